From an optimization exercise on the open Yosys and OpenROAD flow, aimed at small area, a short achievable clock period and few clock cycles; shortcuts taken in it are not production practice.
Where RTL was checked, it was by simulation tests only, not by an equivalence proof against the original.
Runs are listed by start time; runs that overlapped did not see each other's results, and the first one shown may already differ from the original design.
The series may have gaps, and a smaller design here may also do less where the tests do not look.
The RTL of runs 2, 3, 12, 14, 15 and 17 to 20 was laid out without a check of its function.
Power is estimated from default activity; no workload was simulated.

<file path="constraint.sdc">
create_clock -name core_clock -period 11.0 [get_ports {clk}]
set_input_delay 2.2000 -clock core_clock [delete_from_list [all_inputs] [get_ports {clk}]]
set_output_delay 2.2000 -clock core_clock [all_outputs]
set_load 0.01 [all_outputs]
</file>
<file path="run.sh">
#!/bin/bash
# synth_recipe.tcl (not shown) runs the flow's synth.tcl, then flattens the netlist and writes it again
# the make line also repeats each setting of config.mk as NAME=value (left out here)
make -C /OpenROAD-flow-scripts/flow DESIGN_CONFIG=/design/flow/config.mk WORK_HOME=/design/flow/orfs CLKGATE_MAP_FILE= SYNTH_SCRIPT=/design/flow/synth_recipe.tcl finish
</file>
<file path="config.mk">
export PLATFORM = sky130hd
export DESIGN_NAME = ex_unit_top
export DESIGN_NICKNAME = ex_unit_top
export VERILOG_FILES = /design/flow/design.v
export SDC_FILE = /design/flow/constraint.sdc
export NUM_CORES = 4
export LEC_CHECK = 0
export CAP_MARGIN = 20
export CORE_MARGIN = 2
export CORE_UTILIZATION = 40
export SLEW_MARGIN = 20
</file>
<file path="design.v">
`default_nettype none
package rv_isa_pkg;
    localparam int xlen = 32;
    typedef logic [xlen-1:0] word_t;
    localparam int opc_lsb   = 0;
    localparam int f3_lsb    = 12;
    localparam int imm_u_lsb = 12;
    localparam int imm_i_lsb = 20;
    localparam int f7_lsb    = 25;
    localparam logic [6:0] opc_op     = 7'b0110011;
    localparam logic [6:0] opc_op_imm = 7'b0010011;
    localparam logic [6:0] opc_lui    = 7'b0110111;
    localparam logic [6:0] opc_op_fp  = 7'b1010011;
    localparam logic [6:0] f7_base = 7'b0000000;
    localparam logic [6:0] f7_alt  = 7'b0100000;
    localparam logic [6:0] f7_fadd = 7'b0000000;
    localparam logic [6:0] f7_fsub = 7'b0000100;
    localparam logic [2:0] f3_add  = 3'b000;
    localparam logic [2:0] f3_sub  = 3'b000;
    localparam logic [2:0] f3_sll  = 3'b001;
    localparam logic [2:0] f3_slt  = 3'b010;
    localparam logic [2:0] f3_sltu = 3'b011;
    localparam logic [2:0] f3_xor  = 3'b100;
    localparam logic [2:0] f3_srl  = 3'b101;
    localparam logic [2:0] f3_sra  = 3'b101;
    localparam logic [2:0] f3_or   = 3'b110;
    localparam logic [2:0] f3_and  = 3'b111;
endpackage
`default_nettype wire
`default_nettype none
package ex_ctrl_pkg;
    localparam int fp_exp_w = 8;
    localparam int fp_man_w = 23;
    localparam int fp_bias  = 127;
    typedef enum logic [1:0] {
        unit_none = 2'd0,
        unit_alu  = 2'd1,
        unit_fpu  = 2'd2
    } unit_e;
    typedef enum logic [3:0] {
        alu_add    = 4'd0,
        alu_sub    = 4'd1,
        alu_sll    = 4'd2,
        alu_slt    = 4'd3,
        alu_sltu   = 4'd4,
        alu_xor    = 4'd5,
        alu_srl    = 4'd6,
        alu_sra    = 4'd7,
        alu_or     = 4'd8,
        alu_and    = 4'd9,
        alu_pass_b = 4'd10
    } alu_op_e;
    typedef struct packed {
        unit_e   unit;
        alu_op_e alu_op;
        logic    fp_sub;
    } ex_ctrl_t;
endpackage
`default_nettype wire
`default_nettype none
module ex_decode (
    input  logic     clk,
    input  logic     rst,
    input  logic     launch,
    input  rv_isa_pkg::word_t     inst,
    input  rv_isa_pkg::word_t     rs1_data,
    input  rv_isa_pkg::word_t     rs2_data,
    input  rv_isa_pkg::word_t     frs1_data,
    input  rv_isa_pkg::word_t     frs2_data,
    output logic                  op_issue,
    output ex_ctrl_pkg::ex_ctrl_t op_ctrl,
    output rv_isa_pkg::word_t     op_a,
    output rv_isa_pkg::word_t     op_b
);
    logic [6:0] opcode;
    logic [2:0] funct3;
    logic [6:0] funct7;
    rv_isa_pkg::word_t      imm_i;
    rv_isa_pkg::word_t      imm_u;
    ex_ctrl_pkg::ex_ctrl_t   ctrl_d;
    rv_isa_pkg::word_t      op_a_d;
    rv_isa_pkg::word_t      op_b_d;
    assign opcode = inst[rv_isa_pkg::opc_lsb +: 7];
    assign funct3 = inst[rv_isa_pkg::f3_lsb +: 3];
    assign funct7 = inst[rv_isa_pkg::f7_lsb +: 7];
    assign imm_i = {{20{inst[rv_isa_pkg::xlen-1]}}, inst[rv_isa_pkg::imm_i_lsb +: 12]};
    assign imm_u = {inst[rv_isa_pkg::imm_u_lsb +: 20], 12'd0};
    always_comb begin
        ctrl_d = {ex_ctrl_pkg::unit_none, ex_ctrl_pkg::alu_add, 1'b0};
        op_a_d = rs1_data;
        op_b_d = rs2_data;
        case (opcode)
            rv_isa_pkg::opc_op: begin
                ctrl_d.unit = ex_ctrl_pkg::unit_alu;
                case ({funct7, funct3})
                    {rv_isa_pkg::f7_base, rv_isa_pkg::f3_add}:  ctrl_d.alu_op = ex_ctrl_pkg::alu_add;
                    {rv_isa_pkg::f7_alt,  rv_isa_pkg::f3_sub}:  ctrl_d.alu_op = ex_ctrl_pkg::alu_sub;
                    {rv_isa_pkg::f7_base, rv_isa_pkg::f3_sll}:  ctrl_d.alu_op = ex_ctrl_pkg::alu_sll;
                    {rv_isa_pkg::f7_base, rv_isa_pkg::f3_slt}:  ctrl_d.alu_op = ex_ctrl_pkg::alu_slt;
                    {rv_isa_pkg::f7_base, rv_isa_pkg::f3_sltu}: ctrl_d.alu_op = ex_ctrl_pkg::alu_sltu;
                    {rv_isa_pkg::f7_base, rv_isa_pkg::f3_xor}:  ctrl_d.alu_op = ex_ctrl_pkg::alu_xor;
                    {rv_isa_pkg::f7_base, rv_isa_pkg::f3_srl}:  ctrl_d.alu_op = ex_ctrl_pkg::alu_srl;
                    {rv_isa_pkg::f7_alt,  rv_isa_pkg::f3_sra}:  ctrl_d.alu_op = ex_ctrl_pkg::alu_sra;
                    {rv_isa_pkg::f7_base, rv_isa_pkg::f3_or}:   ctrl_d.alu_op = ex_ctrl_pkg::alu_or;
                    {rv_isa_pkg::f7_base, rv_isa_pkg::f3_and}:  ctrl_d.alu_op = ex_ctrl_pkg::alu_and;
                    default:            ctrl_d.unit   = ex_ctrl_pkg::unit_none;
                endcase
            end
            rv_isa_pkg::opc_op_imm: begin
                ctrl_d.unit = ex_ctrl_pkg::unit_alu;
                op_b_d      = imm_i;
                case (funct3)
                    rv_isa_pkg::f3_add:  ctrl_d.alu_op = ex_ctrl_pkg::alu_add;
                    rv_isa_pkg::f3_slt:  ctrl_d.alu_op = ex_ctrl_pkg::alu_slt;
                    rv_isa_pkg::f3_sltu: ctrl_d.alu_op = ex_ctrl_pkg::alu_sltu;
                    rv_isa_pkg::f3_xor:  ctrl_d.alu_op = ex_ctrl_pkg::alu_xor;
                    rv_isa_pkg::f3_or:   ctrl_d.alu_op = ex_ctrl_pkg::alu_or;
                    rv_isa_pkg::f3_and:  ctrl_d.alu_op = ex_ctrl_pkg::alu_and;
                    rv_isa_pkg::f3_sll: begin
                        ctrl_d.alu_op = ex_ctrl_pkg::alu_sll;
                        if (funct7 != rv_isa_pkg::f7_base) ctrl_d.unit = ex_ctrl_pkg::unit_none;
                    end
                    default: begin
                        ctrl_d.alu_op = (funct7 == rv_isa_pkg::f7_alt) ? ex_ctrl_pkg::alu_sra : ex_ctrl_pkg::alu_srl;
                        if (funct7 != rv_isa_pkg::f7_base && funct7 != rv_isa_pkg::f7_alt) begin
                            ctrl_d.unit = ex_ctrl_pkg::unit_none;
                        end
                    end
                endcase
            end
            rv_isa_pkg::opc_lui: begin
                ctrl_d.unit   = ex_ctrl_pkg::unit_alu;
                ctrl_d.alu_op = ex_ctrl_pkg::alu_pass_b;
                op_b_d        = imm_u;
            end
            rv_isa_pkg::opc_op_fp: begin
                op_a_d = frs1_data;
                op_b_d = frs2_data;
                if (funct7 == rv_isa_pkg::f7_fadd || funct7 == rv_isa_pkg::f7_fsub) begin
                    ctrl_d.unit   = ex_ctrl_pkg::unit_fpu;
                    ctrl_d.fp_sub = (funct7 == rv_isa_pkg::f7_fsub);
                end
            end
            default: ctrl_d.unit = ex_ctrl_pkg::unit_none;
        endcase
    end
    always_ff @(posedge clk or posedge rst) begin
        if (rst) begin
            op_issue <= 1'b0;
            op_ctrl  <= {ex_ctrl_pkg::unit_none, ex_ctrl_pkg::alu_add, 1'b0};
        end else begin
            op_issue <= launch;
            if (launch) op_ctrl <= ctrl_d;
        end
    end
    always_ff @(posedge clk) begin
        if (launch) begin
            op_a <= op_a_d;
            op_b <= op_b_d;
        end
    end
endmodule
`default_nettype wire
`default_nettype none
module int_alu (
    input  logic    clk,
    input  logic    rst,
    input  logic                  op_issue,
    input  ex_ctrl_pkg::ex_ctrl_t op_ctrl,
    input  rv_isa_pkg::word_t     op_a,
    input  rv_isa_pkg::word_t     op_b,
    output logic                  alu_valid,
    output rv_isa_pkg::word_t     alu_result
);
    rv_isa_pkg::word_t      res_d;
    logic [4:0] shamt;
    logic       take;
    assign shamt = op_b[4:0];
    assign take  = op_issue && (op_ctrl.unit == ex_ctrl_pkg::unit_alu);
    always_comb begin
        res_d = '0;
        case (op_ctrl.alu_op)
            ex_ctrl_pkg::alu_add:    res_d = op_a + op_b;
            ex_ctrl_pkg::alu_sub:    res_d = op_a - op_b;
            ex_ctrl_pkg::alu_sll:    res_d = op_a << shamt;
            ex_ctrl_pkg::alu_slt:    res_d[0] = $signed(op_a) < $signed(op_b);
            ex_ctrl_pkg::alu_sltu:   res_d[0] = op_a < op_b;
            ex_ctrl_pkg::alu_xor:    res_d = op_a ^ op_b;
            ex_ctrl_pkg::alu_srl:    res_d = op_a >> shamt;
            ex_ctrl_pkg::alu_sra:    res_d = $signed(op_a) >>> shamt;
            ex_ctrl_pkg::alu_or:     res_d = op_a | op_b;
            ex_ctrl_pkg::alu_and:    res_d = op_a & op_b;
            ex_ctrl_pkg::alu_pass_b: res_d = op_b;
            default:    res_d = '0;
        endcase
    end
    always_ff @(posedge clk or posedge rst) begin
        if (rst) begin
            alu_valid <= 1'b0;
        end else begin
            alu_valid <= take;
        end
    end
    always_ff @(posedge clk) begin
        if (take) alu_result <= res_d;
    end
endmodule
`default_nettype wire
`default_nettype none
module fp_adder (
    input  logic    clk,
    input  logic    rst,
    input  logic                  op_issue,
    input  ex_ctrl_pkg::ex_ctrl_t op_ctrl,
    input  rv_isa_pkg::word_t     op_a,
    input  rv_isa_pkg::word_t     op_b,
    output logic                  fp_valid,
    output rv_isa_pkg::word_t     fp_result
);
    localparam int exp_max = 2 * ex_ctrl_pkg::fp_bias + 1;
    localparam int lz_w    = $clog2(ex_ctrl_pkg::fp_man_w + 1);
    logic                sign_a, sign_b;
    logic [ex_ctrl_pkg::fp_exp_w-1:0] exp_a, exp_b;
    logic [ex_ctrl_pkg::fp_man_w:0]   man_a, man_b;
    logic                a_big;
    logic [ex_ctrl_pkg::fp_exp_w-1:0] big_exp, diff;
    logic [ex_ctrl_pkg::fp_man_w:0]   big_man, small_man;
    logic [ex_ctrl_pkg::fp_man_w+1:0] sum_d;
    logic                take;
    logic                s1_valid;
    logic                s1_sign;
    logic [ex_ctrl_pkg::fp_exp_w-1:0] s1_exp;
    logic [ex_ctrl_pkg::fp_man_w+1:0] s1_sum;
    logic [lz_w-1:0]     lz;
    logic [ex_ctrl_pkg::fp_man_w:0]   norm_man;
    logic [ex_ctrl_pkg::fp_exp_w+1:0] exp_n;
    rv_isa_pkg::word_t               res_d;
    assign take = op_issue && (op_ctrl.unit == ex_ctrl_pkg::unit_fpu);
    assign sign_a = op_a[rv_isa_pkg::xlen-1];
    assign sign_b = op_b[rv_isa_pkg::xlen-1] ^ op_ctrl.fp_sub;
    assign exp_a  = op_a[ex_ctrl_pkg::fp_man_w +: ex_ctrl_pkg::fp_exp_w];
    assign exp_b  = op_b[ex_ctrl_pkg::fp_man_w +: ex_ctrl_pkg::fp_exp_w];
    assign man_a  = (exp_a == '0) ? '0 : {1'b1, op_a[ex_ctrl_pkg::fp_man_w-1:0]};
    assign man_b  = (exp_b == '0) ? '0 : {1'b1, op_b[ex_ctrl_pkg::fp_man_w-1:0]};
    assign a_big     = {exp_a, man_a} >= {exp_b, man_b};
    assign big_exp   = a_big ? exp_a : exp_b;
    assign diff      = a_big ? exp_a - exp_b : exp_b - exp_a;
    assign big_man   = a_big ? man_a : man_b;
    assign small_man = (a_big ? man_b : man_a) >> diff;
    assign sum_d = (sign_a ^ sign_b) ? {1'b0, big_man} - {1'b0, small_man}
                                     : {1'b0, big_man} + {1'b0, small_man};
    always_ff @(posedge clk or posedge rst) begin
        if (rst) begin
            s1_valid <= 1'b0;
            fp_valid <= 1'b0;
        end else begin
            s1_valid <= take;
            fp_valid <= s1_valid;
        end
    end
    always_ff @(posedge clk) begin
        if (take) begin
            s1_sign <= a_big ? sign_a : sign_b;
            s1_exp  <= big_exp;
            s1_sum  <= sum_d;
        end
        if (s1_valid) fp_result <= res_d;
    end
    always_comb begin
        lz = '0;
        for (int i = 0; i <= ex_ctrl_pkg::fp_man_w; i++) begin
            if (s1_sum[i]) lz = lz_w'(ex_ctrl_pkg::fp_man_w - i);
        end
    end
    always_comb begin
        if (s1_sum[ex_ctrl_pkg::fp_man_w+1]) begin
            norm_man = s1_sum[ex_ctrl_pkg::fp_man_w+1:1];
            exp_n    = {2'b00, s1_exp} + 1'b1;
        end else begin
            norm_man = s1_sum[ex_ctrl_pkg::fp_man_w:0] << lz;
            exp_n    = {2'b00, s1_exp} - {{(ex_ctrl_pkg::fp_exp_w + 2 - lz_w){1'b0}}, lz};
        end
        if (s1_sum == '0 || exp_n[ex_ctrl_pkg::fp_exp_w+1] || exp_n == '0) begin
            res_d = '0;
        end else if (exp_n >= (ex_ctrl_pkg::fp_exp_w + 2)'(exp_max)) begin
            res_d = {s1_sign, {ex_ctrl_pkg::fp_exp_w{1'b1}}, {ex_ctrl_pkg::fp_man_w{1'b0}}};
        end else begin
            res_d = {s1_sign, exp_n[ex_ctrl_pkg::fp_exp_w-1:0], norm_man[ex_ctrl_pkg::fp_man_w-1:0]};
        end
    end
endmodule
`default_nettype wire
`default_nettype none
module ex_result (
    input  logic    clk,
    input  logic    rst,
    input  logic    req,
    output logic    launch,
    input  logic                  op_issue,
    input  ex_ctrl_pkg::ex_ctrl_t op_ctrl,
    input  logic                  alu_valid,
    input  logic                  fp_valid,
    input  rv_isa_pkg::word_t     alu_result,
    input  rv_isa_pkg::word_t     fp_result,
    output logic                  ack,
    output logic                  illegal,
    output rv_isa_pkg::word_t     result
);
    typedef enum logic [1:0] {
        st_idle = 2'd0,
        st_busy = 2'd1,
        st_done = 2'd2
    } state_e;
    state_e state;
    logic   bad_issue;
    assign bad_issue = op_issue && (op_ctrl.unit == ex_ctrl_pkg::unit_none);
    assign launch = (state == st_idle) && req;
    assign ack    = (state == st_done);
    always_ff @(posedge clk or posedge rst) begin
        if (rst) begin
            state <= st_idle;
        end else begin
            case (state)
                st_idle: if (req) state <= st_busy;
                st_busy: if (alu_valid || fp_valid || bad_issue) state <= st_done;
                st_done: if (!req) state <= st_idle;
                default: state <= st_idle;
            endcase
        end
    end
    always_ff @(posedge clk) begin
        if (state == st_busy) begin
            if (alu_valid) begin
                result  <= alu_result;
                illegal <= 1'b0;
            end else if (fp_valid) begin
                result  <= fp_result;
                illegal <= 1'b0;
            end else if (bad_issue) begin
                result  <= '0;
                illegal <= 1'b1;
            end
        end
    end
endmodule
`default_nettype wire
`default_nettype none
module ex_unit_top (
    input  logic  clk,
    input  logic  rst,
    input  logic  req,
    input  rv_isa_pkg::word_t inst,
    input  rv_isa_pkg::word_t rs1_data,
    input  rv_isa_pkg::word_t rs2_data,
    input  rv_isa_pkg::word_t frs1_data,
    input  rv_isa_pkg::word_t frs2_data,
    output logic  ack,
    output logic  illegal,
    output rv_isa_pkg::word_t result
);
    logic  launch;
    logic  alu_valid;
    logic  fp_valid;
    rv_isa_pkg::word_t alu_result;
    rv_isa_pkg::word_t fp_result;
    logic                  op_issue;
    ex_ctrl_pkg::ex_ctrl_t op_ctrl;
    rv_isa_pkg::word_t                 op_a;
    rv_isa_pkg::word_t                 op_b;
    ex_decode u_ex_decode (
        .clk       (clk),
        .rst       (rst),
        .launch    (launch),
        .inst      (inst),
        .rs1_data  (rs1_data),
        .rs2_data  (rs2_data),
        .frs1_data (frs1_data),
        .frs2_data (frs2_data),
        .op_issue  (op_issue),
        .op_ctrl   (op_ctrl),
        .op_a      (op_a),
        .op_b      (op_b)
    );
    int_alu u_int_alu (
        .clk        (clk),
        .rst        (rst),
        .op_issue   (op_issue),
        .op_ctrl    (op_ctrl),
        .op_a       (op_a),
        .op_b       (op_b),
        .alu_valid  (alu_valid),
        .alu_result (alu_result)
    );
    fp_adder u_fp_adder (
        .clk       (clk),
        .rst       (rst),
        .op_issue  (op_issue),
        .op_ctrl   (op_ctrl),
        .op_a      (op_a),
        .op_b      (op_b),
        .fp_valid  (fp_valid),
        .fp_result (fp_result)
    );
    ex_result u_ex_result (
        .clk        (clk),
        .rst        (rst),
        .req        (req),
        .launch     (launch),
        .op_issue   (op_issue),
        .op_ctrl    (op_ctrl),
        .alu_valid  (alu_valid),
        .fp_valid   (fp_valid),
        .alu_result (alu_result),
        .fp_result  (fp_result),
        .ack        (ack),
        .illegal    (illegal),
        .result     (result)
    );
endmodule
`default_nettype wire
</file>
==> results of run 1 <==
## final cells by class
class / instances / area, µm² / area share, %
multi-input combinational: 2371 / 16260 / 59.90
sequential: 208 / 6181 / 22.77
timing repair buffer: 262 / 2452 / 9.033
tap: 773 / 967.2 / 3.563
clock buffer: 27 / 611.8 / 2.254
inverter: 132 / 495.5 / 1.825
clock inverter: 17 / 172.7 / 0.6360
antenna: 2 / 5.005 / 0.01843
## cells by family (layout without fill, tap and decap cells)
family / Yosys count / count (layout) / synth area share [%]
buf+inv: 342 / 438 / 5.769
mux: 249 / 249 / 11.89
fa+ha+maj: 166 / 166 / 8.936
other cells: 0 / 2 / 0
simple gates: 960 / 960 / 18.76
xor+xnor: 62 / 62 / 2.381
compound gates: 934 / 934 / 26.24
flops: 208 / 208 / 26.03
## stage by stage
stage / instances / setup slack [ns] / utilization (%)
after global routing: 3790 / 0.5652 / 46.08
final: 3792 / 1.048 / 46.09
after detailed placement: 3746 / 1.320 / 44.74
after CTS: 3790 / 1.289 / 46.07
after global placement: 3745 / 1.536 / 44.72
after floorplan: 2921 / 2.681 / -
## registers in the layout, summed over array words and instances, names as in the netlist, 2 cells and up
| signal | count |
|---|---|
| u_fp_adder.fp_result | 32 |
| u_fp_adder.s1_exp | 8 |
| u_ex_decode.op_ctrl | 7 |
| u_fp_adder.s1_sum | 25 |
| u_ex_result.result | 32 |
| u_ex_decode.op_b | 32 |
| u_ex_result.state | 2 |
| u_int_alu.alu_result | 32 |
| u_ex_decode.op_a | 32 |
## synthesized netlist by cell type (33+ instances only)
cell type                  count  share of area [%]
sky130_fd_sc_hd__nor2b_1      35               0.92
sky130_fd_sc_hd__nor3_1       75                1.6
sky130_fd_sc_hd__nand2b_1     35               0.92
sky130_fd_sc_hd__xnor2_1      40                1.5
sky130_fd_sc_hd__o211ai_1     37                1.2
sky130_fd_sc_hd__o22ai_1      33               0.87
sky130_fd_sc_hd__ha_1        160                8.4
sky130_fd_sc_hd__nand3_1     115                2.4
sky130_fd_sc_hd__nor2_1      315                5.0
sky130_fd_sc_hd__clkbuf_1    158                2.5
sky130_fd_sc_hd__a21o_1       41                1.3
sky130_fd_sc_hd__a21oi_1     207                4.4
sky130_fd_sc_hd__a22o_1       38                1.4
sky130_fd_sc_hd__nand2_1     264                4.2
sky130_fd_sc_hd__o21ai_0     233                4.9
sky130_fd_sc_hd__edfxtp_1    195                 25
sky130_fd_sc_hd__inv_1       128                2.0
sky130_fd_sc_hd__mux2i_1     179                7.5
sky130_fd_sc_hd__mux2_2       47                2.2
## worst max-delay path by stage
stage / startpoint / endpoint / slack [ns] / cells after the start
2_1_floorplan: u_ex_decode.op_a[30] / u_fp_adder.s1_sum[24] / 2.68 / 36
3_3_place_gp: u_ex_decode.op_a[30] / u_fp_adder.s1_sum[22] / 1.54 / 35
3_5_place_dp: u_ex_decode.op_a[30] / u_fp_adder.s1_sum[24] / 1.32 / 34
4_1_cts: u_ex_decode.op_a[30] / u_fp_adder.s1_sum[22] / 1.29 / 34
5_1_grt: u_ex_decode.op_a[30] / u_fp_adder.s1_sum[24] / 0.57 / 34
6_report: u_ex_decode.op_a[30] / u_fp_adder.s1_sum[22] / 1.05 / 34
## metal layers
metal	wire, µm	vias to the layer above	track usage, %
met5	29	-	0
met4	6006	4	16.48
met3	9698	200	7.050
met2	43550	1194	49.95
met1	41050	11500	42.02
li1	-	11080	-
==> flow_metrics.env, run 1 <==
export IMPL_min_path_cells=1
export IMPL_post_synth_instance_area_um2=23750
export IMPL_first_pass_grt_wire_length_mm=147.9
export IMPL_cp_buffers_inverters=4
export IMPL_io_buffer_count=191
export IMPL_placeableCoreArea_um2=58910
export IMPL_max_slew_worst_pin_slew_ns=1.078
export IMPL_clock_tree_buffer_depth=3
export IMPL_clock_skew_final_ns=0.01434
export IMPL_gr_total_overflow=0
export IMPL_final_hold_viol_count=0
export IMPL_r2r_end="u_fp_adder.s1_sum[22]"
export IMPL_die_h_um=247.7
export IMPL_final_cell_area_um2=27150
export IMPL_tns_ns=0
export IMPL_ys_seq_area_share_pct=26.03
export IMPL_initial_antenna_violation_count=5
export IMPL_most_common_layout_cells="sky130_fd_sc_hd__nor2_1, sky130_fd_sc_hd__nand2_1, sky130_fd_sc_hd__o21ai_0"
export IMPL_postSynthCellCount=2921
export IMPL_final_common_cell="sky130_fd_sc_hd__nor2_1"
export IMPL_hold_buffers=0
export IMPL_postSynthRegisterBits=208
export IMPL_hold_path_class="reg2reg"
export IMPL_maxSlewHeadroom_pct=27.98
export IMPL_timing_hold_worst_endpoint="u_ex_result.result[7]"
export IMPL_worst_setup_path_start_kind="flip-flop"
export IMPL_synthesis_nets=3250
export IMPL_clock_sinks=208
export IMPL_ff2ff_setup_slack_ns=1.05
export IMPL_flip_flop_cell_with_the_highest_count_after_synthesis="sky130_fd_sc_hd__edfxtp_1"
export IMPL_drt_antenna_violating_nets=0
export IMPL_tritoncts="built"
export IMPL_routed_wirelength_mm=100.3
export IMPL_final_fill_count=5877
export IMPL_critical_path_top_delay_family="compound AO/OA/AOI/OAI gates"
export IMPL_critical_path_max_stage_delay_ns=0.60
export IMPL_achievable_frequency_ghz=0.1005
export IMPL_grt_start_max_net_pins=71
export IMPL_finalNetCount=3328
export IMPL_cts_root_buf="sky130_fd_sc_hd__clkbuf_16"
export IMPL_number_of_clock_buffers_inserted_by_tritoncts=24
export IMPL_area_growth_syn_to_layout_pct=14.32
export IMPL_die_x_um=247.7
export IMPL_ff2ff_path_depth=34
export IMPL_setup_viol_count_final=0
export IMPL_synth_area_per_cell_um2=8.130
export IMPL_hold_start="u_fp_adder.fp_result[7]"
export IMPL_synth_edf_count=195
export IMPL_synthDistinctLibCells=103
export IMPL_status="timing/DRC/antenna clean"
export IMPL_fin_hold_ws_ns=0.5248
export IMPL_critPathKind="reg2reg"
export IMPL_worst_r2r_startpoint="u_ex_decode.op_a[30]"
export IMPL_period_needed_ns=9.952
export IMPL_grt_pass1_vias=23060
export IMPL_worstPathRequired_ns=11.28
export IMPL_grt_setup_unrepaired="false"
export IMPL_fraction_of_synthesis_flops_using_an_asynchronous_set_or_reset_pin_pct=6.250
export IMPL_design_die_area_um2=61340
export IMPL_timing_max_cap_violations=0
export IMPL_post_cts_buffers=0
export IMPL_ios=197
export IMPL_gp_congestion=0.9930
export IMPL_grt_util_all_layers_pct=32.19
export IMPL_clkSlewWorstSetupHoldPaths_ns=0.06
export IMPL_yosys_warnings=4
export IMPL_cp_max_fo=31
export IMPL_drt_first_pass_iters=6
export IMPL_rows=89
export IMPL_data_arrival_time_of_the_critical_path_ns=10.23
export IMPL_drive_above_1_share_pct=8.286
export IMPL_post_cts_resize_count=0
export IMPL_post_route_drc_count=0
export IMPL_start_util_pct=40.31
export IMPL_ctsHtreeMaxLevel=1
export IMPL_postPlaceCellArea_um2=26360
export IMPL_end_kind="flip-flop"
export IMPL_period_share_pct=90.47
export IMPL_average_detailed_routed_wire_length_per_instance_um=26.46
export IMPL_total_via_count_in_the_routed_design=23980
export IMPL_insertion_delay_ns=0.55
export IMPL_critPathSlowestCell="sky130_fd_sc_hd__or4b_2"
export IMPL_dr_first_iter_drc_count=2710
export IMPL_dpl_hpwl_mm=77.72
export IMPL_slew_viol_final=0
export IMPL_routed_via_density=6.323
Testbench counts, summed over its fixed seeds: cycles 74,952.
Power of run 1 is not shown: the default activity estimate is doubtful for this run.
==> run 2, diff against run 1 <==
==> design.v (replaced) <==
`default_nettype none
package rv_isa_pkg;
    localparam int xlen = 32;
    typedef logic [xlen-1:0] word_t;
    localparam int opc_lsb   = 0;
    localparam int f3_lsb    = 12;
    localparam int imm_u_lsb = 12;
    localparam int imm_i_lsb = 20;
    localparam int f7_lsb    = 25;
    localparam logic [6:0] opc_op     = 7'b0110011;
    localparam logic [6:0] opc_op_imm = 7'b0010011;
    localparam logic [6:0] opc_lui    = 7'b0110111;
    localparam logic [6:0] opc_op_fp  = 7'b1010011;
    localparam logic [6:0] f7_base = 7'b0000000;
    localparam logic [6:0] f7_alt  = 7'b0100000;
    localparam logic [6:0] f7_fadd = 7'b0000000;
    localparam logic [6:0] f7_fsub = 7'b0000100;
    localparam logic [2:0] f3_add  = 3'b000;
    localparam logic [2:0] f3_sub  = 3'b000;
    localparam logic [2:0] f3_sll  = 3'b001;
    localparam logic [2:0] f3_slt  = 3'b010;
    localparam logic [2:0] f3_sltu = 3'b011;
    localparam logic [2:0] f3_xor  = 3'b100;
    localparam logic [2:0] f3_srl  = 3'b101;
    localparam logic [2:0] f3_sra  = 3'b101;
    localparam logic [2:0] f3_or   = 3'b110;
    localparam logic [2:0] f3_and  = 3'b111;
endpackage
`default_nettype wire
`default_nettype none
package ex_ctrl_pkg;
    localparam int fp_exp_w = 8;
    localparam int fp_man_w = 23;
    localparam int fp_bias  = 127;
    typedef enum logic [1:0] {
        unit_none = 2'd0,
        unit_alu  = 2'd1,
        unit_fpu  = 2'd2
    } unit_e;
    typedef enum logic [3:0] {
        alu_add    = 4'd0,
        alu_sub    = 4'd1,
        alu_sll    = 4'd2,
        alu_slt    = 4'd3,
        alu_sltu   = 4'd4,
        alu_xor    = 4'd5,
        alu_srl    = 4'd6,
        alu_sra    = 4'd7,
        alu_or     = 4'd8,
        alu_and    = 4'd9,
        alu_pass_b = 4'd10
    } alu_op_e;
    typedef struct packed {
        unit_e   unit;
        alu_op_e alu_op;
        logic    fp_sub;
    } ex_ctrl_t;
endpackage
`default_nettype wire
`default_nettype none
module ex_decode (
    input  rv_isa_pkg::word_t inst,
    output logic              legal,
    output logic              is_fp
);
    logic [6:0] opcode, funct7;
    logic [2:0] funct3;
    logic       f7_zero, f7_alt;
    assign opcode  = inst[6:0];
    assign funct3  = inst[14:12];
    assign funct7  = inst[31:25];
    assign f7_zero = (funct7 == 7'b0000000);
    assign f7_alt  = (funct7 == 7'b0100000);
    always_comb begin
        is_fp = 1'b0;
        case (opcode)
            rv_isa_pkg::opc_op:     legal = f7_zero | (f7_alt & (funct3 == 3'b000 || funct3 == 3'b101));
            rv_isa_pkg::opc_op_imm: legal = (funct3 == 3'b001) ? f7_zero :
                                            (funct3 == 3'b101) ? (f7_zero | f7_alt) : 1'b1;
            rv_isa_pkg::opc_lui:    legal = 1'b1;
            rv_isa_pkg::opc_op_fp: begin
                is_fp = 1'b1;
                legal = (funct7 == rv_isa_pkg::f7_fadd) || (funct7 == rv_isa_pkg::f7_fsub);
            end
            default:                legal = 1'b0;
        endcase
    end
endmodule
`default_nettype wire
`default_nettype none
module int_alu (
    input  rv_isa_pkg::word_t inst,
    input  rv_isa_pkg::word_t rs1_data,
    input  rv_isa_pkg::word_t rs2_data,
    output rv_isa_pkg::word_t alu_result
);
    logic [2:0]  funct3;
    logic        is_op, is_lui;
    logic [31:0] a, b, b_inv, sr_in, sr_out, rev_in, rev_out, shv;
    logic [32:0] sum;
    logic        neg, fill, lt, ltu;
    logic [4:0]  shamt;
    assign funct3 = inst[14:12];
    assign is_op  = inst[5];
    assign is_lui = inst[2];
    assign a = rs1_data;
    assign b = is_op ? rs2_data : {{20{inst[31]}}, inst[31:20]};
    assign neg   = (funct3 != 3'b000) | (is_op & inst[30]);
    assign b_inv = b ^ {32{neg}};
    assign sum   = {1'b0, a} + {1'b0, b_inv} + {32'd0, neg};
    assign ltu   = ~sum[32];
    assign lt    = (a[31] ^ b[31]) ? a[31] : sum[31];
    assign shamt = b[4:0];
    always_comb begin
        for (int i = 0; i < 32; i++) rev_in[i] = a[31-i];
    end
    assign sr_in  = (funct3 == 3'b001) ? rev_in : a;
    assign fill   = inst[30] & a[31] & funct3[2];
    assign sr_out = $signed({fill, sr_in}) >>> shamt;
    always_comb begin
        for (int i = 0; i < 32; i++) rev_out[i] = sr_out[31-i];
    end
    assign shv = (funct3 == 3'b001) ? rev_out : sr_out;
    always_comb begin
        if (is_lui) begin
            alu_result = {inst[31:12], 12'd0};
        end else begin
            case (funct3)
                3'b000:  alu_result = sum[31:0];
                3'b001:  alu_result = shv;
                3'b010:  alu_result = {31'd0, lt};
                3'b011:  alu_result = {31'd0, ltu};
                3'b100:  alu_result = a ^ b;
                3'b101:  alu_result = shv;
                3'b110:  alu_result = a | b;
                default: alu_result = a & b;
            endcase
        end
    end
endmodule
`default_nettype wire
`default_nettype none
module fp_adder (
    input  logic              clk,
    input  rv_isa_pkg::word_t op_a,
    input  rv_isa_pkg::word_t op_b,
    input  logic              fp_sub,
    output rv_isa_pkg::word_t fp_result
);
    logic        sign_a, sign_b, a_big, s;
    logic [7:0]  exp_a, exp_b, big_exp, diff;
    logic [23:0] man_a, man_b, big_man, small_man;
    logic [24:0] sum;
    logic [4:0]  lz;
    logic [23:0] norm_man;
    logic [9:0]  exp_n;
    logic        s_q;
    logic [7:0]  big_exp_q;
    logic [24:0] sum_q;
    assign sign_a = op_a[31];
    assign sign_b = op_b[31] ^ fp_sub;
    assign exp_a  = op_a[30:23];
    assign exp_b  = op_b[30:23];
    assign man_a  = (exp_a == 8'd0) ? 24'd0 : {1'b1, op_a[22:0]};
    assign man_b  = (exp_b == 8'd0) ? 24'd0 : {1'b1, op_b[22:0]};
    assign a_big     = {exp_a, man_a} >= {exp_b, man_b};
    assign big_exp   = a_big ? exp_a : exp_b;
    assign diff      = a_big ? exp_a - exp_b : exp_b - exp_a;
    assign big_man   = a_big ? man_a : man_b;
    assign small_man = (a_big ? man_b : man_a) >> diff;
    assign s         = a_big ? sign_a : sign_b;
    assign sum = (sign_a ^ sign_b) ? {1'b0, big_man} - {1'b0, small_man}
                                   : {1'b0, big_man} + {1'b0, small_man};
    always_ff @(posedge clk) begin
        s_q       <= s;
        big_exp_q <= big_exp;
        sum_q     <= sum;
    end
    always_comb begin
        lz = 5'd0;
        for (int i = 0; i <= 23; i++) begin
            if (sum_q[i]) lz = 5'(23 - i);
        end
    end
    always_comb begin
        if (sum_q[24]) begin
            norm_man = sum_q[24:1];
            exp_n    = {2'b00, big_exp_q} + 10'd1;
        end else begin
            norm_man = sum_q[23:0] << lz;
            exp_n    = {2'b00, big_exp_q} - {5'd0, lz};
        end
        if (sum_q == 25'd0 || exp_n[9] || exp_n == 10'd0) begin
            fp_result = 32'd0;
        end else if (exp_n >= 10'd255) begin
            fp_result = {s_q, 8'hff, 23'd0};
        end else begin
            fp_result = {s_q, exp_n[7:0], norm_man[22:0]};
        end
    end
endmodule
`default_nettype wire
`default_nettype none
module ex_result (
    input  logic              legal,
    input  logic              is_fp,
    input  rv_isa_pkg::word_t alu_result,
    input  rv_isa_pkg::word_t fp_result,
    output logic              illegal,
    output rv_isa_pkg::word_t result
);
    assign illegal = ~legal;
    assign result  = !legal ? 32'd0 : is_fp ? fp_result : alu_result;
endmodule
`default_nettype wire
`default_nettype none
module ex_unit_top (
    input  logic  clk,
    input  logic  rst,
    input  logic  req,
    input  rv_isa_pkg::word_t inst,
    input  rv_isa_pkg::word_t rs1_data,
    input  rv_isa_pkg::word_t rs2_data,
    input  rv_isa_pkg::word_t frs1_data,
    input  rv_isa_pkg::word_t frs2_data,
    output logic  ack,
    output logic  illegal,
    output rv_isa_pkg::word_t result
);
    logic              legal, is_fp, fp_ready;
    rv_isa_pkg::word_t alu_result, fp_result;
    ex_decode u_ex_decode (
        .inst  (inst),
        .legal (legal),
        .is_fp (is_fp)
    );
    int_alu u_int_alu (
        .inst       (inst),
        .rs1_data   (rs1_data),
        .rs2_data   (rs2_data),
        .alu_result (alu_result)
    );
    fp_adder u_fp_adder (
        .clk       (clk),
        .op_a      (frs1_data),
        .op_b      (frs2_data),
        .fp_sub    (inst[27]),
        .fp_result (fp_result)
    );
    ex_result u_ex_result (
        .legal      (legal),
        .is_fp      (is_fp),
        .alu_result (alu_result),
        .fp_result  (fp_result),
        .illegal    (illegal),
        .result     (result)
    );
    always_ff @(posedge clk or posedge rst) begin
        if (rst) fp_ready <= 1'b0;
        else     fp_ready <= req;
    end
    assign ack = req & (fp_ready | (inst[6:0] != rv_isa_pkg::opc_op_fp));
endmodule
`default_nettype wire
--- a/config.mk
+++ b/config.mk
@@ -5,6 +5,7 @@
 export SDC_FILE = /design/flow/constraint.sdc
 export NUM_CORES = 4
 export LEC_CHECK = 0
+export ABC_AREA = 1
 export CAP_MARGIN = 20
 export CORE_MARGIN = 2
 export CORE_UTILIZATION = 40
==> run 2 against run 1 <==
- still clean
- critical path depth grew 12
- final area shrank 35%
- synthesized area fell by 36%
- global-route usage is 1.8 points higher
- final cell count is 11% lower
- sequential share of layout area down 19 points
- die area down 36%
- critical endpoint is now u_fp_adder.sum_q[23]
- largest cell class unchanged
==> flow_metrics.env, run 2 <==
export IMPL_status="timing/DRC/antenna clean"
export IMPL_drt_first_pass_iters=6
export IMPL_number_of_clock_buffers_inserted_by_tritoncts=5
export IMPL_clkSlewWorstSetupHoldPaths_ns=0.05
export IMPL_leakagePower_nw=8.597
export IMPL_initial_antenna_violation_count=0
export IMPL_start_util_pct=40.37
export IMPL_yosys_warnings=4
export IMPL_yosys_area_top_type_share_pct=18.01
export IMPL_io_buffer_count=191
export IMPL_area_growth_syn_to_layout_pct=16.60
export IMPL_max_slew_worst_pin_slew_ns=1.026
export IMPL_synthesis_nets=3094
export IMPL_average_detailed_routed_wire_length_per_instance_um=20.31
export IMPL_final_cell_area_um2=17650
export IMPL_end_kind="flip-flop"
export IMPL_instances_no_fill=3377
export IMPL_hold_buffers=0
export IMPL_critical_path_top_delay_family="compound AO/OA/AOI/OAI gates"
export IMPL_design_die_area_um2=39400
export IMPL_cts_root_buf="sky130_fd_sc_hd__clkbuf_16"
export IMPL_synth_edf_count=0
export IMPL_final_common_cell="sky130_fd_sc_hd__nand2_1"
export IMPL_data_arrival_time_of_the_critical_path_ns=10.26
export IMPL_die_x_um=198.5
export IMPL_grt_start_max_net_pins=70
export IMPL_registers_top_by_ff_count="u_fp_adder.sum_q"
export IMPL_final_fill_count=4258
export IMPL_finalNetCount=3198
export IMPL_commonest_cells_in_the_netlist="sky130_fd_sc_hd__nand2_1, sky130_fd_sc_hd__o21ai_0, sky130_fd_sc_hd__nand3_1"
export IMPL_final_hold_viol_count=0
export IMPL_gr_total_overflow=0
export IMPL_detail_route_wirelength_met1_mm=29.86
export IMPL_period_share_pct=91.79
export IMPL_maxSlewHeadroom_pct=31.39
export IMPL_tritoncts="built"
export IMPL_largestRegisters="u_fp_adder.sum_q x25, u_fp_adder.big_exp_q x8"
export IMPL_grt_pass1_vias=17830
export IMPL_worstPathRequired_ns=11.17
export IMPL_achievable_frequency_ghz=0.09904
export IMPL_hold_path_class="in2async"
export IMPL_setup_viol_count_final=0
export IMPL_cp_max_fo=69
export IMPL_grt_setup_unrepaired="false"
export IMPL_power_density_nw_per_um2=158.6
export IMPL_synth_top_area_cell="sky130_fd_sc_hd__nand2_1"
export IMPL_cp_buffers_inverters=8
export IMPL_synth_area_top_cells="sky130_fd_sc_hd__nand2_1, sky130_fd_sc_hd__ha_1, sky130_fd_sc_hd__o21ai_0"
export IMPL_dr_first_iter_drc_count=1612
export IMPL_postSynthCellCount=2761
export IMPL_critPathSlowestCell="sky130_fd_sc_hd__clkdlybuf4s50_1"
export IMPL_timing_max_cap_violations=0
export IMPL_met2RoutedLength_mm=31.42
export IMPL_yosys_cell_count_top_type="sky130_fd_sc_hd__nand2_1"
export IMPL_first_pass_grt_wire_length_mm=103.8
export IMPL_post_synth_instance_area_um2=15130
export IMPL_critPathMostFrequentCell="sky130_fd_sc_hd__nand2_1"
export IMPL_total_via_count_in_the_routed_design=19360
export IMPL_die_h_um=198.5
export IMPL_grt_util_all_layers_pct=33.96
export IMPL_clock_tree_buffer_depth=2
export IMPL_top_layer_used="met4"
export IMPL_placeableCoreArea_um2=37490
export IMPL_drive_above_1_share_pct=4.990
export IMPL_synth_area_per_cell_um2=5.481
export IMPL_most_common_layout_cells="sky130_fd_sc_hd__nand2_1, sky130_fd_sc_hd__o21ai_0, sky130_fd_sc_hd__nand3_1"
export IMPL_ctsHtreeMaxLevel=2
export IMPL_routed_wirelength_mm=68.58
export IMPL_rows=71
export IMPL_post_route_drc_count=0
export IMPL_critPathKind="in2reg"
export IMPL_worst_setup_path_start_kind="input port"
export IMPL_period_needed_ns=10.10
export IMPL_dpl_hpwl_mm=56.06
export IMPL_placedCellCount=3367
export IMPL_slew_viol_final=0
export IMPL_met3_wirelength_mm=3.761
export IMPL_irDropWorstVdd_v=0.0001900
export IMPL_postPlaceCellArea_um2=17470
export IMPL_ios=197
export IMPL_fraction_of_synthesis_flops_using_an_asynchronous_set_or_reset_pin_pct=2.857
export IMPL_fin_hold_ws_ns=2.132
export IMPL_gp_congestion=0.9954
export IMPL_largest_register_ffs=25
export IMPL_drt_antenna_violating_nets=0
export IMPL_synthDistinctLibCells=62
export IMPL_ys_seq_area_share_pct=4.663
export IMPL_routed_via_density=5.734
export IMPL_n_antenna_cell=0
export IMPL_postSynthRegisterBits=35
export IMPL_clock_sinks=35
export IMPL_tns_ns=0
export IMPL_flip_flop_cell_with_the_highest_count_after_synthesis="sky130_fd_sc_hd__dfxtp_1"
export IMPL_critical_path_max_stage_delay_ns=0.46
-- run 2: cell types whose count changed in the layout (fill, tap and decap cells not counted), moves of 33 or more --
cell,change
sky130_fd_sc_hd__nor2_1,-162
sky130_fd_sc_hd__nand3_1,+201
sky130_fd_sc_hd__nand2_1,+463
sky130_fd_sc_hd__nor3_1,-56
sky130_fd_sc_hd__mux2i_1,-176
sky130_fd_sc_hd__mux2_2,-47
sky130_fd_sc_hd__inv_1,+157
sky130_fd_sc_hd__nand2b_1,-35
sky130_fd_sc_hd__dfxtp_1,+33
sky130_fd_sc_hd__edfxtp_1,-195
sky130_fd_sc_hd__a22o_1,-38
sky130_fd_sc_hd__nor2b_1,-34
sky130_fd_sc_hd__o21ai_0,+92
sky130_fd_sc_hd__a21o_1,-36
-- run 2: layer usage --
layer  GRT usage [%]  vias up
li1                -     9523
met1           44.26     8926
met2           57.00      754
met3           2.899      161
met4           15.26        0
met5               0        -
-- run 2: layout make-up --
| type | count | area, µm² | area share [%] |
|---|---|---|---|
| Timing Repair Buffer | 244 | 2347 | 13.30 |
| Sequential cell | 35 | 706.9 | 4.006 |
| Clock inverter | 3 | 20.02 | 0.1135 |
| Tap cell | 511 | 639.4 | 3.623 |
| Multi-Input combinational cell | 2275 | 12660 | 71.73 |
| Clock buffer | 5 | 125.1 | 0.7091 |
| Inverter | 304 | 1150 | 6.516 |
-- run 2: logic make-up after synthesis --
family	share of synthesized area (%)
compound gates	25.72
xor+xnor	5.391
fa+ha+maj	14.30
buf+inv	11.91
flops	4.663
mux	0.1984
simple gates	37.81
-- run 2: final timing paths --
| kind | end | slack [ns] | startpoint | cells past startpoint |
|---|---|---|---|---|
| worst min-delay path | fp_ready | 2.13 | rst | 2 |
| max in group asynchronous | fp_ready | 8.70 | rst | 2 |
| worst max-delay path | u_fp_adder.sum_q[23] | 0.90 | frs1_data[24] | 46 |
| min in group core_clock | fp_ready | 2.41 | req | 1 |
-- run 2: repair_timing --
action / CTS / global route
setup buffers: 0 / 2
hold endpoints to repair: 0 / 0
resized for setup: 0 / 2
setup endpoints to repair: 0 / 2
-- run 2: report_power, final --
part           switching (W)  total (W)  leakage (nW)  internal (W)
sequential          0.000102   0.000295         0.299      0.000193
clock              0.0000516   0.000135        0.0658     0.0000832
combinational        0.00157    0.00237          8.23      0.000804
-- run 2: through the flow --
stage	total power, W	utilization (%)	setup WS, ns
5_1_grt	0.003101	47.07	0.02584
3_3_place_gp	0.002598	46.60	0.6814
2_1_floorplan	0.001960	-	2.898
3_5_place_dp	0.002606	46.60	0.5537
4_1_cts	0.002760	46.98	0.7987
6_report	0.002799	47.07	0.9028
==> run 3, diff against run 2 <==
--- a/config.mk
+++ b/config.mk
@@ -5,7 +5,6 @@
 export SDC_FILE = /design/flow/constraint.sdc
 export NUM_CORES = 4
 export LEC_CHECK = 0
-export ABC_AREA = 1
 export CAP_MARGIN = 20
 export CORE_MARGIN = 2
 export CORE_UTILIZATION = 40
==> run 3 against run 2 <==
- hold slack worse by 0.081 ns
- utilization is 1.1 points higher
- critical path depth is 26 lower
- final area is 2.5% higher
- clock power is about 20% higher
- synthesized cell count is 20% lower
- total power is 4.1% lower
- critical path type is now in2out
- global-route usage is 2.8 points lower
- via count is 9.4% lower
- clock-buffer cell count is 1 higher
==> flow_metrics.env, run 3 <==
export IMPL_setup_viol_count_final=0
export IMPL_synthDistinctLibCells=101
export IMPL_synth_top_area_cell="sky130_fd_sc_hd__ha_1"
export IMPL_dr_first_iter_drc_count=1502
export IMPL_die_x_um=199.2
export IMPL_grt_pass1_vias=16820
export IMPL_final_fill_count=3860
export IMPL_drive_above_1_share_pct=7.993
export IMPL_critical_path_cell_by_cell="clkdlybuf4s50_1, a2111oi_4, buf_4, mux2i_1, fa_1, a21oi_1, o21bai_1, a21oi_1, o211ai_1, a221oi_1, o21ai_0, a21boi_0, o21ai_0, o41a_1, a31oi_1, nor2b_1, nor4_1, a2111oi_0, a211oi_1, clkdlybuf4s50_1"
export IMPL_yosys_area_top_type_share_pct=13.55
export IMPL_power_density_nw_per_um2=148.5
export IMPL_post_cts_resize_count=0
export IMPL_critical_path_max_stage_delay_ns=0.61
export IMPL_postSynthCellCount=2217
export IMPL_grt_start_max_net_pins=63
export IMPL_registers_top_by_ff_count="u_fp_adder.sum_q"
export IMPL_postSynthRegisterBits=35
export IMPL_worstPathRequired_ns=8.80
export IMPL_data_arrival_time_of_the_critical_path_ns=8.48
export IMPL_initial_antenna_violation_count=0
export IMPL_clkSlewWorstSetupHoldPaths_ns=0.06
export IMPL_first_pass_grt_wire_length_mm=96.86
export IMPL_ctsHtreeMaxLevel=2
export IMPL_seq_area_um2=705.7
export IMPL_total_via_count_in_the_routed_design=17540
export IMPL_placeableCoreArea_um2=37580
export IMPL_clock_tree_buffer_depth=2
export IMPL_design_die_area_um2=39660
export IMPL_multiInputGateArea_um2=13530
export IMPL_status="timing/DRC/antenna clean"
export IMPL_area_growth_syn_to_layout_pct=18.69
export IMPL_critPathKind="in2out"
export IMPL_synth_edf_count=0
export IMPL_post_route_drc_count=0
export IMPL_synthesis_nets=2550
export IMPL_average_detailed_routed_wire_length_per_instance_um=22.00
export IMPL_yosys_warnings=4
export IMPL_grt_util_all_layers_pct=31.19
export IMPL_grt_setup_unrepaired="false"
export IMPL_leakagePower_nw=7.832
export IMPL_slew_viol_final=0
export IMPL_fraction_of_synthesis_flops_using_an_asynchronous_set_or_reset_pin_pct=2.857
export IMPL_largestRegisters="u_fp_adder.sum_q x25, u_fp_adder.big_exp_q x8"
export IMPL_drt_first_pass_iters=6
export IMPL_maxSlewHeadroom_pct=25.14
export IMPL_dpl_hpwl_mm=51.26
export IMPL_worst_setup_path_start_kind="input port"
export IMPL_synth_area_top_cells="sky130_fd_sc_hd__ha_1, sky130_fd_sc_hd__mux2i_1, sky130_fd_sc_hd__nand2_1"
export IMPL_rows=71
export IMPL_routed_wirelength_mm=62.99
export IMPL_number_of_clock_buffers_inserted_by_tritoncts=5
export IMPL_commonest_cells_in_the_netlist="sky130_fd_sc_hd__nand2_1, sky130_fd_sc_hd__nor2_1, sky130_fd_sc_hd__a21oi_1"
export IMPL_max_slew_worst_pin_slew_ns=1.120
export IMPL_io_buffer_count=191
export IMPL_cts_root_buf="sky130_fd_sc_hd__clkbuf_16"
export IMPL_final_hold_viol_count=0
export IMPL_design_power_total_w=0.002685
export IMPL_gp_congestion=0.9807
export IMPL_gr_total_overflow=0
export IMPL_end_kind="output port"
export IMPL_synth_area_per_cell_um2=6.872
export IMPL_tritoncts="built"
export IMPL_period_needed_ns=10.68
export IMPL_cp_max_fo=11
export IMPL_timing_max_cap_violations=0
export IMPL_achievable_frequency_ghz=0.09364
export IMPL_ys_seq_area_share_pct=4.632
export IMPL_clock_sinks=35
export IMPL_critPathSlowestCell="sky130_fd_sc_hd__clkdlybuf4s50_1"
export IMPL_irDropWorstVdd_v=0.0001640
export IMPL_n_antenna_cell=0
export IMPL_post_synth_instance_area_um2=15230
export IMPL_tns_ns=0
export IMPL_yosys_cell_count_top_type="sky130_fd_sc_hd__nand2_1"
export IMPL_most_common_layout_cells="sky130_fd_sc_hd__nand2_1, sky130_fd_sc_hd__nor2_1, sky130_fd_sc_hd__clkdlybuf4s50_1"
export IMPL_period_share_pct=97.09
export IMPL_die_h_um=199.2
export IMPL_final_common_cell="sky130_fd_sc_hd__nand2_1"
export IMPL_drt_antenna_violating_nets=0
export IMPL_post_cts_buffers=0
export IMPL_hold_buffers=0
export IMPL_finalNetCount=2684
export IMPL_hold_path_class="in2async"
export IMPL_ios=197
export IMPL_start_util_pct=40.54
export IMPL_largest_register_ffs=25
export IMPL_flip_flop_cell_with_the_highest_count_after_synthesis="sky130_fd_sc_hd__dfxtp_1"
export IMPL_routed_via_density=6.126
run 3: changes by cell type after synthesis, moves of 20 or more:
cell                      previous run  this run
sky130_fd_sc_hd__nor2_1            150       191
sky130_fd_sc_hd__o21ai_0           328       171
sky130_fd_sc_hd__nor3_1             19        39
sky130_fd_sc_hd__inv_1             285       120
sky130_fd_sc_hd__nand4_1            30         9
sky130_fd_sc_hd__mux2i_1             3       173
sky130_fd_sc_hd__nand3_1           316        32
sky130_fd_sc_hd__a21oi_1           213       187
sky130_fd_sc_hd__and2_1              5        34
sky130_fd_sc_hd__mux2_2              0        30
sky130_fd_sc_hd__nand2_1           726       283
run 3: area by class of cell:
cell class	count	share of cell area (%)
clock buffers	6	0.7681
repair buffers	275	14.18
well taps	511	3.536
inverters	126	2.616
flip-flops and latches	35	3.903
multi-input cells	1908	74.80
clock inverters	2	0.1937
run 3: critical path, delay by kind of cell:
family,cells,cell delay (ns)
adder cells (fa/ha/maj),1,0.43
AND/OR/NAND/NOR,2,0.55
AO/OA/AOI/OAI,13,3.72
multiplexers,1,0.18
buffers and inverters,3,1.38
run 3: worst paths after layout:
check	startpoint	endpoint	slack (ns)
worst max-delay path	inst[30]	result[28]	0.32
worst min-delay path	rst	fp_ready	2.05
min in group core_clock	req	fp_ready	2.39
max in group asynchronous	rst	fp_ready	8.86
run 3: stage by stage:
step                worst slack [ns]  std cells  utilization (%)  area, µm²  hold WS (ns)
floorplan                      1.171       2217                -      15230         1.929
global placement              0.4373       2855            47.65      17910         2.344
detailed placement            0.4140       2855            47.65      17910         2.351
CTS                           0.4504       2863            48.11      18080         2.044
global route                 0.01421       2863            48.12      18080         2.042
finish                        0.3202       2863            48.12      18080         2.052
run 3: power breakdown:
part | internal [W] | switching (W) | leakage [nW]
clock | 0.000112 | 0.0000498 | 0.0868
combinational | 0.000926 | 0.00130 | 7.45
sequential | 0.000190 | 0.000103 | 0.298
run 3: metal layers:
layer | vias to the layer above | global-route usage [%] | share of wire, %
met3 | 145 | 2.582 | 5.3
li1 | 8424 | - | -
met5 | - | 0 | 0
met4 | 0 | 17.97 | 6.7
met2 | 667 | 54.25 | 47
met1 | 8304 | 37.65 | 41
run 3: logic make-up (layout without fill, tap and decap cells):
logic type,count (synthesis),after routing,share of synthesized area (%)
buf+inv,274,409,7.120
fa+ha+maj,170,170,14.21
simple gates,706,706,21.33
compound gates,706,706,30.30
xor+xnor,103,103,5.922
mux,223,223,16.49
flops,35,35,4.632
==> run 4, diff against run 3 <==
--- a/design.v
+++ b/design.v
@@ -96,7 +96,7 @@
 );
     logic [2:0]  funct3;
     logic        is_op, is_lui;
-    logic [31:0] a, b, b_inv, sr_in, sr_out, rev_in, rev_out, shv;
+    logic [31:0] a, b, bx, p, g, sr_in, sr_out, rev_in, rev_out, shv;
     logic [32:0] sum;
     logic        neg, fill, lt, ltu;
     logic [4:0]  shamt;
@@ -105,9 +105,11 @@
     assign is_lui = inst[2];
     assign a = rs1_data;
     assign b = is_op ? rs2_data : {{20{inst[31]}}, inst[31:20]};
-    assign neg   = (funct3 != 3'b000) | (is_op & inst[30]);
-    assign b_inv = b ^ {32{neg}};
-    assign sum   = {1'b0, a} + {1'b0, b_inv} + {32'd0, neg};
+    assign neg = ((funct3 == 3'b000) & is_op & inst[30]) | (funct3[2:1] == 2'b01);
+    assign bx  = b ^ {32{neg}};
+    assign p   = a ^ bx;
+    assign g   = a & bx;
+    assign sum = {1'b0, a} + {1'b0, bx} + {32'd0, neg};
     assign ltu   = ~sum[32];
     assign lt    = (a[31] ^ b[31]) ? a[31] : sum[31];
     assign shamt = b[4:0];
@@ -130,10 +132,10 @@
                 3'b001:  alu_result = shv;
                 3'b010:  alu_result = {31'd0, lt};
                 3'b011:  alu_result = {31'd0, ltu};
-                3'b100:  alu_result = a ^ b;
+                3'b100:  alu_result = p;
                 3'b101:  alu_result = shv;
-                3'b110:  alu_result = a | b;
-                default: alu_result = a & b;
+                3'b110:  alu_result = p | g;
+                default: alu_result = g;
             endcase
         end
     end
@@ -147,30 +149,44 @@
     input  logic              fp_sub,
     output rv_isa_pkg::word_t fp_result
 );
-    logic        sign_a, sign_b, a_big, s;
-    logic [7:0]  exp_a, exp_b, big_exp, diff;
-    logic [23:0] man_a, man_b, big_man, small_man;
+    logic        sign_a, sign_b, zero_a, zero_b, exp_lt, exp_eq, frac_lt;
+    logic        a_big, eff_sub, s;
+    logic [7:0]  exp_a, exp_b, diff, big_exp;
+    logic [8:0]  d_ab, d_ba;
+    logic [22:0] frac_a, frac_b;
+    logic [23:0] man_a, man_b, big_man, small_man, aligned;
     logic [24:0] sum;
-    logic [4:0]  lz;
-    logic [23:0] norm_man;
-    logic [9:0]  exp_n;
     logic        s_q;
     logic [7:0]  big_exp_q;
     logic [24:0] sum_q;
+    logic [4:0]  lz;
+    logic [23:0] norm_man;
+    logic [7:0]  exp_out;
+    logic        res_zero, res_inf;
     assign sign_a = op_a[31];
     assign sign_b = op_b[31] ^ fp_sub;
     assign exp_a  = op_a[30:23];
     assign exp_b  = op_b[30:23];
-    assign man_a  = (exp_a == 8'd0) ? 24'd0 : {1'b1, op_a[22:0]};
-    assign man_b  = (exp_b == 8'd0) ? 24'd0 : {1'b1, op_b[22:0]};
-    assign a_big     = {exp_a, man_a} >= {exp_b, man_b};
+    assign zero_a = (exp_a == 8'd0);
+    assign zero_b = (exp_b == 8'd0);
+    assign frac_a = zero_a ? 23'd0 : op_a[22:0];
+    assign frac_b = zero_b ? 23'd0 : op_b[22:0];
+    assign man_a  = {~zero_a, frac_a};
+    assign man_b  = {~zero_b, frac_b};
+    assign d_ab    = {1'b0, exp_a} - {1'b0, exp_b};
+    assign d_ba    = {1'b0, exp_b} - {1'b0, exp_a};
+    assign exp_lt  = d_ab[8];
+    assign exp_eq  = (exp_a == exp_b);
+    assign frac_lt = (frac_a < frac_b);
+    assign a_big   = ~exp_lt & ~(exp_eq & frac_lt);
+    assign diff    = exp_lt ? d_ba[7:0] : d_ab[7:0];
+    assign big_man   = a_big ? man_a : man_b;
+    assign small_man = a_big ? man_b : man_a;
     assign big_exp   = a_big ? exp_a : exp_b;
-    assign diff      = a_big ? exp_a - exp_b : exp_b - exp_a;
-    assign big_man   = a_big ? man_a : man_b;
-    assign small_man = (a_big ? man_b : man_a) >> diff;
     assign s         = a_big ? sign_a : sign_b;
-    assign sum = (sign_a ^ sign_b) ? {1'b0, big_man} - {1'b0, small_man}
-                                   : {1'b0, big_man} + {1'b0, small_man};
+    assign aligned = (diff[7:5] != 3'd0) ? 24'd0 : small_man >> diff[4:0];
+    assign eff_sub = sign_a ^ sign_b;
+    assign sum     = {1'b0, big_man} + ({1'b0, aligned} ^ {25{eff_sub}}) + {24'd0, eff_sub};
     always_ff @(posedge clk) begin
         s_q       <= s;
         big_exp_q <= big_exp;
@@ -185,18 +201,18 @@
     always_comb begin
         if (sum_q[24]) begin
             norm_man = sum_q[24:1];
-            exp_n    = {2'b00, big_exp_q} + 10'd1;
+            exp_out  = big_exp_q + 8'd1;
+            res_zero = 1'b0;
+            res_inf  = (big_exp_q >= 8'd254);
         end else begin
             norm_man = sum_q[23:0] << lz;
-            exp_n    = {2'b00, big_exp_q} - {5'd0, lz};
+            exp_out  = big_exp_q - {3'd0, lz};
+            res_zero = ({3'd0, lz} >= big_exp_q) | (sum_q[23:0] == 24'd0);
+            res_inf  = (lz == 5'd0) & (big_exp_q == 8'd255);
         end
-        if (sum_q == 25'd0 || exp_n[9] || exp_n == 10'd0) begin
-            fp_result = 32'd0;
-        end else if (exp_n >= 10'd255) begin
-            fp_result = {s_q, 8'hff, 23'd0};
-        end else begin
-            fp_result = {s_q, exp_n[7:0], norm_man[22:0]};
-        end
+        fp_result = res_zero ? 32'd0 :
+                    res_inf  ? {s_q, 8'hff, 23'd0} :
+                               {s_q, exp_out, norm_man[22:0]};
     end
 endmodule
 `default_nettype wire
--- a/config.mk
+++ b/config.mk
@@ -5,7 +5,8 @@
 export SDC_FILE = /design/flow/constraint.sdc
 export NUM_CORES = 4
 export LEC_CHECK = 0
+export ABC_AREA = 1
 export CAP_MARGIN = 20
 export CORE_MARGIN = 2
-export CORE_UTILIZATION = 40
+export CORE_UTILIZATION = 50
 export SLEW_MARGIN = 20
==> run 4 against run 3 <==
- still clean on timing, DRC and antenna
- sequential power is 18% lower
- total power is 10% lower
- sequential cell count stayed put
- utilization is 11 points higher
- final cell count is 7.6% higher
- sequential share of layout area is 0.41 points higher
- hold slack better by 0.0023 ns
- combinational power is 9% lower
- fmax is 4.6% higher
- final area is 9.4% lower
- routed wire length is 2.3% lower
==> flow_metrics.env, run 4 <==
export IMPL_design_power_total_w=0.002414
export IMPL_ios=197
export IMPL_yosys_warnings=4
export IMPL_timing_max_cap_violations=0
export IMPL_ctsHtreeMaxLevel=2
export IMPL_dr_first_iter_drc_count=2154
export IMPL_number_of_clock_buffers_inserted_by_tritoncts=5
export IMPL_drt_antenna_violating_nets=0
export IMPL_finalNetCount=3001
export IMPL_io_buffer_count=191
export IMPL_clkSlewWorstSetupHoldPaths_ns=0.05
export IMPL_data_arrival_time_of_the_critical_path_ns=8.01
export IMPL_multiInputGateArea_um2=11750
export IMPL_commonest_cells_in_the_netlist="sky130_fd_sc_hd__nand2_1, sky130_fd_sc_hd__inv_1, sky130_fd_sc_hd__o21ai_0"
export IMPL_worst_setup_path_start_kind="input port"
export IMPL_cp_max_fo=17
export IMPL_post_synth_instance_area_um2=14060
export IMPL_timing_final_ws_setup_ns=0.7942
export IMPL_registers_top_by_ff_count="u_fp_adder.sum_q"
export IMPL_cp_buffers_inverters=5
export IMPL_drt_first_pass_iters=6
export IMPL_leakagePower_nw=7.891
export IMPL_drive_above_1_share_pct=3.515
export IMPL_achievable_frequency_ghz=0.09798
export IMPL_gr_total_overflow=0
export IMPL_period_needed_ns=10.21
export IMPL_postSynthRegisterBits=35
export IMPL_largestRegisters="u_fp_adder.sum_q x25, u_fp_adder.big_exp_q x8"
export IMPL_synthesis_nets=2897
export IMPL_grt_util_all_layers_pct=40.92
export IMPL_initial_antenna_violation_count=1
export IMPL_die_x_um=171.7
export IMPL_critPathSlowestCell="sky130_fd_sc_hd__clkdlybuf4s50_1"
export IMPL_fraction_of_synthesis_flops_using_an_asynchronous_set_or_reset_pin_pct=2.857
export IMPL_rows=61
export IMPL_synth_area_per_cell_um2=5.410
export IMPL_grt_pass1_vias=17470
export IMPL_gp_congestion=1.054
export IMPL_die_h_um=171.7
export IMPL_largest_register_ffs=25
export IMPL_maxSlewHeadroom_pct=24.63
export IMPL_design_die_area_um2=29470
export IMPL_first_pass_grt_wire_length_mm=94.39
export IMPL_critPathMostFrequentCell="sky130_fd_sc_hd__nand2_1"
export IMPL_flip_flop_cell_with_the_highest_count_after_synthesis="sky130_fd_sc_hd__dfxtp_1"
export IMPL_irDropWorstVdd_v=0.0001909
export IMPL_cts_root_buf="sky130_fd_sc_hd__clkbuf_16"
export IMPL_placeableCoreArea_um2=27710
export IMPL_synthDistinctLibCells=59
export IMPL_most_common_layout_cells="sky130_fd_sc_hd__nand2_1, sky130_fd_sc_hd__inv_1, sky130_fd_sc_hd__o21ai_0"
export IMPL_post_cts_resize_count=0
export IMPL_critical_path_max_stage_delay_ns=0.56
export IMPL_grt_setup_unrepaired="false"
export IMPL_grt_start_max_net_pins=48
export IMPL_critical_path_top_delay_family="simple AND/OR/NAND/NOR gates"
export IMPL_dpl_hpwl_mm=49.52
export IMPL_synth_top_area_cell="sky130_fd_sc_hd__nand2_1"
export IMPL_clock_sinks=35
export IMPL_period_share_pct=92.78
export IMPL_end_kind="output port"
export IMPL_total_via_count_in_the_routed_design=18690
export IMPL_post_route_drc_count=0
export IMPL_setup_viol_count_final=0
export IMPL_clock_tree_buffer_depth=2
export IMPL_tns_ns=0
export IMPL_status="timing/DRC/antenna clean"
export IMPL_ys_seq_area_share_pct=5.020
export IMPL_final_hold_viol_count=0
export IMPL_critPathKind="in2out"
export IMPL_yosys_area_top_type_share_pct=18.03
export IMPL_routed_via_density=6.063
export IMPL_power_density_nw_per_um2=147.4
export IMPL_post_cts_buffers=0
export IMPL_final_fill_count=2917
export IMPL_average_detailed_routed_wire_length_per_instance_um=19.97
export IMPL_fin_hold_ws_ns=2.054
export IMPL_hold_buffers=0
export IMPL_postSynthCellCount=2598
export IMPL_yosys_cell_count_top_type="sky130_fd_sc_hd__nand2_1"
export IMPL_hold_path_class="in2async"
export IMPL_tritoncts="built"
export IMPL_synth_area_top_cells="sky130_fd_sc_hd__nand2_1, sky130_fd_sc_hd__ha_1, sky130_fd_sc_hd__o21ai_0"
export IMPL_routed_wirelength_mm=61.54
export IMPL_slew_viol_final=0
export IMPL_worstPathRequired_ns=8.80
export IMPL_synth_edf_count=0
export IMPL_preCtsSetupSlack_ns=0.9902
export IMPL_area_growth_syn_to_layout_pct=16.52
export IMPL_final_core_utilization_pct=59.12
export IMPL_seq_area_um2=705.7
export IMPL_start_util_pct=50.73
export IMPL_max_slew_worst_pin_slew_ns=1.127
export IMPL_final_common_cell="sky130_fd_sc_hd__nand2_1"
run 4: layer usage:
metal  up-vias  track usage, %  wire, µm  share of wire, %
li1       9007               -         -                 -
met5         -               0         0                 0
met2       956           69.01     28120                46
met1      8468           47.36     23450                38
met3       255           5.177      4568               7.4
met4         0           30.47      5401               8.8
run 4: where the power goes:
part	internal (W)	switching, W	total [W]
clock network	0.0000834	0.0000506	0.000134
logic	0.000670	0.00137	0.00204
registers	0.000184	0.0000568	0.000240
run 4: kinds of logic (layout without fill, tap and decap cells):
logic type | Yosys count | after routing | synth area share, %
AND/OR/NAND/NOR | 1167 | 1167 | 34.97
AO/OA/AOI/OAI | 733 | 733 | 29.38
adder cells (fa/ha/maj) | 136 | 136 | 12.37
XOR/XNOR | 89 | 89 | 5.599
buffers and inverters | 425 | 530 | 11.71
multiplexers | 13 | 13 | 0.9525
flip-flops | 35 | 35 | 5.020
other | 0 | 1 | 0
run 4: final cells by class:
cell class                      count  share of cell area, %
Antenna cell                        1                0.01528
Clock buffer                        6                 0.7869
Clock inverter                      2                0.07639
Inverter                          289                  6.623
Multi-Input combinational cell   2138                  71.73
Sequential cell                    35                  4.309
Tap cell                          378                  2.888
Timing Repair Buffer              233                  13.57
run 4: stage by stage:
stage,instance area (µm²),cells
after CTS,16380,3081
after floorplan,14060,2598
after detailed placement,16230,3073
after global placement,16230,3073
final,16380,3082
after global routing,16380,3081
run 4: worst max-delay path by stage:
stage / from / to / depth (start not counted)
after floorplan: inst[5] / result[26] / 31
after global placement: inst[14] / result[22] / 30
after global routing: inst[14] / result[22] / 30
after CTS: inst[14] / result[22] / 30
after detailed placement: inst[14] / result[22] / 30
final: inst[14] / result[22] / 30
Testbench counts for the RTL of run 4, summed over its fixed seeds: cycles 27,666.
==> run 5, diff against run 4 <==
==> flow/run.sh (new file) <==
#!/bin/bash
set -o pipefail
cp standard.sh standard_sh.txt
export BUFFER_PORTS_ARGS="-buffer_cell sky130_fd_sc_hd__buf_1"
bash standard.sh > standard.log 2>&1
==> standard.sh (new file) <==
#!/bin/bash
# synth_recipe.tcl (not shown) runs the flow's synth.tcl, then flattens the netlist and writes it again
# the make line also repeats each setting of config.mk as NAME=value (left out here)
make -C /OpenROAD-flow-scripts/flow DESIGN_CONFIG=/design/flow/config.mk WORK_HOME=/design/flow/orfs CLKGATE_MAP_FILE= SYNTH_SCRIPT=/design/flow/synth_recipe.tcl "${@:-finish}"
removed: run.sh
==> run 5 against run 4 <==
- still clean
- die area unchanged
- combinational power down 2%
- hold slack worse by 0.33 ns
- clock-buffer cell count up 1
- clock power up 15%
- global-route usage down 0.52 points
- sequential cell count unchanged
- final cell count down 0.26%
- largest power group unchanged
==> flow_metrics.env, run 5 <==
export IMPL_ys_seq_area_share_pct=5.020
export IMPL_period_share_pct=83.65
export IMPL_die_x_um=171.7
export IMPL_grt_util_all_layers_pct=40.40
export IMPL_cp_max_fo=29
export IMPL_clock_tree_buffer_depth=2
export IMPL_preCtsSetupSlack_ns=1.415
export IMPL_clkSlewWorstSetupHoldPaths_ns=0.05
export IMPL_drive_above_1_share_pct=3.228
export IMPL_status="timing/DRC/antenna clean"
export IMPL_leakagePower_nw=7.364
export IMPL_max_slew_worst_pin_slew_ns=1.044
export IMPL_postPlaceCellArea_um2=14990
export IMPL_critical_path_max_stage_delay_ns=0.43
export IMPL_final_hold_viol_count=0
export IMPL_gr_total_overflow=0
export IMPL_synth_area_top_cells="sky130_fd_sc_hd__nand2_1, sky130_fd_sc_hd__ha_1, sky130_fd_sc_hd__o21ai_0"
export IMPL_multiInputGateArea_um2=11760
export IMPL_postSynthRegisterBits=35
export IMPL_die_h_um=171.7
export IMPL_routed_via_density=6.070
export IMPL_ctsHtreeMaxLevel=2
export IMPL_yosys_cell_count_top_type="sky130_fd_sc_hd__nand2_1"
export IMPL_cts_root_buf="sky130_fd_sc_hd__clkbuf_16"
export IMPL_end_kind="output port"
export IMPL_postSynthCellCount=2598
export IMPL_final_cell_area_um2=15160
export IMPL_synth_edf_count=0
export IMPL_start_util_pct=50.73
export IMPL_critical_path_top_delay_family="compound AO/OA/AOI/OAI gates"
export IMPL_timing_final_ws_setup_ns=1.798
export IMPL_number_of_clock_buffers_inserted_by_tritoncts=5
export IMPL_synth_top_area_cell="sky130_fd_sc_hd__nand2_1"
export IMPL_maxSlewHeadroom_pct=30.27
export IMPL_commonest_cells_in_the_netlist="sky130_fd_sc_hd__nand2_1, sky130_fd_sc_hd__inv_1, sky130_fd_sc_hd__o21ai_0"
export IMPL_worst_setup_path_start_kind="input port"
export IMPL_post_synth_instance_area_um2=14060
export IMPL_post_cts_buffers=0
export IMPL_ios=197
export IMPL_yosys_area_top_type_share_pct=18.03
export IMPL_hold_buffers=0
export IMPL_grt_setup_unrepaired="false"
export IMPL_dr_first_iter_drc_count=1974
export IMPL_average_detailed_routed_wire_length_per_instance_um=19.78
export IMPL_drt_antenna_violating_nets=0
export IMPL_clock_sinks=35
export IMPL_critPathSlowestCell="sky130_fd_sc_hd__buf_4"
export IMPL_largestRegisters="u_fp_adder.sum_q x25, u_fp_adder.big_exp_q x8"
export IMPL_tritoncts="built"
export IMPL_gp_congestion=1.067
export IMPL_synthDistinctLibCells=59
export IMPL_final_common_cell="sky130_fd_sc_hd__nand2_1"
export IMPL_period_needed_ns=9.202
export IMPL_tns_ns=0
export IMPL_grt_start_max_net_pins=52
export IMPL_routed_wirelength_mm=60.79
export IMPL_seq_area_um2=705.7
export IMPL_total_via_count_in_the_routed_design=18660
export IMPL_yosys_warnings=4
export IMPL_fraction_of_synthesis_flops_using_an_asynchronous_set_or_reset_pin_pct=2.857
export IMPL_synth_area_per_cell_um2=5.410
export IMPL_grt_pass1_vias=17200
export IMPL_data_arrival_time_of_the_critical_path_ns=7.00
export IMPL_critPathKind="in2out"
export IMPL_registers_top_by_ff_count="u_fp_adder.sum_q"
export IMPL_irDropWorstVdd_v=0.0002388
export IMPL_dpl_hpwl_mm=48.83
export IMPL_power_density_nw_per_um2=158.4
export IMPL_first_pass_grt_wire_length_mm=92.89
export IMPL_setup_viol_count_final=0
export IMPL_io_buffer_count=191
export IMPL_flip_flop_cell_with_the_highest_count_after_synthesis="sky130_fd_sc_hd__dfxtp_1"
export IMPL_hold_path_class="in2async"
export IMPL_worstPathRequired_ns=8.80
export IMPL_post_cts_resize_count=0
export IMPL_synthesis_nets=2897
export IMPL_drt_first_pass_iters=6
export IMPL_finalNetCount=2993
export IMPL_rows=61
export IMPL_placeableCoreArea_um2=27710
export IMPL_post_route_drc_count=0
export IMPL_most_common_layout_cells="sky130_fd_sc_hd__nand2_1, sky130_fd_sc_hd__inv_1, sky130_fd_sc_hd__o21ai_0"
export IMPL_achievable_frequency_ghz=0.1087
export IMPL_largest_register_ffs=25
export IMPL_critPathMostFrequentCell="sky130_fd_sc_hd__nand2_1"
export IMPL_cp_buffers_inverters=6
export IMPL_final_fill_count=3076
export IMPL_design_die_area_um2=29470
export IMPL_slew_viol_final=0
export IMPL_timing_max_cap_violations=0
export IMPL_area_growth_syn_to_layout_pct=7.860
export IMPL_initial_antenna_violation_count=1
==> run 5: cell counts after synthesis <==
No cell type changed its count.
==> run 5: metal layers <==
metal | vias up | global-route usage (%) | share of wire [%]
met5 | - | 0 | 0
met2 | 931 | 67.42 | 45
met3 | 247 | 4.740 | 7.4
met1 | 8502 | 47.66 | 39
met4 | 0 | 29.81 | 8.5
li1 | 8980 | - | -
==> run 5: cell families (layout without fill, tap and decap cells) <==
| group | Yosys count | after routing | synth area share [%] |
|---|---|---|---|
| simple gates | 1167 | 1167 | 34.97 |
| compound gates | 733 | 733 | 29.38 |
| mux | 13 | 13 | 0.9525 |
| fa+ha+maj | 136 | 136 | 12.37 |
| flops | 35 | 35 | 5.020 |
| buf+inv | 425 | 522 | 11.71 |
| xor+xnor | 89 | 89 | 5.599 |
| other cells | 0 | 1 | 0 |
==> run 5: path summary, 6_finish.rpt <==
check / start / end / slack, ns / depth (start not counted)
worst max-delay path: inst[5] / result[22] / 1.80 / 30
worst min-delay path: rst / fp_ready / 1.73 / 2
max in group asynchronous: rst / fp_ready / 9.18 / 2
min in group core_clock: req / fp_ready / 2.06 / 1
==> run 5: layout make-up <==
cell class	instances	share of cell area (%)
inverters	289	7.155
repair buffers	225	6.421
multi-input cells	2138	77.56
well taps	378	3.120
flip-flops and latches	35	4.655
clock buffers	7	0.8748
clock inverters	1	0.1981
diodes	1	0.01651
==> run 5: report_power, final <==
part | switching (W) | internal [W]
logic | 0.00137 | 0.000622
registers | 0.0000685 | 0.000184
clock network | 0.0000470 | 0.000107
total | 0.00149 | 0.000913
==> run 5: through the flow <==
stage	hold WS [ns]	total power [W]	utilization [%]	instances
2_1_floorplan	1.929	0.001640	-	2598
3_3_place_gp	2.009	0.002161	54.12	3065
3_5_place_dp	2.018	0.002172	54.12	3065
4_1_cts	1.724	0.002340	54.70	3073
5_1_grt	1.745	0.002641	54.72	3074
6_report	1.727	0.002401	54.72	3074
==> run 6, diff against run 5 <==
--- a/config.mk
+++ b/config.mk
@@ -9,4 +9,5 @@
 export CAP_MARGIN = 20
 export CORE_MARGIN = 2
 export CORE_UTILIZATION = 50
+export SETUP_SLACK_MARGIN = 2.5
 export SLEW_MARGIN = 20
==> run 6 against run 5 <==
- die area stayed put
- sequential power hardly changed
- worst setup slack better by 0.84 ns
- routed wire length is 3.2% higher
- synthesized cell count stayed put
- utilization is 2.0 points higher
- clock power hardly changed
- first-iteration DRC count is 1.5% lower
- largest cell class unchanged
- final area is 3.6% higher
- critical endpoint is now result[31]
- final cell count is 0.78% higher
- clock-buffer cell count stayed put
==> flow_metrics.env, run 6 <==
export IMPL_status="timing/DRC/antenna clean"
export IMPL_number_of_clock_buffers_inserted_by_tritoncts=5
export IMPL_synthDistinctLibCells=59
export IMPL_postPlaceCellArea_um2=14990
export IMPL_max_slew_worst_pin_slew_ns=1.109
export IMPL_die_x_um=171.7
export IMPL_drt_antenna_violating_nets=0
export IMPL_synthesis_nets=2897
export IMPL_clock_sinks=35
export IMPL_routed_via_density=6.116
export IMPL_gp_congestion=1.067
export IMPL_final_common_cell="sky130_fd_sc_hd__nand2_1"
export IMPL_gr_total_overflow=0
export IMPL_yosys_area_top_type_share_pct=18.03
export IMPL_largestRegisters="u_fp_adder.sum_q x25, u_fp_adder.big_exp_q x8"
export IMPL_tritoncts="built"
export IMPL_grt_pass1_vias=17280
export IMPL_drt_first_pass_iters=5
export IMPL_design_die_area_um2=29470
export IMPL_dr_first_iter_drc_count=1945
export IMPL_grt_setup_unrepaired="true"
export IMPL_cp_max_fo=17
export IMPL_hold_path_class="in2async"
export IMPL_finalNetCount=3016
export IMPL_synth_area_top_cells="sky130_fd_sc_hd__nand2_1, sky130_fd_sc_hd__ha_1, sky130_fd_sc_hd__o21ai_0"
export IMPL_first_pass_grt_wire_length_mm=93.35
export IMPL_start_util_pct=50.73
export IMPL_final_cell_area_um2=15710
export IMPL_yosys_cell_count_top_type="sky130_fd_sc_hd__nand2_1"
export IMPL_largest_register_ffs=25
export IMPL_fin_hold_ws_ns=1.726
export IMPL_post_route_drc_count=0
export IMPL_final_core_utilization_pct=56.72
export IMPL_synth_top_area_cell="sky130_fd_sc_hd__nand2_1"
export IMPL_critPathKind="in2out"
export IMPL_fraction_of_synthesis_flops_using_an_asynchronous_set_or_reset_pin_pct=2.857
export IMPL_synth_area_per_cell_um2=5.410
export IMPL_die_h_um=171.7
export IMPL_irDropWorstVdd_v=0.0002563
export IMPL_cts_root_buf="sky130_fd_sc_hd__clkbuf_16"
export IMPL_period_share_pct=75.98
export IMPL_area_growth_syn_to_layout_pct=11.79
export IMPL_maxSlewHeadroom_pct=25.77
export IMPL_ctsHtreeMaxLevel=2
export IMPL_postSynthCellCount=2598
export IMPL_power_density_nw_per_um2=155.9
export IMPL_achievable_frequency_ghz=0.1197
export IMPL_flip_flop_cell_with_the_highest_count_after_synthesis="sky130_fd_sc_hd__dfxtp_1"
export IMPL_grt_util_all_layers_pct=40.63
export IMPL_io_buffer_count=191
export IMPL_worst_setup_path_start_kind="input port"
export IMPL_leakagePower_nw=7.559
export IMPL_registers_top_by_ff_count="u_fp_adder.sum_q"
export IMPL_total_via_count_in_the_routed_design=18950
export IMPL_grt_start_max_net_pins=52
export IMPL_postSynthRegisterBits=35
export IMPL_yosys_warnings=4
export IMPL_worstPathRequired_ns=8.80
export IMPL_drive_above_1_share_pct=6.071
export IMPL_most_common_layout_cells="sky130_fd_sc_hd__nand2_1, sky130_fd_sc_hd__inv_1, sky130_fd_sc_hd__o21ai_0"
export IMPL_hold_buffers=0
export IMPL_setup_viol_count_final=0
export IMPL_post_synth_instance_area_um2=14060
export IMPL_design_power_total_w=0.002451
export IMPL_clock_tree_buffer_depth=2
export IMPL_commonest_cells_in_the_netlist="sky130_fd_sc_hd__nand2_1, sky130_fd_sc_hd__inv_1, sky130_fd_sc_hd__o21ai_0"
export IMPL_rows=61
export IMPL_period_needed_ns=8.357
export IMPL_timing_max_cap_violations=0
export IMPL_slew_viol_final=0
export IMPL_final_hold_viol_count=0
export IMPL_end_kind="output port"
export IMPL_routed_wirelength_mm=62.73
export IMPL_average_detailed_routed_wire_length_per_instance_um=20.25
export IMPL_placeableCoreArea_um2=27710
export IMPL_initial_antenna_violation_count=1
export IMPL_clkSlewWorstSetupHoldPaths_ns=0.05
export IMPL_synth_edf_count=0
export IMPL_data_arrival_time_of_the_critical_path_ns=6.16
export IMPL_dpl_hpwl_mm=48.83
export IMPL_tns_ns=0
export IMPL_ios=197
export IMPL_ys_seq_area_share_pct=5.020
[run 6: cell types whose count changed in the layout (fill, tap and decap cells not counted), moves of 5 or more]
cell	delta
sky130_fd_sc_hd__a21oi_1	-6
sky130_fd_sc_hd__a21oi_2	+7
sky130_fd_sc_hd__buf_1	-6
sky130_fd_sc_hd__buf_4	+8
sky130_fd_sc_hd__nand2_1	-5
sky130_fd_sc_hd__nand2_4	+7
sky130_fd_sc_hd__o21ai_0	-20
sky130_fd_sc_hd__o21ai_1	+9
sky130_fd_sc_hd__o21ai_2	+10
[run 6: cells by family (layout without fill, tap and decap cells)]
family | Yosys count | after routing | synth area share (%)
buffers and inverters | 425 | 538 | 11.71
DFF | 35 | 35 | 5.020
other | 0 | 2 | 0
adders and majority gates | 136 | 136 | 12.37
AOI/OAI and AO/OA | 733 | 735 | 29.38
muxes | 13 | 13 | 0.9525
and+or+nand+nor | 1167 | 1172 | 34.97
xor gates and xnor gates | 89 | 89 | 5.599
[run 6: layout make-up]
cell class | count | area [µm²]
repair inverters | 1 | 5.005
clock inverters | 1 | 30.03
fillers | 3022 | 11990
repair buffers | 240 | 1170
well taps | 378 | 473.0
clock buffers | 7 | 132.6
diodes | 2 | 5.005
flip-flops and latches | 35 | 705.7
inverters | 289 | 1095
multi-input cells | 2145 | 12100
[run 6: path summary, 6_finish.rpt]
check / start / to / slack, ns / cells past startpoint
min in group core_clock: req / fp_ready / 2.06 / 1
hold / removal: rst / fp_ready / 1.73 / 2
setup / recovery: inst[14] / result[31] / 2.64 / 25
max in group asynchronous: rst / fp_ready / 9.18 / 2
[run 6: timing repair]
item	in CTS	in global routing
resized for setup	29	78
setup endpoints to repair	38	36
pin swaps	3	11
setup buffers	3	11
cloned	2	7
[run 6: routing by layer]
metal | track usage (%) | wire [µm] | part of all wire, % | vias up
met1 | 48.13 | 24140 | 38 | 8585
met5 | 0 | 0 | 0 | -
met2 | 67.49 | 28260 | 45 | 1058
met4 | 30.21 | 5417 | 8.6 | 0
li1 | - | - | - | 9046
met3 | 4.671 | 4914 | 7.8 | 258
[run 6: through the flow]
stage	setup WS [ns]	std cells
6_report	2.643	3098
5_1_grt	2.272	3097
4_1_cts	2.474	3078
3_5_place_dp	1.415	3065
3_3_place_gp	1.508	3065
2_1_floorplan	2.708	2598
[run 6: critical path: stages]
cell,delay [ns]
sky130_fd_sc_hd__clkbuf_2,0.14
sky130_fd_sc_hd__inv_4,0.15
sky130_fd_sc_hd__nand2_1,0.10
sky130_fd_sc_hd__nor2_2,0.12
sky130_fd_sc_hd__nand2_2,0.13
sky130_fd_sc_hd__nand2_4,0.17
sky130_fd_sc_hd__buf_12,0.19
sky130_fd_sc_hd__xor2_1,0.24
sky130_fd_sc_hd__ha_1,0.35
sky130_fd_sc_hd__a21oi_4,0.22
sky130_fd_sc_hd__o21ai_0,0.12
sky130_fd_sc_hd__a21oi_1,0.12
sky130_fd_sc_hd__nand2_1,0.16
sky130_fd_sc_hd__nand2_1,0.11
sky130_fd_sc_hd__nand2_1,0.11
sky130_fd_sc_hd__a21o_1,0.21
sky130_fd_sc_hd__nand2_1,0.06
sky130_fd_sc_hd__nand2_1,0.13
sky130_fd_sc_hd__nand3_1,0.11
sky130_fd_sc_hd__nand2_1,0.07
sky130_fd_sc_hd__xor2_1,0.16
sky130_fd_sc_hd__o21ai_1,0.19
sky130_fd_sc_hd__nand2_1,0.11
sky130_fd_sc_hd__a211oi_1,0.27
sky130_fd_sc_hd__buf_1,0.19
[run 6: where the power goes]
group	internal [W]	switching [W]	leakage, nW
registers	0.000184	0.0000669	0.298
clock network	0.000107	0.0000471	0.0781
logic	0.000641	0.00140	7.18
==> run 7, diff against run 6 <==
--- a/design.v
+++ b/design.v
@@ -92,17 +92,23 @@
     input  rv_isa_pkg::word_t inst,
     input  rv_isa_pkg::word_t rs1_data,
     input  rv_isa_pkg::word_t rs2_data,
-    output rv_isa_pkg::word_t alu_result
+    input  logic              fp_mode,
+    input  logic [23:0]       fp_norm_in,
+    input  logic [4:0]        fp_lz,
+    output rv_isa_pkg::word_t alu_result,
+    output logic [23:0]       fp_norm_out
 );
     logic [2:0]  funct3;
-    logic        is_op, is_lui;
-    logic [31:0] a, b, bx, p, g, sr_in, sr_out, rev_in, rev_out, shv;
+    logic        is_op, is_lui, is_sll, left;
+    logic [31:0] a, b, bx, p, g, rev_a, rev_fp, sr_in, rev_out, shv;
+    logic [31:0] s16, s8, s4, s2, s1;
     logic [32:0] sum;
     logic        neg, fill, lt, ltu;
     logic [4:0]  shamt;
     assign funct3 = inst[14:12];
     assign is_op  = inst[5];
     assign is_lui = inst[2];
+    assign is_sll = (funct3 == 3'b001);
     assign a = rs1_data;
     assign b = is_op ? rs2_data : {{20{inst[31]}}, inst[31:20]};
     assign neg = ((funct3 == 3'b000) & is_op & inst[30]) | (funct3[2:1] == 2'b01);
@@ -110,19 +116,26 @@
     assign p   = a ^ bx;
     assign g   = a & bx;
     assign sum = {1'b0, a} + {1'b0, bx} + {32'd0, neg};
-    assign ltu   = ~sum[32];
-    assign lt    = (a[31] ^ b[31]) ? a[31] : sum[31];
-    assign shamt = b[4:0];
+    assign ltu = ~sum[32];
+    assign lt  = (a[31] ^ b[31]) ? a[31] : sum[31];
     always_comb begin
-        for (int i = 0; i < 32; i++) rev_in[i] = a[31-i];
+        for (int i = 0; i < 32; i++) rev_a[i] = a[31-i];
+        for (int i = 0; i < 32; i++) rev_fp[i] = (i < 24) ? fp_norm_in[23-i] : 1'b0;
     end
-    assign sr_in  = (funct3 == 3'b001) ? rev_in : a;
-    assign fill   = inst[30] & a[31] & funct3[2];
-    assign sr_out = $signed({fill, sr_in}) >>> shamt;
+    assign left  = fp_mode | is_sll;
+    assign sr_in = fp_mode ? rev_fp : is_sll ? rev_a : a;
+    assign shamt = fp_mode ? fp_lz : b[4:0];
+    assign fill  = ~fp_mode & inst[30] & a[31] & funct3[2];
+    assign s16 = shamt[4] ? {{16{fill}}, sr_in[31:16]} : sr_in;
+    assign s8  = shamt[3] ? {{8{fill}}, s16[31:8]} : s16;
+    assign s4  = shamt[2] ? {{4{fill}}, s8[31:4]} : s8;
+    assign s2  = shamt[1] ? {{2{fill}}, s4[31:2]} : s4;
+    assign s1  = shamt[0] ? {fill, s2[31:1]} : s2;
     always_comb begin
-        for (int i = 0; i < 32; i++) rev_out[i] = sr_out[31-i];
+        for (int i = 0; i < 32; i++) rev_out[i] = s1[31-i];
     end
-    assign shv = (funct3 == 3'b001) ? rev_out : sr_out;
+    assign shv         = left ? rev_out : s1;
+    assign fp_norm_out = rev_out[31:8];
     always_comb begin
         if (is_lui) begin
             alu_result = {inst[31:12], 12'd0};
@@ -147,72 +160,129 @@
     input  rv_isa_pkg::word_t op_a,
     input  rv_isa_pkg::word_t op_b,
     input  logic              fp_sub,
+    output logic [23:0]       norm_in,
+    output logic [4:0]        lz,
+    input  logic [23:0]       norm_out,
     output rv_isa_pkg::word_t fp_result
 );
+    logic        s, s_q;
+    logic [7:0]  big_exp, big_exp_q;
+    logic [24:0] sum, sum_q;
+    fp_align u_fp_align (
+        .op_a    (op_a),
+        .op_b    (op_b),
+        .fp_sub  (fp_sub),
+        .sign    (s),
+        .big_exp (big_exp),
+        .sum     (sum)
+    );
+    always_ff @(posedge clk) begin
+        s_q       <= s;
+        big_exp_q <= big_exp;
+        sum_q     <= sum;
+    end
+    fp_norm u_fp_norm (
+        .sign      (s_q),
+        .big_exp   (big_exp_q),
+        .sum       (sum_q),
+        .lz        (lz),
+        .norm_in   (norm_in),
+        .norm_out  (norm_out),
+        .fp_result (fp_result)
+    );
+endmodule
+module fp_align (
+    input  rv_isa_pkg::word_t op_a,
+    input  rv_isa_pkg::word_t op_b,
+    input  logic              fp_sub,
+    output logic              sign,
+    output logic [7:0]        big_exp,
+    output logic [24:0]       sum
+);
     logic        sign_a, sign_b, zero_a, zero_b, exp_lt, exp_eq, frac_lt;
-    logic        a_big, eff_sub, s;
-    logic [7:0]  exp_a, exp_b, diff, big_exp;
+    logic        a_big, eff_sub;
+    logic [7:0]  exp_a, exp_b, diff;
     logic [8:0]  d_ab, d_ba;
-    logic [22:0] frac_a, frac_b;
     logic [23:0] man_a, man_b, big_man, small_man, aligned;
-    logic [24:0] sum;
-    logic        s_q;
-    logic [7:0]  big_exp_q;
-    logic [24:0] sum_q;
-    logic [4:0]  lz;
-    logic [23:0] norm_man;
-    logic [7:0]  exp_out;
-    logic        res_zero, res_inf;
     assign sign_a = op_a[31];
     assign sign_b = op_b[31] ^ fp_sub;
     assign exp_a  = op_a[30:23];
     assign exp_b  = op_b[30:23];
     assign zero_a = (exp_a == 8'd0);
     assign zero_b = (exp_b == 8'd0);
-    assign frac_a = zero_a ? 23'd0 : op_a[22:0];
-    assign frac_b = zero_b ? 23'd0 : op_b[22:0];
-    assign man_a  = {~zero_a, frac_a};
-    assign man_b  = {~zero_b, frac_b};
+    assign man_a  = zero_a ? 24'd0 : {1'b1, op_a[22:0]};
+    assign man_b  = zero_b ? 24'd0 : {1'b1, op_b[22:0]};
     assign d_ab    = {1'b0, exp_a} - {1'b0, exp_b};
     assign d_ba    = {1'b0, exp_b} - {1'b0, exp_a};
     assign exp_lt  = d_ab[8];
     assign exp_eq  = (exp_a == exp_b);
-    assign frac_lt = (frac_a < frac_b);
-    assign a_big   = ~exp_lt & ~(exp_eq & frac_lt);
+    assign frac_lt = (op_a[22:0] < op_b[22:0]);
+    assign a_big   = ~exp_lt & ~(exp_eq & ~zero_a & frac_lt);
     assign diff    = exp_lt ? d_ba[7:0] : d_ab[7:0];
     assign big_man   = a_big ? man_a : man_b;
     assign small_man = a_big ? man_b : man_a;
     assign big_exp   = a_big ? exp_a : exp_b;
-    assign s         = a_big ? sign_a : sign_b;
+    assign sign      = a_big ? sign_a : sign_b;
     assign aligned = (diff[7:5] != 3'd0) ? 24'd0 : small_man >> diff[4:0];
     assign eff_sub = sign_a ^ sign_b;
     assign sum     = {1'b0, big_man} + ({1'b0, aligned} ^ {25{eff_sub}}) + {24'd0, eff_sub};
-    always_ff @(posedge clk) begin
-        s_q       <= s;
-        big_exp_q <= big_exp;
-        sum_q     <= sum;
-    end
+endmodule
+module fp_norm (
+    input  logic              sign,
+    input  logic [7:0]        big_exp,
+    input  logic [24:0]       sum,
+    output logic [4:0]        lz,
+    output logic [23:0]       norm_in,
+    input  logic [23:0]       norm_out,
+    output rv_isa_pkg::word_t fp_result
+);
+    logic [23:0] norm_man;
+    logic [7:0]  exp_out;
+    logic        res_zero, res_inf;
+    logic [31:0] x;
+    logic [15:0] v1, c1;
+    logic [7:0]  v2;
+    logic [15:0] c2;
+    logic [3:0]  v4;
+    logic [11:0] c4;
+    logic [1:0]  v8;
+    logic [7:0]  c8;
+    assign x = {sum[23:0], 8'd0};
     always_comb begin
-        lz = 5'd0;
-        for (int i = 0; i <= 23; i++) begin
-            if (sum_q[i]) lz = 5'(23 - i);
+        for (int i = 0; i < 16; i++) begin
+            v1[i] = x[2*i+1] | x[2*i];
+            c1[i] = ~x[2*i+1];
+        end
+        for (int i = 0; i < 8; i++) begin
+            v2[i]         = v1[2*i+1] | v1[2*i];
+            c2[2*i +: 2]  = v1[2*i+1] ? {1'b0, c1[2*i+1]} : {1'b1, c1[2*i]};
+        end
+        for (int i = 0; i < 4; i++) begin
+            v4[i]         = v2[2*i+1] | v2[2*i];
+            c4[3*i +: 3]  = v2[2*i+1] ? {1'b0, c2[2*(2*i+1) +: 2]} : {1'b1, c2[2*(2*i) +: 2]};
+        end
+        for (int i = 0; i < 2; i++) begin
+            v8[i]         = v4[2*i+1] | v4[2*i];
+            c8[4*i +: 4]  = v4[2*i+1] ? {1'b0, c4[3*(2*i+1) +: 3]} : {1'b1, c4[3*(2*i) +: 3]};
         end
+        lz = v8[1] ? {1'b0, c8[7:4]} : {1'b1, c8[3:0]};
     end
+    assign norm_in = sum[23:0];
     always_comb begin
-        if (sum_q[24]) begin
-            norm_man = sum_q[24:1];
-            exp_out  = big_exp_q + 8'd1;
+        if (sum[24]) begin
+            norm_man = sum[24:1];
+            exp_out  = big_exp + 8'd1;
             res_zero = 1'b0;
-            res_inf  = (big_exp_q >= 8'd254);
+            res_inf  = (big_exp >= 8'd254);
         end else begin
-            norm_man = sum_q[23:0] << lz;
-            exp_out  = big_exp_q - {3'd0, lz};
-            res_zero = ({3'd0, lz} >= big_exp_q) | (sum_q[23:0] == 24'd0);
-            res_inf  = (lz == 5'd0) & (big_exp_q == 8'd255);
+            norm_man = norm_out;
+            exp_out  = big_exp - {3'd0, lz};
+            res_zero = ({3'd0, lz} >= big_exp) | (sum[23:0] == 24'd0);
+            res_inf  = (lz == 5'd0) & (big_exp == 8'd255);
         end
         fp_result = res_zero ? 32'd0 :
-                    res_inf  ? {s_q, 8'hff, 23'd0} :
-                               {s_q, exp_out, norm_man[22:0]};
+                    res_inf  ? {sign, 8'hff, 23'd0} :
+                               {sign, exp_out, norm_man[22:0]};
     end
 endmodule
 `default_nettype wire
@@ -245,22 +315,31 @@
 );
     logic              legal, is_fp, fp_ready;
     rv_isa_pkg::word_t alu_result, fp_result;
+    logic [23:0]       fp_norm_in, fp_norm_out;
+    logic [4:0]        fp_lz;
     ex_decode u_ex_decode (
         .inst  (inst),
         .legal (legal),
         .is_fp (is_fp)
     );
     int_alu u_int_alu (
-        .inst       (inst),
-        .rs1_data   (rs1_data),
-        .rs2_data   (rs2_data),
-        .alu_result (alu_result)
+        .inst        (inst),
+        .rs1_data    (rs1_data),
+        .rs2_data    (rs2_data),
+        .fp_mode     (inst[6]),
+        .fp_norm_in  (fp_norm_in),
+        .fp_lz       (fp_lz),
+        .alu_result  (alu_result),
+        .fp_norm_out (fp_norm_out)
     );
     fp_adder u_fp_adder (
         .clk       (clk),
         .op_a      (frs1_data),
         .op_b      (frs2_data),
         .fp_sub    (inst[27]),
+        .norm_in   (fp_norm_in),
+        .lz        (fp_lz),
+        .norm_out  (fp_norm_out),
         .fp_result (fp_result)
     );
     ex_result u_ex_result (
==> flow/run.sh (replaced) <==
#!/bin/bash
set -o pipefail
cp standard.sh standard_sh.txt
export BUFFER_PORTS_ARGS="-buffer_cell sky130_fd_sc_hd__buf_1"
export RECOVER_POWER=100
bash standard.sh > standard.log 2>&1
==> run 7 against run 6 <==
- die area rose by 0.85%
- utilization decreased by 1.5 points
- sequential share of layout area up 0.099 points
- non-clock buffer count shrank 13
- sequential cell count unchanged
- synthesized cell count up 0.81%
- sequential power grew 9.6%
- routed wire length increased by 3.2%
- via count down 0.39%
- fmax shrank 12%
- critical endpoint is now result[28]
- the layout now fails its checks (max-capacitance violations, max-slew violations)
- final cell count is 0.39% higher
==> flow_metrics.env, run 7 <==
export IMPL_ios=197
export IMPL_critPathMostFrequentCell="sky130_fd_sc_hd__a21oi_1"
export IMPL_hold_path_class="in2async"
export IMPL_period_needed_ns=9.519
export IMPL_grt_util_all_layers_pct=41.24
export IMPL_drt_antenna_violating_nets=0
export IMPL_gr_total_overflow=0
export IMPL_dpl_hpwl_mm=50.53
export IMPL_hold_buffers=0
export IMPL_tns_ns=0
export IMPL_critical_path_top_delay_family="buffers and inverters"
export IMPL_synth_edf_count=0
export IMPL_largestRegisters="u_fp_adder.sum_q x25, u_fp_adder.big_exp_q x8"
export IMPL_checkFailReasons="max-capacitance violations, max-slew violations"
export IMPL_period_share_pct=86.53
export IMPL_yosys_cell_count_top_type="sky130_fd_sc_hd__nand2_1"
export IMPL_placeableCoreArea_um2=27860
export IMPL_postPlaceCellArea_um2=14960
export IMPL_io_buffer_count=191
export IMPL_power_density_nw_per_um2=136.8
export IMPL_grt_start_max_net_pins=58
export IMPL_n_antenna_cell=0
export IMPL_synth_top_area_cell="sky130_fd_sc_hd__nand2_1"
export IMPL_final_hold_viol_count=0
export IMPL_clock_tree_buffer_depth=2
export IMPL_cp_buffers_inverters=6
export IMPL_status="complete, but fails checks"
export IMPL_end_kind="output port"
export IMPL_largest_register_ffs=25
export IMPL_postSynthCellCount=2619
export IMPL_initial_antenna_violation_count=0
export IMPL_post_synth_instance_area_um2=14180
export IMPL_area_growth_syn_to_layout_pct=8.446
export IMPL_number_of_clock_buffers_inserted_by_tritoncts=5
export IMPL_grt_pass1_vias=16630
export IMPL_data_arrival_time_of_the_critical_path_ns=7.32
export IMPL_maxSlewHeadroom_pct=-2.507
export IMPL_rows=61
export IMPL_drive_above_1_share_pct=5.271
export IMPL_synth_area_per_cell_um2=5.413
export IMPL_fraction_of_synthesis_flops_using_an_asynchronous_set_or_reset_pin_pct=2.857
export IMPL_design_die_area_um2=29720
export IMPL_achievable_frequency_ghz=0.1051
export IMPL_commonest_cells_in_the_netlist="sky130_fd_sc_hd__nand2_1, sky130_fd_sc_hd__nand3_1, sky130_fd_sc_hd__inv_1"
export IMPL_max_slew_worst_pin_slew_ns=1.538
export IMPL_gp_congestion=1.121
export IMPL_dr_first_iter_drc_count=2188
export IMPL_grt_setup_unrepaired="true"
export IMPL_critPathSlowestCell="sky130_fd_sc_hd__a21oi_1"
export IMPL_synthDistinctLibCells=59
export IMPL_irDropWorstVdd_v=0.00007363
export IMPL_cp_max_fo=26
export IMPL_start_util_pct=50.89
export IMPL_worst_setup_path_start_kind="input port"
export IMPL_clock_sinks=35
export IMPL_critical_path_cell_by_cell="clkbuf_1, clkbuf_1, nor2_1, buf_4, inv_1, a21oi_1, a21oi_1, inv_1, nand2_1, a21oi_1, buf_1"
export IMPL_cts_root_buf="sky130_fd_sc_hd__clkbuf_16"
export IMPL_final_cell_area_um2=15370
export IMPL_critical_path_max_stage_delay_ns=1.18
export IMPL_slew_viol_final=20
export IMPL_yosys_area_top_type_share_pct=18.08
export IMPL_first_pass_grt_wire_length_mm=93.46
export IMPL_leakagePower_nw=7.506
export IMPL_routed_wirelength_mm=64.77
export IMPL_postSynthRegisterBits=35
export IMPL_post_route_drc_count=0
export IMPL_total_via_count_in_the_routed_design=18870
export IMPL_registers_top_by_ff_count="u_fp_adder.sum_q"
export IMPL_clkSlewWorstSetupHoldPaths_ns=0.06
export IMPL_final_common_cell="sky130_fd_sc_hd__nand2_1"
export IMPL_drt_first_pass_iters=7
export IMPL_ys_seq_area_share_pct=4.977
export IMPL_synth_area_top_cells="sky130_fd_sc_hd__nand2_1, sky130_fd_sc_hd__ha_1, sky130_fd_sc_hd__nand3_1"
export IMPL_synthesis_nets=2918
export IMPL_die_h_um=172.4
export IMPL_finalNetCount=3030
export IMPL_routed_via_density=6.069
export IMPL_average_detailed_routed_wire_length_per_instance_um=20.83
export IMPL_critPathKind="in2out"
export IMPL_worstPathRequired_ns=8.80
export IMPL_flip_flop_cell_with_the_highest_count_after_synthesis="sky130_fd_sc_hd__dfxtp_1"
export IMPL_yosys_warnings=5
export IMPL_die_x_um=172.4
export IMPL_setup_viol_count_final=0
export IMPL_tritoncts="built"
export IMPL_timing_max_cap_violations=1
export IMPL_most_common_layout_cells="sky130_fd_sc_hd__nand2_1, sky130_fd_sc_hd__nand3_1, sky130_fd_sc_hd__inv_1"
export IMPL_ctsHtreeMaxLevel=2
==> run 7: changes by cell type in the layout (fill, tap and decap cells not counted), moves of 11 or more <==
cell | before | now
sky130_fd_sc_hd__nor2_1 | 155 | 208
sky130_fd_sc_hd__a21oi_1 | 242 | 215
sky130_fd_sc_hd__buf_4 | 42 | 31
sky130_fd_sc_hd__nand3_1 | 242 | 284
sky130_fd_sc_hd__inv_2 | 8 | 22
sky130_fd_sc_hd__nand2_1 | 669 | 683
sky130_fd_sc_hd__o21ai_0 | 248 | 209
sky130_fd_sc_hd__nand3_2 | 2 | 18
sky130_fd_sc_hd__o21ai_1 | 53 | 67
==> run 7: stage by stage <==
stage	total power [W]	cells	util, %	hold WS [ns]	worst slack [ns]
floorplan	0.001400	2619	-	1.929	3.154
global placement	0.001851	3080	53.69	2.008	1.723
detailed placement	0.001871	3080	53.69	2.013	1.627
CTS	0.002019	3091	54.48	1.713	2.487
global route	0.002271	3110	55.19	1.728	1.252
finish	0.002103	3110	55.19	1.717	1.481
==> run 7: path summary, 6_finish.rpt <==
kind	from	endpoint	slack, ns	cells past startpoint
max	inst[6]	result[28]	1.48	11
min	rst	fp_ready	1.72	2
max in group asynchronous	rst	fp_ready	9.19	2
min in group core_clock	req	fp_ready	2.05	1
==> run 7: layer usage <==
metal,track usage (%),part of all wire [%],vias to the layer above
li1,-,-,8971
met1,46.99,36,8513
met2,68.30,44,1103
met3,6.615,9.2,287
met4,33.14,10,0
met5,0,0,-
==> run 7: power breakdown <==
group / internal, W / switching (W)
registers: 0.000183 / 0.0000921
logic: 0.000524 / 0.00117
clock network: 0.0000832 / 0.0000508
==> run 7: area by class of cell <==
class,instances,area (µm²)
fill,3078,12480
clock inverter,3,20.02
multi-input combinational,2154,11890
clock buffer,5,125.1
inverter,307,1161
timing repair buffer,227,996.0
sequential,35,705.7
timing repair inverter,1,7.507
tap,378,473.0
==> run 7: repair_timing <==
| action | 4_1_cts | 5_1_grt |
|---|---|---|
| gates cloned | 2 | 6 |
| pin swaps | 3 | 6 |
| gates resized for setup | 10 | 33 |
| endpoints found under the setup margin | 31 | 35 |
| setup buffers | 1 | 13 |
==> run 7: logic make-up (layout without fill, tap and decap cells) <==
logic type	after synthesis	in the layout	share of synthesized area, %
AO/OA/AOI/OAI	631	633	25.00
XOR/XNOR	88	88	5.595
adder cells (fa/ha/maj)	136	136	12.27
buffers and inverters	437	543	12.35
flip-flops	35	35	4.977
multiplexers	13	13	0.9178
AND/OR/NAND/NOR	1279	1284	38.89
Testbench counts for the RTL of run 7, summed over its fixed seeds: cycles 27,666.
==> run 8, diff against run 7 <==
==> flow/run.sh (replaced) <==
#!/bin/bash
set -o pipefail
cp standard.sh standard_sh.txt
export BUFFER_PORTS_ARGS="-buffer_cell sky130_fd_sc_hd__buf_1"
bash standard.sh > standard.log 2>&1
--- a/config.mk
+++ b/config.mk
@@ -8,6 +8,6 @@
 export ABC_AREA = 1
 export CAP_MARGIN = 20
 export CORE_MARGIN = 2
-export CORE_UTILIZATION = 50
+export CORE_UTILIZATION = 65
 export SETUP_SLACK_MARGIN = 2.5
 export SLEW_MARGIN = 20
==> run 8 against run 7 <==
- now clean on timing, DRC and antenna
- non-clock buffer count is 1 higher
- fmax grew 11%
- highest routed layer is now met5
- worst setup slack improved by 0.97 ns
- critical path type unchanged
==> flow_metrics.env, run 8 <==
export IMPL_status="timing/DRC/antenna clean"
export IMPL_postSynthRegisterBits=35
export IMPL_drt_first_pass_iters=9
export IMPL_globalRouteMet3Util_pct=15.93
export IMPL_tritoncts="built"
export IMPL_area_growth_syn_to_layout_pct=9.302
export IMPL_finalNetCount=3033
export IMPL_post_route_drc_count=0
export IMPL_end_kind="output port"
export IMPL_post_synth_instance_area_um2=14180
export IMPL_timing_max_cap_violations=0
export IMPL_tns_ns=0
export IMPL_first_pass_grt_wire_length_mm=91.53
export IMPL_power_density_nw_per_um2=140.8
export IMPL_final_common_cell="sky130_fd_sc_hd__nand2_1"
export IMPL_critPathKind="in2out"
export IMPL_setup_viol_count_final=0
export IMPL_rows=54
export IMPL_registers_top_by_ff_count="u_fp_adder.sum_q"
export IMPL_preCtsSetupSlack_ns=1.829
export IMPL_start_util_pct=65.57
export IMPL_timing_final_ws_setup_ns=2.449
export IMPL_gp_congestion=1.194
export IMPL_die_x_um=151.7
export IMPL_yosys_warnings=5
export IMPL_routed_via_density=6.565
export IMPL_achievable_frequency_ghz=0.1169
export IMPL_number_of_clock_buffers_inserted_by_tritoncts=5
export IMPL_yosys_area_top_type_share_pct=18.08
export IMPL_ys_seq_area_share_pct=4.977
export IMPL_grt_start_max_net_pins=46
export IMPL_ios=197
export IMPL_flip_flop_cell_with_the_highest_count_after_synthesis="sky130_fd_sc_hd__dfxtp_1"
export IMPL_grt_setup_unrepaired="true"
export IMPL_grt_util_all_layers_pct=51.59
export IMPL_most_common_layout_cells="sky130_fd_sc_hd__nand2_1, sky130_fd_sc_hd__nand3_1, sky130_fd_sc_hd__inv_1"
export IMPL_largestRegisters="u_fp_adder.sum_q x25, u_fp_adder.big_exp_q x8"
export IMPL_period_needed_ns=8.551
export IMPL_grt_pass1_vias=16980
export IMPL_initial_antenna_violation_count=3
export IMPL_clock_tree_buffer_depth=2
export IMPL_drive_above_1_share_pct=6.618
export IMPL_commonest_cells_in_the_netlist="sky130_fd_sc_hd__nand2_1, sky130_fd_sc_hd__nand3_1, sky130_fd_sc_hd__inv_1"
export IMPL_clkSlewWorstSetupHoldPaths_ns=0.05
export IMPL_final_hold_viol_count=0
export IMPL_placeableCoreArea_um2=21620
export IMPL_period_share_pct=77.74
export IMPL_met1_usage_pct=56.65
export IMPL_largest_register_ffs=25
export IMPL_yosys_cell_count_top_type="sky130_fd_sc_hd__nand2_1"
export IMPL_clock_sinks=35
export IMPL_postSynthCellCount=2619
export IMPL_cp_max_fo=23
export IMPL_design_die_area_um2=23010
export IMPL_maxSlewHeadroom_pct=30.55
export IMPL_slew_viol_final=0
export IMPL_synthDistinctLibCells=59
export IMPL_synth_top_area_cell="sky130_fd_sc_hd__nand2_1"
export IMPL_hold_path_class="in2async"
export IMPL_synthesis_nets=2918
export IMPL_worst_setup_path_start_kind="input port"
export IMPL_synth_edf_count=0
export IMPL_worstPathRequired_ns=8.80
export IMPL_fraction_of_synthesis_flops_using_an_asynchronous_set_or_reset_pin_pct=2.857
export IMPL_max_slew_worst_pin_slew_ns=1.035
export IMPL_die_h_um=151.7
export IMPL_ctsHtreeMaxLevel=2
export IMPL_routed_wirelength_mm=63.78
export IMPL_gr_total_overflow=0
export IMPL_io_buffer_count=191
export IMPL_grt_util_met2_pct=80.29
export IMPL_data_arrival_time_of_the_critical_path_ns=6.35
export IMPL_dpl_hpwl_mm=46.96
export IMPL_gr_max_usage_layer="met2"
export IMPL_cts_root_buf="sky130_fd_sc_hd__clkbuf_16"
export IMPL_leakagePower_nw=7.584
export IMPL_average_detailed_routed_wire_length_per_instance_um=21.15
export IMPL_synth_area_top_cells="sky130_fd_sc_hd__nand2_1, sky130_fd_sc_hd__ha_1, sky130_fd_sc_hd__nand3_1"
export IMPL_irDropWorstVdd_v=0.0001015
export IMPL_synth_area_per_cell_um2=5.413
export IMPL_total_via_count_in_the_routed_design=19800
export IMPL_dr_first_iter_drc_count=2700
export IMPL_drt_antenna_violating_nets=0
## run 8: per-layer routing
| metal | up-vias | part of all wire [%] |
|---|---|---|
| li1 | 9000 | - |
| met1 | 8601 | 33 |
| met2 | 1685 | 41 |
| met3 | 510 | 14 |
| met4 | 4 | 12 |
| met5 | - | 0.039 |
## run 8: repair_timing
item,in CTS,in global routing
pin swaps,2,8
gates cloned,2,8
gates resized for setup,12,59
setup buffers,0,13
setup endpoints to repair,19,36
hold buffers,0,0
hold endpoints to repair,0,0
## run 8: layout make-up
class                      instances  area [µm²]
multi-input combinational       2156       12060
fill                            1980        6125
inverter                         307        1164
timing repair buffer             228        1035
sequential                        35       705.7
tap                              280       350.3
clock buffer                       6       138.9
clock inverter                     2       35.03
timing repair inverter             1       5.005
antenna                            1       2.502
## run 8: path summary, 6_finish.rpt
check,startpoint,slack [ns],end,cells past startpoint
worst max-delay path,inst[5],2.45,result[30],20
worst min-delay path,rst,1.72,fp_ready,2
max in group asynchronous,rst,9.20,fp_ready,2
min in group core_clock,req,2.04,fp_ready,1
## run 8: critical path, cell delays in order
cell and delay (ns):
sky130_fd_sc_hd__buf_6 0.22, sky130_fd_sc_hd__inv_1 0.20, sky130_fd_sc_hd__nand2_1 0.30, sky130_fd_sc_hd__clkinvlp_2 0.58
sky130_fd_sc_hd__a21oi_1 0.33, sky130_fd_sc_hd__xor2_1 0.13, sky130_fd_sc_hd__ha_1 0.39, sky130_fd_sc_hd__nand2_1 0.11
sky130_fd_sc_hd__o21ai_0 0.48, sky130_fd_sc_hd__nand3_1 0.16, sky130_fd_sc_hd__nand2_1 0.12, sky130_fd_sc_hd__a21oi_1 0.08
sky130_fd_sc_hd__nand3_1 0.10, sky130_fd_sc_hd__nand3_1 0.08, sky130_fd_sc_hd__nand3b_1 0.09, sky130_fd_sc_hd__nand2_1 0.10
sky130_fd_sc_hd__nand2_1 0.12, sky130_fd_sc_hd__nand2_1 0.07, sky130_fd_sc_hd__a21oi_1 0.25, sky130_fd_sc_hd__buf_1 0.18
## run 8: report_power, final
group	total, W	leakage [nW]	switching, W	internal (W)
Clock	0.000164	0.0869	0.0000516	0.000113
Sequential	0.000273	0.298	0.0000904	0.000183
Combinational	0.00174	7.20	0.00121	0.000538
## run 8: kinds of logic (layout without fill, tap and decap cells)
| logic type | after synthesis | count (layout) | synth area share (%) |
|---|---|---|---|
| multiplexers | 13 | 13 | 0.9178 |
| buffers and inverters | 437 | 544 | 12.35 |
| XOR/XNOR | 88 | 88 | 5.595 |
| AND/OR/NAND/NOR | 1279 | 1286 | 38.89 |
| adder cells (fa/ha/maj) | 136 | 136 | 12.27 |
| flip-flops | 35 | 35 | 4.977 |
| AO/OA/AOI/OAI | 631 | 633 | 25.00 |
| other | 0 | 1 | 0 |
## run 8: stage by stage
step	hold WS, ns	std cells	power (W)	utilization [%]	instance area, µm²
after floorplan	1.929	2619	0.001400	-	14180
after global placement	2.008	2984	0.001803	68.67	14850
after detailed placement	2.009	2984	0.001838	68.67	14850
after CTS	1.715	2994	0.002016	69.90	15110
after global routing	1.737	3015	0.002321	71.66	15490
final	1.717	3016	0.002182	71.67	15500
==> run 9, diff against run 8 <==
--- a/config.mk
+++ b/config.mk
@@ -8,6 +8,6 @@
 export ABC_AREA = 1
 export CAP_MARGIN = 20
 export CORE_MARGIN = 2
-export CORE_UTILIZATION = 65
-export SETUP_SLACK_MARGIN = 2.5
+export CORE_UTILIZATION = 50
+export SETUP_SLACK_MARGIN = 3.0
 export SLEW_MARGIN = 20
==> run 9 against run 8 <==
- die area is 29% higher
- fmax is 4.7% higher
- combinational power is 2% higher
- critical path depth is 1 higher
- synthesized area stayed put
- largest power group unchanged
- first-iteration DRC count is 18% lower
- non-clock buffer count is 29 higher
- critical path type unchanged
- hold slack worse by 0.0026 ns
- utilization is 14 points lower
- routed wire length is 3.9% higher
==> flow_metrics.env, run 9 <==
export IMPL_maxSlewHeadroom_pct=23.13
export IMPL_synthDistinctLibCells=59
export IMPL_most_common_layout_cells="sky130_fd_sc_hd__nand2_1, sky130_fd_sc_hd__nand3_1, sky130_fd_sc_hd__inv_1"
export IMPL_rows=61
export IMPL_synth_area_top_cells="sky130_fd_sc_hd__nand2_1, sky130_fd_sc_hd__ha_1, sky130_fd_sc_hd__nand3_1"
export IMPL_die_x_um=172.4
export IMPL_critical_path_cell_by_cell="clkbuf_16, buf_6, mux2i_4, inv_1, nand2_1, nand2_4, clkinv_8, o21ai_1, or2_2, o21ai_1, nand2_1, nand3_1, nand3_1, nand3_1, nand3_1, nand3b_1, nand2_2, nand2_1, nand2_1, nor2_1, clkbuf_2"
export IMPL_ios=197
export IMPL_yosys_cell_count_top_type="sky130_fd_sc_hd__nand2_1"
export IMPL_status="timing/DRC/antenna clean"
export IMPL_area_growth_syn_to_layout_pct=13.94
export IMPL_synthesis_nets=2918
export IMPL_clkSlewWorstSetupHoldPaths_ns=0.06
export IMPL_leakagePower_nw=7.779
export IMPL_flip_flop_cell_with_the_highest_count_after_synthesis="sky130_fd_sc_hd__dfxtp_1"
export IMPL_timing_max_cap_violations=0
export IMPL_final_common_cell="sky130_fd_sc_hd__nand2_1"
export IMPL_number_of_clock_buffers_inserted_by_tritoncts=5
export IMPL_preCtsSetupSlack_ns=1.627
export IMPL_clock_sinks=35
export IMPL_synth_edf_count=0
export IMPL_ys_seq_area_share_pct=4.977
export IMPL_timing_final_ws_setup_ns=2.832
export IMPL_commonest_cells_in_the_netlist="sky130_fd_sc_hd__nand2_1, sky130_fd_sc_hd__nand3_1, sky130_fd_sc_hd__inv_1"
export IMPL_slew_viol_final=0
export IMPL_post_synth_instance_area_um2=14180
export IMPL_die_h_um=172.4
export IMPL_critical_path_max_stage_delay_ns=0.44
export IMPL_largestRegisters="u_fp_adder.sum_q x25, u_fp_adder.big_exp_q x8"
export IMPL_grt_setup_unrepaired="true"
export IMPL_grt_util_all_layers_pct=42.60
export IMPL_period_needed_ns=8.168
export IMPL_postSynthCellCount=2619
export IMPL_yosys_area_top_type_share_pct=18.08
export IMPL_clock_tree_buffer_depth=2
export IMPL_total_via_count_in_the_routed_design=19160
export IMPL_ctsHtreeMaxLevel=2
export IMPL_registers_top_by_ff_count="u_fp_adder.sum_q"
export IMPL_max_slew_worst_pin_slew_ns=1.139
export IMPL_worst_setup_path_start_kind="input port"
export IMPL_first_pass_grt_wire_length_mm=96.07
export IMPL_period_share_pct=74.26
export IMPL_yosys_warnings=5
export IMPL_hold_path_class="in2async"
export IMPL_postSynthRegisterBits=35
export IMPL_grt_pass1_vias=17010
export IMPL_final_hold_viol_count=0
export IMPL_worstPathRequired_ns=8.80
export IMPL_synth_top_area_cell="sky130_fd_sc_hd__nand2_1"
export IMPL_synth_area_per_cell_um2=5.413
export IMPL_end_kind="output port"
export IMPL_data_arrival_time_of_the_critical_path_ns=5.97
export IMPL_achievable_frequency_ghz=0.1224
export IMPL_post_route_drc_count=0
export IMPL_tns_ns=0
export IMPL_largest_register_ffs=25
export IMPL_gr_total_overflow=0
export IMPL_critPathSlowestCell="sky130_fd_sc_hd__nand3_1"
export IMPL_routed_wirelength_mm=66.27
export IMPL_placeableCoreArea_um2=27860
export IMPL_routed_via_density=6.096
export IMPL_irDropWorstVdd_v=0.00007583
export IMPL_power_density_nw_per_um2=135.6
export IMPL_grt_start_max_net_pins=58
export IMPL_io_buffer_count=191
export IMPL_drt_antenna_violating_nets=0
export IMPL_cp_buffers_inverters=5
export IMPL_cts_root_buf="sky130_fd_sc_hd__clkbuf_16"
export IMPL_critical_path_top_delay_family="simple AND/OR/NAND/NOR gates"
export IMPL_hold_buffers=0
export IMPL_cp_max_fo=28
export IMPL_finalNetCount=3062
export IMPL_average_detailed_routed_wire_length_per_instance_um=21.09
export IMPL_dr_first_iter_drc_count=2203
export IMPL_setup_viol_count_final=0
export IMPL_initial_antenna_violation_count=0
export IMPL_design_die_area_um2=29720
export IMPL_fraction_of_synthesis_flops_using_an_asynchronous_set_or_reset_pin_pct=2.857
export IMPL_drive_above_1_share_pct=9.298
export IMPL_start_util_pct=50.89
export IMPL_dpl_hpwl_mm=50.53
export IMPL_critPathKind="in2out"
export IMPL_final_fill_count=2968
export IMPL_tritoncts="built"
export IMPL_gp_congestion=1.121
export IMPL_drt_first_pass_iters=8
run 9: routing by layer:
metal | part of all wire [%] | track usage, % | up-vias
met5 | 0 | 0 | -
met4 | 10 | 38.00 | 0
met3 | 9.7 | 7.736 | 316
met2 | 44 | 68.70 | 1193
met1 | 36 | 48.05 | 8598
li1 | - | - | 9052
run 9: worst paths after layout:
path,from,to,cells after the start
max in group asynchronous,rst,fp_ready,2
setup / recovery,inst[5],result[20],21
hold / removal,rst,fp_ready,2
min in group core_clock,req,fp_ready,1
run 9: power by group:
| group | leakage [nW] | switching, W | internal (W) | total [W] |
|---|---|---|---|---|
| sequential | 0.298 | 0.0000929 | 0.000183 | 0.000276 |
| clock | 0.0658 | 0.0000518 | 0.0000832 | 0.000135 |
| combinational | 7.42 | 0.00121 | 0.000569 | 0.00178 |
| total | 7.78 | 0.00136 | 0.000835 | 0.00219 |
run 9: kinds of logic (layout without fill, tap and decap cells):
family / Yosys count / after routing / share of synthesized area, %
xor+xnor: 88 / 88 / 5.595
flops: 35 / 35 / 4.977
compound gates: 631 / 634 / 25.00
buf+inv: 437 / 574 / 12.35
other cells: 0 / 1 / 0
simple gates: 1279 / 1284 / 38.89
fa+ha+maj: 136 / 136 / 12.27
mux: 13 / 13 / 0.9178
run 9: cell type report:
cell class	count	area, µm²	area share (%)
timing repair inverter	2	12.51	0.07745
clock inverter	3	20.02	0.1239
clock buffer	5	125.1	0.7745
tap	378	473.0	2.928
multi-input combinational	2155	12310	76.20
sequential	35	705.7	4.368
timing repair buffer	257	1324	8.195
antenna	1	2.502	0.01549
inverter	307	1182	7.319
run 9: what timing repair did:
action                                  4_1_cts  5_1_grt
endpoints found under the setup margin       38       35
gates resized for setup                      53       96
pin swaps                                    10       21
cloned                                        7        5
setup buffers                                19       23
run 9: through the flow:
stage	cell area (µm²)	instances	util (%)	hold slack (ns)	total power [W]
finish	16150	3143	57.99	1.714	0.002190
detailed placement	14960	3080	53.69	2.013	0.001871
global placement	14960	3080	53.69	2.008	0.001851
floorplan	14180	2619	-	1.929	0.001400
global route	16150	3142	57.98	1.728	0.002354
CTS	15550	3114	55.81	1.713	0.002050
==> run 10, diff against run 9 <==
--- a/config.mk
+++ b/config.mk
@@ -9,5 +9,5 @@
 export CAP_MARGIN = 20
 export CORE_MARGIN = 2
 export CORE_UTILIZATION = 50
-export SETUP_SLACK_MARGIN = 3.0
+export SETUP_SLACK_MARGIN = 2.0
 export SLEW_MARGIN = 20
==> run 10 against run 9 <==
- fmax is 6.8% lower
- via count is 3.1% lower
- die area stayed put
- clock-buffer cell count stayed put
- worst setup slack worse by 0.60 ns
- sequential share of layout area is 0.28 points higher
- largest cell class unchanged
==> flow_metrics.env, run 10 <==
export IMPL_fraction_of_synthesis_flops_using_an_asynchronous_set_or_reset_pin_pct=2.857
export IMPL_yosys_warnings=5
export IMPL_swShare_pct=62.36
export IMPL_io_buffer_count=191
export IMPL_synthDistinctLibCells=59
export IMPL_clock_tree_buffer_depth=2
export IMPL_drt_first_pass_iters=8
export IMPL_clkSlewWorstSetupHoldPaths_ns=0.06
export IMPL_number_of_clock_buffers_inserted_by_tritoncts=5
export IMPL_end_kind="output port"
export IMPL_power_report_internal_total_w=0.0007854
export IMPL_fin_hold_ws_ns=1.718
export IMPL_die_x_um=172.4
export IMPL_drive_above_1_share_pct=4.571
export IMPL_achievable_frequency_ghz=0.1141
export IMPL_grt_start_max_net_pins=92
export IMPL_tritoncts="built"
export IMPL_post_synth_instance_area_um2=14180
export IMPL_routed_wirelength_mm=63.10
export IMPL_final_fill_count=3082
export IMPL_ios=197
export IMPL_worst_setup_path_start_kind="input port"
export IMPL_gr_total_overflow=0
export IMPL_synth_top_area_cell="sky130_fd_sc_hd__nand2_1"
export IMPL_synthesis_nets=2918
export IMPL_gp_congestion=1.121
export IMPL_synth_area_per_cell_um2=5.413
export IMPL_ctsHtreeMaxLevel=2
export IMPL_total_via_count_in_the_routed_design=18570
export IMPL_data_arrival_time_of_the_critical_path_ns=6.56
export IMPL_leakagePower_nw=7.434
export IMPL_design_die_area_um2=29720
export IMPL_die_h_um=172.4
export IMPL_period_needed_ns=8.764
export IMPL_postSynthCellCount=2619
export IMPL_slew_viol_final=0
export IMPL_final_common_cell="sky130_fd_sc_hd__nand2_1"
export IMPL_ys_seq_area_share_pct=4.977
export IMPL_maxSlewHeadroom_pct=22.51
export IMPL_hold_path_class="in2async"
export IMPL_flip_flop_cell_with_the_highest_count_after_synthesis="sky130_fd_sc_hd__dfxtp_1"
export IMPL_critPathKind="in2out"
export IMPL_preCtsSetupSlack_ns=1.627
export IMPL_grt_pass1_vias=16540
export IMPL_crit_path_start="inst[5]"
export IMPL_placeableCoreArea_um2=27860
export IMPL_placedCellCount=3080
export IMPL_setup_viol_count_final=0
export IMPL_final_hold_viol_count=0
export IMPL_period_share_pct=79.67
export IMPL_postSynthRegisterBits=35
export IMPL_yosys_area_top_type_share_pct=18.08
export IMPL_grt_setup_unrepaired="false"
export IMPL_initial_antenna_violation_count=0
export IMPL_average_detailed_routed_wire_length_per_instance_um=20.41
export IMPL_commonest_cells_in_the_netlist="sky130_fd_sc_hd__nand2_1, sky130_fd_sc_hd__nand3_1, sky130_fd_sc_hd__inv_1"
export IMPL_timing_final_ws_setup_ns=2.236
export IMPL_largest_register_ffs=25
export IMPL_dpl_hpwl_mm=50.53
export IMPL_power_frac_clock_pct=6.4
export IMPL_power_frac_seq_pct=13.2
export IMPL_yosys_cell_count_top_type="sky130_fd_sc_hd__nand2_1"
export IMPL_power_density_nw_per_um2=137.5
export IMPL_final_cell_area_um2=15180
export IMPL_clock_sinks=35
export IMPL_instances_no_fill=3092
export IMPL_synth_area_top_cells="sky130_fd_sc_hd__nand2_1, sky130_fd_sc_hd__ha_1, sky130_fd_sc_hd__nand3_1"
export IMPL_area_growth_syn_to_layout_pct=7.069
export IMPL_synth_edf_count=0
export IMPL_start_util_pct=50.89
export IMPL_post_route_drc_count=0
export IMPL_worstPathRequired_ns=8.80
export IMPL_rows=61
export IMPL_registers_top_by_ff_count="u_fp_adder.sum_q"
export IMPL_relative_contribution_of_combinational_cells_to_total_power_pct=80.4
export IMPL_status="timing/DRC/antenna clean"
export IMPL_postPlaceCellArea_um2=14960
export IMPL_irDropWorstVdd_v=0.00007231
export IMPL_cts_root_buf="sky130_fd_sc_hd__clkbuf_16"
export IMPL_tns_ns=0
export IMPL_cp_max_fo=28
export IMPL_drt_antenna_violating_nets=0
export IMPL_routed_via_density=6.005
export IMPL_power_net_switching_w=0.001301
export IMPL_grt_util_all_layers_pct=41.01
export IMPL_max_slew_worst_pin_slew_ns=1.162
export IMPL_dr_first_iter_drc_count=2122
export IMPL_first_pass_grt_wire_length_mm=92.96
export IMPL_timing_max_cap_violations=0
export IMPL_finalNetCount=3011
export IMPL_most_common_layout_cells="sky130_fd_sc_hd__nand2_1, sky130_fd_sc_hd__nand3_1, sky130_fd_sc_hd__inv_1"
export IMPL_largestRegisters="u_fp_adder.sum_q x25, u_fp_adder.big_exp_q x8"
run 10: what timing repair did:
item                                    4_1_cts  5_1_grt
endpoints found under the setup margin        7       19
cloned                                        0        2
setup buffers                                 1        0
pin swaps                                     1        2
gates resized for setup                       1       11
hold buffers                                  0        0
run 10: layout make-up:
class	instances	area, µm²	area share (%)
diodes	1	2.502	0.01649
multi-input cells	2149	11800	77.75
inverters	307	1155	7.608
repair buffers	214	895.9	5.902
clock buffers	5	125.1	0.8243
well taps	378	473.0	3.116
flip-flops and latches	35	705.7	4.649
clock inverters	3	20.02	0.1319
run 10: metal layers:
layer	vias to the layer above	part of all wire, %	global-route usage, %
li1	8927	-	-
met4	0	9.0	33.14
met1	8317	37	47.06
met2	1080	45	67.37
met5	-	0	0
met3	242	9.1	6.638
run 10: worst max-delay path: stages:
cell and delay, ns:
sky130_fd_sc_hd__clkbuf_4 0.28, sky130_fd_sc_hd__buf_4 0.36, sky130_fd_sc_hd__mux2i_1 0.34, sky130_fd_sc_hd__inv_1 0.08, sky130_fd_sc_hd__nand2_1 0.14, sky130_fd_sc_hd__nand2_1 0.46, sky130_fd_sc_hd__inv_4 0.44, sky130_fd_sc_hd__o21ai_0 0.23
sky130_fd_sc_hd__nand2_1 0.16, sky130_fd_sc_hd__nand2_1 0.07, sky130_fd_sc_hd__nand2_1 0.05, sky130_fd_sc_hd__o21ai_0 0.13, sky130_fd_sc_hd__nand2_1 0.11, sky130_fd_sc_hd__nand3_1 0.15, sky130_fd_sc_hd__nand3_1 0.14, sky130_fd_sc_hd__nand3_1 0.27
sky130_fd_sc_hd__nand3b_1 0.19, sky130_fd_sc_hd__nand2_1 0.11, sky130_fd_sc_hd__nand2_1 0.11, sky130_fd_sc_hd__nand2_1 0.05, sky130_fd_sc_hd__a21oi_1 0.25, sky130_fd_sc_hd__buf_1 0.19
run 10: logic make-up after synthesis:
family                     count (synthesis)  synth area share, %
adders and majority gates                136                12.27
DFF                                       35                4.977
xor gates and xnor gates                  88                5.595
muxes                                     13               0.9178
buffers and inverters                    437                12.35
and+or+nand+nor                         1279                38.89
AOI/OAI and AO/OA                        631                25.00
run 10: power by group through the flow:
| stage | clock network (W) | registers, W | logic [W] |
|---|---|---|---|
| floorplan | 0 | 0.000212 | 0.00119 |
| global placement | 0 | 0.000266 | 0.00158 |
| detailed placement | 0 | 0.000267 | 0.00160 |
| CTS | 0.000137 | 0.000264 | 0.00161 |
| global route | 0.000143 | 0.000272 | 0.00184 |
| finish | 0.000134 | 0.000276 | 0.00168 |
run 10: through the flow:
| step | utilization (%) | power (W) |
|---|---|---|
| after global routing | 54.48 | 0.002255 |
| final | 54.49 | 0.002087 |
| after detailed placement | 53.69 | 0.001871 |
| after global placement | 53.69 | 0.001851 |
| after floorplan | - | 0.001400 |
| after CTS | 54.25 | 0.002013 |
run 10: worst max-delay path by stage:
| stage | end | slack (ns) | cells after the start |
|---|---|---|---|
| after floorplan | result[28] | 3.15 | 25 |
| after global placement | result[24] | 1.72 | 27 |
| after detailed placement | result[24] | 1.63 | 27 |
| after CTS | u_fp_adder.sum_q[24] | 2.10 | 36 |
| after global routing | result[20] | 2.04 | 21 |
| final | result[30] | 2.24 | 22 |
==> run 11, diff against run 10 <==
--- a/config.mk
+++ b/config.mk
@@ -9,5 +9,5 @@
 export CAP_MARGIN = 20
 export CORE_MARGIN = 2
 export CORE_UTILIZATION = 50
-export SETUP_SLACK_MARGIN = 2.0
+export SETUP_SLACK_MARGIN = 2.5
 export SLEW_MARGIN = 20
==> run 11 against run 10 <==
- clock power is essentially flat
- hold slack is essentially flat
- sequential cell count is the same
- sequential share of layout area shrank 0.082 points
- total power grew 1.2%
- fmax grew 4.7%
- still clean
- largest power group unchanged
- clock-buffer cell count is the same
- first-iteration DRC count shrank 0.33%
==> flow_metrics.env, run 11 <==
export IMPL_status="timing/DRC/antenna clean"
export IMPL_postSynthRegisterBits=35
export IMPL_n_antenna_cell=0
export IMPL_power_density_nw_per_um2=136.6
export IMPL_timing_max_cap_violations=0
export IMPL_ys_seq_area_share_pct=4.977
export IMPL_area_growth_syn_to_layout_pct=8.993
export IMPL_routed_wirelength_mm=64.61
export IMPL_maxSlewHeadroom_pct=25.74
export IMPL_irDropWorstVdd_v=0.00007337
export IMPL_slew_viol_final=0
export IMPL_critPathSlowestCell="sky130_fd_sc_hd__o22ai_1"
export IMPL_power_frac_clock_pct=6.3
export IMPL_clock_tree_buffer_depth=2
export IMPL_final_common_cell="sky130_fd_sc_hd__nand2_1"
export IMPL_synth_area_per_cell_um2=5.413
export IMPL_swShare_pct=62.30
export IMPL_registers_top_by_ff_count="u_fp_adder.sum_q"
export IMPL_postSynthCellCount=2619
export IMPL_drt_antenna_violating_nets=0
export IMPL_gr_total_overflow=0
export IMPL_end_kind="output port"
export IMPL_largest_register_ffs=25
export IMPL_cp_max_fo=57
export IMPL_critical_path_top_delay_family="simple AND/OR/NAND/NOR gates"
export IMPL_post_synth_instance_area_um2=14180
export IMPL_power_net_switching_w=0.001315
export IMPL_hold_buffers=0
export IMPL_initial_antenna_violation_count=0
export IMPL_tritoncts="built"
export IMPL_dr_first_iter_drc_count=2115
export IMPL_fraction_of_synthesis_flops_using_an_asynchronous_set_or_reset_pin_pct=2.857
export IMPL_critPathKind="in2out"
export IMPL_most_common_layout_cells="sky130_fd_sc_hd__nand2_1, sky130_fd_sc_hd__nand3_1, sky130_fd_sc_hd__inv_1"
export IMPL_worst_setup_path_start_kind="input port"
export IMPL_grt_util_all_layers_pct=41.24
export IMPL_ctsHtreeMaxLevel=2
export IMPL_synth_area_top_cells="sky130_fd_sc_hd__nand2_1, sky130_fd_sc_hd__ha_1, sky130_fd_sc_hd__nand3_1"
export IMPL_yosys_area_top_type_share_pct=18.08
export IMPL_cts_root_buf="sky130_fd_sc_hd__clkbuf_16"
export IMPL_grt_pass1_vias=16630
export IMPL_gp_congestion=1.121
export IMPL_routed_via_density=6.043
export IMPL_average_detailed_routed_wire_length_per_instance_um=20.77
export IMPL_setup_viol_count_final=0
export IMPL_critical_path_cell_by_cell="buf_1, nand2_2, nor2_4, clkbuf_8, o21ai_0, o22ai_1, o21ai_0, nand2_1, nand2_1, nand2_1, o21ai_0, nand2_1, nand3_1, nand3_1, nand3_1, nand3b_1, nand2_1, nand2_1, nand2_1, a21oi_1, buf_1"
export IMPL_grt_setup_unrepaired="true"
export IMPL_postPlaceCellArea_um2=14960
export IMPL_number_of_clock_buffers_inserted_by_tritoncts=5
export IMPL_largestRegisters="u_fp_adder.sum_q x25, u_fp_adder.big_exp_q x8"
export IMPL_flip_flop_cell_with_the_highest_count_after_synthesis="sky130_fd_sc_hd__dfxtp_1"
export IMPL_die_h_um=172.4
export IMPL_commonest_cells_in_the_netlist="sky130_fd_sc_hd__nand2_1, sky130_fd_sc_hd__nand3_1, sky130_fd_sc_hd__inv_1"
export IMPL_grt_start_max_net_pins=58
export IMPL_critical_path_max_stage_delay_ns=0.60
export IMPL_period_needed_ns=8.371
export IMPL_rows=61
export IMPL_synthDistinctLibCells=59
export IMPL_drive_above_1_share_pct=5.857
export IMPL_final_cell_area_um2=15450
export IMPL_data_arrival_time_of_the_critical_path_ns=6.17
export IMPL_start_util_pct=50.89
export IMPL_placeableCoreArea_um2=27860
export IMPL_relative_contribution_of_combinational_cells_to_total_power_pct=80.6
export IMPL_dpl_hpwl_mm=50.53
export IMPL_finalNetCount=3030
export IMPL_ios=197
export IMPL_final_hold_viol_count=0
export IMPL_hold_path_class="in2async"
export IMPL_max_slew_worst_pin_slew_ns=1.100
export IMPL_yosys_warnings=5
export IMPL_synth_edf_count=0
export IMPL_tns_ns=0
export IMPL_worstPathRequired_ns=8.80
export IMPL_power_report_internal_total_w=0.0007958
export IMPL_leakagePower_nw=7.535
export IMPL_die_x_um=172.4
export IMPL_yosys_cell_count_top_type="sky130_fd_sc_hd__nand2_1"
export IMPL_io_buffer_count=191
export IMPL_final_core_utilization_pct=55.47
export IMPL_clock_sinks=35
export IMPL_achievable_frequency_ghz=0.1195
export IMPL_synth_top_area_cell="sky130_fd_sc_hd__nand2_1"
export IMPL_period_share_pct=76.10
export IMPL_post_route_drc_count=0
export IMPL_drt_first_pass_iters=8
export IMPL_cp_buffers_inverters=3
export IMPL_design_die_area_um2=29720
export IMPL_critPathMostFrequentCell="sky130_fd_sc_hd__nand2_1"
export IMPL_synthesis_nets=2918
export IMPL_clkSlewWorstSetupHoldPaths_ns=0.06
export IMPL_first_pass_grt_wire_length_mm=93.46
export IMPL_power_frac_seq_pct=13.0
export IMPL_total_via_count_in_the_routed_design=18790
## run 11: cell counts after synthesis
Identical to the previous run, type by type.
## run 11: cell families after synthesis
group,Yosys count,synth area share [%]
AND/OR/NAND/NOR,1279,38.89
AO/OA/AOI/OAI,631,25.00
adder cells (fa/ha/maj),136,12.27
XOR/XNOR,88,5.595
flip-flops,35,4.977
buffers and inverters,437,12.35
multiplexers,13,0.9178
## run 11: worst max-delay path by stage
stage             start         end  slack [ns]  cells past startpoint
2_1_floorplan  inst[14]  result[28]        3.15                     25
3_3_place_gp   inst[14]  result[24]        1.72                     27
3_5_place_dp   inst[14]  result[24]        1.63                     27
4_1_cts         inst[5]  result[22]        2.49                     26
5_1_grt        inst[14]  result[22]        2.42                     27
6_report       inst[12]  result[30]        2.63                     21
## run 11: routing by layer
layer / vias to the layer above / global-route usage [%] / wire length, µm
li1: 9001 / - / -
met1: 8422 / 46.99 / 23790
met2: 1094 / 68.30 / 28760
met3: 276 / 6.615 / 5748
met4: 0 / 33.14 / 6299
met5: - / 0 / 0
## run 11: timing repair
action / in CTS / in global routing
resized for setup: 10 / 33
pin swaps: 3 / 6
gates cloned: 2 / 6
endpoints found under the setup margin: 31 / 35
setup buffers: 1 / 13
## run 11: power by group through the flow
| stage | sequential, W | combinational, W | clock [W] |
|---|---|---|---|
| floorplan | 0.000212 | 0.00119 | 0 |
| global placement | 0.000266 | 0.00158 | 0 |
| detailed placement | 0.000267 | 0.00160 | 0 |
| CTS | 0.000264 | 0.00162 | 0.000137 |
| global route | 0.000272 | 0.00187 | 0.000143 |
| finish | 0.000275 | 0.00170 | 0.000134 |
## run 11: per-stage QoR
| step | worst slack [ns] | hold WS (ns) | power, W | cells |
|---|---|---|---|---|
| after CTS | 2.487 | 1.713 | 0.002019 | 3091 |
| after global placement | 1.723 | 2.008 | 0.001851 | 3080 |
| after detailed placement | 1.627 | 2.013 | 0.001871 | 3080 |
| after floorplan | 3.154 | 1.929 | 0.001400 | 2619 |
| after global routing | 2.416 | 1.728 | 0.002281 | 3110 |
| final | 2.629 | 1.717 | 0.002111 | 3110 |
## run 11: final cells by class
type | count | area (µm²)
Fill cell | 3058 | 12410
Multi-Input combinational cell | 2154 | 11950
Inverter | 307 | 1161
Timing Repair Buffer | 227 | 1010
Sequential cell | 35 | 705.7
Tap cell | 378 | 473.0
Clock buffer | 5 | 125.1
Clock inverter | 3 | 20.02
Timing Repair inverter | 1 | 7.507
==> run 12, diff against run 11 <==
--- a/design.v
+++ b/design.v
@@ -165,7 +165,7 @@
     input  logic [23:0]       norm_out,
     output rv_isa_pkg::word_t fp_result
 );
-    logic        s, s_q;
+    logic        s, s_q, eff_sub, eff_sub_q;
     logic [7:0]  big_exp, big_exp_q;
     logic [24:0] sum, sum_q;
     fp_align u_fp_align (
@@ -173,16 +173,19 @@
         .op_b    (op_b),
         .fp_sub  (fp_sub),
         .sign    (s),
+        .eff_sub (eff_sub),
         .big_exp (big_exp),
         .sum     (sum)
     );
     always_ff @(posedge clk) begin
         s_q       <= s;
+        eff_sub_q <= eff_sub;
         big_exp_q <= big_exp;
         sum_q     <= sum;
     end
     fp_norm u_fp_norm (
         .sign      (s_q),
+        .eff_sub   (eff_sub_q),
         .big_exp   (big_exp_q),
         .sum       (sum_q),
         .lz        (lz),
@@ -196,11 +199,11 @@
     input  rv_isa_pkg::word_t op_b,
     input  logic              fp_sub,
     output logic              sign,
+    output logic              eff_sub,
     output logic [7:0]        big_exp,
     output logic [24:0]       sum
 );
-    logic        sign_a, sign_b, zero_a, zero_b, exp_lt, exp_eq, frac_lt;
-    logic        a_big, eff_sub;
+    logic        sign_a, sign_b, zero_a, zero_b, exp_lt;
     logic [7:0]  exp_a, exp_b, diff;
     logic [8:0]  d_ab, d_ba;
     logic [23:0] man_a, man_b, big_man, small_man, aligned;
@@ -212,23 +215,21 @@
     assign zero_b = (exp_b == 8'd0);
     assign man_a  = zero_a ? 24'd0 : {1'b1, op_a[22:0]};
     assign man_b  = zero_b ? 24'd0 : {1'b1, op_b[22:0]};
-    assign d_ab    = {1'b0, exp_a} - {1'b0, exp_b};
-    assign d_ba    = {1'b0, exp_b} - {1'b0, exp_a};
-    assign exp_lt  = d_ab[8];
-    assign exp_eq  = (exp_a == exp_b);
-    assign frac_lt = (op_a[22:0] < op_b[22:0]);
-    assign a_big   = ~exp_lt & ~(exp_eq & ~zero_a & frac_lt);
-    assign diff    = exp_lt ? d_ba[7:0] : d_ab[7:0];
-    assign big_man   = a_big ? man_a : man_b;
-    assign small_man = a_big ? man_b : man_a;
-    assign big_exp   = a_big ? exp_a : exp_b;
-    assign sign      = a_big ? sign_a : sign_b;
+    assign d_ab   = {1'b0, exp_a} - {1'b0, exp_b};
+    assign d_ba   = {1'b0, exp_b} - {1'b0, exp_a};
+    assign exp_lt = d_ab[8];
+    assign diff   = exp_lt ? d_ba[7:0] : d_ab[7:0];
+    assign big_man   = exp_lt ? man_b : man_a;
+    assign small_man = exp_lt ? man_a : man_b;
+    assign big_exp   = exp_lt ? exp_b : exp_a;
+    assign sign      = exp_lt ? sign_b : sign_a;
     assign aligned = (diff[7:5] != 3'd0) ? 24'd0 : small_man >> diff[4:0];
     assign eff_sub = sign_a ^ sign_b;
     assign sum     = {1'b0, big_man} + ({1'b0, aligned} ^ {25{eff_sub}}) + {24'd0, eff_sub};
 endmodule
 module fp_norm (
     input  logic              sign,
+    input  logic              eff_sub,
     input  logic [7:0]        big_exp,
     input  logic [24:0]       sum,
     output logic [4:0]        lz,
@@ -236,7 +237,12 @@
     input  logic [23:0]       norm_out,
     output rv_isa_pkg::word_t fp_result
 );
-    logic [23:0] norm_man;
+    logic [23:0] norm_man, mag;
+    logic        neg, carry, res_sign;
+    assign neg      = eff_sub & sum[24];
+    assign carry    = ~eff_sub & sum[24];
+    assign mag      = (sum[23:0] ^ {24{neg}}) + {23'd0, neg};
+    assign res_sign = sign ^ neg;
     logic [7:0]  exp_out;
     logic        res_zero, res_inf;
     logic [31:0] x;
@@ -247,7 +253,7 @@
     logic [11:0] c4;
     logic [1:0]  v8;
     logic [7:0]  c8;
-    assign x = {sum[23:0], 8'd0};
+    assign x = {mag, 8'd0};
     always_comb begin
         for (int i = 0; i < 16; i++) begin
             v1[i] = x[2*i+1] | x[2*i];
@@ -267,9 +273,9 @@
         end
         lz = v8[1] ? {1'b0, c8[7:4]} : {1'b1, c8[3:0]};
     end
-    assign norm_in = sum[23:0];
+    assign norm_in = mag;
     always_comb begin
-        if (sum[24]) begin
+        if (carry) begin
             norm_man = sum[24:1];
             exp_out  = big_exp + 8'd1;
             res_zero = 1'b0;
@@ -277,12 +283,12 @@
         end else begin
             norm_man = norm_out;
             exp_out  = big_exp - {3'd0, lz};
-            res_zero = ({3'd0, lz} >= big_exp) | (sum[23:0] == 24'd0);
+            res_zero = ({3'd0, lz} >= big_exp) | (mag == 24'd0);
             res_inf  = (lz == 5'd0) & (big_exp == 8'd255);
         end
         fp_result = res_zero ? 32'd0 :
-                    res_inf  ? {sign, 8'hff, 23'd0} :
-                               {sign, exp_out, norm_man[22:0]};
+                    res_inf  ? {res_sign, 8'hff, 23'd0} :
+                               {res_sign, exp_out, norm_man[22:0]};
     end
 endmodule
 `default_nettype wire
==> run 12 against run 11 <==
- final cell count grew 6.6%
- largest cell class unchanged
- synthesized cell count grew 7.0%
- highest routed layer unchanged
- worst setup slack lost 0.040 ns
- sequential power shrank 3%
==> flow_metrics.env, run 12 <==
export IMPL_status="timing/DRC/antenna clean"
export IMPL_leakagePower_nw=7.865
export IMPL_critPathMostFrequentCell="sky130_fd_sc_hd__nand3_1"
export IMPL_commonest_cells_in_the_netlist="sky130_fd_sc_hd__nand2_1, sky130_fd_sc_hd__nand3_1, sky130_fd_sc_hd__inv_1"
export IMPL_grt_setup_unrepaired="true"
export IMPL_timing_final_ws_setup_ns=2.589
export IMPL_critical_path_top_delay_family="simple AND/OR/NAND/NOR gates"
export IMPL_fraction_of_synthesis_flops_using_an_asynchronous_set_or_reset_pin_pct=2.778
export IMPL_irDropWorstVdd_v=0.00007929
export IMPL_post_route_drc_count=0
export IMPL_dr_first_iter_drc_count=2779
export IMPL_io_buffer_count=191
export IMPL_yosys_warnings=5
export IMPL_start_util_pct=50.40
export IMPL_registers_top_by_ff_count="u_fp_adder.sum_q"
export IMPL_critPathSlowestCell="sky130_fd_sc_hd__o21ai_0"
export IMPL_tritoncts="built"
export IMPL_grt_start_max_net_pins=54
export IMPL_synth_top_area_cell="sky130_fd_sc_hd__nand2_1"
export IMPL_most_common_layout_cells="sky130_fd_sc_hd__nand2_1, sky130_fd_sc_hd__nand3_1, sky130_fd_sc_hd__inv_1"
export IMPL_gp_congestion=1.098
export IMPL_routed_via_density=6.173
export IMPL_synth_edf_count=0
export IMPL_postPlaceCellArea_um2=15710
export IMPL_total_via_count_in_the_routed_design=20470
export IMPL_post_synth_instance_area_um2=14820
export IMPL_finalNetCount=3199
export IMPL_power_density_nw_per_um2=169.7
export IMPL_achievable_frequency_ghz=0.1189
export IMPL_number_of_clock_buffers_inserted_by_tritoncts=5
export IMPL_setup_viol_count_final=0
export IMPL_maxSlewHeadroom_pct=39.71
export IMPL_drt_antenna_violating_nets=0
export IMPL_critical_path_max_stage_delay_ns=0.77
export IMPL_synth_area_top_cells="sky130_fd_sc_hd__nand2_1, sky130_fd_sc_hd__nand3_1, sky130_fd_sc_hd__ha_1"
export IMPL_worstPathRequired_ns=8.80
export IMPL_drt_first_pass_iters=7
export IMPL_critical_path_cell_by_cell="clkbuf_2, inv_1, nor2_4, buf_4, o21ai_0, o21ai_0, nand2_1, nand2_1, nand2_1, nand3_1, nand3_1, nand3_1, nand3_1, nand3_1, nand3b_1, nand2_1, a21oi_1, buf_1"
export IMPL_data_arrival_time_of_the_critical_path_ns=6.21
export IMPL_end_kind="output port"
export IMPL_synthDistinctLibCells=54
export IMPL_largest_register_ffs=25
export IMPL_initial_antenna_violation_count=3
export IMPL_placedCellCount=3274
export IMPL_worst_setup_path_start_kind="input port"
export IMPL_final_cell_area_um2=16470
export IMPL_die_h_um=176.2
export IMPL_die_x_um=176.2
export IMPL_yosys_area_top_type_share_pct=19.20
export IMPL_postSynthRegisterBits=36
export IMPL_flip_flop_cell_with_the_highest_count_after_synthesis="sky130_fd_sc_hd__dfxtp_1"
export IMPL_grt_util_all_layers_pct=41.76
export IMPL_routed_wirelength_mm=68.91
export IMPL_clkSlewWorstSetupHoldPaths_ns=0.05
export IMPL_clock_sinks=36
export IMPL_design_die_area_um2=31030
export IMPL_cp_max_fo=53
export IMPL_period_needed_ns=8.412
export IMPL_ys_seq_area_share_pct=4.897
export IMPL_dpl_hpwl_mm=55.53
export IMPL_yosys_cell_count_top_type="sky130_fd_sc_hd__nand2_1"
export IMPL_synth_area_per_cell_um2=5.287
export IMPL_cp_buffers_inverters=4
export IMPL_hold_path_class="in2async"
export IMPL_postSynthCellCount=2803
export IMPL_final_hold_viol_count=0
export IMPL_average_detailed_routed_wire_length_per_instance_um=20.78
export IMPL_final_core_utilization_pct=56.02
export IMPL_timing_max_cap_violations=0
export IMPL_preCtsSetupSlack_ns=0.9819
export IMPL_gr_total_overflow=0
export IMPL_crit_path_start="inst[12]"
export IMPL_grt_pass1_vias=17260
export IMPL_clock_tree_buffer_depth=2
export IMPL_area_growth_syn_to_layout_pct=11.15
export IMPL_final_common_cell="sky130_fd_sc_hd__nand2_1"
export IMPL_placeableCoreArea_um2=29400
export IMPL_largestRegisters="u_fp_adder.sum_q x25, u_fp_adder.big_exp_q x8"
export IMPL_max_slew_worst_pin_slew_ns=0.8949
export IMPL_rows=63
export IMPL_period_share_pct=76.47
export IMPL_tns_ns=0
export IMPL_slew_viol_final=0
export IMPL_drive_above_1_share_pct=6.947
export IMPL_ctsHtreeMaxLevel=2
export IMPL_synthesis_nets=3080
export IMPL_instances_no_fill=3316
export IMPL_cts_root_buf="sky130_fd_sc_hd__clkbuf_16"
export IMPL_first_pass_grt_wire_length_mm=100.3
export IMPL_critPathKind="in2out"
export IMPL_ios=197
run 12: cell types whose count changed in the layout (fill, tap and decap cells not counted), sizes merged, moves of 7 or more:
cell / change
o21ai: -71
nand3: +130
a31oi: +7
and2: -8
buf: +24
xor2: +11
o211ai: +12
ha: -22
nand4: +12
a21oi: -15
nand2: +72
o22ai: +15
nor2: +18
run 12: cell families after synthesis:
kind of cell / Yosys count / share of synthesized area [%]
AND/OR/NAND/NOR: 1515 / 44.46
flip-flops: 36 / 4.897
multiplexers: 10 / 0.6755
XOR/XNOR: 94 / 5.556
adder cells (fa/ha/maj): 114 / 9.878
buffers and inverters: 449 / 11.85
AO/OA/AOI/OAI: 585 / 22.68
run 12: stage by stage:
stage,total power (W),hold slack [ns]
3_3_place_gp,0.002467,2.007
5_1_grt,0.003018,1.728
6_report,0.002796,1.724
4_1_cts,0.002656,1.722
3_5_place_dp,0.002495,2.010
2_1_floorplan,0.001865,1.929
run 12: layer usage:
metal | GRT usage (%) | wire [µm] | vias to the layer above
li1 | - | - | 9652
met5 | 0 | 0 | -
met1 | 56.75 | 27900 | 9288
met4 | 19.11 | 3755 | 0
met3 | 7.192 | 7918 | 210
met2 | 64.33 | 29340 | 1319
run 12: worst paths after layout:
kind | cells past startpoint | end
setup / recovery | 18 | result[14]
hold / removal | 2 | fp_ready
max in group asynchronous | 2 | fp_ready
min in group core_clock | 1 | fp_ready
run 12: repair_timing:
item,CTS,global route
hold buffers,0,0
setup endpoints to repair,34,36
gates resized for setup,42,60
gates cloned,1,4
pin swaps,8,18
setup buffers,8,18
run 12: cell type report:
cell class / count / area (µm²)
clock inverters: 2 / 12.51
multi-input cells: 2319 / 12660
diodes: 4 / 10.01
repair inverters: 3 / 17.52
fillers: 3213 / 12930
flip-flops and latches: 36 / 725.7
inverters: 306 / 1166
repair buffers: 251 / 1266
clock buffers: 5 / 125.1
well taps: 390 / 488.0
run 12: report_power, final:
group	switching, W	internal (W)	total (W)
Combinational	0.00167	0.000721	0.00240
Sequential	0.0000775	0.000188	0.000266
Clock	0.0000523	0.0000821	0.000134
==> run 13, diff against run 12 <==
==> design.v: back to that of run 7 <==
--- a/config.mk
+++ b/config.mk
@@ -5,7 +5,6 @@
 export SDC_FILE = /design/flow/constraint.sdc
 export NUM_CORES = 4
 export LEC_CHECK = 0
-export ABC_AREA = 1
 export CAP_MARGIN = 20
 export CORE_MARGIN = 2
 export CORE_UTILIZATION = 50
==> run 13 against run 12 <==
- still clean on timing, DRC and antenna
- clock-buffer cell count did not move
- via count fell by 17%
- sequential cell count fell by 1
- sequential power rose by 22%
- hold slack got worse by 0.010 ns
- critical path depth rose by 4
- sequential share of layout area fell by 0.20 points
- total power fell by 15%
- final cell count fell by 22%
- fmax fell by 5.0%
- synthesized area fell by 7.9%
==> flow_metrics.env, run 13 <==
export IMPL_status="timing/DRC/antenna clean"
export IMPL_routed_via_density=6.615
export IMPL_first_pass_grt_wire_length_mm=91.09
export IMPL_power_net_switching_w=0.001318
export IMPL_fraction_of_synthesis_flops_using_an_asynchronous_set_or_reset_pin_pct=2.857
export IMPL_n_antenna_cell=0
export IMPL_irDropWorstVdd_v=0.00007284
export IMPL_max_slew_worst_pin_slew_ns=1.155
export IMPL_ys_seq_area_share_pct=5.168
export IMPL_period_share_pct=80.48
export IMPL_grt_start_max_net_pins=60
export IMPL_ctsHtreeMaxLevel=2
export IMPL_synthDistinctLibCells=96
export IMPL_die_h_um=169.3
export IMPL_synth_top_area_cell="sky130_fd_sc_hd__ha_1"
export IMPL_period_needed_ns=8.853
export IMPL_achievable_frequency_ghz=0.1130
export IMPL_final_core_utilization_pct=62.59
export IMPL_post_synth_instance_area_um2=13660
export IMPL_rows=60
export IMPL_maxSlewHeadroom_pct=22.21
export IMPL_most_common_layout_cells="sky130_fd_sc_hd__nand2_1, sky130_fd_sc_hd__a21oi_1, sky130_fd_sc_hd__o21ai_0"
export IMPL_ios=197
export IMPL_synth_area_top_cells="sky130_fd_sc_hd__ha_1, sky130_fd_sc_hd__mux2i_1, sky130_fd_sc_hd__a21oi_1"
export IMPL_power_frac_clock_pct=6.8
export IMPL_seq_area_um2=706.9
export IMPL_tns_ns=0
export IMPL_number_of_clock_buffers_inserted_by_tritoncts=5
export IMPL_cp_max_fo=5
export IMPL_synthesis_nets=2351
export IMPL_start_util_pct=50.81
export IMPL_placeableCoreArea_um2=26880
export IMPL_setup_viol_count_final=0
export IMPL_clock_tree_buffer_depth=2
export IMPL_end_kind="output port"
export IMPL_grt_pass1_vias=15640
export IMPL_design_die_area_um2=28650
export IMPL_die_x_um=169.3
export IMPL_leakagePower_nw=7.218
export IMPL_power_frac_seq_pct=13.7
export IMPL_dr_first_iter_drc_count=1937
export IMPL_timing_max_cap_violations=0
export IMPL_power_density_nw_per_um2=140.6
export IMPL_worstPathRequired_ns=8.80
export IMPL_postSynthRegisterBits=35
export IMPL_final_common_cell="sky130_fd_sc_hd__nand2_1"
export IMPL_finalNetCount=2536
export IMPL_grt_util_all_layers_pct=41.04
export IMPL_synth_edf_count=0
export IMPL_yosys_warnings=5
export IMPL_worst_setup_path_start_kind="input port"
export IMPL_hold_path_class="in2async"
export IMPL_critPathKind="in2out"
export IMPL_area_growth_syn_to_layout_pct=23.18
export IMPL_cts_root_buf="sky130_fd_sc_hd__clkbuf_16"
export IMPL_routed_wirelength_mm=61.16
export IMPL_fin_hold_ws_ns=1.714
export IMPL_final_hold_viol_count=0
export IMPL_grt_setup_unrepaired="true"
export IMPL_flip_flop_cell_with_the_highest_count_after_synthesis="sky130_fd_sc_hd__dfxtp_1"
export IMPL_total_via_count_in_the_routed_design=17060
export IMPL_final_fill_count=2614
export IMPL_largest_register_ffs=25
export IMPL_gr_total_overflow=0
export IMPL_dpl_hpwl_mm=46.70
export IMPL_synth_area_per_cell_um2=6.655
export IMPL_postSynthCellCount=2052
export IMPL_yosys_cell_count_top_type="sky130_fd_sc_hd__nand2_1"
export IMPL_average_detailed_routed_wire_length_per_instance_um=23.72
export IMPL_registers_top_by_ff_count="u_fp_adder.sum_q"
export IMPL_drt_first_pass_iters=6
export IMPL_initial_antenna_violation_count=1
export IMPL_clock_sinks=35
export IMPL_power_report_internal_total_w=0.001047
export IMPL_drive_above_1_share_pct=17.61
export IMPL_slew_viol_final=0
export IMPL_hold_buffers=0
export IMPL_swShare_pct=55.72
export IMPL_io_buffer_count=191
export IMPL_tritoncts="built"
export IMPL_data_arrival_time_of_the_critical_path_ns=6.65
export IMPL_post_route_drc_count=0
export IMPL_multiInputGateArea_um2=13070
export IMPL_clkSlewWorstSetupHoldPaths_ns=0.05
export IMPL_drt_antenna_violating_nets=0
export IMPL_gp_congestion=1.025
export IMPL_commonest_cells_in_the_netlist="sky130_fd_sc_hd__nand2_1, sky130_fd_sc_hd__a21oi_1, sky130_fd_sc_hd__o21ai_0"
export IMPL_largestRegisters="u_fp_adder.sum_q x25, u_fp_adder.big_exp_q x8"
export IMPL_relative_contribution_of_combinational_cells_to_total_power_pct=79.5
export IMPL_yosys_area_top_type_share_pct=12.00
run 13: cell count changes after synthesis, moves of 37 or more:
cell	change
sky130_fd_sc_hd__xor2_1	-57
sky130_fd_sc_hd__inv_1	-169
sky130_fd_sc_hd__nand2_1	-529
sky130_fd_sc_hd__xnor2_1	+65
sky130_fd_sc_hd__mux2i_1	+127
sky130_fd_sc_hd__o211ai_1	-37
sky130_fd_sc_hd__nand3_1	-367
run 13: cell families after synthesis:
family                     synth area share, %
buffers and inverters                    7.614
xor gates and xnor gates                 6.780
and+or+nand+nor                          20.51
DFF                                      5.168
adders and majority gates                12.81
muxes                                    15.07
AOI/OAI and AO/OA                        32.05
run 13: final timing paths:
kind                          from          to  depth (start not counted)
max                        inst[5]  result[20]                         22
min                            rst    fp_ready                          2
max in group asynchronous      rst    fp_ready                          2
min in group core_clock        req    fp_ready                          1
run 13: final cells by class:
type                            instances  area share (%)
Multi-Input combinational cell       1750           77.67
Timing Repair Buffer                  313           11.57
Sequential cell                        35           4.203
Inverter                              132           3.013
Tap cell                              341           2.536
Clock buffer                            5          0.7438
Clock inverter                          3          0.2603
run 13: power groups by stage:
stage / sequential (W) / combinational, W / clock [W]
after floorplan: 0.000230 / 0.00116 / 0
after global placement: 0.000315 / 0.00156 / 0
after detailed placement: 0.000315 / 0.00158 / 0
after CTS: 0.000312 / 0.00170 / 0.000163
after global routing: 0.000321 / 0.00201 / 0.000168
final: 0.000325 / 0.00188 / 0.000161
run 13: metrics by stage:
| step | worst slack [ns] | total power (W) | std cells | area [µm²] |
|---|---|---|---|---|
| final | 2.147 | 0.002365 | 2579 | 16820 |
| after global routing | 2.056 | 0.002496 | 2579 | 16820 |
| after CTS | 2.230 | 0.002173 | 2543 | 15900 |
| after detailed placement | 0.9428 | 0.001896 | 2488 | 14660 |
| after global placement | 1.048 | 0.001878 | 2488 | 14660 |
| after floorplan | 2.520 | 0.001387 | 2052 | 13700 |
run 13: repair_timing:
item / 4_1_cts / 5_1_grt
setup endpoints to repair: 39 / 34
pin swaps: 67 / 71
resized for setup: 150 / 156
setup buffers: 44 / 34
gates cloned: 3 / 0
run 13: critical path, stage by stage:
cell	delay (ns)
sky130_fd_sc_hd__clkbuf_16	0.14
sky130_fd_sc_hd__and3b_2	0.23
sky130_fd_sc_hd__o211a_4	0.30
sky130_fd_sc_hd__or2_4	0.24
sky130_fd_sc_hd__fa_2	0.38
sky130_fd_sc_hd__a21o_1	0.22
sky130_fd_sc_hd__a21o_1	0.18
sky130_fd_sc_hd__a21o_1	0.16
sky130_fd_sc_hd__a21o_1	0.17
sky130_fd_sc_hd__a21o_1	0.16
sky130_fd_sc_hd__a21o_1	0.17
sky130_fd_sc_hd__a21o_1	0.28
sky130_fd_sc_hd__buf_6	0.16
sky130_fd_sc_hd__a311o_1	0.36
sky130_fd_sc_hd__a31o_2	0.28
sky130_fd_sc_hd__a21o_1	0.17
sky130_fd_sc_hd__a21oi_2	0.15
sky130_fd_sc_hd__nand2_1	0.08
sky130_fd_sc_hd__a21oi_2	0.16
sky130_fd_sc_hd__o221ai_2	0.14
sky130_fd_sc_hd__a21oi_2	0.17
sky130_fd_sc_hd__buf_2	0.15
run 13: routing by layer:
layer / global-route usage (%) / vias to the layer above / part of all wire (%)
li1: - / 7795 / -
met1: 47.81 / 7896 / 37
met2: 69.33 / 1053 / 46
met3: 5.457 / 314 / 8.3
met4: 29.58 / 2 / 9.1
met5: 0 / - / 0.016
Testbench counts for the RTL of run 13, summed over its fixed seeds: cycles 27,666.
==> run 14, diff against run 13 <==
--- a/design.v
+++ b/design.v
@@ -115,7 +115,12 @@
     assign bx  = b ^ {32{neg}};
     assign p   = a ^ bx;
     assign g   = a & bx;
-    assign sum = {1'b0, a} + {1'b0, bx} + {32'd0, neg};
+    int_prefix_add u_add (
+        .a   (a),
+        .b   (bx),
+        .cin (neg),
+        .s   (sum)
+    );
     assign ltu = ~sum[32];
     assign lt  = (a[31] ^ b[31]) ? a[31] : sum[31];
     always_comb begin
@@ -153,6 +158,30 @@
         end
     end
 endmodule
+module int_prefix_add (
+    input  logic [31:0] a,
+    input  logic [31:0] b,
+    input  logic        cin,
+    output logic [32:0] s
+);
+    logic [31:0] p0, g0, p, g;
+    assign p0 = a ^ b;
+    assign g0 = a & b;
+    always_comb begin
+        p = p0;
+        g = g0;
+        g[0] = g0[0] | (p0[0] & cin);
+        for (int l = 0; l < 5; l++) begin
+            for (int j = 0; j < 32; j++) begin
+                if (j & (1 << l)) begin
+                    g[j] = g[j] | (p[j] & g[((j >> l) << l) - 1]);
+                    p[j] = p[j] & p[((j >> l) << l) - 1];
+                end
+            end
+        end
+    end
+    assign s = {g[31], p0 ^ {g[30:0], cin}};
+endmodule
 `default_nettype wire
 `default_nettype none
 module fp_adder (
--- a/config.mk
+++ b/config.mk
@@ -5,6 +5,7 @@
 export SDC_FILE = /design/flow/constraint.sdc
 export NUM_CORES = 4
 export LEC_CHECK = 0
+export ABC_AREA = 1
 export CAP_MARGIN = 20
 export CORE_MARGIN = 2
 export CORE_UTILIZATION = 50
==> run 14 against run 13 <==
- combinational power is 3% lower
- hold slack got worse by 0.014 ns
- largest power group unchanged
- global-route usage fell by 0.54 points
- sequential power fell by 25%
- sequential cell count unchanged
- clock power decreased by 9%
- first-iteration DRC count increased by 32%
- routed wire length increased by 4.2%
- highest routed layer is now met4
- final cell count is 16% higher
- die area increased by 2.8%
- final area decreased by 8.6%
- non-clock buffer count decreased by 79
==> flow_metrics.env, run 14 <==
export IMPL_commonest_cells_in_the_netlist="sky130_fd_sc_hd__nand2_1, sky130_fd_sc_hd__nand3_1, sky130_fd_sc_hd__inv_1"
export IMPL_synthesis_nets=2808
export IMPL_ctsHtreeMaxLevel=2
export IMPL_most_common_layout_cells="sky130_fd_sc_hd__nand2_1, sky130_fd_sc_hd__nand3_1, sky130_fd_sc_hd__inv_1"
export IMPL_post_synth_instance_area_um2=14050
export IMPL_cts_root_buf="sky130_fd_sc_hd__clkbuf_16"
export IMPL_synth_edf_count=0
export IMPL_timing_max_cap_violations=0
export IMPL_grt_util_all_layers_pct=40.50
export IMPL_finalNetCount=2926
export IMPL_cp_max_fo=9
export IMPL_io_buffer_count=191
export IMPL_synth_top_area_cell="sky130_fd_sc_hd__nand2_1"
export IMPL_gp_congestion=1.045
export IMPL_average_detailed_routed_wire_length_per_instance_um=21.24
export IMPL_final_fill_count=2979
export IMPL_n_antenna_cell=0
export IMPL_routed_wirelength_mm=63.76
export IMPL_maxSlewHeadroom_pct=31.76
export IMPL_postSynthRegisterBits=35
export IMPL_routed_via_density=6.178
export IMPL_power_density_nw_per_um2=144.4
export IMPL_area_growth_syn_to_layout_pct=9.411
export IMPL_registers_top_by_ff_count="u_fp_adder.sum_q"
export IMPL_cp_buffers_inverters=5
export IMPL_post_route_drc_count=0
export IMPL_critical_path_cell_by_cell="buf_2, nor2_4, inv_2, nor2_2, nand3_2, nand2_4, buf_12, buf_4, xor2_1, ha_1, a21oi_1, o21ai_0, a21oi_4, o21ai_4, fa_2, and3_1, o32ai_1, o21bai_1, nand2_1, nand2_2, nand2_1, a21oi_1, buf_2"
export IMPL_synth_area_top_cells="sky130_fd_sc_hd__nand2_1, sky130_fd_sc_hd__ha_1, sky130_fd_sc_hd__nand3_1"
export IMPL_status="timing/DRC/antenna clean"
export IMPL_drt_antenna_violating_nets=0
export IMPL_yosys_area_top_type_share_pct=16.08
export IMPL_postSynthCellCount=2505
export IMPL_setup_viol_count_final=0
export IMPL_slew_viol_final=0
export IMPL_first_pass_grt_wire_length_mm=90.58
export IMPL_start_util_pct=50.72
export IMPL_yosys_cell_count_top_type="sky130_fd_sc_hd__nand2_1"
export IMPL_fraction_of_synthesis_flops_using_an_asynchronous_set_or_reset_pin_pct=2.857
export IMPL_dpl_hpwl_mm=50.82
export IMPL_critical_path_max_stage_delay_ns=0.36
export IMPL_grt_pass1_vias=15480
export IMPL_largestRegisters="u_fp_adder.sum_q x25, u_fp_adder.big_exp_q x8"
export IMPL_ys_seq_area_share_pct=5.022
export IMPL_grt_setup_unrepaired="true"
export IMPL_worst_setup_path_start_kind="input port"
export IMPL_end_kind="output port"
export IMPL_yosys_warnings=6
export IMPL_gr_total_overflow=0
export IMPL_dr_first_iter_drc_count=2566
export IMPL_achievable_frequency_ghz=0.1202
export IMPL_rows=61
export IMPL_irDropWorstVdd_v=0.00008733
export IMPL_worstPathRequired_ns=8.80
export IMPL_drive_above_1_share_pct=7.470
export IMPL_design_die_area_um2=29460
export IMPL_critPathSlowestCell="sky130_fd_sc_hd__ha_1"
export IMPL_die_h_um=171.6
export IMPL_drt_first_pass_iters=8
export IMPL_fin_hold_ws_ns=1.700
export IMPL_data_arrival_time_of_the_critical_path_ns=6.12
export IMPL_design_power_total_w=0.002220
export IMPL_number_of_clock_buffers_inserted_by_tritoncts=5
export IMPL_final_common_cell="sky130_fd_sc_hd__nand2_1"
export IMPL_clock_sinks=35
export IMPL_flip_flop_cell_with_the_highest_count_after_synthesis="sky130_fd_sc_hd__dfxtp_1"
export IMPL_leakagePower_nw=7.386
export IMPL_critPathKind="in2out"
export IMPL_period_needed_ns=8.322
export IMPL_total_via_count_in_the_routed_design=18550
export IMPL_tritoncts="built"
export IMPL_ios=197
export IMPL_critical_path_top_delay_family="compound AO/OA/AOI/OAI gates"
export IMPL_final_hold_viol_count=0
export IMPL_initial_antenna_violation_count=1
export IMPL_placeableCoreArea_um2=27710
export IMPL_hold_path_class="in2async"
export IMPL_tns_ns=0
export IMPL_largest_register_ffs=25
export IMPL_clock_tree_buffer_depth=2
export IMPL_clkSlewWorstSetupHoldPaths_ns=0.06
export IMPL_die_x_um=171.6
export IMPL_max_slew_worst_pin_slew_ns=1.022
export IMPL_synth_area_per_cell_um2=5.610
export IMPL_period_share_pct=75.65
export IMPL_grt_start_max_net_pins=87
export IMPL_synthDistinctLibCells=67
[run 14: what timing repair did]
action                                  in CTS  in global routing
pin swaps                                    3                 11
hold buffers                                 0                  0
setup buffers                                2                 13
gates cloned                                 0                 10
endpoints found under the setup margin      22                 33
gates resized for setup                     20                 30
[run 14: per-stage QoR]
stage | std cells | util [%] | cell area (µm²) | setup slack, ns
2_1_floorplan | 2505 | - | 14050 | 2.650
3_3_place_gp | 2968 | 53.38 | 14790 | 1.916
3_5_place_dp | 2968 | 53.38 | 14790 | 1.789
4_1_cts | 2978 | 54.26 | 15030 | 2.444
5_1_grt | 3002 | 55.49 | 15370 | 2.442
6_report | 3002 | 55.49 | 15370 | 2.678
[run 14: where the power goes]
part	switching (W)	total, W	internal (W)
Combinational	0.00127	0.00183	0.000554
Sequential	0.0000616	0.000245	0.000183
Clock	0.0000621	0.000147	0.0000847
[run 14: cell type report]
cell class	count	area (µm²)	area share, %
timing repair buffer	234	1092	7.105
timing repair inverter	2	12.51	0.08138
sequential	35	705.7	4.590
multi-input combinational	2034	11760	76.51
clock inverter	3	25.02	0.1628
clock buffer	5	125.1	0.8138
inverter	311	1177	7.658
tap	378	473.0	3.076
[run 14: worst paths after layout]
| kind | startpoint | to | cells after the start |
|---|---|---|---|
| worst max-delay path | inst[13] | result[17] | 23 |
| worst min-delay path | rst | fp_ready | 2 |
| max in group asynchronous | rst | fp_ready | 2 |
| min in group core_clock | req | fp_ready | 1 |
[run 14: kinds of logic after synthesis]
group | Yosys count | synth area share, %
simple gates | 1199 | 37.66
compound gates | 582 | 24.42
buf+inv | 443 | 13.04
fa+ha+maj | 140 | 12.95
xor+xnor | 92 | 5.788
flops | 35 | 5.022
mux | 14 | 1.113
[run 14: per-layer routing]
metal | GRT usage [%] | vias up | wire [µm]
li1 | - | 8654 | -
met1 | 57.39 | 8518 | 26800
met2 | 58.44 | 1223 | 25520
met3 | 10.03 | 152 | 8651
met4 | 15.25 | 0 | 2785
met5 | 0 | - | 0
==> run 15, diff against run 14 <==
--- a/design.v
+++ b/design.v
@@ -115,12 +115,7 @@
     assign bx  = b ^ {32{neg}};
     assign p   = a ^ bx;
     assign g   = a & bx;
-    int_prefix_add u_add (
-        .a   (a),
-        .b   (bx),
-        .cin (neg),
-        .s   (sum)
-    );
+    assign sum = {1'b0, a} + {1'b0, bx} + {32'd0, neg};
     assign ltu = ~sum[32];
     assign lt  = (a[31] ^ b[31]) ? a[31] : sum[31];
     always_comb begin
@@ -158,30 +153,6 @@
         end
     end
 endmodule
-module int_prefix_add (
-    input  logic [31:0] a,
-    input  logic [31:0] b,
-    input  logic        cin,
-    output logic [32:0] s
-);
-    logic [31:0] p0, g0, p, g;
-    assign p0 = a ^ b;
-    assign g0 = a & b;
-    always_comb begin
-        p = p0;
-        g = g0;
-        g[0] = g0[0] | (p0[0] & cin);
-        for (int l = 0; l < 5; l++) begin
-            for (int j = 0; j < 32; j++) begin
-                if (j & (1 << l)) begin
-                    g[j] = g[j] | (p[j] & g[((j >> l) << l) - 1]);
-                    p[j] = p[j] & p[((j >> l) << l) - 1];
-                end
-            end
-        end
-    end
-    assign s = {g[31], p0 ^ {g[30:0], cin}};
-endmodule
 `default_nettype wire
 `default_nettype none
 module fp_adder (
@@ -233,6 +204,7 @@
     logic [7:0]  exp_a, exp_b, diff;
     logic [8:0]  d_ab, d_ba;
     logic [23:0] man_a, man_b, big_man, small_man, aligned;
+    logic [25:0] sum_c;
     assign sign_a = op_a[31];
     assign sign_b = op_b[31] ^ fp_sub;
     assign exp_a  = op_a[30:23];
@@ -254,7 +226,13 @@
     assign sign      = a_big ? sign_a : sign_b;
     assign aligned = (diff[7:5] != 3'd0) ? 24'd0 : small_man >> diff[4:0];
     assign eff_sub = sign_a ^ sign_b;
-    assign sum     = {1'b0, big_man} + ({1'b0, aligned} ^ {25{eff_sub}}) + {24'd0, eff_sub};
+    fp_bk_add #(.W(25)) u_sum (
+        .a   ({1'b0, big_man}),
+        .b   ({1'b0, aligned} ^ {25{eff_sub}}),
+        .cin (eff_sub),
+        .s   (sum_c)
+    );
+    assign sum = sum_c[24:0];
 endmodule
 module fp_norm (
     input  logic              sign,
@@ -314,6 +292,36 @@
                                {sign, exp_out, norm_man[22:0]};
     end
 endmodule
+module fp_bk_add #(
+    parameter int W = 32
+) (
+    input  logic [W-1:0] a,
+    input  logic [W-1:0] b,
+    input  logic         cin,
+    output logic [W:0]   s
+);
+    logic [W-1:0] p0, g0, p, g;
+    assign p0 = a ^ b;
+    assign g0 = a & b;
+    always_comb begin
+        p = p0;
+        g = g0;
+        g[0] = g0[0] | (p0[0] & cin);
+        for (int i = 1; i <= $clog2(W); i++) begin
+            for (int j = 2**i - 1; j < W; j += 2**i) begin
+                g[j] = g[j] | (p[j] & g[j - 2**(i-1)]);
+                p[j] = p[j] & p[j - 2**(i-1)];
+            end
+        end
+        for (int i = $clog2(W); i > 0; i--) begin
+            for (int j = 2**i + 2**(i-1) - 1; j < W; j += 2**i) begin
+                g[j] = g[j] | (p[j] & g[j - 2**(i-1)]);
+                p[j] = p[j] & p[j - 2**(i-1)];
+            end
+        end
+    end
+    assign s = {g[W-1], p0 ^ {g[W-2:0], cin}};
+endmodule
 `default_nettype wire
 `default_nettype none
 module ex_result (
==> run 15 against run 14 <==
- utilization fell by 0.37 points
- critical path depth fell by 5
- fmax fell by 1.3%
- worst setup slack got worse by 0.11 ns
- hold slack improved by 0.017 ns
- highest routed layer is now met5
- non-clock buffer count fell by 10
- still clean
- final area rose by 0.15%
- total power fell by 6.9%
- clock power rose by about 10%
- sequential power rose by 11%
- sequential share of layout area barely moved
- via count rose by 2.4%
==> flow_metrics.env, run 15 <==
export IMPL_largestRegisters="u_fp_adder.sum_q x25, u_fp_adder.big_exp_q x8"
export IMPL_relative_contribution_of_combinational_cells_to_total_power_pct=78.9
export IMPL_synth_area_top_cells="sky130_fd_sc_hd__nand2_1, sky130_fd_sc_hd__nand3_1, sky130_fd_sc_hd__ha_1"
export IMPL_initial_antenna_violation_count=4
export IMPL_number_of_clock_buffers_inserted_by_tritoncts=5
export IMPL_period_share_pct=76.63
export IMPL_worstPathRequired_ns=8.80
export IMPL_final_cell_area_um2=15400
export IMPL_cp_max_fo=30
export IMPL_post_synth_instance_area_um2=14270
export IMPL_ios=197
export IMPL_synth_area_per_cell_um2=5.431
export IMPL_drt_antenna_violating_nets=0
export IMPL_registers_top_by_ff_count="u_fp_adder.sum_q"
export IMPL_finalNetCount=3034
export IMPL_first_pass_grt_wire_length_mm=94.13
export IMPL_dr_first_iter_drc_count=2354
export IMPL_clkSlewWorstSetupHoldPaths_ns=0.05
export IMPL_die_h_um=172.9
export IMPL_design_die_area_um2=29900
export IMPL_hold_path_class="in2async"
export IMPL_swShare_pct=60.95
export IMPL_maxSlewHeadroom_pct=29.96
export IMPL_achievable_frequency_ghz=0.1186
export IMPL_timing_max_cap_violations=0
export IMPL_tns_ns=0
export IMPL_yosys_cell_count_top_type="sky130_fd_sc_hd__nand2_1"
export IMPL_postSynthCellCount=2627
export IMPL_ctsHtreeMaxLevel=2
export IMPL_gr_total_overflow=0
export IMPL_synth_edf_count=0
export IMPL_cts_root_buf="sky130_fd_sc_hd__clkbuf_16"
export IMPL_grt_setup_unrepaired="true"
export IMPL_critPathKind="in2out"
export IMPL_post_route_drc_count=0
export IMPL_data_arrival_time_of_the_critical_path_ns=6.23
export IMPL_ys_seq_area_share_pct=4.946
export IMPL_setup_viol_count_final=0
export IMPL_grt_util_all_layers_pct=39.85
export IMPL_placeableCoreArea_um2=27930
export IMPL_status="timing/DRC/antenna clean"
export IMPL_clock_sinks=35
export IMPL_yosys_warnings=6
export IMPL_power_net_switching_w=0.001259
export IMPL_slew_viol_final=0
export IMPL_power_report_internal_total_w=0.0008067
export IMPL_gp_congestion=1.058
export IMPL_grt_start_max_net_pins=97
export IMPL_dpl_hpwl_mm=51.13
export IMPL_worst_setup_path_start_kind="input port"
export IMPL_commonest_cells_in_the_netlist="sky130_fd_sc_hd__nand2_1, sky130_fd_sc_hd__nand3_1, sky130_fd_sc_hd__inv_1"
export IMPL_average_detailed_routed_wire_length_per_instance_um=20.27
export IMPL_clock_tree_buffer_depth=2
export IMPL_postSynthRegisterBits=35
export IMPL_drt_first_pass_iters=6
export IMPL_yosys_area_top_type_share_pct=18.60
export IMPL_drive_above_1_share_pct=4.219
export IMPL_routed_via_density=6.117
export IMPL_io_buffer_count=191
export IMPL_final_fill_count=3069
export IMPL_power_density_nw_per_um2=134.2
export IMPL_flip_flop_cell_with_the_highest_count_after_synthesis="sky130_fd_sc_hd__dfxtp_1"
export IMPL_max_slew_worst_pin_slew_ns=1.049
export IMPL_synthesis_nets=2936
export IMPL_start_util_pct=51.07
export IMPL_grt_pass1_vias=16950
export IMPL_die_x_um=172.9
export IMPL_routed_wirelength_mm=62.97
export IMPL_synthDistinctLibCells=60
export IMPL_area_growth_syn_to_layout_pct=7.919
export IMPL_final_hold_viol_count=0
export IMPL_irDropWorstVdd_v=0.00006847
export IMPL_most_common_layout_cells="sky130_fd_sc_hd__nand2_1, sky130_fd_sc_hd__nand3_1, sky130_fd_sc_hd__inv_1"
export IMPL_tritoncts="built"
export IMPL_final_common_cell="sky130_fd_sc_hd__nand2_1"
export IMPL_largest_register_ffs=25
export IMPL_end_kind="output port"
export IMPL_fraction_of_synthesis_flops_using_an_asynchronous_set_or_reset_pin_pct=2.857
export IMPL_synth_top_area_cell="sky130_fd_sc_hd__nand2_1"
export IMPL_power_frac_seq_pct=13.2
export IMPL_period_needed_ns=8.429
export IMPL_total_via_count_in_the_routed_design=19000
export IMPL_rows=61
export IMPL_postPlaceCellArea_um2=15030
export IMPL_leakagePower_nw=7.657
export IMPL_power_frac_clock_pct=7.8
==> run 15: cell types whose count changed in the layout (fill, tap and decap cells not counted), sizes merged, moves of 20 or more <==
cell	delta
nand2	+99
inv	-36
xor2	-20
o21ai	-77
nand3	+177
nor2	+22
==> run 15: cells by family after synthesis <==
logic type / share of synthesized area, %
AOI/OAI and AO/OA: 18.79
adders and majority gates: 13.65
buffers and inverters: 11.68
muxes: 0.5613
DFF: 4.946
xor gates and xnor gates: 4.657
and+or+nand+nor: 45.72
==> run 15: power groups by stage <==
stage          combinational (W)  sequential (W)  clock (W)
4_1_cts                  0.00157        0.000263   0.000164
5_1_grt                  0.00179        0.000269   0.000170
6_report                 0.00163        0.000273   0.000162
2_1_floorplan            0.00115        0.000219          0
3_5_place_dp             0.00156        0.000266          0
3_3_place_gp             0.00154        0.000265          0
==> run 15: through the flow <==
step           utilization, %  total power (W)  cells  hold slack (ns)  worst slack, ns
2_1_floorplan               -         0.001370   2627            1.929            3.378
3_3_place_gp            53.82         0.001802   3088            2.005            2.162
3_5_place_dp            53.82         0.001828   3088            2.012            2.184
4_1_cts                 54.51         0.001999   3096            1.713            2.502
5_1_grt                 55.10         0.002227   3104            1.731            2.468
6_report                55.12         0.002066   3106            1.718            2.571
==> run 15: area by class of cell <==
cell class | instances | area, µm² | area share [%]
repair inverters | 1 | 5.005 | 0.03250
well taps | 378 | 473.0 | 3.072
diodes | 2 | 5.005 | 0.03250
clock buffers | 6 | 138.9 | 0.9020
repair buffers | 224 | 982.2 | 6.379
inverters | 272 | 1032 | 6.704
clock inverters | 2 | 35.03 | 0.2275
flip-flops and latches | 35 | 705.7 | 4.583
multi-input cells | 2186 | 12020 | 78.07
==> run 15: worst max-delay path, stage by stage <==
cell and delay, ns:
sky130_fd_sc_hd__buf_1 0.07, sky130_fd_sc_hd__buf_4 0.24, sky130_fd_sc_hd__inv_1 0.51, sky130_fd_sc_hd__nand4_1 0.59
sky130_fd_sc_hd__nand3_2 0.53, sky130_fd_sc_hd__o21ai_0 0.26, sky130_fd_sc_hd__nand2_1 0.14, sky130_fd_sc_hd__nand3_1 0.13
sky130_fd_sc_hd__nand3_1 0.20, sky130_fd_sc_hd__nand3_1 0.17, sky130_fd_sc_hd__nand3_1 0.12, sky130_fd_sc_hd__nand3_1 0.21
sky130_fd_sc_hd__nand3b_1 0.18, sky130_fd_sc_hd__nand2_1 0.06, sky130_fd_sc_hd__nand2_1 0.18, sky130_fd_sc_hd__nand2_1 0.08
sky130_fd_sc_hd__nor2_1 0.15, sky130_fd_sc_hd__buf_1 0.17
==> run 15: what timing repair did <==
| item | in CTS | in global routing |
|---|---|---|
| pin swaps | 0 | 3 |
| setup buffers | 0 | 5 |
| setup endpoints to repair | 11 | 31 |
| resized for setup | 6 | 24 |
| cloned | 0 | 2 |
| endpoints found under the hold margin | 0 | 0 |
| hold buffers | 0 | 0 |
==> run 15: final timing paths <==
kind                          from    endpoint  slack, ns  cells after the start
max in group asynchronous      rst    fp_ready       9.19                      2
hold / removal                 rst    fp_ready       1.72                      2
min in group core_clock        req    fp_ready       2.05                      1
setup / recovery           inst[6]  result[15]       2.57                     18
==> run 15: layer usage <==
metal  global-route usage [%]  share of wire, %  routed length (µm)
met3                    5.937               9.7                6122
met4                    29.52               8.7                5460
met1                    46.63                37               23100
met5                        0             0.038                  24
met2                    66.13                45               28260
==> run 16, diff against run 15 <==
--- a/design.v
+++ b/design.v
@@ -204,7 +204,6 @@
     logic [7:0]  exp_a, exp_b, diff;
     logic [8:0]  d_ab, d_ba;
     logic [23:0] man_a, man_b, big_man, small_man, aligned;
-    logic [25:0] sum_c;
     assign sign_a = op_a[31];
     assign sign_b = op_b[31] ^ fp_sub;
     assign exp_a  = op_a[30:23];
@@ -226,13 +225,7 @@
     assign sign      = a_big ? sign_a : sign_b;
     assign aligned = (diff[7:5] != 3'd0) ? 24'd0 : small_man >> diff[4:0];
     assign eff_sub = sign_a ^ sign_b;
-    fp_bk_add #(.W(25)) u_sum (
-        .a   ({1'b0, big_man}),
-        .b   ({1'b0, aligned} ^ {25{eff_sub}}),
-        .cin (eff_sub),
-        .s   (sum_c)
-    );
-    assign sum = sum_c[24:0];
+    assign sum     = {1'b0, big_man} + ({1'b0, aligned} ^ {25{eff_sub}}) + {24'd0, eff_sub};
 endmodule
 module fp_norm (
     input  logic              sign,
@@ -292,36 +285,6 @@
                                {sign, exp_out, norm_man[22:0]};
     end
 endmodule
-module fp_bk_add #(
-    parameter int W = 32
-) (
-    input  logic [W-1:0] a,
-    input  logic [W-1:0] b,
-    input  logic         cin,
-    output logic [W:0]   s
-);
-    logic [W-1:0] p0, g0, p, g;
-    assign p0 = a ^ b;
-    assign g0 = a & b;
-    always_comb begin
-        p = p0;
-        g = g0;
-        g[0] = g0[0] | (p0[0] & cin);
-        for (int i = 1; i <= $clog2(W); i++) begin
-            for (int j = 2**i - 1; j < W; j += 2**i) begin
-                g[j] = g[j] | (p[j] & g[j - 2**(i-1)]);
-                p[j] = p[j] & p[j - 2**(i-1)];
-            end
-        end
-        for (int i = $clog2(W); i > 0; i--) begin
-            for (int j = 2**i + 2**(i-1) - 1; j < W; j += 2**i) begin
-                g[j] = g[j] | (p[j] & g[j - 2**(i-1)]);
-                p[j] = p[j] & p[j - 2**(i-1)];
-            end
-        end
-    end
-    assign s = {g[W-1], p0 ^ {g[W-2:0], cin}};
-endmodule
 `default_nettype wire
 `default_nettype none
 module ex_result (
--- a/config.mk
+++ b/config.mk
@@ -8,6 +8,6 @@
 export ABC_AREA = 1
 export CAP_MARGIN = 20
 export CORE_MARGIN = 2
-export CORE_UTILIZATION = 50
+export CORE_UTILIZATION = 40
 export SETUP_SLACK_MARGIN = 2.5
 export SLEW_MARGIN = 20
==> run 16 against run 15 <==
- first-iteration DRC count is 8.9% lower
- hold slack improved by 0.0016 ns
- critical path depth rose by 5
- highest routed layer unchanged
- largest cell class unchanged
- critical path type unchanged
==> flow_metrics.env, run 16 <==
export IMPL_status="timing/DRC/antenna clean"
export IMPL_instances_no_fill=3194
export IMPL_clkSlewWorstSetupHoldPaths_ns=0.05
export IMPL_start_util_pct=40.84
export IMPL_worst_setup_path_endpoint="result[22]"
export IMPL_io_buffer_count=191
export IMPL_largest_register_ffs=25
export IMPL_grt_pass1_vias=17240
export IMPL_cp_max_fo=12
export IMPL_leakagePower_nw=7.608
export IMPL_total_via_count_in_the_routed_design=18760
export IMPL_commonest_cells_in_the_netlist="sky130_fd_sc_hd__nand2_1, sky130_fd_sc_hd__nand3_1, sky130_fd_sc_hd__inv_1"
export IMPL_power_frac_seq_pct=12.6
export IMPL_power_frac_clock_pct=7.3
export IMPL_max_slew_worst_pin_slew_ns=1.081
export IMPL_synthesis_nets=2918
export IMPL_clock_tree_buffer_depth=2
export IMPL_yosys_warnings=5
export IMPL_registers_top_by_ff_count="u_fp_adder.sum_q"
export IMPL_ios=197
export IMPL_flip_flop_cell_with_the_highest_count_after_synthesis="sky130_fd_sc_hd__dfxtp_1"
export IMPL_crit_path_start="inst[12]"
export IMPL_area_growth_syn_to_layout_pct=11.48
export IMPL_design_die_area_um2=36970
export IMPL_relative_contribution_of_combinational_cells_to_total_power_pct=80.1
export IMPL_fin_hold_ws_ns=1.719
export IMPL_drt_first_pass_iters=7
export IMPL_synthDistinctLibCells=59
export IMPL_grt_util_all_layers_pct=36.51
export IMPL_power_density_nw_per_um2=141.0
export IMPL_achievable_frequency_ghz=0.1192
export IMPL_postSynthRegisterBits=35
export IMPL_number_of_clock_buffers_inserted_by_tritoncts=5
export IMPL_final_common_cell="sky130_fd_sc_hd__nand2_1"
export IMPL_cts_root_buf="sky130_fd_sc_hd__clkbuf_16"
export IMPL_period_needed_ns=8.386
export IMPL_data_arrival_time_of_the_critical_path_ns=6.19
export IMPL_hold_path_class="in2async"
export IMPL_placedCellCount=3160
export IMPL_routed_via_density=5.872
export IMPL_setup_viol_count_final=0
export IMPL_dr_first_iter_drc_count=2145
export IMPL_period_share_pct=76.24
export IMPL_final_hold_viol_count=0
export IMPL_synth_top_area_cell="sky130_fd_sc_hd__nand2_1"
export IMPL_tritoncts="built"
export IMPL_dpl_hpwl_mm=55.58
export IMPL_ctsHtreeMaxLevel=2
export IMPL_most_common_layout_cells="sky130_fd_sc_hd__nand2_1, sky130_fd_sc_hd__nand3_1, sky130_fd_sc_hd__inv_1"
export IMPL_preCtsSetupSlack_ns=1.603
export IMPL_maxSlewHeadroom_pct=27.95
export IMPL_gp_congestion=1.049
export IMPL_die_x_um=192.3
export IMPL_average_detailed_routed_wire_length_per_instance_um=21.76
export IMPL_die_h_um=192.3
export IMPL_yosys_area_top_type_share_pct=18.08
export IMPL_synth_area_per_cell_um2=5.413
export IMPL_post_synth_instance_area_um2=14180
export IMPL_swShare_pct=62.62
export IMPL_postSynthCellCount=2619
export IMPL_placeableCoreArea_um2=34710
export IMPL_irDropWorstVdd_v=0.0001526
export IMPL_timing_max_cap_violations=0
export IMPL_clock_sinks=35
export IMPL_power_report_internal_total_w=0.0008330
export IMPL_post_route_drc_count=0
export IMPL_tns_ns=0
export IMPL_routed_wirelength_mm=69.49
export IMPL_final_core_utilization_pct=45.53
export IMPL_synth_area_top_cells="sky130_fd_sc_hd__nand2_1, sky130_fd_sc_hd__ha_1, sky130_fd_sc_hd__nand3_1"
export IMPL_first_pass_grt_wire_length_mm=102.1
export IMPL_initial_antenna_violation_count=2
export IMPL_timing_final_ws_setup_ns=2.614
export IMPL_gr_total_overflow=0
export IMPL_worstPathRequired_ns=8.80
export IMPL_finalNetCount=3037
export IMPL_synth_edf_count=0
export IMPL_slew_viol_final=0
export IMPL_largestRegisters="u_fp_adder.sum_q x25, u_fp_adder.big_exp_q x8"
export IMPL_n_antenna_cell=0
export IMPL_final_fill_count=3914
export IMPL_grt_setup_unrepaired="false"
export IMPL_drt_antenna_violating_nets=0
export IMPL_end_kind="output port"
export IMPL_yosys_cell_count_top_type="sky130_fd_sc_hd__nand2_1"
export IMPL_critPathKind="in2out"
export IMPL_rows=68
export IMPL_power_net_switching_w=0.001395
export IMPL_ys_seq_area_share_pct=4.977
export IMPL_grt_start_max_net_pins=50
export IMPL_fraction_of_synthesis_flops_using_an_asynchronous_set_or_reset_pin_pct=2.857
export IMPL_worst_setup_path_start_kind="input port"
export IMPL_drive_above_1_share_pct=6.864
run 16: cell types whose count changed after synthesis, moves of 16 or more:
cell and change:
sky130_fd_sc_hd__nand3_1 -212, sky130_fd_sc_hd__o21ai_1 +59, sky130_fd_sc_hd__o21ai_0 +56, sky130_fd_sc_hd__a21oi_1 +31, sky130_fd_sc_hd__nand2_1 -24, sky130_fd_sc_hd__o211ai_1 +19
sky130_fd_sc_hd__inv_1 +16
run 16: critical path, cell delays in order:
cell and delay, ns:
sky130_fd_sc_hd__buf_1 0.44, sky130_fd_sc_hd__nand2_4 0.28, sky130_fd_sc_hd__nor2_4 0.24, sky130_fd_sc_hd__buf_12 0.15, sky130_fd_sc_hd__inv_2 0.10, sky130_fd_sc_hd__o21ai_1 0.46, sky130_fd_sc_hd__nand2_1 0.17, sky130_fd_sc_hd__o21ai_1 0.21
sky130_fd_sc_hd__nand2_1 0.08, sky130_fd_sc_hd__inv_1 0.09, sky130_fd_sc_hd__a21oi_1 0.07, sky130_fd_sc_hd__o21ai_1 0.32, sky130_fd_sc_hd__nand2_1 0.12, sky130_fd_sc_hd__nand3_1 0.08, sky130_fd_sc_hd__and2_1 0.22, sky130_fd_sc_hd__nand2_1 0.07
sky130_fd_sc_hd__nand3_1 0.23, sky130_fd_sc_hd__nand2_1 0.08, sky130_fd_sc_hd__nand2_1 0.12, sky130_fd_sc_hd__nand2_1 0.09, sky130_fd_sc_hd__nand2_1 0.14, sky130_fd_sc_hd__nor2_4 0.06, sky130_fd_sc_hd__clkbuf_2 0.14
run 16: per-stage QoR:
step	total power, W	area (µm²)
floorplan	0.001400	14180
global placement	0.001949	15070
detailed placement	0.001958	15070
CTS	0.002141	15400
global route	0.002403	15810
finish	0.002228	15810
run 16: worst min path at each step:
stage                    end  slack (ns)
floorplan           fp_ready        1.93
global placement    fp_ready        2.01
detailed placement  fp_ready        2.02
CTS                 fp_ready        1.72
global route        fp_ready        1.72
finish              fp_ready        1.72
run 16: logic make-up after synthesis:
| kind of cell | count (synthesis) | share of synthesized area, % |
|---|---|---|
| xor+xnor | 88 | 5.595 |
| simple gates | 1279 | 38.89 |
| flops | 35 | 4.977 |
| buf+inv | 437 | 12.35 |
| fa+ha+maj | 136 | 12.27 |
| mux | 13 | 0.9178 |
| compound gates | 631 | 25.00 |
run 16: routing by layer:
layer  wire, µm  vias up  global-route usage (%)
met5          8        -                       0
met4       5315        2                   23.37
met3       6325      226                   5.819
met2      30560      965                   59.46
met1      27280     8573                   44.70
li1           -     8990                       -
run 16: cell type report:
| class | count | area, µm² | area share (%) |
|---|---|---|---|
| multi-input combinational | 2155 | 12070 | 76.38 |
| inverter | 307 | 1162 | 7.354 |
| timing repair buffer | 233 | 1120 | 7.085 |
| sequential | 35 | 705.7 | 4.465 |
| tap | 455 | 569.3 | 3.602 |
| clock buffer | 5 | 125.1 | 0.7916 |
| clock inverter | 3 | 43.79 | 0.2771 |
| timing repair inverter | 1 | 7.507 | 0.04750 |
run 16: power by group through the flow:
stage / combinational (W) / sequential [W] / clock, W
2_1_floorplan: 0.00119 / 0.000212 / 0
3_3_place_gp: 0.00167 / 0.000278 / 0
3_5_place_dp: 0.00168 / 0.000276 / 0
4_1_cts: 0.00170 / 0.000274 / 0.000166
5_1_grt: 0.00195 / 0.000279 / 0.000171
6_report: 0.00178 / 0.000282 / 0.000163
run 16: repair_timing:
item                       in CTS  in global routing
setup endpoints to repair      35                 28
pin swaps                       3                 13
resized for setup              25                 48
hold buffers                    0                  0
cloned                          4                  5
setup buffers                   2                 15
Testbench counts for the RTL of run 16, summed over its fixed seeds: cycles 27,666.
==> run 17, diff against run 16 <==
--- a/design.v
+++ b/design.v
@@ -115,7 +115,12 @@
     assign bx  = b ^ {32{neg}};
     assign p   = a ^ bx;
     assign g   = a & bx;
-    assign sum = {1'b0, a} + {1'b0, bx} + {32'd0, neg};
+    int_prefix_add u_add (
+        .a   (a),
+        .b   (bx),
+        .cin (neg),
+        .s   (sum)
+    );
     assign ltu = ~sum[32];
     assign lt  = (a[31] ^ b[31]) ? a[31] : sum[31];
     always_comb begin
@@ -153,6 +158,30 @@
         end
     end
 endmodule
+module int_prefix_add (
+    input  logic [31:0] a,
+    input  logic [31:0] b,
+    input  logic        cin,
+    output logic [32:0] s
+);
+    logic [31:0] p0, g0, p, g;
+    assign p0 = a ^ b;
+    assign g0 = a & b;
+    always_comb begin
+        p = p0;
+        g = g0;
+        g[0] = g0[0] | (p0[0] & cin);
+        for (int l = 0; l < 5; l++) begin
+            for (int j = 0; j < 32; j++) begin
+                if (j & (1 << l)) begin
+                    g[j] = g[j] | (p[j] & g[((j >> l) << l) - 1]);
+                    p[j] = p[j] & p[((j >> l) << l) - 1];
+                end
+            end
+        end
+    end
+    assign s = {g[31], p0 ^ {g[30:0], cin}};
+endmodule
 `default_nettype wire
 `default_nettype none
 module fp_adder (
--- a/config.mk
+++ b/config.mk
@@ -8,6 +8,6 @@
 export ABC_AREA = 1
 export CAP_MARGIN = 20
 export CORE_MARGIN = 2
-export CORE_UTILIZATION = 40
-export SETUP_SLACK_MARGIN = 2.5
+export CORE_UTILIZATION = 50
+export SETUP_SLACK_MARGIN = 2.75
 export SLEW_MARGIN = 20
==> run 17 against run 16 <==
- hold slack worse by 0.018 ns
- die area down 20%
- global-route usage up 5.0 points
- routed wire length down 6.5%
- final cell count down 5.3%
- critical path type unchanged
- sequential power down 14%
- utilization up 12 points
- clock power down about 10%
- critical endpoint is now result[18]
==> flow_metrics.env, run 17 <==
export IMPL_final_core_utilization_pct=57.52
export IMPL_largest_register_ffs=25
export IMPL_xor_and_xnor_area_share_after_synthesis_pct=5.788
export IMPL_postSynthCellCount=2505
export IMPL_leakagePower_nw=7.563
export IMPL_grt_pass1_vias=15570
export IMPL_power_density_nw_per_um2=140.7
export IMPL_synth_edf_count=0
export IMPL_placeableCoreArea_um2=27710
export IMPL_timing_max_cap_violations=0
export IMPL_routed_via_density=6.161
export IMPL_design_die_area_um2=29460
export IMPL_synth_compound_gate_area_share_pct=24.42
export IMPL_ys_seq_area_share_pct=5.022
export IMPL_multiInputGateArea_um2=12090
export IMPL_critPathKind="in2out"
export IMPL_clkSlewWorstSetupHoldPaths_ns=0.06
export IMPL_synthSimpleGateAreaFrac_pct=37.66
export IMPL_final_hold_viol_count=0
export IMPL_end_kind="output port"
export IMPL_rows=61
export IMPL_area_growth_syn_to_layout_pct=13.41
export IMPL_synth_area_top_cells="sky130_fd_sc_hd__nand2_1, sky130_fd_sc_hd__ha_1, sky130_fd_sc_hd__nand3_1"
export IMPL_finalNetCount=2947
export IMPL_design_power_total_w=0.002243
export IMPL_worst_setup_path_start_kind="input port"
export IMPL_io_buffer_count=191
export IMPL_clock_sinks=35
export IMPL_grt_start_max_net_pins=53
export IMPL_grt_setup_unrepaired="true"
export IMPL_ios=197
export IMPL_yosys_area_top_type_share_pct=16.08
export IMPL_seq_area_um2=705.7
export IMPL_registers_top_by_ff_count="u_fp_adder.sum_q"
export IMPL_first_pass_grt_wire_length_mm=92.97
export IMPL_post_synth_instance_area_um2=14050
export IMPL_largestRegisters="u_fp_adder.sum_q x25, u_fp_adder.big_exp_q x8"
export IMPL_cts_root_buf="sky130_fd_sc_hd__clkbuf_16"
export IMPL_period_share_pct=75.13
export IMPL_timing_final_ws_setup_ns=2.736
export IMPL_adder_and_majority_cell_fraction_of_the_synthesized_area_pct=12.95
export IMPL_dominant_combinational_cell_family_by_area_after_synthesis="simple AND/OR/NAND/NOR gates"
export IMPL_maxSlewHeadroom_pct=33.17
export IMPL_synthDistinctLibCells=67
export IMPL_fin_hold_ws_ns=1.702
export IMPL_drive_above_1_share_pct=10.17
export IMPL_yosys_cell_count_top_type="sky130_fd_sc_hd__nand2_1"
export IMPL_final_common_cell="sky130_fd_sc_hd__nand2_1"
export IMPL_dr_first_iter_drc_count=2437
export IMPL_flip_flop_cell_with_the_highest_count_after_synthesis="sky130_fd_sc_hd__dfxtp_1"
export IMPL_irDropWorstVdd_v=0.0001169
export IMPL_die_h_um=171.6
export IMPL_status="timing/DRC/antenna clean"
export IMPL_average_detailed_routed_wire_length_per_instance_um=21.48
export IMPL_commonest_cells_in_the_netlist="sky130_fd_sc_hd__nand2_1, sky130_fd_sc_hd__nand3_1, sky130_fd_sc_hd__inv_1"
export IMPL_most_common_layout_cells="sky130_fd_sc_hd__nand2_1, sky130_fd_sc_hd__nand3_1, sky130_fd_sc_hd__inv_1"
export IMPL_grt_util_all_layers_pct=41.50
export IMPL_start_util_pct=50.72
export IMPL_data_arrival_time_of_the_critical_path_ns=6.06
export IMPL_clock_tree_buffer_depth=2
export IMPL_initial_antenna_violation_count=2
export IMPL_die_x_um=171.6
export IMPL_drt_antenna_violating_nets=0
export IMPL_hold_path_class="in2async"
export IMPL_synth_top_area_cell="sky130_fd_sc_hd__nand2_1"
export IMPL_number_of_clock_buffers_inserted_by_tritoncts=5
export IMPL_gp_congestion=1.031
export IMPL_routed_wirelength_mm=64.96
export IMPL_fraction_of_synthesis_flops_using_an_asynchronous_set_or_reset_pin_pct=2.857
export IMPL_period_needed_ns=8.264
export IMPL_post_route_drc_count=0
export IMPL_dpl_hpwl_mm=51.59
export IMPL_tritoncts="built"
export IMPL_preCtsSetupSlack_ns=1.613
export IMPL_cp_max_fo=31
export IMPL_max_slew_worst_pin_slew_ns=1.001
export IMPL_yosys_warnings=6
export IMPL_total_via_count_in_the_routed_design=18630
export IMPL_drt_first_pass_iters=7
export IMPL_post_synth_mux_area_share_pct=1.113
export IMPL_synthesis_nets=2808
export IMPL_slew_viol_final=0
export IMPL_setup_viol_count_final=0
export IMPL_postSynthRegisterBits=35
export IMPL_gr_total_overflow=0
export IMPL_synth_area_per_cell_um2=5.610
export IMPL_worstPathRequired_ns=8.80
export IMPL_final_fill_count=2966
export IMPL_tns_ns=0
export IMPL_achievable_frequency_ghz=0.1210
export IMPL_ctsHtreeMaxLevel=2
run 17: timing repair:
| action | in CTS | in global routing |
|---|---|---|
| setup endpoints to repair | 34 | 37 |
| setup buffers | 19 | 16 |
| pin swaps | 21 | 27 |
| hold buffers | 0 | 0 |
| resized for setup | 59 | 81 |
| cloned | 3 | 5 |
run 17: layout make-up:
| class | instances | share of cell area (%) |
|---|---|---|
| repair buffers | 256 | 8.346 |
| diodes | 1 | 0.01570 |
| flip-flops and latches | 35 | 4.428 |
| repair inverters | 1 | 0.04711 |
| clock buffers | 5 | 0.7851 |
| inverters | 311 | 7.427 |
| well taps | 378 | 2.968 |
| multi-input cells | 2034 | 75.83 |
| clock inverters | 3 | 0.1492 |
run 17: cells by family (layout without fill, tap and decap cells):
group / Yosys count / after routing
AND/OR/NAND/NOR: 1199 / 1205
AO/OA/AOI/OAI: 582 / 583
buffers and inverters: 443 / 576
adder cells (fa/ha/maj): 140 / 140
XOR/XNOR: 92 / 92
flip-flops: 35 / 35
multiplexers: 14 / 14
other: 0 / 1
run 17: through the flow:
| step | instance area, µm² | std cells |
|---|---|---|
| detailed placement | 14820 | 2972 |
| finish | 15940 | 3024 |
| CTS | 15420 | 3002 |
| floorplan | 14050 | 2505 |
| global route | 15930 | 3023 |
| global placement | 14820 | 2972 |
run 17: final timing paths:
check                         start         end  slack [ns]
min in group core_clock         req    fp_ready        2.03
worst min-delay path            rst    fp_ready        1.70
max in group asynchronous       rst    fp_ready        9.20
worst max-delay path       inst[12]  result[18]        2.74
run 17: per-layer routing:
| layer | track usage [%] | routed length, µm | vias to the layer above |
|---|---|---|---|
| li1 | - | - | 8704 |
| met1 | 58.99 | 27910 | 8522 |
| met3 | 8.306 | 7646 | 148 |
| met4 | 17.50 | 2885 | 2 |
| met5 | 0 | 11 | - |
| met2 | 60.28 | 26500 | 1254 |
run 17: critical path, stage by stage:
cell and delay [ns]:
sky130_fd_sc_hd__buf_2 0.13, sky130_fd_sc_hd__inv_2 0.13, sky130_fd_sc_hd__nor2_2 0.19, sky130_fd_sc_hd__buf_12 0.22, sky130_fd_sc_hd__inv_2 0.17, sky130_fd_sc_hd__nor2_4 0.23
sky130_fd_sc_hd__buf_4 0.26, sky130_fd_sc_hd__o21ai_0 0.12, sky130_fd_sc_hd__o22ai_1 0.27, sky130_fd_sc_hd__o21ai_0 0.18, sky130_fd_sc_hd__nand2_1 0.09, sky130_fd_sc_hd__a21boi_2 0.21
sky130_fd_sc_hd__nand2_1 0.10, sky130_fd_sc_hd__nand3_1 0.09, sky130_fd_sc_hd__nand2_1 0.09, sky130_fd_sc_hd__inv_2 0.07, sky130_fd_sc_hd__nand2_1 0.08, sky130_fd_sc_hd__nand3_1 0.10
sky130_fd_sc_hd__nand3_1 0.17, sky130_fd_sc_hd__nand3b_1 0.15, sky130_fd_sc_hd__nand2_1 0.12, sky130_fd_sc_hd__nand2_1 0.21, sky130_fd_sc_hd__nand2_1 0.09, sky130_fd_sc_hd__nor2_1 0.21
sky130_fd_sc_hd__buf_1 0.18
run 17: where the power goes:
| group | switching (W) | total, W | internal [W] |
|---|---|---|---|
| Combinational | 0.00127 | 0.00185 | 0.000587 |
| Sequential | 0.0000601 | 0.000243 | 0.000183 |
| Clock | 0.0000611 | 0.000146 | 0.0000846 |
==> run 18, diff against run 17 <==
--- a/config.mk
+++ b/config.mk
@@ -9,5 +9,6 @@
 export CAP_MARGIN = 20
 export CORE_MARGIN = 2
 export CORE_UTILIZATION = 50
-export SETUP_SLACK_MARGIN = 2.75
+export GPL_ROUTABILITY_DRIVEN = 0
+export SETUP_SLACK_MARGIN = 2.5
 export SLEW_MARGIN = 20
==> run 18 against run 17 <==
- sequential power is 9.5% higher
- clock-buffer cell count stayed put
- largest cell class unchanged
- final cell count is 0.83% lower
- global-route usage is 0.60 points higher
- sequential share of layout area is 0.15 points higher
- clock power is 12% higher
- critical path type unchanged
- first-iteration DRC count is 1.1% higher
==> flow_metrics.env, run 18 <==
export IMPL_drt_first_pass_iters=7
export IMPL_clkSlewWorstSetupHoldPaths_ns=0.06
export IMPL_timing_final_ws_setup_ns=2.556
export IMPL_finalNetCount=2917
export IMPL_dpl_hpwl_mm=48.92
export IMPL_postSynthRegisterBits=35
export IMPL_postPlaceCellArea_um2=14810
export IMPL_gr_total_overflow=0
export IMPL_yosys_cell_count_top_type="sky130_fd_sc_hd__nand2_1"
export IMPL_routed_wirelength_mm=63.73
export IMPL_fraction_of_synthesis_flops_using_an_asynchronous_set_or_reset_pin_pct=2.857
export IMPL_drive_above_1_share_pct=7.457
export IMPL_total_via_count_in_the_routed_design=18280
export IMPL_end_kind="output port"
export IMPL_slew_viol_final=0
export IMPL_dr_first_iter_drc_count=2464
export IMPL_tritoncts="built"
export IMPL_placeableCoreArea_um2=27710
export IMPL_ys_seq_area_share_pct=5.022
export IMPL_synth_top_area_cell="sky130_fd_sc_hd__nand2_1"
export IMPL_preCtsSetupSlack_ns=1.747
export IMPL_clock_tree_buffer_depth=2
export IMPL_worst_setup_path_start_kind="input port"
export IMPL_adder_and_majority_cell_fraction_of_the_synthesized_area_pct=12.95
export IMPL_synth_edf_count=0
export IMPL_hold_path_class="in2async"
export IMPL_post_synth_instance_area_um2=14050
export IMPL_routed_via_density=6.095
export IMPL_yosys_area_top_type_share_pct=16.08
export IMPL_commonest_cells_in_the_netlist="sky130_fd_sc_hd__nand2_1, sky130_fd_sc_hd__nand3_1, sky130_fd_sc_hd__inv_1"
export IMPL_rows=61
export IMPL_cp_max_fo=6
export IMPL_grt_pass1_vias=16150
export IMPL_multiInputGateArea_um2=11780
export IMPL_most_common_layout_cells="sky130_fd_sc_hd__nand2_1, sky130_fd_sc_hd__nand3_1, sky130_fd_sc_hd__inv_1"
export IMPL_largest_register_ffs=25
export IMPL_first_pass_grt_wire_length_mm=93.70
export IMPL_post_route_drc_count=0
export IMPL_cp_buffers_inverters=3
export IMPL_status="timing/DRC/antenna clean"
export IMPL_synth_area_top_cells="sky130_fd_sc_hd__nand2_1, sky130_fd_sc_hd__ha_1, sky130_fd_sc_hd__nand3_1"
export IMPL_period_share_pct=76.76
export IMPL_period_needed_ns=8.444
export IMPL_synth_area_per_cell_um2=5.610
export IMPL_max_slew_worst_pin_slew_ns=1.084
export IMPL_drt_antenna_violating_nets=0
export IMPL_critPathSlowestCell="sky130_fd_sc_hd__fa_1"
export IMPL_critPathKind="in2out"
export IMPL_maxSlewHeadroom_pct=27.45
export IMPL_io_buffer_count=191
export IMPL_postSynthCellCount=2505
export IMPL_clock_sinks=35
export IMPL_final_cell_area_um2=15410
export IMPL_tns_ns=0
export IMPL_average_detailed_routed_wire_length_per_instance_um=21.25
export IMPL_critical_path_max_stage_delay_ns=0.49
export IMPL_timing_max_cap_violations=0
export IMPL_critical_path_top_delay_family="simple AND/OR/NAND/NOR gates"
export IMPL_grt_setup_unrepaired="true"
export IMPL_design_die_area_um2=29460
export IMPL_leakagePower_nw=7.390
export IMPL_synthDistinctLibCells=67
export IMPL_grt_util_all_layers_pct=42.09
export IMPL_post_synth_mux_area_share_pct=1.113
export IMPL_die_x_um=171.6
export IMPL_synthesis_nets=2808
export IMPL_dominant_combinational_cell_family_by_area_after_synthesis="simple AND/OR/NAND/NOR gates"
export IMPL_grt_start_max_net_pins=53
export IMPL_ctsHtreeMaxLevel=2
export IMPL_xor_and_xnor_area_share_after_synthesis_pct=5.788
export IMPL_power_density_nw_per_um2=140.6
export IMPL_start_util_pct=50.72
export IMPL_final_fill_count=2988
export IMPL_ios=197
export IMPL_seq_area_um2=705.7
export IMPL_achievable_frequency_ghz=0.1184
export IMPL_area_growth_syn_to_layout_pct=9.643
export IMPL_initial_antenna_violation_count=16
export IMPL_largestRegisters="u_fp_adder.sum_q x25, u_fp_adder.big_exp_q x8"
export IMPL_irDropWorstVdd_v=0.00007401
export IMPL_synth_compound_gate_area_share_pct=24.42
export IMPL_flip_flop_cell_with_the_highest_count_after_synthesis="sky130_fd_sc_hd__dfxtp_1"
export IMPL_cts_root_buf="sky130_fd_sc_hd__clkbuf_16"
export IMPL_critPathMostFrequentCell="sky130_fd_sc_hd__nand2_1"
export IMPL_yosys_warnings=6
export IMPL_registers_top_by_ff_count="u_fp_adder.sum_q"
export IMPL_final_common_cell="sky130_fd_sc_hd__nand2_1"
export IMPL_data_arrival_time_of_the_critical_path_ns=6.24
export IMPL_worstPathRequired_ns=8.80
export IMPL_die_h_um=171.6
export IMPL_final_hold_viol_count=0
export IMPL_synthSimpleGateAreaFrac_pct=37.66
export IMPL_number_of_clock_buffers_inserted_by_tritoncts=5
export IMPL_setup_viol_count_final=0
export IMPL_hold_buffers=0
run 18: cell counts after synthesis:
Identical to the previous run, type by type.
run 18: power breakdown:
group          switching [W]  internal, W
clock network      0.0000563     0.000107
registers          0.0000832     0.000183
logic                0.00118     0.000559
run 18: worst paths after layout:
check	startpoint	to	slack (ns)	cells after the start
worst max-delay path	inst[13]	result[17]	2.56	25
worst min-delay path	rst	fp_ready	1.70	2
max in group asynchronous	rst	fp_ready	9.21	2
min in group core_clock	req	fp_ready	2.04	1
run 18: cell type report:
type | instances | area share (%)
clock inverters | 3 | 0.2842
inverters | 311 | 7.617
well taps | 378 | 3.070
repair inverters | 1 | 0.03248
repair buffers | 228 | 7.041
diodes | 6 | 0.09745
multi-input cells | 2032 | 76.47
flip-flops and latches | 35 | 4.580
clock buffers | 5 | 0.8121
run 18: what timing repair did:
action	4_1_cts	5_1_grt
cloned	2	5
endpoints found under the setup margin	24	39
gates resized for setup	19	44
setup buffers	3	4
pin swaps	6	6
run 18: through the flow:
stage	hold WS [ns]	std cells	utilization [%]	power, W
after global placement	2.007	2970	53.44	0.001859
after global routing	1.709	2998	55.60	0.002345
after CTS	1.704	2983	54.50	0.002058
final	1.702	2999	55.61	0.002166
after floorplan	1.929	2505	-	0.001441
after detailed placement	2.008	2970	53.44	0.001874
run 18: per-layer routing:
layer | GRT usage (%) | part of all wire (%)
met1 | 47.26 | 36
met2 | 66.04 | 43
met3 | 12.29 | 11
met4 | 34.52 | 10
met5 | 0 | 0.16
run 18: kinds of logic after synthesis:
group	Yosys count
muxes	14
xor gates and xnor gates	92
DFF	35
adders and majority gates	140
AOI/OAI and AO/OA	582
buffers and inverters	443
and+or+nand+nor	1199
==> run 19, diff against run 18 <==
--- a/design.v
+++ b/design.v
@@ -100,7 +100,7 @@
 );
     logic [2:0]  funct3;
     logic        is_op, is_lui, is_sll, left;
-    logic [31:0] a, b, bx, p, g, rev_a, rev_fp, sr_in, rev_out, shv;
+    logic [31:0] a, b, imm, p, g, p_rs, p_im, rev_a, rev_fp, sr_in, rev_out, shv;
     logic [31:0] s16, s8, s4, s2, s1;
     logic [32:0] sum;
     logic        neg, fill, lt, ltu;
@@ -110,14 +110,16 @@
     assign is_lui = inst[2];
     assign is_sll = (funct3 == 3'b001);
     assign a = rs1_data;
-    assign b = is_op ? rs2_data : {{20{inst[31]}}, inst[31:20]};
-    assign neg = ((funct3 == 3'b000) & is_op & inst[30]) | (funct3[2:1] == 2'b01);
-    assign bx  = b ^ {32{neg}};
-    assign p   = a ^ bx;
-    assign g   = a & bx;
+    assign imm = {{20{inst[31]}}, inst[31:20]};
+    assign b   = is_op ? rs2_data : imm;
+    assign neg  = ((funct3 == 3'b000) & is_op & inst[30]) | (funct3[2:1] == 2'b01);
+    assign p_rs = a ^ rs2_data;
+    assign p_im = a ^ imm;
+    assign p    = (is_op ? p_rs : p_im) ^ {32{neg}};
+    assign g    = is_op ? (a & (rs2_data ^ {32{neg}})) : (a & (imm ^ {32{neg}}));
     int_prefix_add u_add (
-        .a   (a),
-        .b   (bx),
+        .p0  (p),
+        .g0  (g),
         .cin (neg),
         .s   (sum)
     );
@@ -159,14 +161,12 @@
     end
 endmodule
 module int_prefix_add (
-    input  logic [31:0] a,
-    input  logic [31:0] b,
+    input  logic [31:0] p0,
+    input  logic [31:0] g0,
     input  logic        cin,
     output logic [32:0] s
 );
-    logic [31:0] p0, g0, p, g;
-    assign p0 = a ^ b;
-    assign g0 = a & b;
+    logic [31:0] p, g;
     always_comb begin
         p = p0;
         g = g0;
--- a/config.mk
+++ b/config.mk
@@ -9,6 +9,5 @@
 export CAP_MARGIN = 20
 export CORE_MARGIN = 2
 export CORE_UTILIZATION = 50
-export GPL_ROUTABILITY_DRIVEN = 0
 export SETUP_SLACK_MARGIN = 2.5
 export SLEW_MARGIN = 20
==> run 19 against run 18 <==
- largest power group unchanged
- still clean
- non-clock buffer count fell by 4
- first-iteration DRC count decreased by 2.2%
- critical path type unchanged
- global-route usage is 1.7 points lower
- critical endpoint is now result[25]
- routed wire length shrank 2.5%
- critical path depth is 5 lower
- synthesized cell count increased by 4.0%
- sequential cell count is the same
==> flow_metrics.env, run 19 <==
export IMPL_power_frac_seq_pct=13.8
export IMPL_postSynthRegisterBits=35
export IMPL_synthesis_nets=2844
export IMPL_worstPathRequired_ns=8.80
export IMPL_synth_edf_count=0
export IMPL_rows=61
export IMPL_setup_viol_count_final=0
export IMPL_area_growth_syn_to_layout_pct=8.279
export IMPL_gr_total_overflow=0
export IMPL_relative_contribution_of_combinational_cells_to_total_power_pct=78.5
export IMPL_final_hold_viol_count=0
export IMPL_design_die_area_um2=29310
export IMPL_initial_antenna_violation_count=8
export IMPL_drive_above_1_share_pct=5.835
export IMPL_placeableCoreArea_um2=27630
export IMPL_grt_start_max_net_pins=62
export IMPL_power_report_internal_total_w=0.0008014
export IMPL_gp_congestion=1.090
export IMPL_routed_via_density=5.999
export IMPL_max_slew_worst_pin_slew_ns=0.9498
export IMPL_postSynthCellCount=2604
export IMPL_die_h_um=171.2
export IMPL_dpl_hpwl_mm=49.42
export IMPL_tns_ns=0
export IMPL_synthDistinctLibCells=69
export IMPL_maxSlewHeadroom_pct=36.61
export IMPL_period_share_pct=75.40
export IMPL_critPathKind="in2out"
export IMPL_swShare_pct=61.73
export IMPL_registers_top_by_ff_count="u_fp_adder.sum_q"
export IMPL_ys_seq_area_share_pct=5.048
export IMPL_instances_no_fill=3090
export IMPL_power_net_switching_w=0.001293
export IMPL_final_fill_count=3068
export IMPL_commonest_cells_in_the_netlist="sky130_fd_sc_hd__nand2_1, sky130_fd_sc_hd__inv_1, sky130_fd_sc_hd__o21ai_0"
export IMPL_die_x_um=171.2
export IMPL_routed_wirelength_mm=62.13
export IMPL_ios=197
export IMPL_finalNetCount=2947
export IMPL_cp_max_fo=16
export IMPL_dr_first_iter_drc_count=2409
export IMPL_yosys_warnings=6
export IMPL_start_util_pct=50.60
export IMPL_status="timing/DRC/antenna clean"
export IMPL_timing_max_cap_violations=0
export IMPL_irDropWorstVdd_v=0.00009406
export IMPL_ctsHtreeMaxLevel=2
export IMPL_crit_path_start="inst[5]"
export IMPL_clkSlewWorstSetupHoldPaths_ns=0.05
export IMPL_number_of_clock_buffers_inserted_by_tritoncts=5
export IMPL_hold_buffers=0
export IMPL_yosys_cell_count_top_type="sky130_fd_sc_hd__nand2_1"
export IMPL_largestRegisters="u_fp_adder.sum_q x25, u_fp_adder.big_exp_q x8"
export IMPL_post_synth_instance_area_um2=13980
export IMPL_drt_first_pass_iters=8
export IMPL_synth_area_per_cell_um2=5.369
export IMPL_final_core_utilization_pct=54.79
export IMPL_clock_sinks=35
export IMPL_leakagePower_nw=7.261
export IMPL_data_arrival_time_of_the_critical_path_ns=6.09
export IMPL_synth_area_top_cells="sky130_fd_sc_hd__nand2_1, sky130_fd_sc_hd__o21ai_0, sky130_fd_sc_hd__nand3_1"
export IMPL_flip_flop_cell_with_the_highest_count_after_synthesis="sky130_fd_sc_hd__dfxtp_1"
export IMPL_final_common_cell="sky130_fd_sc_hd__nand2_1"
export IMPL_drt_antenna_violating_nets=0
export IMPL_first_pass_grt_wire_length_mm=90.47
export IMPL_achievable_frequency_ghz=0.1206
export IMPL_largest_register_ffs=25
export IMPL_total_via_count_in_the_routed_design=18540
export IMPL_io_buffer_count=191
export IMPL_hold_path_class="in2async"
export IMPL_placedCellCount=3064
export IMPL_worst_setup_path_start_kind="input port"
export IMPL_grt_pass1_vias=16280
export IMPL_grt_util_all_layers_pct=40.42
export IMPL_most_common_layout_cells="sky130_fd_sc_hd__nand2_1, sky130_fd_sc_hd__inv_1, sky130_fd_sc_hd__o21ai_0"
export IMPL_tritoncts="built"
export IMPL_clock_tree_buffer_depth=2
export IMPL_period_needed_ns=8.294
export IMPL_yosys_area_top_type_share_pct=19.65
export IMPL_cts_root_buf="sky130_fd_sc_hd__clkbuf_16"
export IMPL_end_kind="output port"
export IMPL_grt_setup_unrepaired="false"
export IMPL_power_density_nw_per_um2=138.4
export IMPL_power_frac_clock_pct=7.7
export IMPL_post_route_drc_count=0
export IMPL_synth_top_area_cell="sky130_fd_sc_hd__nand2_1"
export IMPL_average_detailed_routed_wire_length_per_instance_um=20.11
export IMPL_fraction_of_synthesis_flops_using_an_asynchronous_set_or_reset_pin_pct=2.857
export IMPL_slew_viol_final=0
## run 19: cell count changes after synthesis, sizes merged, moves of 11 or more
cell,before,now
nand3,322,251
nand3b,13,2
o21ai,245,328
or2,5,22
inv,306,279
ha,131,73
nand2,620,749
a21oi,192,220
o221ai,20,7
## run 19: path summary, 6_finish.rpt
| kind | endpoint | slack (ns) | cells past startpoint |
|---|---|---|---|
| worst max-delay path | result[25] | 2.71 | 20 |
| worst min-delay path | fp_ready | 1.72 | 2 |
| max in group asynchronous | fp_ready | 9.20 | 2 |
| min in group core_clock | fp_ready | 2.05 | 1 |
## run 19: final cells by class
| type | instances | area [µm²] | area share [%] |
|---|---|---|---|
| Sequential cell | 35 | 705.7 | 4.662 |
| Timing Repair Buffer | 224 | 1015 | 6.704 |
| Antenna cell | 4 | 10.01 | 0.06613 |
| Clock inverter | 3 | 43.79 | 0.2893 |
| Timing Repair inverter | 1 | 5.005 | 0.03306 |
| Clock buffer | 5 | 125.1 | 0.8266 |
| Inverter | 286 | 1082 | 7.150 |
| Tap cell | 378 | 473.0 | 3.124 |
| Multi-Input combinational cell | 2154 | 11680 | 77.14 |
## run 19: routing by layer
layer  GRT usage, %  wire length, µm  vias to the layer above  share of wire [%]
li1               -                -                     8922                  -
met1          48.64            24190                     8306                 39
met2          63.94            26600                     1046                 43
met3          6.650             5728                      254                9.2
met4          32.02             5554                        8                8.9
met5              0               59                        -              0.095
## run 19: metrics by stage
stage                     hold slack [ns]  instance area, µm²  setup WS, ns  total power [W]
after floorplan                     1.929               13980         3.437         0.001383
after global placement              2.008               14690         2.156         0.001830
after detailed placement            2.009               14690         2.072         0.001854
after CTS                           1.707               14880         2.525         0.002024
after global routing                1.725               15130         2.491         0.002260
final                               1.715               15140         2.706         0.002094
## run 19: what timing repair did
| action | CTS | global route |
|---|---|---|
| setup endpoints to repair | 7 | 38 |
| cloned | 0 | 6 |
| setup buffers | 0 | 8 |
| gates resized for setup | 4 | 36 |
| pin swaps | 0 | 4 |
## run 19: worst max-delay path, cell delays in order
cell and delay (ns):
sky130_fd_sc_hd__clkbuf_2 0.20, sky130_fd_sc_hd__buf_12 0.14, sky130_fd_sc_hd__buf_4 0.21, sky130_fd_sc_hd__buf_4 0.21
sky130_fd_sc_hd__o21ai_2 0.15, sky130_fd_sc_hd__nand2_1 0.23, sky130_fd_sc_hd__a21boi_4 0.39, sky130_fd_sc_hd__nand2_2 0.25
sky130_fd_sc_hd__o21ai_1 0.13, sky130_fd_sc_hd__inv_1 0.08, sky130_fd_sc_hd__o21ai_0 0.32, sky130_fd_sc_hd__o21ai_1 0.12
sky130_fd_sc_hd__o21ai_0 0.47, sky130_fd_sc_hd__or2_1 0.20, sky130_fd_sc_hd__nand3_1 0.08, sky130_fd_sc_hd__nand3_1 0.26
sky130_fd_sc_hd__nand3_1 0.15, sky130_fd_sc_hd__nand2_1 0.11, sky130_fd_sc_hd__a21oi_1 0.06, sky130_fd_sc_hd__buf_1 0.13
## run 19: power groups by stage
stage          Clock, W  Sequential (W)  Combinational, W
2_1_floorplan         0        0.000216           0.00117
3_3_place_gp          0        0.000278           0.00155
3_5_place_dp          0        0.000279           0.00157
4_1_cts        0.000165        0.000277           0.00158
5_1_grt        0.000169        0.000284           0.00181
6_report       0.000161        0.000289           0.00164
## run 19: cell families (layout without fill, tap and decap cells)
group | Yosys count | in the layout | synth area share [%]
DFF | 35 | 35 | 5.048
muxes | 16 | 16 | 1.146
xor gates and xnor gates | 103 | 103 | 7.393
AOI/OAI and AO/OA | 695 | 696 | 28.05
and+or+nand+nor | 1259 | 1262 | 38.57
buffers and inverters | 419 | 519 | 12.69
adders and majority gates | 77 | 77 | 7.106
other | 0 | 4 | 0
==> run 20, diff against run 19 <==
--- a/config.mk
+++ b/config.mk
@@ -9,5 +9,5 @@
 export CAP_MARGIN = 20
 export CORE_MARGIN = 2
 export CORE_UTILIZATION = 50
-export SETUP_SLACK_MARGIN = 2.5
+export SETUP_SLACK_MARGIN = 3.0
 export SLEW_MARGIN = 20
==> run 20 against run 19 <==
- total power grew 2.4%
- synthesized area is the same
- non-clock buffer count grew 21
- utilization grew 1.7 points
- first-iteration DRC count grew 10%
- routed wire length grew 2.2%
- sequential cell count is the same
- synthesized cell count is the same
- final cell count grew 0.84%
- critical path type unchanged
- clock power is essentially flat
- via count grew 1.4%
==> flow_metrics.env, run 20 <==
export IMPL_gr_max_usage_layer="met2"
export IMPL_end_kind="output port"
export IMPL_post_synth_mux_area_share_pct=1.146
export IMPL_period_needed_ns=7.862
export IMPL_post_synth_instance_area_um2=13980
export IMPL_timing_max_cap_violations=0
export IMPL_relative_contribution_of_combinational_cells_to_total_power_pct=79.1
export IMPL_post_route_drc_count=0
export IMPL_critical_path_max_stage_delay_ns=0.47
export IMPL_critical_path_cell_by_cell="buf_1, buf_8, clkinv_1, buf_6, nand2_2, a21boi_4, nand2_4, o21ai_1, inv_1, o21ai_0, o21ai_1, o21ai_0, or2_1, nand3_1, nand3_1, nand3_1, nand2_1, a21oi_1, buf_1"
export IMPL_synthesis_nets=2844
export IMPL_irDropWorstVdd_v=0.00009566
export IMPL_period_share_pct=71.47
export IMPL_grt_util_all_layers_pct=41.52
export IMPL_postSynthCellCount=2604
export IMPL_cp_max_fo=46
export IMPL_cts_root_buf="sky130_fd_sc_hd__clkbuf_16"
export IMPL_globalRouteMet3Util_pct=6.880
export IMPL_grt_setup_unrepaired="true"
export IMPL_largestRegisters="u_fp_adder.sum_q x25, u_fp_adder.big_exp_q x8"
export IMPL_finalNetCount=2974
export IMPL_synthSimpleGateAreaFrac_pct=38.57
export IMPL_final_hold_viol_count=0
export IMPL_synth_compound_gate_area_share_pct=28.05
export IMPL_gr_total_overflow=0
export IMPL_ctsHtreeMaxLevel=2
export IMPL_average_detailed_routed_wire_length_per_instance_um=20.37
export IMPL_drt_antenna_violating_nets=0
export IMPL_yosys_warnings=6
export IMPL_synth_area_per_cell_um2=5.369
export IMPL_power_frac_seq_pct=13.4
export IMPL_hold_path_class="in2async"
export IMPL_most_common_layout_cells="sky130_fd_sc_hd__nand2_1, sky130_fd_sc_hd__inv_1, sky130_fd_sc_hd__nand3_1"
export IMPL_flip_flop_cell_with_the_highest_count_after_synthesis="sky130_fd_sc_hd__dfxtp_1"
export IMPL_synth_edf_count=0
export IMPL_met1_usage_pct=49.98
export IMPL_hold_buffers=0
export IMPL_io_buffer_count=191
export IMPL_design_die_area_um2=29310
export IMPL_gp_congestion=1.090
export IMPL_number_of_clock_buffers_inserted_by_tritoncts=5
export IMPL_synth_top_area_cell="sky130_fd_sc_hd__nand2_1"
export IMPL_rows=61
export IMPL_swShare_pct=61.37
export IMPL_drive_above_1_share_pct=7.605
export IMPL_grt_util_met2_pct=65.60
export IMPL_power_report_internal_total_w=0.0008286
export IMPL_yosys_cell_count_top_type="sky130_fd_sc_hd__nand2_1"
export IMPL_maxSlewHeadroom_pct=36.61
export IMPL_fraction_of_synthesis_flops_using_an_asynchronous_set_or_reset_pin_pct=2.857
export IMPL_total_via_count_in_the_routed_design=18790
export IMPL_start_util_pct=50.60
export IMPL_die_x_um=171.2
export IMPL_routed_wirelength_mm=63.48
export IMPL_largest_register_ffs=25
export IMPL_status="timing/DRC/antenna clean"
export IMPL_die_h_um=171.2
export IMPL_clkSlewWorstSetupHoldPaths_ns=0.05
export IMPL_tns_ns=0
export IMPL_first_pass_grt_wire_length_mm=92.63
export IMPL_drt_first_pass_iters=6
export IMPL_yosys_area_top_type_share_pct=19.65
export IMPL_critPathMostFrequentCell="sky130_fd_sc_hd__nand3_1"
export IMPL_max_slew_worst_pin_slew_ns=0.9498
export IMPL_achievable_frequency_ghz=0.1272
export IMPL_clock_sinks=35
export IMPL_power_density_nw_per_um2=137.4
export IMPL_commonest_cells_in_the_netlist="sky130_fd_sc_hd__nand2_1, sky130_fd_sc_hd__inv_1, sky130_fd_sc_hd__o21ai_0"
export IMPL_preCtsSetupSlack_ns=2.072
export IMPL_synth_area_top_cells="sky130_fd_sc_hd__nand2_1, sky130_fd_sc_hd__o21ai_0, sky130_fd_sc_hd__nand3_1"
export IMPL_grt_pass1_vias=16500
export IMPL_dr_first_iter_drc_count=2654
export IMPL_routed_via_density=6.029
export IMPL_final_fill_count=3015
export IMPL_worst_setup_path_start_kind="input port"
export IMPL_crit_path_start="inst[6]"
export IMPL_worstPathRequired_ns=8.80
export IMPL_leakagePower_nw=7.460
export IMPL_power_frac_clock_pct=7.5
export IMPL_setup_viol_count_final=0
export IMPL_final_common_cell="sky130_fd_sc_hd__nand2_1"
export IMPL_clock_tree_buffer_depth=2
export IMPL_timing_final_ws_setup_ns=3.138
export IMPL_dpl_hpwl_mm=49.42
export IMPL_ys_seq_area_share_pct=5.048
export IMPL_grt_start_max_net_pins=55
export IMPL_synthDistinctLibCells=69
export IMPL_xor_and_xnor_area_share_after_synthesis_pct=7.393
export IMPL_area_growth_syn_to_layout_pct=11.64
export IMPL_data_arrival_time_of_the_critical_path_ns=5.66
export IMPL_postSynthRegisterBits=35
export IMPL_slew_viol_final=0
export IMPL_critPathSlowestCell="sky130_fd_sc_hd__o21ai_0"
export IMPL_tritoncts="built"
export IMPL_worst_setup_path_endpoint="result[25]"
export IMPL_ios=197
export IMPL_placeableCoreArea_um2=27630
export IMPL_dominant_combinational_cell_family_by_area_after_synthesis="simple AND/OR/NAND/NOR gates"
export IMPL_power_net_switching_w=0.001316
export IMPL_initial_antenna_violation_count=6
export IMPL_adder_and_majority_cell_fraction_of_the_synthesized_area_pct=7.106
export IMPL_critPathKind="in2out"
export IMPL_registers_top_by_ff_count="u_fp_adder.sum_q"
run 20: how the worst min path moves through the flow:
stage                           to  start  slack [ns]
after floorplan           fp_ready    rst        1.93
after global placement    fp_ready    rst        2.01
after detailed placement  fp_ready    rst        2.01
after CTS                 fp_ready    rst        1.71
after global routing      fp_ready    rst        1.72
final                     fp_ready    rst        1.72
run 20: area by class of cell:
type / count / area [µm²] / area share (%)
diodes: 3 / 7.507 / 0.04810
clock buffers: 5 / 125.1 / 0.8017
clock inverters: 3 / 43.79 / 0.2806
inverters: 286 / 1109 / 7.103
multi-input cells: 2158 / 11860 / 75.96
flip-flops and latches: 35 / 705.7 / 4.522
well taps: 378 / 473.0 / 3.031
repair buffers: 245 / 1267 / 8.122
repair inverters: 3 / 20.02 / 0.1283
run 20: worst max-delay path: cells and delay by family:
kind | cells | cell delay [ns]
AO/OA/AOI/OAI | 6 | 1.37
buffers and inverters | 6 | 0.90
AND/OR/NAND/NOR | 7 | 1.15
run 20: routing by layer:
metal	up-vias	share of wire [%]
li1	8992	-
met4	6	9.1
met3	270	9.7
met1	8423	38
met5	-	0.072
met2	1096	43
run 20: repair_timing:
item / CTS / global route
setup buffers: 4 / 24
cloned: 6 / 7
setup endpoints to repair: 37 / 39
gates resized for setup: 38 / 69
pin swaps: 5 / 19
run 20: metrics by stage:
step / util (%) / hold slack [ns] / cell area, µm² / power (W) / instances
after floorplan: - / 1.929 / 13980 / 0.001383 / 2604
after global placement: 53.18 / 2.008 / 14690 / 0.001830 / 3064
after detailed placement: 53.18 / 2.009 / 14690 / 0.001854 / 3064
after CTS: 54.80 / 1.707 / 15140 / 0.002040 / 3082
after global routing: 56.46 / 1.725 / 15600 / 0.002310 / 3113
final: 56.48 / 1.716 / 15610 / 0.002145 / 3116
run 20: power by group through the flow:
| stage | clock (W) | combinational, W | sequential (W) |
|---|---|---|---|
| final | 0.000161 | 0.00170 | 0.000288 |
| after global routing | 0.000169 | 0.00186 | 0.000285 |
| after CTS | 0.000165 | 0.00160 | 0.000277 |
| after floorplan | 0 | 0.00117 | 0.000216 |
| after detailed placement | 0 | 0.00157 | 0.000279 |
| after global placement | 0 | 0.00155 | 0.000278 |
run 20: kinds of logic after synthesis:
logic type | Yosys count
fa+ha+maj | 77
compound gates | 695
flops | 35
buf+inv | 419
xor+xnor | 103
mux | 16
simple gates | 1259
==> run 21, diff against run 20 <==
--- a/design.v
+++ b/design.v
@@ -243,9 +243,18 @@
     assign man_b  = zero_b ? 24'd0 : {1'b1, op_b[22:0]};
     assign d_ab    = {1'b0, exp_a} - {1'b0, exp_b};
     assign d_ba    = {1'b0, exp_b} - {1'b0, exp_a};
-    assign exp_lt  = d_ab[8];
-    assign exp_eq  = (exp_a == exp_b);
-    assign frac_lt = (op_a[22:0] < op_b[22:0]);
+    fp_less #(.W(8)) u_exp_cmp (
+        .a  (exp_a),
+        .b  (exp_b),
+        .lt (exp_lt),
+        .eq (exp_eq)
+    );
+    fp_less #(.W(23)) u_frac_cmp (
+        .a  (op_a[22:0]),
+        .b  (op_b[22:0]),
+        .lt (frac_lt),
+        .eq ()
+    );
     assign a_big   = ~exp_lt & ~(exp_eq & ~zero_a & frac_lt);
     assign diff    = exp_lt ? d_ba[7:0] : d_ab[7:0];
     assign big_man   = a_big ? man_a : man_b;
@@ -314,6 +323,38 @@
                                {sign, exp_out, norm_man[22:0]};
     end
 endmodule
+module fp_less #(
+    parameter int W = 8
+) (
+    input  logic [W-1:0] a,
+    input  logic [W-1:0] b,
+    output logic         lt,
+    output logic         eq
+);
+    localparam int H = W / 2;
+    generate
+        if (W == 1) begin : g_bit
+            assign lt = ~a[0] & b[0];
+            assign eq = ~(a[0] ^ b[0]);
+        end else begin : g_split
+            logic lt_hi, eq_hi, lt_lo, eq_lo;
+            fp_less #(.W(W - H)) u_hi (
+                .a  (a[W-1:H]),
+                .b  (b[W-1:H]),
+                .lt (lt_hi),
+                .eq (eq_hi)
+            );
+            fp_less #(.W(H)) u_lo (
+                .a  (a[H-1:0]),
+                .b  (b[H-1:0]),
+                .lt (lt_lo),
+                .eq (eq_lo)
+            );
+            assign lt = lt_hi | (eq_hi & lt_lo);
+            assign eq = eq_hi & eq_lo;
+        end
+    endgenerate
+endmodule
 `default_nettype wire
 `default_nettype none
 module ex_result (
--- a/config.mk
+++ b/config.mk
@@ -9,5 +9,5 @@
 export CAP_MARGIN = 20
 export CORE_MARGIN = 2
 export CORE_UTILIZATION = 50
-export SETUP_SLACK_MARGIN = 3.0
+export SETUP_SLACK_MARGIN = 2.5
 export SLEW_MARGIN = 20
==> run 21 against run 20 <==
- still clean
- sequential cell count is the same
- global-route usage is 1.5 points lower
- first-iteration DRC count down 17%
- largest cell class unchanged
==> flow_metrics.env, run 21 <==
export IMPL_post_route_drc_count=0
export IMPL_grt_util_all_layers_pct=40.00
export IMPL_placeableCoreArea_um2=26800
export IMPL_most_common_layout_cells="sky130_fd_sc_hd__nand2_1, sky130_fd_sc_hd__nand3_1, sky130_fd_sc_hd__o21ai_0"
export IMPL_first_pass_grt_wire_length_mm=88.87
export IMPL_irDropWorstVdd_v=0.0001612
export IMPL_power_density_nw_per_um2=137.6
export IMPL_cp_buffers_inverters=4
export IMPL_routed_via_density=6.073
export IMPL_critical_path_max_stage_delay_ns=0.57
export IMPL_synth_area_per_cell_um2=5.173
export IMPL_finalNetCount=2975
export IMPL_largestRegisters="u_fp_adder.sum_q x25, u_fp_adder.big_exp_q x8"
export IMPL_gr_total_overflow=0
export IMPL_synth_top_area_cell="sky130_fd_sc_hd__nand2_1"
export IMPL_slew_viol_final=0
export IMPL_postSynthCellCount=2626
export IMPL_flip_flop_cell_with_the_highest_count_after_synthesis="sky130_fd_sc_hd__dfxtp_1"
export IMPL_cp_max_fo=18
export IMPL_grt_setup_unrepaired="false"
export IMPL_critical_path_cell_by_cell="buf_1, inv_1, nor4_2, inv_1, nand2_2, o21ai_0, o21ai_0, nand2_1, nand3_1, and2_1, nand2_1, nand3_1, nand3_1, o211ai_1, nand2_1, nand2_1, nand2_1, nor2_1, buf_1"
export IMPL_post_synth_instance_area_um2=13590
export IMPL_final_cell_area_um2=14850
export IMPL_critPathSlowestCell="sky130_fd_sc_hd__nor4_2"
export IMPL_die_x_um=168.8
export IMPL_grt_start_max_net_pins=49
export IMPL_maxSlewHeadroom_pct=34.15
export IMPL_postSynthRegisterBits=35
export IMPL_die_h_um=168.8
export IMPL_yosys_area_top_type_share_pct=20.61
export IMPL_data_arrival_time_of_the_critical_path_ns=6.16
export IMPL_drt_antenna_violating_nets=0
export IMPL_largest_register_ffs=25
export IMPL_timing_max_cap_violations=0
export IMPL_design_die_area_um2=28510
export IMPL_final_hold_viol_count=0
export IMPL_area_growth_syn_to_layout_pct=9.330
export IMPL_worst_setup_path_start_kind="input port"
export IMPL_design_power_total_w=0.002044
export IMPL_synthesis_nets=2866
export IMPL_registers_top_by_ff_count="u_fp_adder.sum_q"
export IMPL_clkSlewWorstSetupHoldPaths_ns=0.06
export IMPL_clock_tree_buffer_depth=2
export IMPL_drt_first_pass_iters=7
export IMPL_commonest_cells_in_the_netlist="sky130_fd_sc_hd__nand2_1, sky130_fd_sc_hd__nand3_1, sky130_fd_sc_hd__o21ai_0"
export IMPL_tns_ns=0
export IMPL_fin_hold_ws_ns=1.712
export IMPL_rows=60
export IMPL_start_util_pct=50.69
export IMPL_synthDistinctLibCells=60
export IMPL_final_common_cell="sky130_fd_sc_hd__nand2_1"
export IMPL_period_share_pct=76.02
export IMPL_initial_antenna_violation_count=1
export IMPL_tritoncts="built"
export IMPL_grt_pass1_vias=15920
export IMPL_average_detailed_routed_wire_length_per_instance_um=19.68
export IMPL_crit_path_start="inst[30]"
export IMPL_critical_path_top_delay_family="simple AND/OR/NAND/NOR gates"
export IMPL_dpl_hpwl_mm=48.48
export IMPL_ctsHtreeMaxLevel=2
export IMPL_number_of_clock_buffers_inserted_by_tritoncts=5
export IMPL_routed_wirelength_mm=60.57
export IMPL_fraction_of_synthesis_flops_using_an_asynchronous_set_or_reset_pin_pct=2.857
export IMPL_worstPathRequired_ns=8.80
export IMPL_cts_root_buf="sky130_fd_sc_hd__clkbuf_16"
export IMPL_total_via_count_in_the_routed_design=18690
export IMPL_postPlaceCellArea_um2=14390
export IMPL_period_needed_ns=8.362
export IMPL_critPathKind="in2out"
export IMPL_setup_viol_count_final=0
export IMPL_yosys_warnings=6
export IMPL_ios=197
export IMPL_dr_first_iter_drc_count=2204
export IMPL_achievable_frequency_ghz=0.1196
export IMPL_max_slew_worst_pin_slew_ns=0.9629
export IMPL_gp_congestion=1.080
export IMPL_ys_seq_area_share_pct=5.194
export IMPL_yosys_cell_count_top_type="sky130_fd_sc_hd__nand2_1"
export IMPL_status="timing/DRC/antenna clean"
export IMPL_critPathMostFrequentCell="sky130_fd_sc_hd__nand2_1"
export IMPL_drive_above_1_share_pct=4.751
export IMPL_io_buffer_count=191
export IMPL_leakagePower_nw=7.276
export IMPL_synth_area_top_cells="sky130_fd_sc_hd__nand2_1, sky130_fd_sc_hd__nand3_1, sky130_fd_sc_hd__o21ai_0"
export IMPL_end_kind="output port"
export IMPL_synth_edf_count=0
export IMPL_clock_sinks=35
export IMPL_hold_path_class="in2async"
==> run 21: worst paths after layout <==
check	to	slack, ns	cells after the start
max in group asynchronous	fp_ready	9.20	2
setup / recovery	result[18]	2.64	19
min in group core_clock	fp_ready	2.05	1
hold / removal	fp_ready	1.71	2
==> run 21: metrics by stage <==
step	utilization, %	std cells	setup WS [ns]
6_report	55.42	3078	2.638
5_1_grt	55.41	3077	2.463
4_1_cts	54.42	3061	2.355
3_5_place_dp	53.68	3052	2.052
3_3_place_gp	53.68	3052	2.082
2_1_floorplan	-	2626	3.298
==> run 21: cells by family after synthesis <==
| logic type | synth area share, % |
|---|---|
| muxes | 0.4421 |
| xor gates and xnor gates | 6.428 |
| AOI/OAI and AO/OA | 26.71 |
| adders and majority gates | 7.313 |
| buffers and inverters | 11.79 |
| DFF | 5.194 |
| and+or+nand+nor | 42.13 |
==> run 21: report_power, final <==
part	internal, W	total (W)	switching (W)
combinational	0.000510	0.00163	0.00111
sequential	0.000184	0.000281	0.0000969
clock	0.0000895	0.000138	0.0000485
total	0.000783	0.00204	0.00126
==> run 21: layer usage <==
metal / share of wire (%) / track usage [%]
met1: 38 / 50.01
met2: 45 / 65.43
met3: 9.4 / 4.279
met4: 7.7 / 26.05
met5: 0 / 0
==> run 21: layout make-up <==
class,count,area (µm²)
diodes,1,2.502
clock buffers,7,142.6
clock inverters,1,5.005
fillers,2978,11950
inverters,273,1035
multi-input cells,2187,11450
flip-flops and latches,35,705.7
well taps,341,426.7
repair buffers,232,1080
repair inverters,1,5.005
==> run 21: timing repair <==
action / 4_1_cts / 5_1_grt
gates resized for setup: 7 / 39
setup buffers: 0 / 13
endpoints found under the setup margin: 27 / 38
hold buffers: 0 / 0
gates cloned: 1 / 3
pin swaps: 1 / 2
Testbench counts for the RTL of run 21, summed over its fixed seeds: cycles 27,666.
==> run 22, diff against run 21 <==
--- a/config.mk
+++ b/config.mk
@@ -9,5 +9,5 @@
 export CAP_MARGIN = 20
 export CORE_MARGIN = 2
 export CORE_UTILIZATION = 50
-export SETUP_SLACK_MARGIN = 2.5
+export SETUP_SLACK_MARGIN = 3.0
 export SLEW_MARGIN = 20
==> run 22 against run 21 <==
- critical path depth up 3
- highest routed layer unchanged
- still clean
- via count rose by 2.2%
- largest cell class unchanged
- routed wire length up 3.2%
- hold slack about the same
- first-iteration DRC count rose by 14%
- combinational power is 4% higher
- synthesized area unchanged
==> flow_metrics.env, run 22 <==
export IMPL_achievable_frequency_ghz=0.1259
export IMPL_grt_util_all_layers_pct=40.57
export IMPL_post_synth_instance_area_um2=13590
export IMPL_postSynthCellCount=2626
export IMPL_gp_congestion=1.080
export IMPL_grt_setup_unrepaired="false"
export IMPL_largest_register_ffs=25
export IMPL_final_cell_area_um2=15530
export IMPL_max_slew_worst_pin_slew_ns=0.9954
export IMPL_multiInputGateArea_um2=11780
export IMPL_final_fill_count=2909
export IMPL_registers_top_by_ff_count="u_fp_adder.sum_q"
export IMPL_crit_path_start="inst[12]"
export IMPL_dominant_combinational_cell_family_by_area_after_synthesis="simple AND/OR/NAND/NOR gates"
export IMPL_io_buffer_count=191
export IMPL_worst_setup_path_endpoint="result[24]"
export IMPL_total_via_count_in_the_routed_design=19110
export IMPL_cts_root_buf="sky130_fd_sc_hd__clkbuf_16"
export IMPL_timing_final_ws_setup_ns=3.057
export IMPL_critical_path_depth=22
export IMPL_synthDistinctLibCells=60
export IMPL_drt_antenna_violating_nets=0
export IMPL_routed_wirelength_mm=62.49
export IMPL_status="timing/DRC/antenna clean"
export IMPL_hold_buffers=0
export IMPL_leakagePower_nw=7.470
export IMPL_placedCellCount=3052
export IMPL_synth_area_top_cells="sky130_fd_sc_hd__nand2_1, sky130_fd_sc_hd__nand3_1, sky130_fd_sc_hd__o21ai_0"
export IMPL_yosys_area_top_type_share_pct=20.61
export IMPL_synth_top_area_cell="sky130_fd_sc_hd__nand2_1"
export IMPL_start_util_pct=50.69
export IMPL_post_synth_mux_area_share_pct=0.4421
export IMPL_seq_area_um2=705.7
export IMPL_routed_via_density=6.139
export IMPL_instances_no_fill=3112
export IMPL_postSynthRegisterBits=35
export IMPL_flip_flop_cell_with_the_highest_count_after_synthesis="sky130_fd_sc_hd__dfxtp_1"
export IMPL_yosys_warnings=6
export IMPL_most_common_layout_cells="sky130_fd_sc_hd__nand2_1, sky130_fd_sc_hd__nand3_1, sky130_fd_sc_hd__inv_1"
export IMPL_cp_buffers_inverters=5
export IMPL_critical_path_max_stage_delay_ns=0.49
export IMPL_xor_and_xnor_area_share_after_synthesis_pct=6.428
export IMPL_placeableCoreArea_um2=26800
export IMPL_detail_route_wirelength_met1_mm=23.76
export IMPL_worst_setup_path_start_kind="input port"
export IMPL_clkSlewWorstSetupHoldPaths_ns=0.06
export IMPL_adder_and_majority_cell_fraction_of_the_synthesized_area_pct=7.313
export IMPL_setup_viol_count_final=0
export IMPL_critPathMostFrequentCell="sky130_fd_sc_hd__nand2_1"
export IMPL_number_of_clock_buffers_inserted_by_tritoncts=5
export IMPL_ios=197
export IMPL_finalNetCount=3009
export IMPL_die_h_um=168.8
export IMPL_top_layer_used="met4"
export IMPL_tritoncts="built"
export IMPL_area_growth_syn_to_layout_pct=14.31
export IMPL_critPathSlowestCell="sky130_fd_sc_hd__o211ai_1"
export IMPL_synthSimpleGateAreaFrac_pct=42.13
export IMPL_irDropWorstVdd_v=0.0001638
export IMPL_critical_path_cell_by_cell="buf_2, inv_4, nor2_2, buf_12, nand2_8, buf_8, o21ai_0, and2_0, nand2_1, nand2_1, nand2_1, nand2_1, nand2_1, o21ai_1, nand2_1, nand3_1, nand2_1, o211ai_1, nand3_1, nand2_1, a21oi_1, buf_1"
export IMPL_met3_wirelength_mm=5.843
export IMPL_maxSlewHeadroom_pct=33.57
export IMPL_synth_area_per_cell_um2=5.173
export IMPL_critPathKind="in2out"
export IMPL_timing_max_cap_violations=0
export IMPL_tns_ns=0
export IMPL_period_needed_ns=7.943
export IMPL_worstPathRequired_ns=8.80
export IMPL_power_density_nw_per_um2=136.2
export IMPL_fraction_of_synthesis_flops_using_an_asynchronous_set_or_reset_pin_pct=2.857
export IMPL_rows=60
export IMPL_yosys_cell_count_top_type="sky130_fd_sc_hd__nand2_1"
export IMPL_synth_edf_count=0
export IMPL_postPlaceCellArea_um2=14390
export IMPL_dr_first_iter_drc_count=2522
export IMPL_period_share_pct=72.21
export IMPL_initial_antenna_violation_count=2
export IMPL_commonest_cells_in_the_netlist="sky130_fd_sc_hd__nand2_1, sky130_fd_sc_hd__nand3_1, sky130_fd_sc_hd__o21ai_0"
export IMPL_cp_max_fo=41
export IMPL_drive_above_1_share_pct=7.762
export IMPL_preCtsSetupSlack_ns=2.052
export IMPL_grt_start_max_net_pins=49
export IMPL_slew_viol_final=0
export IMPL_critical_path_top_delay_family="simple AND/OR/NAND/NOR gates"
export IMPL_average_detailed_routed_wire_length_per_instance_um=20.08
export IMPL_design_die_area_um2=28510
export IMPL_ys_seq_area_share_pct=5.194
export IMPL_met2RoutedLength_mm=27.87
export IMPL_gr_total_overflow=0
export IMPL_dpl_hpwl_mm=48.48
export IMPL_synth_compound_gate_area_share_pct=26.71
export IMPL_grt_pass1_vias=16060
export IMPL_clock_tree_buffer_depth=2
export IMPL_fin_hold_ws_ns=1.712
export IMPL_ctsHtreeMaxLevel=2
export IMPL_end_kind="output port"
export IMPL_data_arrival_time_of_the_critical_path_ns=5.74
export IMPL_drt_first_pass_iters=11
export IMPL_hold_path_class="in2async"
export IMPL_first_pass_grt_wire_length_mm=89.88
export IMPL_final_common_cell="sky130_fd_sc_hd__nand2_1"
export IMPL_die_x_um=168.8
export IMPL_final_hold_viol_count=0
export IMPL_largestRegisters="u_fp_adder.sum_q x25, u_fp_adder.big_exp_q x8"
export IMPL_synthesis_nets=2866
export IMPL_post_route_drc_count=0
export IMPL_clock_sinks=35
==> run 22: changes by cell type in the layout (fill, tap and decap cells not counted), moves of 7 or more <==
cell / change
sky130_fd_sc_hd__clkinvlp_4: +10
sky130_fd_sc_hd__inv_1: -7
sky130_fd_sc_hd__buf_4: +22
sky130_fd_sc_hd__o21ai_2: +7
sky130_fd_sc_hd__o21ai_0: -24
sky130_fd_sc_hd__o21ai_1: +17
==> run 22: layout make-up <==
type | count | area share [%]
multi-input combinational | 2189 | 75.87
antenna | 1 | 0.01611
timing repair buffer | 261 | 8.750
tap | 341 | 2.747
timing repair inverter | 4 | 0.1934
clock inverter | 1 | 0.03223
clock buffer | 7 | 0.9185
sequential | 35 | 4.544
inverter | 273 | 6.929
==> run 22: repair_timing <==
item,4_1_cts,5_1_grt
setup buffers,7,35
resized for setup,51,121
pin swaps,4,21
endpoints found under the setup margin,37,37
gates cloned,4,5
==> run 22: power by group <==
group          switching, W  internal [W]
Clock             0.0000488     0.0000896
Combinational       0.00115      0.000543
Sequential        0.0000970      0.000184
Total               0.00130      0.000816
==> run 22: how the worst min path moves through the flow <==
stage	to	start	depth (start not counted)
final	fp_ready	rst	2
after global routing	fp_ready	rst	2
after CTS	fp_ready	rst	2
after detailed placement	fp_ready	rst	2
after global placement	fp_ready	rst	2
after floorplan	fp_ready	rst	1
==> run 22: through the flow <==
stage                     power [W]  utilization, %
final                      0.002115           57.95
after global routing       0.002277           57.94
after CTS                  0.001985           55.31
after detailed placement   0.001825           53.68
after global placement     0.001804           53.68
after floorplan            0.001366               -
==> run 22: cells by family after synthesis <==
kind of cell | Yosys count
AOI/OAI and AO/OA | 650
xor gates and xnor gates | 98
adders and majority gates | 77
buffers and inverters | 406
DFF | 35
muxes | 6
and+or+nand+nor | 1354
==> run 22: layer usage <==
| metal | vias to the layer above | GRT usage (%) |
|---|---|---|
| li1 | 9071 | - |
| met1 | 8610 | 50.81 |
| met2 | 1162 | 66.29 |
| met3 | 263 | 4.279 |
| met4 | 0 | 26.50 |
| met5 | - | 0 |
==> run 23, diff against run 22 <==
--- a/design.v
+++ b/design.v
@@ -112,7 +112,7 @@
     assign a = rs1_data;
     assign imm = {{20{inst[31]}}, inst[31:20]};
     assign b   = is_op ? rs2_data : imm;
-    assign neg  = ((funct3 == 3'b000) & is_op & inst[30]) | (funct3[2:1] == 2'b01);
+    assign neg  = (is_op & inst[30]) | (funct3[2:1] == 2'b01);
     assign p_rs = a ^ rs2_data;
     assign p_im = a ^ imm;
     assign p    = (is_op ? p_rs : p_im) ^ {32{neg}};
--- a/config.mk
+++ b/config.mk
@@ -9,5 +9,5 @@
 export CAP_MARGIN = 20
 export CORE_MARGIN = 2
 export CORE_UTILIZATION = 50
-export SETUP_SLACK_MARGIN = 3.0
+export SETUP_SLACK_MARGIN = 3.5
 export SLEW_MARGIN = 20
==> run 23 against run 22 <==
- worst setup slack gained 0.33 ns
- utilization grew 3.3 points
- clock-buffer cell count shrank 2
- total power grew 12%
- sequential power shrank 6%
- non-clock buffer count grew 41
- critical endpoint is now result[3]
==> flow_metrics.env, run 23 <==
export IMPL_final_common_cell="sky130_fd_sc_hd__nand2_1"
export IMPL_fin_hold_ws_ns=1.715
export IMPL_drive_above_1_share_pct=16.14
export IMPL_critPathSlowestCell="sky130_fd_sc_hd__or2_4"
export IMPL_hold_path_class="in2async"
export IMPL_die_h_um=170.6
export IMPL_status="timing/DRC/antenna clean"
export IMPL_fraction_of_synthesis_flops_using_an_asynchronous_set_or_reset_pin_pct=2.857
export IMPL_cp_buffers_inverters=13
export IMPL_post_route_drc_count=0
export IMPL_period_share_pct=69.18
export IMPL_post_synth_instance_area_um2=13870
export IMPL_n_antenna_cell=0
export IMPL_clock_sinks=35
export IMPL_grt_setup_unrepaired="true"
export IMPL_drt_antenna_violating_nets=0
export IMPL_routed_wirelength_mm=63.83
export IMPL_worstPathRequired_ns=8.80
export IMPL_largest_register_ffs=25
export IMPL_tns_ns=0
export IMPL_leakagePower_nw=7.679
export IMPL_worst_setup_path_start_kind="input port"
export IMPL_seq_area_um2=705.7
export IMPL_commonest_cells_in_the_netlist="sky130_fd_sc_hd__nand2_1, sky130_fd_sc_hd__nand3_1, sky130_fd_sc_hd__inv_1"
export IMPL_final_fill_count=2779
export IMPL_data_arrival_time_of_the_critical_path_ns=5.41
export IMPL_synthDistinctLibCells=66
export IMPL_grt_pass1_vias=16820
export IMPL_synth_edf_count=0
export IMPL_final_hold_viol_count=0
export IMPL_first_pass_grt_wire_length_mm=94.69
export IMPL_dpl_hpwl_mm=47.76
export IMPL_most_common_layout_cells="sky130_fd_sc_hd__nand2_1, sky130_fd_sc_hd__inv_1, sky130_fd_sc_hd__nand3_1"
export IMPL_postSynthCellCount=2525
export IMPL_clock_tree_buffer_depth=2
export IMPL_largestRegisters="u_fp_adder.sum_q x25, u_fp_adder.big_exp_q x8"
export IMPL_power_density_nw_per_um2=142.3
export IMPL_final_core_utilization_pct=61.25
export IMPL_postSynthRegisterBits=35
export IMPL_gr_total_overflow=0
export IMPL_synthesis_nets=2765
export IMPL_multiInputGateArea_um2=12320
export IMPL_start_util_pct=51.19
export IMPL_synth_area_top_cells="sky130_fd_sc_hd__nand2_1, sky130_fd_sc_hd__nand3_1, sky130_fd_sc_hd__a21oi_1"
export IMPL_period_needed_ns=7.610
export IMPL_yosys_area_top_type_share_pct=17.80
export IMPL_tritoncts="built"
export IMPL_ctsHtreeMaxLevel=2
export IMPL_synth_top_area_cell="sky130_fd_sc_hd__nand2_1"
export IMPL_critical_path_max_stage_delay_ns=0.25
export IMPL_max_slew_worst_pin_slew_ns=0.7667
export IMPL_placeableCoreArea_um2=27100
export IMPL_timing_max_cap_violations=0
export IMPL_clkSlewWorstSetupHoldPaths_ns=0.05
export IMPL_end_kind="output port"
export IMPL_critical_path_top_delay_family="buffers and inverters"
export IMPL_setup_viol_count_final=0
export IMPL_flip_flop_cell_with_the_highest_count_after_synthesis="sky130_fd_sc_hd__dfxtp_1"
export IMPL_registers_top_by_ff_count="u_fp_adder.sum_q"
export IMPL_die_x_um=170.6
export IMPL_irDropWorstVdd_v=0.0001220
export IMPL_grt_util_all_layers_pct=42.19
export IMPL_rows=60
export IMPL_yosys_cell_count_top_type="sky130_fd_sc_hd__nand2_1"
export IMPL_critPathKind="in2out"
export IMPL_number_of_clock_buffers_inserted_by_tritoncts=5
export IMPL_critPathMostFrequentCell="sky130_fd_sc_hd__buf_4"
export IMPL_total_via_count_in_the_routed_design=18750
export IMPL_gp_congestion=1.024
export IMPL_cp_max_fo=7
export IMPL_finalNetCount=2959
export IMPL_area_growth_syn_to_layout_pct=19.65
export IMPL_dr_first_iter_drc_count=2359
export IMPL_design_die_area_um2=29090
export IMPL_yosys_warnings=6
export IMPL_drt_first_pass_iters=9
export IMPL_timing_final_ws_setup_ns=3.390
export IMPL_routed_via_density=6.063
export IMPL_postPlaceCellArea_um2=14500
export IMPL_ys_seq_area_share_pct=5.087
export IMPL_initial_antenna_violation_count=0
export IMPL_ios=197
export IMPL_maxSlewHeadroom_pct=48.57
export IMPL_final_cell_area_um2=16600
export IMPL_io_buffer_count=191
export IMPL_cts_root_buf="sky130_fd_sc_hd__clkbuf_16"
export IMPL_preCtsSetupSlack_ns=1.796
export IMPL_grt_start_max_net_pins=52
export IMPL_synth_area_per_cell_um2=5.494
export IMPL_average_detailed_routed_wire_length_per_instance_um=20.64
export IMPL_achievable_frequency_ghz=0.1314
export IMPL_slew_viol_final=0
-- run 23: power breakdown --
group | internal, W | switching, W | leakage (nW) | total [W]
Combinational | 0.000653 | 0.00128 | 7.30 | 0.00194
Sequential | 0.000183 | 0.0000802 | 0.298 | 0.000264
Clock | 0.000107 | 0.0000563 | 0.0838 | 0.000163
Total | 0.000943 | 0.00142 | 7.68 | 0.00236
-- run 23: path summary, 6_finish.rpt --
check	startpoint	end	slack (ns)	depth (start not counted)
max	inst[5]	result[3]	3.39	26
min in group core_clock	req	fp_ready	2.04	1
min	rst	fp_ready	1.72	2
max in group asynchronous	rst	fp_ready	9.19	2
-- run 23: cell type report --
type	count	area share (%)
clock buffers	5	0.7538
clock inverters	3	0.2638
inverters	269	6.498
multi-input cells	2101	74.20
flip-flops and latches	35	4.251
well taps	372	2.804
repair buffers	302	11.04
repair inverters	5	0.1960
-- run 23: cell families after synthesis --
group / count (synthesis) / synth area share, %
xor+xnor: 128 / 8.785
mux: 6 / 0.4330
fa+ha+maj: 77 / 7.162
compound gates: 648 / 27.02
simple gates: 1230 / 38.84
buf+inv: 401 / 12.67
flops: 35 / 5.087
-- run 23: stage by stage --
step,instances,power [W]
floorplan,2525,0.001441
global placement,2974,0.001897
detailed placement,2974,0.001909
CTS,3047,0.002191
global route,3092,0.002534
finish,3092,0.002363
-- run 23: repair_timing --
| action | CTS | global route |
|---|---|---|
| endpoints found under the hold margin | 0 | 0 |
| setup buffers | 48 | 41 |
| resized for setup | 164 | 148 |
| pin swaps | 52 | 63 |
| cloned | 17 | 4 |
| hold buffers | 0 | 0 |
| setup endpoints to repair | 45 | 37 |
-- run 23: per-layer routing --
metal / wire [µm] / share of wire [%] / GRT usage, % / vias to the layer above
li1: - / - / - / 8866
met1: 23910 / 37 / 50.37 / 8428
met2: 27560 / 43 / 66.94 / 1169
met3: 6135 / 9.6 / 6.292 / 285
met4: 6227 / 9.8 / 35.04 / 0
met5: 0 / 0 / 0 / -
Testbench counts for the RTL of run 23, summed over its fixed seeds: cycles 27,666.
==> run 24, diff against run 23 <==
--- a/config.mk
+++ b/config.mk
@@ -9,5 +9,5 @@
 export CAP_MARGIN = 20
 export CORE_MARGIN = 2
 export CORE_UTILIZATION = 50
-export SETUP_SLACK_MARGIN = 3.5
+export SETUP_SLACK_MARGIN = 3.0
 export SLEW_MARGIN = 20
==> run 24 against run 23 <==
- die area unchanged
- fmax shrank 3.2%
- via count shrank 3.1%
- clock-buffer cell count unchanged
- synthesized cell count is the same
- sequential power increased by 3%
- global-route usage down 1.8 points
==> flow_metrics.env, run 24 <==
export IMPL_status="timing/DRC/antenna clean"
export IMPL_area_growth_syn_to_layout_pct=8.929
export IMPL_dominant_combinational_cell_family_by_area_after_synthesis="simple AND/OR/NAND/NOR gates"
export IMPL_leakagePower_nw=6.955
export IMPL_routed_wirelength_mm=60.96
export IMPL_synth_area_top_cells="sky130_fd_sc_hd__nand2_1, sky130_fd_sc_hd__nand3_1, sky130_fd_sc_hd__a21oi_1"
export IMPL_final_cell_area_um2=15110
export IMPL_tritoncts="built"
export IMPL_cp_buffers_inverters=6
export IMPL_timing_max_cap_violations=0
export IMPL_ys_seq_area_share_pct=5.087
export IMPL_grt_util_all_layers_pct=40.38
export IMPL_critPathMostFrequentCell="sky130_fd_sc_hd__nand2_1"
export IMPL_drt_first_pass_iters=8
export IMPL_top_layer_used="met4"
export IMPL_critical_path_max_stage_delay_ns=0.47
export IMPL_final_hold_viol_count=0
export IMPL_critical_path_top_delay_family="compound AO/OA/AOI/OAI gates"
export IMPL_grt_start_max_net_pins=53
export IMPL_design_die_area_um2=29090
export IMPL_critical_path_cell_by_cell="clkbuf_2, inv_4, nor2_2, inv_4, nor2_4, buf_4, buf_12, o21ai_0, a21oi_1, o21ai_1, nand2_1, o211ai_1, o21a_1, o21ai_1, nand2_1, nand2_1, nor2_1, o21ai_0, nand2_1, a21oi_1, buf_1"
export IMPL_maxSlewHeadroom_pct=38.07
export IMPL_io_buffer_count=191
export IMPL_tns_ns=0
export IMPL_clkSlewWorstSetupHoldPaths_ns=0.05
export IMPL_start_util_pct=51.19
export IMPL_rows=60
export IMPL_cts_root_buf="sky130_fd_sc_hd__clkbuf_16"
export IMPL_post_synth_mux_area_share_pct=0.4329
export IMPL_data_arrival_time_of_the_critical_path_ns=5.67
export IMPL_finalNetCount=2874
export IMPL_post_route_drc_count=0
export IMPL_met3_wirelength_mm=5.387
export IMPL_achievable_frequency_ghz=0.1271
export IMPL_yosys_area_top_type_share_pct=17.80
export IMPL_setup_viol_count_final=0
export IMPL_largest_register_ffs=25
export IMPL_clock_tree_buffer_depth=2
export IMPL_ctsHtreeMaxLevel=2
export IMPL_dpl_hpwl_mm=47.68
export IMPL_synthSimpleGateAreaFrac_pct=38.84
export IMPL_slew_viol_final=0
export IMPL_routed_via_density=6.042
export IMPL_clock_sinks=35
export IMPL_post_synth_instance_area_um2=13870
export IMPL_most_common_layout_cells="sky130_fd_sc_hd__nand2_1, sky130_fd_sc_hd__nand3_1, sky130_fd_sc_hd__inv_1"
export IMPL_end_kind="output port"
export IMPL_number_of_clock_buffers_inserted_by_tritoncts=5
export IMPL_max_slew_worst_pin_slew_ns=0.9255
export IMPL_final_common_cell="sky130_fd_sc_hd__nand2_1"
export IMPL_synth_top_area_cell="sky130_fd_sc_hd__nand2_1"
export IMPL_commonest_cells_in_the_netlist="sky130_fd_sc_hd__nand2_1, sky130_fd_sc_hd__nand3_1, sky130_fd_sc_hd__inv_1"
export IMPL_synth_compound_gate_area_share_pct=27.02
export IMPL_gp_congestion=1.002
export IMPL_first_pass_grt_wire_length_mm=90.70
export IMPL_final_fill_count=2985
export IMPL_die_x_um=170.6
export IMPL_postSynthCellCount=2525
export IMPL_total_via_count_in_the_routed_design=18180
export IMPL_initial_antenna_violation_count=0
export IMPL_synth_edf_count=0
export IMPL_synthDistinctLibCells=66
export IMPL_critPathSlowestCell="sky130_fd_sc_hd__o21ai_0"
export IMPL_crit_path_start="inst[12]"
export IMPL_postPlaceCellArea_um2=14470
export IMPL_grt_pass1_vias=16400
export IMPL_yosys_warnings=6
export IMPL_detail_route_wirelength_met1_mm=23.08
export IMPL_synthesis_nets=2765
export IMPL_hold_buffers=0
export IMPL_fraction_of_synthesis_flops_using_an_asynchronous_set_or_reset_pin_pct=2.857
export IMPL_registers_top_by_ff_count="u_fp_adder.sum_q"
export IMPL_met2RoutedLength_mm=27.03
export IMPL_drt_antenna_violating_nets=0
export IMPL_multiInputGateArea_um2=11680
export IMPL_average_detailed_routed_wire_length_per_instance_um=20.27
export IMPL_die_h_um=170.6
export IMPL_synth_area_per_cell_um2=5.494
export IMPL_ios=197
export IMPL_seq_area_um2=705.7
export IMPL_period_needed_ns=7.865
export IMPL_placeableCoreArea_um2=27100
export IMPL_power_density_nw_per_um2=143.9
export IMPL_period_share_pct=71.50
export IMPL_dr_first_iter_drc_count=2035
export IMPL_yosys_cell_count_top_type="sky130_fd_sc_hd__nand2_1"
export IMPL_xor_and_xnor_area_share_after_synthesis_pct=8.785
export IMPL_hold_path_class="in2async"
export IMPL_irDropWorstVdd_v=0.00009689
export IMPL_largestRegisters="u_fp_adder.sum_q x25, u_fp_adder.big_exp_q x8"
export IMPL_adder_and_majority_cell_fraction_of_the_synthesized_area_pct=7.162
export IMPL_critPathKind="in2out"
export IMPL_postSynthRegisterBits=35
export IMPL_worst_setup_path_start_kind="input port"
export IMPL_worstPathRequired_ns=8.80
export IMPL_drive_above_1_share_pct=7.780
export IMPL_cp_max_fo=14
export IMPL_gr_total_overflow=0
export IMPL_grt_setup_unrepaired="true"
export IMPL_flip_flop_cell_with_the_highest_count_after_synthesis="sky130_fd_sc_hd__dfxtp_1"
run 24: cell counts after synthesis:
Identical to the previous run, type by type.
run 24: cell type report:
class                           instances  area share (%)
Tap cell                              372           3.080
Sequential cell                        35           4.670
Multi-Input combinational cell       2097           77.31
Antenna cell                            1         0.01656
Timing Repair inverter                  4          0.1656
Timing Repair Buffer                  222           6.740
Clock inverter                          3          0.2898
Inverter                              269           6.897
Clock buffer                            5          0.8280
run 24: what timing repair did:
action / CTS / global route
endpoints found under the hold margin: 0 / 0
resized for setup: 22 / 61
gates cloned: 8 / 4
pin swaps: 5 / 7
endpoints found under the setup margin: 38 / 33
setup buffers: 8 / 4
run 24: routing by layer:
metal	vias to the layer above	global-route usage [%]
li1	8673	-
met1	8258	47.41
met2	994	66.38
met3	250	5.552
met4	0	31.51
met5	-	0
run 24: through the flow:
stage | util (%) | power (W) | std cells | hold WS (ns) | setup WS, ns
after floorplan | - | 0.001437 | 2525 | 1.929 | 3.455
after CTS | 54.82 | 0.002094 | 2999 | 1.719 | 3.001
final | 55.76 | 0.002174 | 3008 | 1.724 | 3.135
after global routing | 55.75 | 0.002342 | 3007 | 1.738 | 2.992
after global placement | 53.41 | 0.001889 | 2975 | 2.009 | 1.942
after detailed placement | 53.41 | 0.001908 | 2975 | 2.018 | 1.835
run 24: path summary, 6_finish.rpt:
kind / cells past startpoint / slack [ns] / to
worst max-delay path: 21 / 3.13 / result[21]
worst min-delay path: 2 / 1.72 / fp_ready
max in group asynchronous: 2 / 9.18 / fp_ready
min in group core_clock: 1 / 2.06 / fp_ready
run 24: cells by family (layout without fill, tap and decap cells):
family	Yosys count	in the layout
and+or+nand+nor	1230	1237
AOI/OAI and AO/OA	648	649
buffers and inverters	401	503
xor gates and xnor gates	128	128
adders and majority gates	77	77
DFF	35	35
muxes	6	6
other	0	1
run 24: power by group:
| part | switching, W | leakage [nW] | total [W] | internal, W |
|---|---|---|---|---|
| Combinational | 0.00119 | 6.57 | 0.00174 | 0.000551 |
| Clock | 0.0000541 | 0.0838 | 0.000161 | 0.000107 |
| Sequential | 0.0000887 | 0.298 | 0.000272 | 0.000183 |
| Total | 0.00133 | 6.95 | 0.00217 | 0.000841 |
==> run 25, diff against run 24 <==
--- a/config.mk
+++ b/config.mk
@@ -9,5 +9,5 @@
 export CAP_MARGIN = 20
 export CORE_MARGIN = 2
 export CORE_UTILIZATION = 50
-export SETUP_SLACK_MARGIN = 3.0
+export SETUP_SLACK_MARGIN = 3.25
 export SLEW_MARGIN = 20
==> run 25 against run 24 <==
- worst setup slack gained 0.19 ns
- routed wire length increased by 1.1%
- synthesized area did not move
- clock-buffer cell count stayed put
- combinational power grew 2%
- clock power about the same
- fmax increased by 2.4%
- synthesized cell count unchanged
- largest cell class unchanged
- highest routed layer unchanged
==> flow_metrics.env, run 25 <==
export IMPL_flip_flop_cell_with_the_highest_count_after_synthesis="sky130_fd_sc_hd__dfxtp_1"
export IMPL_final_fill_count=2953
export IMPL_data_arrival_time_of_the_critical_path_ns=5.48
export IMPL_yosys_area_top_type_share_pct=17.80
export IMPL_grt_setup_unrepaired="true"
export IMPL_yosys_cell_count_top_type="sky130_fd_sc_hd__nand2_1"
export IMPL_slew_viol_final=0
export IMPL_period_needed_ns=7.678
export IMPL_drive_above_1_share_pct=9.269
export IMPL_drt_antenna_violating_nets=0
export IMPL_cp_max_fo=14
export IMPL_post_synth_instance_area_um2=13870
export IMPL_finalNetCount=2893
export IMPL_grt_start_max_net_pins=53
export IMPL_synth_edf_count=0
export IMPL_clock_tree_buffer_depth=2
export IMPL_critPathKind="in2out"
export IMPL_synthesis_nets=2765
export IMPL_ctsHtreeMaxLevel=2
export IMPL_worstPathRequired_ns=8.80
export IMPL_clkSlewWorstSetupHoldPaths_ns=0.05
export IMPL_postSynthCellCount=2525
export IMPL_gr_total_overflow=0
export IMPL_postSynthRegisterBits=35
export IMPL_seq_area_um2=705.7
export IMPL_final_core_utilization_pct=56.95
export IMPL_tns_ns=0
export IMPL_dr_first_iter_drc_count=2146
export IMPL_number_of_clock_buffers_inserted_by_tritoncts=5
export IMPL_design_die_area_um2=29090
export IMPL_n_antenna_cell=0
export IMPL_final_cell_area_um2=15430
export IMPL_cts_root_buf="sky130_fd_sc_hd__clkbuf_16"
export IMPL_registers_top_by_ff_count="u_fp_adder.sum_q"
export IMPL_synth_area_top_cells="sky130_fd_sc_hd__nand2_1, sky130_fd_sc_hd__nand3_1, sky130_fd_sc_hd__a21oi_1"
export IMPL_worst_setup_path_start_kind="input port"
export IMPL_average_detailed_routed_wire_length_per_instance_um=20.37
export IMPL_ios=197
export IMPL_routed_via_density=6.042
export IMPL_first_pass_grt_wire_length_mm=91.25
export IMPL_start_util_pct=51.19
export IMPL_drt_first_pass_iters=6
export IMPL_fraction_of_synthesis_flops_using_an_asynchronous_set_or_reset_pin_pct=2.857
export IMPL_largestRegisters="u_fp_adder.sum_q x25, u_fp_adder.big_exp_q x8"
export IMPL_gp_congestion=1.002
export IMPL_grt_pass1_vias=16440
export IMPL_die_x_um=170.6
export IMPL_post_route_drc_count=0
export IMPL_postPlaceCellArea_um2=14470
export IMPL_multiInputGateArea_um2=11810
export IMPL_commonest_cells_in_the_netlist="sky130_fd_sc_hd__nand2_1, sky130_fd_sc_hd__nand3_1, sky130_fd_sc_hd__inv_1"
export IMPL_grt_util_all_layers_pct=40.60
export IMPL_total_via_count_in_the_routed_design=18280
export IMPL_initial_antenna_violation_count=0
export IMPL_clock_sinks=35
export IMPL_final_common_cell="sky130_fd_sc_hd__nand2_1"
export IMPL_io_buffer_count=191
export IMPL_synth_top_area_cell="sky130_fd_sc_hd__nand2_1"
export IMPL_yosys_warnings=6
export IMPL_largest_register_ffs=25
export IMPL_rows=60
export IMPL_design_power_total_w=0.002211
export IMPL_most_common_layout_cells="sky130_fd_sc_hd__nand2_1, sky130_fd_sc_hd__nand3_1, sky130_fd_sc_hd__inv_1"
export IMPL_end_kind="output port"
export IMPL_maxSlewHeadroom_pct=39.05
export IMPL_irDropWorstVdd_v=0.0001037
export IMPL_setup_viol_count_final=0
export IMPL_ys_seq_area_share_pct=5.087
export IMPL_routed_wirelength_mm=61.65
export IMPL_die_h_um=170.6
export IMPL_period_share_pct=69.80
export IMPL_synth_area_per_cell_um2=5.494
export IMPL_placeableCoreArea_um2=27100
export IMPL_final_hold_viol_count=0
export IMPL_power_density_nw_per_um2=143.3
export IMPL_achievable_frequency_ghz=0.1302
export IMPL_status="timing/DRC/antenna clean"
export IMPL_tritoncts="built"
export IMPL_fin_hold_ws_ns=1.726
export IMPL_timing_max_cap_violations=0
export IMPL_leakagePower_nw=7.091
export IMPL_hold_path_class="in2async"
export IMPL_dpl_hpwl_mm=47.68
export IMPL_synthDistinctLibCells=66
export IMPL_area_growth_syn_to_layout_pct=11.27
export IMPL_max_slew_worst_pin_slew_ns=0.9109
run 25: how the worst max path moves through the flow:
| stage | from | end | slack, ns | cells after the start |
|---|---|---|---|---|
| floorplan | inst[14] | result[17] | 3.45 | 30 |
| global placement | frs1_data[23] | u_fp_adder.sum_q[24] | 1.94 | 32 |
| detailed placement | frs1_data[23] | u_fp_adder.sum_q[22] | 1.83 | 32 |
| CTS | inst[6] | result[16] | 3.26 | 18 |
| global route | inst[5] | result[17] | 3.24 | 28 |
| finish | inst[12] | result[21] | 3.32 | 19 |
run 25: report_power, final:
group          leakage (nW)  switching, W  internal [W]
combinational          6.71       0.00121      0.000571
sequential            0.298     0.0000880      0.000183
clock                0.0838     0.0000533      0.000107
total                  7.09       0.00135      0.000862
run 25: cell families after synthesis:
family / count (synthesis) / synth area share (%)
flops: 35 / 5.087
mux: 6 / 0.4330
xor+xnor: 128 / 8.785
compound gates: 648 / 27.02
simple gates: 1230 / 38.84
fa+ha+maj: 77 / 7.162
buf+inv: 401 / 12.67
run 25: metrics by stage:
step	worst slack (ns)	instances
floorplan	3.455	2525
global placement	1.942	2975
detailed placement	1.835	2975
CTS	3.258	3006
global route	3.238	3026
finish	3.322	3026
run 25: area by class of cell:
| type | instances | share of cell area, % |
|---|---|---|
| Timing Repair Buffer | 239 | 7.839 |
| Multi-Input combinational cell | 2099 | 76.48 |
| Tap cell | 372 | 3.016 |
| Clock inverter | 3 | 0.2837 |
| Inverter | 269 | 6.834 |
| Timing Repair inverter | 4 | 0.1621 |
| Clock buffer | 5 | 0.8106 |
| Sequential cell | 35 | 4.572 |
run 25: timing repair:
item,CTS,global route
gates cloned,11,3
pin swaps,10,21
hold buffers,0,0
gates resized for setup,47,82
setup buffers,12,17
setup endpoints to repair,39,36
run 25: critical path, cell delays in order:
cell and delay (ns):
sky130_fd_sc_hd__clkbuf_4 0.17, sky130_fd_sc_hd__inv_6 0.10, sky130_fd_sc_hd__nor2_4 0.12, sky130_fd_sc_hd__inv_4 0.10, sky130_fd_sc_hd__nor2_2 0.55, sky130_fd_sc_hd__o211ai_1 0.15
sky130_fd_sc_hd__o211ai_1 0.13, sky130_fd_sc_hd__o21ai_1 0.13, sky130_fd_sc_hd__nand2_1 0.11, sky130_fd_sc_hd__nand2_1 0.07, sky130_fd_sc_hd__o21a_1 0.20, sky130_fd_sc_hd__o21ai_1 0.18
sky130_fd_sc_hd__nand2_1 0.07, sky130_fd_sc_hd__nand2_1 0.16, sky130_fd_sc_hd__nor2_1 0.06, sky130_fd_sc_hd__o21ai_0 0.46, sky130_fd_sc_hd__nand2_1 0.11, sky130_fd_sc_hd__a21oi_1 0.21
sky130_fd_sc_hd__buf_1 0.18
run 25: metal layers:
metal / track usage (%) / up-vias / part of all wire [%]
met5: 0 / - / 0
met4: 31.66 / 0 / 9.5
met3: 4.511 / 272 / 9.0
met2: 66.59 / 1056 / 44
met1: 48.45 / 8232 / 38
li1: - / 8723 / -
==> run 26, diff against run 25 <==
--- a/config.mk
+++ b/config.mk
@@ -8,6 +8,6 @@
 export ABC_AREA = 1
 export CAP_MARGIN = 20
 export CORE_MARGIN = 2
-export CORE_UTILIZATION = 50
-export SETUP_SLACK_MARGIN = 3.25
+export CORE_UTILIZATION = 55
+export SETUP_SLACK_MARGIN = 3.0
 export SLEW_MARGIN = 20
==> run 26 against run 25 <==
- non-clock buffer count down 15
- final cell count down 2.0%
- via count down 0.13%
- synthesized cell count stayed put
- routed wire length fell by 3.9%
- total power is 1.9% lower
- global-route usage up 2.2 points
- first-iteration DRC count increased by 6.6%
- clock power rose by 2%
- critical path type unchanged
- highest routed layer unchanged
==> flow_metrics.env, run 26 <==
export IMPL_rows=58
export IMPL_tritoncts="built"
export IMPL_grt_pass1_vias=16080
export IMPL_preCtsSetupSlack_ns=1.724
export IMPL_critical_path_depth=20
export IMPL_setup_viol_count_final=0
export IMPL_relative_contribution_of_combinational_cells_to_total_power_pct=79.5
export IMPL_critical_path_top_delay_family="simple AND/OR/NAND/NOR gates"
export IMPL_hold_buffers=0
export IMPL_leakagePower_nw=6.968
export IMPL_timing_max_cap_violations=0
export IMPL_max_slew_worst_pin_slew_ns=0.8293
export IMPL_grt_util_all_layers_pct=42.84
export IMPL_synth_area_per_cell_um2=5.494
export IMPL_critPathMostFrequentCell="sky130_fd_sc_hd__nand2_1"
export IMPL_timing_final_ws_setup_ns=3.084
export IMPL_fin_hold_ws_ns=1.723
export IMPL_drt_antenna_violating_nets=0
export IMPL_yosys_area_top_type_share_pct=17.80
export IMPL_final_hold_viol_count=0
export IMPL_number_of_clock_buffers_inserted_by_tritoncts=5
export IMPL_synth_edf_count=0
export IMPL_initial_antenna_violation_count=0
export IMPL_flip_flop_cell_with_the_highest_count_after_synthesis="sky130_fd_sc_hd__dfxtp_1"
export IMPL_power_density_nw_per_um2=144.5
export IMPL_period_share_pct=71.96
export IMPL_io_buffer_count=191
export IMPL_worstPathRequired_ns=8.80
export IMPL_cp_max_fo=23
export IMPL_routed_wirelength_mm=59.24
export IMPL_drive_above_1_share_pct=7.777
export IMPL_period_needed_ns=7.916
export IMPL_commonest_cells_in_the_netlist="sky130_fd_sc_hd__nand2_1, sky130_fd_sc_hd__nand3_1, sky130_fd_sc_hd__inv_1"
export IMPL_synth_top_area_cell="sky130_fd_sc_hd__nand2_1"
export IMPL_synthesis_nets=2765
export IMPL_most_common_layout_cells="sky130_fd_sc_hd__nand2_1, sky130_fd_sc_hd__nand3_1, sky130_fd_sc_hd__inv_1"
export IMPL_grt_start_max_net_pins=45
export IMPL_n_antenna_cell=0
export IMPL_final_common_cell="sky130_fd_sc_hd__nand2_1"
export IMPL_end_kind="output port"
export IMPL_power_frac_seq_pct=12.9
export IMPL_drt_first_pass_iters=8
export IMPL_area_growth_syn_to_layout_pct=8.289
export IMPL_gp_congestion=1.064
export IMPL_die_h_um=162.8
export IMPL_hold_path_class="in2async"
export IMPL_finalNetCount=2875
export IMPL_first_pass_grt_wire_length_mm=88.71
export IMPL_status="timing/DRC/antenna clean"
export IMPL_cts_root_buf="sky130_fd_sc_hd__clkbuf_16"
export IMPL_synth_area_top_cells="sky130_fd_sc_hd__nand2_1, sky130_fd_sc_hd__nand3_1, sky130_fd_sc_hd__a21oi_1"
export IMPL_yosys_cell_count_top_type="sky130_fd_sc_hd__nand2_1"
export IMPL_critPathKind="in2out"
export IMPL_ctsHtreeMaxLevel=2
export IMPL_registers_top_by_ff_count="u_fp_adder.sum_q"
export IMPL_dpl_hpwl_mm=46.34
export IMPL_power_frac_clock_pct=7.6
export IMPL_synthDistinctLibCells=66
export IMPL_start_util_pct=55.57
export IMPL_total_via_count_in_the_routed_design=18260
export IMPL_maxSlewHeadroom_pct=44.58
export IMPL_clock_tree_buffer_depth=2
export IMPL_worst_setup_path_start_kind="input port"
export IMPL_dr_first_iter_drc_count=2287
export IMPL_post_synth_instance_area_um2=13870
export IMPL_cp_buffers_inverters=5
export IMPL_clock_sinks=35
export IMPL_slew_viol_final=0
export IMPL_data_arrival_time_of_the_critical_path_ns=5.72
export IMPL_ys_seq_area_share_pct=5.087
export IMPL_design_power_total_w=0.002170
export IMPL_placeableCoreArea_um2=24960
export IMPL_routed_via_density=6.156
export IMPL_gr_total_overflow=0
export IMPL_achievable_frequency_ghz=0.1263
export IMPL_critical_path_max_stage_delay_ns=0.43
export IMPL_critPathSlowestCell="sky130_fd_sc_hd__o211ai_1"
export IMPL_ios=197
export IMPL_postSynthCellCount=2525
export IMPL_average_detailed_routed_wire_length_per_instance_um=19.97
export IMPL_die_x_um=162.8
export IMPL_grt_setup_unrepaired="true"
export IMPL_largestRegisters="u_fp_adder.sum_q x25, u_fp_adder.big_exp_q x8"
export IMPL_postSynthRegisterBits=35
export IMPL_design_die_area_um2=26510
export IMPL_final_core_utilization_pct=60.17
export IMPL_fraction_of_synthesis_flops_using_an_asynchronous_set_or_reset_pin_pct=2.857
export IMPL_irDropWorstVdd_v=0.0001330
export IMPL_yosys_warnings=6
export IMPL_power_net_switching_w=0.001327
export IMPL_largest_register_ffs=25
export IMPL_power_report_internal_total_w=0.0008439
export IMPL_post_route_drc_count=0
export IMPL_critical_path_cell_by_cell="clkbuf_2, inv_4, nor2_2, inv_2, nor2_4, inv_2, nor2_1, o22ai_1, o21ai_0, or2_1, o21ai_1, mux2i_1, nand2_1, nand3_1, nand2_1, o211ai_1, nand3_1, nand2_1, a21oi_1, buf_1"
export IMPL_swShare_pct=61.12
export IMPL_clkSlewWorstSetupHoldPaths_ns=0.05
export IMPL_tns_ns=0
run 26: cell type report:
type	instances	area [µm²]
Tap cell	330	412.9
Sequential cell	35	705.7
Clock buffer	5	125.1
Multi-Input combinational cell	2096	11650
Clock inverter	3	43.79
Fill cell	2695	9942
Timing Repair inverter	4	25.02
Timing Repair Buffer	224	1023
Inverter	269	1033
run 26: metal layers:
layer  global-route usage [%]  up-vias  wire, µm
met3                    5.806      271      5826
met5                        0        -         0
met2                    69.40     1125     25900
met1                    50.50     8201     21720
met4                    35.04        0      5805
li1                         -     8662         -
run 26: how the worst max path moves through the flow:
stage	startpoint	end
floorplan	inst[14]	result[17]
global placement	frs1_data[23]	u_fp_adder.sum_q[24]
detailed placement	frs1_data[23]	u_fp_adder.sum_q[24]
CTS	frs1_data[27]	u_fp_adder.sum_q[24]
global route	inst[6]	result[24]
finish	inst[12]	result[24]
run 26: kinds of logic after synthesis:
group	Yosys count	synth area share, %
flip-flops	35	5.087
AO/OA/AOI/OAI	648	27.02
XOR/XNOR	128	8.785
AND/OR/NAND/NOR	1230	38.84
adder cells (fa/ha/maj)	77	7.162
multiplexers	6	0.4330
buffers and inverters	401	12.67
run 26: power by group through the flow:
stage	registers [W]	clock network [W]	logic (W)
finish	0.000280	0.000164	0.00173
global route	0.000278	0.000170	0.00189
CTS	0.000271	0.000164	0.00165
detailed placement	0.000274	0	0.00162
global placement	0.000274	0	0.00159
floorplan	0.000217	0	0.00122
run 26: metrics by stage:
stage,std cells,cell area (µm²)
floorplan,2525,13870
CTS,2956,14800
global route,2966,15020
global placement,2932,14420
finish,2966,15020
detailed placement,2932,14420
run 26: timing repair:
action	4_1_cts	5_1_grt
resized for setup	25	46
pin swaps	5	7
setup buffers	7	8
gates cloned	9	2
endpoints found under the setup margin	38	35
==> run 27, diff against run 26 <==
--- a/design.v
+++ b/design.v
@@ -108,7 +108,7 @@
     assign funct3 = inst[14:12];
     assign is_op  = inst[5];
     assign is_lui = inst[2];
-    assign is_sll = (funct3 == 3'b001);
+    assign is_sll = ~funct3[2];
     assign a = rs1_data;
     assign imm = {{20{inst[31]}}, inst[31:20]};
     assign b   = is_op ? rs2_data : imm;
--- a/config.mk
+++ b/config.mk
@@ -8,6 +8,6 @@
 export ABC_AREA = 1
 export CAP_MARGIN = 20
 export CORE_MARGIN = 2
-export CORE_UTILIZATION = 55
+export CORE_UTILIZATION = 50
 export SETUP_SLACK_MARGIN = 3.0
 export SLEW_MARGIN = 20
==> run 27 against run 26 <==
- fmax grew 0.57%
- routed wire length is 1.6% higher
- utilization down 4.2 points
- total power is 0.69% lower
- final cell count rose by 0.81%
- critical endpoint is now result[17]
==> flow_metrics.env, run 27 <==
export IMPL_status="timing/DRC/antenna clean"
export IMPL_yosys_cell_count_top_type="sky130_fd_sc_hd__nand2_1"
export IMPL_die_h_um=168.8
export IMPL_placeableCoreArea_um2=26800
export IMPL_finalNetCount=2886
export IMPL_worst_setup_path_start_kind="input port"
export IMPL_slew_viol_final=0
export IMPL_design_power_total_w=0.002155
export IMPL_maxSlewHeadroom_pct=32.59
export IMPL_drt_first_pass_iters=7
export IMPL_first_pass_grt_wire_length_mm=90.38
export IMPL_largest_register_ffs=25
export IMPL_fin_hold_ws_ns=1.750
export IMPL_tritoncts="built"
export IMPL_rows=60
export IMPL_final_common_cell="sky130_fd_sc_hd__nand2_1"
export IMPL_postSynthCellCount=2525
export IMPL_hold_path_class="in2async"
export IMPL_largestRegisters="u_fp_adder.sum_q x25, u_fp_adder.big_exp_q x8"
export IMPL_registers_top_by_ff_count="u_fp_adder.sum_q"
export IMPL_grt_pass1_vias=16410
export IMPL_power_density_nw_per_um2=143.7
export IMPL_routed_wirelength_mm=60.19
export IMPL_fraction_of_synthesis_flops_using_an_asynchronous_set_or_reset_pin_pct=2.857
export IMPL_timing_max_cap_violations=0
export IMPL_postSynthRegisterBits=35
export IMPL_start_util_pct=50.68
export IMPL_io_buffer_count=191
export IMPL_data_arrival_time_of_the_critical_path_ns=5.67
export IMPL_setup_viol_count_final=0
export IMPL_hold_buffers=0
export IMPL_dr_first_iter_drc_count=2110
export IMPL_design_die_area_um2=28500
export IMPL_clock_sinks=35
export IMPL_commonest_cells_in_the_netlist="sky130_fd_sc_hd__nand2_1, sky130_fd_sc_hd__nand3_1, sky130_fd_sc_hd__inv_1"
export IMPL_critPathKind="in2out"
export IMPL_yosys_area_top_type_share_pct=19.70
export IMPL_yosys_warnings=6
export IMPL_gp_congestion=1.076
export IMPL_synthDistinctLibCells=68
export IMPL_total_via_count_in_the_routed_design=18100
export IMPL_synthesis_nets=2765
export IMPL_cts_root_buf="sky130_fd_sc_hd__clkbuf_16"
export IMPL_initial_antenna_violation_count=3
export IMPL_grt_start_max_net_pins=51
export IMPL_area_growth_syn_to_layout_pct=10.43
export IMPL_flip_flop_cell_with_the_highest_count_after_synthesis="sky130_fd_sc_hd__dfxtp_1"
export IMPL_clkSlewWorstSetupHoldPaths_ns=0.06
export IMPL_synth_top_area_cell="sky130_fd_sc_hd__nand2_1"
export IMPL_synth_area_top_cells="sky130_fd_sc_hd__nand2_1, sky130_fd_sc_hd__nand3_1, sky130_fd_sc_hd__a21oi_1"
export IMPL_dpl_hpwl_mm=47.63
export IMPL_post_synth_instance_area_um2=13580
export IMPL_tns_ns=0
export IMPL_ctsHtreeMaxLevel=2
export IMPL_leakagePower_nw=7.109
export IMPL_period_needed_ns=7.870
export IMPL_most_common_layout_cells="sky130_fd_sc_hd__nand2_1, sky130_fd_sc_hd__nand3_1, sky130_fd_sc_hd__inv_1"
export IMPL_synth_edf_count=0
export IMPL_die_x_um=168.8
export IMPL_irDropWorstVdd_v=0.0001086
export IMPL_worstPathRequired_ns=8.80
export IMPL_average_detailed_routed_wire_length_per_instance_um=20.13
export IMPL_final_fill_count=2944
export IMPL_routed_via_density=6.053
export IMPL_achievable_frequency_ghz=0.1271
export IMPL_drive_above_1_share_pct=7.405
export IMPL_gr_total_overflow=0
export IMPL_cp_max_fo=36
export IMPL_end_kind="output port"
export IMPL_ios=197
export IMPL_ys_seq_area_share_pct=5.195
export IMPL_period_share_pct=71.55
export IMPL_grt_util_all_layers_pct=40.56
export IMPL_clock_tree_buffer_depth=2
export IMPL_post_route_drc_count=0
export IMPL_number_of_clock_buffers_inserted_by_tritoncts=5
export IMPL_final_hold_viol_count=0
export IMPL_synth_area_per_cell_um2=5.379
export IMPL_grt_setup_unrepaired="true"
export IMPL_drt_antenna_violating_nets=0
export IMPL_max_slew_worst_pin_slew_ns=1.011
run 27: per-layer routing:
| metal | track usage (%) | up-vias | routed length, µm |
|---|---|---|---|
| met1 | 47.73 | 8122 | 22570 |
| met5 | 0 | - | 13 |
| li1 | - | 8677 | - |
| met2 | 66.68 | 1052 | 26580 |
| met4 | 29.42 | 2 | 5135 |
| met3 | 6.921 | 244 | 5893 |
run 27: worst max path at each step:
stage	to	cells past startpoint	slack (ns)	start
global placement	u_fp_adder.sum_q[24]	34	1.86	frs1_data[27]
detailed placement	u_fp_adder.sum_q[24]	34	1.75	frs1_data[27]
finish	result[17]	10	3.13	inst[6]
global route	result[27]	20	2.96	inst[6]
floorplan	result[17]	30	3.39	inst[5]
CTS	u_fp_adder.sum_q[24]	34	3.00	frs1_data[27]
run 27: cell type report:
type	instances	area (µm²)	area share, %
flip-flops and latches	35	705.7	4.705
clock inverters	3	43.79	0.2920
diodes	2	5.005	0.03337
inverters	264	1027	6.849
repair buffers	237	1142	7.616
multi-input cells	2098	11490	76.60
well taps	341	426.7	2.845
repair inverters	5	33.78	0.2252
clock buffers	5	125.1	0.8342
run 27: cell families after synthesis:
group,count (synthesis),synth area share (%)
buffers and inverters,397,12.14
multiplexers,8,0.5896
XOR/XNOR,127,8.686
AO/OA/AOI/OAI,602,25.53
adder cells (fa/ha/maj),77,7.314
flip-flops,35,5.195
AND/OR/NAND/NOR,1279,40.54
run 27: what timing repair did:
action / 4_1_cts / 5_1_grt
gates cloned: 3 / 8
pin swaps: 2 / 7
setup buffers: 2 / 16
gates resized for setup: 31 / 51
endpoints found under the setup margin: 38 / 36
run 27: stage by stage:
stage | setup WS (ns) | utilization, % | instance area [µm²] | std cells
floorplan | 3.386 | - | 13580 | 2525
global route | 2.965 | 55.95 | 14990 | 2988
finish | 3.130 | 55.97 | 15000 | 2990
global placement | 1.864 | 53.38 | 14310 | 2951
CTS | 3.002 | 54.55 | 14620 | 2964
detailed placement | 1.746 | 53.38 | 14310 | 2951
run 27: worst max-delay path, cell delays in order:
cell                       delay [ns]
sky130_fd_sc_hd__buf_4           0.40
sky130_fd_sc_hd__clkinv_1        0.16
sky130_fd_sc_hd__buf_4           0.28
sky130_fd_sc_hd__nor3_4          0.64
sky130_fd_sc_hd__buf_4           0.45
sky130_fd_sc_hd__clkinv_1        0.53
sky130_fd_sc_hd__nor2_1          0.40
sky130_fd_sc_hd__o211ai_1        0.22
sky130_fd_sc_hd__a21oi_2         0.21
sky130_fd_sc_hd__buf_2           0.16
run 27: power by group:
| group | leakage [nW] | switching (W) | total (W) | internal (W) |
|---|---|---|---|---|
| registers | 0.298 | 0.0000926 | 0.000276 | 0.000184 |
| clock network | 0.0838 | 0.0000551 | 0.000162 | 0.000107 |
| logic | 6.73 | 0.00117 | 0.00172 | 0.000548 |
| total | 7.11 | 0.00132 | 0.00216 | 0.000839 |
Testbench counts for the RTL of run 27, summed over its fixed seeds: cycles 27,666.
==> run 28, diff against run 27 <==
--- a/config.mk
+++ b/config.mk
@@ -9,5 +9,5 @@
 export CAP_MARGIN = 20
 export CORE_MARGIN = 2
 export CORE_UTILIZATION = 50
-export SETUP_SLACK_MARGIN = 3.0
+export SETUP_SLACK_MARGIN = 3.25
 export SLEW_MARGIN = 20
==> run 28 against run 27 <==
- total power rose by 1.6%
- clock-buffer cell count did not move
- combinational power barely moved
- fmax rose by 2.6%
- final cell count rose by 0.67%
- die area did not move
- first-iteration DRC count rose by 8.2%
- clock power barely moved
- largest power group unchanged
- highest routed layer is now met4
==> flow_metrics.env, run 28 <==
export IMPL_registers_top_by_ff_count="u_fp_adder.sum_q"
export IMPL_routed_via_density=6.061
export IMPL_post_synth_mux_area_share_pct=0.5895
export IMPL_grt_setup_unrepaired="true"
export IMPL_placeableCoreArea_um2=26800
export IMPL_commonest_cells_in_the_netlist="sky130_fd_sc_hd__nand2_1, sky130_fd_sc_hd__nand3_1, sky130_fd_sc_hd__inv_1"
export IMPL_tns_ns=0
export IMPL_post_synth_instance_area_um2=13580
export IMPL_ios=197
export IMPL_die_x_um=168.8
export IMPL_clock_sinks=35
export IMPL_clock_tree_buffer_depth=2
export IMPL_setup_viol_count_final=0
export IMPL_worst_setup_path_start_kind="input port"
export IMPL_cp_max_fo=38
export IMPL_area_growth_syn_to_layout_pct=13.37
export IMPL_power_density_nw_per_um2=142.2
export IMPL_irDropWorstVdd_v=0.0001085
export IMPL_total_via_count_in_the_routed_design=18240
export IMPL_initial_antenna_violation_count=2
export IMPL_synth_top_area_cell="sky130_fd_sc_hd__nand2_1"
export IMPL_routed_wirelength_mm=60.81
export IMPL_status="timing/DRC/antenna clean"
export IMPL_preCtsSetupSlack_ns=1.746
export IMPL_end_kind="output port"
export IMPL_grt_util_all_layers_pct=41.21
export IMPL_worstPathRequired_ns=8.80
export IMPL_start_util_pct=50.68
export IMPL_hold_path_class="in2async"
export IMPL_timing_final_ws_setup_ns=3.332
export IMPL_rows=60
export IMPL_dpl_hpwl_mm=47.63
export IMPL_period_share_pct=69.71
export IMPL_final_hold_viol_count=0
export IMPL_fin_hold_ws_ns=1.751
export IMPL_adder_and_majority_cell_fraction_of_the_synthesized_area_pct=7.314
export IMPL_yosys_cell_count_top_type="sky130_fd_sc_hd__nand2_1"
export IMPL_largestRegisters="u_fp_adder.sum_q x25, u_fp_adder.big_exp_q x8"
export IMPL_ctsHtreeMaxLevel=2
export IMPL_postPlaceCellArea_um2=14310
export IMPL_postSynthCellCount=2525
export IMPL_critPathSlowestCell="sky130_fd_sc_hd__clkinvlp_4"
export IMPL_achievable_frequency_ghz=0.1304
export IMPL_timing_max_cap_violations=0
export IMPL_flip_flop_cell_with_the_highest_count_after_synthesis="sky130_fd_sc_hd__dfxtp_1"
export IMPL_synth_area_per_cell_um2=5.379
export IMPL_finalNetCount=2907
export IMPL_number_of_clock_buffers_inserted_by_tritoncts=5
export IMPL_synth_edf_count=0
export IMPL_dr_first_iter_drc_count=2283
export IMPL_drt_antenna_violating_nets=0
export IMPL_final_cell_area_um2=15400
export IMPL_synth_area_top_cells="sky130_fd_sc_hd__nand2_1, sky130_fd_sc_hd__nand3_1, sky130_fd_sc_hd__a21oi_1"
export IMPL_critPathMostFrequentCell="sky130_fd_sc_hd__nand2_1"
export IMPL_dominant_combinational_cell_family_by_area_after_synthesis="simple AND/OR/NAND/NOR gates"
export IMPL_xor_and_xnor_area_share_after_synthesis_pct=8.686
export IMPL_critical_path_max_stage_delay_ns=0.55
export IMPL_cp_buffers_inverters=6
export IMPL_max_slew_worst_pin_slew_ns=1.005
export IMPL_post_route_drc_count=0
export IMPL_average_detailed_routed_wire_length_per_instance_um=20.20
export IMPL_synth_compound_gate_area_share_pct=25.53
export IMPL_final_common_cell="sky130_fd_sc_hd__nand2_1"
export IMPL_most_common_layout_cells="sky130_fd_sc_hd__nand2_1, sky130_fd_sc_hd__nand3_1, sky130_fd_sc_hd__inv_1"
export IMPL_leakagePower_nw=7.272
export IMPL_clkSlewWorstSetupHoldPaths_ns=0.06
export IMPL_critical_path_cell_by_cell="buf_12, buf_12, nand2_1, nand2_2, buf_4, o21ai_2, buf_4, clkinvlp_4, o21ai_1, nand2_1, nand3_1, o211ai_1, nand3_1, nand2_1, a21oi_1, buf_1"
export IMPL_gr_total_overflow=0
export IMPL_critPathKind="in2out"
export IMPL_data_arrival_time_of_the_critical_path_ns=5.47
export IMPL_synthesis_nets=2765
export IMPL_die_h_um=168.8
export IMPL_ys_seq_area_share_pct=5.195
export IMPL_first_pass_grt_wire_length_mm=91.69
export IMPL_drive_above_1_share_pct=9.220
export IMPL_grt_start_max_net_pins=51
export IMPL_grt_pass1_vias=16550
export IMPL_synthSimpleGateAreaFrac_pct=40.54
export IMPL_io_buffer_count=191
export IMPL_tritoncts="built"
export IMPL_postSynthRegisterBits=35
export IMPL_fraction_of_synthesis_flops_using_an_asynchronous_set_or_reset_pin_pct=2.857
export IMPL_yosys_area_top_type_share_pct=19.70
export IMPL_design_die_area_um2=28500
export IMPL_yosys_warnings=6
export IMPL_cts_root_buf="sky130_fd_sc_hd__clkbuf_16"
export IMPL_critical_path_top_delay_family="buffers and inverters"
export IMPL_final_fill_count=2912
export IMPL_period_needed_ns=7.668
export IMPL_slew_viol_final=0
export IMPL_drt_first_pass_iters=7
export IMPL_maxSlewHeadroom_pct=33.03
export IMPL_largest_register_ffs=25
export IMPL_gp_congestion=1.076
export IMPL_synthDistinctLibCells=68
==> run 28: cell counts after synthesis <==
Identical to the previous run, type by type.
==> run 28: layout make-up <==
| cell class | count | area [µm²] | share of cell area (%) |
|---|---|---|---|
| inverter | 264 | 1032 | 6.704 |
| clock buffer | 5 | 125.1 | 0.8125 |
| timing repair inverter | 5 | 36.28 | 0.2356 |
| antenna | 1 | 2.502 | 0.01625 |
| sequential | 35 | 705.7 | 4.583 |
| clock inverter | 3 | 43.79 | 0.2844 |
| timing repair buffer | 258 | 1394 | 9.052 |
| multi-input combinational | 2098 | 11630 | 75.54 |
| tap | 341 | 426.7 | 2.771 |
==> run 28: kinds of logic after synthesis <==
family,count (synthesis)
flip-flops,35
adder cells (fa/ha/maj),77
XOR/XNOR,127
AO/OA/AOI/OAI,602
multiplexers,8
AND/OR/NAND/NOR,1279
buffers and inverters,397
==> run 28: final timing paths <==
check                      startpoint          to  slack, ns  depth (start not counted)
worst max-delay path          inst[5]  result[28]       3.33                         16
worst min-delay path              rst    fp_ready       1.75                          2
max in group asynchronous         rst    fp_ready       9.16                          2
min in group core_clock           req    fp_ready       2.06                          1
==> run 28: where the power goes <==
part	total [W]	switching, W	internal (W)	leakage [nW]
combinational	0.00175	0.00118	0.000568	6.89
sequential	0.000276	0.0000918	0.000184	0.298
clock	0.000161	0.0000546	0.000107	0.0838
==> run 28: what timing repair did <==
item                       4_1_cts  5_1_grt
pin swaps                        7       18
setup buffers                    7       31
gates cloned                    10        2
resized for setup               54       87
hold buffers                     0        0
setup endpoints to repair       39       37
==> run 28: stage by stage <==
stage	total power, W	util, %	instances
after floorplan	0.001415	-	2525
after global placement	0.001858	53.38	2951
after detailed placement	0.001878	53.38	2951
after CTS	0.002076	55.26	2976
after global routing	0.002368	57.45	3009
final	0.002190	57.46	3010
==> run 28: routing by layer <==
metal	track usage [%]	share of wire, %	vias to the layer above
met1	48.94	37	8212
met5	0	0	-
li1	-	-	8724
met4	31.15	9.2	0
met2	67.05	44	1052
met3	6.453	9.5	255

[re-timing with driven ports]
Ports are ideal in the flow. The routed layouts listed here were re-timed in OpenROAD. Step 1 sets driving cells, clkbuf_16 on the clock port and buf_2 on the other inputs (assumed; they add their load-dependent delay and slew). Step 2 also shifts input and output timing later by t, the mid clock arrival at the registers, as if the neighbouring blocks saw the same clock. Three values: ideal ports, drivers, drivers and shift; two values: the first two.
| run | t, ns | setup slack, ns | clock arrival spread, ns | slew at the worst register clock pin (ns) | worst slew at a driven data input, ns |
|---|---|---|---|---|---|
| run 1 | 0.599 | 1.048 / 1.048 / 1.048 | 0.014 / 0.014 | 0.06 / 0.06 | 0.05 |
| run 2 | 0.305 | 0.903 / 0.914 / 0.608 | 0.003 / 0.003 | 0.05 / 0.05 | 0.10 |
| run 3 | 0.307 | 0.320 / 0.292 / 0.292 | 0.007 / 0.007 | 0.06 / 0.06 | 0.05 |
| run 4 | 0.309 | 0.794 / 0.762 / 0.762 | 0.003 / 0.003 | 0.05 / 0.05 | 0.09 |
| run 5 | 0.306 | 1.798 / 1.776 / 1.569 | 0.007 / 0.006 | 0.05 / 0.05 | 0.10 |
| run 6 | 0.306 | 2.643 / 2.615 / 2.507 | 0.007 / 0.007 | 0.05 / 0.05 | 0.11 |
| run 7 | 0.315 | 1.481 / 1.458 / 1.458 | 0.008 / 0.009 | 0.06 / 0.06 | 0.06 |
| run 8 | 0.313 | 2.449 / 2.409 / 2.409 | 0.003 / 0.002 | 0.05 / 0.05 | 0.08 |
| run 9 | 0.317 | 2.832 / 2.655 / 2.655 | 0.008 / 0.009 | 0.06 / 0.06 | 0.17 |
| run 10 | 0.314 | 2.236 / 2.184 / 2.184 | 0.008 / 0.008 | 0.06 / 0.06 | 0.07 |
| run 11 | 0.314 | 2.629 / 2.586 / 2.586 | 0.008 / 0.008 | 0.06 / 0.06 | 0.06 |
| run 12 | 0.310 | 2.588 / 2.436 / 2.436 | 0.005 / 0.004 | 0.06 / 0.06 | 0.16 |
| run 13 | 0.326 | 2.147 / 2.078 / 2.078 | 0.003 / 0.003 | 0.05 / 0.05 | 0.10 |
| run 14 | 0.324 | 2.678 / 2.656 / 2.638 | 0.008 / 0.008 | 0.06 / 0.06 | 0.06 |
| run 15 | 0.315 | 2.571 / 2.549 / 2.549 | 0.003 / 0.003 | 0.05 / 0.05 | 0.10 |
| run 16 | 0.321 | 2.614 / 2.588 / 2.588 | 0.004 / 0.004 | 0.06 / 0.06 | 0.04 |
| run 17 | 0.332 | 2.736 / 2.701 / 2.701 | 0.008 / 0.007 | 0.06 / 0.06 | 0.09 |
| run 18 | 0.325 | 2.556 / 2.529 / 2.529 | 0.006 / 0.006 | 0.06 / 0.06 | 0.16 |
| run 19 | 0.321 | 2.706 / 2.625 / 2.625 | 0.005 / 0.005 | 0.06 / 0.06 | 0.08 |
| run 20 | 0.321 | 3.138 / 3.110 / 3.110 | 0.006 / 0.007 | 0.06 / 0.06 | 0.08 |
| run 21 | 0.311 | 2.638 / 2.613 / 2.613 | 0.012 / 0.012 | 0.06 / 0.06 | 0.09 |
| run 22 | 0.311 | 3.057 / 3.027 / 3.027 | 0.011 / 0.012 | 0.06 / 0.06 | 0.09 |
| run 23 | 0.332 | 3.390 / 3.331 / 3.331 | 0.008 / 0.008 | 0.06 / 0.06 | 0.06 |
| run 24 | 0.327 | 3.135 / 3.109 / 3.106 | 0.008 / 0.008 | 0.06 / 0.06 | 0.07 |
| run 25 | 0.326 | 3.322 / 3.279 / 3.279 | 0.007 / 0.007 | 0.06 / 0.06 | 0.10 |
| run 26 | 0.324 | 3.084 / 3.056 / 3.029 | 0.006 / 0.007 | 0.06 / 0.06 | 0.07 |
| run 27 | 0.324 | 3.130 / 3.045 / 3.045 | 0.005 / 0.005 | 0.06 / 0.06 | 0.08 |
| run 28 | 0.327 | 3.332 / 3.251 / 3.251 | 0.006 / 0.006 | 0.06 / 0.06 | 0.09 |
For run 2, which loses most, drivers alone change the setup slack by +0.011 ns; drivers and shift together by -0.295 ns.
